What follows belongs to an exercise in optimizing a design on an open flow for small area, a short achievable clock period and few clock cycles per item; a production flow would make more cautious choices. Where RTL was checked, it was by simulation tests only, not by an equivalence proof against the original. Order is by start time. A run may have started before the one above it ended, and the first run may already hold edits. Not every run is shown, and edits may drop behaviour that the tests do not exercise. Only the layout flow was run in runs 5, 6, 9, 32 and 33; the RTL was not checked for function there.

<file path="run.sh">
#!/bin/bash
# synth_recipe.tcl (not shown) runs the flow's synth.tcl, then flattens the netlist and writes it again
# the make line also repeats each setting of config.mk as NAME=value (left out here)
make -C /OpenROAD-flow-scripts/flow DESIGN_CONFIG=/design/flow/config.mk WORK_HOME=/design/flow/orfs CLKGATE_MAP_FILE= SYNTH_SCRIPT=/design/flow/synth_recipe.tcl finish
</file>
<file path="config.mk">
export PLATFORM = sky130hd
export DESIGN_NAME = matrix_mem_sequencer
export DESIGN_NICKNAME = matrix_mem_sequencer
export VERILOG_FILES = /design/flow/design.v
export SDC_FILE = /design/flow/constraint.sdc
export NUM_CORES = 4
export LEC_CHECK = 0
export CAP_MARGIN = 20
export CORE_AREA = 5 5 475 475
export DIE_AREA = 0 0 480 480
export SLEW_MARGIN = 20
</file>
<file path="constraint.sdc">
create_clock -name core_clock -period 3.5 [get_ports {clk}]
set_input_delay 0.7000 -clock core_clock [delete_from_list [all_inputs] [get_ports {clk}]]
set_output_delay 0.7000 -clock core_clock [all_outputs]
set_load 0.01 [all_outputs]
</file>
<file path="design.v">
module matrix_mem_sequencer #(
  parameter int ADDR_W = 8,
  parameter int DATA_W = 256,
  parameter int RD_LAT = 2
) (
  input  logic              clk,
  input  logic              rst,
  input  logic              start,
  input  logic [ADDR_W-1:0] addr_a,
  input  logic [ADDR_W-1:0] addr_b,
  input  logic [ADDR_W-1:0] addr_c,
  output logic              busy,
  output logic              done,
  output logic [ADDR_W-1:0] ram_addr,
  output logic              ram_wren,
  output logic [DATA_W-1:0] ram_wdata,
  input  logic [DATA_W-1:0] ram_rdata,
  output logic [DATA_W-1:0] mat_a,
  output logic [DATA_W-1:0] mat_b,
  input  logic [DATA_W-1:0] mat_c
);
  typedef enum logic [2:0] {IDLE, RD_A, RD_B, EXEC, WR} state_t;
  localparam logic [2:0] C_LAST = 3'(RD_LAT);
  state_t              r_state;
  logic [2:0]          r_cnt;
  logic [ADDR_W-1:0]   r_addr_b;
  logic [ADDR_W-1:0]   r_addr_c;
  logic                r_busy;
  logic                r_done;
  logic [ADDR_W-1:0]   r_ram_addr;
  logic                r_ram_wren;
  logic [DATA_W-1:0]   r_ram_wdata;
  logic [DATA_W-1:0]   r_mat_a;
  logic [DATA_W-1:0]   r_mat_b;
  logic                w_rd_last;
  assign w_rd_last = (r_cnt == C_LAST);
  always_ff @(posedge clk) begin
    if (!rst) begin
      r_state     <= IDLE;
      r_cnt       <= '0;
      r_addr_b    <= '0;
      r_addr_c    <= '0;
      r_busy      <= 1'b0;
      r_done      <= 1'b0;
      r_ram_addr  <= '0;
      r_ram_wren  <= 1'b0;
      r_ram_wdata <= '0;
      r_mat_a     <= '0;
      r_mat_b     <= '0;
    end else begin
      case (r_state)
        IDLE: begin
          r_done <= 1'b0;
          if (start) begin
            r_addr_b   <= addr_b;
            r_addr_c   <= addr_c;
            r_ram_addr <= addr_a;
            r_cnt      <= '0;
            r_busy     <= 1'b1;
            r_state    <= RD_A;
          end
        end
        RD_A: begin
          if (w_rd_last) begin
            r_mat_a    <= ram_rdata;
            r_ram_addr <= r_addr_b;
            r_cnt      <= '0;
            r_state    <= RD_B;
          end else begin
            r_cnt <= r_cnt + 3'd1;
          end
        end
        RD_B: begin
          if (w_rd_last) begin
            r_mat_b <= ram_rdata;
            r_state <= EXEC;
          end else begin
            r_cnt <= r_cnt + 3'd1;
          end
        end
        EXEC: begin
          r_ram_wdata <= mat_c;
          r_ram_addr  <= r_addr_c;
          r_ram_wren  <= 1'b1;
          r_state     <= WR;
        end
        WR: begin
          r_ram_wren <= 1'b0;
          r_busy     <= 1'b0;
          r_done     <= 1'b1;
          r_state    <= IDLE;
        end
        default: r_state <= IDLE;
      endcase
    end
  end
  assign busy      = r_busy;
  assign done      = r_done;
  assign ram_addr  = r_ram_addr;
  assign ram_wren  = r_ram_wren;
  assign ram_wdata = r_ram_wdata;
  assign mat_a     = r_mat_a;
  assign mat_b     = r_mat_b;
endmodule
</file>
==> reports/qor.csv, run 1 <==
stage,metric,value,unit
logic_synthesis,most common cell in the synthesized netlist,nand2_1,
timing,TNS Setup,0,ns
logic_synthesis,"Top FF cell, synth",dfxtp_1,
logic_synthesis,register area share after synthesis,53.5,%
worst_setup_path,"CP delay by family, top",buffers and inverters,
floorplan,FP Rows,172,
logic_synthesis,Yosys reg bits,801,
worst_hold_path,Hold Path Depth,2,
route,drt drc,0,
worst_setup_path,end of the critical path,mat_b[216],
route,drt first-iter violations,2277,
timing,RSZ-0062 raised after global routing,false,
floorplan,Die H,480,um
timing,Worst slew margin,40.2,%
worst_setup_path,kind of critical path,reg -> out,
timing,Clock Skews,0.0376,ns
cts,clock latency on the worst-skew pair,0.73,ns
worst_setup_path,Worst path depth,1,
cts,root buffer selected by CTS,clkbuf_16,
grt,global-route wire length before repair,276000,um
worst_setup_path,r2r setup slk,0.84,ns
timing,Final Critical Period,2.69,ns
route,vias per std cell,3.84,
logic_synthesis,Syn Inst Count,3518,
logic_synthesis,largest area contributor in the netlist,dfxtp_1,
cells_and_area,P&R area growth vs syn,65.5,%
worst_setup_path,crit end category,output pin,
logic_synthesis,Syn Area/Cell,8.52,sq um
worst_setup_path,crit path from,r_mat_b[216],
logic_synthesis,Synth top area share,53.5,%
route,Final Routed Wirelength,215000,um
timing,final hold violations,0,
worst_setup_path,CP Cell Sequence,clkdlybuf4s50_1,
timing,fin crit share,76.9,%
logic_synthesis,syn nets,4059,
cts,CTS resizes,0,
worst_setup_path,reg2reg path depth,6,
grt,vias in the first global route,29059,
placed_design,HPWL Detailed,178000,um
cts,H-tree depth,3,
timing,fin. max-slew vios,0,
logic_synthesis,"FFs w/ async S/R, synth",0,%
grt,Overflow after GRT,0,
cells_and_area,Final #Nets,5267,
grt,gr usage total,17.7,%
logic_synthesis,Yosys cell types,30,
worst_setup_path,critical path's largest stage delay,0.94,ns
cts,CTS tree,built,
logic_synthesis,synthesized area,0.0300,sq mm
placed_design,port buffer count,1317,
logic_synthesis,synth top area cells,"dfxtp_1 (53%), nand2_1 (20%), a21boi_1 (14%)",
floorplan,num ports,1318,
worst_hold_path,min-delay worst type,in -> reg,
run_status,status,finished clean,
worst_setup_path,CP Max Fanout,2,
worst_setup_path,Crit path arrival time,1.99,ns
worst_setup_path,Startpoint Class,register,
grt,largest net degree at the start of global routing,121,
floorplan,core area,0.220,sq mm
floorplan,Initial Utilization,13.6,%
placed_design,GP Congestion,0.952,
route,DRT Pass-1 Iters,7,
grt,initial antenna violation count,173,
cts,clk buf depth,3,
route,Routed wire per std cell,27.6,um
flow_run,MaxCap Viol Count,0,
cts,hold-fix buffers at CTS,0,
worst_setup_path,reg2reg end,r_ram_wdata[2],
worst_setup_path,count of buffer and inverter cells on the critical path,1,
route,total vias in the final route,29899,
worst_setup_path,Crit-path slowest cell,clkdlybuf4s50_1,
floorplan,chip width,480,um
cts,Num CTS Buffers,100,
logic_synthesis,Yosys warning count,1,
cts,Worst-path clk slew,0.06,ns
worst_setup_path,r2r startpoint,r_state[0],
worst_setup_path,Crit path required time,2.80,ns
timing,Fmax,372,MHz
timing,Worst Max-Slew Pin Slew,0.893,ns
timing,Setup-failing EPs final,0,
logic_synthesis,number of flops mapped to enable cells by yosys,0,
logic_synthesis,commonest cells in the netlist,"nand2_1 (1589), dfxtp_1 (801), a21boi_1 (570)",
floorplan,Die ar.,0.230,sq mm
cts,Post-CTS Repair Setup Buffers,0,
route,Final ANT Viol Nets,0,
cells_and_area,layout cell share with drive strength beyond 1,4.97,%
cts,number of clock sinks,801,
==> per-stage QoR <==
step | hold slack, ns | instances | util (%) | setup slack [ns] | instance area [sq um]
4_1_cts | 0.392 | 7765 | 22.6 | 0.605 | 49600
3_5_place_dp | 0.444 | 7582 | 21.0 | 0.896 | 46100
6_report | 0.445 | 7794 | 22.6 | 0.809 | 49600
3_3_place_gp | 0.439 | 7582 | 21.0 | 0.927 | 46100
2_1_floorplan | 0.443 | 3518 | - | 1.78 | 30000
5_1_grt | 0.403 | 7773 | 22.6 | 0.657 | 49600
==> flip-flops by register name, summed over array words and instances (netlist names), 3 cells and up <==
name         count
r_mat_b        256
r_addr_b         8
r_state          3
r_ram_addr       8
r_addr_c         8
r_cnt            3
r_ram_wdata    256
r_mat_a        256
==> cell families after synthesis <==
logic type | after synthesis | share of synthesized area (%)
muxes | 16 | 0.534
adders and majority gates | 2 | 0.0834
and+or+nand+nor | 1614 | 20.5
DFF | 801 | 53.5
AOI/OAI and AO/OA | 812 | 20.3
buffers and inverters | 273 | 5.19
==> metal layers <==
metal,global-route usage (%),up-vias,part of all wire (%)
li1,-,13794,-
met1,19.3,14197,37
met2,28.4,1378,44
met3,11.2,420,15
met4,5.18,110,3.5
met5,0,-,0.35
==> worst min-delay path by stage <==
stage | slack [ns] | from | end
floorplan | 0.44 | r_addr_b[0] | r_addr_b[0]
global placement | 0.44 | r_ram_wdata[106] | r_ram_wdata[106]
detailed placement | 0.44 | r_mat_b[108] | r_mat_b[108]
CTS | 0.39 | rst | r_ram_wdata[9]
global route | 0.40 | rst | r_ram_wdata[127]
finish | 0.44 | rst | r_ram_wdata[7]
==> placed cells by master (no fill, tap or decap), types with 4 or more instances in the layout <==
cell             Yosys  layout
clkinv_2             0      18
o211ai_1            11      11
clkinvlp_4           0       4
dfxtp_1            801     801
clkinv_4             0       5
buf_4               11      40
a21boi_0           216     216
clkbuf_8             0      21
diode_2              0      29
nor2b_1              5       5
clkbuf_16            0     103
clkdlybuf4s50_1      0    1311
clkbuf_1            91      17
a21boi_1           570     570
nand2_1           1589    1588
bufinv_16            0       8
nor2_1               4       4
buf_12               0      25
o21ai_0              7       7
mux2i_1             16      16
==> cell type report <==
cell class	count	area [sq um]
clock buffer	141	2930
inverter	2	7.51
tap	2958	3700
sequential	801	16000
timing repair buffer	1377	13900
clock inverter	42	527
fill	23972	170000
multi-input combinational	2444	12400
antenna	29	72.6
Testbench counts, summed over its fixed seeds: cycles 28,808, items 3,200.
Power of run 1 is not shown: the default activity estimate is doubtful for this run.
==> run 2, diff against run 1 <==
==> design.v (replaced) <==
module matrix_mem_sequencer #(
  parameter int ADDR_W = 8,
  parameter int DATA_W = 256,
  parameter int RD_LAT = 2
) (
  input  logic              clk,
  input  logic              rst,
  input  logic              start,
  input  logic [ADDR_W-1:0] addr_a,
  input  logic [ADDR_W-1:0] addr_b,
  input  logic [ADDR_W-1:0] addr_c,
  output logic              busy,
  output logic              done,
  output logic [ADDR_W-1:0] ram_addr,
  output logic              ram_wren,
  output logic [DATA_W-1:0] ram_wdata,
  input  logic [DATA_W-1:0] ram_rdata,
  output logic [DATA_W-1:0] mat_a,
  output logic [DATA_W-1:0] mat_b,
  input  logic [DATA_W-1:0] mat_c
);
  localparam int DEPTH = 4;
  logic [ADDR_W-1:0] q_a   [DEPTH];
  logic [ADDR_W-1:0] q_b   [DEPTH];
  logic [ADDR_W-1:0] q_c   [DEPTH];
  logic              q_v   [DEPTH];   
  logic              q_ra  [DEPTH];   
  logic              q_rb  [DEPTH];   
  logic              q_ab  [DEPTH];   
  logic              q_fb  [DEPTH];   
  logic              q_h1b [DEPTH];   
  logic              q_h2a [DEPTH];   
  logic              q_h2b [DEPTH];   
  logic [1:0]        q_cnt [DEPTH];   
  logic [ADDR_W-1:0] r_lc1, r_lc2;    
  logic              r_lv1, r_lv2;
  logic [2:0]        r_count;
  logic              r_eval;          
  logic              r_busy;
  logic              r_done;
  logic              r_wren;
  logic [ADDR_W-1:0] r_addr;
  logic              p0_da, p0_db, p1_da, p1_db, p2_da, p2_db;
  logic              r_sel_a_c;       
  logic              r_sel_b_c;       
  logic [DATA_W-1:0] r_a, r_b;
  logic       rd_en, rd_isa;
  logic [1:0] rd_slot;
  logic       le2_0, le1_0, le2_1;
  assign le2_0 = (q_cnt[0] != 2'd3);
  assign le1_0 = (q_cnt[0] <= 2'd1);
  assign le2_1 = (q_cnt[1] != 2'd3);
  always_comb begin
    rd_en   = 1'b0;
    rd_isa  = 1'b0;
    rd_slot = 2'd0;
    if (!r_eval) begin
      if (q_v[0] && (q_ra[0] || q_rb[0])) begin
        rd_en = 1'b1; rd_isa = q_ra[0]; rd_slot = 2'd0;
      end else if (q_v[1] && (q_ra[1] || q_rb[1])) begin
        rd_slot = 2'd1;
        if (q_ra[1] && le2_0) begin
          rd_en = 1'b1; rd_isa = 1'b1;
        end else if (q_rb[1] && !q_h1b[1]) begin
          rd_en = 1'b1; rd_isa = 1'b0;
        end
      end else if (q_v[2] && (q_ra[2] || q_rb[2])) begin
        rd_slot = 2'd2;
        if (q_ra[2] && le1_0 && le2_1 && !q_h2a[2]) begin
          rd_en = 1'b1; rd_isa = 1'b1;
        end else if (q_rb[2] && le2_0 && !q_h2b[2]) begin
          rd_en = 1'b1; rd_isa = 1'b0;
        end
      end
    end
  end
  logic       acc;
  logic [2:0] npos;     
  logic       n_fa, n_fb, n_ab, n_h2a, n_h2b, n_near;
  assign acc    = start && !r_busy;
  assign npos   = r_count - {2'b0, r_eval};
  assign n_fa   = r_lv1 && (addr_a == r_lc1);
  assign n_fb   = r_lv1 && (addr_b == r_lc1);
  assign n_ab   = (addr_a == addr_b);
  assign n_h2a  = r_lv2 && (addr_a == r_lc2);
  assign n_h2b  = r_lv2 && (addr_b == r_lc2);
  assign n_near = (npos <= 3'd1);    
  logic e_next;
  assign e_next = r_eval ? (q_v[1] && !q_ra[1] && !q_rb[1] && q_cnt[1] <= 2'd1)
                         : (q_v[0] && !q_ra[0] && !q_rb[0] && q_cnt[0] <= 2'd1);
  logic       n_v  [DEPTH];
  logic       n_ra [DEPTH];
  logic       n_rb [DEPTH];
  logic [1:0] n_cnt[DEPTH];
  logic       s_v  [DEPTH];
  logic       s_ra [DEPTH];
  logic       s_rb [DEPTH];
  logic [1:0] s_cnt[DEPTH];
  always_comb begin
    for (int i = 0; i < DEPTH; i++) begin
      if (r_eval) begin
        if (i + 1 < DEPTH) begin
          s_v[i] = q_v[i+1]; s_ra[i] = q_ra[i+1]; s_rb[i] = q_rb[i+1]; s_cnt[i] = q_cnt[i+1];
        end else begin
          s_v[i] = 1'b0; s_ra[i] = 1'b0; s_rb[i] = 1'b0; s_cnt[i] = 2'd0;
        end
      end else begin
        s_v[i] = q_v[i]; s_ra[i] = q_ra[i]; s_rb[i] = q_rb[i]; s_cnt[i] = q_cnt[i];
      end
      n_v[i]   = s_v[i];
      n_ra[i]  = s_ra[i];
      n_rb[i]  = s_rb[i];
      n_cnt[i] = (s_cnt[i] != 2'd0) ? s_cnt[i] - 2'd1 : 2'd0;
      if (rd_en && rd_slot == 2'(i)) begin
        n_cnt[i] = 2'd3;
        if (rd_isa) n_ra[i] = 1'b0; else n_rb[i] = 1'b0;
      end
      if (acc && npos == 3'(i)) begin
        n_v[i]   = 1'b1;
        n_ra[i]  = !n_fa;
        n_rb[i]  = !(n_fb && !n_near) && !(n_ab && !n_fa);
        n_cnt[i] = 2'd0;
      end
    end
  end
  always_ff @(posedge clk) begin
    for (int i = 0; i < DEPTH; i++) begin
      if (acc && npos == 3'(i)) begin
        q_a[i]   <= addr_a;
        q_b[i]   <= addr_b;
        q_c[i]   <= addr_c;
        q_ab[i]  <= n_ab && !n_fa;
        q_fb[i]  <= n_fb && !n_near;
        q_h1b[i] <= n_fb && n_near;
        q_h2a[i] <= n_h2a;
        q_h2b[i] <= n_h2b;
      end else if (r_eval && i + 1 < DEPTH) begin
        q_a[i]   <= q_a[i+1];   q_b[i]   <= q_b[i+1];   q_c[i]   <= q_c[i+1];
        q_ab[i]  <= q_ab[i+1];  q_fb[i]  <= q_fb[i+1];  q_h1b[i] <= q_h1b[i+1];
        q_h2a[i] <= q_h2a[i+1]; q_h2b[i] <= q_h2b[i+1];
      end
    end
  end
  always_ff @(posedge clk) begin
    if (!rst) begin
      for (int i = 0; i < DEPTH; i++) begin
        q_v[i]   <= 1'b0;
        q_ra[i]  <= 1'b0;
        q_rb[i]  <= 1'b0;
        q_cnt[i] <= 2'd0;
      end
      r_lv1     <= 1'b0;
      r_lv2     <= 1'b0;
      r_count   <= '0;
      r_eval    <= 1'b0;
      r_busy    <= 1'b0;
      r_done    <= 1'b0;
      r_wren    <= 1'b0;
      p0_da <= 1'b0; p0_db <= 1'b0;
      p1_da <= 1'b0; p1_db <= 1'b0;
      p2_da <= 1'b0; p2_db <= 1'b0;
      r_sel_a_c <= 1'b0;
      r_sel_b_c <= 1'b0;
    end else begin
      for (int i = 0; i < DEPTH; i++) begin
        q_v[i]   <= n_v[i];
        q_ra[i]  <= n_ra[i];
        q_rb[i]  <= n_rb[i];
        q_cnt[i] <= n_cnt[i];
      end
      if (acc) begin
        r_lc1 <= addr_c; r_lv1 <= 1'b1;
        r_lc2 <= r_lc1;  r_lv2 <= r_lv1;
      end
      r_count <= npos + {2'b0, acc};
      r_busy  <= (npos + {2'b0, acc}) >= 3'(DEPTH);
      r_eval  <= e_next;
      r_done  <= r_eval;
      r_wren  <= r_eval;
      p0_da <= rd_en && rd_isa;
      p0_db <= rd_en && (!rd_isa || q_ab[rd_slot]);
      p1_da <= p0_da; p1_db <= p0_db;
      p2_da <= p1_da; p2_db <= p1_db;
      r_sel_a_c <= e_next;
      r_sel_b_c <= e_next && (r_eval ? (q_v[2] && q_fb[2]) : (q_v[1] && q_fb[1]));
    end
  end
  always_ff @(posedge clk) begin
    if (r_eval)     r_addr <= q_c[0];
    else if (rd_en) r_addr <= rd_isa ? q_a[rd_slot] : q_b[rd_slot];
  end
  always_ff @(posedge clk) begin
    if (r_sel_a_c)  r_a <= mat_c;
    else if (p2_da) r_a <= ram_rdata;
    if (r_sel_b_c)  r_b <= mat_c;
    else if (p2_db) r_b <= ram_rdata;
  end
  assign busy      = r_busy;
  assign done      = r_done;
  assign ram_addr  = r_addr;
  assign ram_wren  = r_wren;
  assign ram_wdata = r_a;
  assign mat_a     = r_a;
  assign mat_b     = r_b;
endmodule
==> reports/qor.csv, run 2 <==
stage,metric,value,unit,change
cells_and_area,multi-input logic area,0.00847,sq mm,-32%
timing,Fmax,344,MHz,-7.5%
cells_and_area,P&R area growth vs syn,57.8,%,
timing,Setup-failing EPs final,0,,unchanged
worst_setup_path,"CP delay by family, top",buffers and inverters,,
cts,Post-CTS Repair Setup Buffers,0,,unchanged
logic_synthesis,synth top area cells,"edfxtp_1 (63%), mux2_2 (20%), buf_4 (6.4%)",,
placed_design,DP Worst Slack,0.450,ns,-0.446 ns
floorplan,Die H,480,um,unchanged
worst_setup_path,Worst path depth,1,,unchanged
route,DRT Pass-1 Iters,5,,-2
cells_and_area,Sequential Area,0.0201,sq mm,+25%
route,Final ANT Viol Nets,0,,unchanged
logic_synthesis,register area share after synthesis,64.8,%,+11 points
flow_run,MaxCap Viol Count,0,,unchanged
worst_setup_path,count of buffer and inverter cells on the critical path,1,,unchanged
logic_synthesis,number of flops mapped to enable cells by yosys,646,,+646
cts,H-tree depth,3,,unchanged
timing,final setup margin,0.591,ns,-0.218 ns
floorplan,num ports,1318,,unchanged
floorplan,Die ar.,0.230,sq mm,unchanged
timing,Worst slew margin,24.2,%,-16 points
logic_synthesis,Yosys cell types,51,,+70%
logic_synthesis,"Top FF cell, synth",edfxtp_1,,
route,drt drc,0,,unchanged
worst_hold_path,min-delay worst type,reg -> reg,,
worst_setup_path,end of the critical path,ram_wdata[219],,
cells_and_area,Final #Nets,3652,,-31%
cts,clock latency on the worst-skew pair,0.70,ns,-0.03 ns
timing,Worst Max-Slew Pin Slew,1.14,ns,+0.245 ns
worst_setup_path,CP Max Fanout,2,,unchanged
logic_synthesis,syn nets,2546,,-37%
logic_synthesis,Yosys warning count,21,,+20
worst_setup_path,reg2reg path depth,7,,+1
logic_synthesis,Yosys reg bits,680,,-15%
timing,final hold violations,0,,unchanged
route,vias per std cell,3.73,,-2.6%
timing,TNS Setup,0,ns,unchanged
worst_setup_path,critical path's largest stage delay,1.02,ns,+0.08 ns
floorplan,Initial Utilization,14.1,%,+0.45 points
worst_setup_path,Crit path required time,2.80,ns,about the same
worst_setup_path,reg2reg end,q_ab[0],,
logic_synthesis,commonest cells in the netlist,"edfxtp_1 (646), mux2_2 (545), buf_4 (263)",,
route,Routed wire per std cell,38.9,um,+41%
worst_setup_path,crit end category,output pin,,
grt,gr usage total,19.9,%,+2.2 points
cts,CTS resizes,0,,unchanged
worst_setup_path,crit path from,r_a[219],,
worst_hold_path,Hold Path Depth,1,,-1
grt,vias in the first global route,22396,,-23%
cells_and_area,"commonest non-fill, non-tap cell in the layout",clkdlybuf4s50_1,,
cts,Worst-path clk slew,0.06,ns,about the same
logic_synthesis,Syn Area/Cell,15.5,sq um,+81%
logic_synthesis,synthesized area,0.0310,sq mm,+3.3%
timing,RSZ-0062 raised after global routing,false,,
worst_setup_path,r2r startpoint,r_eval,,
placed_design,port buffer count,1317,,unchanged
cts,hold-fix buffers at CTS,0,,unchanged
logic_synthesis,Syn Inst Count,2003,,-43%
grt,global-route wire length before repair,288000,um,+4.5%
grt,largest net degree at the start of global routing,116,,-4.1%
logic_synthesis,Synth top area share,62.6,%,+9.2 points
floorplan,FP Rows,172,,unchanged
cells_and_area,layout cell share with drive strength beyond 1,23.5,%,+18 points
worst_setup_path,r2r setup slk,1.08,ns,+0.24 ns
worst_setup_path,kind of critical path,reg -> out,,
logic_synthesis,"FFs w/ async S/R, synth",0,%,unchanged
cts,Num CTS Buffers,86,,-14%
worst_setup_path,Crit-path slowest cell,clkdlybuf4s50_1,,
route,drt first-iter violations,2067,,-9.2%
cells_and_area,Regs by FF count,"r_a: 256 flops, r_b: 256 flops",,
placed_design,GP Congestion,0.980,,+2.9%
worst_setup_path,Crit path arrival time,2.21,ns,+0.22 ns
cts,CTS tree,built,,
timing,fin crit share,83.1,%,+6.2 points
cts,number of clock sinks,680,,-15%
cells_and_area,# fillers,23204,,-3.2%
floorplan,chip width,480,um,unchanged
floorplan,core area,0.220,sq mm,unchanged
timing,Clock Skews,0.0255,ns,-0.0120 ns
cts,root buffer selected by CTS,clkbuf_16,,
timing,fin. max-slew vios,0,,unchanged
cts,clk buf depth,3,,unchanged
grt,initial antenna violation count,182,,+5.2%
grt,Overflow after GRT,0,,unchanged
worst_setup_path,CP Cell Sequence,clkdlybuf4s50_1,,
placed_design,HPWL Detailed,209000,um,+17%
route,total vias in the final route,23039,,-23%
cells_and_area,most frequent cells in the layout,"clkdlybuf4s50_1 (1313), edfxtp_1 (646), mux2_2 (545), nand2_1 (168), clkbuf_16 (87)",,
logic_synthesis,most common cell in the synthesized netlist,edfxtp_1,,
run_status,status,finished clean,,
logic_synthesis,largest area contributor in the netlist,edfxtp_1,,
route,Final Routed Wirelength,240000,um,+12%
timing,Final Critical Period,2.91,ns,+0.218 ns
worst_setup_path,Startpoint Class,register,,
==> run 2: cell types whose count changed in the layout (fill, tap and decap cells not counted), sizes merged, moves of 26 or more <==
cell and change:
nand2 -1421, edfxtp +646, clkbuf -35, mux2 +545
dfxtp -767, nor2 +26, a21boi -778
==> run 2: cell type report <==
class	instances	area share, %
antenna	40	0.205
sequential	680	41.1
timing repair buffer	1380	28.4
inverter	8	0.0614
tap	2958	7.57
multi-input combinational	953	17.3
clock buffer	106	4.64
clock inverter	44	0.722
==> run 2: how the worst min path moves through the flow <==
| stage | start | end |
|---|---|---|
| floorplan | p0_da | p1_da |
| global route | p1_da | p2_da |
| global placement | p0_db | p1_db |
| CTS | p1_da | p2_da |
| detailed placement | p1_da | p2_da |
| finish | p1_da | p2_da |
==> run 2: kinds of logic (layout without fill, tap and decap cells) <==
group	after synthesis	in the layout	synth area share, %
AO/OA/AOI/OAI	94	94	2.21
XOR/XNOR	42	42	1.19
adder cells (fa/ha/maj)	4	4	0.162
buffers and inverters	370	1538	7.90
flip-flops	680	680	64.8
multiplexers	551	551	20.0
other	0	40	0
AND/OR/NAND/NOR	262	262	3.70
==> run 2: metal layers <==
layer | part of all wire, % | routed length, um | track usage (%) | vias to the layer above
li1 | - | - | - | 9458
met1 | 35 | 84600 | 21.0 | 11594
met2 | 47 | 114000 | 33.2 | 1439
met3 | 13 | 30200 | 10.8 | 454
met4 | 4.4 | 10500 | 7.50 | 94
met5 | 0.27 | 642 | 0 | -
==> run 2: per-stage QoR <==
step	cell area, sq um	hold slack (ns)	utilization [%]	instances
2_1_floorplan	31000	0.412	-	2003
3_3_place_gp	46200	0.427	21.0	5979
3_5_place_dp	46200	0.423	21.0	5979
4_1_cts	48800	0.437	22.2	6129
5_1_grt	48800	0.455	22.2	6145
6_report	48900	0.432	22.3	6169
Testbench counts for the RTL of run 2, summed over its fixed seeds: cycles 8,227, items 3,200.
Power of run 2 is not shown: the default activity estimate is doubtful for this run.
==> run 3, diff against run 2 <==
--- a/config.mk
+++ b/config.mk
@@ -8,4 +8,4 @@
 export CAP_MARGIN = 20
-export CORE_AREA = 5 5 475 475
-export DIE_AREA = 0 0 480 480
+export CORE_AREA = 5 5 295 295
+export DIE_AREA = 0 0 300 300
 export SLEW_MARGIN = 20
==> reports/qor.csv, run 3 <==
stage,metric,value,unit,change
logic_synthesis,Yosys reg bits,680,,unchanged
logic_synthesis,Yosys cell types,51,,unchanged
logic_synthesis,synth top area cells,"edfxtp_1 (63%), mux2_2 (20%), buf_4 (6.4%)",,
logic_synthesis,"Top FF cell, synth",edfxtp_1,,
logic_synthesis,syn nets,2546,,unchanged
floorplan,chip width,300,um,-38%
run_status,status,aborted with a tool error,,
logic_synthesis,synthesized area,0.0310,sq mm,unchanged
logic_synthesis,Syn Area/Cell,15.5,sq um,unchanged
logic_synthesis,Yosys warning count,21,,unchanged
logic_synthesis,largest area contributor in the netlist,edfxtp_1,,
logic_synthesis,Syn Inst Count,2003,,unchanged
logic_synthesis,number of flops mapped to enable cells by yosys,646,,unchanged
logic_synthesis,commonest cells in the netlist,"edfxtp_1 (646), mux2_2 (545), buf_4 (263)",,
floorplan,FP Rows,106,,-38%
floorplan,Initial Utilization,37.1,%,+23 points
run_status,failing step,I/O pin placement (3_2_place_iop),,
floorplan,Die H,300,um,-38%
logic_synthesis,most common cell in the synthesized netlist,edfxtp_1,,
logic_synthesis,"FFs w/ async S/R, synth",0,%,unchanged
run_status,Error,[ERROR PPL-0024] Number of IO pins (1318) exceeds maximum number of available positions (1082). Increase the die perimeter from 1200.00um to 1792.48um.,,
logic_synthesis,register area share after synthesis,64.8,%,unchanged
logic_synthesis,Synth top area share,62.6,%,unchanged
## run 3: cell counts after synthesis
No cell type changed its count.
## run 3: cells by family after synthesis
kind of cell	after synthesis	share of synthesized area, %
buffers and inverters	370	7.90
multiplexers	551	20.0
AND/OR/NAND/NOR	262	3.70
adder cells (fa/ha/maj)	4	0.162
flip-flops	680	64.8
AO/OA/AOI/OAI	94	2.21
XOR/XNOR	42	1.19
==> run 4, diff against run 3 <==
==> flow/run.sh (new file) <==
#!/bin/bash
# Standard ORFS layout with small port buffers and pins one track apart.
set -euo pipefail
W=$(pwd)
export DONT_BUFFER_PORTS=1
export PRE_GLOBAL_PLACE_TCL=$W/flow/bufports.tcl
export PLACE_PINS_ARGS="-min_distance 1 -min_distance_in_tracks"
bash standard.sh > $W/standard_flow.log 2>&1
==> flow/bufports.tcl (new file) <==
# Buffer every port with a small buffer (the standard flow's buffer_ports picks a delay cell).
buffer_ports -inputs -buffer_cell sky130_fd_sc_hd__buf_1
buffer_ports -outputs -buffer_cell sky130_fd_sc_hd__buf_2
==> standard.sh (new file) <==
#!/bin/bash
# synth_recipe.tcl (not shown) runs the flow's synth.tcl, then flattens the netlist and writes it again
# the make line also repeats each setting of config.mk as NAME=value (left out here)
make -C /OpenROAD-flow-scripts/flow DESIGN_CONFIG=/design/flow/config.mk WORK_HOME=/design/flow/orfs CLKGATE_MAP_FILE= SYNTH_SCRIPT=/design/flow/synth_recipe.tcl "${@:-finish}"
--- a/config.mk
+++ b/config.mk
@@ -8,4 +8,4 @@
 export CAP_MARGIN = 20
-export CORE_AREA = 5 5 295 295
-export DIE_AREA = 0 0 300 300
+export CORE_AREA = 3 3 277 277
+export DIE_AREA = 0 0 280 280
 export SLEW_MARGIN = 20
removed: run.sh
==> reports/qor.csv, run 4 <==
stage,metric,value,unit,change
run_status,status,finished clean,,
timing,fin crit share,78.3,%,
route,Final ANT Viol Nets,0,,
route,Final Routed Wirelength,112000,um,
worst_setup_path,count of buffer and inverter cells on the critical path,1,,
timing,TNS Setup,0,ns,
cells_and_area,# fillers,6386,,
worst_hold_path,min-delay worst type,in -> reg,,
logic_synthesis,number of flops mapped to enable cells by yosys,646,,unchanged
route,DRT Pass-1 Iters,8,,
cts,CTS resizes,0,,
logic_synthesis,Syn Inst Count,2003,,unchanged
floorplan,core area,0.0737,sq mm,
logic_synthesis,"FFs w/ async S/R, synth",0,%,unchanged
cts,root buffer selected by CTS,clkbuf_16,,
timing,Worst Max-Slew Pin Slew,0.980,ns,
grt,initial antenna violation count,23,,
logic_synthesis,Yosys cell types,51,,unchanged
worst_setup_path,CP Max Fanout,21,,
logic_synthesis,commonest cells in the netlist,"edfxtp_1 (646), mux2_2 (545), buf_4 (263)",,
worst_setup_path,Worst path depth,6,,
cells_and_area,Final #Nets,2285,,
worst_setup_path,kind of critical path,reg -> reg,,
timing,Setup-failing EPs final,0,,
cts,CTS tree,built,,
placed_design,HPWL Detailed,87900,um,
grt,Overflow after GRT,0,,
worst_setup_path,Crit path arrival time,3.08,ns,
grt,vias in the first global route,16905,,
route,drt drc,0,,
cells_and_area,"commonest non-fill, non-tap cell in the layout",edfxtp_1,,
worst_setup_path,"CP delay by family, top",compound AO/OA/AOI/OAI gates,,
floorplan,num ports,1318,,
logic_synthesis,Synth top area share,62.6,%,unchanged
cells_and_area,Regs by FF count,"r_a: 256 flops, r_b: 256 flops",,
timing,Fin Hold WS,0.188,ns,
floorplan,chip width,280,um,-6.7%
cells_and_area,layout cell share with drive strength beyond 1,38.1,%,
placed_design,GP Congestion,1.02,,
floorplan,FP Rows,99,,-6.6%
grt,gr usage total,27.1,%,
placed_design,port buffer count,1317,,
timing,RSZ-0062 raised after global routing,false,,
timing,Worst slew margin,34.5,%,
cells_and_area,most frequent cells in the layout,"edfxtp_1 (646), mux2_2 (545), nand2_1 (168), clkbuf_16 (74), dfxtp_1 (32)",,
timing,final hold violations,0,,
worst_setup_path,crit end category,register,,
worst_setup_path,CP Cell Sequence,"o21ai_2, nand4_1, a221oi_1, buf_4, a211oi_1, o31a_1",,
logic_synthesis,Yosys reg bits,680,,unchanged
worst_setup_path,Crit-path slowest cell,o21ai_2,,
logic_synthesis,syn nets,2546,,unchanged
cts,number of clock sinks,680,,
route,total vias in the final route,17239,,
worst_setup_path,Crit path required time,3.84,ns,
logic_synthesis,"Top FF cell, synth",edfxtp_1,,
flow_run,MaxCap Viol Count,0,,
worst_setup_path,reg2reg path depth,6,,
floorplan,Initial Utilization,42.0,%,+5.0 points
timing,fin. max-slew vios,0,,
cts,H-tree depth,3,,
cts,Worst-path clk slew,0.06,ns,
route,vias per std cell,6.20,,
cts,Post-CTS Repair Setup Buffers,0,,
floorplan,Die H,280,um,-6.7%
cells_and_area,final instance area,0.0325,sq mm,
cts,clock latency on the worst-skew pair,0.61,ns,
timing,Clock Skews,0.0226,ns,
timing,Fmax,365,MHz,
cells_and_area,P&R area growth vs syn,4.96,%,
logic_synthesis,Syn Area/Cell,15.5,sq um,unchanged
worst_setup_path,Startpoint Class,register,,
logic_synthesis,register area share after synthesis,64.8,%,unchanged
floorplan,Die ar.,0.0784,sq mm,
logic_synthesis,most common cell in the synthesized netlist,edfxtp_1,,
logic_synthesis,Yosys warning count,21,,unchanged
worst_setup_path,critical path's largest stage delay,0.73,ns,
cts,hold-fix buffers at CTS,0,,
logic_synthesis,synth top area cells,"edfxtp_1 (63%), mux2_2 (20%), buf_4 (6.4%)",,
timing,Final Critical Period,2.74,ns,
route,drt first-iter violations,1589,,
worst_hold_path,Hold Path Depth,0,,
cts,Num CTS Buffers,74,,
logic_synthesis,largest area contributor in the netlist,edfxtp_1,,
cts,clk buf depth,3,,
grt,global-route wire length before repair,147000,um,
route,Routed wire per std cell,40.3,um,
placed_design,placed inst area,0.0301,sq mm,
logic_synthesis,synthesized area,0.0310,sq mm,unchanged
grt,largest net degree at the start of global routing,176,,
-- run 4: cell counts after synthesis --
No cell type changed its count.
-- run 4: cells by family after synthesis --
family / synth area share, %
adder cells (fa/ha/maj): 0.162
AND/OR/NAND/NOR: 3.70
AO/OA/AOI/OAI: 2.21
flip-flops: 64.8
buffers and inverters: 7.90
XOR/XNOR: 1.19
multiplexers: 20.0
-- run 4: through the flow --
step / setup WS [ns] / utilization, % / cells
floorplan: 0.0754 / - / 2003
global placement: 0.965 / 40.9 / 2624
detailed placement: 0.827 / 40.9 / 2624
CTS: 0.808 / 44.0 / 2755
global route: 0.604 / 44.1 / 2772
finish: 0.760 / 44.1 / 2782
-- run 4: per-layer routing --
layer  up-vias  track usage (%)  wire [um]
met5         -            0.244        132
met4        18             22.4      11200
met3       541             18.6      18000
met2      1544             39.5      48600
met1      8448             26.4      34200
li1       6688                -          -
-- run 4: layout make-up --
type	instances	area (sq um)	area share (%)
sequential	680	20100	61.8
multi-input combinational	953	8470	26.1
clock buffer	97	1950	5.99
tap	959	1200	3.69
timing repair buffer	25	362	1.11
clock inverter	34	350	1.08
antenna	26	65.1	0.200
inverter	8	30.0	0.0924
-- run 4: worst paths after layout --
| kind | startpoint | to | slack, ns |
|---|---|---|---|
| max | q_rb[1] | r_addr[2] | 0.76 |
| max reg2reg | q_rb[1] | r_addr[2] | 0.76 |
| min reg2reg | p0_da | p1_da | 0.43 |
| min | addr_c[6] | q_c[3][6] | 0.19 |
-- run 4: worst reg2reg max path, cell delays in order, from the launching register on --
cell      delay, ns
dfxtp_1        0.34
o21ai_2        0.73
nand4_1        0.24
a221oi_1       0.54
buf_4          0.27
a211oi_1       0.07
o31a_1         0.29
Power of run 4 is not shown: the default activity estimate is doubtful for this run.
==> run 5, diff against run 4 <==
==> design.v (replaced) <==
module matrix_mem_sequencer #(
  parameter int ADDR_W = 8,
  parameter int DATA_W = 256,
  parameter int RD_LAT = 2
) (
  input  logic              clk,
  input  logic              rst,
  input  logic              start,
  input  logic [ADDR_W-1:0] addr_a,
  input  logic [ADDR_W-1:0] addr_b,
  input  logic [ADDR_W-1:0] addr_c,
  output logic              busy,
  output logic              done,
  output logic [ADDR_W-1:0] ram_addr,
  output logic              ram_wren,
  output logic [DATA_W-1:0] ram_wdata,
  input  logic [DATA_W-1:0] ram_rdata,
  output logic [DATA_W-1:0] mat_a,
  output logic [DATA_W-1:0] mat_b,
  input  logic [DATA_W-1:0] mat_c
);
  localparam int DEPTH = 4;
  logic [ADDR_W-1:0] q_a   [DEPTH];
  logic [ADDR_W-1:0] q_b   [DEPTH];
  logic [ADDR_W-1:0] q_c   [DEPTH];
  logic [DEPTH-1:0]  q_v;
  logic [DEPTH-1:0]  q_ra;    
  logic [DEPTH-1:0]  q_rb;    
  logic [DEPTH-1:0]  q_ab;    
  logic [DEPTH-1:0]  q_fb;    
  logic [DEPTH-1:0]  q_h1b;   
  logic [DEPTH-1:0]  q_h2a;   
  logic [DEPTH-1:0]  q_h2b;   
  logic [DEPTH-1:0]  q_t1, q_t2, q_t3;
  logic [ADDR_W-1:0] r_lc1, r_lc2;    
  logic              r_lv1, r_lv2;
  logic              r_eval;          
  logic              r_busy;
  logic              r_done;
  logic              r_wren;
  logic [ADDR_W-1:0] r_addr;
  logic              p0_da, p0_db, p1_da, p1_db, p2_da, p2_db;
  logic              sa_c, sa_r, sa_h, sb_c, sb_r, sb_h;
  logic [DATA_W-1:0] r_a, r_b;
  logic [DEPTH-1:0] q_rem;
  assign q_rem = q_ra | q_rb;
  logic rd0, rd1, rd2, isa1, isa2, rdb1, rdb2, rd_en, rd_isa, rd_ab;
  assign isa1 = q_ra[1] && !q_t3[0];
  assign rdb1 = q_rb[1] && !q_h1b[1];
  assign isa2 = q_ra[2] && !q_t2[0] && !q_t3[1] && !q_h2a[2];
  assign rdb2 = q_rb[2] && !q_t3[0] && !q_h2b[2];
  assign rd0  = !r_eval && q_v[0] && q_rem[0];
  assign rd1  = !r_eval && q_v[1] && !q_rem[0] && (isa1 || rdb1);
  assign rd2  = !r_eval && q_v[2] && !q_rem[0] && !q_rem[1] && (isa2 || rdb2);
  assign rd_en  = rd0 || rd1 || rd2;
  assign rd_isa = (rd0 && q_ra[0]) || (rd1 && isa1) || (rd2 && isa2);
  assign rd_ab  = (rd0 && q_ra[0] && q_ab[0]) || (rd1 && isa1 && q_ab[1]) ||
                  (rd2 && isa2 && q_ab[2]);
  logic [ADDR_W-1:0] rd_addr;
  always_comb begin
    rd_addr = '0;
    if (rd0) rd_addr = rd_addr | (q_ra[0] ? q_a[0] : q_b[0]);
    if (rd1) rd_addr = rd_addr | (isa1 ? q_a[1] : q_b[1]);
    if (rd2) rd_addr = rd_addr | (isa2 ? q_a[2] : q_b[2]);
  end
  logic             acc;
  logic [DEPTH-1:0] s_v, s_ra, s_rb, s_t1, s_t2, s_t3;   
  logic [DEPTH-1:0] slot_new;                           
  logic             n_fa, n_fb, n_ab, n_h2a, n_h2b;
  always_comb begin
    for (int i = 0; i < DEPTH; i++) begin
      if (i + 1 < DEPTH) begin
        s_v[i]  = r_eval ? q_v[i+1]  : q_v[i];
        s_ra[i] = r_eval ? q_ra[i+1] : q_ra[i];
        s_rb[i] = r_eval ? q_rb[i+1] : q_rb[i];
        s_t1[i] = r_eval ? q_t1[i+1] : q_t1[i];
        s_t2[i] = r_eval ? q_t2[i+1] : q_t2[i];
        s_t3[i] = r_eval ? q_t3[i+1] : q_t3[i];
      end else begin
        s_v[i]  = !r_eval && q_v[i];
        s_ra[i] = !r_eval && q_ra[i];
        s_rb[i] = !r_eval && q_rb[i];
        s_t1[i] = !r_eval && q_t1[i];
        s_t2[i] = !r_eval && q_t2[i];
        s_t3[i] = !r_eval && q_t3[i];
      end
    end
    for (int i = 0; i < DEPTH; i++)
      slot_new[i] = !s_v[i] && (i == 0 || s_v[(i == 0) ? 0 : i-1]);
  end
  assign acc   = start && !r_busy;
  assign n_fa  = r_lv1 && (addr_a == r_lc1);
  assign n_fb  = r_lv1 && (addr_b == r_lc1);
  assign n_ab  = (addr_a == addr_b);
  assign n_h2a = r_lv2 && (addr_a == r_lc2);
  assign n_h2b = r_lv2 && (addr_b == r_lc2);
  logic n_near;
  assign n_near = !s_v[1];
  logic e_next;
  assign e_next = r_eval ? (q_v[1] && !q_rem[1] && !q_t2[1])
                         : (q_v[0] && !q_rem[0] && !q_t2[0]);
  logic [DEPTH-1:0] n_v, n_ra, n_rb, n_t1, n_t2, n_t3, iss;
  always_comb begin
    iss = {1'b0, rd2, rd1, rd0};
    for (int i = 0; i < DEPTH; i++) begin
      n_v[i]  = s_v[i] || (acc && slot_new[i]);
      n_ra[i] = (acc && slot_new[i]) ? !n_fa : (s_ra[i] && !(iss[i] && rd_isa));
      n_rb[i] = (acc && slot_new[i]) ? (!(n_fb && !n_near) && !(n_ab && !n_fa))
                                     : (s_rb[i] && !(iss[i] && !rd_isa));
      n_t3[i] = iss[i];
      n_t2[i] = iss[i] || s_t3[i];
      n_t1[i] = iss[i] || s_t2[i];
    end
  end
  always_ff @(posedge clk) begin
    if (!rst) begin
      q_v    <= '0;
      q_ra   <= '0;
      q_rb   <= '0;
      q_t1   <= '0;
      q_t2   <= '0;
      q_t3   <= '0;
      r_lv1  <= 1'b0;
      r_lv2  <= 1'b0;
      r_eval <= 1'b0;
      r_busy <= 1'b0;
      r_done <= 1'b0;
      r_wren <= 1'b0;
      p0_da  <= 1'b0; p0_db <= 1'b0;
      p1_da  <= 1'b0; p1_db <= 1'b0;
      p2_da  <= 1'b0; p2_db <= 1'b0;
      sa_c   <= 1'b0; sa_r  <= 1'b0; sa_h <= 1'b1;
      sb_c   <= 1'b0; sb_r  <= 1'b0; sb_h <= 1'b1;
    end else begin
      q_v    <= n_v;
      q_ra   <= n_ra;
      q_rb   <= n_rb;
      q_t1   <= n_t1;
      q_t2   <= n_t2;
      q_t3   <= n_t3;
      if (acc) begin
        r_lv1 <= 1'b1;
        r_lv2 <= r_lv1;
      end
      r_eval <= e_next;
      r_busy <= n_v[DEPTH-1];
      r_done <= r_eval;
      r_wren <= r_eval;
      p0_da  <= rd_en && rd_isa;
      p0_db  <= rd_en && (!rd_isa || rd_ab);
      p1_da  <= p0_da; p1_db <= p0_db;
      p2_da  <= p1_da; p2_db <= p1_db;
      sa_c   <= e_next;
      sa_r   <= p1_da;
      sa_h   <= !e_next && !p1_da;
      sb_c   <= e_next && (r_eval ? (q_v[2] && q_fb[2]) : (q_v[1] && q_fb[1]));
      sb_r   <= p1_db;
      sb_h   <= !(e_next && (r_eval ? (q_v[2] && q_fb[2]) : (q_v[1] && q_fb[1]))) && !p1_db;
    end
  end
  always_ff @(posedge clk) begin
    if (acc) begin
      r_lc1 <= addr_c;
      r_lc2 <= r_lc1;
    end
    for (int i = 0; i < DEPTH; i++) begin
      if (acc && slot_new[i]) begin
        q_a[i]   <= addr_a;
        q_b[i]   <= addr_b;
        q_c[i]   <= addr_c;
        q_ab[i]  <= n_ab && !n_fa;
        q_fb[i]  <= n_fb && !n_near;
        q_h1b[i] <= n_fb && n_near;
        q_h2a[i] <= n_h2a;
        q_h2b[i] <= n_h2b;
      end else if (r_eval) begin
        if (i + 1 < DEPTH) begin
          q_a[i]   <= q_a[i+1];
          q_b[i]   <= q_b[i+1];
          q_c[i]   <= q_c[i+1];
          q_ab[i]  <= q_ab[i+1];
          q_fb[i]  <= q_fb[i+1];
          q_h1b[i] <= q_h1b[i+1];
          q_h2a[i] <= q_h2a[i+1];
          q_h2b[i] <= q_h2b[i+1];
        end else begin
          q_fb[i]  <= 1'b0;
        end
      end
    end
    if (r_eval)     r_addr <= q_c[0];
    else if (rd_en) r_addr <= rd_addr;
  end
  always_ff @(posedge clk) begin
    r_a <= ({DATA_W{sa_c}} & mat_c) | ({DATA_W{sa_r}} & ram_rdata) | ({DATA_W{sa_h}} & r_a);
    r_b <= ({DATA_W{sb_c}} & mat_c) | ({DATA_W{sb_r}} & ram_rdata) | ({DATA_W{sb_h}} & r_b);
  end
  assign busy      = r_busy;
  assign done      = r_done;
  assign ram_addr  = r_addr;
  assign ram_wren  = r_wren;
  assign ram_wdata = r_a;
  assign mat_a     = r_a;
  assign mat_b     = r_b;
endmodule
==> reports/qor.csv, run 5 <==
stage,metric,value,unit,change
run_status,status,aborted with a tool error,,
run_status,failing step,global routing (5_1_grt),,
run_status,Error,[ERROR GRT-0116] Global routing finished with congestion. Check the congestion regions in the DRC Viewer.,,
floorplan,Initial Utilization,37.0,%,-5.0 points
logic_synthesis,register area share after synthesis,54.6,%,-10 points
placed_design,port buffer count,1317,,unchanged
cts,Post-CTS Repair Setup Buffers,0,,unchanged
logic_synthesis,largest area contributor in the netlist,dfxtp_1,,
floorplan,num ports,1318,,unchanged
logic_synthesis,"Top FF cell, synth",dfxtp_1,,
logic_synthesis,most common cell in the synthesized netlist,dfxtp_1,,
logic_synthesis,post-synthesis adder-cell area fraction,0,%,-0.16 points
cts,number of clock sinks,676,,-0.59%
placed_design,HPWL Detailed,81900,um,-6.7%
logic_synthesis,simple-gate portion of the synthesized area,4.39,%,+0.69 points
floorplan,chip width,280,um,unchanged
logic_synthesis,Synth top area share,39.8,%,-23 points
cts,hold-fix buffers at CTS,0,,unchanged
grt,gr usage total,27.1,%,
placed_design,GP Congestion,1.01,,-0.33%
placed_design,dpl cells,3135,,+19%
cts,Num CTS Buffers,72,,-2.7%
logic_synthesis,XOR/XNOR share of the synthesized area,1.28,%,+0.097 points
logic_synthesis,"FFs w/ async S/R, synth",0,%,unchanged
cts,H-tree depth,3,,unchanged
logic_synthesis,Syn Inst Count,2616,,+31%
floorplan,Die H,280,um,unchanged
logic_synthesis,Syn Area/Cell,10.4,sq um,-33%
floorplan,FP Rows,99,,unchanged
logic_synthesis,main combinational cell family by area after synthesis,compound AO/OA/AOI/OAI gates,,
logic_synthesis,Yosys cell types,50,,-2.0%
logic_synthesis,syn nets,3155,,+24%
cts,clk buf depth,3,,unchanged
grt,vias in the first global route,21801,,
logic_synthesis,synth top area cells,"dfxtp_1 (40%), a222oi_1 (19%), edfxtp_1 (15%)",,
cts,root buffer selected by CTS,clkbuf_16,,
grt,largest net degree at the start of global routing,145,,
logic_synthesis,number of flops mapped to enable cells by yosys,134,,-79%
logic_synthesis,Compound-Gate Fraction of Synth Area,20.6,%,+18 points
logic_synthesis,mux cell area share after synthesis,1.63,%,-18 points
logic_synthesis,synthesized area,0.0273,sq mm,-12%
grt,Overflow after GRT,4,,
grt,global-route wire length before repair,156000,um,
logic_synthesis,commonest cells in the netlist,"dfxtp_1 (542), inv_1 (525), a222oi_1 (512)",,
logic_synthesis,Yosys reg bits,676,,-0.59%
logic_synthesis,Yosys warning count,4,,-81%
cts,CTS resizes,0,,unchanged
==> run 5: logic make-up after synthesis <==
logic type | Yosys count
AOI/OAI and AO/OA | 587
DFF | 676
muxes | 40
buffers and inverters | 998
and+or+nand+nor | 275
xor gates and xnor gates | 40
==> run 5: stage by stage <==
stage | area, sq um | hold slack [ns] | setup WS, ns
after CTS | 28500 | 0.117 | 1.24
after floorplan | 27300 | 0.412 | 0.521
after detailed placement | 26100 | 0.426 | 1.18
after global placement | 26100 | 0.421 | 1.23
==> run 5: worst max path at each step <==
stage	cells after the start	to
after detailed placement	7	q_c[2][3]
after global placement	7	q_a[2][3]
after CTS	5	q_b[1][1]
after floorplan	4	q_a[3][0]
==> run 5: layer usage <==
metal	overflow	global-route usage, %
met5	0	3.24
met3	0	18.0
met1	0	26.1
met2	1	39.8
met4	3	22.4
==> run 6, diff against run 5 <==
--- a/config.mk
+++ b/config.mk
@@ -8,4 +8,5 @@
 export CAP_MARGIN = 20
-export CORE_AREA = 3 3 277 277
-export DIE_AREA = 0 0 280 280
+export CORE_AREA = 3 3 297 297
+export DIE_AREA = 0 0 300 300
+export SETUP_SLACK_MARGIN = 1.6
 export SLEW_MARGIN = 20
==> reports/qor.csv, run 6 <==
stage,metric,value,unit,change
placed_design,port buffer count,1317,,unchanged
logic_synthesis,number of flops mapped to enable cells by yosys,134,,unchanged
grt,Overflow after GRT,4,,
logic_synthesis,most common cell in the synthesized netlist,dfxtp_1,,
run_status,Error,[ERROR GRT-0116] Global routing finished with congestion. Check the congestion regions in the DRC Viewer.,,
grt,gr usage total,25.6,%,
cts,Num CTS Buffers,74,,+2.8%
logic_synthesis,Yosys warning count,4,,unchanged
floorplan,FP Rows,107,,+8.1%
placed_design,placed inst area,0.0265,sq mm,+1.5%
grt,global-route wire length before repair,166000,um,
cts,hold-fix buffers at CTS,0,,unchanged
logic_synthesis,largest area contributor in the netlist,dfxtp_1,,
cts,clk buf depth,3,,unchanged
cts,root buffer selected by CTS,clkbuf_16,,
logic_synthesis,"Top FF cell, synth",dfxtp_1,,
cts,number of clock sinks,676,,unchanged
floorplan,chip width,300,um,+7.1%
cts,H-tree depth,3,,unchanged
logic_synthesis,Syn Inst Count,2616,,unchanged
run_status,failing step,global routing (5_1_grt),,
logic_synthesis,synth top area cells,"dfxtp_1 (40%), a222oi_1 (19%), edfxtp_1 (15%)",,
logic_synthesis,Synth top area share,39.8,%,unchanged
logic_synthesis,commonest cells in the netlist,"dfxtp_1 (542), inv_1 (525), a222oi_1 (512)",,
grt,vias in the first global route,21581,,
floorplan,num ports,1318,,unchanged
logic_synthesis,syn nets,3155,,unchanged
logic_synthesis,register area share after synthesis,54.6,%,unchanged
logic_synthesis,Yosys cell types,50,,unchanged
logic_synthesis,Syn Area/Cell,10.4,sq um,unchanged
logic_synthesis,"FFs w/ async S/R, synth",0,%,unchanged
placed_design,HPWL Detailed,90500,um,+10%
logic_synthesis,Yosys reg bits,676,,unchanged
placed_design,DP Worst Slack,1.14,ns,-0.0402 ns
floorplan,Die H,300,um,+7.1%
grt,largest net degree at the start of global routing,175,,
floorplan,Initial Utilization,31.9,%,-5.1 points
logic_synthesis,synthesized area,0.0273,sq mm,unchanged
placed_design,GP Congestion,1.12,,+10%
run_status,status,aborted with a tool error,,
## run 6: metal layers
| metal | overflow | global-route usage (%) |
|---|---|---|
| met1 | 0 | 24.7 |
| met2 | 4 | 38.1 |
| met3 | 0 | 16.2 |
| met4 | 0 | 21.8 |
| met5 | 0 | 0.433 |
## run 6: worst min-delay path by stage
stage                      endpoint
after floorplan               p1_da
after global placement        p1_da
after detailed placement      p1_da
after CTS                 q_a[3][6]
## run 6: through the flow
step           cells  util [%]  hold WS [ns]
2_1_floorplan   2616         -         0.412
3_3_place_gp    3328      31.0         0.417
3_5_place_dp    3328      31.0         0.429
4_1_cts         3469      34.4        0.0996
## run 6: repair_timing
item                                    in CTS
endpoints found under the setup margin     486
resized for setup                          185
gates cloned                                 3
setup buffers                                4
pin swaps                                    5
## run 6: cell families after synthesis
logic type,count (synthesis),synth area share (%)
simple gates,275,4.39
compound gates,587,20.6
mux,40,1.63
xor+xnor,40,1.28
buf+inv,998,17.6
flops,676,54.6
==> run 7, diff against run 6 <==
--- a/design.v
+++ b/design.v
@@ -42,3 +42,3 @@
   logic              p0_da, p0_db, p1_da, p1_db, p2_da, p2_db;
-  logic              sa_c, sa_r, sa_h, sb_c, sb_r, sb_h;
+  logic              sa_c, sa_r, sb_c, sb_r;
   logic [DATA_W-1:0] r_a, r_b;
@@ -58,8 +58,8 @@
                   (rd2 && isa2 && q_ab[2]);
-  logic [ADDR_W-1:0] rd_addr;
+  logic [ADDR_W-1:0] nx_addr;
   always_comb begin
-    rd_addr = '0;
-    if (rd0) rd_addr = rd_addr | (q_ra[0] ? q_a[0] : q_b[0]);
-    if (rd1) rd_addr = rd_addr | (isa1 ? q_a[1] : q_b[1]);
-    if (rd2) rd_addr = rd_addr | (isa2 ? q_a[2] : q_b[2]);
+    if (r_eval)        nx_addr = q_c[0];
+    else if (q_rem[0]) nx_addr = q_ra[0] ? q_a[0] : q_b[0];
+    else if (q_rem[1]) nx_addr = isa1 ? q_a[1] : q_b[1];
+    else               nx_addr = isa2 ? q_a[2] : q_b[2];
   end
@@ -131,4 +131,4 @@
       p2_da  <= 1'b0; p2_db <= 1'b0;
-      sa_c   <= 1'b0; sa_r  <= 1'b0; sa_h <= 1'b1;
-      sb_c   <= 1'b0; sb_r  <= 1'b0; sb_h <= 1'b1;
+      sa_c   <= 1'b0; sa_r  <= 1'b0;
+      sb_c   <= 1'b0; sb_r  <= 1'b0;
     end else begin
@@ -154,6 +154,4 @@
       sa_r   <= p1_da;
-      sa_h   <= !e_next && !p1_da;
       sb_c   <= e_next && (r_eval ? (q_v[2] && q_fb[2]) : (q_v[1] && q_fb[1]));
       sb_r   <= p1_db;
-      sb_h   <= !(e_next && (r_eval ? (q_v[2] && q_fb[2]) : (q_v[1] && q_fb[1]))) && !p1_db;
     end
@@ -190,8 +188,9 @@
     end
-    if (r_eval)     r_addr <= q_c[0];
-    else if (rd_en) r_addr <= rd_addr;
+    r_addr <= nx_addr;
   end
   always_ff @(posedge clk) begin
-    r_a <= ({DATA_W{sa_c}} & mat_c) | ({DATA_W{sa_r}} & ram_rdata) | ({DATA_W{sa_h}} & r_a);
-    r_b <= ({DATA_W{sb_c}} & mat_c) | ({DATA_W{sb_r}} & ram_rdata) | ({DATA_W{sb_h}} & r_b);
+    if (sa_c)      r_a <= mat_c;
+    else if (sa_r) r_a <= ram_rdata;
+    if (sb_c)      r_b <= mat_c;
+    else if (sb_r) r_b <= ram_rdata;
   end
==> flow/run.sh (replaced) <==
#!/bin/bash
# Standard ORFS layout with small port buffers: buf_1 on inputs, buf_2 on
# outputs. make's full output goes to standard_flow.log; each ORFS step also
# keeps its own log under orfs/logs.
set -euo pipefail
W=$(pwd)
export PRE_GLOBAL_PLACE_TCL=$W/flow/bufports.tcl
export BUFFER_PORTS_ARGS="-outputs -buffer_cell sky130_fd_sc_hd__buf_2"
if [[ -f $W/flow/pins.args ]]; then export PLACE_PINS_ARGS="$(cat $W/flow/pins.args)"; fi
bash standard.sh > $W/standard_flow.log 2>&1
==> flow/bufports.tcl (replaced) <==
# Input ports get a small buffer here; the standard flow's buffer_ports call (BUFFER_PORTS_ARGS)
# buffers the outputs. dont_touch keeps remove_buffers from taking the input
# buffers out again before placement.
buffer_ports -inputs -buffer_cell sky130_fd_sc_hd__buf_1
foreach inst [get_cells input*] { set_dont_touch $inst }
--- a/config.mk
+++ b/config.mk
@@ -8,5 +8,4 @@
 export CAP_MARGIN = 20
-export CORE_AREA = 3 3 297 297
-export DIE_AREA = 0 0 300 300
-export SETUP_SLACK_MARGIN = 1.6
+export CORE_AREA = 3 3 457 457
+export DIE_AREA = 0 0 460 460
 export SLEW_MARGIN = 20
==> reports/qor.csv, run 7 <==
stage,metric,value,unit,change
run_status,status,finished clean,,
logic_synthesis,syn nets,2461,,-22%
logic_synthesis,Yosys warning count,4,,unchanged
grt,busiest grt layer,met2,,
logic_synthesis,most common cell in the synthesized netlist,edfxtp_1,,
worst_setup_path,Crit path arrival time,2.88,ns,
worst_setup_path,crit end category,register,,
worst_setup_path,kind of critical path,reg -> reg,,
logic_synthesis,largest area contributor in the netlist,edfxtp_1,,
timing,Setup-failing EPs final,0,,
grt,Global Route met1 Usage,21.6,%,
logic_synthesis,Synth top area share,62.4,%,+23 points
logic_synthesis,number of flops mapped to enable cells by yosys,638,,+380%
placed_design,GP Congestion,0.957,,-14%
timing,TNS Setup,0,ns,
route,DRT Pass-1 Iters,6,,
cells_and_area,fin util,20.1,%,
grt,GR Layer Usage met3,12.2,%,
floorplan,num ports,1318,,unchanged
cts,Num CTS Buffers,85,,+15%
route,Final ANT Viol Nets,0,,
cts,root buffer selected by CTS,clkbuf_16,,
logic_synthesis,Syn Inst Count,1922,,-27%
grt,Overflow after GRT,0,,
cells_and_area,post-route insts no fill,5826,,
route,vias per std cell,3.95,,
cts,Worst-path clk slew,0.06,ns,
logic_synthesis,synth top area cells,"edfxtp_1 (62%), mux2_2 (21%), buf_4 (6.5%)",,
cts,number of clock sinks,674,,-0.30%
worst_setup_path,CP Max Fanout,45,,
logic_synthesis,commonest cells in the netlist,"edfxtp_1 (638), mux2_2 (565), buf_4 (267)",,
logic_synthesis,synthesized area,0.0307,sq mm,+13%
worst_setup_path,critical path's largest stage delay,0.78,ns,
cts,CTS resizes,0,,-100%
logic_synthesis,"Top FF cell, synth",edfxtp_1,,
cts,CTS tree,built,,
floorplan,Die H,460,um,+53%
logic_synthesis,register area share after synthesis,64.8,%,+10 points
floorplan,core area,0.205,sq mm,
route,total vias in the final route,22995,,
timing,Worst Max-Slew Pin Slew,1.15,ns,
timing,RSZ-0062 raised after global routing,false,,
cts,hold-fix buffers at CTS,0,,unchanged
placed_design,HPWL Detailed,194000,um,+110%
grt,gr usage total,20.2,%,
grt,GR Layer Usage met2,31.1,%,
flow_run,MaxCap Viol Count,0,,
placed_design,placed inst area,0.0381,sq mm,+44%
cells_and_area,most frequent cells in the layout,"buf_2 (779), edfxtp_1 (638), mux2_2 (565), buf_1 (537), nand2_1 (93)",,
worst_setup_path,Startpoint Class,register,,
route,drt first-iter violations,2204,,
timing,Clock Skews,0.0274,ns,
floorplan,Initial Utilization,15.0,%,-17 points
grt,initial antenna violation count,184,,
grt,global-route wire length before repair,268000,um,
cells_and_area,"commonest non-fill, non-tap cell in the layout",buf_2,,
logic_synthesis,Yosys cell types,54,,+8.0%
timing,Fmax,396,MHz,
floorplan,Die ar.,0.212,sq mm,
timing,final hold violations,0,,
cts,clock latency on the worst-skew pair,0.69,ns,
worst_setup_path,Crit path required time,3.85,ns,
cells_and_area,P&R area growth vs syn,33.9,%,
floorplan,FP Rows,166,,+55%
cts,clk buf depth,3,,unchanged
cells_and_area,layout cell share with drive strength beyond 1,50.1,%,
cells_and_area,Final #Nets,3559,,
cts,H-tree depth,3,,unchanged
timing,Worst slew margin,23.5,%,
route,Routed wire per std cell,38.3,um,
cells_and_area,# fillers,22292,,
logic_synthesis,Syn Area/Cell,16.0,sq um,+53%
timing,fin crit share,72.2,%,
grt,vias in the first global route,21711,,
route,Final Routed Wirelength,223000,um,
worst_setup_path,Crit-path slowest cell,dfxtp_4,,
cts,Post-CTS Repair Setup Buffers,0,,-4
route,drt drc,0,,
grt,largest net degree at the start of global routing,109,,
timing,fin. max-slew vios,0,,
worst_setup_path,CP Cell Sequence,"and2b_4, a21oi_4, nor3_4, buf_4, or2_2",,
logic_synthesis,"FFs w/ async S/R, synth",0,%,unchanged
floorplan,chip width,460,um,+53%
placed_design,dpl cells,5621,,+69%
logic_synthesis,Yosys reg bits,674,,-0.30%
cells_and_area,final instance area,0.0411,sq mm,
worst_hold_path,min-delay worst type,in -> reg,,
cells_and_area,Regs by FF count,"r_a: 256 flops, r_b: 256 flops",,
placed_design,port buffer count,1316,,-0.076%
timing,Final Critical Period,2.53,ns,
run 7: layout make-up:
type	instances	area [sq um]	share of cell area (%)
diodes	49	123	0.298
clock buffers	96	2190	5.33
clock inverters	60	647	1.57
inverters	3	11.3	0.0274
multi-input cells	886	8390	20.4
flip-flops and latches	674	19900	48.4
well taps	2688	3360	8.19
repair buffers	1370	6480	15.8
run 7: logic make-up after synthesis:
logic type / Yosys count / share of synthesized area [%]
DFF: 674 / 64.8
muxes: 588 / 21.5
buffers and inverters: 362 / 7.98
and+or+nand+nor: 187 / 3.08
AOI/OAI and AO/OA: 71 / 1.54
xor gates and xnor gates: 40 / 1.14
run 7: per-stage QoR:
stage / hold WS (ns) / setup slack (ns)
after floorplan: 0.412 / 0.194
after global placement: 0.417 / 0.884
after detailed placement: 0.420 / 0.827
after CTS: 0.0191 / 0.923
after global routing: 0.0406 / 0.854
final: 0.116 / 0.972
run 7: per-layer routing:
layer  share of wire (%)  vias up
li1                    -     9206
met1                  35    11573
met2                  44     1581
met3                  14      521
met4                 5.9      114
met5                0.34        -
run 7: worst max-delay path: cells and delay by family, from the launching register on:
kind,cells,cell delay (ns)
compound gates,1,0.23
buf+inv,1,0.20
flops,1,0.78
simple gates,3,0.95
run 7: worst paths after layout:
check | start | endpoint | slack, ns | depth (start not counted)
setup / recovery | r_eval | q_a[1][2] | 0.97 | 5
hold / removal | rst | r_busy | 0.12 | 1
setup reg to reg | r_eval | q_a[1][2] | 0.97 | 5
hold reg to reg | p0_db | p1_db | 0.43 | 1
Testbench counts for the RTL of run 7, summed over its fixed seeds: cycles 8,227, items 3,200.
Power of run 7 is not shown: the default activity estimate is doubtful for this run.
==> run 8, diff against run 7 <==
==> flow/pins.args (new file) <==
-min_distance 1 -min_distance_in_tracks
--- a/config.mk
+++ b/config.mk
@@ -8,4 +8,4 @@
 export CAP_MARGIN = 20
-export CORE_AREA = 3 3 457 457
-export DIE_AREA = 0 0 460 460
+export CORE_AREA = 3 3 317 317
+export DIE_AREA = 0 0 320 320
 export SLEW_MARGIN = 20
==> reports/qor.csv, run 8 <==
stage,metric,value,unit,change
logic_synthesis,synthesized area,0.0307,sq mm,unchanged
logic_synthesis,largest area contributor in the netlist,edfxtp_1,,
cts,clk buf depth,3,,unchanged
worst_setup_path,CP Max Fanout,151,,+240%
floorplan,FP Rows,114,,-31%
timing,Clock Skews,0.0245,ns,-0.00293 ns
worst_setup_path,kind of critical path,reg -> reg,,
route,DRT Pass-1 Iters,9,,+3
timing,fin. max-slew vios,0,,unchanged
timing,final setup margin,1.07,ns,+0.0971 ns
cts,Num CTS Buffers,79,,-7.1%
logic_synthesis,synth top area cells,"edfxtp_1 (62%), mux2_2 (21%), buf_4 (6.5%)",,
route,Routed wire per std cell,27.9,um,-27%
worst_setup_path,CP Cell Sequence,"buf_12, mux2_2",,
logic_synthesis,"Top FF cell, synth",edfxtp_1,,
grt,global-route wire length before repair,164000,um,-39%
worst_setup_path,critical path's largest stage delay,0.71,ns,-0.07 ns
timing,TNS Setup,0,ns,unchanged
logic_synthesis,Syn Area/Cell,16.0,sq um,unchanged
timing,Fmax,411,MHz,+4.0%
logic_synthesis,"FFs w/ async S/R, synth",0,%,unchanged
placed_design,GP Congestion,0.997,,+4.3%
grt,vias in the first global route,21278,,-2.0%
worst_setup_path,Crit path required time,3.88,ns,+0.03 ns
cells_and_area,P&R area growth vs syn,27.2,%,
logic_synthesis,Yosys reg bits,674,,unchanged
worst_setup_path,crit end category,register,,
cts,Worst-path clk slew,0.06,ns,about the same
route,drt first-iter violations,2077,,-5.8%
run_status,status,finished clean,,
cts,Post-CTS Repair Setup Buffers,0,,unchanged
worst_setup_path,r2r startpoint,r_eval,,
worst_setup_path,reg2reg end,r_a[184],,
logic_synthesis,most common cell in the synthesized netlist,edfxtp_1,,
flow_run,MaxCap Viol Count,0,,unchanged
route,vias per std cell,5.01,,+27%
grt,largest net degree at the start of global routing,152,,+39%
logic_synthesis,syn nets,2461,,unchanged
floorplan,num ports,1318,,unchanged
route,Final Routed Wirelength,123000,um,-45%
worst_setup_path,Startpoint Class,register,,
logic_synthesis,Yosys warning count,4,,unchanged
grt,Overflow after GRT,0,,unchanged
cts,H-tree depth,3,,unchanged
floorplan,Initial Utilization,31.6,%,+17 points
grt,gr usage total,22.6,%,+2.4 points
placed_design,DP Worst Slack,0.751,ns,-0.0759 ns
timing,Worst Max-Slew Pin Slew,1.35,ns,+0.202 ns
logic_synthesis,Yosys cell types,54,,unchanged
cts,hold-fix buffers at CTS,0,,unchanged
worst_setup_path,r2r setup slk,1.07,ns,+0.10 ns
floorplan,Die H,320,um,-30%
placed_design,HPWL Detailed,94400,um,-51%
cells_and_area,Regs by FF count,"r_a: 256 flops, r_b: 256 flops",,
route,total vias in the final route,22057,,-4.1%
logic_synthesis,Syn Inst Count,1922,,unchanged
worst_setup_path,Crit path arrival time,2.82,ns,-0.06 ns
timing,RSZ-0062 raised after global routing,false,,
floorplan,Die ar.,0.102,sq mm,-52%
cells_and_area,fin util,40.1,%,+20 points
worst_setup_path,Crit-path slowest cell,dfxtp_4,,
cts,CTS tree,built,,
timing,final hold violations,0,,unchanged
cts,clock latency on the worst-skew pair,0.67,ns,-0.02 ns
timing,Worst slew margin,9.98,%,-13 points
worst_setup_path,crit path from,r_eval,,
cells_and_area,"commonest non-fill, non-tap cell in the layout",buf_2,,
cells_and_area,Final #Nets,3535,,-0.67%
cts,number of clock sinks,674,,unchanged
worst_hold_path,min-delay worst type,in -> reg,,
route,drt drc,0,,unchanged
cts,root buffer selected by CTS,clkbuf_16,,
worst_setup_path,reg2reg path depth,2,,-3
floorplan,chip width,320,um,-30%
timing,Final Critical Period,2.43,ns,-0.0971 ns
cells_and_area,most frequent cells in the layout,"buf_2 (779), edfxtp_1 (638), mux2_2 (565), buf_1 (537), nand2_1 (93)",,
logic_synthesis,commonest cells in the netlist,"edfxtp_1 (638), mux2_2 (565), buf_4 (267)",,
logic_synthesis,register area share after synthesis,64.8,%,unchanged
cells_and_area,layout cell share with drive strength beyond 1,49.5,%,-0.62 points
timing,Setup-failing EPs final,0,,unchanged
route,Final ANT Viol Nets,0,,unchanged
logic_synthesis,number of flops mapped to enable cells by yosys,638,,unchanged
timing,Fin Hold WS,0.176,ns,+0.0598 ns
logic_synthesis,Synth top area share,62.4,%,unchanged
floorplan,core area,0.0973,sq mm,-52%
cts,CTS resizes,0,,unchanged
placed_design,port buffer count,1316,,unchanged
grt,initial antenna violation count,72,,-61%
worst_setup_path,end of the critical path,r_a[184],,
timing,fin crit share,69.5,%,-2.8 points
## run 8: layout make-up
class	instances	area [sq um]
Timing Repair Buffer	1352	6400
Clock buffer	93	2050
Inverter	3	11.3
Antenna cell	67	168
Tap cell	1276	1600
Sequential cell	674	19900
Clock inverter	49	554
Multi-Input combinational cell	886	8380
Fill cell	9294	58200
## run 8: worst min path at each step
| stage | startpoint | endpoint | slack, ns | cells past startpoint |
|---|---|---|---|---|
| floorplan | p0_da | p1_da | 0.41 | 1 |
| global placement | p0_db | p1_db | 0.41 | 1 |
| global route | rst | q_t2[0] | 0.12 | 1 |
| CTS | rst | q_t2[0] | 0.11 | 1 |
| detailed placement | p0_db | p1_db | 0.42 | 1 |
| finish | rst | q_t2[0] | 0.18 | 1 |
## run 8: worst max-delay path: cells and delay by family, from the launching register on
kind | cells | cell delay, ns
buf+inv | 1 | 0.45
flops | 1 | 0.71
mux | 1 | 0.45
## run 8: metrics by stage
step | cell area, sq um | cells
floorplan | 30700 | 1922
global placement | 36300 | 4191
detailed placement | 36300 | 4191
CTS | 38900 | 4333
global route | 39000 | 4388
finish | 39000 | 4400
## run 8: routing by layer
metal / share of wire [%] / vias up / track usage [%]
met5: 0.16 / - / 0
met4: 12 / 14 / 24.0
met3: 9.5 / 655 / 8.44
met2: 45 / 1630 / 34.4
met1: 33 / 10598 / 23.2
li1: - / 9160 / -
## run 8: kinds of logic after synthesis
family | after synthesis | synth area share [%]
muxes | 588 | 21.5
xor gates and xnor gates | 40 | 1.14
buffers and inverters | 362 | 7.98
AOI/OAI and AO/OA | 71 | 1.54
and+or+nand+nor | 187 | 3.08
DFF | 674 | 64.8
Power of run 8 is not shown: the default activity estimate is doubtful for this run.
==> run 9, diff against run 8 <==
--- a/design.v
+++ b/design.v
@@ -42,3 +42,3 @@
   logic              p0_da, p0_db, p1_da, p1_db, p2_da, p2_db;
-  logic              sa_c, sa_r, sb_c, sb_r;
+  logic              sa_c, sa_r, sa_h, sb_c, sb_r, sb_h;
   logic [DATA_W-1:0] r_a, r_b;
@@ -131,4 +131,4 @@
       p2_da  <= 1'b0; p2_db <= 1'b0;
-      sa_c   <= 1'b0; sa_r  <= 1'b0;
-      sb_c   <= 1'b0; sb_r  <= 1'b0;
+      sa_c   <= 1'b0; sa_r  <= 1'b0; sa_h <= 1'b1;
+      sb_c   <= 1'b0; sb_r  <= 1'b0; sb_h <= 1'b1;
     end else begin
@@ -154,4 +154,6 @@
       sa_r   <= p1_da;
+      sa_h   <= !e_next && !p1_da;
       sb_c   <= e_next && (r_eval ? (q_v[2] && q_fb[2]) : (q_v[1] && q_fb[1]));
       sb_r   <= p1_db;
+      sb_h   <= !(e_next && (r_eval ? (q_v[2] && q_fb[2]) : (q_v[1] && q_fb[1]))) && !p1_db;
     end
@@ -191,6 +193,4 @@
   always_ff @(posedge clk) begin
-    if (sa_c)      r_a <= mat_c;
-    else if (sa_r) r_a <= ram_rdata;
-    if (sb_c)      r_b <= mat_c;
-    else if (sb_r) r_b <= ram_rdata;
+    r_a <= ({DATA_W{sa_c}} & mat_c) | ({DATA_W{sa_r}} & ram_rdata) | ({DATA_W{sa_h}} & r_a);
+    r_b <= ({DATA_W{sb_c}} & mat_c) | ({DATA_W{sb_r}} & ram_rdata) | ({DATA_W{sb_h}} & r_b);
   end
==> reports/qor.csv, run 9 <==
stage,metric,value,unit,change
run_status,status,aborted with a tool error,,
run_status,failing step,global routing (5_1_grt),,
run_status,Error,[ERROR GRT-0116] Global routing finished with congestion. Check the congestion regions in the DRC Viewer.,,
cts,number of clock sinks,676,,+0.30%
grt,largest net degree at the start of global routing,93,,
logic_synthesis,number of flops mapped to enable cells by yosys,126,,-80%
logic_synthesis,syn nets,3115,,+27%
cts,CTS resizes,0,,unchanged
cts,clk buf depth,3,,unchanged
logic_synthesis,"Top FF cell, synth",dfxtp_1,,
logic_synthesis,register area share after synthesis,54.6,%,-10 points
floorplan,FP Rows,114,,unchanged
floorplan,num ports,1318,,unchanged
grt,vias in the first global route,26277,,
logic_synthesis,Synth top area share,40.7,%,-22 points
cts,H-tree depth,3,,unchanged
placed_design,GP Congestion,1.02,,+2.3%
grt,gr usage total,25.3,%,
cts,hold-fix buffers at CTS,0,,unchanged
logic_synthesis,synth top area cells,"dfxtp_1 (41%), a222oi_1 (19%), edfxtp_1 (14%)",,
placed_design,HPWL Detailed,101000,um,+7.2%
logic_synthesis,Yosys reg bits,676,,+0.30%
logic_synthesis,Syn Inst Count,2576,,+34%
logic_synthesis,Yosys cell types,45,,-17%
logic_synthesis,Yosys warning count,4,,unchanged
cts,root buffer selected by CTS,clkbuf_16,,
floorplan,Die H,320,um,unchanged
logic_synthesis,largest area contributor in the netlist,dfxtp_1,,
logic_synthesis,commonest cells in the netlist,"dfxtp_1 (550), inv_1 (519), a222oi_1 (512)",,
logic_synthesis,most common cell in the synthesized netlist,dfxtp_1,,
logic_synthesis,synthesized area,0.0271,sq mm,-12%
placed_design,port buffer count,1317,,+0.076%
logic_synthesis,"FFs w/ async S/R, synth",0,%,unchanged
floorplan,chip width,320,um,unchanged
logic_synthesis,Syn Area/Cell,10.5,sq um,-34%
cts,Post-CTS Repair Setup Buffers,0,,unchanged
grt,global-route wire length before repair,189000,um,
grt,Overflow after GRT,3,,
floorplan,Initial Utilization,27.8,%,-3.7 points
cts,Num CTS Buffers,76,,-3.8%
[run 9: worst min path at each step]
| stage | startpoint | end | slack (ns) | depth (start not counted) |
|---|---|---|---|---|
| floorplan | p0_da | p1_da | 0.41 | 1 |
| global placement | p0_da | p1_da | 0.42 | 1 |
| detailed placement | p0_da | p1_da | 0.42 | 1 |
| CTS | ram_rdata[237] | r_a[237] | 0.24 | 3 |
[run 9: per-stage QoR]
step                utilization [%]  hold WS, ns  cell area [sq um]  setup WS [ns]  instances
CTS                            35.8        0.243              34900           1.25       4885
detailed placement             33.3        0.421              32400          0.862       4752
global placement               33.3        0.416              32400          0.910       4752
floorplan                         -        0.412              27100          0.803       2576
[run 9: logic make-up after synthesis]
logic type             after synthesis  share of synthesized area (%)
buffers and inverters              991                           17.6
flip-flops                         676                           54.6
AO/OA/AOI/OAI                      583                           20.8
AND/OR/NAND/NOR                    239                           3.82
multiplexers                        47                           1.89
XOR/XNOR                            40                           1.29
[run 9: layer usage]
layer	overflow	track usage, %
met3	0	9.70
met2	2	38.2
met4	1	24.5
met5	0	0
met1	0	26.8
==> run 10, diff against run 9 <==
--- a/design.v
+++ b/design.v
@@ -42,3 +42,3 @@
   logic              p0_da, p0_db, p1_da, p1_db, p2_da, p2_db;
-  logic              sa_c, sa_r, sa_h, sb_c, sb_r, sb_h;
+  logic              sa_c, sa_r, sb_c, sb_r;
   logic [DATA_W-1:0] r_a, r_b;
@@ -131,4 +131,4 @@
       p2_da  <= 1'b0; p2_db <= 1'b0;
-      sa_c   <= 1'b0; sa_r  <= 1'b0; sa_h <= 1'b1;
-      sb_c   <= 1'b0; sb_r  <= 1'b0; sb_h <= 1'b1;
+      sa_c   <= 1'b0; sa_r  <= 1'b0;
+      sb_c   <= 1'b0; sb_r  <= 1'b0;
     end else begin
@@ -154,6 +154,4 @@
       sa_r   <= p1_da;
-      sa_h   <= !e_next && !p1_da;
       sb_c   <= e_next && (r_eval ? (q_v[2] && q_fb[2]) : (q_v[1] && q_fb[1]));
       sb_r   <= p1_db;
-      sb_h   <= !(e_next && (r_eval ? (q_v[2] && q_fb[2]) : (q_v[1] && q_fb[1]))) && !p1_db;
     end
@@ -193,4 +191,6 @@
   always_ff @(posedge clk) begin
-    r_a <= ({DATA_W{sa_c}} & mat_c) | ({DATA_W{sa_r}} & ram_rdata) | ({DATA_W{sa_h}} & r_a);
-    r_b <= ({DATA_W{sb_c}} & mat_c) | ({DATA_W{sb_r}} & ram_rdata) | ({DATA_W{sb_h}} & r_b);
+    if (sa_c)      r_a <= mat_c;
+    else if (sa_r) r_a <= ram_rdata;
+    if (sb_c)      r_b <= mat_c;
+    else if (sb_r) r_b <= ram_rdata;
   end
--- a/config.mk
+++ b/config.mk
@@ -10,2 +10,3 @@
 export DIE_AREA = 0 0 320 320
+export SETUP_SLACK_MARGIN = 1.0
 export SLEW_MARGIN = 20
==> reports/qor.csv, run 10 <==
stage,metric,value,unit,change
logic_synthesis,syn nets,2461,,-21%
logic_synthesis,largest area contributor in the netlist,edfxtp_1,,
timing,Worst Max-Slew Pin Slew,1.18,ns,
cells_and_area,layout cell share with drive strength beyond 1,49.4,%,
route,total vias in the final route,22041,,
flow_run,MaxCap Viol Count,0,,
worst_hold_path,hold_sp,rst,,
logic_synthesis,"FFs w/ async S/R, synth",0,%,unchanged
timing,fin crit share,68.2,%,
cells_and_area,most frequent cells in the layout,"buf_2 (779), edfxtp_1 (638), mux2_2 (565), buf_1 (537), nand2_1 (93)",,
worst_setup_path,Startpoint Class,register,,
placed_design,DP Worst Slack,0.759,ns,-0.103 ns
grt,global-route wire length before repair,168000,um,
logic_synthesis,"Top FF cell, synth",edfxtp_1,,
cts,Post-CTS Repair Setup Buffers,0,,unchanged
logic_synthesis,Syn Inst Count,1922,,-25%
cells_and_area,"commonest non-fill, non-tap cell in the layout",buf_2,,
worst_setup_path,Crit path arrival time,2.77,ns,
worst_setup_path,r2r setup slk,1.11,ns,
timing,TNS Setup,0,ns,
route,vias per std cell,5.01,,
timing,final setup margin,1.11,ns,
logic_synthesis,register area share after synthesis,64.8,%,+10 points
logic_synthesis,commonest cells in the netlist,"edfxtp_1 (638), mux2_2 (565), buf_4 (267)",,
route,Final Routed Wirelength,126000,um,
worst_hold_path,min-delay worst type,in -> reg,,
floorplan,Initial Utilization,31.6,%,+3.7 points
floorplan,core area,0.0973,sq mm,
grt,initial antenna violation count,71,,
logic_synthesis,number of flops mapped to enable cells by yosys,638,,+410%
timing,fin. max-slew vios,0,,
cts,root buffer selected by CTS,clkbuf_16,,
worst_setup_path,kind of critical path,reg -> reg,,
cts,number of clock sinks,674,,-0.30%
cts,clk buf depth,3,,unchanged
route,Final ANT Viol Nets,0,,
timing,final hold violations,0,,
worst_setup_path,crit path from,r_eval,,
cells_and_area,Final #Nets,3536,,
grt,largest net degree at the start of global routing,155,,
grt,busiest grt layer,met2,,
cts,CTS resizes,0,,unchanged
timing,RSZ-0062 raised after global routing,false,,
floorplan,chip width,320,um,unchanged
logic_synthesis,Yosys warning count,4,,unchanged
floorplan,Die H,320,um,unchanged
logic_synthesis,most common cell in the synthesized netlist,edfxtp_1,,
logic_synthesis,synthesized area,0.0307,sq mm,+13%
worst_setup_path,crit end category,register,,
placed_design,GP Congestion,1.04,,+1.6%
worst_setup_path,r2r startpoint,r_eval,,
worst_hold_path,Hold Path Depth,1,,
logic_synthesis,Yosys reg bits,674,,-0.30%
cells_and_area,Regs by FF count,"r_a: 256 flops, r_b: 256 flops",,
worst_setup_path,reg2reg path depth,3,,
grt,gr usage total,23.3,%,
route,Routed wire per std cell,28.7,um,
grt,vias in the first global route,21342,,
worst_hold_path,Hold EP,q_t2[0],,
timing,Fmax,419,MHz,
floorplan,num ports,1318,,unchanged
cts,Num CTS Buffers,77,,+1.3%
route,drt drc,0,,
worst_setup_path,Crit path required time,3.88,ns,
logic_synthesis,Syn Area/Cell,16.0,sq um,+52%
logic_synthesis,Synth top area share,62.4,%,+22 points
logic_synthesis,Yosys cell types,54,,+20%
placed_design,port buffer count,1316,,-0.076%
cts,hold-fix buffers at CTS,0,,unchanged
grt,GR Layer Usage met3,8.32,%,
cts,clock latency on the worst-skew pair,0.65,ns,
route,DRT Pass-1 Iters,5,,
timing,Worst slew margin,21.0,%,
timing,Final Critical Period,2.39,ns,
worst_setup_path,reg2reg end,r_a[36],,
cts,Worst-path clk slew,0.06,ns,
placed_design,placed inst area,0.0363,sq mm,+12%
run_status,status,finished clean,,
route,drt first-iter violations,1951,,
placed_design,HPWL Detailed,98800,um,-2.3%
cells_and_area,P&R area growth vs syn,26.8,%,
grt,GR Layer Usage met2,36.1,%,
grt,Global Route met1 Usage,24.8,%,
timing,Clock Skews,0.0342,ns,
worst_setup_path,CP Max Fanout,39,,
floorplan,FP Rows,114,,unchanged
timing,Setup-failing EPs final,0,,
grt,Overflow after GRT,0,,
floorplan,Die ar.,0.102,sq mm,
cells_and_area,final instance area,0.0389,sq mm,
logic_synthesis,synth top area cells,"edfxtp_1 (62%), mux2_2 (21%), buf_4 (6.5%)",,
cts,CTS tree,built,,
cts,H-tree depth,3,,unchanged
## run 10: cell count changes after synthesis, sizes merged, moves of 13 or more
cell,change
buf,+35
a222oi,-512
nand2,-63
inv,-516
mux2,+535
edfxtp,+512
a21oi,+13
dfxtp,-514
clkbuf,-148
nor2,-14
## run 10: how the worst max path moves through the flow
stage	end	slack [ns]	depth (start not counted)
2_1_floorplan	r_a[0]	0.49	4
3_3_place_gp	q_h2a[2]	0.80	5
3_5_place_dp	q_b[2][5]	0.76	7
4_1_cts	r_a[36]	1.11	3
5_1_grt	r_a[36]	1.02	3
6_report	r_a[36]	1.11	3
## run 10: through the flow
stage | hold WS, ns | instances | utilization, %
2_1_floorplan | 0.412 | 1922 | -
3_3_place_gp | 0.413 | 4194 | 37.3
3_5_place_dp | 0.421 | 4194 | 37.3
4_1_cts | 0.141 | 4337 | 39.8
5_1_grt | 0.149 | 4389 | 40.0
6_report | 0.200 | 4402 | 40.0
## run 10: layout make-up
cell class,instances,area (sq um)
Timing Repair Buffer,1355,6390
Antenna cell,65,163
Multi-Input combinational cell,886,8390
Fill cell,9245,58400
Clock inverter,48,467
Tap cell,1276,1600
Clock buffer,95,1990
Sequential cell,674,19900
Inverter,3,13.8
## run 10: kinds of logic after synthesis
group | after synthesis | share of synthesized area (%)
AND/OR/NAND/NOR | 187 | 3.08
flip-flops | 674 | 64.8
multiplexers | 588 | 21.5
XOR/XNOR | 40 | 1.14
AO/OA/AOI/OAI | 71 | 1.54
buffers and inverters | 362 | 7.98
## run 10: per-layer routing
| metal | up-vias | share of wire (%) |
|---|---|---|
| met5 | - | 0.14 |
| li1 | 9187 | - |
| met1 | 10503 | 35 |
| met3 | 673 | 9.1 |
| met4 | 16 | 11 |
| met2 | 1662 | 45 |
## run 10: critical path: stages (launching register included)
cell,delay (ns)
dfxtp_4,0.56
buf_4,0.55
buf_4,0.56
mux2_2,0.40
Testbench counts for the RTL of run 10, summed over its fixed seeds: cycles 8,227, items 3,200.
Power of run 10 is not shown: the default activity estimate is doubtful for this run.
==> run 11, diff against run 10 <==
--- a/config.mk
+++ b/config.mk
@@ -10,3 +10,3 @@
 export DIE_AREA = 0 0 320 320
-export SETUP_SLACK_MARGIN = 1.0
+export SETUP_SLACK_MARGIN = 1.3
 export SLEW_MARGIN = 20
==> reports/qor.csv, run 11 <==
stage,metric,value,unit,change
run_status,status,finished clean,,
flow_run,MaxCap Viol Count,0,,unchanged
route,Met2 Routed Length,55500,um,-3.4%
worst_setup_path,critical path's largest stage delay,0.60,ns,+0.04 ns
timing,Worst Max-Slew Pin Slew,1.03,ns,-0.156 ns
route,Final Routed Wirelength,124000,um,-2.1%
worst_setup_path,CP Cell Sequence,buf_2,,
timing,Clock Skews,0.0150,ns,-0.0192 ns
logic_synthesis,Yosys cell types,54,,unchanged
worst_hold_path,min-delay worst type,in -> reg,,
placed_design,HPWL Detailed,94800,um,-4.0%
worst_setup_path,Startpoint Class,register,,
logic_synthesis,Yosys warning count,4,,unchanged
route,drt drc,0,,unchanged
cts,CTS tree,built,,
grt,Overflow after GRT,0,,unchanged
route,Final ANT Viol Nets,0,,unchanged
cells_and_area,final instance area,0.0388,sq mm,-0.26%
worst_hold_path,Hold EP,q_t2[1],,
cells_and_area,"commonest non-fill, non-tap cell in the layout",buf_2,,
cells_and_area,layout cell share with drive strength beyond 1,49.5,%,+0.16 points
grt,vias in the first global route,21130,,-0.99%
floorplan,FP Rows,114,,unchanged
cts,Num CTS Buffers,78,,+1.3%
worst_setup_path,reg2reg end,r_b[190],,
grt,largest net degree at the start of global routing,125,,-19%
cts,Worst-path clk slew,0.06,ns,about the same
timing,fin. max-slew vios,0,,unchanged
logic_synthesis,largest area contributor in the netlist,edfxtp_1,,
cells_and_area,# fillers,9370,,+1.4%
cts,H-tree depth,3,,unchanged
logic_synthesis,Syn Area/Cell,16.0,sq um,unchanged
route,total vias in the final route,22143,,+0.46%
route,top sig layer,met5,,
grt,global-route wire length before repair,166000,um,-1.5%
worst_hold_path,Hold Path Depth,2,,+1
cells_and_area,multi-input logic area,0.00840,sq mm,+0.19%
floorplan,Die H,320,um,unchanged
cts,clock latency on the worst-skew pair,0.63,ns,-0.02 ns
logic_synthesis,most common cell in the synthesized netlist,edfxtp_1,,
floorplan,core area,0.0973,sq mm,unchanged
timing,RSZ-0062 raised after global routing,false,,
logic_synthesis,synth top area cells,"edfxtp_1 (62%), mux2_2 (21%), buf_4 (6.5%)",,
timing,final setup margin,1.35,ns,+0.234 ns
cells_and_area,Final #Nets,3539,,+0.085%
cells_and_area,P&R area growth vs syn,26.4,%,
placed_design,port buffer count,1316,,unchanged
logic_synthesis,synthesized area,0.0307,sq mm,unchanged
logic_synthesis,syn nets,2461,,unchanged
worst_setup_path,count of buffer and inverter cells on the critical path,1,,-1
route,vias per std cell,5.03,,+0.53%
logic_synthesis,register area share after synthesis,64.8,%,unchanged
worst_setup_path,r2r setup slk,1.40,ns,+0.29 ns
worst_hold_path,hold_sp,rst,,
timing,Final Critical Period,2.15,ns,-0.234 ns
route,drt first-iter violations,2071,,+6.2%
logic_synthesis,Syn Inst Count,1922,,unchanged
logic_synthesis,Yosys reg bits,674,,unchanged
worst_setup_path,kind of critical path,reg -> out,,
logic_synthesis,number of flops mapped to enable cells by yosys,638,,unchanged
grt,initial antenna violation count,68,,-4.2%
cells_and_area,most frequent cells in the layout,"buf_2 (779), edfxtp_1 (638), mux2_2 (565), buf_1 (537), nand2_1 (93)",,
worst_setup_path,Crit-path slowest cell,edfxtp_1,,
floorplan,chip width,320,um,unchanged
cts,root buffer selected by CTS,clkbuf_16,,
cts,number of clock sinks,674,,unchanged
grt,gr usage total,22.8,%,-0.52 points
logic_synthesis,"FFs w/ async S/R, synth",0,%,unchanged
worst_setup_path,Crit path required time,2.80,ns,-1.08 ns
placed_design,DP Worst Slack,0.895,ns,+0.136 ns
timing,TNS Setup,0,ns,unchanged
route,detailed-routed wire length on met3,11700,um,+2.0%
worst_setup_path,CP Max Fanout,2,,-95%
logic_synthesis,commonest cells in the netlist,"edfxtp_1 (638), mux2_2 (565), buf_4 (267)",,
timing,Fmax,464,MHz,+11%
logic_synthesis,"Top FF cell, synth",edfxtp_1,,
route,met1 WL,44100,um,+1.2%
worst_setup_path,"CP delay by family, top",flip-flops,,
worst_setup_path,reg2reg path depth,2,,-1
route,DRT Pass-1 Iters,8,,+3
cells_and_area,Sequential Area,0.0199,sq mm,unchanged
timing,Setup-failing EPs final,0,,unchanged
floorplan,Die ar.,0.102,sq mm,unchanged
logic_synthesis,Synth top area share,62.4,%,unchanged
cells_and_area,Regs by FF count,"r_a: 256 flops, r_b: 256 flops",,
worst_setup_path,crit end category,output pin,,
worst_setup_path,Crit path arrival time,1.45,ns,-1.32 ns
placed_design,GP Congestion,1.01,,-3.1%
floorplan,Initial Utilization,31.6,%,unchanged
cts,clk buf depth,3,,unchanged
floorplan,num ports,1318,,unchanged
worst_setup_path,r2r startpoint,sb_c,,
placed_design,placed inst area,0.0362,sq mm,-0.11%
timing,final hold violations,0,,unchanged
timing,Worst slew margin,31.4,%,+10 points
route,Routed wire per std cell,28.1,um,-2.0%
timing,fin crit share,61.5,%,-6.7 points
cells_and_area,fin util,39.9,%,-0.10 points
## run 11: stage by stage
stage | cells | hold WS, ns
floorplan | 1922 | 0.412
global placement | 4192 | 0.421
detailed placement | 4192 | 0.421
CTS | 4328 | 0.128
global route | 4385 | 0.133
finish | 4399 | 0.188
## run 11: timing repair
action                     CTS  global route
setup endpoints to repair  122            40
setup buffers                0             3
hold buffers                 0             0
gates cloned                 1             0
gates resized for setup      2             3
pin swaps                    1             0
## run 11: kinds of logic (layout without fill, tap and decap cells)
logic type	after synthesis	in the layout	synth area share, %
buf+inv	362	1494	7.98
mux	588	588	21.5
flops	674	674	64.8
other cells	0	68	0
xor+xnor	40	40	1.14
compound gates	71	71	1.54
simple gates	187	188	3.08
## run 11: area by class of cell
class	instances	area share [%]
Timing Repair Buffer	1356	16.5
Clock buffer	105	5.37
Inverter	3	0.0290
Antenna cell	68	0.439
Multi-Input combinational cell	887	21.7
Clock inverter	30	0.629
Sequential cell	674	51.3
Tap cell	1276	4.11
## run 11: metal layers
metal | track usage, % | vias to the layer above
met1 | 25.0 | 10696
met5 | 0 | -
met3 | 8.40 | 653
met2 | 34.3 | 1624
li1 | - | 9168
met4 | 20.9 | 2
## run 11: worst max path at each step
| stage | start | end | slack (ns) | cells past startpoint |
|---|---|---|---|---|
| after floorplan | r_eval | r_a[0] | 0.49 | 4 |
| after global placement | start | q_b[2][1] | 0.95 | 8 |
| after detailed placement | start | q_b[2][7] | 0.90 | 8 |
| after CTS | r_a[46] | mat_a[46] | 1.30 | 1 |
| after global routing | r_a[75] | ram_wdata[75] | 1.31 | 1 |
| final | r_a[59] | mat_a[59] | 1.35 | 1 |
Power of run 11 is not shown: the default activity estimate is doubtful for this run.
==> run 12, diff against run 11 <==
--- a/config.mk
+++ b/config.mk
@@ -10,3 +10,3 @@
 export DIE_AREA = 0 0 320 320
-export SETUP_SLACK_MARGIN = 1.3
+export SETUP_SLACK_MARGIN = 1.6
 export SLEW_MARGIN = 20
==> reports/qor.csv, run 12 <==
stage,metric,value,unit,change
worst_setup_path,CP Max Fanout,2,,unchanged
timing,Fin Hold WS,0.196,ns,+0.00798 ns
grt,gr usage total,23.2,%,+0.38 points
timing,Worst Max-Slew Pin Slew,0.735,ns,-0.294 ns
worst_setup_path,critical path's largest stage delay,0.58,ns,-0.02 ns
logic_synthesis,"FFs w/ async S/R, synth",0,%,unchanged
worst_setup_path,Crit path required time,2.80,ns,about the same
floorplan,Die ar.,0.102,sq mm,unchanged
grt,initial antenna violation count,72,,+5.9%
floorplan,Die H,320,um,unchanged
placed_design,port buffer count,1316,,unchanged
cells_and_area,"commonest non-fill, non-tap cell in the layout",edfxtp_1,,
cts,Num CTS Buffers,78,,unchanged
floorplan,chip width,320,um,unchanged
cells_and_area,# fillers,9166,,-2.2%
logic_synthesis,syn nets,2461,,unchanged
worst_hold_path,Hold Path Depth,1,,-1
route,drt first-iter violations,2077,,+0.29%
logic_synthesis,number of flops mapped to enable cells by yosys,638,,unchanged
worst_setup_path,CP Cell Sequence,buf_2,,
worst_setup_path,count of buffer and inverter cells on the critical path,1,,unchanged
cts,clk buf depth,3,,unchanged
run_status,status,finished clean,,
worst_setup_path,Crit-path slowest cell,edfxtp_1,,
grt,global-route wire length before repair,168000,um,+1.4%
logic_synthesis,Syn Inst Count,1922,,unchanged
grt,vias in the first global route,21388,,+1.2%
timing,fin crit share,60.9,%,-0.64 points
cts,CTS tree,built,,
logic_synthesis,Yosys cell types,54,,unchanged
floorplan,FP Rows,114,,unchanged
logic_synthesis,synthesized area,0.0307,sq mm,unchanged
route,vias per std cell,5.00,,-0.68%
timing,Clock Skews,0.0340,ns,+0.0190 ns
timing,RSZ-0062 raised after global routing,true,,
cells_and_area,most frequent cells in the layout,"edfxtp_1 (638), buf_2 (607), mux2_2 (563), buf_1 (537), buf_6 (184)",,
worst_setup_path,crit end category,output pin,,
cells_and_area,fin util,41.7,%,+1.8 points
worst_hold_path,hold_sp,rst,,
cts,H-tree depth,3,,unchanged
logic_synthesis,largest area contributor in the netlist,edfxtp_1,,
timing,Fmax,469,MHz,+1.0%
route,total vias in the final route,22138,,-0.023%
logic_synthesis,Yosys warning count,4,,unchanged
route,DRT Pass-1 Iters,6,,-2
worst_setup_path,reg2reg end,r_a[10],,
route,Final ANT Viol Nets,0,,unchanged
floorplan,num ports,1318,,unchanged
placed_design,HPWL Detailed,95200,um,+0.41%
timing,final hold violations,0,,unchanged
route,drt drc,0,,unchanged
cts,clock latency on the worst-skew pair,0.65,ns,+0.02 ns
worst_hold_path,Hold EP,q_ra[0],,
flow_run,MaxCap Viol Count,0,,unchanged
placed_design,GP Congestion,1.03,,+2.5%
timing,Worst slew margin,51.0,%,+20 points
worst_setup_path,r2r startpoint,r_eval,,
logic_synthesis,Synth top area share,62.4,%,unchanged
logic_synthesis,Syn Area/Cell,16.0,sq um,unchanged
floorplan,Initial Utilization,31.6,%,unchanged
grt,largest net degree at the start of global routing,112,,-10%
cts,Worst-path clk slew,0.06,ns,about the same
cells_and_area,P&R area growth vs syn,32.3,%,
logic_synthesis,most common cell in the synthesized netlist,edfxtp_1,,
timing,Final Critical Period,2.13,ns,-0.0224 ns
worst_setup_path,"CP delay by family, top",flip-flops,,
worst_setup_path,Startpoint Class,register,,
worst_setup_path,r2r setup slk,1.54,ns,+0.14 ns
cells_and_area,multi-input logic area,0.00850,sq mm,+1.2%
logic_synthesis,commonest cells in the netlist,"edfxtp_1 (638), mux2_2 (565), buf_4 (267)",,
route,Final Routed Wirelength,126000,um,+1.8%
cts,root buffer selected by CTS,clkbuf_16,,
worst_hold_path,min-delay worst type,in -> reg,,
cells_and_area,Sequential Area,0.0199,sq mm,about the same
timing,fin. max-slew vios,0,,unchanged
cells_and_area,layout cell share with drive strength beyond 1,50.4,%,+0.90 points
logic_synthesis,Yosys reg bits,674,,unchanged
route,Routed wire per std cell,28.4,um,+1.1%
worst_setup_path,reg2reg path depth,4,,+2
worst_setup_path,Crit path arrival time,1.43,ns,-0.02 ns
logic_synthesis,register area share after synthesis,64.8,%,unchanged
logic_synthesis,"Top FF cell, synth",edfxtp_1,,
cells_and_area,Final #Nets,3560,,+0.59%
floorplan,core area,0.0973,sq mm,unchanged
worst_setup_path,crit path from,r_a[73],,
timing,Setup-failing EPs final,0,,unchanged
timing,TNS Setup,0,ns,unchanged
logic_synthesis,synth top area cells,"edfxtp_1 (62%), mux2_2 (21%), buf_4 (6.5%)",,
worst_setup_path,kind of critical path,reg -> out,,
grt,Overflow after GRT,0,,unchanged
cells_and_area,Regs by FF count,"r_a: 256 flops, r_b: 256 flops",,
cts,number of clock sinks,674,,unchanged
-- run 12: cell counts after synthesis --
No cell type changed its count.
-- run 12: layout make-up --
| cell class | instances | share of cell area, % |
|---|---|---|
| Antenna cell | 68 | 0.419 |
| Timing Repair Buffer | 1374 | 19.3 |
| Multi-Input combinational cell | 890 | 21.0 |
| Sequential cell | 674 | 49.0 |
| Tap cell | 1276 | 3.93 |
| Clock inverter | 38 | 1.13 |
| Clock buffer | 105 | 5.23 |
| Inverter | 3 | 0.0462 |
-- run 12: worst max-delay path by stage --
stage	cells past startpoint	to	slack, ns
after detailed placement	5	q_a[0][6]	0.89
after global placement	5	q_a[0][6]	0.90
after floorplan	4	r_a[0]	0.49
final	1	mat_a[73]	1.37
after CTS	1	mat_a[109]	1.38
after global routing	1	ram_wdata[111]	1.32
-- run 12: metrics by stage --
step	cell area (sq um)	worst slack [ns]	cells
after global routing	40600	1.32	4417
after global placement	36200	0.905	4182
final	40600	1.37	4428
after detailed placement	36200	0.892	4182
after floorplan	30900	0.486	1922
after CTS	39900	1.38	4343
-- run 12: logic make-up after synthesis --
| group | after synthesis | share of synthesized area, % |
|---|---|---|
| buf+inv | 362 | 7.98 |
| compound gates | 71 | 1.54 |
| xor+xnor | 40 | 1.14 |
| mux | 588 | 21.5 |
| flops | 674 | 64.8 |
| simple gates | 187 | 3.08 |
-- run 12: per-layer routing --
layer  up-vias  track usage [%]  part of all wire, %
met5         -            0.324                0.034
met4         4             23.3                   12
met3       657             8.13                  8.7
met2      1652             35.4                   45
met1     10589             24.5                   34
li1       9236                -                    -
-- run 12: timing repair --
action | 4_1_cts | 5_1_grt
endpoints found under the setup margin | 1569 | 904
pin swaps | 3 | 3
gates cloned | 6 | 2
hold buffers | 0 | 0
gates resized for setup | 266 | 77
setup buffers | 12 | 15
Power of run 12 is not shown: the default activity estimate is doubtful for this run.
==> run 13, diff against run 12 <==
--- a/config.mk
+++ b/config.mk
@@ -10,3 +10,3 @@
 export DIE_AREA = 0 0 320 320
-export SETUP_SLACK_MARGIN = 1.6
+export SETUP_SLACK_MARGIN = 1.9
 export SLEW_MARGIN = 20
==> reports/qor.csv, run 13 <==
stage,metric,value,unit,change
cells_and_area,layout cell share with drive strength beyond 1,56.1,%,+5.7 points
logic_synthesis,largest area contributor in the netlist,edfxtp_1,,
floorplan,chip width,320,um,unchanged
logic_synthesis,Yosys reg bits,674,,unchanged
logic_synthesis,"FFs w/ async S/R, synth",0,%,unchanged
worst_setup_path,"CP delay by family, top",flip-flops,,
logic_synthesis,Syn Inst Count,1922,,unchanged
route,Routed wire per std cell,31.4,um,+10%
timing,Fmax,465,MHz,-0.83%
logic_synthesis,most common cell in the synthesized netlist,edfxtp_1,,
grt,global-route wire length before repair,181000,um,+7.8%
cts,number of clock sinks,674,,unchanged
worst_setup_path,r2r startpoint,r_eval,,
flow_run,MaxCap Viol Count,0,,unchanged
timing,final hold violations,0,,unchanged
worst_setup_path,reg2reg path depth,8,,+4
timing,TNS Setup,0,ns,unchanged
run_status,status,finished clean,,
logic_synthesis,Syn Area/Cell,16.0,sq um,unchanged
floorplan,Die ar.,0.102,sq mm,unchanged
worst_hold_path,Hold Path Depth,1,,unchanged
floorplan,Die H,320,um,unchanged
cells_and_area,"commonest non-fill, non-tap cell in the layout",edfxtp_1,,
worst_setup_path,count of buffer and inverter cells on the critical path,1,,unchanged
route,Final Routed Wirelength,145000,um,+15%
route,Final ANT Viol Nets,0,,unchanged
grt,Overflow after GRT,0,,unchanged
cts,CTS tree,built,,
placed_design,port buffer count,1316,,unchanged
logic_synthesis,Synth top area share,62.4,%,unchanged
cts,hold-fix buffers at CTS,0,,unchanged
worst_hold_path,min-delay worst type,in -> reg,,
cts,Num CTS Buffers,78,,unchanged
logic_synthesis,syn nets,2461,,unchanged
cts,clock latency on the worst-skew pair,0.66,ns,about the same
route,drt drc,0,,unchanged
cells_and_area,# fillers,8577,,-6.4%
worst_setup_path,kind of critical path,reg -> out,,
placed_design,GP Congestion,1.02,,-1.4%
timing,RSZ-0062 raised after global routing,true,,
worst_setup_path,Crit path required time,2.80,ns,about the same
worst_setup_path,critical path's largest stage delay,0.59,ns,about the same
timing,final setup margin,1.35,ns,-0.0177 ns
floorplan,FP Rows,114,,unchanged
placed_design,HPWL Detailed,96800,um,+1.7%
worst_setup_path,Startpoint Class,register,,
floorplan,num ports,1318,,unchanged
cells_and_area,Final #Nets,3740,,+5.1%
worst_setup_path,r2r setup slk,1.62,ns,+0.08 ns
logic_synthesis,register area share after synthesis,64.8,%,unchanged
cells_and_area,Regs by FF count,"r_a: 256 flops, r_b: 256 flops",,
worst_hold_path,hold_sp,rst,,
logic_synthesis,Yosys cell types,54,,unchanged
logic_synthesis,synth top area cells,"edfxtp_1 (62%), mux2_2 (21%), buf_4 (6.5%)",,
timing,Setup-failing EPs final,0,,unchanged
worst_setup_path,reg2reg end,r_a[196],,
worst_setup_path,CP Cell Sequence,buf_2,,
timing,Fin Hold WS,0.173,ns,-0.0238 ns
route,DRT Pass-1 Iters,8,,+2
route,drt first-iter violations,2402,,+16%
logic_synthesis,Yosys warning count,4,,unchanged
logic_synthesis,synthesized area,0.0307,sq mm,unchanged
timing,Worst slew margin,64.0,%,+13 points
cells_and_area,P&R area growth vs syn,47.6,%,
grt,vias in the first global route,22481,,+5.1%
worst_hold_path,Hold EP,sb_r,,
route,total vias in the final route,24091,,+8.8%
logic_synthesis,"Top FF cell, synth",edfxtp_1,,
cts,Worst-path clk slew,0.07,ns,about the same
timing,Clock Skews,0.0379,ns,+0.00395 ns
grt,largest net degree at the start of global routing,52,,-54%
logic_synthesis,number of flops mapped to enable cells by yosys,638,,unchanged
route,vias per std cell,5.23,,+4.6%
worst_setup_path,CP Max Fanout,2,,unchanged
logic_synthesis,commonest cells in the netlist,"edfxtp_1 (638), mux2_2 (565), buf_4 (267)",,
floorplan,Initial Utilization,31.6,%,unchanged
timing,Worst Max-Slew Pin Slew,0.540,ns,-0.195 ns
timing,fin. max-slew vios,0,,unchanged
floorplan,core area,0.0973,sq mm,unchanged
cts,clk buf depth,3,,unchanged
cts,H-tree depth,3,,unchanged
worst_setup_path,Crit-path slowest cell,edfxtp_1,,
cts,root buffer selected by CTS,clkbuf_16,,
grt,initial antenna violation count,64,,-11%
worst_setup_path,Worst path depth,1,,unchanged
worst_setup_path,Crit path arrival time,1.45,ns,+0.02 ns
worst_setup_path,crit end category,output pin,,
timing,fin crit share,61.4,%,+0.51 points
grt,gr usage total,25.3,%,+2.1 points
timing,Final Critical Period,2.15,ns,+0.0178 ns
cells_and_area,most frequent cells in the layout,"edfxtp_1 (638), buf_2 (558), buf_1 (537), mux2_2 (449), buf_6 (255)",,
placed_design,DP Worst Slack,0.993,ns,+0.101 ns
==> run 13: layer usage <==
metal,up-vias,GRT usage [%],wire length [um]
met1,11805,27.5,49500
met2,1919,38.8,65900
met5,-,0.370,38
met4,6,21.9,14600
met3,727,9.36,14600
li1,9634,-,-
==> run 13: logic make-up (layout without fill, tap and decap cells) <==
| group | count (synthesis) | in the layout | share of synthesized area [%] |
|---|---|---|---|
| DFF | 674 | 674 | 64.8 |
| muxes | 588 | 588 | 21.5 |
| buffers and inverters | 362 | 1692 | 7.98 |
| and+or+nand+nor | 187 | 200 | 3.08 |
| AOI/OAI and AO/OA | 71 | 71 | 1.54 |
| xor gates and xnor gates | 40 | 40 | 1.14 |
| other | 0 | 66 | 0 |
==> run 13: final cells by class <==
cell class | instances | area [sq um] | area share [%]
flip-flops and latches | 674 | 19900 | 43.9
repair buffers | 1545 | 11700 | 25.7
multi-input cells | 899 | 9530 | 21.0
clock buffers | 100 | 2070 | 4.58
well taps | 1276 | 1600 | 3.52
clock inverters | 44 | 369 | 0.815
diodes | 66 | 165 | 0.364
inverters | 3 | 18.8 | 0.0414
==> run 13: worst register-to-register path, cell delays in order (launching register included) <==
cell and delay (ns):
dfxtp_4 0.37, buf_6 0.10, buf_6 0.09, buf_12 0.12
buf_16 0.15, buf_12 0.14, buf_12 0.14, clkbuf_16 0.17
mux2_2 0.35
==> run 13: what timing repair did <==
action,4_1_cts,5_1_grt
gates resized for setup,507,354
endpoints found under the hold margin,0,0
cloned,48,59
pin swaps,27,56
setup endpoints to repair,1969,1524
setup buffers,66,33
==> run 13: stage by stage <==
stage / util, % / std cells / cell area [sq um]
after floorplan: - / 1922 / 30800
after global placement: 37.2 / 4191 / 36200
after detailed placement: 37.2 / 4191 / 36200
after CTS: 43.4 / 4449 / 42200
after global routing: 46.5 / 4593 / 45300
final: 46.6 / 4607 / 45300
==> run 13: worst max-delay path by stage <==
stage                        start             end  slack [ns]
final                      r_a[66]   ram_wdata[66]        1.35
after global routing      r_a[115]  ram_wdata[115]        1.26
after CTS                 r_a[173]  ram_wdata[173]        1.37
after detailed placement     start       q_c[0][6]        0.99
after global placement       start       q_a[0][6]        1.05
after floorplan             r_eval          r_a[0]        0.49
Power of run 13 is not shown: the default activity estimate is doubtful for this run.
==> run 14, diff against run 13 <==
==> flow/run.sh (replaced) <==
#!/bin/bash
# Standard ORFS layout with small port buffers (buf_1 on inputs, buf_2 on
# outputs) and the five datapath pins of each bit placed side by side.
# make's full output goes to standard_flow.log; each ORFS step also keeps its
# own log under orfs/logs.
set -euo pipefail
W=$(pwd)
export PRE_GLOBAL_PLACE_TCL=$W/flow/bufports.tcl
export BUFFER_PORTS_ARGS="-outputs -buffer_cell sky130_fd_sc_hd__buf_2"
args="-min_distance 1 -min_distance_in_tracks"
for i in $(seq 0 255); do
  args="$args -group_pins {mat_c[$i] ram_rdata[$i] mat_a[$i] ram_wdata[$i] mat_b[$i]}"
done
export PLACE_PINS_ARGS="$args"
bash standard.sh > $W/standard_flow.log 2>&1
--- a/config.mk
+++ b/config.mk
@@ -10,3 +10,3 @@
 export DIE_AREA = 0 0 320 320
-export SETUP_SLACK_MARGIN = 1.9
+export SETUP_SLACK_MARGIN = 1.3
 export SLEW_MARGIN = 20
removed: flow/pins.args
==> reports/qor.csv, run 14 <==
stage,metric,value,unit,change
logic_synthesis,Yosys reg bits,674,,unchanged
logic_synthesis,Syn Inst Count,1922,,unchanged
route,DRT Pass-1 Iters,7,,-1
placed_design,placed inst area,0.0362,sq mm,-0.17%
cells_and_area,Final #Nets,3530,,-5.6%
grt,global-route wire length before repair,129000,um,-29%
cells_and_area,Sequential Area,0.0199,sq mm,-0.12%
logic_synthesis,synth top area cells,"edfxtp_1 (62%), mux2_2 (21%), buf_4 (6.5%)",,
cts,CTS tree,built,,
run_status,status,finished clean,,
timing,fin crit share,60.1,%,-1.3 points
cts,clk buf depth,3,,unchanged
placed_design,HPWL Detailed,68600,um,-29%
floorplan,Die H,320,um,unchanged
cells_and_area,Regs by FF count,"r_a: 256 flops, r_b: 256 flops",,
logic_synthesis,syn nets,2461,,unchanged
worst_setup_path,critical path's largest stage delay,0.69,ns,+0.10 ns
timing,fin. max-slew vios,0,,unchanged
grt,vias in the first global route,19654,,-13%
logic_synthesis,register area share after synthesis,64.8,%,unchanged
route,drt first-iter violations,1529,,-36%
logic_synthesis,synthesized area,0.0307,sq mm,unchanged
timing,Setup-failing EPs final,0,,unchanged
cts,clock latency on the worst-skew pair,0.63,ns,-0.03 ns
grt,gr usage total,16.9,%,-8.4 points
worst_setup_path,CP Cell Sequence,"or2_1, nor4_4, and2_1, a211o_1, nor2b_1",,
route,Final Routed Wirelength,94400,um,-35%
timing,Fmax,476,MHz,+2.2%
route,drt drc,0,,unchanged
cells_and_area,"commonest non-fill, non-tap cell in the layout",buf_2,,
cells_and_area,final instance area,0.0388,sq mm,-14%
grt,initial antenna violation count,63,,-1.6%
logic_synthesis,"Top FF cell, synth",edfxtp_1,,
logic_synthesis,Synth top area share,62.4,%,unchanged
timing,Worst slew margin,32.3,%,-32 points
logic_synthesis,Yosys cell types,54,,unchanged
logic_synthesis,number of flops mapped to enable cells by yosys,638,,unchanged
timing,Fin Hold WS,0.207,ns,+0.0345 ns
cts,Num CTS Buffers,78,,unchanged
cells_and_area,fin util,39.9,%,-6.7 points
logic_synthesis,most common cell in the synthesized netlist,edfxtp_1,,
worst_setup_path,Crit path arrival time,2.62,ns,+1.17 ns
route,vias per std cell,4.73,,-9.6%
cts,H-tree depth,3,,unchanged
timing,Final Critical Period,2.10,ns,-0.0463 ns
logic_synthesis,Yosys warning count,4,,unchanged
logic_synthesis,largest area contributor in the netlist,edfxtp_1,,
floorplan,FP Rows,114,,unchanged
cts,Worst-path clk slew,0.06,ns,about the same
route,total vias in the final route,20741,,-14%
worst_setup_path,crit end category,register,,
grt,Overflow after GRT,0,,unchanged
route,Final ANT Viol Nets,0,,unchanged
route,Routed wire per std cell,21.5,um,-31%
floorplan,Die ar.,0.102,sq mm,unchanged
logic_synthesis,commonest cells in the netlist,"edfxtp_1 (638), mux2_2 (565), buf_4 (267)",,
floorplan,chip width,320,um,unchanged
worst_setup_path,Crit path required time,4.01,ns,+1.21 ns
placed_design,port buffer count,1316,,unchanged
cells_and_area,P&R area growth vs syn,26.5,%,
timing,RSZ-0062 raised after global routing,false,,
worst_setup_path,CP Max Fanout,12,,+10
cts,number of clock sinks,674,,unchanged
floorplan,Initial Utilization,31.6,%,unchanged
cells_and_area,most frequent cells in the layout,"buf_2 (779), edfxtp_1 (638), mux2_2 (565), buf_1 (537), nand2_1 (93)",,
worst_hold_path,min-delay worst type,in -> reg,,
worst_setup_path,kind of critical path,reg -> reg,,
timing,final hold violations,0,,unchanged
cells_and_area,layout cell share with drive strength beyond 1,49.5,%,-6.6 points
cells_and_area,# fillers,9347,,+9.0%
logic_synthesis,Syn Area/Cell,16.0,sq um,unchanged
floorplan,core area,0.0973,sq mm,unchanged
cts,root buffer selected by CTS,clkbuf_16,,
worst_setup_path,Crit-path slowest cell,dfxtp_1,,
grt,largest net degree at the start of global routing,130,,+150%
floorplan,num ports,1318,,unchanged
timing,TNS Setup,0,ns,unchanged
placed_design,GP Congestion,0.858,,-15%
flow_run,MaxCap Viol Count,0,,unchanged
logic_synthesis,"FFs w/ async S/R, synth",0,%,unchanged
timing,Worst Max-Slew Pin Slew,1.02,ns,+0.476 ns
timing,Clock Skews,0.0202,ns,-0.0177 ns
worst_setup_path,Startpoint Class,register,,
cells_and_area,multi-input logic area,0.00841,sq mm,-12%
-- run 14: cell counts after synthesis --
No cell type changed its count.
-- run 14: layout make-up --
class                   count  share of cell area, %
clock buffers              94                   5.28
inverters                   3                 0.0290
multi-input cells         887                   21.7
clock inverters            44                   1.06
flip-flops and latches    674                   51.2
well taps                1276                   4.11
diodes                     62                  0.400
repair buffers           1347                   16.2
-- run 14: timing repair --
item                                    CTS  global route
hold buffers                              0             0
endpoints found under the setup margin  130            99
gates resized for setup                   6             4
cloned                                    0             1
setup buffers                             0             1
-- run 14: path summary, 6_finish.rpt --
kind / startpoint / to / slack, ns / cells past startpoint
setup / recovery: q_rb[1] / p0_da / 1.40 / 5
hold / removal: rst / r_lv1 / 0.21 / 1
setup reg to reg: q_rb[1] / p0_da / 1.40 / 5
hold reg to reg: p1_db / sb_r / 0.43 / 1
-- run 14: cell families (layout without fill, tap and decap cells) --
logic type / count (synthesis) / count (layout) / synth area share, %
AO/OA/AOI/OAI: 71 / 71 / 1.54
AND/OR/NAND/NOR: 187 / 188 / 3.08
other: 0 / 62 / 0
buffers and inverters: 362 / 1488 / 7.98
multiplexers: 588 / 588 / 21.5
XOR/XNOR: 40 / 40 / 1.14
flip-flops: 674 / 674 / 64.8
-- run 14: layer usage --
| metal | wire length [um] | part of all wire, % | GRT usage (%) | up-vias |
|---|---|---|---|---|
| li1 | - | - | - | 9133 |
| met1 | 32500 | 34 | 17.7 | 9943 |
| met2 | 45100 | 48 | 27.1 | 1224 |
| met3 | 7330 | 7.8 | 4.92 | 437 |
| met4 | 9410 | 10 | 16.4 | 4 |
| met5 | 30 | 0.032 | 0 | - |
-- run 14: critical path: cells and delay by family, from the launching register on --
family             cells  cell delay (ns)
and+or+nand+nor        4             1.03
DFF                    1             0.69
AOI/OAI and AO/OA      1             0.28
-- run 14: stage by stage --
stage / setup WS, ns / std cells
2_1_floorplan: 0.486 / 1922
3_3_place_gp: 0.842 / 4185
3_5_place_dp: 0.799 / 4185
4_1_cts: 1.30 / 4323
5_1_grt: 1.32 / 4386
6_report: 1.40 / 4387
Power of run 14 is not shown: the default activity estimate is doubtful for this run.
==> run 15, diff against run 14 <==
--- a/config.mk
+++ b/config.mk
@@ -10,3 +10,3 @@
 export DIE_AREA = 0 0 320 320
-export SETUP_SLACK_MARGIN = 1.3
+export SETUP_SLACK_MARGIN = 1.7
 export SLEW_MARGIN = 20
==> reports/qor.csv, run 15 <==
stage,metric,value,unit,change
logic_synthesis,Yosys cell types,54,,unchanged
cts,clk buf depth,3,,unchanged
worst_setup_path,r2r startpoint,r_eval,,
route,drt drc,0,,unchanged
floorplan,Die ar.,0.102,sq mm,unchanged
cts,hold-fix buffers at CTS,0,,unchanged
logic_synthesis,largest area contributor in the netlist,edfxtp_1,,
floorplan,Initial Utilization,31.6,%,unchanged
logic_synthesis,synthesized area,0.0307,sq mm,unchanged
timing,fin. max-slew vios,0,,unchanged
timing,Final Critical Period,1.98,ns,-0.127 ns
placed_design,GP Congestion,0.864,,+0.64%
grt,initial antenna violation count,59,,-6.3%
worst_setup_path,crit path from,r_a[250],,
logic_synthesis,register area share after synthesis,64.8,%,unchanged
placed_design,dpl cells,4192,,+0.17%
timing,fin crit share,56.4,%,-3.6 points
timing,Worst slew margin,56.5,%,+24 points
logic_synthesis,syn nets,2461,,unchanged
route,detailed-routed wire length on met3,7580,um,+3.5%
cells_and_area,Final #Nets,3591,,+1.7%
grt,largest net degree at the start of global routing,136,,+4.6%
logic_synthesis,"Top FF cell, synth",edfxtp_1,,
cells_and_area,# fillers,9229,,-1.3%
timing,TNS Setup,0,ns,unchanged
logic_synthesis,Syn Area/Cell,16.0,sq um,unchanged
cells_and_area,post-route insts no fill,4448,,+1.4%
timing,final hold violations,0,,unchanged
route,met1 WL,34400,um,+6.0%
logic_synthesis,Yosys reg bits,674,,unchanged
cts,Worst-path clk slew,0.06,ns,about the same
worst_setup_path,kind of critical path,reg -> out,,
worst_setup_path,Crit path required time,2.80,ns,-1.21 ns
grt,vias in the first global route,20431,,+4.0%
worst_setup_path,Startpoint Class,register,,
logic_synthesis,Yosys warning count,4,,unchanged
timing,RSZ-0062 raised after global routing,true,,
grt,Overflow after GRT,0,,unchanged
run_status,status,finished clean,,
route,drt first-iter violations,1488,,-2.7%
placed_design,port buffer count,1316,,unchanged
timing,Fmax,506,MHz,+6.4%
cts,root buffer selected by CTS,clkbuf_16,,
cts,clock latency on the worst-skew pair,0.62,ns,about the same
logic_synthesis,commonest cells in the netlist,"edfxtp_1 (638), mux2_2 (565), buf_4 (267)",,
worst_setup_path,CP Max Fanout,2,,-10
route,DRT Pass-1 Iters,5,,-2
route,Routed wire per std cell,22.6,um,+5.2%
floorplan,num ports,1318,,unchanged
logic_synthesis,synth top area cells,"edfxtp_1 (62%), mux2_2 (21%), buf_4 (6.5%)",,
worst_setup_path,count of buffer and inverter cells on the critical path,1,,+1
cells_and_area,"commonest non-fill, non-tap cell in the layout",buf_2,,
route,total vias in the final route,21281,,+2.6%
worst_setup_path,CP Cell Sequence,buf_2,,
timing,Setup-failing EPs final,0,,unchanged
logic_synthesis,number of flops mapped to enable cells by yosys,638,,unchanged
placed_design,HPWL Detailed,69400,um,+1.1%
worst_hold_path,hold_sp,rst,,
route,Final ANT Viol Nets,0,,unchanged
worst_setup_path,Crit-path slowest cell,edfxtp_1,,
cells_and_area,Regs by FF count,"r_a: 256 flops, r_b: 256 flops",,
cells_and_area,multi-input logic area,0.00864,sq mm,+2.6%
route,Met2 Routed Length,49200,um,+9.0%
route,top sig layer,met5,,
floorplan,FP Rows,114,,unchanged
route,Final Routed Wirelength,101000,um,+6.7%
cells_and_area,most frequent cells in the layout,"buf_2 (735), edfxtp_1 (638), mux2_2 (546), buf_1 (537), nand2_1 (91)",,
worst_hold_path,min-delay worst type,in -> reg,,
worst_setup_path,critical path's largest stage delay,0.47,ns,-0.22 ns
floorplan,chip width,320,um,unchanged
flow_run,MaxCap Viol Count,0,,unchanged
cells_and_area,P&R area growth vs syn,30.3,%,
logic_synthesis,Syn Inst Count,1922,,unchanged
worst_setup_path,"CP delay by family, top",flip-flops,,
cells_and_area,layout cell share with drive strength beyond 1,50.9,%,+1.4 points
timing,Worst Max-Slew Pin Slew,0.652,ns,-0.363 ns
cts,H-tree depth,3,,unchanged
cts,number of clock sinks,674,,unchanged
cells_and_area,Sequential Area,0.0199,sq mm,about the same
timing,Clock Skews,0.0268,ns,+0.00659 ns
logic_synthesis,Synth top area share,62.4,%,unchanged
grt,global-route wire length before repair,137000,um,+6.1%
route,vias per std cell,4.78,,+1.2%
cts,Num CTS Buffers,77,,-1.3%
floorplan,Die H,320,um,unchanged
worst_setup_path,crit end category,output pin,,
grt,gr usage total,18.1,%,+1.2 points
logic_synthesis,most common cell in the synthesized netlist,edfxtp_1,,
logic_synthesis,"FFs w/ async S/R, synth",0,%,unchanged
cts,CTS tree,built,,
worst_setup_path,Crit path arrival time,1.28,ns,-1.34 ns
floorplan,core area,0.0973,sq mm,unchanged
==> run 15: final timing paths <==
kind / endpoint / slack [ns] / cells past startpoint
max reg2reg: q_c[1][1] / 1.66 / 7
max: mat_a[250] / 1.52 / 1
min reg2reg: sb_r / 0.43 / 1
min: r_busy / 0.21 / 1
==> run 15: metrics by stage <==
stage | hold slack [ns] | area, sq um | worst slack (ns) | util, %
6_report | 0.210 | 40000 | 1.52 | 41.1
5_1_grt | 0.154 | 40000 | 1.44 | 41.1
4_1_cts | 0.137 | 39300 | 1.45 | 40.4
3_5_place_dp | 0.420 | 36300 | 0.953 | 37.3
3_3_place_gp | 0.415 | 36300 | 0.968 | 37.3
2_1_floorplan | 0.412 | 30800 | 0.486 | -
==> run 15: layout make-up <==
cell class              instances  area share [%]
diodes                         59           0.369
clock buffers                 106            5.28
clock inverters                34           0.682
inverters                       3          0.0594
multi-input cells             896            21.6
flip-flops and latches        674            49.8
well taps                    1276            3.99
repair buffers               1400            18.3
==> run 15: metal layers <==
layer  global-route usage, %  vias up
met5                       0        -
met2                    29.8     1267
li1                        -     9298
met1                    18.6    10250
met4                    16.6        2
met3                    5.10      464
==> run 15: logic make-up after synthesis <==
group	share of synthesized area (%)
DFF	64.8
muxes	21.5
buffers and inverters	7.98
and+or+nand+nor	3.08
AOI/OAI and AO/OA	1.54
xor gates and xnor gates	1.14
==> run 15: repair_timing <==
item,4_1_cts,5_1_grt
cloned,12,5
gates resized for setup,62,81
setup endpoints to repair,1546,994
pin swaps,7,4
setup buffers,24,16
Power of run 15 is not shown: the default activity estimate is doubtful for this run.
==> run 16, diff against run 15 <==
--- a/config.mk
+++ b/config.mk
@@ -9,4 +9,6 @@
 export CORE_AREA = 3 3 317 317
+export CTS_CLUSTER_DIAMETER = 60
+export CTS_CLUSTER_SIZE = 24
 export DIE_AREA = 0 0 320 320
-export SETUP_SLACK_MARGIN = 1.7
+export SETUP_SLACK_MARGIN = 1.5
 export SLEW_MARGIN = 20
==> reports/qor.csv, run 16 <==
stage,metric,value,unit,change
logic_synthesis,"FFs w/ async S/R, synth",0,%,unchanged
route,Final ANT Viol Nets,0,,unchanged
worst_setup_path,Worst path depth,2,,+1
logic_synthesis,Yosys warning count,4,,unchanged
route,total vias in the final route,20734,,-2.6%
worst_hold_path,min-delay worst type,in -> reg,,
logic_synthesis,syn nets,2461,,unchanged
timing,Clock Skews,0.0355,ns,+0.00867 ns
floorplan,core area,0.0973,sq mm,unchanged
logic_synthesis,synth top area cells,"edfxtp_1 (62%), mux2_2 (21%), buf_4 (6.5%)",,
cts,clk buf depth,3,,unchanged
logic_synthesis,Syn Inst Count,1922,,unchanged
timing,Worst slew margin,33.5,%,-23 points
placed_design,GP Congestion,0.888,,+2.7%
route,drt drc,0,,unchanged
cells_and_area,Final #Nets,3528,,-1.8%
grt,global-route wire length before repair,131000,um,-4.6%
worst_setup_path,r2r setup slk,1.49,ns,-0.17 ns
worst_setup_path,crit path from,sb_c,,
logic_synthesis,"Top FF cell, synth",edfxtp_1,,
cts,root buffer selected by CTS,clkbuf_16,,
logic_synthesis,number of flops mapped to enable cells by yosys,638,,unchanged
route,drt first-iter violations,1243,,-16%
cts,Worst-path clk slew,0.07,ns,about the same
floorplan,num ports,1318,,unchanged
floorplan,chip width,320,um,unchanged
logic_synthesis,largest area contributor in the netlist,edfxtp_1,,
worst_setup_path,Crit-path slowest cell,dfxtp_4,,
floorplan,FP Rows,114,,unchanged
worst_setup_path,r2r startpoint,sb_c,,
cells_and_area,"commonest non-fill, non-tap cell in the layout",buf_2,,
route,vias per std cell,4.73,,-1.1%
flow_run,MaxCap Viol Count,0,,unchanged
logic_synthesis,Yosys reg bits,674,,unchanged
timing,Setup-failing EPs final,0,,unchanged
logic_synthesis,Synth top area share,62.4,%,unchanged
worst_setup_path,end of the critical path,r_b[37],,
logic_synthesis,register area share after synthesis,64.8,%,unchanged
worst_setup_path,critical path's largest stage delay,0.64,ns,+0.17 ns
timing,Final Critical Period,2.01,ns,+0.0336 ns
cts,H-tree depth,3,,unchanged
worst_setup_path,count of buffer and inverter cells on the critical path,1,,unchanged
worst_setup_path,Crit path arrival time,2.37,ns,+1.09 ns
cts,Num CTS Buffers,66,,-14%
grt,Overflow after GRT,0,,unchanged
logic_synthesis,Yosys cell types,54,,unchanged
grt,vias in the first global route,19764,,-3.3%
grt,initial antenna violation count,63,,+6.8%
floorplan,Die H,320,um,unchanged
grt,gr usage total,17.0,%,-1.0 points
run_status,status,finished clean,,
cts,CTS tree,built,,
worst_setup_path,Startpoint Class,register,,
timing,RSZ-0062 raised after global routing,true,,
floorplan,Initial Utilization,31.6,%,unchanged
worst_setup_path,CP Cell Sequence,"buf_12, mux2_2",,
timing,fin crit share,57.4,%,+0.96 points
worst_setup_path,CP Max Fanout,115,,+113
logic_synthesis,synthesized area,0.0307,sq mm,unchanged
cts,hold-fix buffers at CTS,0,,unchanged
cts,clock latency on the worst-skew pair,0.63,ns,about the same
timing,Fmax,498,MHz,-1.7%
cells_and_area,P&R area growth vs syn,27.0,%,
placed_design,port buffer count,1316,,unchanged
logic_synthesis,most common cell in the synthesized netlist,edfxtp_1,,
route,DRT Pass-1 Iters,5,,unchanged
timing,Worst Max-Slew Pin Slew,0.998,ns,+0.346 ns
logic_synthesis,commonest cells in the netlist,"edfxtp_1 (638), mux2_2 (565), buf_4 (267)",,
cts,number of clock sinks,674,,unchanged
timing,final hold violations,0,,unchanged
worst_setup_path,reg2reg end,r_b[37],,
worst_setup_path,"CP delay by family, top",flip-flops,,
cells_and_area,# fillers,9351,,+1.3%
worst_setup_path,reg2reg path depth,2,,-5
placed_design,HPWL Detailed,68200,um,-1.7%
cells_and_area,layout cell share with drive strength beyond 1,50.2,%,-0.64 points
worst_hold_path,Hold Path Depth,2,,+1
route,Final Routed Wirelength,94700,um,-6.0%
logic_synthesis,Syn Area/Cell,16.0,sq um,unchanged
grt,largest net degree at the start of global routing,128,,-5.9%
timing,fin. max-slew vios,0,,unchanged
floorplan,Die ar.,0.102,sq mm,unchanged
timing,TNS Setup,0,ns,unchanged
cells_and_area,most frequent cells in the layout,"buf_2 (778), edfxtp_1 (638), mux2_2 (565), buf_1 (537), nand2_1 (93)",,
worst_setup_path,Crit path required time,3.86,ns,+1.06 ns
cells_and_area,Regs by FF count,"r_a: 256 flops, r_b: 256 flops",,
worst_setup_path,kind of critical path,reg -> reg,,
worst_setup_path,crit end category,register,,
route,Routed wire per std cell,21.6,um,-4.5%
run 16: final cells by class:
| class | count | area [sq um] | area share (%) |
|---|---|---|---|
| repair buffers | 1357 | 6530 | 16.7 |
| well taps | 1276 | 1600 | 4.09 |
| diodes | 65 | 163 | 0.417 |
| clock inverters | 49 | 672 | 1.72 |
| inverters | 3 | 16.3 | 0.0417 |
| multi-input cells | 887 | 8420 | 21.6 |
| flip-flops and latches | 674 | 19900 | 51.0 |
| clock buffers | 71 | 1710 | 4.39 |
run 16: worst min-delay path by stage:
stage	startpoint	end	slack [ns]
3_5_place_dp	p0_da	p1_da	0.42
2_1_floorplan	p0_da	p1_da	0.41
3_3_place_gp	p0_da	p1_da	0.42
5_1_grt	rst	q_ra[2]	0.17
4_1_cts	rst	q_t2[1]	0.15
6_report	rst	q_t2[1]	0.23
run 16: repair_timing:
item	CTS	global route
resized for setup	7	6
pin swaps	1	1
setup buffers	5	1
setup endpoints to repair	571	317
cloned	3	0
run 16: metal layers:
metal / track usage (%) / part of all wire, %
met2: 28.2 / 49
met3: 4.94 / 7.6
met1: 17.4 / 34
met5: 0 / 0.014
met4: 15.6 / 9.2
run 16: cells by family (layout without fill, tap and decap cells):
logic type	Yosys count	count (layout)	synth area share, %
AOI/OAI and AO/OA	71	71	1.54
xor gates and xnor gates	40	40	1.14
buffers and inverters	362	1480	7.98
DFF	674	674	64.8
muxes	588	588	21.5
other	0	65	0
and+or+nand+nor	187	188	3.08
run 16: per-stage QoR:
stage               setup WS [ns]  util [%]  std cells  hold WS [ns]  area [sq um]
global placement             1.01      37.3       4188         0.417         36200
detailed placement           1.01      37.3       4188         0.422         36200
finish                       1.49      40.1       4382         0.229         39000
global route                 1.45      40.1       4378         0.173         39000
CTS                          1.47      39.9       4316         0.147         38800
floorplan                   0.486         -       1922         0.412         30800
Power of run 16 is not shown: the default activity estimate is doubtful for this run.
==> run 17, diff against run 16 <==
--- a/config.mk
+++ b/config.mk
@@ -8,6 +8,4 @@
 export CAP_MARGIN = 20
-export CORE_AREA = 3 3 317 317
-export CTS_CLUSTER_DIAMETER = 60
-export CTS_CLUSTER_SIZE = 24
-export DIE_AREA = 0 0 320 320
+export CORE_AREA = 3 3 267 267
+export DIE_AREA = 0 0 270 270
 export SETUP_SLACK_MARGIN = 1.5
==> reports/qor.csv, run 17 <==
stage,metric,value,unit,change
logic_synthesis,Syn Inst Count,1922,,unchanged
grt,gr usage total,29.1,%,
logic_synthesis,synth top area cells,"edfxtp_1 (62%), mux2_2 (21%), buf_4 (6.5%)",,
logic_synthesis,register area share after synthesis,64.8,%,unchanged
logic_synthesis,Yosys reg bits,674,,unchanged
floorplan,Initial Utilization,44.6,%,+13 points
placed_design,GP Congestion,1.01,,+14%
logic_synthesis,commonest cells in the netlist,"edfxtp_1 (638), mux2_2 (565), buf_4 (267)",,
run_status,status,aborted with a tool error,,
placed_design,HPWL Detailed,79900,um,+17%
floorplan,FP Rows,96,,-16%
logic_synthesis,syn nets,2461,,unchanged
grt,largest net degree at the start of global routing,97,,
logic_synthesis,synthesized area,0.0307,sq mm,unchanged
cts,number of clock sinks,674,,unchanged
logic_synthesis,Syn Area/Cell,16.0,sq um,unchanged
placed_design,port buffer count,1316,,unchanged
floorplan,chip width,270,um,-16%
logic_synthesis,Synth top area share,62.4,%,unchanged
logic_synthesis,most common cell in the synthesized netlist,edfxtp_1,,
cts,clk buf depth,3,,unchanged
grt,Overflow after GRT,1,,
logic_synthesis,Yosys warning count,4,,unchanged
run_status,failing step,global routing (5_1_grt),,
run_status,Error,[ERROR GRT-0116] Global routing finished with congestion. Check the congestion regions in the DRC Viewer.,,
logic_synthesis,"Top FF cell, synth",edfxtp_1,,
grt,vias in the first global route,22638,,
logic_synthesis,number of flops mapped to enable cells by yosys,638,,unchanged
logic_synthesis,"FFs w/ async S/R, synth",0,%,unchanged
cts,Num CTS Buffers,73,,+11%
cts,H-tree depth,3,,unchanged
logic_synthesis,largest area contributor in the netlist,edfxtp_1,,
logic_synthesis,Yosys cell types,54,,unchanged
floorplan,num ports,1318,,unchanged
grt,global-route wire length before repair,155000,um,
cts,root buffer selected by CTS,clkbuf_16,,
floorplan,Die H,270,um,-16%
## run 17: cell counts after synthesis
Identical to the previous run, type by type.
## run 17: worst max path at each step
stage / startpoint / to / slack (ns) / cells after the start
2_1_floorplan: r_eval / r_a[0] / 0.49 / 4
3_3_place_gp: start / q_c[0][4] / 0.79 / 5
3_5_place_dp: start / q_c[0][4] / 0.72 / 5
4_1_cts: r_eval / r_a[175] / 1.45 / 3
## run 17: through the flow
step           instances  util, %  cell area, sq um  setup slack (ns)  hold slack [ns]
3_3_place_gp        3843     51.9             35700             0.787            0.413
3_5_place_dp        3843     51.9             35700             0.718            0.419
2_1_floorplan       1922        -             30800             0.486            0.412
4_1_cts             3975     55.4             38100              1.45            0.179
## run 17: what timing repair did
action | CTS
setup buffers | 4
pin swaps | 1
endpoints found under the setup margin | 466
gates resized for setup | 21
gates cloned | 4
hold buffers | 0
## run 17: metal layers
layer | overflow | global-route usage (%)
met1 | 0 | 31.3
met2 | 1 | 45.1
met3 | 0 | 10.3
met4 | 0 | 26.1
met5 | 0 | 1.18
## run 17: cells by family after synthesis
| kind of cell | Yosys count | synth area share, % |
|---|---|---|
| buffers and inverters | 362 | 7.98 |
| XOR/XNOR | 40 | 1.14 |
| multiplexers | 588 | 21.5 |
| flip-flops | 674 | 64.8 |
| AO/OA/AOI/OAI | 71 | 1.54 |
| AND/OR/NAND/NOR | 187 | 3.08 |
==> run 18, diff against run 17 <==
--- a/flow/run.sh
+++ b/flow/run.sh
@@ -8,2 +8,3 @@
 export PRE_GLOBAL_PLACE_TCL=$W/flow/bufports.tcl
+export POST_GLOBAL_PLACE_TCL=$W/flow/unbuf.tcl
 export BUFFER_PORTS_ARGS="-outputs -buffer_cell sky130_fd_sc_hd__buf_2"
==> flow/unbuf.tcl (new file) <==
# The input buffers were dont_touch only to survive remove_buffers; clear it
# so later steps treat them like any cell, and tie their supply pins with the
# platform's global connections.
foreach inst [get_cells input*] { unset_dont_touch $inst }
global_connect
--- a/config.mk
+++ b/config.mk
@@ -8,4 +8,6 @@
 export CAP_MARGIN = 20
-export CORE_AREA = 3 3 267 267
-export DIE_AREA = 0 0 270 270
+export CORE_AREA = 3 3 317 317
+export CTS_CLUSTER_DIAMETER = 50
+export CTS_CLUSTER_SIZE = 30
+export DIE_AREA = 0 0 320 320
 export SETUP_SLACK_MARGIN = 1.5
==> reports/qor.csv, run 18 <==
stage,metric,value,unit,change
run_status,status,finished clean,,
logic_synthesis,main combinational cell family by area after synthesis,multiplexers,,
logic_synthesis,Yosys reg bits,674,,unchanged
logic_synthesis,XOR/XNOR share of the synthesized area,1.14,%,unchanged
logic_synthesis,Syn Inst Count,1922,,unchanged
timing,Fmax,501,MHz,
worst_setup_path,CP Max Fanout,115,,
logic_synthesis,number of flops mapped to enable cells by yosys,638,,unchanged
route,detailed-routed wire length on met3,7140,um,
timing,final setup margin,1.50,ns,
logic_synthesis,Yosys warning count,4,,unchanged
cells_and_area,Regs by FF count,"r_a: 256 flops, r_b: 256 flops",,
floorplan,num ports,1318,,unchanged
cts,CTS tree,built,,
timing,fin crit share,57.0,%,
worst_setup_path,kind of critical path,reg -> reg,,
logic_synthesis,commonest cells in the netlist,"edfxtp_1 (638), mux2_2 (565), buf_4 (267)",,
cells_and_area,most frequent cells in the layout,"buf_2 (777), edfxtp_1 (638), mux2_2 (565), buf_1 (537), nand2_1 (93)",,
logic_synthesis,syn nets,2461,,unchanged
logic_synthesis,largest area contributor in the netlist,edfxtp_1,,
route,top sig layer,met5,,
route,Routed wire per std cell,21.5,um,
timing,fin. max-slew vios,0,,
cells_and_area,layout cell share with drive strength beyond 1,50.8,%,
logic_synthesis,Compound-Gate Fraction of Synth Area,1.54,%,unchanged
grt,gr usage total,17.2,%,
cts,H-tree depth,3,,unchanged
grt,vias in the first global route,20088,,
cts,root buffer selected by CTS,clkbuf_16,,
grt,global-route wire length before repair,132000,um,
grt,Overflow after GRT,0,,
logic_synthesis,post-synthesis adder-cell area fraction,0,%,unchanged
cts,Num CTS Buffers,87,,+19%
logic_synthesis,simple-gate portion of the synthesized area,3.08,%,unchanged
timing,TNS Setup,0,ns,
placed_design,dpl cells,4188,,+9.0%
route,Final ANT Viol Nets,0,,
logic_synthesis,most common cell in the synthesized netlist,edfxtp_1,,
logic_synthesis,mux cell area share after synthesis,21.5,%,unchanged
route,DRT Pass-1 Iters,7,,
placed_design,HPWL Detailed,68200,um,-15%
placed_design,DP Worst Slack,1.01,ns,+0.292 ns
grt,initial antenna violation count,62,,
floorplan,Die ar.,0.102,sq mm,
logic_synthesis,Syn Area/Cell,16.0,sq um,unchanged
cts,clk buf depth,3,,unchanged
floorplan,core area,0.0973,sq mm,
timing,Worst slew margin,36.6,%,
worst_setup_path,Crit path required time,3.87,ns,
timing,final hold violations,0,,
cells_and_area,post-route insts no fill,4427,,
worst_setup_path,Crit path arrival time,2.37,ns,
timing,Setup-failing EPs final,0,,
floorplan,Die H,320,um,+19%
floorplan,chip width,320,um,+19%
cts,number of clock sinks,674,,unchanged
route,drt drc,0,,
timing,Clock Skews,0.0293,ns,
route,vias per std cell,4.72,,
cts,hold-fix buffers at CTS,0,,unchanged
route,drt first-iter violations,1327,,
logic_synthesis,Synth top area share,62.4,%,unchanged
cells_and_area,"commonest non-fill, non-tap cell in the layout",buf_2,,
timing,RSZ-0062 raised after global routing,true,,
cells_and_area,Final #Nets,3549,,
timing,Final Critical Period,2.00,ns,
logic_synthesis,Yosys cell types,54,,unchanged
cells_and_area,P&R area growth vs syn,29.1,%,
logic_synthesis,register area share after synthesis,64.8,%,unchanged
timing,Worst Max-Slew Pin Slew,0.951,ns,
floorplan,FP Rows,114,,+19%
worst_setup_path,Startpoint Class,register,,
logic_synthesis,synth top area cells,"edfxtp_1 (62%), mux2_2 (21%), buf_4 (6.5%)",,
logic_synthesis,"FFs w/ async S/R, synth",0,%,unchanged
placed_design,port buffer count,1316,,unchanged
route,total vias in the final route,20892,,
route,met1 WL,32300,um,
cts,clock latency on the worst-skew pair,0.65,ns,
cells_and_area,final instance area,0.0396,sq mm,
worst_hold_path,min-delay worst type,in -> reg,,
route,Final Routed Wirelength,95300,um,
floorplan,Initial Utilization,31.6,%,-13 points
worst_setup_path,r2r setup slk,1.50,ns,
cts,Worst-path clk slew,0.06,ns,
logic_synthesis,synthesized area,0.0307,sq mm,unchanged
route,Met2 Routed Length,46600,um,
flow_run,MaxCap Viol Count,0,,
worst_setup_path,crit end category,register,,
placed_design,placed inst area,0.0362,sq mm,+1.5%
logic_synthesis,"Top FF cell, synth",edfxtp_1,,
grt,largest net degree at the start of global routing,128,,
-- run 18: cell counts after synthesis --
No cell type changed its count.
-- run 18: timing repair --
item	4_1_cts	5_1_grt
gates resized for setup	7	9
endpoints found under the setup margin	712	374
cloned	3	0
setup buffers	5	1
pin swaps	1	1
-- run 18: logic make-up (layout without fill, tap and decap cells) --
family | Yosys count | count (layout)
compound gates | 71 | 71
xor+xnor | 40 | 40
buf+inv | 362 | 1522
flops | 674 | 674
mux | 588 | 588
other cells | 0 | 67
simple gates | 187 | 189
-- run 18: metrics by stage --
step                hold WS, ns  utilization, %
global route              0.142            40.7
CTS                       0.127            40.5
floorplan                 0.412               -
global placement          0.417            37.3
detailed placement        0.422            37.3
finish                    0.193            40.7
-- run 18: critical path, cell delays in order (launching register included) --
cell and delay, ns:
dfxtp_4 0.64, buf_16 0.43, mux2_2 0.42
-- run 18: path summary, 6_finish.rpt --
check	start	end	cells after the start
min	rst	r_done	1
max reg2reg	sb_c	r_b[160]	2
min reg2reg	p1_db	sb_r	1
max	sb_c	r_b[160]	2
-- run 18: per-layer routing --
metal	track usage, %	vias up
met5	0	-
met4	16.7	2
met3	4.98	449
met2	28.1	1254
met1	17.5	9968
li1	-	9219
-- run 18: area by class of cell --
type	instances	area, sq um
diodes	67	168
clock buffers	96	2230
clock inverters	67	781
fillers	9304	57700
inverters	3	16.3
multi-input cells	888	8430
flip-flops and latches	674	19900
well taps	1276	1600
repair buffers	1356	6510
Power of run 18 is not shown: the default activity estimate is doubtful for this run.
==> run 19, diff against run 18 <==
--- a/config.mk
+++ b/config.mk
@@ -9,4 +9,2 @@
 export CORE_AREA = 3 3 317 317
-export CTS_CLUSTER_DIAMETER = 50
-export CTS_CLUSTER_SIZE = 30
 export DIE_AREA = 0 0 320 320
==> reports/qor.csv, run 19 <==
stage,metric,value,unit,change
logic_synthesis,Syn Area/Cell,16.0,sq um,unchanged
route,drt drc,0,,unchanged
run_status,status,finished clean,,
timing,final hold violations,0,,unchanged
grt,global-route wire length before repair,132000,um,-0.19%
logic_synthesis,Syn Inst Count,1922,,unchanged
grt,GR Layer Usage met3,4.94,%,-0.038 points
worst_setup_path,kind of critical path,reg -> out,,
grt,largest net degree at the start of global routing,128,,unchanged
floorplan,num ports,1318,,unchanged
timing,RSZ-0062 raised after global routing,true,,
route,vias per std cell,4.75,,+0.60%
worst_setup_path,"CP delay by family, top",flip-flops,,
timing,Setup-failing EPs final,0,,unchanged
timing,TNS Setup,0,ns,unchanged
cts,CTS tree,built,,
cells_and_area,"commonest non-fill, non-tap cell in the layout",buf_2,,
cells_and_area,fin util,40.3,%,-0.41 points
route,Final Routed Wirelength,95600,um,+0.33%
logic_synthesis,synth top area cells,"edfxtp_1 (62%), mux2_2 (21%), buf_4 (6.5%)",,
cts,number of clock sinks,674,,unchanged
logic_synthesis,Yosys warning count,4,,unchanged
worst_setup_path,critical path's largest stage delay,0.47,ns,-0.17 ns
route,Final ANT Viol Nets,0,,unchanged
floorplan,core area,0.0973,sq mm,unchanged
floorplan,chip width,320,um,unchanged
logic_synthesis,Yosys reg bits,674,,unchanged
route,Routed wire per std cell,21.7,um,+1.0%
logic_synthesis,most common cell in the synthesized netlist,edfxtp_1,,
grt,busiest grt layer,met2,,
route,drt first-iter violations,1296,,-2.3%
floorplan,Die H,320,um,unchanged
logic_synthesis,register area share after synthesis,64.8,%,unchanged
cts,root buffer selected by CTS,clkbuf_16,,
worst_setup_path,Crit-path slowest cell,edfxtp_1,,
worst_setup_path,crit end category,output pin,,
logic_synthesis,syn nets,2461,,unchanged
cells_and_area,Regs by FF count,"r_a: 256 flops, r_b: 256 flops",,
cts,clock latency on the worst-skew pair,0.63,ns,-0.02 ns
grt,GR Layer Usage met2,28.2,%,+0.15 points
floorplan,FP Rows,114,,unchanged
route,total vias in the final route,20875,,-0.081%
cts,H-tree depth,3,,unchanged
cells_and_area,P&R area growth vs syn,27.8,%,
worst_setup_path,CP Cell Sequence,buf_2,,
placed_design,HPWL Detailed,68200,um,unchanged
timing,Fin Hold WS,0.210,ns,+0.0174 ns
cells_and_area,Final #Nets,3541,,-0.23%
floorplan,Die ar.,0.102,sq mm,unchanged
worst_setup_path,Crit path arrival time,1.28,ns,-1.09 ns
timing,Final Critical Period,1.98,ns,-0.0153 ns
floorplan,Initial Utilization,31.6,%,unchanged
grt,Global Route met1 Usage,17.6,%,+0.063 points
logic_synthesis,Yosys cell types,54,,unchanged
timing,fin crit share,56.6,%,-0.44 points
worst_hold_path,min-delay worst type,in -> reg,,
flow_run,MaxCap Viol Count,0,,unchanged
timing,fin. max-slew vios,0,,unchanged
grt,Overflow after GRT,0,,unchanged
worst_setup_path,count of buffer and inverter cells on the critical path,1,,unchanged
cts,Worst-path clk slew,0.06,ns,about the same
timing,Clock Skews,0.0241,ns,-0.00522 ns
grt,initial antenna violation count,57,,-8.1%
route,DRT Pass-1 Iters,8,,+1
logic_synthesis,commonest cells in the netlist,"edfxtp_1 (638), mux2_2 (565), buf_4 (267)",,
timing,Worst slew margin,32.7,%,-3.9 points
logic_synthesis,number of flops mapped to enable cells by yosys,638,,unchanged
cells_and_area,most frequent cells in the layout,"buf_2 (779), edfxtp_1 (638), mux2_2 (565), buf_1 (537), nand2_1 (93)",,
worst_setup_path,Crit path required time,2.80,ns,-1.07 ns
cells_and_area,layout cell share with drive strength beyond 1,49.8,%,-0.97 points
placed_design,port buffer count,1316,,unchanged
worst_setup_path,CP Max Fanout,2,,-98%
cts,Num CTS Buffers,78,,-10%
cts,clk buf depth,3,,unchanged
logic_synthesis,Synth top area share,62.4,%,unchanged
logic_synthesis,synthesized area,0.0307,sq mm,unchanged
timing,Fmax,505,MHz,+0.78%
logic_synthesis,"Top FF cell, synth",edfxtp_1,,
grt,gr usage total,17.2,%,about the same
timing,Worst Max-Slew Pin Slew,1.01,ns,+0.0582 ns
logic_synthesis,"FFs w/ async S/R, synth",0,%,unchanged
worst_setup_path,Startpoint Class,register,,
grt,vias in the first global route,20038,,-0.25%
logic_synthesis,largest area contributor in the netlist,edfxtp_1,,
## run 19: cell type report
cell class | instances | area, sq um
Timing Repair Buffer | 1358 | 6530
Antenna cell | 57 | 143
Inverter | 3 | 16.3
Clock inverter | 43 | 520
Tap cell | 1276 | 1600
Sequential cell | 674 | 19900
Fill cell | 9289 | 58100
Clock buffer | 99 | 2100
Multi-Input combinational cell | 887 | 8420
## run 19: path summary, 6_finish.rpt
kind | start | slack, ns | endpoint | cells past startpoint
hold reg to reg | p0_da | 0.43 | p1_da | 1
setup / recovery | r_a[82] | 1.52 | ram_wdata[82] | 1
setup reg to reg | sb_c | 1.52 | r_b[154] | 2
hold / removal | rst | 0.21 | q_t2[1] | 2
## run 19: per-layer routing
layer	wire, um	part of all wire, %	vias up
li1	-	-	9168
met1	32600	34	9971
met2	46800	49	1262
met3	6960	7.3	472
met4	9150	9.6	2
met5	13	0.014	-
## run 19: logic make-up (layout without fill, tap and decap cells)
| family | count (synthesis) | after routing | synth area share [%] |
|---|---|---|---|
| xor gates and xnor gates | 40 | 40 | 1.14 |
| DFF | 674 | 674 | 64.8 |
| other | 0 | 57 | 0 |
| muxes | 588 | 588 | 21.5 |
| buffers and inverters | 362 | 1503 | 7.98 |
| and+or+nand+nor | 187 | 188 | 3.08 |
| AOI/OAI and AO/OA | 71 | 71 | 1.54 |
## run 19: per-stage QoR
stage	cell area, sq um	std cells	setup WS [ns]
after global routing	39200	4395	1.46
after global placement	36200	4188	1.01
after CTS	39000	4339	1.46
final	39200	4397	1.52
after floorplan	30800	1922	0.486
after detailed placement	36200	4188	1.01
## run 19: timing repair
| item | CTS | global route |
|---|---|---|
| pin swaps | 1 | 2 |
| setup buffers | 6 | 1 |
| gates cloned | 3 | 0 |
| endpoints found under the hold margin | 0 | 0 |
| endpoints found under the setup margin | 612 | 363 |
| gates resized for setup | 7 | 6 |
| hold buffers | 0 | 0 |
Power of run 19 is not shown: the default activity estimate is doubtful for this run.
==> run 20, diff against run 19 <==
--- a/flow/run.sh
+++ b/flow/run.sh
@@ -1,3 +1,3 @@
 #!/bin/bash
-# Standard ORFS layout with small port buffers (buf_1 on inputs, buf_2 on
+# Standard ORFS layout with small port buffers (buf_1 on inputs and on
 # outputs) and the five datapath pins of each bit placed side by side.
@@ -9,3 +9,3 @@
 export POST_GLOBAL_PLACE_TCL=$W/flow/unbuf.tcl
-export BUFFER_PORTS_ARGS="-outputs -buffer_cell sky130_fd_sc_hd__buf_2"
+export BUFFER_PORTS_ARGS="-outputs -buffer_cell sky130_fd_sc_hd__buf_1"
 args="-min_distance 1 -min_distance_in_tracks"
==> reports/qor.csv, run 20 <==
stage,metric,value,unit,change
worst_hold_path,min-delay worst type,in -> reg,,
worst_setup_path,Worst path depth,1,,unchanged
floorplan,FP Rows,114,,unchanged
logic_synthesis,largest area contributor in the netlist,edfxtp_1,,
cts,Num CTS Buffers,78,,unchanged
cts,clk buf depth,3,,unchanged
floorplan,num ports,1318,,unchanged
floorplan,Die ar.,0.102,sq mm,unchanged
timing,TNS Setup,0,ns,unchanged
cells_and_area,layout cell share with drive strength beyond 1,24.3,%,-26 points
cells_and_area,fin util,39.1,%,-1.2 points
cells_and_area,"commonest non-fill, non-tap cell in the layout",buf_1,,
logic_synthesis,simple-gate portion of the synthesized area,3.08,%,unchanged
logic_synthesis,post-synthesis adder-cell area fraction,0,%,unchanged
floorplan,Die H,320,um,unchanged
timing,Worst slew margin,36.4,%,+3.7 points
route,vias per std cell,4.76,,+0.31%
grt,gr usage total,16.6,%,-0.59 points
logic_synthesis,Syn Inst Count,1922,,unchanged
worst_setup_path,CP Cell Sequence,buf_1,,
cells_and_area,most frequent cells in the layout,"buf_1 (1309), edfxtp_1 (638), mux2_2 (565), nand2_1 (93), clkbuf_16 (81)",,
logic_synthesis,Syn Area/Cell,16.0,sq um,unchanged
floorplan,chip width,320,um,unchanged
grt,largest net degree at the start of global routing,139,,+8.6%
worst_setup_path,CP Max Fanout,2,,unchanged
placed_design,port buffer count,1316,,unchanged
route,Routed wire per std cell,21.2,um,-2.3%
route,DRT Pass-1 Iters,6,,-2
grt,global-route wire length before repair,128000,um,-3.0%
worst_setup_path,Crit path required time,2.80,ns,about the same
route,Final Routed Wirelength,93300,um,-2.4%
cts,clock latency on the worst-skew pair,0.62,ns,about the same
route,top sig layer,met4,,
logic_synthesis,number of flops mapped to enable cells by yosys,638,,unchanged
timing,Fmax,507,MHz,+0.43%
worst_setup_path,Startpoint Class,register,,
grt,Overflow after GRT,0,,unchanged
timing,Worst Max-Slew Pin Slew,0.954,ns,-0.0548 ns
placed_design,HPWL Detailed,66400,um,-2.6%
timing,final hold violations,0,,unchanged
worst_hold_path,Hold Path Depth,1,,-1
cells_and_area,P&R area growth vs syn,23.9,%,
worst_setup_path,reg2reg path depth,2,,unchanged
grt,vias in the first global route,19834,,-1.0%
floorplan,core area,0.0973,sq mm,unchanged
logic_synthesis,"Top FF cell, synth",edfxtp_1,,
logic_synthesis,Compound-Gate Fraction of Synth Area,1.54,%,unchanged
run_status,status,finished clean,,
flow_run,MaxCap Viol Count,0,,unchanged
logic_synthesis,main combinational cell family by area after synthesis,multiplexers,,
route,detailed-routed wire length on met3,7160,um,+2.8%
logic_synthesis,register area share after synthesis,64.8,%,unchanged
timing,Clock Skews,0.0195,ns,-0.00460 ns
logic_synthesis,XOR/XNOR share of the synthesized area,1.14,%,unchanged
floorplan,Initial Utilization,31.6,%,unchanged
logic_synthesis,"FFs w/ async S/R, synth",0,%,unchanged
worst_setup_path,count of buffer and inverter cells on the critical path,1,,unchanged
route,Final ANT Viol Nets,0,,unchanged
cells_and_area,Regs by FF count,"r_a: 256 flops, r_b: 256 flops",,
logic_synthesis,Yosys reg bits,674,,unchanged
cts,H-tree depth,3,,unchanged
cts,Worst-path clk slew,0.07,ns,about the same
timing,Final Critical Period,1.97,ns,-0.00851 ns
grt,initial antenna violation count,54,,-5.3%
route,Met2 Routed Length,45400,um,-3.0%
worst_setup_path,crit end category,output pin,,
cts,CTS tree,built,,
logic_synthesis,syn nets,2461,,unchanged
worst_setup_path,kind of critical path,reg -> out,,
worst_setup_path,Crit-path slowest cell,edfxtp_1,,
worst_setup_path,"CP delay by family, top",flip-flops,,
worst_setup_path,r2r setup slk,1.54,ns,+0.02 ns
cts,root buffer selected by CTS,clkbuf_16,,
logic_synthesis,Yosys cell types,54,,unchanged
worst_setup_path,Crit path arrival time,1.27,ns,about the same
logic_synthesis,commonest cells in the netlist,"edfxtp_1 (638), mux2_2 (565), buf_4 (267)",,
route,drt first-iter violations,1261,,-2.7%
logic_synthesis,mux cell area share after synthesis,21.5,%,unchanged
logic_synthesis,synth top area cells,"edfxtp_1 (62%), mux2_2 (21%), buf_4 (6.5%)",,
timing,RSZ-0062 raised after global routing,true,,
route,drt drc,0,,unchanged
logic_synthesis,synthesized area,0.0307,sq mm,unchanged
route,total vias in the final route,20915,,+0.19%
timing,Setup-failing EPs final,0,,unchanged
cells_and_area,final instance area,0.0380,sq mm,-3.1%
timing,fin crit share,56.3,%,-0.24 points
worst_setup_path,critical path's largest stage delay,0.48,ns,about the same
route,met1 WL,32000,um,-1.9%
placed_design,placed inst area,0.0352,sq mm,-2.9%
cts,hold-fix buffers at CTS,0,,unchanged
cells_and_area,Final #Nets,3538,,-0.085%
logic_synthesis,Yosys warning count,4,,unchanged
cts,number of clock sinks,674,,unchanged
logic_synthesis,Synth top area share,62.4,%,unchanged
timing,fin. max-slew vios,0,,unchanged
logic_synthesis,most common cell in the synthesized netlist,edfxtp_1,,
run 20: changes by cell type in the layout (fill, tap and decap cells not counted), sizes merged, moves of 3 or more:
cell      previous run  this run
clkinv              23        29
buf               1356      1346
bufinv              11         6
clkbuf              99       107
clkinvlp             4         1
run 20: worst paths after layout:
path	startpoint	to
worst min register to register	p0_db	p1_db
worst max register to register	r_eval	r_a[156]
worst max-delay path	r_a[57]	ram_wdata[57]
worst min-delay path	rst	r_busy
run 20: metal layers:
metal / up-vias / GRT usage, %
li1: 9165 / -
met1: 10048 / 17.2
met2: 1262 / 27.3
met3: 440 / 4.70
met4: 0 / 15.3
met5: - / 0
run 20: per-stage QoR:
stage	hold slack (ns)	setup WS [ns]	std cells
global placement	0.423	1.06	4185
CTS	0.135	1.45	4331
global route	0.144	1.47	4390
finish	0.206	1.53	4392
detailed placement	0.422	1.03	4185
floorplan	0.412	0.486	1922
run 20: final cells by class:
| class | count | area, sq um |
|---|---|---|
| flip-flops and latches | 674 | 19900 |
| well taps | 1276 | 1600 |
| fillers | 9287 | 59300 |
| repair buffers | 1353 | 5450 |
| diodes | 56 | 140 |
| clock buffers | 101 | 2120 |
| clock inverters | 40 | 373 |
| multi-input cells | 889 | 8430 |
| inverters | 3 | 16.3 |
run 20: cell families after synthesis:
family / Yosys count
multiplexers: 588
AND/OR/NAND/NOR: 187
AO/OA/AOI/OAI: 71
XOR/XNOR: 40
buffers and inverters: 362
flip-flops: 674
run 20: what timing repair did:
item	4_1_cts	5_1_grt
gates cloned	2	2
setup endpoints to repair	441	170
resized for setup	9	12
pin swaps	0	3
setup buffers	3	3
Power of run 20 is not shown: the default activity estimate is doubtful for this run.
==> run 21, diff against run 20 <==
--- a/flow/run.sh
+++ b/flow/run.sh
@@ -1,3 +1,3 @@
 #!/bin/bash
-# Standard ORFS layout with small port buffers (buf_1 on inputs and on
+# Standard ORFS layout with small port buffers (buf_1 on inputs, buf_2 on
 # outputs) and the five datapath pins of each bit placed side by side.
@@ -9,3 +9,3 @@
 export POST_GLOBAL_PLACE_TCL=$W/flow/unbuf.tcl
-export BUFFER_PORTS_ARGS="-outputs -buffer_cell sky130_fd_sc_hd__buf_1"
+export BUFFER_PORTS_ARGS="-outputs -buffer_cell sky130_fd_sc_hd__buf_2"
 args="-min_distance 1 -min_distance_in_tracks"
--- a/config.mk
+++ b/config.mk
@@ -8,4 +8,4 @@
 export CAP_MARGIN = 20
-export CORE_AREA = 3 3 317 317
-export DIE_AREA = 0 0 320 320
+export CORE_AREA = 3 3 297 297
+export DIE_AREA = 0 0 300 300
 export SETUP_SLACK_MARGIN = 1.5
==> reports/qor.csv, run 21 <==
stage,metric,value,unit,change
timing,Fmax,493,MHz,-2.7%
logic_synthesis,synth top area cells,"edfxtp_1 (62%), mux2_2 (21%), buf_4 (6.5%)",,
route,top sig layer,met5,,
floorplan,chip width,300,um,-6.3%
worst_setup_path,Startpoint Class,register,,
timing,RSZ-0062 raised after global routing,true,,
logic_synthesis,mux cell area share after synthesis,21.5,%,unchanged
logic_synthesis,Yosys cell types,54,,unchanged
logic_synthesis,Yosys reg bits,674,,unchanged
logic_synthesis,register area share after synthesis,64.8,%,unchanged
worst_setup_path,"CP delay by family, top",flip-flops,,
logic_synthesis,post-synthesis adder-cell area fraction,0,%,unchanged
logic_synthesis,Compound-Gate Fraction of Synth Area,1.54,%,unchanged
worst_setup_path,Crit path arrival time,1.33,ns,+0.06 ns
logic_synthesis,Synth top area share,62.4,%,unchanged
cells_and_area,layout cell share with drive strength beyond 1,50.0,%,+26 points
floorplan,Die ar.,0.0900,sq mm,-12%
timing,Worst slew margin,49.3,%,+13 points
timing,final hold violations,0,,unchanged
timing,Setup-failing EPs final,0,,unchanged
worst_setup_path,crit end category,output pin,,
flow_run,MaxCap Viol Count,0,,unchanged
timing,TNS Setup,0,ns,unchanged
logic_synthesis,"FFs w/ async S/R, synth",0,%,unchanged
logic_synthesis,Syn Area/Cell,16.0,sq um,unchanged
logic_synthesis,synthesized area,0.0307,sq mm,unchanged
worst_setup_path,kind of critical path,reg -> out,,
worst_setup_path,Crit path required time,2.80,ns,about the same
cells_and_area,P&R area growth vs syn,27.3,%,
route,drt drc,0,,unchanged
grt,initial antenna violation count,66,,+22%
logic_synthesis,main combinational cell family by area after synthesis,multiplexers,,
cells_and_area,# fillers,7930,,-15%
cts,H-tree depth,3,,unchanged
logic_synthesis,commonest cells in the netlist,"edfxtp_1 (638), mux2_2 (565), buf_4 (267)",,
logic_synthesis,most common cell in the synthesized netlist,edfxtp_1,,
worst_setup_path,Crit-path slowest cell,edfxtp_1,,
timing,Worst Max-Slew Pin Slew,0.760,ns,-0.194 ns
route,met1 WL,36200,um,+13%
cells_and_area,Final #Nets,3552,,+0.40%
cells_and_area,post-route insts no fill,4293,,-2.3%
worst_setup_path,r2r setup slk,1.61,ns,+0.07 ns
route,detailed-routed wire length on met3,8280,um,+16%
cells_and_area,most frequent cells in the layout,"buf_2 (779), edfxtp_1 (638), mux2_2 (565), buf_1 (535), nand2_1 (93)",,
route,Met2 Routed Length,47500,um,+4.5%
route,Final ANT Viol Nets,0,,unchanged
logic_synthesis,largest area contributor in the netlist,edfxtp_1,,
logic_synthesis,Syn Inst Count,1922,,unchanged
worst_setup_path,critical path's largest stage delay,0.50,ns,+0.02 ns
cts,CTS tree,built,,
cts,root buffer selected by CTS,clkbuf_16,,
logic_synthesis,simple-gate portion of the synthesized area,3.08,%,unchanged
placed_design,HPWL Detailed,76500,um,+15%
logic_synthesis,"Top FF cell, synth",edfxtp_1,,
grt,Overflow after GRT,0,,unchanged
placed_design,port buffer count,1316,,unchanged
route,drt first-iter violations,1340,,+6.3%
cts,hold-fix buffers at CTS,0,,unchanged
grt,global-route wire length before repair,140000,um,+9.3%
logic_synthesis,XOR/XNOR share of the synthesized area,1.14,%,unchanged
floorplan,Initial Utilization,35.9,%,+4.4 points
floorplan,Die H,300,um,-6.3%
timing,Clock Skews,0.0296,ns,+0.0101 ns
grt,largest net degree at the start of global routing,70,,-50%
route,Routed wire per std cell,23.9,um,+12%
floorplan,core area,0.0854,sq mm,-12%
grt,gr usage total,21.2,%,+4.5 points
grt,vias in the first global route,19847,,+0.066%
cells_and_area,fin util,45.8,%,+6.7 points
logic_synthesis,number of flops mapped to enable cells by yosys,638,,unchanged
floorplan,FP Rows,107,,-6.1%
cts,Num CTS Buffers,78,,unchanged
timing,fin crit share,57.9,%,+1.6 points
route,vias per std cell,4.96,,+4.2%
worst_setup_path,count of buffer and inverter cells on the critical path,1,,unchanged
cts,Worst-path clk slew,0.06,ns,about the same
logic_synthesis,Yosys warning count,4,,unchanged
logic_synthesis,syn nets,2461,,unchanged
cts,clock latency on the worst-skew pair,0.64,ns,+0.02 ns
floorplan,num ports,1318,,unchanged
worst_hold_path,hold_sp,rst,,
cts,clk buf depth,3,,unchanged
route,DRT Pass-1 Iters,5,,-1
route,total vias in the final route,21305,,+1.9%
timing,fin. max-slew vios,0,,unchanged
placed_design,dpl cells,4062,,-2.9%
worst_setup_path,crit path from,r_a[128],,
cells_and_area,"commonest non-fill, non-tap cell in the layout",buf_2,,
worst_hold_path,min-delay worst type,in -> reg,,
run_status,status,finished clean,,
cts,number of clock sinks,674,,unchanged
worst_setup_path,CP Max Fanout,2,,unchanged
timing,Final Critical Period,2.03,ns,+0.0551 ns
route,Final Routed Wirelength,102000,um,+9.8%
worst_setup_path,CP Cell Sequence,buf_2,,
cells_and_area,Regs by FF count,"r_a: 256 flops, r_b: 256 flops",,
worst_setup_path,r2r startpoint,r_eval,,
run 21: cells by family (layout without fill, tap and decap cells):
family                    after synthesis  count (layout)
xor gates and xnor gates               40              40
muxes                                 588             588
other                                   0              73
AOI/OAI and AO/OA                      71              71
DFF                                   674             674
and+or+nand+nor                       187             192
buffers and inverters                 362            1511
run 21: area by class of cell:
| cell class | instances | area (sq um) | share of cell area [%] |
|---|---|---|---|
| antenna | 73 | 183 | 0.467 |
| timing repair buffer | 1365 | 6630 | 17.0 |
| inverter | 3 | 25.0 | 0.0640 |
| sequential | 674 | 19900 | 50.9 |
| clock buffer | 98 | 2080 | 5.32 |
| tap | 1144 | 1430 | 3.66 |
| clock inverter | 45 | 384 | 0.983 |
| multi-input combinational | 891 | 8460 | 21.6 |
run 21: final timing paths:
kind | to | cells after the start
worst min-delay path | q_v[2] | 1
worst max register to register | q_a[1][0] | 5
worst max-delay path | ram_wdata[128] | 1
worst min register to register | p1_da | 1
run 21: repair_timing:
item | 4_1_cts | 5_1_grt
gates cloned | 7 | 0
gates resized for setup | 13 | 6
setup buffers | 5 | 3
setup endpoints to repair | 989 | 275
pin swaps | 2 | 2
run 21: metal layers:
layer	global-route usage [%]	vias to the layer above
met5	0	-
li1	-	9226
met2	32.6	1298
met3	5.21	423
met1	23.6	10356
met4	20.9	2
run 21: per-stage QoR:
stage / setup WS (ns) / area (sq um) / hold slack (ns)
floorplan: 0.486 / 30800 / 0.412
global placement: 0.763 / 36100 / 0.417
detailed placement: 0.741 / 36100 / 0.418
CTS: 1.39 / 38800 / 0.150
global route: 1.45 / 39100 / 0.162
finish: 1.47 / 39100 / 0.202
Power of run 21 is not shown: the default activity estimate is doubtful for this run.
==> run 22, diff against run 21 <==
--- a/flow/run.sh
+++ b/flow/run.sh
@@ -1,3 +1,3 @@
 #!/bin/bash
-# Standard ORFS layout with small port buffers (buf_1 on inputs, buf_2 on
+# Standard ORFS layout with small port buffers (buf_1 on inputs and on
 # outputs) and the five datapath pins of each bit placed side by side.
@@ -9,3 +9,3 @@
 export POST_GLOBAL_PLACE_TCL=$W/flow/unbuf.tcl
-export BUFFER_PORTS_ARGS="-outputs -buffer_cell sky130_fd_sc_hd__buf_2"
+export BUFFER_PORTS_ARGS="-outputs -buffer_cell sky130_fd_sc_hd__buf_1"
 args="-min_distance 1 -min_distance_in_tracks"
@@ -15,2 +15,3 @@
 export PLACE_PINS_ARGS="$args"
+export CTS_ARGS="-sink_clustering_enable -repair_clock_nets -sink_clustering_size 30 -sink_clustering_max_diameter 120 -balance_levels"
 bash standard.sh > $W/standard_flow.log 2>&1
--- a/config.mk
+++ b/config.mk
@@ -8,4 +8,4 @@
 export CAP_MARGIN = 20
-export CORE_AREA = 3 3 297 297
-export DIE_AREA = 0 0 300 300
+export CORE_AREA = 3 3 317 317
+export DIE_AREA = 0 0 320 320
 export SETUP_SLACK_MARGIN = 1.5
==> reports/qor.csv, run 22 <==
stage,metric,value,unit,change
timing,Worst slew margin,36.8,%,-12 points
logic_synthesis,Yosys cell types,54,,unchanged
grt,largest net degree at the start of global routing,139,,+99%
cells_and_area,multi-input logic area,0.00843,sq mm,-0.34%
worst_setup_path,"CP delay by family, top",flip-flops,,
grt,gr usage total,16.1,%,-5.0 points
worst_setup_path,reg2reg end,r_b[63],,
logic_synthesis,register area share after synthesis,64.8,%,unchanged
route,drt drc,0,,unchanged
floorplan,num ports,1318,,unchanged
timing,Final Critical Period,1.99,ns,-0.0356 ns
cts,H-tree depth,1,,-2
timing,Clock Skews,0.0247,ns,-0.00493 ns
cells_and_area,most frequent cells in the layout,"buf_1 (1175), edfxtp_1 (638), mux2_2 (565), clkbuf_2 (139), nand2_1 (93)",,
timing,Fmax,502,MHz,+1.8%
logic_synthesis,largest area contributor in the netlist,edfxtp_1,,
worst_setup_path,Crit-path slowest cell,edfxtp_1,,
timing,fin. max-slew vios,0,,unchanged
logic_synthesis,synth top area cells,"edfxtp_1 (62%), mux2_2 (21%), buf_4 (6.5%)",,
worst_setup_path,kind of critical path,reg -> out,,
route,total vias in the final route,20474,,-3.9%
route,drt first-iter violations,1432,,+6.9%
grt,global-route wire length before repair,125000,um,-10%
worst_hold_path,Hold Path Depth,1,,unchanged
floorplan,Initial Utilization,31.6,%,-4.4 points
cells_and_area,"commonest non-fill, non-tap cell in the layout",buf_1,,
cts,root buffer selected by CTS,clkbuf_16,,
cts,CTS tree,built,,
cts,clock latency on the worst-skew pair,0.63,ns,about the same
placed_design,port buffer count,1316,,unchanged
logic_synthesis,"FFs w/ async S/R, synth",0,%,unchanged
worst_setup_path,r2r setup slk,1.52,ns,-0.09 ns
cells_and_area,# fillers,9450,,+19%
floorplan,Die H,320,um,+6.7%
logic_synthesis,Yosys reg bits,674,,unchanged
logic_synthesis,commonest cells in the netlist,"edfxtp_1 (638), mux2_2 (565), buf_4 (267)",,
cells_and_area,P&R area growth vs syn,19.2,%,
floorplan,chip width,320,um,+6.7%
cells_and_area,Final #Nets,3489,,-1.8%
timing,final hold violations,0,,unchanged
worst_setup_path,CP Cell Sequence,buf_1,,
cts,hold-fix buffers at CTS,0,,unchanged
route,Final Routed Wirelength,92400,um,-9.8%
logic_synthesis,number of flops mapped to enable cells by yosys,638,,unchanged
cells_and_area,Regs by FF count,"r_a: 256 flops, r_b: 256 flops",,
timing,RSZ-0062 raised after global routing,true,,
logic_synthesis,Syn Inst Count,1922,,unchanged
worst_hold_path,hold_sp,rst,,
logic_synthesis,Synth top area share,62.4,%,unchanged
timing,fin crit share,56.9,%,-1.0 points
worst_setup_path,reg2reg path depth,2,,-3
worst_setup_path,Crit path required time,2.80,ns,about the same
route,DRT Pass-1 Iters,5,,unchanged
timing,Setup-failing EPs final,0,,unchanged
timing,TNS Setup,0,ns,unchanged
route,Final ANT Viol Nets,0,,unchanged
cts,number of clock sinks,674,,unchanged
route,Routed wire per std cell,21.6,um,-9.7%
route,vias per std cell,4.78,,-3.7%
worst_setup_path,CP Max Fanout,2,,unchanged
placed_design,HPWL Detailed,66400,um,-13%
worst_setup_path,Crit path arrival time,1.29,ns,-0.04 ns
floorplan,Die ar.,0.102,sq mm,+14%
timing,Worst Max-Slew Pin Slew,0.947,ns,+0.188 ns
logic_synthesis,Syn Area/Cell,16.0,sq um,unchanged
logic_synthesis,Yosys warning count,4,,unchanged
worst_setup_path,crit end category,output pin,,
cts,clk buf depth,3,,unchanged
floorplan,FP Rows,114,,+6.5%
grt,initial antenna violation count,47,,-29%
cells_and_area,Sequential Area,0.0199,sq mm,about the same
worst_setup_path,r2r startpoint,sb_c,,
worst_hold_path,Hold EP,r_lv1,,
worst_setup_path,critical path's largest stage delay,0.49,ns,about the same
cts,Worst-path clk slew,0.12,ns,+0.06 ns
cts,Num CTS Buffers,29,,-63%
logic_synthesis,most common cell in the synthesized netlist,edfxtp_1,,
floorplan,core area,0.0973,sq mm,+14%
worst_setup_path,count of buffer and inverter cells on the critical path,1,,unchanged
logic_synthesis,"Top FF cell, synth",edfxtp_1,,
run_status,status,finished clean,,
logic_synthesis,syn nets,2461,,unchanged
grt,vias in the first global route,19219,,-3.2%
logic_synthesis,synthesized area,0.0307,sq mm,unchanged
cells_and_area,layout cell share with drive strength beyond 1,27.3,%,-23 points
grt,Overflow after GRT,0,,unchanged
flow_run,MaxCap Viol Count,0,,unchanged
worst_setup_path,Startpoint Class,register,,
worst_hold_path,min-delay worst type,in -> reg,,
## run 22: cell types whose count changed in the layout (fill, tap and decap cells not counted), sizes merged
cell	change
buf	-148
clkbuf	+75
clkinv	-27
diode	-25
inv	-5
bufinv	-3
clkinvlp	-3
nand2b	-2
bufbuf	-1
## run 22: cell families after synthesis
logic type,after synthesis,synth area share [%]
DFF,674,64.8
muxes,588,21.5
and+or+nand+nor,187,3.08
AOI/OAI and AO/OA,71,1.54
xor gates and xnor gates,40,1.14
buffers and inverters,362,7.98
## run 22: routing by layer
metal / track usage (%) / up-vias / routed length, um
li1: - / 8988 / -
met1: 17.3 / 9874 / 32200
met2: 27.3 / 1201 / 45400
met3: 3.49 / 409 / 6640
met4: 13.6 / 2 / 8100
met5: 0 / - / 12
## run 22: final cells by class
type | count | area share [%]
clock inverters | 7 | 0.376
repair buffers | 1353 | 15.4
inverters | 3 | 0.0445
flip-flops and latches | 674 | 54.4
diodes | 48 | 0.328
well taps | 1276 | 4.37
multi-input cells | 889 | 23.1
clock buffers | 36 | 2.08
## run 22: per-stage QoR
step / area (sq um) / worst slack [ns] / util, % / cells / hold slack, ns
after global placement: 35200 / 1.06 / 36.2 / 4185 / 0.423
final: 36600 / 1.51 / 37.6 / 4286 / 0.174
after global routing: 36600 / 1.42 / 37.6 / 4285 / 0.138
after detailed placement: 35200 / 1.03 / 36.2 / 4185 / 0.422
after floorplan: 30800 / 0.486 / - / 1922 / 0.412
after CTS: 36200 / 1.44 / 37.2 / 4233 / 0.122
## run 22: worst max-delay path by stage
stage | startpoint | endpoint | slack, ns | cells after the start
3_3_place_gp | start | q_b[0][3] | 1.06 | 5
6_report | r_a[70] | mat_a[70] | 1.51 | 1
4_1_cts | r_a[70] | mat_a[70] | 1.44 | 1
5_1_grt | r_a[70] | ram_wdata[70] | 1.42 | 1
3_5_place_dp | start | q_b[0][3] | 1.03 | 5
2_1_floorplan | r_eval | r_a[0] | 0.49 | 4
## run 22: repair_timing
action                     4_1_cts  5_1_grt
pin swaps                        0        3
setup endpoints to repair      408      305
gates resized for setup         11      145
cloned                           2        2
setup buffers                    3        3
Power of run 22 is not shown: the default activity estimate is doubtful for this run.
==> run 23, diff against run 22 <==
--- a/flow/run.sh
+++ b/flow/run.sh
@@ -15,3 +15,3 @@
 export PLACE_PINS_ARGS="$args"
-export CTS_ARGS="-sink_clustering_enable -repair_clock_nets -sink_clustering_size 30 -sink_clustering_max_diameter 120 -balance_levels"
+export CTS_ARGS="-repair_clock_nets"
 bash standard.sh > $W/standard_flow.log 2>&1
==> reports/qor.csv, run 23 <==
stage,metric,value,unit,change
worst_setup_path,crit end category,register,,
grt,largest net degree at the start of global routing,140,,+0.72%
cells_and_area,Regs by FF count,"r_a: 256 flops, r_b: 256 flops",,
cts,CTS tree,built,,
logic_synthesis,Syn Area/Cell,16.0,sq um,unchanged
grt,global-route wire length before repair,128000,um,+2.3%
timing,TNS Setup,0,ns,unchanged
worst_setup_path,CP Max Fanout,138,,+136
route,drt first-iter violations,1463,,+2.2%
timing,fin. max-slew vios,0,,unchanged
logic_synthesis,"FFs w/ async S/R, synth",0,%,unchanged
floorplan,Die ar.,0.102,sq mm,unchanged
logic_synthesis,synthesized area,0.0307,sq mm,unchanged
route,total vias in the final route,20874,,+2.0%
logic_synthesis,commonest cells in the netlist,"edfxtp_1 (638), mux2_2 (565), buf_4 (267)",,
timing,Clock Skews,0.0337,ns,+0.00905 ns
cells_and_area,most frequent cells in the layout,"buf_1 (1219), edfxtp_1 (638), mux2_2 (565), nand2_1 (93), clkbuf_2 (92)",,
worst_setup_path,critical path's largest stage delay,0.54,ns,+0.05 ns
logic_synthesis,Yosys cell types,54,,unchanged
route,vias per std cell,4.77,,-0.21%
cells_and_area,Sequential Area,0.0199,sq mm,unchanged
logic_synthesis,register area share after synthesis,64.8,%,unchanged
route,Final Routed Wirelength,93700,um,+1.4%
cts,clk buf depth,3,,unchanged
placed_design,HPWL Detailed,66400,um,unchanged
floorplan,Initial Utilization,31.6,%,unchanged
timing,fin crit share,56.9,%,about the same
floorplan,chip width,320,um,unchanged
run_status,status,finished clean,,
logic_synthesis,Synth top area share,62.4,%,unchanged
cts,clock latency on the worst-skew pair,0.66,ns,+0.03 ns
cells_and_area,Final #Nets,3544,,+1.6%
worst_setup_path,CP Cell Sequence,"buf_12, mux2_2",,
worst_hold_path,min-delay worst type,in -> reg,,
worst_setup_path,Crit path arrival time,2.38,ns,+1.09 ns
logic_synthesis,number of flops mapped to enable cells by yosys,638,,unchanged
flow_run,MaxCap Viol Count,0,,unchanged
timing,Setup-failing EPs final,0,,unchanged
route,drt drc,0,,unchanged
route,Routed wire per std cell,21.4,um,-0.75%
logic_synthesis,synth top area cells,"edfxtp_1 (62%), mux2_2 (21%), buf_4 (6.5%)",,
worst_setup_path,Startpoint Class,register,,
placed_design,dpl cells,4185,,unchanged
cells_and_area,# fillers,9277,,-1.8%
timing,Worst slew margin,33.5,%,-3.3 points
logic_synthesis,most common cell in the synthesized netlist,edfxtp_1,,
worst_setup_path,Crit-path slowest cell,buf_12,,
cells_and_area,multi-input logic area,0.00843,sq mm,about the same
grt,gr usage total,16.8,%,+0.68 points
cts,root buffer selected by CTS,clkbuf_16,,
grt,initial antenna violation count,51,,+8.5%
route,Final ANT Viol Nets,0,,unchanged
timing,Final Critical Period,1.99,ns,-0.000690 ns
floorplan,core area,0.0973,sq mm,unchanged
cells_and_area,layout cell share with drive strength beyond 1,28.0,%,+0.64 points
cts,number of clock sinks,674,,unchanged
floorplan,num ports,1318,,unchanged
cells_and_area,"commonest non-fill, non-tap cell in the layout",buf_1,,
grt,Overflow after GRT,0,,unchanged
cells_and_area,P&R area growth vs syn,24.3,%,
cts,H-tree depth,6,,+5
timing,RSZ-0062 raised after global routing,true,,
placed_design,DP Worst Slack,1.03,ns,unchanged
worst_setup_path,Crit path required time,3.89,ns,+1.09 ns
logic_synthesis,largest area contributor in the netlist,edfxtp_1,,
timing,final hold violations,0,,unchanged
logic_synthesis,Syn Inst Count,1922,,unchanged
floorplan,FP Rows,114,,unchanged
logic_synthesis,"Top FF cell, synth",edfxtp_1,,
logic_synthesis,Yosys warning count,4,,unchanged
cts,Num CTS Buffers,81,,+180%
floorplan,Die H,320,um,unchanged
cells_and_area,post-route insts no fill,4379,,+2.2%
route,DRT Pass-1 Iters,5,,unchanged
timing,Fmax,502,MHz,about the same
logic_synthesis,syn nets,2461,,unchanged
cts,Worst-path clk slew,0.08,ns,-0.04 ns
logic_synthesis,Yosys reg bits,674,,unchanged
timing,final setup margin,1.51,ns,+0.000690 ns
grt,vias in the first global route,19738,,+2.7%
worst_setup_path,kind of critical path,reg -> reg,,
timing,Worst Max-Slew Pin Slew,0.997,ns,+0.0498 ns
placed_design,port buffer count,1316,,unchanged
## run 23: cell counts after synthesis
No cell type changed its count.
## run 23: final timing paths
check / to / slack (ns) / cells after the start / from
hold / removal: r_lv1 / 0.16 / 1 / rst
setup / recovery: r_a[63] / 1.51 / 2 / r_eval
setup reg to reg: r_a[63] / 1.51 / 2 / r_eval
hold reg to reg: p1_db / 0.40 / 1 / p0_db
## run 23: cell families (layout without fill, tap and decap cells)
logic type	after synthesis	after routing	share of synthesized area [%]
and+or+nand+nor	187	190	3.08
muxes	588	588	21.5
buffers and inverters	362	1488	7.98
other	0	52	0
AOI/OAI and AO/OA	71	71	1.54
DFF	674	674	64.8
xor gates and xnor gates	40	40	1.14
## run 23: through the flow
stage | utilization (%) | cell area [sq um] | hold WS, ns
6_report | 39.2 | 38100 | 0.162
2_1_floorplan | - | 30800 | 0.412
3_3_place_gp | 36.2 | 35200 | 0.423
4_1_cts | 38.8 | 37800 | 0.0948
5_1_grt | 39.2 | 38100 | 0.116
3_5_place_dp | 36.2 | 35200 | 0.422
## run 23: layout make-up
type                    instances  share of cell area [%]
diodes                         52                   0.341
inverters                       3                  0.0426
flip-flops and latches        674                    52.1
clock buffers                  86                    5.36
well taps                    1276                    4.19
repair buffers               1356                    14.6
multi-input cells             889                    22.1
clock inverters                43                    1.22
## run 23: per-layer routing
layer | up-vias | part of all wire, % | global-route usage (%)
li1 | 9144 | - | -
met1 | 10086 | 35 | 17.9
met2 | 1244 | 49 | 27.7
met3 | 400 | 7.3 | 4.44
met4 | 0 | 8.2 | 14.7
met5 | - | 0 | 0
## run 23: what timing repair did
item | CTS | global route
gates cloned | 3 | 1
setup buffers | 1 | 8
resized for setup | 14 | 97
pin swaps | 2 | 1
endpoints found under the setup margin | 558 | 300
hold buffers | 0 | 0
## run 23: worst max-delay path: cells and delay by family, from the launching register on
kind / cells / cell delay, ns
muxes: 1 / 0.42
buffers and inverters: 1 / 0.54
DFF: 1 / 0.46
Power of run 23 is not shown: the default activity estimate is doubtful for this run.
==> run 24, diff against run 23 <==
--- a/flow/run.sh
+++ b/flow/run.sh
@@ -15,3 +15,3 @@
 export PLACE_PINS_ARGS="$args"
-export CTS_ARGS="-repair_clock_nets"
+export CTS_ARGS="-sink_clustering_enable -repair_clock_nets -sink_clustering_size 25 -sink_clustering_max_diameter 100 -balance_levels"
 bash standard.sh > $W/standard_flow.log 2>&1
==> reports/qor.csv, run 24 <==
stage,metric,value,unit,change
run_status,status,finished clean,,
floorplan,FP Rows,114,,unchanged
timing,Worst slew margin,34.9,%,+1.4 points
route,drt drc,0,,unchanged
logic_synthesis,Syn Area/Cell,16.0,sq um,unchanged
grt,gr usage total,16.1,%,-0.70 points
worst_setup_path,kind of critical path,reg -> reg,,
placed_design,HPWL Detailed,66400,um,unchanged
logic_synthesis,Synth top area share,62.4,%,unchanged
route,Routed wire per std cell,21.3,um,-0.31%
worst_setup_path,reg2reg path depth,2,,unchanged
timing,fin crit share,56.2,%,-0.73 points
worst_setup_path,r2r startpoint,sb_c,,
cells_and_area,P&R area growth vs syn,19.5,%,
worst_setup_path,"CP delay by family, top",flip-flops,,
cts,root buffer selected by CTS,clkbuf_16,,
logic_synthesis,"FFs w/ async S/R, synth",0,%,unchanged
timing,Setup-failing EPs final,0,,unchanged
worst_setup_path,Startpoint Class,register,,
logic_synthesis,Yosys warning count,4,,unchanged
worst_setup_path,crit end category,register,,
grt,initial antenna violation count,50,,-2.0%
logic_synthesis,Yosys reg bits,674,,unchanged
route,vias per std cell,4.79,,+0.53%
cts,Worst-path clk slew,0.10,ns,+0.02 ns
logic_synthesis,most common cell in the synthesized netlist,edfxtp_1,,
worst_hold_path,hold_sp,rst,,
timing,final hold violations,0,,unchanged
cells_and_area,"commonest non-fill, non-tap cell in the layout",buf_1,,
timing,TNS Setup,0,ns,unchanged
worst_hold_path,min-delay worst type,in -> reg,,
cts,clk buf depth,3,,unchanged
cells_and_area,Regs by FF count,"r_a: 256 flops, r_b: 256 flops",,
worst_setup_path,r2r setup slk,1.53,ns,+0.03 ns
logic_synthesis,largest area contributor in the netlist,edfxtp_1,,
timing,Worst Max-Slew Pin Slew,0.977,ns,-0.0206 ns
route,Final ANT Viol Nets,0,,unchanged
route,DRT Pass-1 Iters,5,,unchanged
timing,Fmax,509,MHz,+1.3%
grt,vias in the first global route,19373,,-1.8%
logic_synthesis,synth top area cells,"edfxtp_1 (62%), mux2_2 (21%), buf_4 (6.5%)",,
floorplan,Die H,320,um,unchanged
cts,CTS tree,built,,
floorplan,chip width,320,um,unchanged
worst_setup_path,Crit-path slowest cell,dfxtp_4,,
worst_setup_path,critical path's largest stage delay,0.51,ns,-0.03 ns
route,total vias in the final route,20644,,-1.1%
cells_and_area,Final #Nets,3499,,-1.3%
cells_and_area,layout cell share with drive strength beyond 1,23.0,%,-5.0 points
worst_hold_path,Hold Path Depth,1,,unchanged
worst_setup_path,Crit path required time,3.84,ns,-0.05 ns
worst_setup_path,CP Max Fanout,130,,-5.8%
timing,Clock Skews,0.0340,ns,+0.000279 ns
logic_synthesis,Yosys cell types,54,,unchanged
logic_synthesis,Syn Inst Count,1922,,unchanged
logic_synthesis,syn nets,2461,,unchanged
cts,number of clock sinks,674,,unchanged
route,Final Routed Wirelength,91900,um,-1.9%
logic_synthesis,"Top FF cell, synth",edfxtp_1,,
cts,Num CTS Buffers,37,,-54%
worst_setup_path,Crit path arrival time,2.30,ns,-0.08 ns
worst_hold_path,Hold EP,q_ra[2],,
worst_setup_path,reg2reg end,r_b[163],,
floorplan,Die ar.,0.102,sq mm,unchanged
grt,Overflow after GRT,0,,unchanged
cts,H-tree depth,2,,-4
route,drt first-iter violations,1395,,-4.6%
logic_synthesis,synthesized area,0.0307,sq mm,unchanged
timing,Final Critical Period,1.97,ns,-0.0255 ns
placed_design,port buffer count,1316,,unchanged
cts,hold-fix buffers at CTS,0,,unchanged
floorplan,num ports,1318,,unchanged
floorplan,core area,0.0973,sq mm,unchanged
logic_synthesis,number of flops mapped to enable cells by yosys,638,,unchanged
timing,fin. max-slew vios,0,,unchanged
logic_synthesis,register area share after synthesis,64.8,%,unchanged
timing,RSZ-0062 raised after global routing,true,,
grt,global-route wire length before repair,125000,um,-2.7%
worst_setup_path,count of buffer and inverter cells on the critical path,1,,unchanged
cts,clock latency on the worst-skew pair,0.60,ns,-0.06 ns
cells_and_area,most frequent cells in the layout,"buf_1 (1314), edfxtp_1 (638), mux2_2 (565), nand2_1 (93), clkbuf_16 (39)",,
worst_setup_path,CP Cell Sequence,"buf_12, mux2_2",,
flow_run,MaxCap Viol Count,0,,unchanged
grt,largest net degree at the start of global routing,140,,unchanged
logic_synthesis,commonest cells in the netlist,"edfxtp_1 (638), mux2_2 (565), buf_4 (267)",,
floorplan,Initial Utilization,31.6,%,unchanged
==> run 24: cell counts after synthesis <==
No cell type changed its count.
==> run 24: what timing repair did <==
action                     CTS  global route
pin swaps                    0             2
setup endpoints to repair  360           291
setup buffers                1             7
cloned                       1             3
resized for setup            9             9
==> run 24: worst register-to-register path: stages, from the launching register on <==
cell and delay [ns]:
dfxtp_4 0.51, buf_12 0.48, mux2_2 0.73
==> run 24: logic make-up (layout without fill, tap and decap cells) <==
logic type	after synthesis	count (layout)	synth area share, %
xor+xnor	40	40	1.14
flops	674	674	64.8
other cells	0	52	0
mux	588	588	21.5
compound gates	71	71	1.54
simple gates	187	190	3.08
buf+inv	362	1417	7.98
==> run 24: cell type report <==
cell class	instances	area, sq um
well taps	1276	1600
clock buffers	45	977
multi-input cells	889	8430
fillers	9423	60600
inverters	3	16.3
clock inverters	14	169
repair buffers	1355	5460
flip-flops and latches	674	19900
diodes	52	130
==> run 24: routing by layer <==
metal  global-route usage (%)  share of wire, %
met4                     14.2               9.2
met3                     3.66               7.2
met5                        0             0.013
met2                     27.1                49
met1                     17.1                35
==> run 24: how the worst max path moves through the flow <==
stage	from	endpoint	slack, ns	cells after the start
global placement	start	q_b[0][3]	1.06	5
global route	r_eval	q_a[1][1]	1.49	5
floorplan	r_eval	r_a[0]	0.49	4
detailed placement	start	q_b[0][3]	1.03	5
CTS	r_eval	p0_da	1.43	5
finish	sb_c	r_b[163]	1.53	2
==> run 24: per-stage QoR <==
step	instances	hold slack, ns	utilization (%)	setup slack [ns]	area [sq um]
2_1_floorplan	1922	0.412	-	0.486	30800
3_3_place_gp	4185	0.423	36.2	1.06	35200
3_5_place_dp	4185	0.422	36.2	1.03	35200
4_1_cts	4246	0.175	37.4	1.43	36400
5_1_grt	4305	0.188	37.7	1.49	36700
6_report	4308	0.234	37.7	1.53	36700
Power of run 24 is not shown: the default activity estimate is doubtful for this run.
==> run 25, diff against run 24 <==
--- a/flow/run.sh
+++ b/flow/run.sh
@@ -15,3 +15,3 @@
 export PLACE_PINS_ARGS="$args"
-export CTS_ARGS="-sink_clustering_enable -repair_clock_nets -sink_clustering_size 25 -sink_clustering_max_diameter 100 -balance_levels"
+export CTS_ARGS="-sink_clustering_enable -repair_clock_nets -sink_clustering_size 22 -sink_clustering_max_diameter 80 -balance_levels"
 bash standard.sh > $W/standard_flow.log 2>&1
==> reports/qor.csv, run 25 <==
stage,metric,value,unit,change
run_status,status,finished clean,,
floorplan,core area,0.0973,sq mm,unchanged
worst_setup_path,crit end category,output pin,,
logic_synthesis,Synth top area share,62.4,%,unchanged
worst_setup_path,crit path from,r_a[70],,
logic_synthesis,Syn Area/Cell,16.0,sq um,unchanged
route,total vias in the final route,20624,,-0.097%
cells_and_area,fin util,37.8,%,+0.11 points
route,drt drc,0,,unchanged
route,Final Routed Wirelength,91900,um,about the same
worst_setup_path,Crit-path slowest cell,edfxtp_1,,
logic_synthesis,register area share after synthesis,64.8,%,unchanged
logic_synthesis,Compound-Gate Fraction of Synth Area,1.54,%,unchanged
grt,initial antenna violation count,52,,+4.0%
logic_synthesis,main combinational cell family by area after synthesis,multiplexers,,
grt,largest net degree at the start of global routing,139,,-0.71%
worst_setup_path,Startpoint Class,register,,
logic_synthesis,commonest cells in the netlist,"edfxtp_1 (638), mux2_2 (565), buf_4 (267)",,
logic_synthesis,post-synthesis adder-cell area fraction,0,%,unchanged
worst_hold_path,hold_sp,rst,,
timing,Final Critical Period,1.95,ns,-0.0143 ns
timing,TNS Setup,0,ns,unchanged
logic_synthesis,mux cell area share after synthesis,21.5,%,unchanged
timing,Setup-failing EPs final,0,,unchanged
cells_and_area,Final #Nets,3501,,+0.057%
floorplan,Die H,320,um,unchanged
route,Routed wire per std cell,21.3,um,about the same
floorplan,Die ar.,0.102,sq mm,unchanged
floorplan,FP Rows,114,,unchanged
logic_synthesis,synthesized area,0.0307,sq mm,unchanged
worst_setup_path,critical path's largest stage delay,0.48,ns,-0.03 ns
logic_synthesis,Syn Inst Count,1922,,unchanged
cells_and_area,Regs by FF count,"r_a: 256 flops, r_b: 256 flops",,
worst_setup_path,kind of critical path,reg -> out,,
worst_setup_path,Crit path required time,2.80,ns,-1.04 ns
cts,CTS tree,built,,
grt,gr usage total,16.4,%,+0.24 points
placed_design,HPWL Detailed,66400,um,unchanged
cells_and_area,P&R area growth vs syn,19.8,%,
floorplan,chip width,320,um,unchanged
cells_and_area,"commonest non-fill, non-tap cell in the layout",buf_1,,
cells_and_area,most frequent cells in the layout,"buf_1 (1312), edfxtp_1 (638), mux2_2 (565), nand2_1 (93), clkbuf_16 (43)",,
cts,H-tree depth,2,,unchanged
logic_synthesis,most common cell in the synthesized netlist,edfxtp_1,,
cells_and_area,# fillers,9413,,-0.11%
logic_synthesis,"FFs w/ async S/R, synth",0,%,unchanged
grt,Overflow after GRT,0,,unchanged
placed_design,dpl cells,4185,,unchanged
worst_setup_path,Crit path arrival time,1.25,ns,-1.05 ns
worst_setup_path,count of buffer and inverter cells on the critical path,1,,unchanged
cts,number of clock sinks,674,,unchanged
route,Final ANT Viol Nets,0,,unchanged
worst_setup_path,"CP delay by family, top",flip-flops,,
route,drt first-iter violations,1276,,-8.5%
cts,Worst-path clk slew,0.09,ns,about the same
worst_hold_path,min-delay worst type,in -> reg,,
logic_synthesis,Yosys cell types,54,,unchanged
grt,global-route wire length before repair,126000,um,+0.94%
timing,Worst slew margin,38.0,%,+3.1 points
timing,Fmax,513,MHz,+0.73%
grt,vias in the first global route,19423,,+0.26%
timing,fin crit share,55.7,%,-0.41 points
logic_synthesis,number of flops mapped to enable cells by yosys,638,,unchanged
route,vias per std cell,4.78,,-0.21%
worst_setup_path,reg2reg end,r_a[161],,
floorplan,num ports,1318,,unchanged
logic_synthesis,Yosys reg bits,674,,unchanged
logic_synthesis,syn nets,2461,,unchanged
timing,Clock Skews,0.0240,ns,-0.00995 ns
worst_hold_path,Hold Path Depth,1,,unchanged
logic_synthesis,XOR/XNOR share of the synthesized area,1.14,%,unchanged
timing,Worst Max-Slew Pin Slew,0.931,ns,-0.0461 ns
timing,RSZ-0062 raised after global routing,true,,
logic_synthesis,simple-gate portion of the synthesized area,3.08,%,unchanged
cts,clk buf depth,3,,unchanged
timing,fin. max-slew vios,0,,unchanged
worst_setup_path,CP Cell Sequence,buf_1,,
route,DRT Pass-1 Iters,5,,unchanged
floorplan,Initial Utilization,31.6,%,unchanged
flow_run,MaxCap Viol Count,0,,unchanged
cts,Num CTS Buffers,42,,+14%
worst_setup_path,r2r startpoint,r_eval,,
logic_synthesis,synth top area cells,"edfxtp_1 (62%), mux2_2 (21%), buf_4 (6.5%)",,
cells_and_area,post-route insts no fill,4313,,+0.12%
timing,final hold violations,0,,unchanged
worst_setup_path,CP Max Fanout,2,,-98%
cells_and_area,layout cell share with drive strength beyond 1,23.2,%,+0.23 points
cts,hold-fix buffers at CTS,0,,unchanged
logic_synthesis,Yosys warning count,4,,unchanged
placed_design,port buffer count,1316,,unchanged
worst_setup_path,reg2reg path depth,2,,unchanged
worst_hold_path,Hold EP,r_lv1,,
cts,root buffer selected by CTS,clkbuf_16,,
cts,clock latency on the worst-skew pair,0.61,ns,about the same
logic_synthesis,largest area contributor in the netlist,edfxtp_1,,
logic_synthesis,"Top FF cell, synth",edfxtp_1,,
worst_setup_path,r2r setup slk,1.58,ns,+0.05 ns
-- run 25: worst max-delay path by stage --
stage,to,slack (ns),depth (start not counted)
after global placement,q_b[0][3],1.06,5
after detailed placement,q_b[0][3],1.03,5
final,mat_a[70],1.55,1
after CTS,mat_a[70],1.49,1
after global routing,ram_wdata[178],1.48,1
after floorplan,r_a[0],0.49,4
-- run 25: layout make-up --
type                       count  area, sq um  area share [%]
antenna                       52          130           0.354
clock inverter                16          166           0.453
multi-input combinational    888         8420            22.9
clock buffer                  51         1110            3.01
timing repair buffer        1353         5450            14.8
sequential                   674        19900            54.1
tap                         1276         1600            4.34
inverter                       3         16.3          0.0442
-- run 25: metal layers --
metal	wire [um]	vias to the layer above	part of all wire, %	track usage, %
met3	6630	413	7.2	3.78
met5	11	-	0.012	0
li1	-	9041	-	-
met1	32300	9969	35	17.4
met4	8390	2	9.1	14.8
met2	44700	1199	49	27.2
-- run 25: through the flow --
step / hold WS (ns) / worst slack [ns] / area [sq um]
3_5_place_dp: 0.422 / 1.03 / 35200
2_1_floorplan: 0.412 / 0.486 / 30800
6_report: 0.213 / 1.55 / 36800
4_1_cts: 0.149 / 1.49 / 36600
5_1_grt: 0.164 / 1.48 / 36800
3_3_place_gp: 0.423 / 1.06 / 35200
-- run 25: cell families (layout without fill, tap and decap cells) --
family	count (synthesis)	after routing
XOR/XNOR	40	40
multiplexers	588	588
buffers and inverters	362	1423
flip-flops	674	674
AO/OA/AOI/OAI	71	71
other	0	52
AND/OR/NAND/NOR	187	189
-- run 25: timing repair --
action / CTS / global route
resized for setup: 10 / 8
pin swaps: 0 / 2
gates cloned: 2 / 1
endpoints found under the setup margin: 381 / 113
setup buffers: 3 / 3
-- run 25: worst register-to-register path, cell delays in order (launching register included) --
cell and delay (ns):
dfxtp_4 0.46, buf_12 0.58, mux2_2 0.64
Power of run 25 is not shown: the default activity estimate is doubtful for this run.
==> run 26, diff against run 25 <==
--- a/design.v
+++ b/design.v
@@ -21,3 +21,3 @@
 );
-  localparam int DEPTH = 4;
+  localparam int DEPTH = 3;
   logic [ADDR_W-1:0] q_a   [DEPTH];
@@ -33,3 +33,3 @@
   logic [DEPTH-1:0]  q_h2b;   
-  logic [DEPTH-1:0]  q_t1, q_t2, q_t3;
+  logic [DEPTH-1:0]  q_t2, q_t3;
   logic [ADDR_W-1:0] r_lc1, r_lc2;    
@@ -66,3 +66,3 @@
   logic             acc;
-  logic [DEPTH-1:0] s_v, s_ra, s_rb, s_t1, s_t2, s_t3;   
+  logic [DEPTH-1:0] s_v, s_ra, s_rb, s_t2, s_t3;   
   logic [DEPTH-1:0] slot_new;                           
@@ -75,3 +75,2 @@
         s_rb[i] = r_eval ? q_rb[i+1] : q_rb[i];
-        s_t1[i] = r_eval ? q_t1[i+1] : q_t1[i];
         s_t2[i] = r_eval ? q_t2[i+1] : q_t2[i];
@@ -82,3 +81,2 @@
         s_rb[i] = !r_eval && q_rb[i];
-        s_t1[i] = !r_eval && q_t1[i];
         s_t2[i] = !r_eval && q_t2[i];
@@ -101,5 +99,8 @@
                          : (q_v[0] && !q_rem[0] && !q_t2[0]);
-  logic [DEPTH-1:0] n_v, n_ra, n_rb, n_t1, n_t2, n_t3, iss;
+  logic [DEPTH-1:0] n_v, n_ra, n_rb, n_t2, n_t3, iss;
   always_comb begin
-    iss = {1'b0, rd2, rd1, rd0};
+    iss = '0;
+    iss[0] = rd0;
+    iss[1] = rd1;
+    iss[2] = rd2;
     for (int i = 0; i < DEPTH; i++) begin
@@ -111,3 +112,2 @@
       n_t2[i] = iss[i] || s_t3[i];
-      n_t1[i] = iss[i] || s_t2[i];
     end
@@ -119,3 +119,2 @@
       q_rb   <= '0;
-      q_t1   <= '0;
       q_t2   <= '0;
@@ -137,3 +136,2 @@
       q_rb   <= n_rb;
-      q_t1   <= n_t1;
       q_t2   <= n_t2;
@@ -145,3 +143,3 @@
       r_eval <= e_next;
-      r_busy <= n_v[DEPTH-1];
+      r_busy <= n_v[DEPTH-1] && !e_next;
       r_done <= r_eval;
==> reports/qor.csv, run 26 <==
stage,metric,value,unit,change
run_status,status,finished clean,,
grt,vias in the first global route,18909,,-2.6%
logic_synthesis,commonest cells in the netlist,"edfxtp_1 (609), mux2_2 (521), buf_4 (259)",,
logic_synthesis,syn nets,2378,,-3.4%
route,Routed wire per std cell,20.9,um,-1.8%
placed_design,HPWL Detailed,64600,um,-2.8%
timing,fin. max-slew vios,0,,unchanged
cts,number of clock sinks,643,,-4.6%
logic_synthesis,synthesized area,0.0292,sq mm,-4.9%
grt,initial antenna violation count,43,,-17%
flow_run,MaxCap Viol Count,0,,unchanged
cts,H-tree depth,2,,unchanged
worst_setup_path,critical path's largest stage delay,0.48,ns,about the same
cts,hold-fix buffers at CTS,0,,unchanged
worst_setup_path,kind of critical path,reg -> out,,
worst_setup_path,Startpoint Class,register,,
grt,largest net degree at the start of global routing,139,,unchanged
cts,CTS tree,built,,
route,Final Routed Wirelength,88700,um,-3.5%
timing,fin crit share,55.6,%,-0.13 points
timing,Clock Skews,0.0297,ns,+0.00566 ns
timing,Fmax,514,MHz,+0.23%
floorplan,FP Rows,114,,unchanged
floorplan,Die ar.,0.102,sq mm,unchanged
logic_synthesis,"Top FF cell, synth",edfxtp_1,,
cts,clock latency on the worst-skew pair,0.60,ns,about the same
cells_and_area,P&R area growth vs syn,20.9,%,
cts,root buffer selected by CTS,clkbuf_16,,
logic_synthesis,register area share after synthesis,65.0,%,+0.22 points
worst_setup_path,Crit-path slowest cell,edfxtp_1,,
worst_setup_path,count of buffer and inverter cells on the critical path,1,,unchanged
cts,clk buf depth,3,,unchanged
logic_synthesis,number of flops mapped to enable cells by yosys,609,,-4.5%
cts,Worst-path clk slew,0.09,ns,about the same
logic_synthesis,Yosys warning count,4,,unchanged
grt,GR Layer Usage met2,26.2,%,-0.92 points
cells_and_area,Regs by FF count,"r_a: 256 flops, r_b: 256 flops",,
logic_synthesis,Yosys cell types,53,,-1.9%
logic_synthesis,Synth top area share,62.7,%,+0.24 points
cts,Num CTS Buffers,39,,-7.1%
floorplan,chip width,320,um,unchanged
logic_synthesis,Syn Area/Cell,15.9,sq um,-0.62%
route,Final ANT Viol Nets,0,,unchanged
timing,RSZ-0062 raised after global routing,true,,
worst_setup_path,"CP delay by family, top",flip-flops,,
timing,Final Critical Period,1.95,ns,-0.00453 ns
timing,Worst Max-Slew Pin Slew,0.953,ns,+0.0229 ns
route,DRT Pass-1 Iters,5,,unchanged
route,drt drc,0,,unchanged
floorplan,Initial Utilization,30.0,%,-1.5 points
worst_hold_path,min-delay worst type,in -> reg,,
grt,Global Route met1 Usage,17.1,%,-0.24 points
floorplan,Die H,320,um,unchanged
timing,Worst slew margin,36.4,%,-1.5 points
logic_synthesis,most common cell in the synthesized netlist,edfxtp_1,,
cells_and_area,layout cell share with drive strength beyond 1,22.1,%,-1.2 points
cells_and_area,most frequent cells in the layout,"buf_1 (1312), edfxtp_1 (609), mux2_2 (521), nand2_1 (130), clkbuf_16 (42)",,
grt,Overflow after GRT,0,,unchanged
placed_design,port buffer count,1317,,+0.076%
floorplan,core area,0.0973,sq mm,unchanged
grt,global-route wire length before repair,122000,um,-3.4%
floorplan,num ports,1318,,unchanged
worst_setup_path,CP Max Fanout,2,,unchanged
route,drt first-iter violations,1474,,+16%
grt,gr usage total,15.8,%,-0.58 points
timing,Setup-failing EPs final,0,,unchanged
route,total vias in the final route,19916,,-3.4%
logic_synthesis,synth top area cells,"edfxtp_1 (63%), mux2_2 (20%), buf_4 (6.7%)",,
cells_and_area,"commonest non-fill, non-tap cell in the layout",buf_1,,
worst_setup_path,Crit path required time,2.80,ns,about the same
logic_synthesis,"FFs w/ async S/R, synth",0,%,unchanged
worst_setup_path,crit end category,output pin,,
worst_setup_path,CP Cell Sequence,buf_1,,
route,vias per std cell,4.70,,-1.8%
timing,TNS Setup,0,ns,unchanged
timing,final hold violations,0,,unchanged
worst_setup_path,Crit path arrival time,1.25,ns,about the same
logic_synthesis,Syn Inst Count,1839,,-4.3%
cells_and_area,Final #Nets,3441,,-1.7%
grt,busiest grt layer,met2,,
logic_synthesis,largest area contributor in the netlist,edfxtp_1,,
logic_synthesis,Yosys reg bits,643,,-4.6%
grt,GR Layer Usage met3,3.88,%,+0.10 points
-- run 26: worst paths after layout --
path | startpoint | to | slack (ns) | depth (start not counted)
hold reg to reg | p1_db | sb_r | 0.44 | 1
setup / recovery | r_a[133] | ram_wdata[133] | 1.55 | 1
setup reg to reg | sa_c | r_a[202] | 1.57 | 2
hold / removal | mat_c[10] | r_a[10] | 0.41 | 2
-- run 26: area by class of cell --
| cell class | count | area, sq um |
|---|---|---|
| Antenna cell | 43 | 108 |
| Clock buffer | 50 | 1100 |
| Clock inverter | 11 | 143 |
| Fill cell | 9498 | 62000 |
| Sequential cell | 643 | 19000 |
| Inverter | 8 | 35.0 |
| Timing Repair Buffer | 1358 | 5450 |
| Tap cell | 1276 | 1600 |
| Multi-Input combinational cell | 852 | 7880 |
-- run 26: kinds of logic after synthesis --
| kind of cell | count (synthesis) | share of synthesized area, % |
|---|---|---|
| xor gates and xnor gates | 40 | 1.20 |
| muxes | 541 | 20.8 |
| DFF | 643 | 65.0 |
| and+or+nand+nor | 206 | 3.16 |
| buffers and inverters | 345 | 8.18 |
| AOI/OAI and AO/OA | 64 | 1.64 |
-- run 26: timing repair --
action                     in CTS  in global routing
resized for setup               4                  9
setup endpoints to repair     566                162
pin swaps                       2                  0
gates cloned                    2                  0
setup buffers                   5                  4
-- run 26: layer usage --
layer | share of wire (%) | vias up
met4 | 8.4 | 2
met1 | 36 | 9639
met2 | 49 | 1135
met5 | 0.015 | -
met3 | 7.1 | 373
li1 | - | 8767
-- run 26: metrics by stage --
stage	hold WS [ns]	instance area (sq um)	instances	setup WS (ns)	util (%)
after CTS	0.339	35100	4194	1.48	36.1
after global placement	0.417	33800	4126	1.21	34.7
after global routing	0.357	35300	4240	1.47	36.3
final	0.411	35300	4241	1.55	36.3
after floorplan	0.412	29300	1839	0.470	-
after detailed placement	0.423	33800	4126	1.15	34.7
-- run 26: worst reg2reg max path: stages (launching register included) --
cell and delay [ns]:
dfxtp_4 0.47, buf_16 0.46, mux2_2 0.74
Testbench counts for the RTL of run 26, summed over its fixed seeds: cycles 8,227, items 3,200.
Power of run 26 is not shown: the default activity estimate is doubtful for this run.
==> run 27, diff against run 26 <==
--- a/design.v
+++ b/design.v
@@ -42,3 +42,3 @@
   logic              p0_da, p0_db, p1_da, p1_db, p2_da, p2_db;
-  logic              sa_c, sa_r, sb_c, sb_r;
+  logic              sa_c, sa_r, sa_h, sb_c, sb_r, sb_h;
   logic [DATA_W-1:0] r_a, r_b;
@@ -130,4 +130,4 @@
       p2_da  <= 1'b0; p2_db <= 1'b0;
-      sa_c   <= 1'b0; sa_r  <= 1'b0;
-      sb_c   <= 1'b0; sb_r  <= 1'b0;
+      sa_c   <= 1'b0; sa_r  <= 1'b0; sa_h <= 1'b1;
+      sb_c   <= 1'b0; sb_r  <= 1'b0; sb_h <= 1'b1;
     end else begin
@@ -152,4 +152,6 @@
       sa_r   <= p1_da;
+      sa_h   <= !e_next && !p1_da;
       sb_c   <= e_next && (r_eval ? (q_v[2] && q_fb[2]) : (q_v[1] && q_fb[1]));
       sb_r   <= p1_db;
+      sb_h   <= !(e_next && (r_eval ? (q_v[2] && q_fb[2]) : (q_v[1] && q_fb[1]))) && !p1_db;
     end
@@ -189,6 +191,4 @@
   always_ff @(posedge clk) begin
-    if (sa_c)      r_a <= mat_c;
-    else if (sa_r) r_a <= ram_rdata;
-    if (sb_c)      r_b <= mat_c;
-    else if (sb_r) r_b <= ram_rdata;
+    r_a <= ({DATA_W{sa_c}} & mat_c) | ({DATA_W{sa_r}} & ram_rdata) | ({DATA_W{sa_h}} & r_a);
+    r_b <= ({DATA_W{sb_c}} & mat_c) | ({DATA_W{sb_r}} & ram_rdata) | ({DATA_W{sb_h}} & r_b);
   end
--- a/flow/run.sh
+++ b/flow/run.sh
@@ -16,2 +16,7 @@
 export CTS_ARGS="-sink_clustering_enable -repair_clock_nets -sink_clustering_size 22 -sink_clustering_max_diameter 80 -balance_levels"
-bash standard.sh > $W/standard_flow.log 2>&1
+# The platform's don't-use list plus a222oi: that cell packs six inputs into
+# a small cell and leaves the datapath's pins too crowded to route.
+DU=$(awk '/^export DONT_USE_CELLS \+=/{f=1; next} f{c=/\\$/; gsub(/\\/,""); printf "%s ", $0; if (!c) exit}' $FLOW_HOME/platforms/sky130hd/config.mk)
+DU="$(echo $DU) sky130_fd_sc_hd__a222oi_1"
+echo "DONT_USE_CELLS=$DU" > $W/dont_use.log
+bash standard.sh "DONT_USE_CELLS=$DU" finish > $W/standard_flow.log 2>&1
--- a/config.mk
+++ b/config.mk
@@ -10,3 +10,3 @@
 export DIE_AREA = 0 0 320 320
-export SETUP_SLACK_MARGIN = 1.5
+export SETUP_SLACK_MARGIN = 1.7
 export SLEW_MARGIN = 20
==> reports/qor.csv, run 27 <==
stage,metric,value,unit,change
cts,clk buf depth,3,,unchanged
floorplan,num ports,1318,,unchanged
placed_design,DP Worst Slack,0.893,ns,-0.255 ns
cts,root buffer selected by CTS,clkbuf_16,,
logic_synthesis,Syn Area/Cell,9.06,sq um,-43%
grt,global-route wire length before repair,174000,um,
logic_synthesis,number of flops mapped to enable cells by yosys,97,,-84%
logic_synthesis,Syn Inst Count,2921,,+59%
logic_synthesis,most common cell in the synthesized netlist,nand2_1,,
run_status,Error,[ERROR GRT-0116] Global routing finished with congestion. Check the congestion regions in the DRC Viewer.,,
logic_synthesis,syn nets,3460,,+46%
logic_synthesis,synth top area cells,"dfxtp_1 (41%), nand2_1 (15%), a22oi_1 (15%)",,
run_status,status,aborted with a tool error,,
grt,largest net degree at the start of global routing,89,,
floorplan,Die H,320,um,unchanged
logic_synthesis,commonest cells in the netlist,"nand2_1 (1078), dfxtp_1 (548), a22oi_1 (512)",,
logic_synthesis,Yosys warning count,4,,unchanged
logic_synthesis,largest area contributor in the netlist,dfxtp_1,,
placed_design,port buffer count,1317,,unchanged
logic_synthesis,Synth top area share,41.4,%,-21 points
floorplan,chip width,320,um,unchanged
logic_synthesis,"Top FF cell, synth",dfxtp_1,,
placed_design,placed inst area,0.0309,sq mm,-8.5%
floorplan,Initial Utilization,27.2,%,-2.8 points
logic_synthesis,Yosys reg bits,645,,+0.31%
logic_synthesis,synthesized area,0.0265,sq mm,-9.3%
logic_synthesis,Yosys cell types,59,,+11%
floorplan,FP Rows,114,,unchanged
cts,H-tree depth,2,,unchanged
logic_synthesis,"FFs w/ async S/R, synth",0,%,unchanged
grt,vias in the first global route,28172,,
logic_synthesis,register area share after synthesis,52.4,%,-13 points
grt,Overflow after GRT,5,,
run_status,failing step,global routing (5_1_grt),,
cts,Num CTS Buffers,39,,unchanged
placed_design,HPWL Detailed,69100,um,+7.0%
cts,number of clock sinks,645,,+0.31%
grt,gr usage total,22.1,%,
## run 27: stage by stage
| step | instances | hold WS (ns) |
|---|---|---|
| after floorplan | 2921 | 0.412 |
| after global placement | 5119 | 0.424 |
| after detailed placement | 5119 | 0.425 |
| after CTS | 5203 | 0.248 |
## run 27: timing repair
action | in CTS
pin swaps | 3
hold endpoints to repair | 0
gates resized for setup | 2288
endpoints found under the setup margin | 1145
setup buffers | 23
hold buffers | 0
gates cloned | 3
## run 27: logic make-up after synthesis
group                     Yosys count  share of synthesized area [%]
and+or+nand+nor                  1145                           16.9
muxes                              53                           2.19
DFF                               645                           52.4
buffers and inverters             461                           10.7
AOI/OAI and AO/OA                 577                           16.5
xor gates and xnor gates           40                           1.32
## run 27: worst min path at each step
stage                           to  slack, ns  cells past startpoint
after floorplan              p1_da       0.41                      1
after global placement       p1_db       0.42                      1
after detailed placement     p1_db       0.43                      1
after CTS                 r_a[122]       0.25                      3
## run 27: per-layer routing
metal  GRT overflow  global-route usage [%]
met5              0                   0.509
met3              0                    9.91
met1              0                    25.4
met2              4                    32.2
met4              1                    16.7
Testbench counts for the RTL of run 27, summed over its fixed seeds: cycles 8,227, items 3,200.
==> run 28, diff against run 27 <==
--- a/config.mk
+++ b/config.mk
@@ -10,3 +10,3 @@
 export DIE_AREA = 0 0 320 320
-export SETUP_SLACK_MARGIN = 1.7
+export SETUP_SLACK_MARGIN = 1.5
 export SLEW_MARGIN = 20
==> reports/qor.csv, run 28 <==
stage,metric,value,unit,change
logic_synthesis,Yosys warning count,4,,unchanged
worst_setup_path,kind of critical path,reg -> out,,
worst_setup_path,reg2reg end,q_a[0][7],,
floorplan,num ports,1318,,unchanged
route,Final ANT Viol Nets,0,,
grt,global-route wire length before repair,140000,um,
logic_synthesis,largest area contributor in the netlist,dfxtp_1,,
worst_setup_path,Crit path arrival time,1.25,ns,
placed_design,placed inst area,0.0309,sq mm,+0.12%
worst_setup_path,CP Cell Sequence,buf_1,,
run_status,status,finished clean,,
logic_synthesis,register area share after synthesis,52.4,%,unchanged
floorplan,Die H,320,um,unchanged
timing,fin. max-slew vios,0,,
route,DRT Pass-1 Iters,8,,
floorplan,FP Rows,114,,unchanged
timing,Clock Skews,0.0212,ns,
route,Routed wire per std cell,18.7,um,
cells_and_area,Final #Nets,4435,,
timing,Worst slew margin,29.6,%,
grt,gr usage total,17.4,%,
worst_setup_path,r2r startpoint,r_eval,,
timing,final hold violations,0,,
grt,largest net degree at the start of global routing,141,,
floorplan,core area,0.0973,sq mm,
cts,root buffer selected by CTS,clkbuf_16,,
placed_design,dpl cells,5129,,+0.20%
timing,fin crit share,55.7,%,
worst_hold_path,Hold Path Depth,3,,
cts,number of clock sinks,645,,unchanged
route,vias per std cell,4.86,,
logic_synthesis,Yosys reg bits,645,,unchanged
logic_synthesis,Syn Area/Cell,9.06,sq um,unchanged
timing,Final Critical Period,1.95,ns,
logic_synthesis,most common cell in the synthesized netlist,nand2_1,,
placed_design,port buffer count,1317,,unchanged
floorplan,chip width,320,um,unchanged
cells_and_area,"commonest non-fill, non-tap cell in the layout",buf_1,,
worst_setup_path,Worst path depth,1,,
grt,vias in the first global route,23708,,
cts,H-tree depth,2,,unchanged
route,drt first-iter violations,2081,,
route,drt drc,0,,
timing,TNS Setup,0,ns,
flow_run,MaxCap Viol Count,0,,
cts,Worst-path clk slew,0.09,ns,
cts,clock latency on the worst-skew pair,0.60,ns,
worst_hold_path,Hold EP,r_b[136],,
logic_synthesis,Syn Inst Count,2921,,unchanged
worst_setup_path,"CP delay by family, top",flip-flops,,
cts,Num CTS Buffers,39,,unchanged
grt,initial antenna violation count,40,,
worst_setup_path,crit end category,output pin,,
cts,hold-fix buffers at CTS,0,,unchanged
cells_and_area,P&R area growth vs syn,22.0,%,
timing,Fmax,513,MHz,
route,Final Routed Wirelength,98000,um,
worst_setup_path,critical path's largest stage delay,0.34,ns,
logic_synthesis,syn nets,3460,,unchanged
timing,Worst Max-Slew Pin Slew,1.06,ns,
worst_hold_path,hold_sp,ram_rdata[136],,
logic_synthesis,commonest cells in the netlist,"nand2_1 (1078), dfxtp_1 (548), a22oi_1 (512)",,
route,total vias in the final route,25443,,
cells_and_area,post-route insts no fill,5238,,
worst_setup_path,Startpoint Class,register,,
worst_setup_path,Crit-path slowest cell,dfxtp_1,,
timing,RSZ-0062 raised after global routing,true,,
cts,clk buf depth,3,,unchanged
worst_setup_path,reg2reg path depth,4,,
cts,CTS tree,built,,
logic_synthesis,synth top area cells,"dfxtp_1 (41%), nand2_1 (15%), a22oi_1 (15%)",,
placed_design,HPWL Detailed,70100,um,+1.3%
cells_and_area,most frequent cells in the layout,"buf_1 (1313), nand2_1 (1075), dfxtp_1 (540), a22oi_1 (512), edfxtp_1 (97)",,
logic_synthesis,synthesized area,0.0265,sq mm,unchanged
logic_synthesis,number of flops mapped to enable cells by yosys,97,,unchanged
logic_synthesis,"FFs w/ async S/R, synth",0,%,unchanged
worst_setup_path,count of buffer and inverter cells on the critical path,1,,
grt,Overflow after GRT,0,,
cells_and_area,Regs by FF count,"r_a: 256 flops, r_b: 256 flops",,
worst_hold_path,min-delay worst type,in -> reg,,
logic_synthesis,"Top FF cell, synth",dfxtp_1,,
worst_setup_path,Crit path required time,2.80,ns,
worst_setup_path,CP Max Fanout,2,,
worst_setup_path,r2r setup slk,1.61,ns,
logic_synthesis,Synth top area share,41.4,%,unchanged
logic_synthesis,Yosys cell types,59,,unchanged
floorplan,Initial Utilization,27.2,%,unchanged
floorplan,Die ar.,0.102,sq mm,
timing,Setup-failing EPs final,0,,
cells_and_area,layout cell share with drive strength beyond 1,4.98,%,
cells_and_area,final instance area,0.0323,sq mm,
==> run 28: cell type report <==
| cell class | count | area, sq um |
|---|---|---|
| diodes | 43 | 108 |
| clock buffers | 49 | 1040 |
| clock inverters | 15 | 169 |
| fillers | 10279 | 65000 |
| inverters | 14 | 56.3 |
| multi-input cells | 1815 | 9800 |
| flip-flops and latches | 645 | 13900 |
| well taps | 1276 | 1600 |
| repair buffers | 1380 | 5600 |
| repair inverters | 1 | 7.51 |
==> run 28: stage by stage <==
step	hold slack, ns	util, %	setup slack, ns
floorplan	0.412	-	1.47
global placement	0.422	31.8	1.02
detailed placement	0.424	31.8	0.997
CTS	0.240	33.1	1.51
global route	0.270	33.2	1.47
finish	0.305	33.2	1.55
==> run 28: logic make-up (layout without fill, tap and decap cells) <==
group / count (synthesis) / in the layout / synth area share (%)
flops: 645 / 645 / 52.4
xor+xnor: 40 / 40 / 1.32
compound gates: 577 / 577 / 16.5
mux: 53 / 53 / 2.19
other cells: 0 / 43 / 0
buf+inv: 461 / 1459 / 10.7
simple gates: 1145 / 1145 / 16.9
==> run 28: worst max path at each step <==
stage,endpoint,start,slack (ns)
finish,busy,r_busy,1.55
global route,q_rb[0],q_v[1],1.47
CTS,busy,r_busy,1.51
detailed placement,q_c[1][0],start,1.0
global placement,q_a[1][1],start,1.02
floorplan,q_a[1][0],start,1.47
==> run 28: metal layers <==
metal / track usage (%) / up-vias / part of all wire, %
met5: 0 / - / 0
met4: 16.1 / 0 / 9.1
met3: 3.65 / 440 / 7.6
met2: 26.9 / 1448 / 46
met1: 20.1 / 11807 / 37
li1: - / 11748 / -
==> run 28: repair_timing <==
| action | 4_1_cts | 5_1_grt |
|---|---|---|
| endpoints found under the setup margin | 66 | 27 |
| gates cloned | 1 | 0 |
| setup buffers | 1 | 0 |
| pin swaps | 1 | 0 |
| resized for setup | 4 | 7 |
==> run 28: worst min-delay path: cells and delay by family <==
family / cells / cell delay, ns
and+or+nand+nor: 2 / 0.10
buffers and inverters: 1 / 0.09
Power of run 28 is not shown: the default activity estimate is doubtful for this run.
==> run 29, diff against run 28 <==
--- a/config.mk
+++ b/config.mk
@@ -8,5 +8,5 @@
 export CAP_MARGIN = 20
-export CORE_AREA = 3 3 317 317
-export DIE_AREA = 0 0 320 320
-export SETUP_SLACK_MARGIN = 1.5
+export CORE_AREA = 3 3 347 347
+export DIE_AREA = 0 0 350 350
+export SETUP_SLACK_MARGIN = 1.7
 export SLEW_MARGIN = 20
==> reports/qor.csv, run 29 <==
stage,metric,value,unit,change
logic_synthesis,"Top FF cell, synth",dfxtp_1,,
logic_synthesis,synthesized area,0.0265,sq mm,unchanged
grt,global-route wire length before repair,171000,um,
floorplan,num ports,1318,,unchanged
logic_synthesis,Yosys warning count,4,,unchanged
floorplan,Die H,350,um,+9.4%
placed_design,port buffer count,1317,,unchanged
placed_design,DP Worst Slack,1.04,ns,+0.0381 ns
cts,root buffer selected by CTS,clkbuf_16,,
logic_synthesis,largest area contributor in the netlist,dfxtp_1,,
cts,clk buf depth,3,,unchanged
run_status,Error,[ERROR GRT-0116] Global routing finished with congestion. Check the congestion regions in the DRC Viewer.,,
logic_synthesis,Syn Inst Count,2921,,unchanged
logic_synthesis,commonest cells in the netlist,"nand2_1 (1078), dfxtp_1 (548), a22oi_1 (512)",,
run_status,status,aborted with a tool error,,
grt,Overflow after GRT,14,,
placed_design,HPWL Detailed,69200,um,-1.3%
logic_synthesis,Yosys cell types,59,,unchanged
logic_synthesis,Syn Area/Cell,9.06,sq um,unchanged
floorplan,chip width,350,um,+9.4%
floorplan,Initial Utilization,22.7,%,-4.6 points
logic_synthesis,"FFs w/ async S/R, synth",0,%,unchanged
logic_synthesis,Synth top area share,41.4,%,unchanged
grt,gr usage total,18.1,%,
logic_synthesis,syn nets,3460,,unchanged
grt,largest net degree at the start of global routing,156,,
logic_synthesis,number of flops mapped to enable cells by yosys,97,,unchanged
floorplan,FP Rows,125,,+9.6%
logic_synthesis,synth top area cells,"dfxtp_1 (41%), nand2_1 (15%), a22oi_1 (15%)",,
run_status,failing step,global routing (5_1_grt),,
logic_synthesis,Yosys reg bits,645,,unchanged
cts,number of clock sinks,645,,unchanged
logic_synthesis,most common cell in the synthesized netlist,nand2_1,,
cts,Num CTS Buffers,43,,+10%
logic_synthesis,register area share after synthesis,52.4,%,unchanged
grt,vias in the first global route,28243,,
cts,H-tree depth,2,,unchanged
-- run 29: cell counts after synthesis --
No cell type changed its count.
-- run 29: metal layers --
layer  GRT overflow  track usage, %
met5              0           0.942
met4              5            12.7
met3              0            8.68
met2              9            26.4
met1              0            20.6
-- run 29: metrics by stage --
step,util (%),cell area [sq um],instances
after floorplan,-,26600,2921
after global placement,26.7,31200,5364
after detailed placement,26.7,31200,5364
after CTS,34.0,39700,5470
-- run 29: timing repair --
action	4_1_cts
setup buffers	33
hold buffers	0
endpoints found under the setup margin	982
gates resized for setup	2277
gates cloned	1
pin swaps	3
-- run 29: cell families after synthesis --
family / Yosys count / share of synthesized area (%)
and+or+nand+nor: 1145 / 16.9
muxes: 53 / 2.19
DFF: 645 / 52.4
AOI/OAI and AO/OA: 577 / 16.5
buffers and inverters: 461 / 10.7
xor gates and xnor gates: 40 / 1.32
-- run 29: how the worst max path moves through the flow --
stage          cells past startpoint             end  slack [ns]
4_1_cts                            1  ram_wdata[109]        1.62
3_3_place_gp                       6       q_a[2][5]        1.06
2_1_floorplan                      5         q_rb[2]        1.59
3_5_place_dp                       6       q_a[2][5]        1.04
==> run 30, diff against run 29 <==
--- a/flow/run.sh
+++ b/flow/run.sh
@@ -10,3 +10,3 @@
 export BUFFER_PORTS_ARGS="-outputs -buffer_cell sky130_fd_sc_hd__buf_1"
-args="-min_distance 1 -min_distance_in_tracks"
+args=""
 for i in $(seq 0 255); do
--- a/config.mk
+++ b/config.mk
@@ -8,4 +8,4 @@
 export CAP_MARGIN = 20
-export CORE_AREA = 3 3 347 347
-export DIE_AREA = 0 0 350 350
+export CORE_AREA = 3 3 457 457
+export DIE_AREA = 0 0 460 460
 export SETUP_SLACK_MARGIN = 1.7
==> reports/qor.csv, run 30 <==
stage,metric,value,unit,change
run_status,status,finished clean,,
grt,vias in the first global route,26246,,
grt,initial antenna violation count,1,,
floorplan,Die H,460,um,+31%
logic_synthesis,Yosys reg bits,645,,unchanged
cts,H-tree depth,2,,unchanged
logic_synthesis,largest area contributor in the netlist,dfxtp_1,,
logic_synthesis,Compound-Gate Fraction of Synth Area,16.5,%,unchanged
worst_setup_path,"CP delay by family, top",flip-flops,,
cts,root buffer selected by CTS,clkbuf_16,,
flow_run,MaxCap Viol Count,0,,
timing,Worst Max-Slew Pin Slew,1.05,ns,
timing,Final Critical Period,1.85,ns,
placed_design,HPWL Detailed,59400,um,-14%
logic_synthesis,post-synthesis adder-cell area fraction,0,%,unchanged
grt,gr usage total,7.92,%,
floorplan,Initial Utilization,12.9,%,-9.7 points
worst_setup_path,critical path's largest stage delay,0.38,ns,
cts,clk buf depth,3,,unchanged
floorplan,Die ar.,0.212,sq mm,
timing,RSZ-0062 raised after global routing,true,,
route,vias per std cell,3.90,,
logic_synthesis,simple-gate portion of the synthesized area,16.9,%,unchanged
cts,Worst-path clk slew,0.10,ns,
worst_setup_path,crit end category,output pin,,
logic_synthesis,Yosys warning count,4,,unchanged
logic_synthesis,register area share after synthesis,52.4,%,unchanged
route,Met2 Routed Length,46800,um,
worst_setup_path,Crit-path slowest cell,dfxtp_2,,
worst_setup_path,kind of critical path,reg -> out,,
worst_setup_path,CP Cell Sequence,buf_6,,
cells_and_area,layout cell share with drive strength beyond 1,39.5,%,
logic_synthesis,"Top FF cell, synth",dfxtp_1,,
logic_synthesis,Syn Area/Cell,9.06,sq um,unchanged
cts,clock latency on the worst-skew pair,0.66,ns,
cells_and_area,Regs by FF count,"r_a: 256 flops, r_b: 256 flops",,
logic_synthesis,number of flops mapped to enable cells by yosys,97,,unchanged
route,Routed wire per std cell,14.0,um,
cells_and_area,"commonest non-fill, non-tap cell in the layout",nand2_1,,
timing,Worst slew margin,29.7,%,
timing,Clock Skews,0.0362,ns,
logic_synthesis,Syn Inst Count,2921,,unchanged
route,total vias in the final route,26055,,
floorplan,chip width,460,um,+31%
cells_and_area,most frequent cells in the layout,"nand2_1 (1074), buf_6 (780), buf_1 (538), a22oi_1 (512), dfxtp_2 (393)",,
cts,Num CTS Buffers,41,,-4.7%
logic_synthesis,most common cell in the synthesized netlist,nand2_1,,
worst_setup_path,Crit path arrival time,1.15,ns,
cells_and_area,Final #Nets,4509,,
timing,Setup-failing EPs final,0,,
placed_design,port buffer count,1317,,unchanged
timing,TNS Setup,0,ns,
grt,Overflow after GRT,0,,
timing,fin. max-slew vios,0,,
logic_synthesis,synth top area cells,"dfxtp_1 (41%), nand2_1 (15%), a22oi_1 (15%)",,
route,drt first-iter violations,1683,,
grt,global-route wire length before repair,139000,um,
logic_synthesis,XOR/XNOR share of the synthesized area,1.32,%,unchanged
cts,hold-fix buffers at CTS,0,,unchanged
worst_hold_path,min-delay worst type,in -> reg,,
floorplan,FP Rows,166,,+33%
route,drt drc,0,,
cells_and_area,P&R area growth vs syn,57.4,%,
route,DRT Pass-1 Iters,8,,
logic_synthesis,mux cell area share after synthesis,2.19,%,unchanged
logic_synthesis,main combinational cell family by area after synthesis,simple AND/OR/NAND/NOR gates,,
floorplan,core area,0.205,sq mm,
route,detailed-routed wire length on met3,9050,um,
timing,final hold violations,0,,
worst_setup_path,count of buffer and inverter cells on the critical path,1,,
logic_synthesis,synthesized area,0.0265,sq mm,unchanged
route,Final ANT Viol Nets,0,,
timing,fin crit share,53.0,%,
floorplan,num ports,1318,,unchanged
logic_synthesis,commonest cells in the netlist,"nand2_1 (1078), dfxtp_1 (548), a22oi_1 (512)",,
cts,number of clock sinks,645,,unchanged
route,met1 WL,34100,um,
cts,CTS tree,built,,
worst_setup_path,Startpoint Class,register,,
cells_and_area,# fillers,21904,,
worst_setup_path,Crit path required time,2.80,ns,
worst_setup_path,CP Max Fanout,3,,
route,top sig layer,met4,,
grt,largest net degree at the start of global routing,144,,
timing,Fmax,539,MHz,
logic_synthesis,Synth top area share,41.4,%,unchanged
logic_synthesis,"FFs w/ async S/R, synth",0,%,unchanged
logic_synthesis,syn nets,3460,,unchanged
logic_synthesis,Yosys cell types,59,,unchanged
route,Final Routed Wirelength,93800,um,
run 30: timing repair:
action                                  4_1_cts  5_1_grt
gates cloned                                  2        0
setup buffers                                39       20
endpoints found under the setup margin      919      884
resized for setup                          2130      109
pin swaps                                     3        2
run 30: final timing paths:
path         depth (start not counted)  slack, ns        end           start
max                                  1       1.65  mat_a[79]         r_a[79]
min                                  3       0.25   r_a[255]  ram_rdata[255]
max reg2reg                          3       1.72   r_a[210]            sa_r
min reg2reg                          1       0.46      p1_db           p0_db
run 30: logic make-up after synthesis:
logic type                count (synthesis)
AOI/OAI and AO/OA                       577
xor gates and xnor gates                 40
buffers and inverters                   461
DFF                                     645
muxes                                    53
and+or+nand+nor                        1145
run 30: layer usage:
metal | global-route usage, % | up-vias
met5 | 0 | -
met4 | 3.75 | 0
met3 | 2.19 | 189
met2 | 14.2 | 1444
met1 | 8.53 | 12551
li1 | - | 11871
run 30: through the flow:
stage / hold WS (ns) / area (sq um) / utilization, % / cells / setup slack (ns)
final: 0.248 / 41700 / 20.3 / 6688 / 1.65
after global routing: 0.174 / 41700 / 20.3 / 6688 / 1.55
after CTS: 0.152 / 41200 / 20.1 / 6666 / 1.54
after detailed placement: 0.436 / 32800 / 16.0 / 6554 / 1.07
after global placement: 0.442 / 32800 / 16.0 / 6554 / 1.12
after floorplan: 0.412 / 26600 / - / 2921 / 1.59
run 30: final cells by class:
class                   count  area [sq um]  area share (%)
multi-input cells        1817          9920            23.8
repair buffers           1451         12000            28.9
diodes                      2          5.00          0.0120
flip-flops and latches    645         14900            35.7
clock inverters            19           285           0.685
inverters                  14          56.3           0.135
clock buffers              52          1100            2.63
well taps                2688          3360            8.07
Power of run 30 is not shown: the default activity estimate is doubtful for this run.
==> run 31, diff against run 30 <==
--- a/flow/run.sh
+++ b/flow/run.sh
@@ -10,3 +10,3 @@
 export BUFFER_PORTS_ARGS="-outputs -buffer_cell sky130_fd_sc_hd__buf_1"
-args=""
+args="-min_distance 1 -min_distance_in_tracks"
 for i in $(seq 0 255); do
--- a/config.mk
+++ b/config.mk
@@ -8,4 +8,4 @@
 export CAP_MARGIN = 20
-export CORE_AREA = 3 3 457 457
-export DIE_AREA = 0 0 460 460
+export CORE_AREA = 3 3 397 397
+export DIE_AREA = 0 0 400 400
 export SETUP_SLACK_MARGIN = 1.7
==> reports/qor.csv, run 31 <==
stage,metric,value,unit,change
run_status,status,aborted with a tool error,,
run_status,failing step,global routing (5_1_grt),,
run_status,Error,[ERROR GRT-0116] Global routing finished with congestion. Check the congestion regions in the DRC Viewer.,,
logic_synthesis,"Top FF cell, synth",dfxtp_1,,
cts,H-tree depth,2,,unchanged
placed_design,port buffer count,1317,,unchanged
grt,vias in the first global route,28690,,
logic_synthesis,Synth top area share,41.4,%,unchanged
placed_design,placed inst area,0.0317,sq mm,-3.5%
floorplan,FP Rows,143,,-14%
logic_synthesis,Syn Inst Count,2921,,unchanged
grt,global-route wire length before repair,178000,um,
floorplan,num ports,1318,,unchanged
placed_design,HPWL Detailed,72000,um,+21%
logic_synthesis,commonest cells in the netlist,"nand2_1 (1078), dfxtp_1 (548), a22oi_1 (512)",,
cts,number of clock sinks,645,,unchanged
floorplan,chip width,400,um,-13%
floorplan,Initial Utilization,17.3,%,+4.4 points
logic_synthesis,most common cell in the synthesized netlist,nand2_1,,
logic_synthesis,syn nets,3460,,unchanged
logic_synthesis,Yosys cell types,59,,unchanged
logic_synthesis,Yosys warning count,4,,unchanged
logic_synthesis,synthesized area,0.0265,sq mm,unchanged
logic_synthesis,"FFs w/ async S/R, synth",0,%,unchanged
grt,largest net degree at the start of global routing,117,,
logic_synthesis,Syn Area/Cell,9.06,sq um,unchanged
logic_synthesis,register area share after synthesis,52.4,%,unchanged
logic_synthesis,number of flops mapped to enable cells by yosys,97,,unchanged
floorplan,Die H,400,um,-13%
logic_synthesis,largest area contributor in the netlist,dfxtp_1,,
grt,Overflow after GRT,36,,
logic_synthesis,synth top area cells,"dfxtp_1 (41%), nand2_1 (15%), a22oi_1 (15%)",,
logic_synthesis,Yosys reg bits,645,,unchanged
grt,gr usage total,14.5,%,
cts,Num CTS Buffers,44,,+7.3%
cts,clk buf depth,3,,unchanged
cts,root buffer selected by CTS,clkbuf_16,,
## run 31: cell counts after synthesis
Identical to the previous run, type by type.
## run 31: logic make-up after synthesis
logic type / synth area share [%]
muxes: 2.19
xor gates and xnor gates: 1.32
AOI/OAI and AO/OA: 16.5
DFF: 52.4
and+or+nand+nor: 16.9
buffers and inverters: 10.7
## run 31: per-layer routing
layer / track usage (%) / GRT overflow
met5: 1.48 / 0
met4: 10.4 / 15
met3: 6.38 / 0
met2: 21.7 / 20
met1: 16.4 / 1
## run 31: metrics by stage
step / hold WS, ns / instances / util (%) / setup slack [ns]
after floorplan: 0.412 / 2921 / - / 1.59
after global placement: 0.417 / 5860 / 20.7 / 1.10
after detailed placement: 0.422 / 5860 / 20.7 / 1.09
after CTS: 0.172 / 5971 / 26.3 / 1.57
## run 31: timing repair
item | in CTS
resized for setup | 2284
setup endpoints to repair | 906
hold buffers | 0
setup buffers | 32
## run 31: worst min-delay path by stage
| stage | slack [ns] | depth (start not counted) | start | end |
|---|---|---|---|---|
| detailed placement | 0.42 | 1 | p0_db | p1_db |
| floorplan | 0.41 | 1 | p0_da | p1_da |
| CTS | 0.17 | 3 | mat_c[197] | r_a[197] |
| global placement | 0.42 | 1 | p0_da | p1_da |
==> run 32, diff against run 31 <==
--- a/design.v
+++ b/design.v
@@ -158,2 +158,10 @@
   end
+  logic [DEPTH-1:0] pl_new, pl_shift, pl_hold;
+  always_comb begin
+    for (int i = 0; i < DEPTH; i++) begin
+      pl_new[i]   = acc && slot_new[i];
+      pl_shift[i] = r_eval && !pl_new[i];
+      pl_hold[i]  = !r_eval && !pl_new[i];
+    end
+  end
   always_ff @(posedge clk) begin
@@ -163,26 +171,26 @@
     end
-    for (int i = 0; i < DEPTH; i++) begin
-      if (acc && slot_new[i]) begin
-        q_a[i]   <= addr_a;
-        q_b[i]   <= addr_b;
-        q_c[i]   <= addr_c;
-        q_ab[i]  <= n_ab && !n_fa;
-        q_fb[i]  <= n_fb && !n_near;
-        q_h1b[i] <= n_fb && n_near;
-        q_h2a[i] <= n_h2a;
-        q_h2b[i] <= n_h2b;
-      end else if (r_eval) begin
-        if (i + 1 < DEPTH) begin
-          q_a[i]   <= q_a[i+1];
-          q_b[i]   <= q_b[i+1];
-          q_c[i]   <= q_c[i+1];
-          q_ab[i]  <= q_ab[i+1];
-          q_fb[i]  <= q_fb[i+1];
-          q_h1b[i] <= q_h1b[i+1];
-          q_h2a[i] <= q_h2a[i+1];
-          q_h2b[i] <= q_h2b[i+1];
-        end else begin
-          q_fb[i]  <= 1'b0;
-        end
-      end
+    for (int i = 0; i + 1 < DEPTH; i++) begin
+      q_a[i]   <= ({ADDR_W{pl_new[i]}} & addr_a) | ({ADDR_W{pl_shift[i]}} & q_a[i+1]) |
+                  ({ADDR_W{pl_hold[i]}} & q_a[i]);
+      q_b[i]   <= ({ADDR_W{pl_new[i]}} & addr_b) | ({ADDR_W{pl_shift[i]}} & q_b[i+1]) |
+                  ({ADDR_W{pl_hold[i]}} & q_b[i]);
+      q_c[i]   <= ({ADDR_W{pl_new[i]}} & addr_c) | ({ADDR_W{pl_shift[i]}} & q_c[i+1]) |
+                  ({ADDR_W{pl_hold[i]}} & q_c[i]);
+      q_ab[i]  <= (pl_new[i] && n_ab && !n_fa) || (pl_shift[i] && q_ab[i+1]) || (pl_hold[i] && q_ab[i]);
+      q_fb[i]  <= (pl_new[i] && n_fb && !n_near) || (pl_shift[i] && q_fb[i+1]) || (pl_hold[i] && q_fb[i]);
+      q_h1b[i] <= (pl_new[i] && n_fb && n_near) || (pl_shift[i] && q_h1b[i+1]) || (pl_hold[i] && q_h1b[i]);
+      q_h2a[i] <= (pl_new[i] && n_h2a) || (pl_shift[i] && q_h2a[i+1]) || (pl_hold[i] && q_h2a[i]);
+      q_h2b[i] <= (pl_new[i] && n_h2b) || (pl_shift[i] && q_h2b[i+1]) || (pl_hold[i] && q_h2b[i]);
+    end
+    if (pl_new[DEPTH-1]) begin
+      q_a[DEPTH-1]   <= addr_a;
+      q_b[DEPTH-1]   <= addr_b;
+      q_c[DEPTH-1]   <= addr_c;
+      q_ab[DEPTH-1]  <= n_ab && !n_fa;
+      q_fb[DEPTH-1]  <= n_fb && !n_near;
+      q_h1b[DEPTH-1] <= n_fb && n_near;
+      q_h2a[DEPTH-1] <= n_h2a;
+      q_h2b[DEPTH-1] <= n_h2b;
+    end else if (r_eval) begin
+      q_fb[DEPTH-1]  <= 1'b0;
     end
--- a/config.mk
+++ b/config.mk
@@ -8,5 +8,5 @@
 export CAP_MARGIN = 20
-export CORE_AREA = 3 3 397 397
-export DIE_AREA = 0 0 400 400
-export SETUP_SLACK_MARGIN = 1.7
+export CORE_AREA = 3 3 317 317
+export DIE_AREA = 0 0 320 320
+export SETUP_SLACK_MARGIN = 1.5
 export SLEW_MARGIN = 20
==> reports/qor.csv, run 32 <==
stage,metric,value,unit,change
run_status,status,finished clean,,
floorplan,Die H,320,um,-20%
worst_setup_path,"CP delay by family, top",flip-flops,,
logic_synthesis,number of flops mapped to enable cells by yosys,45,,-54%
cells_and_area,Final #Nets,4509,,
worst_setup_path,kind of critical path,reg -> out,,
grt,global-route wire length before repair,140000,um,
timing,final hold violations,0,,
worst_setup_path,Crit-path slowest cell,dfxtp_1,,
worst_setup_path,CP Max Fanout,2,,
cells_and_area,"commonest non-fill, non-tap cell in the layout",buf_1,,
timing,Worst slew margin,25.6,%,
floorplan,Initial Utilization,27.1,%,+9.8 points
timing,Clock Skews,0.0284,ns,
cells_and_area,layout cell share with drive strength beyond 1,3.99,%,
cells_and_area,# fillers,10301,,
cts,Num CTS Buffers,38,,-14%
timing,Worst Max-Slew Pin Slew,1.12,ns,
worst_setup_path,critical path's largest stage delay,0.35,ns,
timing,Fmax,518,MHz,
cts,hold-fix buffers at CTS,0,,unchanged
logic_synthesis,Yosys warning count,4,,unchanged
cells_and_area,most frequent cells in the layout,"buf_1 (1309), nand2_1 (1065), dfxtp_1 (588), a22oi_1 (520), mux2i_1 (60)",,
route,DRT Pass-1 Iters,24,,
route,Routed wire per std cell,18.2,um,
cts,Worst-path clk slew,0.09,ns,
cells_and_area,P&R area growth vs syn,21.7,%,
floorplan,num ports,1318,,unchanged
grt,gr usage total,17.0,%,
flow_run,MaxCap Viol Count,0,,
route,Final Routed Wirelength,96300,um,
cts,root buffer selected by CTS,clkbuf_16,,
route,vias per std cell,4.91,,
placed_design,HPWL Detailed,68700,um,-4.5%
logic_synthesis,largest area contributor in the netlist,dfxtp_1,,
logic_synthesis,Yosys reg bits,645,,unchanged
grt,vias in the first global route,23826,,
logic_synthesis,register area share after synthesis,50.7,%,-1.7 points
cts,clk buf depth,3,,unchanged
timing,fin crit share,55.2,%,
cts,CTS tree,built,,
worst_setup_path,crit end category,output pin,,
logic_synthesis,Syn Area/Cell,8.72,sq um,-3.8%
route,Final ANT Viol Nets,0,,
worst_hold_path,min-delay worst type,in -> reg,,
grt,largest net degree at the start of global routing,175,,
floorplan,chip width,320,um,-20%
worst_setup_path,r2r startpoint,r_eval,,
worst_setup_path,count of buffer and inverter cells on the critical path,1,,
placed_design,port buffer count,1317,,unchanged
logic_synthesis,"Top FF cell, synth",dfxtp_1,,
cells_and_area,Regs by FF count,"r_a: 256 flops, r_b: 256 flops",,
worst_setup_path,reg2reg end,q_b[2][1],,
worst_setup_path,reg2reg path depth,4,,
logic_synthesis,synthesized area,0.0263,sq mm,-0.46%
worst_setup_path,Crit path required time,2.80,ns,
worst_setup_path,Startpoint Class,register,,
timing,Final Critical Period,1.93,ns,
logic_synthesis,Syn Inst Count,3022,,+3.5%
timing,Setup-failing EPs final,0,,
logic_synthesis,synth top area cells,"dfxtp_1 (46%), nand2_1 (15%), a22oi_1 (15%)",,
route,total vias in the final route,26001,,
worst_setup_path,r2r setup slk,1.58,ns,
logic_synthesis,commonest cells in the netlist,"nand2_1 (1065), dfxtp_1 (600), a22oi_1 (520)",,
timing,TNS Setup,0,ns,
worst_setup_path,CP Cell Sequence,buf_1,,
logic_synthesis,Synth top area share,45.6,%,+4.1 points
floorplan,FP Rows,114,,-20%
grt,initial antenna violation count,29,,
floorplan,Die ar.,0.102,sq mm,
logic_synthesis,most common cell in the synthesized netlist,nand2_1,,
worst_setup_path,Crit path arrival time,1.23,ns,
route,drt first-iter violations,1942,,
cts,clock latency on the worst-skew pair,0.60,ns,
cts,number of clock sinks,645,,unchanged
grt,Overflow after GRT,0,,
floorplan,core area,0.0973,sq mm,
worst_hold_path,Hold EP,r_a[220],,
logic_synthesis,"FFs w/ async S/R, synth",0,%,unchanged
timing,fin. max-slew vios,0,,
logic_synthesis,syn nets,3561,,+2.9%
route,drt drc,0,,
logic_synthesis,Yosys cell types,54,,-8.5%
cts,H-tree depth,2,,unchanged
worst_hold_path,hold_sp,mat_c[220],,
timing,RSZ-0062 raised after global routing,true,,
worst_hold_path,Hold Path Depth,3,,
==> run 32: changes by cell type after synthesis, sizes merged, moves of 21 or more <==
cell / delta
o21ai: +28
nor2: +26
mux2: -31
edfxtp: -52
a21oi: +21
dfxtp: +52
clkbuf: +21
mux2i: +47
==> run 32: repair_timing <==
action,4_1_cts,5_1_grt
gates resized for setup,7,11
gates cloned,0,1
pin swaps,0,0
setup buffers,0,0
endpoints found under the setup margin,14,15
endpoints found under the hold margin,0,0
==> run 32: cells by family after synthesis <==
family,count (synthesis),synth area share [%]
compound gates,629,17.4
mux,69,2.66
flops,645,50.7
buf+inv,479,10.8
xor+xnor,40,1.33
simple gates,1160,17.2
==> run 32: final cells by class <==
class	instances	area (sq um)	area share (%)
Sequential cell	645	13400	41.8
Multi-Input combinational cell	1898	10200	31.8
Timing Repair Buffer	1380	5660	17.6
Tap cell	1276	1600	4.98
Clock buffer	46	1000	3.13
Clock inverter	13	123	0.382
Antenna cell	33	82.6	0.258
Inverter	7	27.5	0.0858
==> run 32: worst max-delay path by stage <==
stage | slack [ns] | to | startpoint | cells past startpoint
after floorplan | 1.53 | q_rb[2] | start | 4
after global placement | 1.11 | q_b[0][4] | start | 7
after detailed placement | 1.11 | q_c[0][1] | start | 7
after CTS | 1.52 | q_t2[0] | r_eval | 5
after global routing | 1.47 | q_a[1][7] | r_eval | 6
final | 1.57 | mat_b[245] | r_b[245] | 1
==> run 32: layer usage <==
metal / vias to the layer above / track usage, % / wire [um]
li1: 11996 / - / -
met1: 12063 / 20.2 / 36800
met5: - / 0 / 0
met3: 389 / 3.93 / 8460
met4: 0 / 14.0 / 7810
met2: 1553 / 26.2 / 43300
==> run 32: per-stage QoR <==
stage	instance area, sq um	utilization, %	setup WS, ns	hold WS (ns)	instances
finish	32100	33.0	1.57	0.304	5298
global route	32100	33.0	1.47	0.270	5294
CTS	31900	32.8	1.52	0.237	5264
detailed placement	30800	31.7	1.11	0.421	5205
global placement	30800	31.7	1.11	0.421	5205
floorplan	26400	-	1.53	0.412	3022
Power of run 32 is not shown: the default activity estimate is doubtful for this run.
==> run 33, diff against run 32 <==
--- a/config.mk
+++ b/config.mk
@@ -10,3 +10,3 @@
 export DIE_AREA = 0 0 320 320
-export SETUP_SLACK_MARGIN = 1.5
+export SETUP_SLACK_MARGIN = 1.6
 export SLEW_MARGIN = 20
==> reports/qor.csv, run 33 <==
stage,metric,value,unit,change
run_status,status,finished clean,,
worst_hold_path,min-delay worst type,in -> reg,,
grt,GR Layer Usage met3,3.85,%,-0.076 points
floorplan,Die ar.,0.102,sq mm,unchanged
floorplan,Initial Utilization,27.1,%,unchanged
flow_run,MaxCap Viol Count,0,,unchanged
placed_design,port buffer count,1317,,unchanged
timing,RSZ-0062 raised after global routing,true,,
cts,number of clock sinks,645,,unchanged
grt,busiest grt layer,met2,,
worst_setup_path,kind of critical path,reg -> reg,,
cts,root buffer selected by CTS,clkbuf_16,,
cts,Num CTS Buffers,40,,+5.3%
route,Final Routed Wirelength,98600,um,+2.3%
floorplan,core area,0.0973,sq mm,unchanged
logic_synthesis,synthesized area,0.0263,sq mm,unchanged
timing,Clock Skews,0.0282,ns,-0.000203 ns
cts,H-tree depth,2,,unchanged
floorplan,FP Rows,114,,unchanged
grt,largest net degree at the start of global routing,163,,-6.9%
route,drt first-iter violations,2017,,+3.9%
grt,vias in the first global route,24196,,+1.6%
floorplan,Die H,320,um,unchanged
cells_and_area,P&R area growth vs syn,25.4,%,
route,vias per std cell,4.92,,+0.21%
placed_design,HPWL Detailed,68300,um,-0.62%
cells_and_area,Regs by FF count,"r_a: 256 flops, r_b: 256 flops",,
logic_synthesis,"FFs w/ async S/R, synth",0,%,unchanged
logic_synthesis,register area share after synthesis,50.7,%,unchanged
timing,TNS Setup,0,ns,unchanged
cts,CTS tree,built,,
logic_synthesis,Synth top area share,45.6,%,unchanged
worst_setup_path,Startpoint Class,register,,
cells_and_area,Final #Nets,4503,,-0.13%
route,DRT Pass-1 Iters,8,,-67%
cells_and_area,layout cell share with drive strength beyond 1,20.1,%,+16 points
placed_design,dpl cells,5187,,-0.35%
logic_synthesis,Syn Inst Count,3022,,unchanged
timing,final hold violations,0,,unchanged
grt,global-route wire length before repair,142000,um,+1.9%
timing,fin. max-slew vios,0,,unchanged
cts,clk buf depth,3,,unchanged
worst_setup_path,Crit path arrival time,2.48,ns,+1.25 ns
worst_setup_path,Crit path required time,4.07,ns,+1.27 ns
timing,final setup margin,1.58,ns,+0.0128 ns
logic_synthesis,Syn Area/Cell,8.72,sq um,unchanged
grt,Global Route met1 Usage,20.6,%,+0.38 points
cells_and_area,fin util,34.0,%,+1.0 points
timing,Worst Max-Slew Pin Slew,1.12,ns,+0.00304 ns
grt,Overflow after GRT,0,,unchanged
logic_synthesis,number of flops mapped to enable cells by yosys,45,,unchanged
logic_synthesis,Yosys cell types,54,,unchanged
grt,initial antenna violation count,32,,+10%
cells_and_area,"commonest non-fill, non-tap cell in the layout",nand2_1,,
logic_synthesis,Yosys warning count,4,,unchanged
logic_synthesis,synth top area cells,"dfxtp_1 (46%), nand2_1 (15%), a22oi_1 (15%)",,
timing,Setup-failing EPs final,0,,unchanged
floorplan,chip width,320,um,unchanged
cells_and_area,post-route insts no fill,5300,,+0.038%
grt,gr usage total,17.4,%,+0.44 points
cells_and_area,most frequent cells in the layout,"nand2_1 (1065), buf_1 (815), a22oi_1 (520), dfxtp_1 (444), buf_2 (373)",,
cts,Worst-path clk slew,0.10,ns,about the same
worst_setup_path,CP Max Fanout,11,,+9
logic_synthesis,most common cell in the synthesized netlist,nand2_1,,
logic_synthesis,syn nets,3561,,unchanged
floorplan,num ports,1318,,unchanged
timing,Final Critical Period,1.92,ns,-0.0128 ns
logic_synthesis,Yosys reg bits,645,,unchanged
logic_synthesis,"Top FF cell, synth",dfxtp_1,,
logic_synthesis,largest area contributor in the netlist,dfxtp_1,,
timing,fin crit share,54.8,%,-0.36 points
logic_synthesis,commonest cells in the netlist,"nand2_1 (1065), dfxtp_1 (600), a22oi_1 (520)",,
timing,Worst slew margin,25.4,%,-0.20 points
route,drt drc,0,,unchanged
timing,Fmax,521,MHz,+0.66%
route,total vias in the final route,26066,,+0.25%
cts,clock latency on the worst-skew pair,0.61,ns,about the same
route,Routed wire per std cell,18.6,um,+2.3%
worst_setup_path,crit end category,register,,
route,Final ANT Viol Nets,0,,unchanged
placed_design,DP Worst Slack,1.15,ns,+0.0454 ns
grt,GR Layer Usage met2,26.9,%,+0.66 points
## run 33: worst paths after layout
path | startpoint | endpoint | slack (ns) | cells after the start
worst max-delay path | q_h2a[2] | q_rb[1] | 1.58 | 6
worst min-delay path | mat_c[247] | r_a[247] | 0.30 | 3
worst max register to register | q_h2a[2] | q_rb[1] | 1.58 | 6
worst min register to register | p0_da | p1_da | 0.44 | 1
## run 33: cells by family after synthesis
| family | synth area share [%] |
|---|---|
| AO/OA/AOI/OAI | 17.4 |
| multiplexers | 2.66 |
| XOR/XNOR | 1.33 |
| flip-flops | 50.7 |
| buffers and inverters | 10.8 |
| AND/OR/NAND/NOR | 17.2 |
## run 33: stage by stage
| stage | hold slack [ns] | instance area (sq um) |
|---|---|---|
| 3_5_place_dp | 0.417 | 30700 |
| 6_report | 0.297 | 33000 |
| 4_1_cts | 0.230 | 32700 |
| 5_1_grt | 0.258 | 33000 |
| 3_3_place_gp | 0.420 | 30700 |
| 2_1_floorplan | 0.412 | 26400 |
## run 33: layout make-up
cell class	instances	area, sq um
Tap cell	1276	1600
Clock inverter	16	193
Timing Repair Buffer	1371	6230
Clock buffer	51	1100
Multi-Input combinational cell	1899	10200
Sequential cell	645	13600
Inverter	7	31.3
Antenna cell	35	87.6
Fill cell	10202	64200
## run 33: timing repair
action	CTS	global route
resized for setup	502	175
hold buffers	0	0
setup buffers	5	5
endpoints found under the setup margin	547	195
pin swaps	2	0
cloned	1	0
## run 33: per-layer routing
metal / vias up / share of wire [%]
li1: 11984 / -
met1: 12133 / 38
met2: 1509 / 45
met3: 440 / 8.1
met4: 0 / 8.6
met5: - / 0
## run 33: critical path, stage by stage, from the launching register on
cell and delay [ns]:
edfxtp_1 0.43, nor4b_2 0.28, buf_6 0.24, and4_1 0.27, a211oi_1 0.09, a2111oi_1 0.42
a31o_1 0.15
Power of run 33 is not shown: the default activity estimate is doubtful for this run.
==> run 34, diff against run 33 <==
==> design.v: back to that of run 27 <==
--- a/flow/run.sh
+++ b/flow/run.sh
@@ -15,3 +15,3 @@
 export PLACE_PINS_ARGS="$args"
-export CTS_ARGS="-sink_clustering_enable -repair_clock_nets -sink_clustering_size 22 -sink_clustering_max_diameter 80 -balance_levels"
+export CTS_ARGS="-sink_clustering_enable -repair_clock_nets -sink_clustering_size 22 -sink_clustering_max_diameter 80 -balance_levels -num_static_layers 1 -sink_clustering_levels 1"
 # The platform's don't-use list plus a222oi: that cell packs six inputs into
--- a/config.mk
+++ b/config.mk
@@ -10,3 +10,3 @@
 export DIE_AREA = 0 0 320 320
-export SETUP_SLACK_MARGIN = 1.6
+export SETUP_SLACK_MARGIN = 1.5
 export SLEW_MARGIN = 20
==> reports/qor.csv, run 34 <==
stage,metric,value,unit,change
route,Routed wire per std cell,18.7,um,+0.70%
timing,Worst slew margin,30.6,%,+5.2 points
worst_setup_path,kind of critical path,reg -> out,,
cells_and_area,post-route insts no fill,5238,,-1.2%
logic_synthesis,"FFs w/ async S/R, synth",0,%,unchanged
logic_synthesis,Yosys reg bits,645,,unchanged
route,detailed-routed wire length on met3,7380,um,-8.1%
worst_setup_path,crit path from,r_busy,,
timing,Fin Hold WS,0.301,ns,+0.00363 ns
route,vias per std cell,4.86,,-1.1%
logic_synthesis,most common cell in the synthesized netlist,nand2_1,,
timing,Final Critical Period,1.94,ns,+0.0176 ns
worst_setup_path,Crit-path slowest cell,dfxtp_1,,
worst_setup_path,Crit path required time,2.80,ns,-1.27 ns
worst_setup_path,Crit path arrival time,1.24,ns,-1.24 ns
worst_setup_path,crit end category,output pin,,
timing,Setup-failing EPs final,0,,unchanged
worst_setup_path,r2r startpoint,r_eval,,
flow_run,MaxCap Viol Count,0,,unchanged
placed_design,port buffer count,1317,,unchanged
route,drt first-iter violations,2053,,+1.8%
route,drt drc,0,,unchanged
timing,Fmax,516,MHz,-0.91%
logic_synthesis,Syn Area/Cell,9.06,sq um,+3.9%
placed_design,HPWL Detailed,70100,um,+2.6%
cells_and_area,"commonest non-fill, non-tap cell in the layout",buf_1,,
cts,clk buf depth,3,,unchanged
cts,Worst-path clk slew,0.09,ns,about the same
route,Met2 Routed Length,44900,um,+1.6%
cts,clock latency on the worst-skew pair,0.62,ns,about the same
logic_synthesis,"Top FF cell, synth",dfxtp_1,,
route,top sig layer,met4,,
floorplan,FP Rows,114,,unchanged
floorplan,Die ar.,0.102,sq mm,unchanged
cts,H-tree depth,2,,unchanged
floorplan,core area,0.0973,sq mm,unchanged
worst_setup_path,"CP delay by family, top",flip-flops,,
cts,CTS tree,built,,
logic_synthesis,Yosys cell types,59,,+9.3%
logic_synthesis,syn nets,3460,,-2.8%
placed_design,dpl cells,5129,,-1.1%
route,DRT Pass-1 Iters,9,,+1
floorplan,Initial Utilization,27.2,%,+0.12 points
worst_setup_path,CP Max Fanout,2,,-9
worst_setup_path,Startpoint Class,register,,
logic_synthesis,Yosys warning count,4,,unchanged
cells_and_area,P&R area growth vs syn,22.1,%,
grt,global-route wire length before repair,140000,um,-1.3%
route,Final ANT Viol Nets,0,,unchanged
logic_synthesis,Synth top area share,41.4,%,-4.1 points
cells_and_area,Regs by FF count,"r_a: 256 flops, r_b: 256 flops",,
placed_design,placed inst area,0.0309,sq mm,+0.77%
floorplan,chip width,320,um,unchanged
cts,Num CTS Buffers,39,,-2.5%
worst_setup_path,count of buffer and inverter cells on the critical path,1,,unchanged
worst_hold_path,hold_sp,mat_c[136],,
logic_synthesis,largest area contributor in the netlist,dfxtp_1,,
timing,final hold violations,0,,unchanged
timing,RSZ-0062 raised after global routing,true,,
logic_synthesis,Syn Inst Count,2921,,-3.3%
timing,fin crit share,55.3,%,+0.50 points
logic_synthesis,synth top area cells,"dfxtp_1 (41%), nand2_1 (15%), a22oi_1 (15%)",,
timing,fin. max-slew vios,0,,unchanged
logic_synthesis,register area share after synthesis,52.4,%,+1.7 points
cells_and_area,Final #Nets,4435,,-1.5%
worst_hold_path,min-delay worst type,in -> reg,,
cts,hold-fix buffers at CTS,0,,unchanged
logic_synthesis,number of flops mapped to enable cells by yosys,97,,+120%
route,total vias in the final route,25469,,-2.3%
cells_and_area,layout cell share with drive strength beyond 1,5.00,%,-15 points
timing,TNS Setup,0,ns,unchanged
route,met1 WL,36700,um,-3.0%
floorplan,num ports,1318,,unchanged
grt,Overflow after GRT,0,,unchanged
floorplan,Die H,320,um,unchanged
cells_and_area,most frequent cells in the layout,"buf_1 (1312), nand2_1 (1075), dfxtp_1 (540), a22oi_1 (512), edfxtp_1 (97)",,
grt,largest net degree at the start of global routing,141,,-13%
route,Final Routed Wirelength,98100,um,-0.48%
cts,root buffer selected by CTS,clkbuf_16,,
grt,initial antenna violation count,40,,+25%
grt,vias in the first global route,23730,,-1.9%
grt,gr usage total,17.4,%,-0.060 points
cts,number of clock sinks,645,,unchanged
cells_and_area,final instance area,0.0323,sq mm,-2.2%
worst_setup_path,critical path's largest stage delay,0.34,ns,-0.09 ns
timing,Worst Max-Slew Pin Slew,1.04,ns,-0.0784 ns
run_status,status,finished clean,,
logic_synthesis,synthesized area,0.0265,sq mm,+0.46%
worst_setup_path,CP Cell Sequence,buf_1,,
logic_synthesis,commonest cells in the netlist,"nand2_1 (1078), dfxtp_1 (548), a22oi_1 (512)",,
timing,Clock Skews,0.0212,ns,-0.00700 ns
cells_and_area,# fillers,10284,,+0.80%
run 34: changes by cell type in the layout (fill, tap and decap cells not counted), moves of 10 or more:
cell	change
buf_2	-373
a21oi_1	-20
dfxtp_1	+96
nand2_1	+10
edfxtp_1	+52
mux2_2	+31
clkbuf_2	-116
nor2_1	-25
buf_1	+497
mux2i_1	-47
o21ai_0	-29
dfxtp_2	-144
run 34: cell type report:
class                   instances  area (sq um)  area share, %
flip-flops and latches        645         13900           43.0
repair inverters                1          7.51         0.0232
inverters                      14          56.3          0.174
well taps                    1276          1600           4.94
clock buffers                  50          1070           3.31
repair buffers               1380          5600           17.3
diodes                         43           108          0.333
multi-input cells            1815          9800           30.3
clock inverters                14           168          0.519
run 34: stage by stage:
step / setup WS [ns] / utilization (%)
6_report: 1.56 / 33.2
5_1_grt: 1.47 / 33.2
3_3_place_gp: 1.02 / 31.8
2_1_floorplan: 1.47 / -
4_1_cts: 1.51 / 33.1
3_5_place_dp: 0.997 / 31.8
run 34: metal layers:
metal | global-route usage [%] | vias to the layer above
met5 | 0 | -
met4 | 16.3 | 0
met3 | 3.70 | 459
met2 | 26.9 | 1465
met1 | 20.0 | 11790
li1 | - | 11755
run 34: worst reg2reg max path, cell delays in order, from the launching register on:
cell      delay (ns)
dfxtp_4         0.49
nand2b_4        0.21
nand3_1         0.30
buf_4           0.33
nand2_8         0.23
run 34: cells by family after synthesis:
logic type	synth area share (%)
AO/OA/AOI/OAI	16.5
AND/OR/NAND/NOR	16.9
multiplexers	2.19
XOR/XNOR	1.32
flip-flops	52.4
buffers and inverters	10.7
run 34: final timing paths:
check | end | slack [ns] | cells after the start
worst max-delay path | busy | 1.56 | 1
worst min-delay path | r_a[136] | 0.30 | 3
worst max register to register | q_a[0][7] | 1.61 | 4
worst min register to register | p1_da | 0.44 | 1
run 34: repair_timing:
item                                    CTS  global route
gates resized for setup                   4             8
setup buffers                             1             0
pin swaps                                 1             0
cloned                                    1             0
endpoints found under the setup margin   66            28
Testbench counts for the RTL of run 34, summed over its fixed seeds: cycles 8,227, items 3,200.
Power of run 34 is not shown: the default activity estimate is doubtful for this run.
==> run 35, diff against run 34 <==
--- a/design.v
+++ b/design.v
@@ -46,3 +46,5 @@
   assign q_rem = q_ra | q_rb;
-  logic rd0, rd1, rd2, isa1, isa2, rdb1, rdb2, rd_en, rd_isa, rd_ab;
+  logic isa1, isa2, rdb1, rdb2;
+  logic [DEPTH-1:0] iss_a, iss_b;    
+  logic rd_ab;
   assign isa1 = q_ra[1] && !q_t3[0];
@@ -51,9 +53,13 @@
   assign rdb2 = q_rb[2] && !q_t3[0] && !q_h2b[2];
-  assign rd0  = !r_eval && q_v[0] && q_rem[0];
-  assign rd1  = !r_eval && q_v[1] && !q_rem[0] && (isa1 || rdb1);
-  assign rd2  = !r_eval && q_v[2] && !q_rem[0] && !q_rem[1] && (isa2 || rdb2);
-  assign rd_en  = rd0 || rd1 || rd2;
-  assign rd_isa = (rd0 && q_ra[0]) || (rd1 && isa1) || (rd2 && isa2);
-  assign rd_ab  = (rd0 && q_ra[0] && q_ab[0]) || (rd1 && isa1 && q_ab[1]) ||
-                  (rd2 && isa2 && q_ab[2]);
+  always_comb begin
+    iss_a = '0;
+    iss_b = '0;
+    iss_a[0] = !r_eval && q_ra[0];
+    iss_b[0] = !r_eval && !q_ra[0] && q_rb[0];
+    iss_a[1] = !r_eval && !q_rem[0] && isa1;
+    iss_b[1] = !r_eval && !q_rem[0] && !isa1 && rdb1;
+    iss_a[2] = !r_eval && !q_rem[0] && !q_rem[1] && isa2;
+    iss_b[2] = !r_eval && !q_rem[0] && !q_rem[1] && !isa2 && rdb2;
+  end
+  assign rd_ab = (iss_a[0] && q_ab[0]) || (iss_a[1] && q_ab[1]) || (iss_a[2] && q_ab[2]);
   logic [ADDR_W-1:0] nx_addr;
@@ -101,11 +107,8 @@
   always_comb begin
-    iss = '0;
-    iss[0] = rd0;
-    iss[1] = rd1;
-    iss[2] = rd2;
+    iss = iss_a | iss_b;
     for (int i = 0; i < DEPTH; i++) begin
       n_v[i]  = s_v[i] || (acc && slot_new[i]);
-      n_ra[i] = (acc && slot_new[i]) ? !n_fa : (s_ra[i] && !(iss[i] && rd_isa));
+      n_ra[i] = (acc && slot_new[i]) ? !n_fa : (s_ra[i] && !iss_a[i]);
       n_rb[i] = (acc && slot_new[i]) ? (!(n_fb && !n_near) && !(n_ab && !n_fa))
-                                     : (s_rb[i] && !(iss[i] && !rd_isa));
+                                     : (s_rb[i] && !iss_b[i]);
       n_t3[i] = iss[i];
@@ -146,4 +149,4 @@
       r_wren <= r_eval;
-      p0_da  <= rd_en && rd_isa;
-      p0_db  <= rd_en && (!rd_isa || rd_ab);
+      p0_da  <= |iss_a;
+      p0_db  <= (|iss_b) || rd_ab;
       p1_da  <= p0_da; p1_db <= p0_db;
@@ -158,2 +161,10 @@
   end
+  logic [DEPTH-1:0] pl_new, pl_shift, pl_hold;
+  always_comb begin
+    for (int i = 0; i < DEPTH; i++) begin
+      pl_new[i]   = acc && slot_new[i];
+      pl_shift[i] = r_eval && !pl_new[i];
+      pl_hold[i]  = !r_eval && !pl_new[i];
+    end
+  end
   always_ff @(posedge clk) begin
@@ -163,26 +174,26 @@
     end
-    for (int i = 0; i < DEPTH; i++) begin
-      if (acc && slot_new[i]) begin
-        q_a[i]   <= addr_a;
-        q_b[i]   <= addr_b;
-        q_c[i]   <= addr_c;
-        q_ab[i]  <= n_ab && !n_fa;
-        q_fb[i]  <= n_fb && !n_near;
-        q_h1b[i] <= n_fb && n_near;
-        q_h2a[i] <= n_h2a;
-        q_h2b[i] <= n_h2b;
-      end else if (r_eval) begin
-        if (i + 1 < DEPTH) begin
-          q_a[i]   <= q_a[i+1];
-          q_b[i]   <= q_b[i+1];
-          q_c[i]   <= q_c[i+1];
-          q_ab[i]  <= q_ab[i+1];
-          q_fb[i]  <= q_fb[i+1];
-          q_h1b[i] <= q_h1b[i+1];
-          q_h2a[i] <= q_h2a[i+1];
-          q_h2b[i] <= q_h2b[i+1];
-        end else begin
-          q_fb[i]  <= 1'b0;
-        end
-      end
+    for (int i = 0; i + 1 < DEPTH; i++) begin
+      q_a[i]   <= ({ADDR_W{pl_new[i]}} & addr_a) | ({ADDR_W{pl_shift[i]}} & q_a[i+1]) |
+                  ({ADDR_W{pl_hold[i]}} & q_a[i]);
+      q_b[i]   <= ({ADDR_W{pl_new[i]}} & addr_b) | ({ADDR_W{pl_shift[i]}} & q_b[i+1]) |
+                  ({ADDR_W{pl_hold[i]}} & q_b[i]);
+      q_c[i]   <= ({ADDR_W{pl_new[i]}} & addr_c) | ({ADDR_W{pl_shift[i]}} & q_c[i+1]) |
+                  ({ADDR_W{pl_hold[i]}} & q_c[i]);
+      q_ab[i]  <= (pl_new[i] && n_ab && !n_fa) || (pl_shift[i] && q_ab[i+1]) || (pl_hold[i] && q_ab[i]);
+      q_fb[i]  <= (pl_new[i] && n_fb && !n_near) || (pl_shift[i] && q_fb[i+1]) || (pl_hold[i] && q_fb[i]);
+      q_h1b[i] <= (pl_new[i] && n_fb && n_near) || (pl_shift[i] && q_h1b[i+1]) || (pl_hold[i] && q_h1b[i]);
+      q_h2a[i] <= (pl_new[i] && n_h2a) || (pl_shift[i] && q_h2a[i+1]) || (pl_hold[i] && q_h2a[i]);
+      q_h2b[i] <= (pl_new[i] && n_h2b) || (pl_shift[i] && q_h2b[i+1]) || (pl_hold[i] && q_h2b[i]);
+    end
+    if (pl_new[DEPTH-1]) begin
+      q_a[DEPTH-1]   <= addr_a;
+      q_b[DEPTH-1]   <= addr_b;
+      q_c[DEPTH-1]   <= addr_c;
+      q_ab[DEPTH-1]  <= n_ab && !n_fa;
+      q_fb[DEPTH-1]  <= n_fb && !n_near;
+      q_h1b[DEPTH-1] <= n_fb && n_near;
+      q_h2a[DEPTH-1] <= n_h2a;
+      q_h2b[DEPTH-1] <= n_h2b;
+    end else if (r_eval) begin
+      q_fb[DEPTH-1]  <= 1'b0;
     end
--- a/flow/run.sh
+++ b/flow/run.sh
@@ -15,3 +15,3 @@
 export PLACE_PINS_ARGS="$args"
-export CTS_ARGS="-sink_clustering_enable -repair_clock_nets -sink_clustering_size 22 -sink_clustering_max_diameter 80 -balance_levels -num_static_layers 1 -sink_clustering_levels 1"
+export CTS_ARGS="-sink_clustering_enable -repair_clock_nets -sink_clustering_size 22 -sink_clustering_max_diameter 80 -balance_levels"
 # The platform's don't-use list plus a222oi: that cell packs six inputs into
==> reports/qor.csv, run 35 <==
stage,metric,value,unit,change
run_status,status,finished clean,,
logic_synthesis,Syn Area/Cell,8.70,sq um,-4.0%
logic_synthesis,Yosys reg bits,645,,unchanged
timing,Setup-failing EPs final,0,,unchanged
worst_setup_path,Crit path required time,2.80,ns,about the same
logic_synthesis,number of flops mapped to enable cells by yosys,45,,-54%
timing,Worst Max-Slew Pin Slew,1.06,ns,+0.0199 ns
worst_setup_path,r2r setup slk,1.58,ns,-0.03 ns
cts,Num CTS Buffers,39,,unchanged
route,Routed wire per std cell,18.2,um,-2.6%
route,drt first-iter violations,1929,,-6.0%
timing,final hold violations,0,,unchanged
logic_synthesis,commonest cells in the netlist,"nand2_1 (1072), dfxtp_1 (600), a22oi_1 (521)",,
logic_synthesis,"FFs w/ async S/R, synth",0,%,unchanged
cells_and_area,Final #Nets,4489,,+1.2%
route,vias per std cell,4.91,,+0.89%
logic_synthesis,synth top area cells,"dfxtp_1 (46%), nand2_1 (15%), a22oi_1 (15%)",,
logic_synthesis,Syn Inst Count,3019,,+3.4%
floorplan,FP Rows,114,,unchanged
worst_setup_path,r2r startpoint,q_v[1],,
cts,clock latency on the worst-skew pair,0.62,ns,about the same
logic_synthesis,"Top FF cell, synth",dfxtp_1,,
worst_setup_path,"CP delay by family, top",flip-flops,,
cts,CTS tree,built,,
cts,Worst-path clk slew,0.10,ns,about the same
placed_design,HPWL Detailed,67600,um,-3.5%
worst_setup_path,CP Cell Sequence,buf_1,,
grt,Overflow after GRT,0,,unchanged
flow_run,MaxCap Viol Count,0,,unchanged
worst_setup_path,Startpoint Class,register,,
cts,root buffer selected by CTS,clkbuf_16,,
worst_setup_path,count of buffer and inverter cells on the critical path,1,,unchanged
worst_setup_path,kind of critical path,reg -> out,,
cts,H-tree depth,2,,unchanged
cells_and_area,# fillers,10298,,+0.14%
timing,Worst slew margin,29.2,%,-1.5 points
worst_setup_path,crit path from,r_a[5],,
timing,Clock Skews,0.0457,ns,+0.0245 ns
grt,global-route wire length before repair,140000,um,-0.22%
timing,RSZ-0062 raised after global routing,true,,
worst_setup_path,end of the critical path,mat_a[5],,
floorplan,num ports,1318,,unchanged
cts,hold-fix buffers at CTS,0,,unchanged
grt,initial antenna violation count,37,,-7.5%
route,Final Routed Wirelength,96500,um,-1.7%
route,Final ANT Viol Nets,0,,unchanged
route,drt drc,0,,unchanged
worst_setup_path,critical path's largest stage delay,0.44,ns,+0.10 ns
logic_synthesis,syn nets,3558,,+2.8%
cells_and_area,final instance area,0.0320,sq mm,-0.88%
route,DRT Pass-1 Iters,6,,-3
logic_synthesis,Synth top area share,45.8,%,+4.3 points
cts,clk buf depth,3,,unchanged
logic_synthesis,register area share after synthesis,50.9,%,-1.5 points
worst_hold_path,min-delay worst type,in -> reg,,
worst_setup_path,reg2reg path depth,4,,unchanged
floorplan,chip width,320,um,unchanged
floorplan,Initial Utilization,27.0,%,-0.22 points
floorplan,core area,0.0973,sq mm,unchanged
worst_setup_path,crit end category,output pin,,
timing,fin. max-slew vios,0,,unchanged
timing,Fmax,517,MHz,about the same
grt,largest net degree at the start of global routing,165,,+17%
grt,gr usage total,17.1,%,-0.25 points
cells_and_area,layout cell share with drive strength beyond 1,3.47,%,-1.5 points
logic_synthesis,synthesized area,0.0263,sq mm,-0.82%
timing,fin crit share,55.3,%,about the same
timing,TNS Setup,0,ns,unchanged
timing,Final Critical Period,1.94,ns,-0.00141 ns
worst_setup_path,Worst path depth,1,,unchanged
logic_synthesis,Yosys warning count,4,,unchanged
cells_and_area,"commonest non-fill, non-tap cell in the layout",buf_1,,
cells_and_area,P&R area growth vs syn,22.0,%,about the same
logic_synthesis,Yosys cell types,51,,-14%
cts,number of clock sinks,645,,unchanged
floorplan,Die H,320,um,unchanged
worst_setup_path,Crit path arrival time,1.24,ns,about the same
worst_setup_path,reg2reg end,q_b[1][0],,
cells_and_area,most frequent cells in the layout,"buf_1 (1311), nand2_1 (1071), dfxtp_1 (590), a22oi_1 (521), mux2i_1 (62)",,
floorplan,Die ar.,0.102,sq mm,unchanged
worst_setup_path,Crit-path slowest cell,dfxtp_1,,
grt,vias in the first global route,23874,,+0.61%
route,total vias in the final route,25952,,+1.9%
cells_and_area,Regs by FF count,"r_a: 256 flops, r_b: 256 flops",,
placed_design,placed inst area,0.0306,sq mm,-0.93%
logic_synthesis,largest area contributor in the netlist,dfxtp_1,,
placed_design,port buffer count,1317,,unchanged
worst_setup_path,CP Max Fanout,3,,+1
logic_synthesis,most common cell in the synthesized netlist,nand2_1,,
[run 35: changes by cell type in the layout (fill, tap and decap cells not counted), sizes merged, moves of 6 or more]
cell	delta
a221oi	-8
a22oi	+9
a2bb2oi	-8
mux2	-30
buf	-23
a21oi	+12
edfxtp	-52
o21ai	+19
o221ai	+8
dfxtp	+52
nor2	+28
mux2i	+49
nand2	-6
[run 35: stage by stage]
stage	setup slack, ns	std cells	utilization (%)	hold slack [ns]
floorplan	1.38	3019	-	0.412
global placement	1.07	5183	31.5	0.452
detailed placement	1.06	5183	31.5	0.456
CTS	1.47	5248	32.8	0.227
global route	1.41	5286	32.9	0.253
finish	1.56	5290	32.9	0.292
[run 35: what timing repair did]
action | CTS | global route
setup buffers | 0 | 0
pin swaps | 0 | 1
cloned | 1 | 1
resized for setup | 4 | 11
endpoints found under the setup margin | 5 | 51
[run 35: layer usage]
| layer | global-route usage (%) | vias up | part of all wire, % | routed length (um) |
|---|---|---|---|---|
| met4 | 15.6 | 0 | 9.1 | 8770 |
| met2 | 26.5 | 1487 | 45 | 43700 |
| met1 | 19.9 | 12080 | 38 | 36400 |
| li1 | - | 11943 | - | - |
| met5 | 0 | - | 0 | 0 |
| met3 | 3.67 | 442 | 7.8 | 7560 |
[run 35: worst min path at each step]
| stage | cells after the start | endpoint | start |
|---|---|---|---|
| finish | 3 | r_b[254] | mat_c[254] |
| global route | 3 | r_b[254] | mat_c[254] |
| CTS | 3 | r_b[254] | mat_c[254] |
| detailed placement | 2 | r_b[55] | r_b[55] |
| global placement | 2 | r_b[49] | r_b[49] |
| floorplan | 1 | p1_da | p0_da |
[run 35: final cells by class]
cell class	count	area (sq um)	area share, %
antenna	41	103	0.320
inverter	7	26.3	0.0820
sequential	645	13400	41.8
multi-input combinational	1898	10200	31.8
tap	1276	1600	4.98
clock inverter	11	129	0.402
clock buffer	53	1100	3.43
timing repair buffer	1359	5510	17.2
[run 35: cells by family after synthesis]
group	after synthesis	synth area share, %
buf+inv	477	10.6
compound gates	615	17.2
xor+xnor	37	1.23
mux	72	2.79
simple gates	1173	17.3
flops	645	50.9
Testbench counts for the RTL of run 35, summed over its fixed seeds: cycles 8,227, items 3,200.
Power of run 35 is not shown: the default activity estimate is doubtful for this run.
==> run 36, diff against run 35 <==
--- a/config.mk
+++ b/config.mk
@@ -10,3 +10,3 @@
 export DIE_AREA = 0 0 320 320
-export SETUP_SLACK_MARGIN = 1.5
+export SETUP_SLACK_MARGIN = 1.6
 export SLEW_MARGIN = 20
==> reports/qor.csv, run 36 <==
stage,metric,value,unit,change
cts,Num CTS Buffers,39,,unchanged
timing,fin. max-slew vios,0,,unchanged
worst_setup_path,Worst path depth,5,,+4
logic_synthesis,"FFs w/ async S/R, synth",0,%,unchanged
logic_synthesis,number of flops mapped to enable cells by yosys,45,,unchanged
logic_synthesis,most common cell in the synthesized netlist,nand2_1,,
worst_setup_path,reg2reg path depth,5,,+1
cts,Worst-path clk slew,0.10,ns,about the same
floorplan,Initial Utilization,27.0,%,unchanged
route,total vias in the final route,26030,,+0.30%
worst_hold_path,min-delay worst type,in -> reg,,
cts,root buffer selected by CTS,clkbuf_16,,
logic_synthesis,Synth top area share,45.8,%,unchanged
cts,number of clock sinks,645,,unchanged
worst_setup_path,Crit path arrival time,2.36,ns,+1.12 ns
logic_synthesis,Yosys cell types,51,,unchanged
route,drt first-iter violations,1907,,-1.1%
route,DRT Pass-1 Iters,8,,+2
logic_synthesis,syn nets,3558,,unchanged
placed_design,HPWL Detailed,68000,um,+0.54%
flow_run,MaxCap Viol Count,0,,unchanged
floorplan,core area,0.0973,sq mm,unchanged
route,Routed wire per std cell,18.4,um,+0.95%
cts,hold-fix buffers at CTS,0,,unchanged
cts,clock latency on the worst-skew pair,0.61,ns,about the same
floorplan,Die ar.,0.102,sq mm,unchanged
worst_hold_path,Hold Path Depth,3,,unchanged
timing,TNS Setup,0,ns,unchanged
logic_synthesis,"Top FF cell, synth",dfxtp_1,,
timing,Fmax,536,MHz,+3.7%
floorplan,num ports,1318,,unchanged
logic_synthesis,largest area contributor in the netlist,dfxtp_1,,
logic_synthesis,synthesized area,0.0263,sq mm,unchanged
logic_synthesis,commonest cells in the netlist,"nand2_1 (1072), dfxtp_1 (600), a22oi_1 (521)",,
worst_setup_path,kind of critical path,reg -> reg,,
timing,fin crit share,53.3,%,-2.0 points
timing,Worst slew margin,42.3,%,+13 points
worst_setup_path,CP Cell Sequence,"nor2b_1, a221o_1, or4_4, o22ai_2, o22ai_1",,
timing,Worst Max-Slew Pin Slew,0.865,ns,-0.195 ns
worst_setup_path,Crit-path slowest cell,or4_4,,
timing,Setup-failing EPs final,0,,unchanged
timing,Clock Skews,0.0352,ns,-0.0106 ns
worst_setup_path,r2r setup slk,1.63,ns,+0.05 ns
run_status,status,finished clean,,
route,drt drc,0,,unchanged
grt,gr usage total,17.2,%,+0.073 points
timing,RSZ-0062 raised after global routing,true,,
timing,Final Critical Period,1.87,ns,-0.0697 ns
floorplan,Die H,320,um,unchanged
worst_setup_path,"CP delay by family, top",simple AND/OR/NAND/NOR gates,,
cells_and_area,P&R area growth vs syn,25.1,%,
grt,Overflow after GRT,0,,unchanged
logic_synthesis,Yosys reg bits,645,,unchanged
placed_design,port buffer count,1317,,unchanged
cells_and_area,most frequent cells in the layout,"nand2_1 (1071), buf_1 (927), a22oi_1 (520), dfxtp_1 (461), buf_2 (235)",,
timing,Fin Hold WS,0.293,ns,+0.00106 ns
worst_setup_path,crit end category,register,,
worst_setup_path,count of buffer and inverter cells on the critical path,0,,-1
grt,largest net degree at the start of global routing,89,,-46%
logic_synthesis,register area share after synthesis,50.9,%,unchanged
floorplan,chip width,320,um,unchanged
route,Final Routed Wirelength,97500,um,+1.1%
cts,CTS tree,built,,
worst_setup_path,CP Max Fanout,4,,+1
route,vias per std cell,4.92,,+0.21%
timing,final hold violations,0,,unchanged
grt,vias in the first global route,24164,,+1.2%
cells_and_area,layout cell share with drive strength beyond 1,16.7,%,+13 points
route,Final ANT Viol Nets,0,,unchanged
logic_synthesis,Yosys warning count,4,,unchanged
cells_and_area,Regs by FF count,"r_a: 256 flops, r_b: 256 flops",,
logic_synthesis,Syn Area/Cell,8.70,sq um,unchanged
grt,global-route wire length before repair,141000,um,+0.69%
cells_and_area,Final #Nets,4501,,+0.27%
worst_setup_path,Crit path required time,3.99,ns,+1.19 ns
cts,H-tree depth,2,,unchanged
logic_synthesis,synth top area cells,"dfxtp_1 (46%), nand2_1 (15%), a22oi_1 (15%)",,
floorplan,FP Rows,114,,unchanged
grt,initial antenna violation count,31,,-16%
worst_setup_path,Startpoint Class,register,,
cells_and_area,"commonest non-fill, non-tap cell in the layout",nand2_1,,
worst_setup_path,critical path's largest stage delay,0.58,ns,+0.14 ns
logic_synthesis,Syn Inst Count,3019,,unchanged
cts,clk buf depth,3,,unchanged
run 36: cell counts after synthesis:
Identical to the previous run, type by type.
run 36: kinds of logic (layout without fill, tap and decap cells):
kind of cell,count (synthesis),count (layout),synth area share [%]
multiplexers,72,72,2.79
XOR/XNOR,37,37,1.23
other,0,35,0
AO/OA/AOI/OAI,615,615,17.2
buffers and inverters,477,1441,10.6
AND/OR/NAND/NOR,1173,1174,17.3
flip-flops,645,645,50.9
run 36: worst paths after layout:
kind                                 start        to
worst max-delay path              r_lc1[3]   q_rb[1]
worst max register to register    r_lc1[3]   q_rb[1]
worst min-delay path            mat_c[209]  r_a[209]
worst min register to register       p0_db     p1_db
run 36: metrics by stage:
stage               setup slack, ns  instance area, sq um  utilization (%)  cells
floorplan                      1.38                 26300                -   3019
global placement               1.07                 30600             31.5   5189
detailed placement             1.06                 30600             31.5   5189
CTS                            1.53                 32500             33.4   5256
global route                   1.59                 32800             33.8   5291
finish                         1.63                 32800             33.8   5295
run 36: what timing repair did:
item                       4_1_cts  5_1_grt
setup endpoints to repair      434      252
resized for setup              337      203
pin swaps                        0        1
setup buffers                    1        3
gates cloned                     3        1
run 36: worst reg2reg max path, delay by kind of cell (launching register included):
family,cells,cell delay (ns)
AND/OR/NAND/NOR,2,0.75
AO/OA/AOI/OAI,3,0.55
flip-flops,1,0.46
run 36: cell type report:
cell class	count	area (sq um)
Multi-Input combinational cell	1898	10200
Sequential cell	645	13600
Fill cell	10291	64400
Antenna cell	35	87.6
Inverter	7	26.3
Tap cell	1276	1600
Clock inverter	14	221
Clock buffer	49	1040
Timing Repair Buffer	1371	6110
run 36: per-layer routing:
layer	share of wire [%]	track usage, %
met1	38	19.9
met2	45	27.3
met4	9.0	14.7
met5	0	0
met3	7.5	3.54
Power of run 36 is not shown: the default activity estimate is doubtful for this run.
==> run 37, diff against run 36 <==
--- a/config.mk
+++ b/config.mk
@@ -10,2 +10,3 @@
 export DIE_AREA = 0 0 320 320
+export PLACE_DENSITY = 0.7
 export SETUP_SLACK_MARGIN = 1.6
==> reports/qor.csv, run 37 <==
stage,metric,value,unit,change
run_status,status,finished clean,,
timing,final hold violations,0,,unchanged
timing,Final Critical Period,1.87,ns,+0.00595 ns
cells_and_area,P&R area growth vs syn,24.8,%,
route,met1 WL,34700,um,-6.5%
cells_and_area,fin util,33.7,%,-0.080 points
cells_and_area,Final #Nets,4513,,+0.27%
cts,number of clock sinks,645,,unchanged
route,drt drc,0,,unchanged
route,vias per std cell,5.00,,+1.8%
floorplan,Die ar.,0.102,sq mm,unchanged
logic_synthesis,"FFs w/ async S/R, synth",0,%,unchanged
logic_synthesis,Yosys reg bits,645,,unchanged
cts,CTS tree,built,,
flow_run,MaxCap Viol Count,0,,unchanged
floorplan,FP Rows,114,,unchanged
route,Final Routed Wirelength,94200,um,-3.3%
logic_synthesis,register area share after synthesis,50.9,%,unchanged
timing,RSZ-0062 raised after global routing,true,,
worst_setup_path,Crit path required time,3.98,ns,about the same
grt,Overflow after GRT,0,,unchanged
logic_synthesis,Syn Inst Count,3019,,unchanged
route,Met2 Routed Length,42900,um,-3.2%
worst_setup_path,Startpoint Class,input port,,
cts,Worst-path clk slew,0.09,ns,about the same
grt,initial antenna violation count,12,,-61%
worst_setup_path,kind of critical path,in -> reg,,
cts,root buffer selected by CTS,clkbuf_16,,
timing,Worst Max-Slew Pin Slew,0.975,ns,+0.110 ns
cells_and_area,# fillers,10022,,-2.6%
logic_synthesis,"Top FF cell, synth",dfxtp_1,,
placed_design,HPWL Detailed,65100,um,-4.1%
cts,Num CTS Buffers,37,,-5.1%
worst_setup_path,CP Cell Sequence,"buf_1, inv_2, a221o_1, or4_4, o22ai_2, a31oi_1",,
grt,gr usage total,16.6,%,-0.64 points
worst_setup_path,Crit-path slowest cell,or4_4,,
floorplan,chip width,320,um,unchanged
grt,largest net degree at the start of global routing,162,,+82%
timing,fin. max-slew vios,0,,unchanged
placed_design,dpl cells,5203,,+0.27%
worst_setup_path,r2r setup slk,1.64,ns,about the same
route,total vias in the final route,26427,,+1.5%
route,Final ANT Viol Nets,0,,unchanged
route,DRT Pass-1 Iters,6,,-2
logic_synthesis,Syn Area/Cell,8.70,sq um,unchanged
timing,Clock Skews,0.0366,ns,+0.00146 ns
placed_design,port buffer count,1317,,unchanged
floorplan,Die H,320,um,unchanged
cells_and_area,"commonest non-fill, non-tap cell in the layout",nand2_1,,
logic_synthesis,commonest cells in the netlist,"nand2_1 (1072), dfxtp_1 (600), a22oi_1 (521)",,
cts,clk buf depth,3,,unchanged
timing,Fmax,534,MHz,-0.32%
route,drt first-iter violations,1989,,+4.3%
logic_synthesis,largest area contributor in the netlist,dfxtp_1,,
floorplan,num ports,1318,,unchanged
timing,fin crit share,53.5,%,+0.17 points
worst_setup_path,crit end category,register,,
cts,clock latency on the worst-skew pair,0.60,ns,about the same
floorplan,core area,0.0973,sq mm,unchanged
worst_setup_path,Crit path arrival time,2.35,ns,about the same
worst_setup_path,critical path's largest stage delay,0.57,ns,about the same
route,Routed wire per std cell,17.8,um,-3.1%
timing,TNS Setup,0,ns,unchanged
logic_synthesis,syn nets,3558,,unchanged
cts,H-tree depth,2,,unchanged
cells_and_area,layout cell share with drive strength beyond 1,16.5,%,-0.29 points
cells_and_area,Regs by FF count,"r_a: 256 flops, r_b: 256 flops",,
floorplan,Initial Utilization,27.0,%,unchanged
logic_synthesis,number of flops mapped to enable cells by yosys,45,,unchanged
route,top sig layer,met5,,
timing,Worst slew margin,34.9,%,-7.5 points
logic_synthesis,synthesized area,0.0263,sq mm,unchanged
worst_setup_path,CP Max Fanout,6,,+2
timing,Setup-failing EPs final,0,,unchanged
cells_and_area,most frequent cells in the layout,"nand2_1 (1071), buf_1 (934), a22oi_1 (520), dfxtp_1 (470), clkbuf_2 (227)",,
grt,global-route wire length before repair,137000,um,-2.8%
logic_synthesis,Yosys warning count,4,,unchanged
logic_synthesis,Synth top area share,45.8,%,unchanged
logic_synthesis,synth top area cells,"dfxtp_1 (46%), nand2_1 (15%), a22oi_1 (15%)",,
timing,Fin Hold WS,0.307,ns,+0.0137 ns
route,detailed-routed wire length on met3,7990,um,+9.7%
worst_hold_path,min-delay worst type,in -> reg,,
logic_synthesis,most common cell in the synthesized netlist,nand2_1,,
cells_and_area,post-route insts no fill,5282,,-0.25%
logic_synthesis,Yosys cell types,51,,unchanged
grt,vias in the first global route,24639,,+2.0%
==> run 37: cell types whose count changed in the layout (fill, tap and decap cells not counted), sizes merged, moves of 3 or more <==
cell,before,now
clkinv,8,2
bufbuf,3,0
clkinvlp,0,3
buf,1215,1154
clkbuf,202,278
diode,35,13
==> run 37: path summary, 6_finish.rpt <==
check / endpoint / cells past startpoint / startpoint
worst min register to register: p1_db / 1 / p0_db
worst max-delay path: q_rb[0] / 6 / addr_b[5]
worst min-delay path: r_b[215] / 3 / ram_rdata[215]
worst max register to register: q_rb[0] / 5 / r_lc1[3]
==> run 37: cell families after synthesis <==
logic type | synth area share (%)
and+or+nand+nor | 17.3
AOI/OAI and AO/OA | 17.2
buffers and inverters | 10.6
DFF | 50.9
muxes | 2.79
xor gates and xnor gates | 1.23
==> run 37: critical path: cells and delay by family <==
family | cells | cell delay (ns)
compound gates | 3 | 0.63
simple gates | 1 | 0.57
buf+inv | 2 | 0.44
==> run 37: what timing repair did <==
action | 4_1_cts | 5_1_grt
hold buffers | 0 | 0
setup endpoints to repair | 429 | 385
setup buffers | 1 | 5
gates resized for setup | 232 | 311
hold endpoints to repair | 0 | 0
pin swaps | 1 | 2
gates cloned | 1 | 1
==> run 37: stage by stage <==
step                area [sq um]  worst slack [ns]
finish                     32800              1.63
global route               32800              1.53
CTS                        32200              1.52
detailed placement         30800              1.03
global placement           30800              1.06
floorplan                  26300              1.38
==> run 37: per-layer routing <==
metal,track usage [%],vias up
li1,-,11961
met3,4.09,522
met2,26.0,1639
met1,18.8,12303
met5,0,-
met4,14.3,2
==> run 37: area by class of cell <==
class                      count  area, sq um  area share [%]
sequential                   645        13500            41.3
antenna                       13         32.5          0.0993
clock inverter                11          134           0.409
clock buffer                  47          963            2.94
tap                         1276         1600            4.87
inverter                       7         26.3          0.0802
multi-input combinational   1898        10200            31.1
timing repair buffer        1385         6260            19.1
Power of run 37 is not shown: the default activity estimate is doubtful for this run.
==> run 38, diff against run 37 <==
--- a/config.mk
+++ b/config.mk
@@ -10,3 +10,3 @@
 export DIE_AREA = 0 0 320 320
-export PLACE_DENSITY = 0.7
+export PLACE_DENSITY = 0.5
 export SETUP_SLACK_MARGIN = 1.6
==> reports/qor.csv, run 38 <==
stage,metric,value,unit,change
worst_setup_path,end of the critical path,ram_wdata[152],,
logic_synthesis,synthesized area,0.0263,sq mm,unchanged
route,total vias in the final route,25958,,-1.8%
timing,final hold violations,0,,unchanged
cts,CTS tree,built,,
worst_setup_path,reg2reg end,q_rb[0],,
worst_setup_path,CP Max Fanout,3,,-3
worst_setup_path,Crit-path slowest cell,dfxtp_1,,
run_status,status,finished clean,,
worst_setup_path,reg2reg path depth,5,,unchanged
route,Routed wire per std cell,19.6,um,+10%
cells_and_area,Sequential Area,0.0137,sq mm,+0.78%
worst_setup_path,CP Cell Sequence,buf_1,,
timing,Fin Hold WS,0.301,ns,-0.00531 ns
cells_and_area,final instance area,0.0334,sq mm,+1.8%
grt,vias in the first global route,24531,,-0.44%
cells_and_area,multi-input logic area,0.0102,sq mm,about the same
grt,gr usage total,18.8,%,+2.2 points
cts,clock latency on the worst-skew pair,0.61,ns,about the same
timing,Setup-failing EPs final,0,,unchanged
cells_and_area,"commonest non-fill, non-tap cell in the layout",nand2_1,,
grt,Overflow after GRT,0,,unchanged
cts,H-tree depth,2,,unchanged
floorplan,Initial Utilization,27.0,%,unchanged
logic_synthesis,Synth top area share,45.8,%,unchanged
logic_synthesis,"FFs w/ async S/R, synth",0,%,unchanged
route,DRT Pass-1 Iters,7,,+1
floorplan,num ports,1318,,unchanged
worst_setup_path,crit end category,output pin,,
worst_setup_path,count of buffer and inverter cells on the critical path,1,,-1
timing,Worst slew margin,30.9,%,-4.0 points
floorplan,chip width,320,um,unchanged
placed_design,HPWL Detailed,74400,um,+14%
timing,Clock Skews,0.0398,ns,+0.00320 ns
cts,Num CTS Buffers,40,,+8.1%
grt,initial antenna violation count,75,,+63
placed_design,placed inst area,0.0307,sq mm,-0.45%
worst_setup_path,"CP delay by family, top",flip-flops,,
logic_synthesis,synth top area cells,"dfxtp_1 (46%), nand2_1 (15%), a22oi_1 (15%)",,
flow_run,MaxCap Viol Count,0,,unchanged
logic_synthesis,Yosys warning count,4,,unchanged
logic_synthesis,largest area contributor in the netlist,dfxtp_1,,
logic_synthesis,Syn Inst Count,3019,,unchanged
logic_synthesis,"Top FF cell, synth",dfxtp_1,,
route,Final Routed Wirelength,105000,um,+11%
route,Final ANT Viol Nets,0,,unchanged
worst_setup_path,kind of critical path,reg -> out,,
floorplan,Die ar.,0.102,sq mm,unchanged
timing,Fmax,542,MHz,+1.4%
floorplan,FP Rows,114,,unchanged
logic_synthesis,Syn Area/Cell,8.70,sq um,unchanged
cts,number of clock sinks,645,,unchanged
grt,global-route wire length before repair,150000,um,+9.7%
cells_and_area,Final #Nets,4503,,-0.22%
cells_and_area,most frequent cells in the layout,"nand2_1 (1071), buf_1 (791), a22oi_1 (520), dfxtp_1 (422), buf_2 (390)",,
placed_design,port buffer count,1317,,unchanged
timing,TNS Setup,0,ns,unchanged
worst_setup_path,crit path from,r_a[152],,
logic_synthesis,syn nets,3558,,unchanged
logic_synthesis,Yosys reg bits,645,,unchanged
logic_synthesis,Yosys cell types,51,,unchanged
worst_setup_path,critical path's largest stage delay,0.37,ns,-0.20 ns
cells_and_area,Regs by FF count,"r_a: 256 flops, r_b: 256 flops",,
logic_synthesis,most common cell in the synthesized netlist,nand2_1,,
floorplan,Die H,320,um,unchanged
logic_synthesis,commonest cells in the netlist,"nand2_1 (1072), dfxtp_1 (600), a22oi_1 (521)",,
grt,largest net degree at the start of global routing,152,,-6.2%
logic_synthesis,register area share after synthesis,50.9,%,unchanged
worst_setup_path,Crit path required time,2.80,ns,-1.18 ns
cts,hold-fix buffers at CTS,0,,unchanged
timing,Worst Max-Slew Pin Slew,1.04,ns,+0.0620 ns
timing,fin crit share,52.7,%,-0.75 points
worst_hold_path,min-delay worst type,in -> reg,,
worst_setup_path,Crit path arrival time,1.15,ns,-1.20 ns
route,drt drc,0,,unchanged
logic_synthesis,number of flops mapped to enable cells by yosys,45,,unchanged
timing,fin. max-slew vios,0,,unchanged
route,vias per std cell,4.86,,-2.9%
cts,clk buf depth,3,,unchanged
worst_setup_path,r2r startpoint,r_lc1[3],,
worst_setup_path,Startpoint Class,register,,
cells_and_area,P&R area growth vs syn,27.0,%,
timing,RSZ-0062 raised after global routing,true,,
worst_setup_path,r2r setup slk,1.70,ns,+0.06 ns
timing,Final Critical Period,1.85,ns,-0.0263 ns
worst_setup_path,Worst path depth,1,,-5
floorplan,core area,0.0973,sq mm,unchanged
cts,root buffer selected by CTS,clkbuf_16,,
cts,Worst-path clk slew,0.09,ns,about the same
cells_and_area,# fillers,10380,,+3.6%
route,drt first-iter violations,1548,,-22%
cells_and_area,layout cell share with drive strength beyond 1,21.3,%,+4.8 points
## run 38: cells by family (layout without fill, tap and decap cells)
| group | Yosys count | count (layout) | synth area share (%) |
|---|---|---|---|
| AOI/OAI and AO/OA | 615 | 615 | 17.2 |
| xor gates and xnor gates | 37 | 37 | 1.23 |
| buffers and inverters | 477 | 1448 | 10.6 |
| DFF | 645 | 645 | 50.9 |
| muxes | 72 | 72 | 2.79 |
| other | 0 | 79 | 0 |
| and+or+nand+nor | 1173 | 1173 | 17.3 |
## run 38: how the worst min path moves through the flow
stage                     startpoint        to  slack, ns  depth (start not counted)
after floorplan                p0_da     p1_da       0.41                          1
after detailed placement       p0_db     p1_db       0.45                          1
after global placement       r_b[68]   r_b[68]       0.45                          2
after CTS                 mat_c[254]  r_a[254]       0.22                          3
after global routing      mat_c[251]  r_a[251]       0.26                          3
final                     mat_c[254]  r_a[254]       0.30                          3
## run 38: metrics by stage
| step | setup WS (ns) | util (%) | cells |
|---|---|---|---|
| finish | 1.65 | 34.3 | 5345 |
| global route | 1.58 | 34.3 | 5340 |
| CTS | 1.60 | 33.8 | 5264 |
| detailed placement | 1.07 | 31.5 | 5193 |
| global placement | 1.09 | 31.5 | 5193 |
| floorplan | 1.38 | - | 3019 |
## run 38: per-layer routing
layer / global-route usage [%] / vias up / part of all wire (%)
met4: 18.6 / 2 / 9.7
met2: 29.4 / 1276 / 46
li1: - / 12026 / -
met5: 0 / - / 0.012
met3: 4.27 / 434 / 6.6
met1: 20.9 / 12220 / 38
## run 38: worst min-delay path: stages
cell     delay (ns)
buf_1          0.08
nand2_1        0.06
nand2_1        0.04
## run 38: area by class of cell
class / instances / share of cell area (%)
clock inverters: 16 / 0.495
flip-flops and latches: 645 / 40.9
repair buffers: 1373 / 19.2
well taps: 1276 / 4.79
clock buffers: 52 / 3.29
diodes: 79 / 0.593
multi-input cells: 1897 / 30.6
inverters: 7 / 0.0788
## run 38: timing repair
| item | in CTS | in global routing |
|---|---|---|
| pin swaps | 0 | 1 |
| setup endpoints to repair | 561 | 189 |
| setup buffers | 2 | 2 |
| gates resized for setup | 618 | 151 |
| cloned | 1 | 0 |
Power of run 38 is not shown: the default activity estimate is doubtful for this run.
==> run 39, diff against run 38 <==
--- a/config.mk
+++ b/config.mk
@@ -10,3 +10,3 @@
 export DIE_AREA = 0 0 320 320
-export PLACE_DENSITY = 0.5
+export PLACE_DENSITY = 0.4
 export SETUP_SLACK_MARGIN = 1.6
==> reports/qor.csv, run 39 <==
stage,metric,value,unit,change
run_status,status,finished clean,,
worst_setup_path,reg2reg end,sb_h,,
floorplan,Die ar.,0.102,sq mm,unchanged
timing,Worst Max-Slew Pin Slew,1.09,ns,+0.0547 ns
timing,Fin Hold WS,0.266,ns,-0.0356 ns
logic_synthesis,"FFs w/ async S/R, synth",0,%,unchanged
route,drt first-iter violations,1701,,+9.9%
grt,vias in the first global route,25157,,+2.6%
floorplan,FP Rows,114,,unchanged
logic_synthesis,Yosys reg bits,645,,unchanged
cells_and_area,"commonest non-fill, non-tap cell in the layout",nand2_1,,
logic_synthesis,register area share after synthesis,50.9,%,unchanged
cts,Worst-path clk slew,0.10,ns,about the same
placed_design,port buffer count,1317,,unchanged
logic_synthesis,largest area contributor in the netlist,dfxtp_1,,
worst_setup_path,Crit path required time,2.80,ns,about the same
route,drt drc,0,,unchanged
grt,Overflow after GRT,0,,unchanged
floorplan,core area,0.0973,sq mm,unchanged
timing,final hold violations,0,,unchanged
cts,Num CTS Buffers,44,,+10%
cts,root buffer selected by CTS,clkbuf_16,,
worst_hold_path,hold_sp,mat_c[247],,
floorplan,num ports,1318,,unchanged
timing,RSZ-0062 raised after global routing,true,,
worst_setup_path,CP Max Fanout,3,,unchanged
worst_setup_path,kind of critical path,reg -> out,,
worst_hold_path,min-delay worst type,in -> reg,,
route,Routed wire per std cell,21.9,um,+12%
worst_setup_path,Crit path arrival time,1.15,ns,about the same
logic_synthesis,Yosys warning count,4,,unchanged
route,Final Routed Wirelength,117000,um,+12%
logic_synthesis,Yosys cell types,51,,unchanged
cells_and_area,layout cell share with drive strength beyond 1,29.9,%,+8.6 points
cts,CTS tree,built,,
logic_synthesis,synth top area cells,"dfxtp_1 (46%), nand2_1 (15%), a22oi_1 (15%)",,
worst_setup_path,Startpoint Class,register,,
cells_and_area,most frequent cells in the layout,"nand2_1 (1071), buf_1 (575), a22oi_1 (520), buf_2 (390), dfxtp_1 (297)",,
timing,Setup-failing EPs final,0,,unchanged
worst_setup_path,Worst path depth,1,,unchanged
grt,global-route wire length before repair,165000,um,+9.8%
grt,initial antenna violation count,104,,+39%
worst_setup_path,"CP delay by family, top",flip-flops,,
timing,Final Critical Period,1.85,ns,+0.00901 ns
placed_design,HPWL Detailed,81600,um,+9.7%
worst_setup_path,crit end category,output pin,,
worst_setup_path,r2r setup slk,1.66,ns,-0.04 ns
worst_setup_path,end of the critical path,ram_wdata[245],,
cells_and_area,Regs by FF count,"r_a: 256 flops, r_b: 256 flops",,
cts,clk buf depth,3,,unchanged
timing,fin. max-slew vios,0,,unchanged
logic_synthesis,number of flops mapped to enable cells by yosys,45,,unchanged
worst_setup_path,reg2reg path depth,6,,+1
timing,TNS Setup,0,ns,unchanged
logic_synthesis,Syn Inst Count,3019,,unchanged
logic_synthesis,syn nets,3558,,unchanged
floorplan,Die H,320,um,unchanged
cts,hold-fix buffers at CTS,0,,unchanged
cts,clock latency on the worst-skew pair,0.65,ns,+0.04 ns
cells_and_area,Final #Nets,4495,,-0.18%
worst_setup_path,Crit-path slowest cell,dfxtp_4,,
timing,Worst slew margin,27.2,%,-3.6 points
worst_setup_path,crit path from,r_a[245],,
worst_setup_path,r2r startpoint,r_eval,,
worst_setup_path,critical path's largest stage delay,0.39,ns,+0.02 ns
cts,H-tree depth,2,,unchanged
logic_synthesis,most common cell in the synthesized netlist,nand2_1,,
floorplan,Initial Utilization,27.0,%,unchanged
timing,Clock Skews,0.0273,ns,-0.0125 ns
route,total vias in the final route,26083,,+0.48%
route,DRT Pass-1 Iters,7,,unchanged
route,Final ANT Viol Nets,0,,unchanged
route,vias per std cell,4.87,,+0.24%
worst_setup_path,CP Cell Sequence,buf_6,,
timing,Fmax,539,MHz,-0.49%
logic_synthesis,"Top FF cell, synth",dfxtp_1,,
logic_synthesis,Synth top area share,45.8,%,unchanged
floorplan,chip width,320,um,unchanged
grt,largest net degree at the start of global routing,158,,+3.9%
logic_synthesis,synthesized area,0.0263,sq mm,unchanged
logic_synthesis,commonest cells in the netlist,"nand2_1 (1072), dfxtp_1 (600), a22oi_1 (521)",,
flow_run,MaxCap Viol Count,0,,unchanged
cts,number of clock sinks,645,,unchanged
timing,fin crit share,53.0,%,+0.26 points
logic_synthesis,Syn Area/Cell,8.70,sq um,unchanged
worst_setup_path,count of buffer and inverter cells on the critical path,1,,unchanged
cells_and_area,P&R area growth vs syn,36.9,%,
cells_and_area,# fillers,10207,,-1.7%
grt,gr usage total,21.2,%,+2.4 points
## run 39: area by class of cell
type / instances / area (sq um) / area share [%]
inverters: 7 / 26.3 / 0.0731
flip-flops and latches: 645 / 14000 / 39.1
clock buffers: 52 / 1150 / 3.20
clock inverters: 27 / 382 / 1.06
diodes: 93 / 233 / 0.648
repair buffers: 1360 / 8290 / 23.1
multi-input cells: 1898 / 10200 / 28.4
well taps: 1276 / 1600 / 4.44
## run 39: logic make-up (layout without fill, tap and decap cells)
group                     Yosys count  after routing  share of synthesized area (%)
and+or+nand+nor                  1173           1174                           17.3
DFF                               645            645                           50.9
AOI/OAI and AO/OA                 615            615                           17.2
buffers and inverters             477           1446                           10.6
muxes                              72             72                           2.79
xor gates and xnor gates           37             37                           1.23
other                               0             93                              0
## run 39: timing repair
item                                     CTS  global route
cloned                                     2             1
gates resized for setup                 1418           102
setup buffers                              1             5
endpoints found under the setup margin   784           182
pin swaps                                  0             2
## run 39: how the worst min path moves through the flow
stage	endpoint	cells after the start	slack (ns)
floorplan	p1_da	1	0.41
global placement	p1_da	1	0.43
detailed placement	p1_da	1	0.43
CTS	r_b[218]	3	0.19
global route	r_b[219]	3	0.22
finish	r_a[247]	3	0.27
## run 39: through the flow
step           cell area, sq um  worst slack, ns  instances  utilization (%)
2_1_floorplan             26300             1.38       3019                -
3_3_place_gp              30600             1.04       5177             31.4
3_5_place_dp              30600             1.02       5177             31.4
4_1_cts                   35400             1.53       5259             36.4
5_1_grt                   35900             1.55       5351             36.9
6_report                  35900             1.65       5358             36.9
## run 39: metal layers
layer | wire, um | track usage (%) | part of all wire, % | vias up
li1 | - | - | - | 12026
met1 | 43900 | 23.3 | 37 | 12246
met2 | 53000 | 32.2 | 45 | 1337
met3 | 8440 | 5.94 | 7.2 | 454
met4 | 12000 | 21.3 | 10 | 20
met5 | 129 | 0 | 0.11 | -
Power of run 39 is not shown: the default activity estimate is doubtful for this run.
==> run 40, diff against run 39 <==
--- a/config.mk
+++ b/config.mk
@@ -10,4 +10,4 @@
 export DIE_AREA = 0 0 320 320
-export PLACE_DENSITY = 0.4
-export SETUP_SLACK_MARGIN = 1.6
+export PLACE_DENSITY = 0.5
+export SETUP_SLACK_MARGIN = 1.65
 export SLEW_MARGIN = 20
==> reports/qor.csv, run 40 <==
stage,metric,value,unit,change
route,Final Routed Wirelength,108000,um,-7.9%
timing,Worst Max-Slew Pin Slew,1.13,ns,+0.0339 ns
worst_setup_path,crit path from,r_a[50],,
cts,clock latency on the worst-skew pair,0.60,ns,-0.05 ns
worst_setup_path,CP Max Fanout,3,,unchanged
grt,gr usage total,19.0,%,-2.1 points
route,Routed wire per std cell,20.2,um,-7.6%
timing,final hold violations,0,,unchanged
grt,initial antenna violation count,74,,-29%
route,drt first-iter violations,1918,,+13%
timing,Setup-failing EPs final,0,,unchanged
flow_run,MaxCap Viol Count,0,,unchanged
placed_design,port buffer count,1317,,unchanged
worst_setup_path,CP Cell Sequence,buf_2,,
placed_design,placed inst area,0.0307,sq mm,+0.23%
timing,RSZ-0062 raised after global routing,true,,
logic_synthesis,syn nets,3558,,unchanged
logic_synthesis,largest area contributor in the netlist,dfxtp_1,,
cts,Num CTS Buffers,39,,-11%
worst_setup_path,r2r startpoint,r_lc1[3],,
placed_design,HPWL Detailed,75100,um,-8.0%
logic_synthesis,commonest cells in the netlist,"nand2_1 (1072), dfxtp_1 (600), a22oi_1 (521)",,
logic_synthesis,Syn Inst Count,3019,,unchanged
logic_synthesis,Yosys reg bits,645,,unchanged
grt,largest net degree at the start of global routing,173,,+9.5%
floorplan,Initial Utilization,27.0,%,unchanged
floorplan,chip width,320,um,unchanged
cts,root buffer selected by CTS,clkbuf_16,,
logic_synthesis,Yosys cell types,51,,unchanged
cells_and_area,layout cell share with drive strength beyond 1,30.4,%,+0.56 points
worst_setup_path,r2r setup slk,1.70,ns,+0.04 ns
logic_synthesis,"Top FF cell, synth",dfxtp_1,,
cts,H-tree depth,2,,unchanged
worst_setup_path,"CP delay by family, top",flip-flops,,
cells_and_area,Final #Nets,4504,,+0.20%
cells_and_area,final instance area,0.0350,sq mm,-2.5%
placed_design,DP Worst Slack,0.970,ns,-0.0510 ns
route,vias per std cell,4.90,,+0.59%
logic_synthesis,"FFs w/ async S/R, synth",0,%,unchanged
grt,global-route wire length before repair,152000,um,-7.7%
logic_synthesis,number of flops mapped to enable cells by yosys,45,,unchanged
route,drt drc,0,,unchanged
logic_synthesis,synth top area cells,"dfxtp_1 (46%), nand2_1 (15%), a22oi_1 (15%)",,
cts,Worst-path clk slew,0.10,ns,about the same
grt,vias in the first global route,24686,,-1.9%
worst_setup_path,Startpoint Class,register,,
timing,Fmax,548,MHz,+1.6%
timing,Final Critical Period,1.82,ns,-0.0294 ns
worst_setup_path,count of buffer and inverter cells on the critical path,1,,unchanged
floorplan,Die H,320,um,unchanged
worst_hold_path,min-delay worst type,in -> reg,,
timing,fin. max-slew vios,0,,unchanged
logic_synthesis,Syn Area/Cell,8.70,sq um,unchanged
route,total vias in the final route,26158,,+0.29%
worst_setup_path,critical path's largest stage delay,0.39,ns,about the same
worst_setup_path,crit end category,output pin,,
worst_setup_path,Crit path required time,2.80,ns,about the same
timing,final setup margin,1.68,ns,+0.0294 ns
grt,Overflow after GRT,0,,unchanged
route,Final ANT Viol Nets,0,,unchanged
timing,fin crit share,52.1,%,-0.84 points
floorplan,num ports,1318,,unchanged
cells_and_area,most frequent cells in the layout,"nand2_1 (1071), buf_1 (561), a22oi_1 (521), buf_2 (440), dfxtp_1 (289)",,
cts,CTS tree,built,,
cts,clk buf depth,3,,unchanged
timing,Clock Skews,0.0360,ns,+0.00862 ns
logic_synthesis,most common cell in the synthesized netlist,nand2_1,,
logic_synthesis,Synth top area share,45.8,%,unchanged
cells_and_area,"commonest non-fill, non-tap cell in the layout",nand2_1,,
cells_and_area,Regs by FF count,"r_a: 256 flops, r_b: 256 flops",,
floorplan,FP Rows,114,,unchanged
route,DRT Pass-1 Iters,5,,-2
run_status,status,finished clean,,
timing,Worst slew margin,25.0,%,-2.3 points
logic_synthesis,synthesized area,0.0263,sq mm,unchanged
worst_setup_path,Crit-path slowest cell,dfxtp_2,,
timing,Fin Hold WS,0.297,ns,+0.0311 ns
cts,hold-fix buffers at CTS,0,,unchanged
cts,number of clock sinks,645,,unchanged
logic_synthesis,register area share after synthesis,50.9,%,unchanged
timing,TNS Setup,0,ns,unchanged
worst_setup_path,kind of critical path,reg -> out,,
logic_synthesis,Yosys warning count,4,,unchanged
floorplan,core area,0.0973,sq mm,unchanged
worst_setup_path,Crit path arrival time,1.12,ns,-0.03 ns
cells_and_area,P&R area growth vs syn,33.4,%,
worst_hold_path,hold_sp,mat_c[1],,
floorplan,Die ar.,0.102,sq mm,unchanged
run 40: timing repair:
action / 4_1_cts / 5_1_grt
cloned: 1 / 0
resized for setup: 1085 / 305
endpoints found under the setup margin: 751 / 446
pin swaps: 0 / 4
setup buffers: 3 / 8
run 40: worst paths after layout:
kind	to	cells past startpoint
setup / recovery	mat_a[50]	1
hold / removal	r_a[1]	3
setup reg to reg	q_ab[2]	7
hold reg to reg	p1_da	1
run 40: kinds of logic (layout without fill, tap and decap cells):
| family | count (synthesis) | in the layout | share of synthesized area (%) |
|---|---|---|---|
| simple gates | 1173 | 1173 | 17.3 |
| compound gates | 615 | 615 | 17.2 |
| other cells | 0 | 78 | 0 |
| mux | 72 | 72 | 2.79 |
| buf+inv | 477 | 1446 | 10.6 |
| flops | 645 | 645 | 50.9 |
| xor+xnor | 37 | 37 | 1.23 |
run 40: worst reg2reg max path: cells and delay by family, from the launching register on:
| kind | cells | cell delay, ns |
|---|---|---|
| xor+xnor | 1 | 0.16 |
| flops | 1 | 0.39 |
| simple gates | 3 | 0.71 |
| buf+inv | 3 | 0.31 |
run 40: layout make-up:
type / count / area, sq um
fillers: 10199 / 62200
flip-flops and latches: 645 / 14000
multi-input cells: 1897 / 10200
repair buffers: 1375 / 7770
well taps: 1276 / 1600
clock buffers: 51 / 1060
diodes: 78 / 195
clock inverters: 13 / 189
inverters: 7 / 33.8
run 40: routing by layer:
layer  vias to the layer above  part of all wire, %  global-route usage, %
met5                         -                0.014                      0
met4                         2                   10                   19.2
met3                       489                  6.9                   4.35
met2                      1361                   46                   30.0
met1                     12286                   36                   20.8
li1                      12020                    -                      -
run 40: through the flow:
step           std cells  utilization (%)
6_report            5342             36.0
5_1_grt             5335             36.0
4_1_cts             5256             35.0
3_5_place_dp        5188             31.5
2_1_floorplan       3019                -
3_3_place_gp        5188             31.5
Power of run 40 is not shown: the default activity estimate is doubtful for this run.

-- port drivers added, routing unchanged --
Ports are ideal in the flow. The routed layouts listed here were re-timed in OpenROAD. Step 1: set_driving_cell puts a clkbuf_16 on clk and a buf_2 on each other input, an assumption about the parent block. Step 2 times the ports against the registers' clock, not the clock port: input delays grow and output delays shrink by t, the midpoint of the rising clock arrivals with the driver on. Slacks: ideal / step 1 / step 2; pairs: ideal / step 1.
run | t, ns | setup WS [ns] | worst register clock-pin slew, ns | pins driven straight from the clock port
run 1 | 0.793 | 0.809 / 0.731 / 0.725 | 0.07 / 0.07 | 1
run 2 | 0.778 | 0.591 / 0.512 / 0.536 | 0.06 / 0.06 | 1
run 4 | 0.659 | 0.760 / 0.760 / 0.760 | 0.06 / 0.06 | 1
run 7 | 0.772 | 0.972 / 0.972 / 0.768 | 0.07 / 0.07 | 1
run 8 | 0.710 | 1.069 / 1.069 / 0.700 | 0.06 / 0.06 | 1
run 10 | 0.693 | 1.112 / 1.112 / 0.841 | 0.06 / 0.06 | 1
run 11 | 0.692 | 1.346 / 1.285 / 0.966 | 0.06 / 0.06 | 1
run 12 | 0.686 | 1.369 / 1.312 / 1.109 | 0.06 / 0.06 | 1
run 13 | 0.700 | 1.351 / 1.292 / 1.067 | 0.07 / 0.07 | 1
run 14 | 0.679 | 1.397 / 1.397 / 1.001 | 0.07 / 0.07 | 1
run 15 | 0.671 | 1.525 / 1.467 / 1.151 | 0.06 / 0.06 | 1
run 16 | 0.667 | 1.491 / 1.461 / 0.972 | 0.08 / 0.08 | 1
run 18 | 0.694 | 1.504 / 1.452 / 0.960 | 0.07 / 0.07 | 1
run 19 | 0.677 | 1.519 / 1.459 / 1.003 | 0.06 / 0.06 | 1
run 20 | 0.667 | 1.528 / 1.470 / 1.057 | 0.07 / 0.07 | 1
run 21 | 0.680 | 1.473 / 1.411 / 1.073 | 0.06 / 0.06 | 1
run 22 | 0.688 | 1.508 / 1.444 / 1.090 | 0.12 / 0.12 | 1
run 23 | 0.702 | 1.509 / 1.458 / 1.097 | 0.08 / 0.08 | 1
run 24 | 0.632 | 1.535 / 1.498 / 1.101 | 0.10 / 0.10 | 1
run 25 | 0.662 | 1.549 / 1.488 / 1.061 | 0.09 / 0.09 | 1
run 26 | 0.647 | 1.553 / 1.497 / 1.145 | 0.09 / 0.09 | 1
run 28 | 0.657 | 1.549 / 1.488 / 1.118 | 0.09 / 0.09 | 1
run 30 | 0.728 | 1.645 / 1.561 / 1.250 | 0.10 / 0.10 | 1
run 32 | 0.657 | 1.568 / 1.500 / 1.188 | 0.09 / 0.09 | 1
run 33 | 0.667 | 1.581 / 1.581 / 1.213 | 0.10 / 0.10 | 1
run 34 | 0.661 | 1.563 / 1.503 / 1.103 | 0.09 / 0.09 | 1
run 35 | 0.655 | 1.565 / 1.506 / 1.043 | 0.10 / 0.10 | 1
run 36 | 0.661 | 1.634 / 1.571 / 1.092 | 0.10 / 0.10 | 1
run 37 | 0.643 | 1.629 / 1.573 / 1.019 | 0.09 / 0.09 | 1
run 38 | 0.655 | 1.655 / 1.594 / 1.046 | 0.10 / 0.10 | 1
run 39 | 0.696 | 1.646 / 1.576 / 1.064 | 0.10 / 0.10 | 1
run 40 | 0.651 | 1.675 / 1.614 / 1.209 | 0.10 / 0.10 | 1
After both steps setup and hold are still met in every run listed. For run 37, which loses most, drivers alone change the setup slack by -0.056 ns; drivers and shift together by -0.610 ns.
